This is an optimization exercise on Yosys and OpenROAD, whose aim is small area, not a production implementation.
At most, simulation tests tie the RTL to the original design; equivalence was not proved.
Order is by start time. A run may have started before the one above it ended, and the first run may already hold edits.
Some runs may be left out. An edit can pass the tests and still lose a function that they never use.
No functional check of the RTL was part of runs 1, 4 to 9, 11 to 17 and 26.
No activity file was given, so power comes from the tool's default toggle rates.

==> flow/design.v <==
`default_nettype none
package sampler_pkg;
    localparam int N_CH            = 16;   
    localparam int WINDOW          = 64;   
    localparam int SYNC_STAGES_DEF = 2;    
    typedef logic [N_CH-1:0] ch_bits_t;
    typedef logic [WINDOW-1:0] window_t;
    typedef window_t [N_CH-1:0] frame_t;
    typedef struct packed {
        logic   ready;   
        frame_t frame;   
    } capture_t;
    typedef enum logic [1:0] {
        STAND_BY = 2'd0,   
        READING  = 2'd1,   
        WAITING  = 2'd2    
    } read_state_t;
endpackage
`default_nettype wire
`timescale 1ns/10ps
`default_nettype none
module pulse_sync #(
    parameter int SYNC_STAGES = 2   
) (
    input  logic clk_500,
    input  logic rst,
    input  logic pulse_n,   
    output logic det        
);
    logic [SYNC_STAGES-1:0] sync_q;   
    logic                   hist_q;   
    always_ff @(posedge clk_500) begin
        if (rst) begin
            sync_q <= '0;
        end else begin
            sync_q[0] <= ~pulse_n;   
            for (int i = 1; i < SYNC_STAGES; i++) begin
                sync_q[i] <= sync_q[i-1];
            end
        end
    end
    always_ff @(posedge clk_500) begin
        if (rst) begin
            hist_q <= 1'b0;
            det    <= 1'b0;
        end else begin
            hist_q <= sync_q[SYNC_STAGES-1];
            det    <= sync_q[SYNC_STAGES-1] & ~hist_q;   
        end
    end
endmodule
`default_nettype wire
`timescale 1ns/10ps
`default_nettype none
module window_shifter (
    input  logic                  clk_500,
    input  logic                  rst,
    input  sampler_pkg::ch_bits_t det,      
    output sampler_pkg::frame_t   window    
);
    localparam int W = sampler_pkg::WINDOW;
    logic [sampler_pkg::N_CH*W-1:0] window_flat;        
    logic [sampler_pkg::N_CH*W-1:0] window_next_flat;   
    sampler_pkg::frame_t            window_next;
    assign window_flat = window;
    assign window_next = window_next_flat;
    for (genvar c = 0; c < sampler_pkg::N_CH; c++) begin : g_shift
        assign window_next_flat[c*W +: W] = {det[c], window_flat[c*W+1 +: W-1]};   
    end
    always_ff @(posedge clk_500) begin
        if (rst) begin
            window <= '0;   
        end else begin
            window <= window_next;
        end
    end
endmodule
`default_nettype wire
`timescale 1ns/10ps
`default_nettype none
module event_capture (
    input  logic                  clk_500,
    input  logic                  rst,
    input  sampler_pkg::frame_t   window,        
    input  logic                  trig,          
    input  logic                  event_saved,   
    output sampler_pkg::capture_t evt            
);
    sampler_pkg::read_state_t read_state;        
    sampler_pkg::read_state_t read_state_next;
    sampler_pkg::capture_t    evt_next;          
    always_comb begin
        read_state_next = read_state;   
        evt_next        = '0;           
        case (read_state)
            sampler_pkg::STAND_BY: begin
                if (trig) begin
                    read_state_next = sampler_pkg::READING;   
                end
            end
            sampler_pkg::READING: begin
                evt_next.ready  = 1'b1;
                evt_next.frame  = window;
                read_state_next = sampler_pkg::WAITING;
            end
            sampler_pkg::WAITING: begin
                if (event_saved) begin
                    read_state_next = sampler_pkg::STAND_BY;   
                end
            end
            default: begin
                read_state_next = sampler_pkg::STAND_BY;   
            end
        endcase
    end
    always_ff @(posedge clk_500) begin
        if (rst) begin
            read_state <= sampler_pkg::STAND_BY;
            evt        <= '0;   
        end else begin
            read_state <= read_state_next;
            evt        <= evt_next;
        end
    end
endmodule
`default_nettype wire
`timescale 1ns/10ps
`default_nettype none
module sampler_top #(
    parameter int SYNC_STAGES = sampler_pkg::SYNC_STAGES_DEF   
) (
    input  logic                  clk_500,
    input  logic                  rst,
    input  sampler_pkg::ch_bits_t ch_n,          
    input  logic                  trig,          
    input  logic                  event_saved,   
    output sampler_pkg::capture_t evt            
);
    sampler_pkg::ch_bits_t det;      
    sampler_pkg::frame_t   window;   
    for (genvar c = 0; c < sampler_pkg::N_CH; c++) begin : g_sync
        pulse_sync #(
            .SYNC_STAGES (SYNC_STAGES)
        ) i_pulse_sync (
            .clk_500 (clk_500),
            .rst     (rst),
            .pulse_n (ch_n[c]),
            .det     (det[c])
        );
    end
    window_shifter i_window_shifter (
        .clk_500 (clk_500),
        .rst     (rst),
        .det     (det),
        .window  (window)
    );
    event_capture i_event_capture (
        .clk_500     (clk_500),
        .rst         (rst),
        .window      (window),
        .trig        (trig),
        .event_saved (event_saved),
        .evt         (evt)
    );
endmodule
`default_nettype wire
==> flow/run.sh <==
#!/bin/bash
# synth_recipe.tcl (not shown) runs the flow's synth.tcl, then flattens the netlist and writes it again
# the make line also repeats each setting of config.mk as NAME=value (left out here)
make -C /OpenROAD-flow-scripts/flow DESIGN_CONFIG=/design/flow/config.mk WORK_HOME=/design/flow/orfs CLKGATE_MAP_FILE= SYNTH_SCRIPT=/design/flow/synth_recipe.tcl finish
==> flow/config.mk <==
export PLATFORM = sky130hd
export DESIGN_NAME = sampler_top
export DESIGN_NICKNAME = sampler_top
export VERILOG_FILES = /design/flow/design.v
export SDC_FILE = /design/flow/constraint.sdc
export NUM_CORES = 4
export LEC_CHECK = 0
export CAP_MARGIN = 20
export CORE_MARGIN = 2
export CORE_UTILIZATION = 40
export SLEW_MARGIN = 20
==> flow/constraint.sdc <==
create_clock -name core_clock -period 3.0 [get_ports {clk_500}]
set_input_delay 0.6000 -clock core_clock [delete_from_list [all_inputs] [get_ports {clk_500}]]
set_output_delay 0.6000 -clock core_clock [all_outputs]
set_load 0.01 [all_outputs]
==> summary.txt, run 1 <==
CTS
  • Clock transition at path regs: 60 ps
  • CTS Hold Buffers Added: 0
  • Worst-Skew Late Latency: 800 ps
  • CTS tree: done
  • Num CTS Buffers: 202
  • Cts repair resizes: 0
  • Maximum root-to-sink buffer count: 3
  • Clock Sinks: 2115
  • H-tree lvl count: 4
  • Root Buffer: clkbuf_16
  • # Post-CTS Setup Buffers: 0

Global route
  • First-pass GRT wire length: 214.6 mm
  • Gr ovfl total: 0
  • Met3 Usage GRT: 8.241%
  • Met1 usage: 21.28%
  • Vias in the first global route: 33.65k
  • Met2 usage: 31.63%
  • Largest net degree at the start of global routing: 150
  • Gr usage total: 18.91%
  • Initial antenna violation count: 14
  • Grt peak-use layer: met2

Logic synthesis
  • Gate Count Post-Synth: 4570
  • Flops & latches, synth: 2115
  • Net Count, Synth: 4590
  • Largest family of logic cells by synthesized area: simple AND/OR/NAND/NOR gates
  • Post-Syn Area per Cell: 12.86 sq um
  • Sequential share of the synthesized area: 72.04%
  • Netlist cell types: 15
  • Yosys top cell area share: 72.04%
  • Simple-gate area share of the yosys netlist: 25.35%
  • Ys Warns: 3
  • Adder-cell share of the synthesized area: 0%
  • Mapped Area: 58780 sq um
  • Multiplexer area fraction after synthesis: 0%
  • Compound-Gate Fraction of Synth Area: 0.008515%
  • Yosys top cell by area: dfxtp_1
  • Xor/xnor share of the synthesized area: 0%
  • Ranking of synthesized cells by area: dfxtp_1 72%, nor2b_1 12%, nor3b_1 11%

STA
  • Period utilisation layout: 82.06%
  • Worst slew pin tran: 825.4 ps
  • Min setup slack post-route: 538.3 ps
  • Setup violations, final: 0
  • Final hold violations: 0
  • Rel. slew slack: 44.97%
  • Max Clk Rate: 406.2 MHz
  • Setup_tns: 0 ps
  • RSZ-0062 raised after global routing: false
  • Skew final: 30.27 ps
  • Slew Limit Fails: 0
  • Clock period minus worst slack: 2462 ps

Cells and area
  • Final Util: 53.45%
  • Final Net Count: 5571
  • Fillers: 12.54k
  • Fraction of layout cells with a size suffix above 1: 8.757%
  • Layout area overhead: 32.54%

Floorplanning
  • Die area: 150000 sq um
  • Initial Util: 40.33%
  • Core ar.: 145700 sq um
  • IO Pins: 1045
  • Die Ht: 387.3 um
  • Row cnt: 140
  • Die X: 387.3 um

Critical path
  • Worst setup SP type: flip-flop
  • Slowest cell on crit path: clkdlybuf4s50_1
  • Crit end category: output pin
  • Worst Path Required: 2400 ps
  • R2R cell count: 4
  • Critical path arrival: 1860 ps
  • Maximum fanout along the worst path: 1
  • Critical-path cell list: clkdlybuf4s50_1
  • Reg2reg start: i_event_capture.read_state[1]
  • CP peak stage delay: 790 ps
  • CP bufs+invs: 1
  • Reg2Reg Capture Point: i_event_capture.evt[688]
  • CP delay by family, top: buffers and inverters
  • Crit. path cell count: 1
  • Setup CP Type: flip-flop to output pin
  • R2R Setup Slk: 1250 ps

Placement
  • GP Congestion: 0.8186
  • PortBufs: 1044
  • DP Worst Slack: 847.9 ps
  • Final HPWL DP: 101.1 mm

Power and ir drop
  • Leakage: 27.71 nW
  • VDD IR-drop max: 0.0006234 V
  • Final total power: 54.72 mW
  • Cell Pwr Density: 702.4 nW/um^2

Route
  • Drt pass-1 iters: 4
  • Final wirelength: 146.5 mm
  • Vias/cell: 4.417
  • Remaining DRCs: 0
  • Final ANT Viol Nets: 0
  • WL/cell: 19.17 um
  • Via count: 33.76k
  • Iteration-0 DRC Markers: 1575

Hold path
  • Hold Crit Class: input port to flip-flop
  • Min-Delay Endpoint: i_window_shifter.window[933]
  • Hold Crit Depth: 2
  • Min-delay src: rst

Outcome
  • Status: no timing/DRC/antenna violations

Run
  • MaxCap Viol Count: 0
[registers in the layout, summed over array words and instances, names as in the netlist]
signal                      cells
i_event_capture.evt          1025
g_sync.i_pulse_sync.hist_q     16
g_sync.i_pulse_sync.sync_q     32
i_window_shifter.window      1024
g_sync.i_pulse_sync.det        16
i_event_capture.read_state      2
[stage by stage]
| step | instance area, sq um | cells | hold slack (ps) |
|---|---|---|---|
| floorplan | 58780 | 4570 | 367.4 |
| detailed placement | 71020 | 7264 | 372.7 |
| finish | 77900 | 7642 | 282.9 |
| global placement | 71020 | 7264 | 371.9 |
| global route | 77890 | 7639 | 272.8 |
| CTS | 77890 | 7638 | 236.6 |
[worst max-delay path by stage]
stage	start	end	slack, ps
after global routing	i_event_capture.evt[469]	evt[469]	470
after global placement	rst	i_event_capture.evt[256]	850
after detailed placement	rst	i_event_capture.evt[256]	850
final	i_event_capture.evt[472]	evt[472]	540
after CTS	i_event_capture.evt[469]	evt[469]	440
after floorplan	rst	i_event_capture.evt[956]	1430
[placed cells by master (no fill, tap or decap)]
master	netlist	routed
a21oi_1	1	1
and2_1	16	16
buf_12	0	29
buf_16	0	1
buf_4	4	42
bufinv_16	0	12
clkbuf_1	187	48
clkbuf_16	0	208
clkbuf_8	0	51
clkdlybuf4s50_1	0	1043
clkinv_16	0	4
clkinv_2	0	41
clkinv_4	0	1
clkinvlp_4	0	3
dfxtp_1	2115	2115
diode_2	0	4
inv_16	0	1
inv_6	0	4
inv_8	0	1
nand2b_4	0	1
nor2_1	16	16
nor2b_1	1129	1129
nor3b_1	851	851
nor3b_2	101	100
nor3b_4	0	1
nor4b_1	1	1
or3b_2	1	1
[cells in the mapped netlist]
cell / n
a21oi_1: 1
and2_1: 16
buf_1: 10
buf_2: 125
buf_4: 4
buf_6: 12
clkbuf_1: 187
dfxtp_1: 2115
nand2b_1: 1
nor2_1: 16
nor2b_1: 1129
nor3b_1: 851
nor3b_2: 101
nor4b_1: 1
or3b_2: 1
[cell families (layout without fill, tap and decap cells)]
logic type | Yosys count | in the layout
DFF | 2115 | 2115
and+or+nand+nor | 2116 | 2116
buffers and inverters | 338 | 1489
other | 0 | 4
AOI/OAI and AO/OA | 1 | 1
[worst register-to-register path: stages (launching register included)]
cell	delay (ps)
dfxtp_1	410
nand2b_4	200
buf_12	240
buf_12	460
nor3b_1	310
[layer usage]
metal / up-vias / wire (um)
li1: 16600 / -
met2: 863 / 69820
met1: 16060 / 58670
met4: 14 / 4672
met3: 225 / 13270
met5: - / 95
[layout make-up]
| cell class | count | area [sq um] | area share [%] |
|---|---|---|---|
| timing repair buffer | 1115 | 11360 | 14.59 |
| clock buffer | 307 | 6087 | 7.814 |
| tap | 1917 | 2399 | 3.079 |
| multi-input combinational | 2117 | 14920 | 19.15 |
| clock inverter | 67 | 783.3 | 1.005 |
| antenna | 4 | 10.01 | 0.01285 |
| sequential | 2115 | 42340 | 54.35 |
[power breakdown]
| part | total [mW] | internal [mW] | switching (mW) | leakage (nW) |
|---|---|---|---|---|
| Sequential | 28.1 | 28.1 | 0.0148 | 17.0 |
| Combinational | 0.947 | 0.182 | 0.765 | 7.28 |
| Clock | 25.6 | 15.0 | 10.6 | 3.40 |
==> run 2, diff against run 1 <==
==> flow/design.v (replaced) <==
`default_nettype none
package sampler_pkg;
    localparam int N_CH            = 16;   
    localparam int WINDOW          = 64;   
    localparam int SYNC_STAGES_DEF = 2;    
    typedef logic [N_CH-1:0] ch_bits_t;
    typedef logic [WINDOW-1:0] window_t;
    typedef window_t [N_CH-1:0] frame_t;
    typedef struct packed {
        logic   ready;   
        frame_t frame;   
    } capture_t;
endpackage
`default_nettype wire
`timescale 1ns/10ps
`default_nettype none
module pulse_sync (
    input  logic clk_500,
    input  logic rst,
    input  logic pulse_n,   
    output logic det        
);
    logic [4:0] sync_q;   
    always_ff @(posedge clk_500) begin
        if (rst) begin
            sync_q <= '0;
        end else begin
            sync_q <= {sync_q[3:0], ~pulse_n};
        end
    end
    assign det = sync_q[3] & ~sync_q[4];
endmodule
`default_nettype wire
`timescale 1ns/10ps
`default_nettype none
module window_shifter (
    input  logic                  clk_500,
    input  logic                  rst,
    input  sampler_pkg::ch_bits_t det,      
    output logic [sampler_pkg::N_CH*sampler_pkg::WINDOW-1:0] window,   
    output logic [6:0]            age       
);
    localparam int W = sampler_pkg::WINDOW;
    logic [sampler_pkg::N_CH*W-1:0] hist_q;   
    always_ff @(posedge clk_500) begin
        for (int c = 0; c < sampler_pkg::N_CH; c++) begin
            hist_q[c*W +: W] <= {~det[c], hist_q[c*W+1 +: W-1]};
        end
    end
    assign window = ~hist_q;
    always_ff @(posedge clk_500) begin
        if (rst) begin
            age <= '0;
        end else if (!age[6]) begin
            age <= age + 7'd1;
        end
    end
endmodule
`default_nettype wire
`timescale 1ns/10ps
`default_nettype none
module event_capture (
    input  logic                  clk_500,
    input  logic                  rst,
    input  logic [sampler_pkg::N_CH*sampler_pkg::WINDOW-1:0] window,   
    input  logic [6:0]            age,           
    input  logic                  trig,          
    input  logic                  event_saved,   
    output sampler_pkg::capture_t evt            
);
    localparam int W = sampler_pkg::WINDOW;
    logic reading_q;   
    logic waiting_q;   
    logic ready_q;     
    always_ff @(posedge clk_500) begin
        if (rst) begin
            reading_q <= 1'b0;
            waiting_q <= 1'b0;
            ready_q   <= 1'b0;
        end else begin
            reading_q <= trig & ~reading_q & ~waiting_q;
            waiting_q <= reading_q | (waiting_q & ~event_saved);
            ready_q   <= reading_q;
        end
    end
    logic [8:0] hi_gt;   
    logic [8:0] hi_eq;   
    logic [7:0] lo_ge;   
    logic [W-1:0] take;  
    for (genvar i = 0; i < 9; i++) begin : g_hi
        assign hi_gt[i] = ready_q & (age[6:3] >  4'(i));
        assign hi_eq[i] = ready_q & (age[6:3] == 4'(i));
    end
    for (genvar j = 0; j < 8; j++) begin : g_lo
        assign lo_ge[j] = (age[2:0] >= 3'(j));
    end
    for (genvar b = 0; b < W; b++) begin : g_take
        localparam int K = W - b;   
        assign take[b] = hi_gt[K/8] | (hi_eq[K/8] & lo_ge[K%8]);
    end
    logic [sampler_pkg::N_CH*W-1:0] frame;
    for (genvar c = 0; c < sampler_pkg::N_CH; c++) begin : g_out
        assign frame[c*W +: W] = window[c*W +: W] & take;
    end
    assign evt = {ready_q, frame};
endmodule
`default_nettype wire
`timescale 1ns/10ps
`default_nettype none
module sampler_top (
    input  logic                  clk_500,
    input  logic                  rst,
    input  sampler_pkg::ch_bits_t ch_n,          
    input  logic                  trig,          
    input  logic                  event_saved,   
    output sampler_pkg::capture_t evt            
);
    sampler_pkg::ch_bits_t det;      
    logic [sampler_pkg::N_CH*sampler_pkg::WINDOW-1:0] window;   
    logic [6:0]            age;      
    for (genvar c = 0; c < sampler_pkg::N_CH; c++) begin : g_sync
        pulse_sync i_pulse_sync (
            .clk_500 (clk_500),
            .rst     (rst),
            .pulse_n (ch_n[c]),
            .det     (det[c])
        );
    end
    window_shifter i_window_shifter (
        .clk_500 (clk_500),
        .rst     (rst),
        .det     (det),
        .window  (window),
        .age     (age)
    );
    event_capture i_event_capture (
        .clk_500     (clk_500),
        .rst         (rst),
        .window      (window),
        .age         (age),
        .trig        (trig),
        .event_saved (event_saved),
        .evt         (evt)
    );
endmodule
`default_nettype wire
==> summary.txt, run 2 <==
Outcome
  • Status: did not finish
  • Stop stage: I/O pin placement
  • First error: [ERROR PPL-0024] Number of IO pins (1045) exceeds maximum number of available positions (974). Increase the die perimeter from 1082.78um to 1421.20um.

Logic synthesis
  • Netlist cell types: 59 (+44)
  • Post-synth top cells: 1114 x dfxtp_1, 989 x nor2_1, 69 x buf_2
  • Ys Warns: 3 (unchanged)
  • Gate Count Post-Synth: 2481 (-46%)
  • Flops & latches, synth: 1114 (-47%)
  • Net Count, Synth: 2506 (-45%)
  • Sequential share of the synthesized area: 78.39% (+6.3 points)
  • Ranking of synthesized cells by area: dfxtp_1 78%, nor2_1 13%, nor2b_1 1.5%
  • Yosys top cell area share: 78.39% (+6.3 points)
  • Yosys top cell by area: dfxtp_1
  • Top FF cell, synth: dfxtp_1
  • Post-synth EDFFs: 0 (unchanged)
  • Mapped Area: 28450 sq um (-52%)
  • Post-Syn Area per Cell: 11.47 sq um (-11%)
  • Ys async rst share: 0% (unchanged)
  • Most common cell in the netlist: dfxtp_1

Floorplanning
  • Die X: 270.7 um (-30%)
  • Initial Util: 40.49% (+0.16 points)
  • Die Ht: 270.7 um (-30%)
  • Row cnt: 97 (-31%)
[run 2: cell types whose count changed after synthesis, sizes merged, moves of 16 or more]
cell    delta
clkbuf   -155
nor3b    -951
dfxtp   -1001
nor2     +974
nor2b   -1063
buf       -74
a21oi     +64
nor3      +16
[run 2: cells by family after synthesis]
kind of cell / share of synthesized area (%)
AOI/OAI and AO/OA: 3.360
DFF: 78.39
xor gates and xnor gates: 0.09237
buffers and inverters: 1.926
and+or+nand+nor: 16.02
adders and majority gates: 0.2199
==> run 3, diff against run 2 <==
--- a/flow/config.mk
+++ b/flow/config.mk
@@ -6,6 +6,6 @@
 export NUM_CORES = 4
 export LEC_CHECK = 0
 export CAP_MARGIN = 20
-export CORE_MARGIN = 2
-export CORE_UTILIZATION = 40
+export CORE_AREA = 2 2 658 88
+export DIE_AREA = 0 0 660 90
 export SLEW_MARGIN = 20
==> summary.txt, run 3 <==
Outcome
  • Status: finished with violations
  • Layout Check Failures: negative setup slack

Critical path
  • Crit end category: output pin
  • CP bufs+invs: 5
  • Maximum fanout along the worst path: 16
  • Slowest cell on crit path: clkdlybuf4s50_1
  • Setup CP Type: flip-flop to output pin
  • Critical-path cell list: buf_4 > buf_12 > buf_12 > o21ai_1 > buf_4 > nor2_1 > clkdlybuf4s50_1
  • CP peak stage delay: 650 ps
  • CP delay by family, top: buffers and inverters
  • R2R Setup Slk: 1280 ps
  • Worst Path Required: 2400 ps
  • Critical path arrival: 2800 ps
  • Worst setup SP type: flip-flop

Logic synthesis
  • Ys async rst share: 0% (unchanged)
  • Yosys top cell area share: 78.39% (unchanged)
  • Gate Count Post-Synth: 2481 (unchanged)
  • Post-synth top cells: 1114 x dfxtp_1, 989 x nor2_1, 69 x buf_2
  • Post-synth EDFFs: 0 (unchanged)
  • Post-Syn Area per Cell: 11.47 sq um (unchanged)
  • Yosys top cell by area: dfxtp_1
  • Mapped Area: 28450 sq um (unchanged)
  • Netlist cell types: 59 (unchanged)
  • Ys Warns: 3 (unchanged)
  • Sequential share of the synthesized area: 78.39% (unchanged)
  • Flops & latches, synth: 1114 (unchanged)
  • Net Count, Synth: 2506 (unchanged)
  • Most common cell in the netlist: dfxtp_1
  • Ranking of synthesized cells by area: dfxtp_1 78%, nor2_1 13%, nor2b_1 1.5%
  • Top FF cell, synth: dfxtp_1

CTS
  • Num CTS Buffers: 66
  • CTS Hold Buffers Added: 0
  • Worst-Skew Late Latency: 640 ps
  • Clock transition at path regs: 90 ps
  • Maximum root-to-sink buffer count: 3
  • Root Buffer: clkbuf_16
  • H-tree lvl count: 3
  • CTS tree: done
  • Clock Sinks: 1114

Route
  • Final wirelength: 122.6 mm
  • Iteration-0 DRC Markers: 2542
  • Drt pass-1 iters: 5
  • Final ANT Viol Nets: 0
  • Vias/cell: 5.177
  • Via count: 24.77k
  • WL/cell: 25.61 um
  • Remaining DRCs: 0

Global route
  • Largest net degree at the start of global routing: 86
  • Gr ovfl total: 0
  • Initial antenna violation count: 4
  • First-pass GRT wire length: 151.3 mm
  • Gr usage total: 34.99%
  • Vias in the first global route: 22.20k

STA
  • Final hold violations: 0
  • Slew Limit Fails: 0
  • Rel. slew slack: 41.24%
  • Period utilisation layout: 113.4%
  • Skew final: 33.46 ps
  • Setup violations, final: 895
  • Min setup slack post-route: -401.5 ps
  • Worst slew pin tran: 881.4 ps
  • Clock period minus worst slack: 3402 ps
  • Setup_tns: -204130 ps
  • RSZ-0062 raised after global routing: true
  • Max Clk Rate: 294.0 MHz

Floorplanning
  • Die area: 59400 sq um
  • Initial Util: 51.47% (+11 points)
  • Die X: 660 um (+140%)
  • IO Pins: 1045
  • Row cnt: 31 (-68%)
  • Core ar.: 55270 sq um
  • Die Ht: 90 um (-67%)

Power and ir drop
  • Final total power: 26.30 mW
  • Cell Pwr Density: 554.3 nW/um^2
  • VDD IR-drop max: 0.0004040 V
  • Leakage: 24.69 nW

Cells and area
  • Layout area overhead: 66.79%
  • Most frequent cells in the layout: 1107 x dfxtp_1, 867 x nor2_1, 261 x clkdlybuf4s50_1
  • Fraction of layout cells with a size suffix above 1: 29.40%
  • Commonest non-fill, non-tap cell in the layout: dfxtp_1
  • Biggest register: i_window_shifter.hist_q
  • Largest registers: i_window_shifter.hist_q (1024), g_sync.i_pulse_sync.sync_q (80), i_window_shifter.age (7)
  • Max reg flops: 1024
  • Final Net Count: 3983

Placement
  • Final HPWL DP: 79.37 mm
  • GP Congestion: 1.100
  • PortBufs: 1044

Run
  • MaxCap Viol Count: 0

Hold path
  • Hold Crit Class: flip-flop to flip-flop
run 3: cell counts after synthesis:
No cell type changed its count.
run 3: metrics by stage:
stage	instances	utilization, %	setup WS (ps)	cell area (sq um)	hold WS [ps]
6_report	4785	85.86	-401.5	47450	331.6
5_1_grt	4782	85.84	-443.8	47450	342.5
4_1_cts	4547	79.81	-399.9	44110	336.7
3_5_place_dp	4325	73.97	-315.0	40890	335.3
3_3_place_gp	4325	73.97	-174.3	40890	333.3
2_1_floorplan	2481	-	144.3	28450	331.4
run 3: final cells by class:
class                           count  area, sq um
Clock buffer                       83         1839
Inverter                            5        21.27
Sequential cell                  1114        22320
Fill cell                        2686         7818
Antenna cell                        3        7.507
Timing Repair Buffer             1516        14940
Tap cell                          775        969.7
Multi-Input combinational cell   1255         6902
Clock inverter                     34        450.4
run 3: cell families after synthesis:
| family | synth area share [%] |
|---|---|
| and+or+nand+nor | 16.02 |
| DFF | 78.39 |
| AOI/OAI and AO/OA | 3.360 |
| buffers and inverters | 1.926 |
| adders and majority gates | 0.2199 |
| xor gates and xnor gates | 0.09237 |
run 3: final timing paths:
check                               start                      endpoint  cells after the start
max reg2reg       i_window_shifter.age[6]       i_window_shifter.age[4]                      5
min          i_window_shifter.hist_q[672]  i_window_shifter.hist_q[671]                      0
min reg2reg  i_window_shifter.hist_q[672]  i_window_shifter.hist_q[671]                      0
max               i_event_capture.ready_q                       evt[76]                      7
run 3: power by group:
part	total, mW	internal, mW	switching, mW
logic	0.456	0.203	0.253
registers	15.1	15.0	0.133
clock network	10.7	5.24	5.50
total	26.3	20.4	5.89
run 3: repair_timing:
item | in CTS | in global routing
setup buffers | 93 | 223
gates resized for setup | 857 | 1394
setup endpoints to repair | 1024 | 1016
gates cloned | 12 | 25
pin swaps | 32 | 46
endpoints found under the hold margin | 0 | 0
run 3: metal layers:
layer	vias to the layer above	global-route usage [%]	share of wire, %
li1	10690	-	-
met1	12360	50.45	42
met2	1436	52.39	44
met3	284	10.83	11
met4	6	5.805	2.3
met5	-	0	0.12
==> run 4, diff against run 3 <==
--- a/flow/design.v
+++ b/flow/design.v
@@ -38,7 +38,7 @@
     input  logic                  rst,
     input  sampler_pkg::ch_bits_t det,      
     output logic [sampler_pkg::N_CH*sampler_pkg::WINDOW-1:0] window,   
-    output logic [6:0]            age       
+    output logic [sampler_pkg::WINDOW-1:0] valid   
 );
     localparam int W = sampler_pkg::WINDOW;
     logic [sampler_pkg::N_CH*W-1:0] hist_q;   
@@ -50,9 +50,9 @@
     assign window = ~hist_q;
     always_ff @(posedge clk_500) begin
         if (rst) begin
-            age <= '0;
-        end else if (!age[6]) begin
-            age <= age + 7'd1;
+            valid <= '0;
+        end else begin
+            valid <= {1'b1, valid[W-1:1]};
         end
     end
 endmodule
@@ -63,7 +63,7 @@
     input  logic                  clk_500,
     input  logic                  rst,
     input  logic [sampler_pkg::N_CH*sampler_pkg::WINDOW-1:0] window,   
-    input  logic [6:0]            age,           
+    input  logic [sampler_pkg::WINDOW-1:0] valid,   
     input  logic                  trig,          
     input  logic                  event_saved,   
     output sampler_pkg::capture_t evt            
@@ -83,21 +83,8 @@
             ready_q   <= reading_q;
         end
     end
-    logic [8:0] hi_gt;   
-    logic [8:0] hi_eq;   
-    logic [7:0] lo_ge;   
-    logic [W-1:0] take;  
-    for (genvar i = 0; i < 9; i++) begin : g_hi
-        assign hi_gt[i] = ready_q & (age[6:3] >  4'(i));
-        assign hi_eq[i] = ready_q & (age[6:3] == 4'(i));
-    end
-    for (genvar j = 0; j < 8; j++) begin : g_lo
-        assign lo_ge[j] = (age[2:0] >= 3'(j));
-    end
-    for (genvar b = 0; b < W; b++) begin : g_take
-        localparam int K = W - b;   
-        assign take[b] = hi_gt[K/8] | (hi_eq[K/8] & lo_ge[K%8]);
-    end
+    logic [W-1:0] take;   
+    assign take = {W{ready_q}} & valid;
     logic [sampler_pkg::N_CH*W-1:0] frame;
     for (genvar c = 0; c < sampler_pkg::N_CH; c++) begin : g_out
         assign frame[c*W +: W] = window[c*W +: W] & take;
@@ -117,7 +104,7 @@
 );
     sampler_pkg::ch_bits_t det;      
     logic [sampler_pkg::N_CH*sampler_pkg::WINDOW-1:0] window;   
-    logic [6:0]            age;      
+    logic [sampler_pkg::WINDOW-1:0] valid;   
     for (genvar c = 0; c < sampler_pkg::N_CH; c++) begin : g_sync
         pulse_sync i_pulse_sync (
             .clk_500 (clk_500),
@@ -131,13 +118,13 @@
         .rst     (rst),
         .det     (det),
         .window  (window),
-        .age     (age)
+        .valid   (valid)
     );
     event_capture i_event_capture (
         .clk_500     (clk_500),
         .rst         (rst),
         .window      (window),
-        .age         (age),
+        .valid       (valid),
         .trig        (trig),
         .event_saved (event_saved),
         .evt         (evt)
==> summary.txt, run 4 <==
Route
  • WL/cell: 20.35 um (-21%)
  • Drt pass-1 iters: 5 (unchanged)
  • Via count: 20.42k (-18%)
  • Remaining DRCs: 0 (unchanged)
  • Iteration-0 DRC Markers: 1197 (-53%)
  • Vias/cell: 4.634 (-10%)
  • Final ANT Viol Nets: 0 (unchanged)
  • Final wirelength: 89.67 mm (-27%)

Logic synthesis
  • Gate Count Post-Synth: 2511 (+1.2%)
  • Post-Syn Area per Cell: 11.60 sq um (+1.2%)
  • Ranking of synthesized cells by area: dfxtp_1 80%, nor2_1 13%, nor2b_1 2.8%
  • Flops & latches, synth: 1171 (+5.1%)
  • Yosys top cell area share: 80.47% (+2.1 points)
  • Top FF cell, synth: dfxtp_1
  • Yosys top cell by area: dfxtp_1
  • Netlist cell types: 13 (-78%)
  • Ys async rst share: 0% (unchanged)
  • Post-synth top cells: 1171 x dfxtp_1, 1040 x nor2_1, 129 x nor2b_1
  • Sequential share of the synthesized area: 80.47% (+2.1 points)
  • Mapped Area: 29130 sq um (+2.4%)
  • Post-synth EDFFs: 0 (unchanged)
  • Most common cell in the netlist: dfxtp_1
  • Ys Warns: 3 (unchanged)
  • Net Count, Synth: 2531 (+1.0%)

Critical path
  • Reg2reg start: i_window_shifter.valid[6]
  • Maximum fanout along the worst path: 16 (unchanged)
  • Reg2Reg Capture Point: i_window_shifter.valid[5]
  • R2R Setup Slk: 2250 ps (+970 ps)
  • CP Capture Point: evt[706]
  • Crit end category: output pin
  • Crit path launch: i_event_capture.ready_q
  • Worst setup SP type: flip-flop
  • R2R cell count: 1 (-4)
  • Setup CP Type: flip-flop to output pin
  • Critical path arrival: 2470 ps (-330 ps)
  • Worst Path Required: 2400 ps (about the same)

Cells and area
  • Biggest register: i_window_shifter.hist_q
  • Final Net Count: 3596 (-9.7%)
  • Post-layout instance area: 44140 sq um (-7.0%)
  • Max reg flops: 1024 (unchanged)
  • Commonest non-fill, non-tap cell in the layout: dfxtp_1
  • Most frequent cells in the layout: 1170 x dfxtp_1, 1016 x nor2_1, 666 x clkdlybuf4s50_1
  • Fraction of layout cells with a size suffix above 1: 6.582% (-23 points)
  • Fillers: 3387 (+26%)
  • Layout area overhead: 51.54%
  • Largest registers: i_window_shifter.hist_q (1024), g_sync.i_pulse_sync.sync_q (80), i_window_shifter.valid (64)

Power and ir drop
  • Seq pwr share: 59.0% (+1.6 points)
  • Combinational power share: 0.8% (-0.9 points)
  • Net switching power: 5.576 mW (-5.3%)
  • Cell Int Power: 21.28 mW (+4.2%)
  • Clk pwr share: 40.3% (-0.5 points)
  • VDD IR-drop max: 0.0004837 V (+20%)
  • Cell Pwr Density: 608.4 nW/um^2 (+9.8%)
  • Leakage: 22.73 nW (-8.0%)
  • Sw Share: 20.76% (-1.6 points)
  • Final total power: 26.86 mW (+2.1%)

Placement
  • DP Worst Slack: 310.2 ps (+625.2 ps)
  • Post-DP Area: 40070 sq um (-2.0%)
  • Final HPWL DP: 64.02 mm (-19%)
  • PortBufs: 1044 (unchanged)
  • GP Congestion: 0.9932 (-9.7%)

STA
  • Final hold violations: 0 (unchanged)
  • Slew Limit Fails: 0 (unchanged)
  • Min setup slack post-route: -70.59 ps (+330.9 ps)
  • Setup violations, final: 49 (-95%)
  • Worst slew pin tran: 736.1 ps (-145.3 ps)
  • Rel. slew slack: 50.93% (+9.7 points)
  • RSZ-0062 raised after global routing: true
  • Clock period minus worst slack: 3071 ps (-330.9 ps)
  • Setup_tns: -1088 ps (+203040 ps)
  • Skew final: 28.89 ps (-4.573 ps)
  • Max Clk Rate: 325.7 MHz (+11%)
  • Period utilisation layout: 102.4% (-11 points)

CTS
  • CTS tree: done
  • Clock Sinks: 1171 (+5.1%)
  • H-tree lvl count: 3 (unchanged)
  • Num CTS Buffers: 68 (+3.0%)
  • Worst-Skew Late Latency: 630 ps (about the same)
  • CTS Hold Buffers Added: 0 (unchanged)
  • Clock transition at path regs: 90 ps (about the same)
  • Root Buffer: clkbuf_16
  • Maximum root-to-sink buffer count: 3 (unchanged)

Global route
  • Gr usage total: 28.57% (-6.4 points)
  • Gr ovfl total: 0 (unchanged)
  • First-pass GRT wire length: 127.9 mm (-15%)
  • Largest net degree at the start of global routing: 67 (-22%)
  • Initial antenna violation count: 4 (unchanged)
  • Vias in the first global route: 20.37k (-8.2%)

Hold path
  • Hold Crit Class: flip-flop to flip-flop

Floorplanning
  • Die Ht: 90 um (unchanged)
  • Initial Util: 52.70% (+1.2 points)
  • Die area: 59400 sq um (unchanged)
  • Die X: 660 um (unchanged)
  • Core ar.: 55270 sq um (unchanged)
  • Row cnt: 31 (unchanged)
  • IO Pins: 1045 (unchanged)

Run
  • MaxCap Viol Count: 0 (unchanged)

Outcome
  • Status: finished with violations
  • Layout Check Failures: negative setup slack
run 4: cells by family after synthesis:
logic type	share of synthesized area, %
AO/OA/AOI/OAI	0.02578
buffers and inverters	2.130
flip-flops	80.47
AND/OR/NAND/NOR	17.37
run 4: area by class of cell:
| class | instances | area [sq um] | share of cell area, % |
|---|---|---|---|
| flip-flops and latches | 1171 | 23450 | 53.11 |
| diodes | 1 | 2.502 | 0.005669 |
| clock buffers | 94 | 1962 | 4.444 |
| clock inverters | 31 | 435.4 | 0.9863 |
| multi-input cells | 1251 | 5737 | 13.00 |
| inverters | 1 | 3.754 | 0.008503 |
| repair buffers | 1083 | 11590 | 26.25 |
| well taps | 775 | 969.7 | 2.197 |
run 4: stage by stage:
stage          hold slack [ps]  util (%)  std cells
2_1_floorplan            331.4         -       2511
3_3_place_gp             333.4     72.50       4257
3_5_place_dp             335.2     72.50       4257
4_1_cts                  329.3     77.72       4393
5_1_grt                  341.8     79.87       4407
6_report                 340.0     79.87       4407
run 4: what timing repair did:
action | CTS | global route
cloned | 3 | 2
setup endpoints to repair | 945 | 749
pin swaps | 0 | 3
gates resized for setup | 201 | 347
setup buffers | 8 | 11
run 4: power by group through the flow:
stage	combinational [mW]	clock, mW	sequential [mW]
2_1_floorplan	0.0703	0	16.2
3_3_place_gp	0.108	0	16.2
3_5_place_dp	0.112	0	16.2
4_1_cts	0.163	10.9	15.8
5_1_grt	0.213	11.6	15.9
6_report	0.203	10.8	15.8
run 4: how the worst min path moves through the flow:
| stage | startpoint | endpoint | slack, ps | cells past startpoint |
|---|---|---|---|---|
| after floorplan | i_window_shifter.hist_q[1] | i_window_shifter.hist_q[0] | 330 | 0 |
| after global routing | i_window_shifter.hist_q[302] | i_window_shifter.hist_q[301] | 340 | 0 |
| final | i_window_shifter.hist_q[817] | i_window_shifter.hist_q[816] | 340 | 0 |
| after detailed placement | i_window_shifter.hist_q[420] | i_window_shifter.hist_q[419] | 340 | 0 |
| after global placement | i_window_shifter.hist_q[24] | i_window_shifter.hist_q[23] | 330 | 0 |
| after CTS | i_window_shifter.hist_q[817] | i_window_shifter.hist_q[816] | 330 | 0 |
run 4: per-layer routing:
metal	track usage, %	vias up	routed length (um)
met5	0	-	34
met2	48.62	523	43120
met4	5.326	4	1524
met1	37.52	10020	40020
li1	-	9741	-
met3	7.009	137	4975
run 4: worst max-delay path: stages, from the launching register on:
cell	delay (ps)
dfxtp_4	370
buf_4	130
buf_16	170
buf_4	220
nand2_4	150
nor2_1	180
clkdlybuf4s50_1	560
==> run 5, diff against run 4 <==
==> flow/flow/run.sh (new file) <==
#!/bin/bash
# Standard ORFS layout with two changes: the port buffers are the smallest
# buffer (buf_1) instead of the delay buffer buffer_ports picks by default,
# and CTS inserts no dummy loads. Each ORFS step logs to orfs/logs/; make's
# own output goes to standard.log.
set -uo pipefail
export BUFFER_PORTS_ARGS="-buffer_cell sky130_fd_sc_hd__buf_1"
export CTS_ARGS="-sink_clustering_enable -repair_clock_nets -dont_use_dummy_load"
bash standard.sh > standard.log 2>&1
==> flow/standard.sh (new file) <==
#!/bin/bash
# synth_recipe.tcl (not shown) runs the flow's synth.tcl, then flattens the netlist and writes it again
# the make line also repeats each setting of config.mk as NAME=value (left out here)
make -C /OpenROAD-flow-scripts/flow DESIGN_CONFIG=/design/flow/config.mk WORK_HOME=/design/flow/orfs CLKGATE_MAP_FILE= SYNTH_SCRIPT=/design/flow/synth_recipe.tcl "${@:-finish}"
--- a/flow/config.mk
+++ b/flow/config.mk
@@ -5,6 +5,7 @@
 export SDC_FILE = /design/flow/constraint.sdc
 export NUM_CORES = 4
 export LEC_CHECK = 0
+export ABC_AREA = 1
 export CAP_MARGIN = 20
 export CORE_AREA = 2 2 658 88
 export DIE_AREA = 0 0 660 90
removed: flow/run.sh
==> summary.txt, run 5 <==
Placement
  • DP Worst Slack: 595.3 ps (+285.1 ps)
  • GP Congestion: 1.015 (+2.2%)
  • Final HPWL DP: 63.37 mm (-1.0%)
  • PortBufs: 1044 (unchanged)

Critical path
  • CP peak stage delay: 500 ps (-60 ps)
  • Slowest cell on crit path: nand2_1
  • Critical path arrival: 2410 ps (-60 ps)
  • R2R cell count: 2 (+1)
  • Maximum fanout along the worst path: 63 (+47)
  • CP delay by family, top: simple AND/OR/NAND/NOR gates
  • Crit end category: output pin
  • Crit. path cell count: 4 (-2)
  • Worst setup SP type: flip-flop
  • Setup CP Type: flip-flop to output pin
  • Critical-path cell list: buf_12 > nand2_1 > nor2_1 > buf_1
  • CP bufs+invs: 2 (-2)
  • Worst Path Required: 2400 ps (about the same)

STA
  • Hold WS: 153.8 ps (-186.2 ps)
  • Rel. slew slack: 46.04% (-4.9 points)
  • Setup_tns: -24.32 ps (+1064 ps)
  • Skew final: 44.73 ps (+15.84 ps)
  • Setup violations, final: 3 (-94%)
  • Final hold violations: 0 (unchanged)
  • Max Clk Rate: 331.7 MHz (+1.9%)
  • Period utilisation layout: 100.5% (-1.9 points)
  • RSZ-0062 raised after global routing: true
  • Min setup slack post-route: -14.69 ps (+55.90 ps)
  • Slew Limit Fails: 0 (unchanged)
  • Clock period minus worst slack: 3015 ps (-55.90 ps)
  • Worst slew pin tran: 807.5 ps (+71.36 ps)

Cells and area
  • Layout area overhead: 20.73%
  • Multi-input gate area: 4760 sq um (-17%)
  • Fraction of layout cells with a size suffix above 1: 2.773% (-3.8 points)
  • Commonest non-fill, non-tap cell in the layout: dfxtp_1
  • Seq. cell area: 23440 sq um (about the same)
  • Final Net Count: 3700 (+2.9%)
  • # diodes: 0 (-1)
  • Max reg flops: 1024 (unchanged)
  • Largest registers: i_window_shifter.hist_q (1024), g_sync.i_pulse_sync.sync_q (80), i_window_shifter.valid (64)
  • Most frequent cells in the layout: 1170 x dfxtp_1, 1168 x nor2_1, 1043 x buf_1
  • Biggest register: i_window_shifter.hist_q
  • Fillers: 4644 (+37%)

Power and ir drop
  • VDD IR-drop max: 0.0003954 V (-18%)
  • Seq pwr share: 63.9% (+4.9 points)
  • Leakage: 13.54 nW (-40%)
  • Cell Int Power: 19.85 mW (-6.7%)
  • Final total power: 24.89 mW (-7.3%)
  • Clk pwr share: 35.7% (-4.6 points)
  • Net switching power: 5.048 mW (-9.5%)
  • Combinational power share: 0.4% (-0.4 points)
  • Sw Share: 20.28% (-0.48 points)
  • Cell Pwr Density: 703.6 nW/um^2 (+16%)

Outcome
  • Status: finished with violations
  • Layout Check Failures: negative setup slack

Logic synthesis
  • Ranking of synthesized cells by area: dfxtp_1 80%, nor2_1 15%, inv_1 1.7%
  • Compound-Gate Fraction of Synth Area: 0% (-0.026 points)
  • Yosys top cell by area: dfxtp_1
  • Sequential share of the synthesized area: 79.99% (-0.48 points)
  • Yosys top cell area share: 79.99% (-0.48 points)
  • Post-synth EDFFs: 0 (unchanged)
  • Most common cell in the netlist: dfxtp_1
  • Ys Warns: 3 (unchanged)
  • Adder-cell share of the synthesized area: 0% (unchanged)
  • Largest family of logic cells by synthesized area: simple AND/OR/NAND/NOR gates
  • Top FF cell, synth: dfxtp_1
  • Ys async rst share: 0% (unchanged)
  • Mapped Area: 29310 sq um (+0.60%)
  • Netlist cell types: 10 (-3)
  • Simple-gate area share of the yosys netlist: 16.19% (-1.2 points)
  • Net Count, Synth: 2664 (+5.3%)
  • Xor/xnor share of the synthesized area: 0% (unchanged)
  • Multiplexer area fraction after synthesis: 0% (unchanged)
  • Post-Syn Area per Cell: 11.08 sq um (-4.5%)
  • Gate Count Post-Synth: 2644 (+5.3%)
  • Flops & latches, synth: 1171 (unchanged)
  • Post-synth top cells: 1171 x dfxtp_1, 1168 x nor2_1, 132 x inv_1

CTS
  • CTS tree: done
  • Root Buffer: clkbuf_16
  • Maximum root-to-sink buffer count: 3 (unchanged)
  • Num CTS Buffers: 68 (unchanged)
  • Clock Sinks: 1171 (unchanged)
  • H-tree lvl count: 3 (unchanged)
  • Worst-Skew Late Latency: 610 ps (-20 ps)
  • Clock transition at path regs: 70 ps (-20 ps)

Floorplanning
  • Initial Util: 53.02% (+0.32 points)
  • Die X: 660 um (unchanged)
  • Row cnt: 31 (unchanged)
  • Die area: 59400 sq um (unchanged)
  • Die Ht: 90 um (unchanged)
  • Core ar.: 55270 sq um (unchanged)
  • IO Pins: 1045 (unchanged)

Route
  • WL/cell: 18.71 um (-8.1%)
  • Vias/cell: 4.593 (-0.89%)
  • Drt pass-1 iters: 5 (unchanged)
  • Iteration-0 DRC Markers: 1136 (-5.1%)
  • Met3 WL post-DR: 4.914 mm (-1.2%)
  • Via count: 20.45k (+0.15%)
  • Met2 Routed Length: 37.53 mm (-13%)
  • Highest metal used: met5
  • Remaining DRCs: 0 (unchanged)
  • Final wirelength: 83.30 mm (-7.1%)
  • Met1 WL: 39.80 mm (-0.54%)
  • Final ANT Viol Nets: 0 (unchanged)

Global route
  • Initial antenna violation count: 4 (unchanged)
  • First-pass GRT wire length: 122.2 mm (-4.5%)
  • Gr ovfl total: 0 (unchanged)
  • Largest net degree at the start of global routing: 64 (-4.5%)
  • Gr usage total: 27.25% (-1.3 points)
  • Vias in the first global route: 20.20k (-0.86%)

Hold path
  • Hold Crit Depth: 2 (+2)
  • Hold Crit Class: input port to flip-flop

Run
  • MaxCap Viol Count: 0 (unchanged)
## run 5: repair_timing
action,CTS,global route
pin swaps,0,0
cloned,0,0
hold buffers,0,0
resized for setup,2,4
setup buffers,0,0
setup endpoints to repair,13,295
## run 5: per-stage QoR
| step | util, % | area [sq um] | instances |
|---|---|---|---|
| 6_report | 64.01 | 35380 | 4453 |
| 5_1_grt | 64.01 | 35380 | 4453 |
| 4_1_cts | 63.99 | 35370 | 4453 |
| 3_5_place_dp | 60.91 | 33660 | 4385 |
| 3_3_place_gp | 60.91 | 33660 | 4385 |
| 2_1_floorplan | - | 29310 | 2644 |
## run 5: logic make-up after synthesis
| logic type | Yosys count |
|---|---|
| flip-flops | 1171 |
| AND/OR/NAND/NOR | 1253 |
| buffers and inverters | 220 |
## run 5: routing by layer
| layer | vias up | track usage [%] |
|---|---|---|
| met3 | 95 | 6.729 |
| met1 | 9967 | 38.65 |
| met2 | 512 | 42.96 |
| met4 | 2 | 4.713 |
| li1 | 9876 | - |
| met5 | - | 0 |
## run 5: final cells by class
class                           count  area share [%]
Sequential cell                  1171           66.26
Inverter                          132           1.400
Multi-Input combinational cell   1253           13.45
Clock buffer                       68           4.810
Timing Repair Buffer             1054           11.33
Tap cell                          775           2.741
## run 5: path summary, 6_finish.rpt
path / from / endpoint / slack (ps)
setup / recovery: i_event_capture.ready_q / evt[74] / -10
setup reg to reg: g_sync[3].i_pulse_sync.sync_q[3] / i_window_shifter.hist_q[255] / 1980
hold / removal: ch_n[13] / g_sync[13].i_pulse_sync.sync_q[0] / 150
hold reg to reg: i_window_shifter.hist_q[109] / i_window_shifter.hist_q[108] / 320
## run 5: power by group through the flow
stage          Combinational [mW]  Sequential (mW)  Clock, mW
3_3_place_gp                0.102             16.3          0
4_1_cts                     0.106             15.9       9.05
3_5_place_dp                0.105             16.3          0
5_1_grt                     0.120             15.9       9.72
2_1_floorplan              0.0759             16.2          0
6_report                    0.106             15.9       8.89
==> run 6, diff against run 5 <==
--- a/flow/flow/run.sh
+++ b/flow/flow/run.sh
@@ -5,5 +5,5 @@
 # own output goes to standard.log.
 set -uo pipefail
 export BUFFER_PORTS_ARGS="-buffer_cell sky130_fd_sc_hd__buf_1"
-export CTS_ARGS="-sink_clustering_enable -repair_clock_nets -dont_use_dummy_load"
+export CTS_ARGS="-sink_clustering_enable -repair_clock_nets -dont_use_dummy_load -buf_list {sky130_fd_sc_hd__clkbuf_8}"
 bash standard.sh > standard.log 2>&1
--- a/flow/config.mk
+++ b/flow/config.mk
@@ -9,4 +9,5 @@
 export CAP_MARGIN = 20
 export CORE_AREA = 2 2 658 88
 export DIE_AREA = 0 0 660 90
+export SETUP_SLACK_MARGIN = 0.15
 export SLEW_MARGIN = 20
==> summary.txt, run 6 <==
Outcome
  • Status: no timing/DRC/antenna violations

Critical path
  • CP peak stage delay: 450 ps (-50 ps)
  • Crit path launch: i_event_capture.ready_q
  • Slowest cell on crit path: dfxtp_4
  • R2R Setup Slk: 2010 ps (+30 ps)
  • R2R cell count: 2 (unchanged)
  • Reg2Reg Capture Point: i_window_shifter.hist_q[255]
  • Worst Path Required: 2400 ps (about the same)
  • Critical path arrival: 2210 ps (-200 ps)
  • Crit end category: output pin
  • CP bufs+invs: 3 (+1)
  • Worst setup SP type: flip-flop
  • Critical-path cell list: buf_4 > clkbuf_16 > nand2_4 > nor2_1 > buf_1
  • Maximum fanout along the worst path: 16 (-75%)
  • CP delay by family, top: buffers and inverters
  • Reg2reg start: g_sync[3].i_pulse_sync.sync_q[3]
  • Setup CP Type: flip-flop to output pin

Hold path
  • Min-delay src: ch_n[0]
  • Hold Crit Depth: 2 (unchanged)
  • Hold Crit Class: input port to flip-flop
  • Min-Delay Endpoint: g_sync[0].i_pulse_sync.sync_q[0]

Logic synthesis
  • Netlist cell types: 10 (unchanged)
  • Largest family of logic cells by synthesized area: simple AND/OR/NAND/NOR gates
  • Compound-Gate Fraction of Synth Area: 0% (unchanged)
  • Ys Warns: 3 (unchanged)
  • Yosys top cell area share: 79.99% (unchanged)
  • Net Count, Synth: 2664 (unchanged)
  • Multiplexer area fraction after synthesis: 0% (unchanged)
  • Gate Count Post-Synth: 2644 (unchanged)
  • Post-synth top cells: 1171 x dfxtp_1, 1168 x nor2_1, 132 x inv_1
  • Sequential share of the synthesized area: 79.99% (unchanged)
  • Ranking of synthesized cells by area: dfxtp_1 80%, nor2_1 15%, inv_1 1.7%
  • Adder-cell share of the synthesized area: 0% (unchanged)
  • Xor/xnor share of the synthesized area: 0% (unchanged)
  • Flops & latches, synth: 1171 (unchanged)
  • Simple-gate area share of the yosys netlist: 16.19% (unchanged)
  • Post-synth EDFFs: 0 (unchanged)
  • Mapped Area: 29310 sq um (unchanged)
  • Top FF cell, synth: dfxtp_1
  • Post-Syn Area per Cell: 11.08 sq um (unchanged)
  • Most common cell in the netlist: dfxtp_1
  • Yosys top cell by area: dfxtp_1
  • Ys async rst share: 0% (unchanged)

STA
  • Setup violations, final: 0 (-3)
  • Skew final: 70.03 ps (+25.30 ps)
  • Rel. slew slack: 56.63% (+11 points)
  • Worst slew pin tran: 650.5 ps (-156.9 ps)
  • Min setup slack post-route: 190.6 ps (+205.3 ps)
  • Period utilisation layout: 93.65% (-6.8 points)
  • Max Clk Rate: 356.0 MHz (+7.3%)
  • RSZ-0062 raised after global routing: true
  • Final hold violations: 0 (unchanged)
  • Hold WS: 66.60 ps (-87.17 ps)
  • Clock period minus worst slack: 2809 ps (-205.3 ps)
  • Slew Limit Fails: 0 (unchanged)

Route
  • WL/cell: 19.44 um (+3.9%)
  • Drt pass-1 iters: 5 (unchanged)
  • Final ANT Viol Nets: 0 (unchanged)
  • Via count: 20.89k (+2.1%)
  • Final wirelength: 87.88 mm (+5.5%)
  • Remaining DRCs: 0 (unchanged)
  • Vias/cell: 4.622 (+0.63%)
  • Iteration-0 DRC Markers: 1281 (+13%)

Placement
  • DP Worst Slack: 595.3 ps (unchanged)
  • Final HPWL DP: 63.37 mm (unchanged)
  • Post-placement cell count: 4385 (unchanged)
  • GP Congestion: 1.015 (unchanged)
  • PortBufs: 1044 (unchanged)

Cells and area
  • Largest registers: i_window_shifter.hist_q (1024), g_sync.i_pulse_sync.sync_q (80), i_window_shifter.valid (64)
  • Fraction of layout cells with a size suffix above 1: 5.963% (+3.2 points)
  • Post-route non-filler standard cell count: 4520 (+1.5%)
  • Commonest non-fill, non-tap cell in the layout: dfxtp_1
  • Final Util: 65.01% (+1.0 points)
  • Max reg flops: 1024 (unchanged)
  • Final Net Count: 3762 (+1.7%)
  • Most frequent cells in the layout: 1170 x dfxtp_1, 1163 x nor2_1, 1034 x buf_1
  • Biggest register: i_window_shifter.hist_q
  • Layout area overhead: 22.62%

Floorplanning
  • Die Ht: 90 um (unchanged)
  • Die X: 660 um (unchanged)
  • Row cnt: 31 (unchanged)
  • Die area: 59400 sq um (unchanged)
  • Initial Util: 53.02% (unchanged)
  • Core ar.: 55270 sq um (unchanged)
  • IO Pins: 1045 (unchanged)

CTS
  • Root Buffer: clkbuf_8
  • H-tree lvl count: 3 (unchanged)
  • Clock transition at path regs: 80 ps (about the same)
  • Worst-Skew Late Latency: 730 ps (+120 ps)
  • Maximum root-to-sink buffer count: 3 (unchanged)
  • Num CTS Buffers: 108 (+59%)
  • CTS tree: done
  • Clock Sinks: 1171 (unchanged)

Run
  • MaxCap Viol Count: 0 (unchanged)

Global route
  • Vias in the first global route: 20.37k (+0.87%)
  • Largest net degree at the start of global routing: 64 (unchanged)
  • Initial antenna violation count: 5 (+1)
  • Gr usage total: 27.64% (+0.39 points)
  • Gr ovfl total: 0 (unchanged)
  • First-pass GRT wire length: 123.9 mm (+1.4%)

Power and ir drop
  • VDD IR-drop max: 0.0003678 V (-7.0%)
  • Cell Pwr Density: 675.9 nW/um^2 (-3.9%)
  • Leakage: 14.18 nW (+4.7%)
[run 6: cell counts after synthesis]
No cell type changed its count.
[run 6: metrics by stage]
step	TNS [ps]	total power [mW]	area, sq um
2_1_floorplan	0	16.27	29310
3_3_place_gp	0	16.36	33660
3_5_place_dp	0	16.37	33660
4_1_cts	-2803	24.32	35280
5_1_grt	0	25.17	35930
6_report	0	24.29	35930
[run 6: cell families after synthesis]
kind of cell           Yosys count
AND/OR/NAND/NOR               1253
flip-flops                    1171
buffers and inverters          220
[run 6: worst max path at each step]
stage,cells past startpoint,slack (ps),to
final,5,190,evt[140]
after global routing,5,90,evt[1008]
after CTS,4,-80,evt[14]
after detailed placement,4,600,evt[284]
after global placement,4,620,evt[284]
after floorplan,5,1320,evt[100]
[run 6: cell type report]
| class | count | area, sq um |
|---|---|---|
| Fill cell | 4613 | 19340 |
| Tap cell | 775 | 969.7 |
| Clock buffer | 108 | 1486 |
| Inverter | 132 | 495.5 |
| Antenna cell | 5 | 12.51 |
| Multi-Input combinational cell | 1253 | 5176 |
| Timing Repair Buffer | 1076 | 4347 |
| Sequential cell | 1171 | 23450 |
[run 6: worst reg2reg max path: stages, from the launching register on]
cell	delay, ps
dfxtp_1	500
inv_1	120
or2_2	290
[run 6: per-layer routing]
metal  up-vias  GRT usage [%]  part of all wire [%]
met5         -              0                     0
met4         0          4.828                   1.1
met3        96          6.189                   5.8
met2       584          42.68                    43
met1     10210          40.31                    50
li1      10000              -                     -
[run 6: timing repair]
action,4_1_cts,5_1_grt
gates cloned,0,6
setup buffers,0,6
setup endpoints to repair,807,952
hold buffers,10,0
hold endpoints to repair,10,0
gates resized for setup,11,120
[run 6: where the power goes]
| part | switching (mW) | internal [mW] | total [mW] |
|---|---|---|---|
| Combinational | 0.118 | 0.0653 | 0.184 |
| Clock | 4.99 | 3.21 | 8.20 |
| Sequential | 0.141 | 15.8 | 15.9 |
| Total | 5.25 | 19.0 | 24.3 |
==> run 7, diff against run 6 <==
--- a/flow/flow/run.sh
+++ b/flow/flow/run.sh
@@ -5,5 +5,5 @@
 # own output goes to standard.log.
 set -uo pipefail
 export BUFFER_PORTS_ARGS="-buffer_cell sky130_fd_sc_hd__buf_1"
-export CTS_ARGS="-sink_clustering_enable -repair_clock_nets -dont_use_dummy_load -buf_list {sky130_fd_sc_hd__clkbuf_8}"
+export CTS_ARGS="-sink_clustering_enable -repair_clock_nets -dont_use_dummy_load"
 bash standard.sh > standard.log 2>&1
==> summary.txt, run 7 <==
Power and ir drop
  • Cell Pwr Density: 703.8 nW/um^2 (+4.1%)
  • Sw Share: 20.30% (-1.3 points)
  • Leakage: 13.54 nW (-4.5%)
  • Cell Int Power: 19.85 mW (+4.3%)
  • Combinational power share: 0.4% (-0.4 points)
  • Seq pwr share: 63.8% (-1.7 points)
  • Net switching power: 5.056 mW (-3.7%)
  • VDD IR-drop max: 0.0003974 V (+8.1%)
  • Clk pwr share: 35.7% (+1.9 points)
  • Final total power: 24.90 mW (+2.5%)

Floorplanning
  • Die area: 59400 sq um (unchanged)
  • Die X: 660 um (unchanged)
  • IO Pins: 1045 (unchanged)
  • Row cnt: 31 (unchanged)
  • Initial Util: 53.02% (unchanged)
  • Die Ht: 90 um (unchanged)
  • Core ar.: 55270 sq um (unchanged)

STA
  • Min setup slack post-route: -27.25 ps (-217.9 ps)
  • Setup_tns: -119.9 ps (-119.9 ps)
  • Final hold violations: 0 (unchanged)
  • Rel. slew slack: 50.70% (-5.9 points)
  • Hold WS: 154.8 ps (+88.20 ps)
  • Clock period minus worst slack: 3027 ps (+217.9 ps)
  • Setup violations, final: 6 (+6)
  • Slew Limit Fails: 0 (unchanged)
  • Max Clk Rate: 330.3 MHz (-7.2%)
  • Skew final: 44.24 ps (-25.79 ps)
  • Period utilisation layout: 100.9% (+7.3 points)
  • Worst slew pin tran: 737.8 ps (+87.22 ps)
  • RSZ-0062 raised after global routing: true

Global route
  • Largest net degree at the start of global routing: 64 (unchanged)
  • Gr ovfl total: 0 (unchanged)
  • Met2 usage: 42.96% (+0.28 points)
  • Grt peak-use layer: met2
  • Initial antenna violation count: 4 (-1)
  • Met3 Usage GRT: 6.729% (+0.54 points)
  • Gr usage total: 27.25% (-0.39 points)
  • First-pass GRT wire length: 122.2 mm (-1.4%)
  • Met1 usage: 38.65% (-1.7 points)
  • Vias in the first global route: 20.20k (-0.86%)

Hold path
  • Min-delay src: ch_n[9]
  • Hold Crit Depth: 2 (unchanged)
  • Hold Crit Class: input port to flip-flop
  • Min-Delay Endpoint: g_sync[9].i_pulse_sync.sync_q[0]

Critical path
  • Maximum fanout along the worst path: 63 (+47)
  • R2R Setup Slk: 1970 ps (-40 ps)
  • R2R cell count: 2 (unchanged)
  • Critical path arrival: 2430 ps (+220 ps)
  • Worst Path Required: 2400 ps (about the same)
  • Reg2Reg Capture Point: i_window_shifter.hist_q[255]
  • Slowest cell on crit path: nand2_1
  • Crit end category: output pin
  • Setup CP Type: flip-flop to output pin
  • Worst setup SP type: flip-flop
  • Reg2reg start: g_sync[3].i_pulse_sync.sync_q[3]
  • CP delay by family, top: simple AND/OR/NAND/NOR gates
  • Critical-path cell list: buf_12 > nand2_1 > nor2_1 > buf_1
  • CP peak stage delay: 510 ps (+60 ps)
  • Crit. path cell count: 4 (-1)
  • CP bufs+invs: 2 (-1)

Logic synthesis
  • Net Count, Synth: 2664 (unchanged)
  • Ranking of synthesized cells by area: dfxtp_1 80%, nor2_1 15%, inv_1 1.7%
  • Post-Syn Area per Cell: 11.08 sq um (unchanged)
  • Post-synth top cells: 1171 x dfxtp_1, 1168 x nor2_1, 132 x inv_1
  • Yosys top cell by area: dfxtp_1
  • Flops & latches, synth: 1171 (unchanged)
  • Yosys top cell area share: 79.99% (unchanged)
  • Netlist cell types: 10 (unchanged)
  • Ys async rst share: 0% (unchanged)
  • Mapped Area: 29310 sq um (unchanged)
  • Gate Count Post-Synth: 2644 (unchanged)
  • Most common cell in the netlist: dfxtp_1
  • Top FF cell, synth: dfxtp_1
  • Post-synth EDFFs: 0 (unchanged)
  • Ys Warns: 3 (unchanged)
  • Sequential share of the synthesized area: 79.99% (unchanged)

Outcome
  • Status: finished with violations
  • Layout Check Failures: negative setup slack

Cells and area
  • Fillers: 4648 (+0.76%)
  • Largest registers: i_window_shifter.hist_q (1024), g_sync.i_pulse_sync.sync_q (80), i_window_shifter.valid (64)
  • Post-layout instance area: 35390 sq um (-1.5%)
  • Most frequent cells in the layout: 1170 x dfxtp_1, 1168 x nor2_1, 1043 x buf_1
  • Seq. cell area: 23440 sq um (about the same)
  • Biggest register: i_window_shifter.hist_q
  • Multi-input gate area: 4765 sq um (-8.0%)
  • Final Net Count: 3700 (-1.6%)
  • Max reg flops: 1024 (unchanged)
  • Layout area overhead: 20.75%
  • Commonest non-fill, non-tap cell in the layout: dfxtp_1
  • Fraction of layout cells with a size suffix above 1: 2.828% (-3.1 points)
  • # diodes: 0 (-5)

CTS
  • Num CTS Buffers: 68 (-37%)
  • Maximum root-to-sink buffer count: 3 (unchanged)
  • Root Buffer: clkbuf_16
  • Clock transition at path regs: 90 ps (about the same)
  • CTS tree: done
  • CTS Hold Buffers Added: 0 (-10)
  • # Post-CTS Setup Buffers: 0 (unchanged)
  • Worst-Skew Late Latency: 610 ps (-120 ps)
  • H-tree lvl count: 3 (unchanged)
  • Clock Sinks: 1171 (unchanged)

Route
  • Drt pass-1 iters: 5 (unchanged)
  • Final ANT Viol Nets: 0 (unchanged)
  • WL/cell: 18.71 um (-3.8%)
  • Final wirelength: 83.30 mm (-5.2%)
  • Via count: 20.46k (-2.0%)
  • Remaining DRCs: 0 (unchanged)
  • Vias/cell: 4.596 (-0.57%)
  • Iteration-0 DRC Markers: 1143 (-11%)

Placement
  • PortBufs: 1044 (unchanged)
  • Post-DP Area: 33660 sq um (unchanged)
  • GP Congestion: 1.015 (unchanged)
  • DP Worst Slack: 595.3 ps (unchanged)
  • Final HPWL DP: 63.37 mm (unchanged)

Run
  • MaxCap Viol Count: 0 (unchanged)
-- run 7: cell count changes in the layout (fill, tap and decap cells not counted), sizes merged --
cell         before   now
dlygate4sd3      10     0
buf            1052  1053
diode             5     0
clkbuf          122    69
-- run 7: routing by layer --
layer  vias to the layer above  routed length (um)
li1                       9881                   -
met1                      9979               39740
met2                       507               37560
met3                        95                4969
met4                         2                1019
met5                         -                  13
-- run 7: worst max path at each step --
stage | endpoint | start | slack (ps)
global placement | evt[284] | i_event_capture.ready_q | 620
global route | evt[77] | i_event_capture.ready_q | -140
CTS | evt[478] | i_event_capture.ready_q | -30
floorplan | evt[100] | i_event_capture.ready_q | 1320
finish | evt[205] | i_event_capture.ready_q | -30
detailed placement | evt[284] | i_event_capture.ready_q | 600
-- run 7: final cells by class --
class                   instances  area share (%)
repair buffers               1054           11.33
flip-flops and latches       1171           66.25
inverters                     132           1.400
clock buffers                  68           4.809
well taps                     775           2.740
multi-input cells            1253           13.46
-- run 7: power groups by stage --
stage               clock, mW  combinational, mW  sequential (mW)
detailed placement          0              0.105             16.3
CTS                      9.05              0.106             15.9
finish                   8.90              0.107             15.9
global route             9.72              0.120             15.9
global placement            0              0.102             16.3
floorplan                   0             0.0759             16.2
-- run 7: stage by stage --
step / instances / utilization [%]
after floorplan: 2644 / -
final: 4453 / 64.02
after detailed placement: 4385 / 60.91
after global routing: 4453 / 64.02
after CTS: 4453 / 63.99
after global placement: 4385 / 60.91
-- run 7: cell families (layout without fill, tap and decap cells) --
logic type    Yosys count  after routing  synth area share (%)
buf+inv               220           1254                 3.817
flops                1171           1171                 79.99
simple gates         1253           1253                 16.19
-- run 7: repair_timing --
| action | in CTS | in global routing |
|---|---|---|
| setup endpoints to repair | 336 | 894 |
| pin swaps | 0 | 0 |
| resized for setup | 2 | 6 |
| cloned | 0 | 0 |
==> run 8, diff against run 7 <==
==> flow/design.v (replaced) <==
`default_nettype none
package sampler_pkg;
    localparam int N_CH            = 16;   
    localparam int WINDOW          = 64;   
    localparam int SYNC_STAGES_DEF = 2;    
    typedef logic [N_CH-1:0] ch_bits_t;
    typedef logic [WINDOW-1:0] window_t;
    typedef window_t [N_CH-1:0] frame_t;
    typedef struct packed {
        logic   ready;   
        frame_t frame;   
    } capture_t;
endpackage
`default_nettype wire
`timescale 1ns/10ps
`default_nettype none
module pulse_sync (
    input  logic clk_500,
    input  logic rst,
    input  logic pulse_n,   
    output logic det_n      
);
    logic s0_q;    
    logic s1_nq;   
    logic s2_q;    
    logic s3_q;    
    logic s4_nq;   
    always_ff @(posedge clk_500) begin
        s0_q  <= ~(rst | pulse_n);
        s1_nq <= ~(~rst & s0_q);
        s2_q  <= ~(rst | s1_nq);
        s3_q  <= ~rst & s2_q;
        s4_nq <= ~(~rst & s3_q);
    end
    assign det_n = ~(s3_q & s4_nq);
endmodule
`default_nettype wire
`timescale 1ns/10ps
`default_nettype none
module window_shifter (
    input  logic                  clk_500,
    input  logic                  rst,
    input  sampler_pkg::ch_bits_t det_n,    
    output logic [sampler_pkg::N_CH*sampler_pkg::WINDOW-1:0] window_n,   
    output logic [7:1]            lo_q,     
    output logic [8:1]            hi_q      
);
    localparam int W = sampler_pkg::WINDOW;
    logic [sampler_pkg::N_CH*W-1:0] hist_nq;   
    always_ff @(posedge clk_500) begin
        for (int c = 0; c < sampler_pkg::N_CH; c++) begin
            hist_nq[c*W +: W] <= {det_n[c], hist_nq[c*W+1 +: W-1]};
        end
    end
    assign window_n = hist_nq;
    always_ff @(posedge clk_500) begin
        if (rst) begin
            lo_q <= '0;
            hi_q <= '0;
        end else begin
            lo_q <= lo_q[7] ? 7'd0 : {lo_q[6:1], 1'b1};
            hi_q <= hi_q | ({hi_q[7:1], 1'b1} & {8{lo_q[7]}});
        end
    end
endmodule
`default_nettype wire
`timescale 1ns/10ps
`default_nettype none
module event_capture (
    input  logic                  clk_500,
    input  logic                  rst,
    input  logic [sampler_pkg::N_CH*sampler_pkg::WINDOW-1:0] window_n,   
    input  logic [7:1]            lo_q,          
    input  logic [8:1]            hi_q,
    input  logic                  trig,          
    input  logic                  event_saved,   
    output sampler_pkg::capture_t evt            
);
    localparam int W = sampler_pkg::WINDOW;
    logic reading_q;   
    logic waiting_q;   
    logic ready_q;     
    always_ff @(posedge clk_500) begin
        if (rst) begin
            reading_q <= 1'b0;
            waiting_q <= 1'b0;
            ready_q   <= 1'b0;
        end else begin
            reading_q <= trig & ~reading_q & ~waiting_q;
            waiting_q <= reading_q | (waiting_q & ~event_saved);
            ready_q   <= reading_q;
        end
    end
    logic [9:0] hi_r;    
    logic [7:0] lo_ge;   
    logic [W-1:0] take_n;
    assign hi_r  = {1'b0, {9{ready_q}} & {hi_q, 1'b1}};
    assign lo_ge = {lo_q, 1'b1};
    for (genvar b = 0; b < W; b++) begin : g_take
        localparam int K = W - b;   
        assign take_n[b] = ~(hi_r[K/8+1] | (hi_r[K/8] & lo_ge[K%8]));
    end
    logic [sampler_pkg::N_CH*W-1:0] frame;
    for (genvar c = 0; c < sampler_pkg::N_CH; c++) begin : g_out
        assign frame[c*W +: W] = ~(window_n[c*W +: W] | take_n);
    end
    assign evt = {ready_q, frame};
endmodule
`default_nettype wire
`timescale 1ns/10ps
`default_nettype none
module sampler_top (
    input  logic                  clk_500,
    input  logic                  rst,
    input  sampler_pkg::ch_bits_t ch_n,          
    input  logic                  trig,          
    input  logic                  event_saved,   
    output sampler_pkg::capture_t evt            
);
    sampler_pkg::ch_bits_t det_n;   
    logic [sampler_pkg::N_CH*sampler_pkg::WINDOW-1:0] window_n;   
    logic [7:1] lo_q;               
    logic [8:1] hi_q;               
    for (genvar c = 0; c < sampler_pkg::N_CH; c++) begin : g_sync
        pulse_sync i_pulse_sync (
            .clk_500 (clk_500),
            .rst     (rst),
            .pulse_n (ch_n[c]),
            .det_n   (det_n[c])
        );
    end
    window_shifter i_window_shifter (
        .clk_500  (clk_500),
        .rst      (rst),
        .det_n    (det_n),
        .window_n (window_n),
        .lo_q     (lo_q),
        .hi_q     (hi_q)
    );
    event_capture i_event_capture (
        .clk_500     (clk_500),
        .rst         (rst),
        .window_n    (window_n),
        .lo_q        (lo_q),
        .hi_q        (hi_q),
        .trig        (trig),
        .event_saved (event_saved),
        .evt         (evt)
    );
endmodule
`default_nettype wire
--- a/flow/flow/run.sh
+++ b/flow/flow/run.sh
@@ -5,5 +5,5 @@
 # own output goes to standard.log.
 set -uo pipefail
 export BUFFER_PORTS_ARGS="-buffer_cell sky130_fd_sc_hd__buf_1"
-export CTS_ARGS="-sink_clustering_enable -repair_clock_nets -dont_use_dummy_load"
+export CTS_ARGS="-sink_clustering_enable -repair_clock_nets -dont_use_dummy_load -buf_list {sky130_fd_sc_hd__clkbuf_8}"
 bash standard.sh > standard.log 2>&1
==> summary.txt, run 8 <==
CTS
  • Clock transition at path regs: 90 ps (about the same)
  • CTS tree: done
  • Clock Sinks: 1122 (-4.2%)
  • Num CTS Buffers: 105 (+54%)
  • H-tree lvl count: 3 (unchanged)
  • Root Buffer: clkbuf_8
  • Maximum root-to-sink buffer count: 3 (unchanged)
  • Worst-Skew Late Latency: 730 ps (+120 ps)

STA
  • Setup_tns: 0 ps (+119.9 ps)
  • Max Clk Rate: 336.0 MHz (+1.7%)
  • Slew Limit Fails: 0 (unchanged)
  • Rel. slew slack: 42.91% (-7.8 points)
  • Clock period minus worst slack: 2976 ps (-50.81 ps)
  • Period utilisation layout: 99.21% (-1.7 points)
  • Worst slew pin tran: 856.3 ps (+118.5 ps)
  • Final hold violations: 0 (unchanged)
  • RSZ-0062 raised after global routing: true
  • Skew final: 45.80 ps (+1.558 ps)
  • Setup violations, final: 0 (-6)

Power and ir drop
  • Cell Pwr Density: 600.2 nW/um^2 (-15%)
  • VDD IR-drop max: 0.0004244 V (+6.8%)
  • Leakage: 14.83 nW (+9.5%)
  • Final total power: 23.46 mW (-5.8%)

Critical path
  • CP Capture Point: evt[469]
  • R2R Setup Slk: 1740 ps (-230 ps)
  • Reg2reg start: i_window_shifter.lo_q[7]
  • Worst setup SP type: flip-flop
  • Crit path launch: i_event_capture.ready_q
  • R2R cell count: 4 (+2)
  • Crit end category: output pin
  • Maximum fanout along the worst path: 16 (-75%)
  • Setup CP Type: flip-flop to output pin
  • Critical path arrival: 2380 ps (-50 ps)
  • Worst Path Required: 2400 ps (about the same)
  • Reg2Reg Capture Point: i_window_shifter.lo_q[7]

Logic synthesis
  • Gate Count Post-Synth: 2572 (-2.7%)
  • Flops & latches, synth: 1122 (-4.2%)
  • Ys async rst share: 0% (unchanged)
  • Ranking of synthesized cells by area: dfxtp_1 76%, a21oi_1 15%, nor2_1 2.4%
  • Net Count, Synth: 2592 (-2.7%)
  • Top FF cell, synth: dfxtp_1
  • Yosys top cell by area: dfxtp_1
  • Post-synth EDFFs: 0 (unchanged)
  • Mapped Area: 29540 sq um (+0.80%)
  • Sequential share of the synthesized area: 76.04% (-4.0 points)
  • Post-synth top cells: 1122 x dfxtp_1, 903 x a21oi_1, 185 x nor2_1
  • Post-Syn Area per Cell: 11.49 sq um (+3.6%)
  • Netlist cell types: 14 (+4)
  • Most common cell in the netlist: dfxtp_1
  • Yosys top cell area share: 76.04% (-4.0 points)
  • Ys Warns: 3 (unchanged)

Cells and area
  • Commonest non-fill, non-tap cell in the layout: dfxtp_1
  • Fillers: 4175 (-10%)
  • Final Net Count: 3706 (+0.16%)
  • Biggest register: i_window_shifter.hist_nq
  • Most frequent cells in the layout: 1108 x dfxtp_1, 801 x buf_1, 759 x a21oi_1
  • Layout area overhead: 32.32%
  • Fraction of layout cells with a size suffix above 1: 19.41% (+17 points)
  • Final Util: 70.72% (+6.7 points)
  • Max reg flops: 1024 (unchanged)

Run
  • MaxCap Viol Count: 0 (unchanged)

Route
  • Final ANT Viol Nets: 0 (unchanged)
  • Drt pass-1 iters: 5 (unchanged)
  • Final wirelength: 95.90 mm (+15%)
  • Remaining DRCs: 0 (unchanged)
  • Via count: 23.61k (+15%)
  • Vias/cell: 5.294 (+15%)
  • Iteration-0 DRC Markers: 1736 (+52%)
  • WL/cell: 21.50 um (+15%)

Floorplanning
  • Die X: 660 um (unchanged)
  • Die area: 59400 sq um (unchanged)
  • Die Ht: 90 um (unchanged)
  • Row cnt: 31 (unchanged)
  • Initial Util: 53.44% (+0.42 points)
  • IO Pins: 1045 (unchanged)
  • Core ar.: 55270 sq um (unchanged)

Global route
  • First-pass GRT wire length: 125.5 mm (+2.7%)
  • Vias in the first global route: 21.12k (+4.6%)
  • Largest net degree at the start of global routing: 86 (+34%)
  • Gr usage total: 27.50% (+0.25 points)
  • Gr ovfl total: 0 (unchanged)
  • Initial antenna violation count: 0 (-4)

Placement
  • GP Congestion: 0.9611 (-5.3%)
  • PortBufs: 1044 (unchanged)
  • Final HPWL DP: 59.27 mm (-6.5%)

Hold path
  • Hold Crit Class: input port to flip-flop
  • Hold Crit Depth: 2 (unchanged)

Outcome
  • Status: no timing/DRC/antenna violations
## run 8: cell count changes in the layout (fill, tap and decap cells not counted), sizes merged
cell	before	now
inv	132	31
diode	0	1
nor3	0	1
clkinv	0	1
nand2	68	100
a21oi	0	903
nor2	1168	185
o21ai	0	1
clkbuf	69	244
buf	1053	1028
or2	16	0
dlygate4sd3	0	15
dfxtp	1171	1122
nand3	1	53
## run 8: repair_timing
action / 4_1_cts / 5_1_grt
hold buffers: 14 / 1
endpoints found under the setup margin: 1024 / 1010
gates cloned: 12 / 61
pin swaps: 25 / 33
resized for setup: 262 / 432
setup buffers: 10 / 29
endpoints found under the hold margin: 14 / 1
## run 8: power breakdown
part / leakage (nW) / internal [mW] / switching [mW]
Sequential: 9.14 / 15.1 / 0.138
Combinational: 4.93 / 0.0854 / 0.135
Clock: 0.755 / 3.12 / 4.89
Total: 14.8 / 18.3 / 5.16
## run 8: worst max-delay path, cell delays in order, from the launching register on
cell and delay [ps]:
dfxtp_4 490, buf_12 150, clkbuf_16 180, buf_12 150, nand3_4 210, a21oi_1 270
buf_1 210
## run 8: worst min path at each step
| stage | slack, ps | to | from |
|---|---|---|---|
| after global placement | 330 | i_window_shifter.hist_nq[678] | i_window_shifter.hist_nq[679] |
| after detailed placement | 340 | i_window_shifter.hist_nq[937] | i_window_shifter.hist_nq[938] |
| after global routing | 9 | g_sync[6].i_pulse_sync.s0_q | ch_n[6] |
| after CTS | 9 | g_sync[8].i_pulse_sync.s0_q | ch_n[8] |
| after floorplan | 330 | i_window_shifter.hist_nq[0] | i_window_shifter.hist_nq[1] |
| final | 70 | i_event_capture.waiting_q | event_saved |
## run 8: final cells by class
class                      count  area, sq um  share of cell area [%]
antenna                        1        2.502                0.006402
clock buffer                 105         1445                   3.697
inverter                      32        120.1                  0.3073
multi-input combinational   1243         7471                   19.11
sequential                  1122        22510                   57.59
tap                          775        969.7                   2.481
timing repair buffer        1182         6569                   16.81
## run 8: per-stage QoR
| stage | worst slack, ps | cell area [sq um] | std cells | hold slack, ps |
|---|---|---|---|---|
| 2_1_floorplan | 1171 | 29540 | 2572 | 331.4 |
| 3_3_place_gp | 309.2 | 33660 | 4227 | 333.1 |
| 3_5_place_dp | 287.1 | 33660 | 4227 | 335.2 |
| 4_1_cts | -18.16 | 36540 | 4368 | 9.049 |
| 5_1_grt | -63.74 | 39080 | 4459 | 8.843 |
| 6_report | 23.56 | 39090 | 4460 | 65.52 |
## run 8: routing by layer
| metal | global-route usage, % | vias up | wire length, um |
|---|---|---|---|
| met4 | 5.421 | 2 | 1745 |
| met2 | 45.76 | 927 | 45790 |
| met1 | 36.83 | 11630 | 41680 |
| li1 | - | 10890 | - |
| met3 | 6.761 | 161 | 6598 |
| met5 | 0 | - | 90 |
## run 8: logic make-up after synthesis
group	after synthesis	synth area share (%)
buffers and inverters	231	4.460
AOI/OAI and AO/OA	904	15.32
DFF	1122	76.04
and+or+nand+nor	315	4.185
==> run 9, diff against run 8 <==
--- a/flow/design.v
+++ b/flow/design.v
@@ -69,12 +69,12 @@
 module event_capture (
     input  logic                  clk_500,
     input  logic                  rst,
-    input  logic [sampler_pkg::N_CH*sampler_pkg::WINDOW-1:0] window_n,   
     input  logic [7:1]            lo_q,          
     input  logic [8:1]            hi_q,
     input  logic                  trig,          
     input  logic                  event_saved,   
-    output sampler_pkg::capture_t evt            
+    output logic                  ready,         
+    output logic [sampler_pkg::WINDOW-1:0] take_n   
 );
     localparam int W = sampler_pkg::WINDOW;
     logic reading_q;   
@@ -93,18 +93,13 @@
     end
     logic [9:0] hi_r;    
     logic [7:0] lo_ge;   
-    logic [W-1:0] take_n;
     assign hi_r  = {1'b0, {9{ready_q}} & {hi_q, 1'b1}};
     assign lo_ge = {lo_q, 1'b1};
     for (genvar b = 0; b < W; b++) begin : g_take
         localparam int K = W - b;   
         assign take_n[b] = ~(hi_r[K/8+1] | (hi_r[K/8] & lo_ge[K%8]));
     end
-    logic [sampler_pkg::N_CH*W-1:0] frame;
-    for (genvar c = 0; c < sampler_pkg::N_CH; c++) begin : g_out
-        assign frame[c*W +: W] = ~(window_n[c*W +: W] | take_n);
-    end
-    assign evt = {ready_q, frame};
+    assign ready = ready_q;
 endmodule
 `default_nettype wire
 `timescale 1ns/10ps
@@ -121,6 +116,8 @@
     logic [sampler_pkg::N_CH*sampler_pkg::WINDOW-1:0] window_n;   
     logic [7:1] lo_q;               
     logic [8:1] hi_q;               
+    logic       ready;              
+    logic [sampler_pkg::WINDOW-1:0] take_n;   
     for (genvar c = 0; c < sampler_pkg::N_CH; c++) begin : g_sync
         pulse_sync i_pulse_sync (
             .clk_500 (clk_500),
@@ -140,12 +137,18 @@
     event_capture i_event_capture (
         .clk_500     (clk_500),
         .rst         (rst),
-        .window_n    (window_n),
         .lo_q        (lo_q),
         .hi_q        (hi_q),
         .trig        (trig),
         .event_saved (event_saved),
-        .evt         (evt)
+        .ready       (ready),
+        .take_n      (take_n)
     );
+    logic [sampler_pkg::N_CH*sampler_pkg::WINDOW-1:0] frame;
+    for (genvar c = 0; c < sampler_pkg::N_CH; c++) begin : g_out
+        assign frame[c*sampler_pkg::WINDOW +: sampler_pkg::WINDOW] =
+            ~(window_n[c*sampler_pkg::WINDOW +: sampler_pkg::WINDOW] | take_n);
+    end
+    assign evt = {ready, frame};
 endmodule
 `default_nettype wire
--- a/flow/config.mk
+++ b/flow/config.mk
@@ -11,3 +11,4 @@
 export DIE_AREA = 0 0 660 90
 export SETUP_SLACK_MARGIN = 0.15
 export SLEW_MARGIN = 20
+export SYNTH_HIERARCHICAL = 1
==> summary.txt, run 9 <==
Hold path
  • Hold Crit Depth: 2 (unchanged)
  • Hold Crit Class: input port to flip-flop

STA
  • Max Clk Rate: 332.2 MHz (-1.1%)
  • Rel. slew slack: 58.17% (+15 points)
  • RSZ-0062 raised after global routing: true
  • Skew final: 73.82 ps (+28.02 ps)
  • Hold WS: 59.69 ps (-5.831 ps)
  • Setup violations, final: 3 (+3)
  • Setup_tns: -17.21 ps (-17.21 ps)
  • Final hold violations: 0 (unchanged)
  • Period utilisation layout: 100.4% (+1.1 points)
  • Clock period minus worst slack: 3011 ps (+34.24 ps)
  • Min setup slack post-route: -10.69 ps (-34.24 ps)
  • Slew Limit Fails: 0 (unchanged)
  • Worst slew pin tran: 625.1 ps (-231.2 ps)

CTS
  • CTS tree: done
  • Num CTS Buffers: 104 (-0.95%)
  • Maximum root-to-sink buffer count: 3 (unchanged)
  • Root Buffer: clkbuf_8
  • Clock Sinks: 1122 (unchanged)
  • Worst-Skew Late Latency: 750 ps (+20 ps)
  • H-tree lvl count: 3 (unchanged)
  • Clock transition at path regs: 80 ps (about the same)

Placement
  • PortBufs: 1044 (unchanged)
  • Post-placement cell count: 4333 (+2.5%)
  • Final HPWL DP: 61.57 mm (+3.9%)
  • GP Congestion: 1.004 (+4.4%)

Critical path
  • Crit. path cell count: 9 (+3)
  • Worst Path Required: 2400 ps (about the same)
  • R2R cell count: 2 (-2)
  • Worst setup SP type: flip-flop
  • Critical-path cell list: buf_8 > buf_12 > buf_16 > nand3_2 > nand2_2 > clkinvlp_4 > clkbuf_16 > nor2_2 > buf_2
  • CP bufs+invs: 6 (+2)
  • Maximum fanout along the worst path: 8 (-8)
  • Crit end category: output pin
  • CP peak stage delay: 470 ps (-20 ps)
  • Setup CP Type: flip-flop to output pin
  • Critical path arrival: 2410 ps (+30 ps)
  • CP delay by family, top: buffers and inverters
  • Slowest cell on crit path: dfxtp_4

Logic synthesis
  • Post-synth EDFFs: 0 (unchanged)
  • Mapped Area: 29600 sq um (+0.20%)
  • Net Count, Synth: 2663 (+2.7%)
  • Yosys top cell by area: dfxtp_1
  • Flops & latches, synth: 1122 (unchanged)
  • Gate Count Post-Synth: 2643 (+2.8%)
  • Ranking of synthesized cells by area: dfxtp_1 76%, nor2_1 12%, buf_6 4.9%
  • Most common cell in the netlist: dfxtp_1
  • Yosys top cell area share: 75.89% (-0.15 points)
  • Ys async rst share: 0% (unchanged)
  • Ys Warns: 9 (+6)
  • Post-Syn Area per Cell: 11.20 sq um (-2.5%)
  • Top FF cell, synth: dfxtp_1
  • Netlist cell types: 19 (+5)
  • Sequential share of the synthesized area: 75.89% (-0.15 points)
  • Post-synth top cells: 1122 x dfxtp_1, 979 x nor2_1, 129 x buf_6

Floorplanning
  • Core ar.: 55270 sq um (unchanged)
  • Die Ht: 90 um (unchanged)
  • Die area: 59400 sq um (unchanged)
  • IO Pins: 1045 (unchanged)
  • Initial Util: 53.55% (+0.11 points)
  • Die X: 660 um (unchanged)
  • Row cnt: 31 (unchanged)

Power and ir drop
  • Leakage: 15.78 nW (+6.4%)
  • Final total power: 23.42 mW (-0.15%)
  • VDD IR-drop max: 0.0003352 V (-21%)
  • Cell Pwr Density: 596.9 nW/um^2 (-0.54%)

Cells and area
  • Most frequent cells in the layout: 1110 x dfxtp_1, 749 x nor2_1, 611 x buf_1
  • Layout area overhead: 32.57%
  • Commonest non-fill, non-tap cell in the layout: dfxtp_1
  • Fraction of layout cells with a size suffix above 1: 29.93% (+11 points)
  • Final Util: 70.99% (+0.27 points)
  • Fillers: 4088 (-2.1%)
  • Max reg flops: 1024 (unchanged)
  • Final Net Count: 3781 (+2.0%)
  • Biggest register: i_window_shifter.hist_nq
  • Post-route non-filler standard cell count: 4535 (+1.7%)

Route
  • WL/cell: 19.60 um (-8.9%)
  • Via count: 21.08k (-11%)
  • Vias/cell: 4.648 (-12%)
  • Iteration-0 DRC Markers: 1404 (-19%)
  • Final ANT Viol Nets: 0 (unchanged)
  • Drt pass-1 iters: 5 (unchanged)
  • Remaining DRCs: 0 (unchanged)
  • Final wirelength: 88.87 mm (-7.3%)

Global route
  • Gr usage total: 27.96% (+0.45 points)
  • Gr ovfl total: 0 (unchanged)
  • Largest net degree at the start of global routing: 32 (-63%)
  • First-pass GRT wire length: 124.2 mm (-1.0%)
  • Vias in the first global route: 20.50k (-3.0%)
  • Initial antenna violation count: 1 (+1)

Outcome
  • Status: finished with violations
  • Layout Check Failures: negative setup slack

Run
  • MaxCap Viol Count: 0 (unchanged)
## run 9: changes by cell type in the layout (fill, tap and decap cells not counted), sizes merged, moves of 13 or more
cell,change
buf,+85
a21oi,-896
inv,+34
o21ai,+13
clkbuf,-104
nand2,+15
clkinvlp,+39
nor2,+897
## run 9: per-module statistics from Yosys (local to each module, per instance)
module | copies in the design | flip-flops and latches | cells
pulse_sync | 16 | 5 | 13
event_capture | 1 | 3 | 204
sampler_top | 1 | 0 | 1153
window_shifter | 1 | 1039 | 1078
## run 9: metal layers
layer | wire (um) | global-route usage, % | vias up
met5 | 0 | 0 | -
met4 | 1354 | 5.498 | 0
met3 | 6516 | 7.819 | 129
met2 | 41600 | 44.45 | 662
met1 | 39390 | 38.48 | 10190
li1 | - | - | 10100
## run 9: report_power, final
part / leakage [nW] / internal (mW) / switching [mW]
clock: 0.748 / 3.09 / 4.86
combinational: 5.89 / 0.0958 / 0.118
sequential: 9.14 / 15.1 / 0.156
total: 15.8 / 18.3 / 5.13
## run 9: kinds of logic (layout without fill, tap and decap cells)
kind of cell           count (synthesis)  after routing  share of synthesized area (%)
DFF                                 1122           1122                          75.89
and+or+nand+nor                     1247           1247                          17.14
buffers and inverters                253           1369                          6.620
AOI/OAI and AO/OA                     21             21                         0.3551
other                                  0              1                              0
## run 9: final cells by class
class	instances	area [sq um]	share of cell area, %
repair inverters	4	33.78	0.08610
repair buffers	1161	6934	17.67
clock buffers	104	1431	3.648
inverters	100	544.3	1.387
flip-flops and latches	1122	22490	57.32
diodes	1	2.502	0.006378
multi-input cells	1268	6833	17.41
well taps	775	969.7	2.471
## run 9: metrics by stage
stage	worst slack [ps]	area [sq um]
3_3_place_gp	656.0	33120
3_5_place_dp	601.8	33120
2_1_floorplan	1170	29600
5_1_grt	-87.79	39240
6_report	-10.69	39240
4_1_cts	-35.91	36440
## run 9: final timing paths
| path | end | slack, ps | from |
|---|---|---|---|
| worst min-delay path | g_sync[3].i_pulse_sync.s0_q | 60 | ch_n[3] |
| worst min register to register | i_window_shifter.hist_nq[678] | 280 | i_window_shifter.hist_nq[679] |
| worst max-delay path | evt[549] | -10 | i_event_capture.ready_q |
| worst max register to register | i_window_shifter.hi_q[5] | 1990 | i_window_shifter.hi_q[5] |
## run 9: repair_timing
| item | in CTS | in global routing |
|---|---|---|
| gates resized for setup | 422 | 914 |
| setup buffers | 38 | 27 |
| hold buffers | 11 | 1 |
| endpoints found under the hold margin | 11 | 1 |
| gates cloned | 9 | 11 |
| pin swaps | 36 | 136 |
| endpoints found under the setup margin | 853 | 874 |
==> run 10, diff against run 9 <==
--- a/flow/design.v
+++ b/flow/design.v
@@ -77,29 +77,31 @@
     output logic [sampler_pkg::WINDOW-1:0] take_n   
 );
     localparam int W = sampler_pkg::WINDOW;
-    logic reading_q;   
-    logic waiting_q;   
-    logic ready_q;     
+    logic       reading_q;   
+    logic       waiting_q;   
+    logic [8:0] ready_q;     
+    logic [8:1] hi_d;        
+    assign hi_d = hi_q | ({hi_q[7:1], 1'b1} & {8{lo_q[7]}});
     always_ff @(posedge clk_500) begin
         if (rst) begin
             reading_q <= 1'b0;
             waiting_q <= 1'b0;
-            ready_q   <= 1'b0;
+            ready_q   <= '0;
         end else begin
             reading_q <= trig & ~reading_q & ~waiting_q;
             waiting_q <= reading_q | (waiting_q & ~event_saved);
-            ready_q   <= reading_q;
+            ready_q   <= {hi_d, 1'b1} & {9{reading_q}};
         end
     end
     logic [9:0] hi_r;    
     logic [7:0] lo_ge;   
-    assign hi_r  = {1'b0, {9{ready_q}} & {hi_q, 1'b1}};
+    assign hi_r  = {1'b0, ready_q};
     assign lo_ge = {lo_q, 1'b1};
     for (genvar b = 0; b < W; b++) begin : g_take
         localparam int K = W - b;   
         assign take_n[b] = ~(hi_r[K/8+1] | (hi_r[K/8] & lo_ge[K%8]));
     end
-    assign ready = ready_q;
+    assign ready = ready_q[0];
 endmodule
 `default_nettype wire
 `timescale 1ns/10ps
--- a/flow/config.mk
+++ b/flow/config.mk
@@ -9,6 +9,6 @@
 export CAP_MARGIN = 20
 export CORE_AREA = 2 2 658 88
 export DIE_AREA = 0 0 660 90
-export SETUP_SLACK_MARGIN = 0.15
+export SETUP_SLACK_MARGIN = 0.05
 export SLEW_MARGIN = 20
 export SYNTH_HIERARCHICAL = 1
==> summary.txt, run 10 <==
CTS
  • Worst-Skew Late Latency: 710 ps (-40 ps)
  • Maximum root-to-sink buffer count: 3 (unchanged)
  • Num CTS Buffers: 105 (+0.96%)
  • Clock Sinks: 1130 (+0.71%)
  • CTS tree: done
  • H-tree lvl count: 3 (unchanged)
  • Root Buffer: clkbuf_8
  • # Post-CTS Setup Buffers: 0 (-100%)
  • Clock transition at path regs: 80 ps (about the same)

Power and ir drop
  • Combinational power share: 0.5% (-0.4 points)
  • Clk pwr share: 33.8% (about the same)
  • Seq pwr share: 65.6% (+0.5 points)
  • Cell Pwr Density: 669.3 nW/um^2 (+12%)
  • Final total power: 23.38 mW (-0.20%)
  • Cell Int Power: 18.37 mW (+0.44%)
  • Sw Share: 21.41% (-0.50 points)
  • Net switching power: 5.005 mW (-2.5%)
  • VDD IR-drop max: 0.0003173 V (-5.3%)
  • Leakage: 12.83 nW (-19%)

Logic synthesis
  • Ys Warns: 9 (unchanged)
  • Net Count, Synth: 2588 (-2.8%)
  • Ranking of synthesized cells by area: dfxtp_1 77%, nor2_1 13%, buf_6 5.4%
  • Top FF cell, synth: dfxtp_1
  • Post-synth EDFFs: 0 (unchanged)
  • Flops & latches, synth: 1130 (+0.71%)
  • Mapped Area: 29510 sq um (-0.30%)
  • Yosys top cell area share: 76.66% (+0.77 points)
  • Post-synth top cells: 1130 x dfxtp_1, 988 x nor2_1, 141 x buf_6
  • Ys async rst share: 0% (unchanged)
  • Sequential share of the synthesized area: 76.66% (+0.77 points)
  • Gate Count Post-Synth: 2568 (-2.8%)
  • Netlist cell types: 20 (+1)
  • Most common cell in the netlist: dfxtp_1
  • Post-Syn Area per Cell: 11.49 sq um (+2.6%)
  • Yosys top cell by area: dfxtp_1

STA
  • Max Clk Rate: 348.5 MHz (+4.9%)
  • Setup violations, final: 0 (-3)
  • Clock period minus worst slack: 2870 ps (-140.9 ps)
  • Setup_tns: 0 ps (+17.21 ps)
  • Final hold violations: 0 (unchanged)
  • Period utilisation layout: 95.66% (-4.7 points)
  • Worst slew pin tran: 783.4 ps (+158.3 ps)
  • Min setup slack post-route: 130.2 ps (+140.9 ps)
  • Skew final: 42.25 ps (-31.57 ps)
  • RSZ-0062 raised after global routing: true
  • Slew Limit Fails: 0 (unchanged)
  • Rel. slew slack: 47.72% (-10 points)
  • Hold WS: 52.85 ps (-6.832 ps)

Floorplanning
  • Row cnt: 31 (unchanged)
  • Die area: 59400 sq um (unchanged)
  • Die X: 660 um (unchanged)
  • IO Pins: 1045 (unchanged)
  • Die Ht: 90 um (unchanged)
  • Core ar.: 55270 sq um (unchanged)
  • Initial Util: 53.39% (-0.16 points)

Route
  • Final ANT Viol Nets: 0 (unchanged)
  • WL/cell: 19.06 um (-2.7%)
  • Remaining DRCs: 0 (unchanged)
  • Final wirelength: 83.93 mm (-5.5%)
  • Drt pass-1 iters: 5 (unchanged)
  • Via count: 20.43k (-3.1%)
  • Iteration-0 DRC Markers: 1515 (+7.9%)
  • Vias/cell: 4.640 (-0.16%)

Placement
  • Final HPWL DP: 63.95 mm (+3.9%)
  • Post-DP Area: 33210 sq um (+0.27%)
  • GP Congestion: 0.9530 (-5.1%)
  • DP Worst Slack: 509.7 ps (-92.11 ps)
  • PortBufs: 1044 (unchanged)
  • Post-placement cell count: 4286 (-1.1%)

Global route
  • Vias in the first global route: 20.26k (-1.1%)
  • Largest net degree at the start of global routing: 74 (+130%)
  • Initial antenna violation count: 1 (unchanged)
  • Gr usage total: 27.62% (-0.34 points)
  • Gr ovfl total: 0 (unchanged)
  • First-pass GRT wire length: 122.6 mm (-1.3%)

Critical path
  • Worst setup SP type: flip-flop
  • Crit end category: output pin
  • Critical path arrival: 2270 ps (-140 ps)
  • Setup CP Type: flip-flop to output pin
  • Maximum fanout along the worst path: 16 (+8)
  • Worst Path Required: 2400 ps (about the same)

Cells and area
  • Max reg flops: 1024 (unchanged)
  • Post-layout instance area: 34920 sq um (-11%)
  • Final Net Count: 3648 (-3.5%)
  • Commonest non-fill, non-tap cell in the layout: dfxtp_1
  • Post-route non-filler standard cell count: 4403 (-2.9%)
  • Biggest register: i_window_shifter.hist_nq
  • Fraction of layout cells with a size suffix above 1: 9.046% (-21 points)
  • Fillers: 4729 (+16%)
  • Layout area overhead: 18.36%
  • Seq. cell area: 22650 sq um (+0.70%)
  • Most frequent cells in the layout: 1118 x dfxtp_1, 1042 x buf_1, 984 x nor2_1
  • Multi-input gate area: 5202 sq um (-24%)
  • Final Util: 63.19% (-7.8 points)

Run
  • MaxCap Viol Count: 0 (unchanged)

Hold path
  • Hold Crit Class: input port to flip-flop

Outcome
  • Status: no timing/DRC/antenna violations
-- run 10: cell types whose count changed after synthesis, moves of 12 or more --
cell	previous run	this run
a21oi_1	7	68
nand3_1	50	1
buf_6	129	141
inv_1	76	40
o21ai_1	14	0
nand2_1	108	63
-- run 10: final cells by class --
type	count	area share [%]
diodes	2	0.01433
clock buffers	105	4.138
inverters	57	0.6198
multi-input cells	1228	14.90
flip-flops and latches	1130	64.84
well taps	775	2.776
repair buffers	1106	12.71
-- run 10: kinds of logic (layout without fill, tap and decap cells) --
kind of cell,Yosys count,after routing,synth area share [%]
AO/OA/AOI/OAI,70,70,1.213
other,0,2,0
AND/OR/NAND/NOR,1158,1158,15.70
flip-flops,1130,1130,76.66
buffers and inverters,210,1268,6.428
-- run 10: Yosys stat by module, one instance, submodules excluded --
module	flip-flops and latches	cells	times used	cell area [sq um]
sampler_top	0	1153	1	5537
window_shifter	1039	1078	1	21010
pulse_sync	5	13	16	130.1
event_capture	11	129	1	884.6
-- run 10: worst max-delay path: stages (launching register included) --
cell and delay (ps):
dfxtp_2 590, a21oi_1 270, buf_4 280, nor2_1 120, buf_1 280
-- run 10: path summary, 6_finish.rpt --
check / slack, ps / to / start / depth (start not counted)
min reg2reg: 320 / i_window_shifter.hist_nq[804] / i_window_shifter.hist_nq[805] / 0
max reg2reg: 2070 / i_window_shifter.lo_q[4] / i_window_shifter.lo_q[7] / 4
max: 130 / evt[971] / i_event_capture.ready_q[6] / 4
min: 50 / g_sync[1].i_pulse_sync.s0_q / ch_n[1] / 2
-- run 10: power by group through the flow --
stage	registers, mW	clock network, mW	logic [mW]
after floorplan	15.6	0	0.0565
after global placement	15.7	0	0.106
after global routing	15.4	8.75	0.134
final	15.3	7.91	0.123
after detailed placement	15.7	0	0.109
after CTS	15.3	8.06	0.120
-- run 10: repair_timing --
action | in CTS | in global routing
hold buffers | 9 | 1
resized for setup | 29 | 12
gates cloned | 0 | 0
pin swaps | 0 | 0
setup endpoints to repair | 421 | 93
hold endpoints to repair | 9 | 1
-- run 10: metal layers --
metal  wire (um)  up-vias  share of wire [%]  track usage [%]
li1            -     9768                  -                -
met1       39270    10040                 47            38.58
met2       38220      537                 46            43.86
met3        5507       87                6.6            7.441
met4         938        0                1.1            4.521
met5           0        -                  0                0
==> run 11, diff against run 10 <==
--- a/flow/design.v
+++ b/flow/design.v
@@ -17,22 +17,23 @@
 module pulse_sync (
     input  logic clk_500,
     input  logic rst,
+    input  logic rst_n,     
     input  logic pulse_n,   
     output logic det_n      
 );
     logic s0_q;    
     logic s1_nq;   
     logic s2_q;    
-    logic s3_q;    
-    logic s4_nq;   
+    logic s3_nq;   
+    logic s4_q;    
     always_ff @(posedge clk_500) begin
         s0_q  <= ~(rst | pulse_n);
-        s1_nq <= ~(~rst & s0_q);
+        s1_nq <= ~(rst_n & s0_q);
         s2_q  <= ~(rst | s1_nq);
-        s3_q  <= ~rst & s2_q;
-        s4_nq <= ~(~rst & s3_q);
+        s3_nq <= ~(rst_n & s2_q);
+        s4_q  <= ~(rst | s3_nq);
     end
-    assign det_n = ~(s3_q & s4_nq);
+    assign det_n = s3_nq | s4_q;
 endmodule
 `default_nettype wire
 `timescale 1ns/10ps
@@ -124,6 +125,7 @@
         pulse_sync i_pulse_sync (
             .clk_500 (clk_500),
             .rst     (rst),
+            .rst_n   (~rst),
             .pulse_n (ch_n[c]),
             .det_n   (det_n[c])
         );
--- a/flow/flow/run.sh
+++ b/flow/flow/run.sh
@@ -5,5 +5,6 @@
 # own output goes to standard.log.
 set -uo pipefail
 export BUFFER_PORTS_ARGS="-buffer_cell sky130_fd_sc_hd__buf_1"
+export PLACE_PINS_ARGS="-min_distance 1 -min_distance_in_tracks"
 export CTS_ARGS="-sink_clustering_enable -repair_clock_nets -dont_use_dummy_load -buf_list {sky130_fd_sc_hd__clkbuf_8}"
 bash standard.sh > standard.log 2>&1
--- a/flow/config.mk
+++ b/flow/config.mk
@@ -7,8 +7,8 @@
 export LEC_CHECK = 0
 export ABC_AREA = 1
 export CAP_MARGIN = 20
-export CORE_AREA = 2 2 658 88
-export DIE_AREA = 0 0 660 90
+export CORE_AREA = 2 2 214 214
+export DIE_AREA = 0 0 216 216
 export SETUP_SLACK_MARGIN = 0.05
 export SLEW_MARGIN = 20
 export SYNTH_HIERARCHICAL = 1
==> summary.txt, run 11 <==
Logic synthesis
  • Top FF cell, synth: dfxtp_1
  • Sequential share of the synthesized area: 76.65% (about the same)
  • Gate Count Post-Synth: 2569 (+0.039%)
  • Most common cell in the netlist: dfxtp_1
  • Post-synth EDFFs: 0 (unchanged)
  • Ys Warns: 9 (unchanged)
  • Yosys top cell area share: 76.65% (about the same)
  • Net Count, Synth: 2589 (+0.039%)
  • Flops & latches, synth: 1130 (unchanged)
  • Post-Syn Area per Cell: 11.49 sq um (about the same)
  • Post-synth top cells: 1130 x dfxtp_1, 988 x nor2_1, 141 x buf_6
  • Ranking of synthesized cells by area: dfxtp_1 77%, nor2_1 13%, buf_6 5.4%
  • Netlist cell types: 19 (-5.0%)
  • Ys async rst share: 0% (unchanged)
  • Mapped Area: 29510 sq um (about the same)
  • Yosys top cell by area: dfxtp_1

Route
  • Via count: 22.44k (+9.9%)
  • Drt pass-1 iters: 7 (+2)
  • Final wirelength: 96.22 mm (+15%)
  • Remaining DRCs: 0 (unchanged)
  • Iteration-0 DRC Markers: 1819 (+20%)
  • Final ANT Viol Nets: 0 (unchanged)
  • Vias/cell: 5.229 (+13%)
  • WL/cell: 22.42 um (+18%)

STA
  • Max Clk Rate: 350.3 MHz (+0.52%)
  • Final hold violations: 0 (unchanged)
  • RSZ-0062 raised after global routing: false
  • Worst slew pin tran: 795.9 ps (+12.47 ps)
  • Skew final: 42.47 ps (+0.2161 ps)
  • Rel. slew slack: 46.82% (-0.89 points)
  • Slew Limit Fails: 0 (unchanged)
  • Setup violations, final: 0 (unchanged)
  • Clock period minus worst slack: 2855 ps (-14.89 ps)
  • Hold WS: 87.29 ps (+34.43 ps)
  • Period utilisation layout: 95.16% (-0.50 points)
  • Min setup slack post-route: 145.1 ps (+14.89 ps)
  • Setup_tns: 0 ps (unchanged)

Critical path
  • Worst setup SP type: flip-flop
  • Slowest cell on crit path: dfxtp_1
  • CP peak stage delay: 630 ps (+40 ps)
  • Worst Path Required: 2400 ps (about the same)
  • Setup CP Type: flip-flop to output pin
  • Critical-path cell list: a21oi_1 > buf_4 > nor2_1 > buf_1
  • Critical path arrival: 2250 ps (-20 ps)
  • Crit end category: output pin
  • Maximum fanout along the worst path: 16 (unchanged)

Global route
  • Vias in the first global route: 22.11k (+9.1%)
  • Initial antenna violation count: 3 (+2)
  • Gr usage total: 40.82% (+13 points)
  • Largest net degree at the start of global routing: 33 (-55%)
  • First-pass GRT wire length: 138.2 mm (+13%)
  • Gr ovfl total: 0 (unchanged)

Placement
  • Final HPWL DP: 67.92 mm (+6.2%)
  • DP Worst Slack: 637.6 ps (+127.9 ps)
  • GP Congestion: 1.044 (+9.6%)
  • PortBufs: 1044 (unchanged)
  • Post-placement cell count: 4110 (-4.1%)

CTS
  • Maximum root-to-sink buffer count: 3 (unchanged)
  • # Post-CTS Setup Buffers: 0 (unchanged)
  • Num CTS Buffers: 159 (+51%)
  • Clock transition at path regs: 60 ps (-20 ps)
  • Root Buffer: clkbuf_8
  • CTS tree: done
  • Worst-Skew Late Latency: 800 ps (+90 ps)
  • Clock Sinks: 1130 (unchanged)
  • H-tree lvl count: 4 (+1)

Floorplanning
  • Die Ht: 216 um (+140%)
  • Initial Util: 66.59% (+13 points)
  • Row cnt: 77 (+150%)
  • Die area: 46660 sq um (-21%)
  • Die X: 216 um (-67%)
  • Core ar.: 44320 sq um (-20%)
  • IO Pins: 1045 (unchanged)

Cells and area
  • Commonest non-fill, non-tap cell in the layout: dfxtp_1
  • Layout area overhead: 20.12%
  • Final Util: 79.99% (+17 points)
  • Final Net Count: 3716 (+1.9%)
  • Most frequent cells in the layout: 1121 x dfxtp_1, 1033 x buf_1, 982 x nor2_1
  • Biggest register: i_window_shifter.hist_nq
  • Fraction of layout cells with a size suffix above 1: 9.800% (+0.75 points)
  • Max reg flops: 1024 (unchanged)
  • Post-route non-filler standard cell count: 4292 (-2.5%)

Hold path
  • Hold Crit Class: input port to flip-flop

Power and ir drop
  • Cell Pwr Density: 706.8 nW/um^2 (+5.6%)
  • Leakage: 13.35 nW (+4.0%)
  • VDD IR-drop max: 0.0005291 V (+67%)

Run
  • MaxCap Viol Count: 0 (unchanged)

Outcome
  • Status: no timing/DRC/antenna violations
run 11: final cells by class:
| class | count | area [sq um] |
|---|---|---|
| Antenna cell | 6 | 15.01 |
| Multi-Input combinational cell | 1228 | 5115 |
| Clock buffer | 159 | 2188 |
| Tap cell | 592 | 740.7 |
| Inverter | 58 | 220.2 |
| Fill cell | 2840 | 8867 |
| Timing Repair Buffer | 1119 | 4538 |
| Sequential cell | 1130 | 22630 |
run 11: worst max-delay path: cells and delay by family (launching register included):
family / cells / cell delay (ps)
compound gates: 1 / 150
flops: 1 / 630
buf+inv: 2 / 500
simple gates: 1 / 190
run 11: per-module statistics from Yosys (local to each module, per instance):
module	times used	area [sq um]	cells	flip-flops and latches
event_capture	1	884.6	129	11
pulse_sync	16	130.1	13	5
sampler_top	1	5540	1154	0
window_shifter	1	21010	1078	1039
run 11: report_power, final:
group	leakage (nW)	total (mW)	switching (mW)	internal, mW
sequential	9.20	15.4	0.139	15.2
clock	1.14	9.59	4.91	4.68
combinational	3.00	0.105	0.0619	0.0431
run 11: path summary, 6_finish.rpt:
path,start,endpoint,slack [ps],depth (start not counted)
worst max-delay path,i_window_shifter.lo_q[1],evt[231],150,4
worst min-delay path,event_saved,i_event_capture.waiting_q,90,4
worst max register to register,i_window_shifter.lo_q[1],i_window_shifter.lo_q[2],2080,2
worst min register to register,i_window_shifter.hist_nq[181],i_window_shifter.hist_nq[180],320,0
run 11: cells by family after synthesis:
logic type / share of synthesized area, %
simple gates: 15.70
flops: 76.65
buf+inv: 6.440
compound gates: 1.213
run 11: routing by layer:
layer	share of wire (%)	global-route usage, %
met1	34	42.46
met2	45	60.65
met3	13	22.85
met4	8.0	31.74
met5	0.19	4.375
run 11: metrics by stage:
step           power, mW  cell area, sq um
2_1_floorplan      15.67             29510
6_report           25.06             35450
5_1_grt            25.79             35440
3_3_place_gp       15.76             32950
3_5_place_dp       15.76             32970
4_1_cts            25.08             35360
run 11: repair_timing:
item,CTS,global route
resized for setup,8,26
endpoints found under the setup margin,134,322
endpoints found under the hold margin,17,0
hold buffers,17,0
==> run 12, diff against run 11 <==
--- a/flow/flow/run.sh
+++ b/flow/flow/run.sh
@@ -6,5 +6,5 @@
 set -uo pipefail
 export BUFFER_PORTS_ARGS="-buffer_cell sky130_fd_sc_hd__buf_1"
 export PLACE_PINS_ARGS="-min_distance 1 -min_distance_in_tracks"
-export CTS_ARGS="-sink_clustering_enable -repair_clock_nets -dont_use_dummy_load -buf_list {sky130_fd_sc_hd__clkbuf_8}"
+export CTS_ARGS="-sink_clustering_enable -repair_clock_nets -dont_use_dummy_load -buf_list {sky130_fd_sc_hd__clkbuf_8} -sink_clustering_size 18 -sink_clustering_max_diameter 40"
 bash standard.sh > standard.log 2>&1
==> summary.txt, run 12 <==
Outcome
  • Status: no timing/DRC/antenna violations

Route
  • Vias/cell: 5.171 (-1.1%)
  • Drt pass-1 iters: 9 (+2)
  • Final ANT Viol Nets: 0 (unchanged)
  • Via count: 21.79k (-2.9%)
  • WL/cell: 22.24 um (-0.81%)
  • Final wirelength: 93.73 mm (-2.6%)
  • Iteration-0 DRC Markers: 1890 (+3.9%)
  • Remaining DRCs: 0 (unchanged)

Hold path
  • Hold Crit Depth: 2 (-2)
  • Min-delay src: ch_n[15]
  • Min-Delay Endpoint: g_sync[15].i_pulse_sync.s0_q
  • Hold Crit Class: input port to flip-flop

Global route
  • Vias in the first global route: 21.22k (-4.0%)
  • Largest net degree at the start of global routing: 33 (unchanged)
  • Initial antenna violation count: 7 (+4)
  • Gr ovfl total: 0 (unchanged)
  • Gr usage total: 39.10% (-1.7 points)
  • First-pass GRT wire length: 133.6 mm (-3.4%)

Cells and area
  • Commonest non-fill, non-tap cell in the layout: dfxtp_1
  • Final Net Count: 3638 (-2.1%)
  • Fillers: 3046 (+7.3%)
  • Post-route non-filler standard cell count: 4215 (-1.8%)
  • Layout area overhead: 16.53%
  • Most frequent cells in the layout: 1124 x dfxtp_1, 1042 x buf_1, 984 x nor2_1
  • Biggest register: i_window_shifter.hist_nq
  • Max reg flops: 1024 (unchanged)
  • Fraction of layout cells with a size suffix above 1: 7.909% (-1.9 points)

CTS
  • Root Buffer: clkbuf_8
  • CTS tree: done
  • Maximum root-to-sink buffer count: 3 (unchanged)
  • Clock transition at path regs: 100 ps (+40 ps)
  • Clock Sinks: 1130 (unchanged)
  • Num CTS Buffers: 97 (-39%)
  • H-tree lvl count: 3 (-1)
  • Worst-Skew Late Latency: 700 ps (-100 ps)

Critical path
  • R2R Setup Slk: 2040 ps (-40 ps)
  • Reg2Reg Capture Point: i_window_shifter.lo_q[5]
  • CP bufs+invs: 2 (unchanged)
  • Worst Path Required: 2400 ps (about the same)
  • Maximum fanout along the worst path: 16 (unchanged)
  • R2R cell count: 2 (unchanged)
  • Critical path arrival: 2250 ps (about the same)
  • Crit end category: output pin
  • Reg2reg start: i_window_shifter.lo_q[4]
  • CP delay by family, top: flip-flops
  • Worst setup SP type: flip-flop
  • Critical-path cell list: a21oi_1 > buf_4 > nor2_1 > buf_1
  • Slowest cell on crit path: dfxtp_1
  • Setup CP Type: flip-flop to output pin
  • CP peak stage delay: 640 ps (about the same)

STA
  • Setup_tns: 0 ps (unchanged)
  • Worst slew pin tran: 962.5 ps (+166.7 ps)
  • Clock period minus worst slack: 2854 ps (-0.7230 ps)
  • Skew final: 73.33 ps (+30.86 ps)
  • RSZ-0062 raised after global routing: true
  • Final hold violations: 0 (unchanged)
  • Setup violations, final: 0 (unchanged)
  • Slew Limit Fails: 0 (unchanged)
  • Max Clk Rate: 350.4 MHz (about the same)
  • Period utilisation layout: 95.14% (about the same)
  • Min setup slack post-route: 145.8 ps (+0.7230 ps)
  • Rel. slew slack: 35.83% (-11 points)

Logic synthesis
  • Ranking of synthesized cells by area: dfxtp_1 77%, nor2_1 13%, buf_6 5.4%
  • Ys Warns: 9 (unchanged)
  • Flops & latches, synth: 1130 (unchanged)
  • Mapped Area: 29510 sq um (unchanged)
  • Post-Syn Area per Cell: 11.49 sq um (unchanged)
  • Sequential share of the synthesized area: 76.65% (unchanged)
  • Yosys top cell area share: 76.65% (unchanged)
  • Netlist cell types: 19 (unchanged)
  • Ys async rst share: 0% (unchanged)
  • Top FF cell, synth: dfxtp_1
  • Post-synth EDFFs: 0 (unchanged)
  • Post-synth top cells: 1130 x dfxtp_1, 988 x nor2_1, 141 x buf_6
  • Net Count, Synth: 2589 (unchanged)
  • Most common cell in the netlist: dfxtp_1
  • Yosys top cell by area: dfxtp_1
  • Gate Count Post-Synth: 2569 (unchanged)

Placement
  • Post-placement cell count: 4110 (unchanged)
  • DP Worst Slack: 637.6 ps (unchanged)
  • Final HPWL DP: 67.92 mm (unchanged)
  • PortBufs: 1044 (unchanged)
  • GP Congestion: 1.044 (unchanged)

Floorplanning
  • Row cnt: 77 (unchanged)
  • Die Ht: 216 um (unchanged)
  • Initial Util: 66.59% (unchanged)
  • Die area: 46660 sq um (unchanged)
  • Die X: 216 um (unchanged)
  • IO Pins: 1045 (unchanged)
  • Core ar.: 44320 sq um (unchanged)

Run
  • MaxCap Viol Count: 0 (unchanged)
## run 12: routing by layer
| layer | wire [um] | GRT usage [%] | vias to the layer above |
|---|---|---|---|
| li1 | - | - | 9738 |
| met3 | 11440 | 17.72 | 428 |
| met2 | 41490 | 58.91 | 1425 |
| met4 | 7846 | 30.62 | 8 |
| met1 | 32710 | 42.67 | 10200 |
| met5 | 242 | 4.167 | - |
## run 12: cell families (layout without fill, tap and decap cells)
kind of cell           after synthesis  count (layout)  share of synthesized area [%]
AO/OA/AOI/OAI                       70              70                          1.213
buffers and inverters              211            1258                          6.440
flip-flops                        1130            1130                          76.65
other                                0               7                              0
AND/OR/NAND/NOR                   1158            1158                          15.70
## run 12: how the worst max path moves through the flow
stage                 to  depth (start not counted)                        from  slack (ps)
4_1_cts         evt[588]                          3  i_event_capture.ready_q[7]          30
2_1_floorplan  evt[1017]                          6    i_window_shifter.lo_q[7]        1330
3_3_place_gp     evt[13]                          3  i_event_capture.ready_q[6]         490
5_1_grt         evt[912]                          3  i_event_capture.ready_q[7]          20
6_report        evt[150]                          4  i_event_capture.ready_q[5]         150
3_5_place_dp    evt[694]                          3    i_window_shifter.lo_q[2]         640
## run 12: final cells by class
cell class                      count  area [sq um]  area share, %
Timing Repair Buffer             1103          4367          12.70
Clock buffer                       97          1335          3.882
Multi-Input combinational cell   1228          5082          14.78
Antenna cell                        7         17.52        0.05093
Sequential cell                  1130         22630          65.80
Tap cell                          592         740.7          2.154
Inverter                           58         220.2         0.6403
## run 12: stage by stage
step                cell area, sq um  utilization [%]  hold slack [ps]
floorplan                      29510                -            331.7
global placement               32950            74.35            332.9
detailed placement             32970            74.39            335.5
CTS                            34340            77.49            4.997
global route                   34390            77.60            36.64
finish                         34390            77.60            52.86
## run 12: modules after synthesis, one instance, submodules excluded
module / cells inside / area (sq um)
sampler_top: 1154 / 5540
pulse_sync: 13 / 130.1
event_capture: 129 / 884.6
window_shifter: 1078 / 21010
## run 12: repair_timing
item,CTS,global route
setup endpoints to repair,57,114
setup buffers,0,0
gates resized for setup,5,10
hold endpoints to repair,1,0
hold buffers,1,0
Power of run 12 is not shown: the default activity estimate is doubtful for this run.
==> run 13, diff against run 12 <==
--- a/flow/flow/run.sh
+++ b/flow/flow/run.sh
@@ -6,5 +6,5 @@
 set -uo pipefail
 export BUFFER_PORTS_ARGS="-buffer_cell sky130_fd_sc_hd__buf_1"
 export PLACE_PINS_ARGS="-min_distance 1 -min_distance_in_tracks"
-export CTS_ARGS="-sink_clustering_enable -repair_clock_nets -dont_use_dummy_load -buf_list {sky130_fd_sc_hd__clkbuf_8} -sink_clustering_size 18 -sink_clustering_max_diameter 40"
+export CTS_ARGS="-sink_clustering_enable -repair_clock_nets -dont_use_dummy_load -buf_list {sky130_fd_sc_hd__clkbuf_16} -sink_clustering_size 32 -sink_clustering_max_diameter 50"
 bash standard.sh > standard.log 2>&1
--- a/flow/config.mk
+++ b/flow/config.mk
@@ -6,9 +6,9 @@
 export NUM_CORES = 4
 export LEC_CHECK = 0
 export ABC_AREA = 1
-export CAP_MARGIN = 20
-export CORE_AREA = 2 2 214 214
-export DIE_AREA = 0 0 216 216
+export CAP_MARGIN = 10
+export CORE_AREA = 2 2 204 204
+export DIE_AREA = 0 0 206 206
 export SETUP_SLACK_MARGIN = 0.05
-export SLEW_MARGIN = 20
+export SLEW_MARGIN = 10
 export SYNTH_HIERARCHICAL = 1
==> summary.txt, run 13 <==
Floorplanning
  • Initial Util: 72.77% (+6.2 points)
  • Die X: 206 um (-4.6%)
  • Die Ht: 206 um (-4.6%)
  • Row cnt: 74 (-3.9%)
  • IO Pins: 1045 (unchanged)

Logic synthesis
  • Net Count, Synth: 2589 (unchanged)
  • Post-Syn Area per Cell: 11.49 sq um (unchanged)
  • Sequential share of the synthesized area: 76.65% (unchanged)
  • Yosys top cell area share: 76.65% (unchanged)
  • Post-synth top cells: 1130 x dfxtp_1, 988 x nor2_1, 141 x buf_6
  • Most common cell in the netlist: dfxtp_1
  • Mapped Area: 29510 sq um (unchanged)
  • Top FF cell, synth: dfxtp_1
  • Netlist cell types: 19 (unchanged)
  • Ranking of synthesized cells by area: dfxtp_1 77%, nor2_1 13%, buf_6 5.4%
  • Ys Warns: 9 (unchanged)
  • Ys async rst share: 0% (unchanged)
  • Yosys top cell by area: dfxtp_1
  • Post-synth EDFFs: 0 (unchanged)
  • Flops & latches, synth: 1130 (unchanged)
  • Gate Count Post-Synth: 2569 (unchanged)

Outcome
  • Stop stage: global routing
  • First error: [ERROR GRT-0116] Global routing finished with congestion. Check the congestion regions in the DRC Viewer.
  • Status: did not finish

CTS
  • # Post-CTS Setup Buffers: 0 (unchanged)
  • Root Buffer: clkbuf_16
  • Num CTS Buffers: 53 (-45%)
  • Cts repair resizes: 4 (-1)
  • Maximum root-to-sink buffer count: 3 (unchanged)
  • CTS Hold Buffers Added: 0 (-1)
  • H-tree lvl count: 2 (-1)
  • Clock Sinks: 1130 (unchanged)

Placement
  • Final HPWL DP: 68.29 mm (+0.56%)
  • PortBufs: 1044 (unchanged)
  • GP Congestion: 1.061 (+1.6%)
  • Post-DP Area: 32920 sq um (-0.16%)
  • DP Worst Slack: 486.0 ps (-151.6 ps)

Global route
  • Gr ovfl total: 26
  • Largest net degree at the start of global routing: 33
  • Gr usage total: 44.52%
  • First-pass GRT wire length: 136.3 mm
  • Vias in the first global route: 22.50k
run 13: Yosys stat by module, one instance, submodules excluded:
| module | cells | times used | flip-flops and latches |
|---|---|---|---|
| event_capture | 129 | 1 | 11 |
| window_shifter | 1078 | 1 | 1039 |
| sampler_top | 1154 | 1 | 0 |
| pulse_sync | 13 | 16 | 5 |
run 13: through the flow:
| stage | cells | hold WS, ps | total power [mW] |
|---|---|---|---|
| after CTS | 4109 | 79.63 | 22.86 |
| after floorplan | 2569 | 331.7 | 15.67 |
| after detailed placement | 4056 | 335.5 | 15.76 |
| after global placement | 4055 | 332.9 | 15.75 |
run 13: per-layer routing:
metal	GRT overflow	GRT usage, %
met1	0	48.52
met2	21	67.34
met3	0	24.12
met4	5	28.24
met5	0	3.095
run 13: worst max-delay path by stage:
stage | from | to | slack, ps
2_1_floorplan | i_window_shifter.lo_q[7] | evt[1017] | 1330
3_3_place_gp | i_event_capture.ready_q[6] | evt[399] | 640
3_5_place_dp | i_event_capture.ready_q[6] | evt[399] | 490
4_1_cts | i_event_capture.ready_q[4] | evt[100] | 100
run 13: cells by family after synthesis:
logic type	share of synthesized area [%]
flops	76.65
simple gates	15.70
buf+inv	6.440
compound gates	1.213
run 13: power groups by stage:
stage          combinational, mW  sequential (mW)  clock, mW
3_3_place_gp              0.0779             15.7          0
2_1_floorplan             0.0537             15.6          0
3_5_place_dp              0.0808             15.7          0
4_1_cts                   0.0817             15.3       7.44
==> run 14, diff against run 13 <==
--- a/flow/config.mk
+++ b/flow/config.mk
@@ -6,9 +6,9 @@
 export NUM_CORES = 4
 export LEC_CHECK = 0
 export ABC_AREA = 1
-export CAP_MARGIN = 10
-export CORE_AREA = 2 2 204 204
-export DIE_AREA = 0 0 206 206
+export CAP_MARGIN = 20
+export CORE_AREA = 2 2 214 214
+export DIE_AREA = 0 0 216 216
 export SETUP_SLACK_MARGIN = 0.05
-export SLEW_MARGIN = 10
+export SLEW_MARGIN = 20
 export SYNTH_HIERARCHICAL = 1
==> summary.txt, run 14 <==
CTS
  • Worst-Skew Late Latency: 670 ps
  • Root Buffer: clkbuf_16
  • Num CTS Buffers: 56 (+5.7%)
  • Maximum root-to-sink buffer count: 3 (unchanged)
  • Clock Sinks: 1130 (unchanged)
  • Clock transition at path regs: 110 ps
  • # Post-CTS Setup Buffers: 0 (unchanged)
  • H-tree lvl count: 2 (unchanged)
  • CTS tree: done

Logic synthesis
  • Post-synth top cells: 1130 x dfxtp_1, 988 x nor2_1, 141 x buf_6
  • Most common cell in the netlist: dfxtp_1
  • Yosys top cell area share: 76.65% (unchanged)
  • Ys async rst share: 0% (unchanged)
  • Flops & latches, synth: 1130 (unchanged)
  • Yosys top cell by area: dfxtp_1
  • Top FF cell, synth: dfxtp_1
  • Ranking of synthesized cells by area: dfxtp_1 77%, nor2_1 13%, buf_6 5.4%
  • Ys Warns: 9 (unchanged)
  • Mapped Area: 29510 sq um (unchanged)
  • Gate Count Post-Synth: 2569 (unchanged)
  • Post-Syn Area per Cell: 11.49 sq um (unchanged)
  • Sequential share of the synthesized area: 76.65% (unchanged)
  • Netlist cell types: 19 (unchanged)
  • Post-synth EDFFs: 0 (unchanged)
  • Net Count, Synth: 2589 (unchanged)

Cells and area
  • Max reg flops: 1024
  • Post-layout instance area: 34450 sq um
  • Multi-input gate area: 5087 sq um
  • Fraction of layout cells with a size suffix above 1: 6.883%
  • Final Net Count: 3596
  • Most frequent cells in the layout: 1122 x dfxtp_1, 1043 x buf_1, 984 x nor2_1
  • Fillers: 3013
  • Biggest register: i_window_shifter.hist_nq
  • Seq. cell area: 22630 sq um
  • Layout area overhead: 16.73%
  • Commonest non-fill, non-tap cell in the layout: dfxtp_1

Global route
  • Gr ovfl total: 0
  • Initial antenna violation count: 5
  • Vias in the first global route: 20.87k
  • Largest net degree at the start of global routing: 33
  • Gr usage total: 38.84%
  • First-pass GRT wire length: 132.8 mm

Floorplanning
  • IO Pins: 1045 (unchanged)
  • Row cnt: 77 (+4.1%)
  • Die Ht: 216 um (+4.9%)
  • Die area: 46660 sq um
  • Die X: 216 um (+4.9%)
  • Initial Util: 66.59% (-6.2 points)
  • Core ar.: 44320 sq um

Route
  • Drt pass-1 iters: 7
  • Final ANT Viol Nets: 0
  • Via count: 21.76k
  • WL/cell: 22.34 um
  • Vias/cell: 5.216
  • Final wirelength: 93.18 mm
  • Iteration-0 DRC Markers: 1873
  • Remaining DRCs: 0

Critical path
  • Setup CP Type: flip-flop to output pin
  • R2R Setup Slk: 2080 ps
  • Worst setup SP type: flip-flop
  • R2R cell count: 4
  • Reg2reg start: i_window_shifter.lo_q[7]
  • Maximum fanout along the worst path: 16
  • Crit end category: output pin
  • Worst Path Required: 2400 ps
  • Reg2Reg Capture Point: i_window_shifter.lo_q[3]
  • Critical path arrival: 2230 ps

STA
  • Setup_tns: 0 ps
  • Setup violations, final: 0
  • Clock period minus worst slack: 2826 ps
  • Skew final: 54.43 ps
  • Rel. slew slack: 35.91%
  • Slew Limit Fails: 0
  • Final hold violations: 0
  • RSZ-0062 raised after global routing: false
  • Period utilisation layout: 94.19%
  • Max Clk Rate: 353.9 MHz
  • Worst slew pin tran: 960.4 ps

Run
  • MaxCap Viol Count: 0

Hold path
  • Hold Crit Depth: 2
  • Min-delay src: ch_n[3]
  • Min-Delay Endpoint: g_sync[3].i_pulse_sync.s0_q
  • Hold Crit Class: input port to flip-flop

Placement
  • PortBufs: 1044 (unchanged)
  • GP Congestion: 1.044 (-1.6%)
  • Post-DP Area: 32970 sq um (+0.16%)
  • Final HPWL DP: 67.92 mm (-0.55%)

Outcome
  • Status: no timing/DRC/antenna violations
==> run 14: cell counts after synthesis <==
Identical to the previous run, type by type.
==> run 14: logic make-up after synthesis <==
logic type             share of synthesized area, %
and+or+nand+nor                               15.70
DFF                                           76.65
buffers and inverters                         6.440
AOI/OAI and AO/OA                             1.213
==> run 14: layer usage <==
layer	GRT usage, %	wire length, um	vias to the layer above
li1	-	-	9672
met1	43.10	32530	10200
met2	59.24	41590	1432
met3	17.05	11090	457
met4	28.68	7967	0
met5	1.250	0	-
==> run 14: how the worst max path moves through the flow <==
stage	slack, ps	end	start
after floorplan	1330	evt[1017]	i_window_shifter.lo_q[7]
after global placement	490	evt[13]	i_event_capture.ready_q[6]
after detailed placement	640	evt[694]	i_window_shifter.lo_q[2]
after CTS	60	evt[800]	i_event_capture.ready_q[4]
after global routing	60	evt[99]	i_window_shifter.lo_q[5]
final	170	evt[228]	i_window_shifter.lo_q[4]
==> run 14: critical path, cell delays in order, from the launching register on <==
cell	delay (ps)
dfxtp_1	650
a21oi_1	130
buf_4	230
nor2_1	110
buf_1	470
==> run 14: metrics by stage <==
stage / hold slack (ps) / std cells / util (%) / setup WS, ps
4_1_cts: 41.58 / 4166 / 77.60 / 63.77
3_5_place_dp: 335.5 / 4110 / 74.39 / 637.6
5_1_grt: 47.84 / 4171 / 77.73 / 64.37
3_3_place_gp: 332.9 / 4110 / 74.35 / 485.9
2_1_floorplan: 331.7 / 2569 / - / 1329
6_report: 62.96 / 4171 / 77.73 / 174.2
==> run 14: Yosys stat by module (local to each module, per instance) <==
module,flip-flops and latches,cells inside,times used
window_shifter,1039,1078,1
sampler_top,0,1154,1
event_capture,11,129,1
pulse_sync,5,13,16
==> run 14: timing repair <==
action                                  in CTS  in global routing
gates resized for setup                      3                 14
hold buffers                                 0                  0
endpoints found under the setup margin      42                108
==> run 14: final cells by class <==
type,count,area share [%]
Sequential cell,1130,65.70
Multi-Input combinational cell,1228,14.77
Timing Repair Buffer,1102,12.64
Clock buffer,56,4.068
Tap cell,592,2.150
Inverter,58,0.6392
Antenna cell,5,0.03632
Power of run 14 is not shown: the default activity estimate is doubtful for this run.
==> run 15, diff against run 14 <==
--- a/flow/flow/run.sh
+++ b/flow/flow/run.sh
@@ -6,5 +6,5 @@
 set -uo pipefail
 export BUFFER_PORTS_ARGS="-buffer_cell sky130_fd_sc_hd__buf_1"
 export PLACE_PINS_ARGS="-min_distance 1 -min_distance_in_tracks"
-export CTS_ARGS="-sink_clustering_enable -repair_clock_nets -dont_use_dummy_load -buf_list {sky130_fd_sc_hd__clkbuf_16} -sink_clustering_size 32 -sink_clustering_max_diameter 50"
+export CTS_ARGS="-sink_clustering_enable -repair_clock_nets -dont_use_dummy_load -buf_list {sky130_fd_sc_hd__clkbuf_8} -sink_clustering_size 18 -sink_clustering_max_diameter 40"
 bash standard.sh > standard.log 2>&1
--- a/flow/config.mk
+++ b/flow/config.mk
@@ -6,6 +6,7 @@
 export NUM_CORES = 4
 export LEC_CHECK = 0
 export ABC_AREA = 1
+export ABC_CLOCK_PERIOD_IN_PS = 100000
 export CAP_MARGIN = 20
 export CORE_AREA = 2 2 214 214
 export DIE_AREA = 0 0 216 216
==> summary.txt, run 15 <==
Logic synthesis
  • Netlist cell types: 19 (unchanged)
  • Post-synth EDFFs: 0 (unchanged)
  • Post-synth top cells: 1130 x dfxtp_1, 988 x nor2_1, 141 x buf_6
  • Flops & latches, synth: 1130 (unchanged)
  • Mapped Area: 29510 sq um (unchanged)
  • Yosys top cell area share: 76.65% (unchanged)
  • Sequential share of the synthesized area: 76.65% (unchanged)
  • Ranking of synthesized cells by area: dfxtp_1 77%, nor2_1 13%, buf_6 5.4%
  • Yosys top cell by area: dfxtp_1
  • Net Count, Synth: 2589 (unchanged)
  • Gate Count Post-Synth: 2569 (unchanged)
  • Post-Syn Area per Cell: 11.49 sq um (unchanged)
  • Ys Warns: 9 (unchanged)
  • Most common cell in the netlist: dfxtp_1
  • Ys async rst share: 0% (unchanged)
  • Top FF cell, synth: dfxtp_1

Outcome
  • Status: no timing/DRC/antenna violations

Floorplanning
  • Initial Util: 66.59% (unchanged)
  • IO Pins: 1045 (unchanged)
  • Row cnt: 77 (unchanged)
  • Die area: 46660 sq um (unchanged)
  • Core ar.: 44320 sq um (unchanged)
  • Die X: 216 um (unchanged)
  • Die Ht: 216 um (unchanged)

Route
  • Remaining DRCs: 0 (unchanged)
  • Drt pass-1 iters: 9 (+2)
  • Iteration-0 DRC Markers: 1890 (+0.91%)
  • Vias/cell: 5.171 (-0.88%)
  • WL/cell: 22.24 um (-0.46%)
  • Final ANT Viol Nets: 0 (unchanged)
  • Final wirelength: 93.73 mm (+0.59%)
  • Via count: 21.79k (+0.17%)

Critical path
  • CP peak stage delay: 640 ps (about the same)
  • Critical-path cell list: a21oi_1 > buf_4 > nor2_1 > buf_1
  • Critical path arrival: 2250 ps (+20 ps)
  • Maximum fanout along the worst path: 16 (unchanged)
  • Worst Path Required: 2400 ps (about the same)
  • Crit end category: output pin
  • Slowest cell on crit path: dfxtp_1
  • Setup CP Type: flip-flop to output pin
  • Worst setup SP type: flip-flop

STA
  • Slew Limit Fails: 0 (unchanged)
  • RSZ-0062 raised after global routing: true
  • Max Clk Rate: 350.4 MHz (-0.99%)
  • Final hold violations: 0 (unchanged)
  • Period utilisation layout: 95.14% (+0.95 points)
  • Worst slew pin tran: 962.5 ps (+2.167 ps)
  • Clock period minus worst slack: 2854 ps (+28.39 ps)
  • Setup violations, final: 0 (unchanged)
  • Rel. slew slack: 35.83% (-0.076 points)
  • Skew final: 73.33 ps (+18.90 ps)
  • Setup_tns: 0 ps (unchanged)

Global route
  • Gr ovfl total: 0 (unchanged)
  • Vias in the first global route: 21.22k (+1.7%)
  • Initial antenna violation count: 7 (+2)
  • First-pass GRT wire length: 133.6 mm (+0.56%)
  • Gr usage total: 39.10% (+0.26 points)
  • Largest net degree at the start of global routing: 33 (unchanged)

CTS
  • Maximum root-to-sink buffer count: 3 (unchanged)
  • # Post-CTS Setup Buffers: 0 (unchanged)
  • Root Buffer: clkbuf_8
  • Clock Sinks: 1130 (unchanged)
  • Clock transition at path regs: 100 ps (about the same)
  • Worst-Skew Late Latency: 700 ps (+30 ps)
  • H-tree lvl count: 3 (+1)
  • CTS tree: done
  • Num CTS Buffers: 97 (+73%)

Cells and area
  • Most frequent cells in the layout: 1124 x dfxtp_1, 1042 x buf_1, 984 x nor2_1
  • Final Net Count: 3638 (+1.2%)
  • Fillers: 3046 (+1.1%)
  • Max reg flops: 1024 (unchanged)
  • Fraction of layout cells with a size suffix above 1: 7.909% (+1.0 points)
  • Commonest non-fill, non-tap cell in the layout: dfxtp_1
  • Biggest register: i_window_shifter.hist_nq
  • Layout area overhead: 16.53%

Placement
  • PortBufs: 1044 (unchanged)
  • Final HPWL DP: 67.92 mm (unchanged)
  • GP Congestion: 1.044 (unchanged)

Run
  • MaxCap Viol Count: 0 (unchanged)

Hold path
  • Hold Crit Class: input port to flip-flop
run 15: cell counts after synthesis:
Identical to the previous run, type by type.
run 15: kinds of logic (layout without fill, tap and decap cells):
logic type	Yosys count	count (layout)	share of synthesized area, %
AND/OR/NAND/NOR	1158	1158	15.70
other	0	7	0
AO/OA/AOI/OAI	70	70	1.213
buffers and inverters	211	1258	6.440
flip-flops	1130	1130	76.65
run 15: final timing paths:
kind / from / to / slack (ps) / cells past startpoint
hold reg to reg: i_window_shifter.hist_nq[213] / i_window_shifter.hist_nq[212] / 270 / 0
setup reg to reg: i_window_shifter.lo_q[4] / i_window_shifter.lo_q[5] / 2040 / 2
setup / recovery: i_event_capture.ready_q[5] / evt[150] / 150 / 4
hold / removal: ch_n[15] / g_sync[15].i_pulse_sync.s0_q / 50 / 2
run 15: critical path, delay by kind of cell (launching register included):
family          cells  cell delay (ps)
compound gates      1              160
simple gates        1              150
flops               1              640
buf+inv             2              640
run 15: routing by layer:
layer  track usage, %  part of all wire, %  wire length [um]
met2            58.91                   44             41490
met1            42.67                   35             32710
met4            30.62                  8.4              7846
met5            4.167                 0.26               242
met3            17.72                   12             11440
run 15: modules after synthesis (local to each module, per instance):
module | cell area, sq um | flip-flops and latches | times used
event_capture | 884.6 | 11 | 1
sampler_top | 5540 | 0 | 1
pulse_sync | 130.1 | 5 | 16
window_shifter | 21010 | 1039 | 1
run 15: what timing repair did:
action	4_1_cts	5_1_grt
hold endpoints to repair	1	0
setup endpoints to repair	57	114
resized for setup	5	10
hold buffers	1	0
run 15: stage by stage:
stage / hold slack [ps] / std cells / utilization, % / instance area [sq um] / setup slack (ps)
2_1_floorplan: 331.7 / 2569 / - / 29510 / 1329
3_3_place_gp: 332.9 / 4110 / 74.35 / 32950 / 485.9
3_5_place_dp: 335.5 / 4110 / 74.39 / 32970 / 637.6
4_1_cts: 4.997 / 4208 / 77.49 / 34340 / 34.24
5_1_grt: 36.64 / 4214 / 77.60 / 34390 / 17.27
6_report: 52.86 / 4215 / 77.60 / 34390 / 145.8
run 15: final cells by class:
class                      count  area, sq um  share of cell area [%]
multi-input combinational   1228         5082                   14.78
inverter                      58        220.2                  0.6403
clock buffer                  97         1335                   3.882
tap                          592        740.7                   2.154
sequential                  1130        22630                   65.80
timing repair buffer        1103         4367                   12.70
antenna                        7        17.52                 0.05093
Power of run 15 is not shown: the default activity estimate is doubtful for this run.
==> run 16, diff against run 15 <==
--- a/flow/flow/run.sh
+++ b/flow/flow/run.sh
@@ -6,5 +6,5 @@
 set -uo pipefail
 export BUFFER_PORTS_ARGS="-buffer_cell sky130_fd_sc_hd__buf_1"
 export PLACE_PINS_ARGS="-min_distance 1 -min_distance_in_tracks"
-export CTS_ARGS="-sink_clustering_enable -repair_clock_nets -dont_use_dummy_load -buf_list {sky130_fd_sc_hd__clkbuf_8} -sink_clustering_size 18 -sink_clustering_max_diameter 40"
+export CTS_ARGS="-sink_clustering_enable -repair_clock_nets -dont_use_dummy_load -buf_list {sky130_fd_sc_hd__clkbuf_8} -sink_clustering_size 20 -sink_clustering_max_diameter 45"
 bash standard.sh > standard.log 2>&1
==> summary.txt, run 16 <==
Outcome
  • Status: no timing/DRC/antenna violations

Critical path
  • Worst setup SP type: flip-flop
  • Setup CP Type: flip-flop to output pin
  • Slowest cell on crit path: a21oi_2
  • Reg2reg start: i_window_shifter.lo_q[4]
  • Maximum fanout along the worst path: 16 (unchanged)
  • R2R Setup Slk: 2060 ps (+20 ps)
  • Worst Path Required: 2400 ps (about the same)
  • CP delay by family, top: compound AO/OA/AOI/OAI gates
  • Crit path launch: i_event_capture.ready_q[7]
  • R2R cell count: 2 (unchanged)
  • CP peak stage delay: 780 ps (+140 ps)
  • Reg2Reg Capture Point: i_window_shifter.lo_q[5]
  • CP Capture Point: evt[333]
  • CP bufs+invs: 1 (-1)
  • Critical-path cell list: a21oi_2 > nor2_1 > buf_1
  • Crit. path cell count: 3 (-1)
  • Critical path arrival: 2280 ps (+30 ps)
  • Crit end category: output pin

Floorplanning
  • Core ar.: 44320 sq um (unchanged)
  • Die Ht: 216 um (unchanged)
  • Die area: 46660 sq um (unchanged)
  • Row cnt: 77 (unchanged)
  • Die X: 216 um (unchanged)
  • Initial Util: 66.59% (unchanged)
  • IO Pins: 1045 (unchanged)

STA
  • Setup_tns: 0 ps (unchanged)
  • Final hold violations: 0 (unchanged)
  • Period utilisation layout: 96.15% (+1.0 points)
  • Setup violations, final: 0 (unchanged)
  • Slew Limit Fails: 0 (unchanged)
  • Rel. slew slack: 32.77% (-3.1 points)
  • Worst slew pin tran: 1008 ps (+45.84 ps)
  • Skew final: 68.23 ps (-5.096 ps)
  • RSZ-0062 raised after global routing: true
  • Max Clk Rate: 346.7 MHz (-1.1%)
  • Clock period minus worst slack: 2885 ps (+30.32 ps)

Route
  • Vias/cell: 5.181 (+0.20%)
  • Drt pass-1 iters: 6 (-3)
  • Final ANT Viol Nets: 0 (unchanged)
  • Iteration-0 DRC Markers: 1892 (+0.11%)
  • Final wirelength: 92.45 mm (-1.4%)
  • Remaining DRCs: 0 (unchanged)
  • Via count: 21.74k (-0.25%)
  • WL/cell: 22.03 um (-0.92%)

Cells and area
  • Multi-input gate area: 5087 sq um (about the same)
  • Most frequent cells in the layout: 1124 x dfxtp_1, 1043 x buf_1, 984 x nor2_1
  • Final Net Count: 3619 (-0.52%)
  • Seq. cell area: 22630 sq um (unchanged)
  • Fraction of layout cells with a size suffix above 1: 7.423% (-0.49 points)
  • Layout area overhead: 15.67%
  • Commonest non-fill, non-tap cell in the layout: dfxtp_1
  • Biggest register: i_window_shifter.hist_nq
  • Fillers: 3091 (+1.5%)
  • Max reg flops: 1024 (unchanged)

Hold path
  • Hold Crit Class: input port to flip-flop
  • Min-delay src: ch_n[13]

Logic synthesis
  • Top FF cell, synth: dfxtp_1
  • Flops & latches, synth: 1130 (unchanged)
  • Most common cell in the netlist: dfxtp_1
  • Ys async rst share: 0% (unchanged)
  • Sequential share of the synthesized area: 76.65% (unchanged)
  • Ranking of synthesized cells by area: dfxtp_1 77%, nor2_1 13%, buf_6 5.4%
  • Gate Count Post-Synth: 2569 (unchanged)
  • Post-Syn Area per Cell: 11.49 sq um (unchanged)
  • Post-synth EDFFs: 0 (unchanged)
  • Netlist cell types: 19 (unchanged)
  • Yosys top cell area share: 76.65% (unchanged)
  • Mapped Area: 29510 sq um (unchanged)
  • Post-synth top cells: 1130 x dfxtp_1, 988 x nor2_1, 141 x buf_6
  • Yosys top cell by area: dfxtp_1
  • Ys Warns: 9 (unchanged)
  • Net Count, Synth: 2589 (unchanged)

CTS
  • CTS tree: done
  • Root Buffer: clkbuf_8
  • Worst-Skew Late Latency: 700 ps (about the same)
  • CTS Hold Buffers Added: 0 (-1)
  • Clock Sinks: 1130 (unchanged)
  • Maximum root-to-sink buffer count: 3 (unchanged)
  • Cts repair resizes: 5 (unchanged)
  • Num CTS Buffers: 79 (-19%)
  • H-tree lvl count: 3 (unchanged)
  • Clock transition at path regs: 110 ps (about the same)
  • # Post-CTS Setup Buffers: 0 (unchanged)

Placement
  • Final HPWL DP: 67.92 mm (unchanged)
  • PortBufs: 1044 (unchanged)
  • GP Congestion: 1.044 (unchanged)

Global route
  • Largest net degree at the start of global routing: 33 (unchanged)
  • First-pass GRT wire length: 133.1 mm (-0.34%)
  • Vias in the first global route: 21.03k (-0.92%)
  • Gr usage total: 38.80% (-0.31 points)
  • Initial antenna violation count: 6 (-1)
  • Gr ovfl total: 0 (unchanged)

Run
  • MaxCap Viol Count: 0 (unchanged)
## run 16: cell counts after synthesis
Identical to the previous run, type by type.
## run 16: how the worst min path moves through the flow
stage / end / cells past startpoint
after floorplan: i_window_shifter.hist_nq[0] / 0
after global placement: i_window_shifter.hist_nq[812] / 0
after detailed placement: i_window_shifter.hist_nq[35] / 0
after CTS: g_sync[13].i_pulse_sync.s0_q / 2
after global routing: g_sync[10].i_pulse_sync.s0_q / 2
final: g_sync[13].i_pulse_sync.s0_q / 2
## run 16: logic make-up after synthesis
group	count (synthesis)	share of synthesized area [%]
DFF	1130	76.65
AOI/OAI and AO/OA	70	1.213
buffers and inverters	211	6.440
and+or+nand+nor	1158	15.70
## run 16: metal layers
layer / global-route usage [%] / routed length, um / up-vias / share of wire, %
met3: 17.52 / 10540 / 433 / 11
met2: 58.69 / 41280 / 1402 / 45
met5: 0.6250 / 36 / - / 0.039
met4: 29.27 / 7795 / 2 / 8.4
li1: - / - / 9714 / -
met1: 42.94 / 32800 / 10190 / 35
## run 16: Yosys stat by module (local to each module, per instance)
module	flip-flops and latches	cells	area, sq um	copies in the design
sampler_top	0	1154	5540	1
event_capture	11	129	884.6	1
window_shifter	1039	1078	21010	1
pulse_sync	5	13	130.1	16
## run 16: final cells by class
type                            instances  area share [%]
Sequential cell                      1130           66.29
Multi-Input combinational cell       1228           14.90
Timing Repair Buffer                 1102           12.76
Clock buffer                           79           3.185
Tap cell                              592           2.170
Inverter                               58          0.6451
Antenna cell                            7         0.05131
## run 16: per-stage QoR
step,util [%],hold slack (ps),cell area [sq um],std cells,setup WS (ps)
2_1_floorplan,-,331.7,29510,2569,1329
4_1_cts,76.91,7.522,34090,4189,41.07
6_report,77.03,55.34,34140,4196,115.5
3_5_place_dp,74.39,335.5,32970,4110,637.6
3_3_place_gp,74.35,332.9,32950,4110,485.9
5_1_grt,77.02,7.649,34140,4195,37.57
Power of run 16 is not shown: the default activity estimate is doubtful for this run.
==> run 17, diff against run 16 <==
--- a/flow/design.v
+++ b/flow/design.v
@@ -149,10 +149,22 @@
         .take_n      (take_n)
     );
     logic [sampler_pkg::N_CH*sampler_pkg::WINDOW-1:0] frame;
-    for (genvar c = 0; c < sampler_pkg::N_CH; c++) begin : g_out
-        assign frame[c*sampler_pkg::WINDOW +: sampler_pkg::WINDOW] =
-            ~(window_n[c*sampler_pkg::WINDOW +: sampler_pkg::WINDOW] | take_n);
+    for (genvar i = 0; i < sampler_pkg::N_CH*sampler_pkg::WINDOW; i++) begin : g_out
+        evt_gate i_evt_gate (
+            .win_n  (window_n[i]),
+            .take_n (take_n[i % sampler_pkg::WINDOW]),
+            .evt    (frame[i])
+        );
     end
     assign evt = {ready, frame};
 endmodule
 `default_nettype wire
+`default_nettype none
+module evt_gate (
+    input  logic win_n,    
+    input  logic take_n,   
+    output logic evt       
+);
+    assign evt = ~(win_n | take_n);
+endmodule
+`default_nettype wire
==> summary.txt, run 17 <==
Cells and area
  • Final Net Count: 3626 (+0.19%)
  • Commonest non-fill, non-tap cell in the layout: dfxtp_1
  • Most frequent cells in the layout: 1123 x dfxtp_1, 1077 x nor2_1, 1043 x buf_1
  • Fraction of layout cells with a size suffix above 1: 4.967% (-2.5 points)
  • Final Util: 76.48% (-0.55 points)
  • Post-layout instance area: 33900 sq um (-0.71%)
  • Layout area overhead: 21.81%
  • Biggest register: i_window_shifter.hist_nq
  • Max reg flops: 1024 (unchanged)
  • Post-route non-filler standard cell count: 4203 (+0.17%)

Placement
  • Final HPWL DP: 70.25 mm (+3.4%)
  • GP Congestion: 1.054 (+0.94%)
  • PortBufs: 1044 (unchanged)
  • DP Worst Slack: 550.7 ps (-86.86 ps)
  • Post-DP Area: 32760 sq um (-0.64%)
  • Post-placement cell count: 4118 (+0.19%)

Global route
  • Initial antenna violation count: 6 (unchanged)
  • Vias in the first global route: 21.01k (-0.090%)
  • Largest net degree at the start of global routing: 27 (-18%)
  • Gr ovfl total: 0 (unchanged)
  • Gr usage total: 39.23% (+0.43 points)
  • First-pass GRT wire length: 133.3 mm (+0.11%)

Critical path
  • Critical-path cell list: buf_4 > a21oi_1 > buf_4 > nor2_1 > buf_1
  • Reg2Reg Capture Point: i_window_shifter.lo_q[7]
  • CP delay by family, top: buffers and inverters
  • R2R cell count: 4 (+2)
  • Reg2reg start: i_window_shifter.lo_q[7]
  • Worst Path Required: 2400 ps (about the same)
  • Setup CP Type: flip-flop to output pin
  • Worst setup SP type: flip-flop
  • Crit end category: output pin
  • R2R Setup Slk: 1890 ps (-170 ps)
  • CP peak stage delay: 510 ps (-270 ps)
  • CP bufs+invs: 3 (+2)
  • Slowest cell on crit path: dfxtp_1
  • Critical path's most frequent cell: buf_4
  • Critical path arrival: 2280 ps (about the same)
  • Maximum fanout along the worst path: 16 (unchanged)

STA
  • Period utilisation layout: 96.13% (about the same)
  • Max Clk Rate: 346.7 MHz (about the same)
  • Slew Limit Fails: 0 (unchanged)
  • Setup violations, final: 0 (unchanged)
  • Worst slew pin tran: 836.4 ps (-172.0 ps)
  • Clock period minus worst slack: 2884 ps (-0.5350 ps)
  • RSZ-0062 raised after global routing: true
  • Min setup slack post-route: 116.0 ps (+0.5350 ps)
  • Skew final: 58.64 ps (-9.589 ps)
  • Final hold violations: 0 (unchanged)
  • Rel. slew slack: 44.24% (+11 points)

Logic synthesis
  • Top FF cell, synth: dfxtp_1
  • Flops & latches, synth: 1130 (unchanged)
  • Ranking of synthesized cells by area: dfxtp_1 81%, nor2_1 15%, a21oi_1 1.2%
  • Post-synth EDFFs: 0 (unchanged)
  • Ys async rst share: 0% (unchanged)
  • Yosys top cell area share: 81.29% (+4.6 points)
  • Post-synth top cells: 1130 x dfxtp_1, 1084 x nor2_1, 68 x a21oi_1
  • Gate Count Post-Synth: 2441 (-5.0%)
  • Post-Syn Area per Cell: 11.40 sq um (-0.77%)
  • Mapped Area: 27830 sq um (-5.7%)
  • Yosys top cell by area: dfxtp_1
  • Netlist cell types: 18 (-1)
  • Ys Warns: 9 (unchanged)
  • Sequential share of the synthesized area: 81.29% (+4.6 points)
  • Net Count, Synth: 2461 (-4.9%)
  • Most common cell in the netlist: dfxtp_1

Hold path
  • Hold Crit Class: input port to flip-flop
  • Min-Delay Endpoint: g_sync[11].i_pulse_sync.s0_q
  • Min-delay src: ch_n[11]
  • Hold Crit Depth: 2 (unchanged)

Floorplanning
  • Die X: 216 um (unchanged)
  • IO Pins: 1045 (unchanged)
  • Core ar.: 44320 sq um (unchanged)
  • Row cnt: 77 (unchanged)
  • Die area: 46660 sq um (unchanged)
  • Initial Util: 62.79% (-3.8 points)
  • Die Ht: 216 um (unchanged)

Route
  • Iteration-0 DRC Markers: 1694 (-10%)
  • Drt pass-1 iters: 9 (+3)
  • Remaining DRCs: 0 (unchanged)
  • Final wirelength: 95.17 mm (+2.9%)
  • Vias/cell: 5.233 (+1.0%)
  • Final ANT Viol Nets: 0 (unchanged)
  • WL/cell: 22.64 um (+2.8%)
  • Via count: 21.99k (+1.2%)

CTS
  • Worst-Skew Late Latency: 670 ps (-30 ps)
  • Clock transition at path regs: 110 ps (about the same)
  • Num CTS Buffers: 78 (-1.3%)
  • H-tree lvl count: 3 (unchanged)
  • Root Buffer: clkbuf_8
  • # Post-CTS Setup Buffers: 0 (unchanged)
  • Clock Sinks: 1130 (unchanged)
  • CTS tree: done
  • Maximum root-to-sink buffer count: 3 (unchanged)
  • CTS Hold Buffers Added: 0 (unchanged)

Outcome
  • Status: no timing/DRC/antenna violations

Run
  • MaxCap Viol Count: 0 (unchanged)
==> run 17: worst max path at each step <==
stage                                     startpoint         to  slack (ps)  cells past startpoint
final                       i_window_shifter.lo_q[2]   evt[286]         120                      5
after global placement    i_event_capture.ready_q[5]   evt[343]         310                      3
after global routing      i_event_capture.ready_q[3]   evt[164]          50                      4
after CTS                 i_event_capture.ready_q[1]   evt[502]        -150                      3
after detailed placement  i_event_capture.ready_q[1]   evt[501]         550                      3
after floorplan             i_window_shifter.lo_q[7]  evt[1009]        1030                      4
==> run 17: final cells by class <==
| class | count | area (sq um) |
|---|---|---|
| tap | 592 | 740.7 |
| clock buffer | 78 | 1074 |
| antenna | 7 | 17.52 |
| sequential | 1130 | 22630 |
| fill | 3143 | 10420 |
| timing repair buffer | 1110 | 4419 |
| multi-input combinational | 1228 | 4793 |
| inverter | 58 | 220.2 |
==> run 17: modules after synthesis (local to each module, per instance) <==
module          times used  area [sq um]
evt_gate              1024         3.754
event_capture            1         884.6
pulse_sync              16         130.1
sampler_top              1         11.26
window_shifter           1         21010
==> run 17: cells by family (layout without fill, tap and decap cells) <==
group	count (synthesis)	after routing	share of synthesized area [%]
AOI/OAI and AO/OA	70	70	1.286
buffers and inverters	83	1246	1.637
DFF	1130	1130	81.29
other	0	7	0
and+or+nand+nor	1158	1158	15.78
==> run 17: timing repair <==
item,CTS,global route
setup endpoints to repair,88,48
gates resized for setup,2,13
pin swaps,0,0
==> run 17: metrics by stage <==
step | setup TNS (ps) | hold WS, ps
after floorplan | 0 | 331.7
after global routing | 0 | 24.49
after detailed placement | 0 | 335.6
after global placement | 0 | 333.1
final | 0 | 57.39
after CTS | -4121 | 21.71
==> run 17: layer usage <==
metal | GRT usage [%] | up-vias | routed length [um]
met5 | 0.1042 | - | 0
met4 | 31.80 | 0 | 8884
met3 | 15.32 | 540 | 10800
met2 | 61.61 | 1561 | 43280
met1 | 42.14 | 10190 | 32200
li1 | - | 9702 | -
Power of run 17 is not shown: the default activity estimate is doubtful for this run.
==> run 18, diff against run 17 <==
--- a/flow/design.v
+++ b/flow/design.v
@@ -17,23 +17,22 @@
 module pulse_sync (
     input  logic clk_500,
     input  logic rst,
-    input  logic rst_n,     
     input  logic pulse_n,   
     output logic det_n      
 );
     logic s0_q;    
-    logic s1_nq;   
+    logic s1_q;    
     logic s2_q;    
-    logic s3_nq;   
-    logic s4_q;    
+    logic s3_q;    
+    logic s4_nq;   
     always_ff @(posedge clk_500) begin
         s0_q  <= ~(rst | pulse_n);
-        s1_nq <= ~(rst_n & s0_q);
-        s2_q  <= ~(rst | s1_nq);
-        s3_nq <= ~(rst_n & s2_q);
-        s4_q  <= ~(rst | s3_nq);
+        s1_q  <= s0_q;
+        s2_q  <= s1_q;
+        s3_q  <= s2_q;
+        s4_nq <= ~s3_q;
     end
-    assign det_n = s3_nq | s4_q;
+    assign det_n = ~(s3_q & s4_nq);
 endmodule
 `default_nettype wire
 `timescale 1ns/10ps
@@ -44,7 +43,7 @@
     input  sampler_pkg::ch_bits_t det_n,    
     output logic [sampler_pkg::N_CH*sampler_pkg::WINDOW-1:0] window_n,   
     output logic [7:1]            lo_q,     
-    output logic [8:1]            hi_q      
+    output logic [9:1]            hi_q      
 );
     localparam int W = sampler_pkg::WINDOW;
     logic [sampler_pkg::N_CH*W-1:0] hist_nq;   
@@ -60,7 +59,7 @@
             hi_q <= '0;
         end else begin
             lo_q <= lo_q[7] ? 7'd0 : {lo_q[6:1], 1'b1};
-            hi_q <= hi_q | ({hi_q[7:1], 1'b1} & {8{lo_q[7]}});
+            hi_q <= hi_q | ({hi_q[8:1], 1'b1} & {9{lo_q[7]}});
         end
     end
 endmodule
@@ -71,7 +70,7 @@
     input  logic                  clk_500,
     input  logic                  rst,
     input  logic [7:1]            lo_q,          
-    input  logic [8:1]            hi_q,
+    input  logic [9:1]            hi_q,
     input  logic                  trig,          
     input  logic                  event_saved,   
     output logic                  ready,         
@@ -80,9 +79,9 @@
     localparam int W = sampler_pkg::WINDOW;
     logic       reading_q;   
     logic       waiting_q;   
-    logic [8:0] ready_q;     
-    logic [8:1] hi_d;        
-    assign hi_d = hi_q | ({hi_q[7:1], 1'b1} & {8{lo_q[7]}});
+    logic [9:0] ready_q;     
+    logic [9:1] hi_d;        
+    assign hi_d = hi_q | ({hi_q[8:1], 1'b1} & {9{lo_q[7]}});
     always_ff @(posedge clk_500) begin
         if (rst) begin
             reading_q <= 1'b0;
@@ -91,15 +90,15 @@
         end else begin
             reading_q <= trig & ~reading_q & ~waiting_q;
             waiting_q <= reading_q | (waiting_q & ~event_saved);
-            ready_q   <= {hi_d, 1'b1} & {9{reading_q}};
+            ready_q   <= {hi_d, 1'b1} & {10{reading_q}};
         end
     end
-    logic [9:0] hi_r;    
+    logic [10:0] hi_r;   
     logic [7:0] lo_ge;   
     assign hi_r  = {1'b0, ready_q};
     assign lo_ge = {lo_q, 1'b1};
     for (genvar b = 0; b < W; b++) begin : g_take
-        localparam int K = W - b;   
+        localparam int K = W + 4 - b;   
         assign take_n[b] = ~(hi_r[K/8+1] | (hi_r[K/8] & lo_ge[K%8]));
     end
     assign ready = ready_q[0];
@@ -118,14 +117,13 @@
     sampler_pkg::ch_bits_t det_n;   
     logic [sampler_pkg::N_CH*sampler_pkg::WINDOW-1:0] window_n;   
     logic [7:1] lo_q;               
-    logic [8:1] hi_q;               
+    logic [9:1] hi_q;               
     logic       ready;              
     logic [sampler_pkg::WINDOW-1:0] take_n;   
     for (genvar c = 0; c < sampler_pkg::N_CH; c++) begin : g_sync
         pulse_sync i_pulse_sync (
             .clk_500 (clk_500),
             .rst     (rst),
-            .rst_n   (~rst),
             .pulse_n (ch_n[c]),
             .det_n   (det_n[c])
         );
==> summary.txt, run 18 <==
Route
  • Remaining DRCs: 0 (unchanged)
  • Vias/cell: 5.139 (-1.8%)
  • Via count: 21.19k (-3.7%)
  • Final wirelength: 91.81 mm (-3.5%)
  • WL/cell: 22.27 um (-1.6%)
  • Final ANT Viol Nets: 0 (unchanged)
  • Drt pass-1 iters: 9 (unchanged)
  • Iteration-0 DRC Markers: 1930 (+14%)

Global route
  • Gr usage total: 38.72% (-0.51 points)
  • First-pass GRT wire length: 130.6 mm (-2.0%)
  • Largest net degree at the start of global routing: 28 (+3.7%)
  • Gr ovfl total: 0 (unchanged)
  • Vias in the first global route: 20.49k (-2.4%)
  • Initial antenna violation count: 4 (-2)

STA
  • Min setup slack post-route: 151.8 ps (+35.78 ps)
  • Skew final: 63.07 ps (+4.430 ps)
  • Slew Limit Fails: 0 (unchanged)
  • RSZ-0062 raised after global routing: false
  • Rel. slew slack: 41.49% (-2.7 points)
  • Final hold violations: 0 (unchanged)
  • Clock period minus worst slack: 2848 ps (-35.78 ps)
  • Max Clk Rate: 351.1 MHz (+1.3%)
  • Worst slew pin tran: 874.4 ps (+38.01 ps)
  • Hold WS: 49.78 ps (-7.617 ps)
  • Setup violations, final: 0 (unchanged)
  • Setup_tns: 0 ps (unchanged)
  • Period utilisation layout: 94.94% (-1.2 points)

Critical path
  • R2R cell count: 3 (-1)
  • Reg2Reg Capture Point: i_window_shifter.lo_q[2]
  • CP delay by family, top: buffers and inverters
  • Crit path launch: i_window_shifter.lo_q[4]
  • Slowest cell on crit path: dfxtp_1
  • R2R Setup Slk: 2060 ps (+170 ps)
  • Critical-path cell list: buf_4 > a21oi_1 > buf_4 > nor2_1 > buf_1
  • Setup CP Type: flip-flop to output pin
  • Worst setup SP type: flip-flop
  • CP bufs+invs: 3 (unchanged)
  • Critical path's most frequent cell: buf_4
  • Crit. path cell count: 5 (unchanged)
  • CP peak stage delay: 560 ps (+50 ps)
  • Crit end category: output pin
  • Critical path arrival: 2250 ps (-30 ps)
  • Worst Path Required: 2400 ps (about the same)
  • Maximum fanout along the worst path: 16 (unchanged)
  • CP Capture Point: evt[208]
  • Reg2reg start: i_window_shifter.lo_q[7]

Cells and area
  • Fraction of layout cells with a size suffix above 1: 4.936% (-0.031 points)
  • Final Net Count: 3547 (-2.2%)
  • Biggest register: i_window_shifter.hist_nq
  • Layout area overhead: 21.85% (about the same)
  • Max reg flops: 1024 (unchanged)
  • Fillers: 3232 (+2.8%)
  • Most frequent cells in the layout: 1124 x dfxtp_1, 1048 x nor2_1, 1039 x buf_1
  • Commonest non-fill, non-tap cell in the layout: dfxtp_1

Logic synthesis
  • Ranking of synthesized cells by area: dfxtp_1 82%, nor2_1 14%, a21oi_1 1.3%
  • Ys Warns: 9 (unchanged)
  • Yosys top cell by area: dfxtp_1
  • Yosys top cell area share: 82.13% (+0.83 points)
  • Post-synth EDFFs: 0 (unchanged)
  • Sequential share of the synthesized area: 82.13% (+0.83 points)
  • Most common cell in the netlist: dfxtp_1
  • Post-Syn Area per Cell: 11.65 sq um (+2.2%)
  • Netlist cell types: 18 (unchanged)
  • Top FF cell, synth: dfxtp_1
  • Gate Count Post-Synth: 2369 (-2.9%)
  • Ys async rst share: 0% (unchanged)
  • Net Count, Synth: 2389 (-2.9%)
  • Post-synth top cells: 1132 x dfxtp_1, 1052 x nor2_1, 71 x a21oi_1
  • Flops & latches, synth: 1132 (+0.18%)
  • Mapped Area: 27590 sq um (-0.84%)

CTS
  • Root Buffer: clkbuf_8
  • # Post-CTS Setup Buffers: 0 (unchanged)
  • Clock transition at path regs: 110 ps (about the same)
  • Num CTS Buffers: 81 (+3.8%)
  • Maximum root-to-sink buffer count: 3 (unchanged)
  • CTS tree: done
  • Worst-Skew Late Latency: 730 ps (+60 ps)
  • H-tree lvl count: 3 (unchanged)
  • Clock Sinks: 1132 (+0.18%)

Run
  • MaxCap Viol Count: 0 (unchanged)

Hold path
  • Hold Crit Class: input port to flip-flop

Floorplanning
  • IO Pins: 1045 (unchanged)
  • Initial Util: 62.26% (-0.53 points)
  • Die area: 46660 sq um (unchanged)
  • Row cnt: 77 (unchanged)
  • Die X: 216 um (unchanged)
  • Core ar.: 44320 sq um (unchanged)
  • Die Ht: 216 um (unchanged)

Placement
  • PortBufs: 1044 (unchanged)
  • DP Worst Slack: 627.1 ps (+76.32 ps)
  • GP Congestion: 1.016 (-3.6%)
  • Final HPWL DP: 65.81 mm (-6.3%)

Power and ir drop
  • Cell Pwr Density: 677.1 nW/um^2
  • VDD IR-drop max: 0.0005102 V
  • Leakage: 13.02 nW
  • Final total power: 22.77 mW

Outcome
  • Status: no timing/DRC/antenna violations
-- run 18: cell types whose count changed in the layout (fill, tap and decap cells not counted), sizes merged --
cell	previous run	this run
a21oi	70	72
nor2	1091	1060
dfxtp	1130	1132
inv	58	42
diode	7	5
buf	1109	1096
clkbuf	79	86
nand2	65	35
-- run 18: routing by layer --
metal | share of wire [%] | vias to the layer above | track usage [%]
met5 | 0.036 | - | 1.146
met4 | 9.1 | 2 | 30.94
met3 | 13 | 505 | 21.06
met2 | 44 | 1411 | 56.52
met1 | 35 | 9758 | 41.50
li1 | - | 9509 | -
-- run 18: what timing repair did --
item | in CTS | in global routing
hold buffers | 0 | 0
gates resized for setup | 4 | 17
endpoints found under the setup margin | 124 | 146
-- run 18: how the worst min path moves through the flow --
| stage | startpoint | end | slack, ps | cells past startpoint |
|---|---|---|---|---|
| 4_1_cts | ch_n[6] | g_sync[6].i_pulse_sync.s0_q | 7 | 2 |
| 3_5_place_dp | g_sync[10].i_pulse_sync.s1_q | g_sync[10].i_pulse_sync.s2_q | 310 | 0 |
| 6_report | ch_n[10] | g_sync[10].i_pulse_sync.s0_q | 50 | 2 |
| 5_1_grt | ch_n[12] | g_sync[12].i_pulse_sync.s0_q | 20 | 2 |
| 2_1_floorplan | g_sync[0].i_pulse_sync.s0_q | g_sync[0].i_pulse_sync.s1_q | 310 | 0 |
| 3_3_place_gp | g_sync[1].i_pulse_sync.s0_q | g_sync[1].i_pulse_sync.s1_q | 310 | 0 |
-- run 18: final cells by class --
| type | instances | area [sq um] | share of cell area, % |
|---|---|---|---|
| timing repair buffer | 1101 | 4353 | 12.95 |
| clock buffer | 81 | 1115 | 3.316 |
| antenna | 5 | 12.51 | 0.03721 |
| multi-input combinational | 1169 | 4568 | 13.59 |
| inverter | 42 | 160.2 | 0.4763 |
| tap | 592 | 740.7 | 2.203 |
| sequential | 1132 | 22670 | 67.44 |
-- run 18: logic make-up after synthesis --
family,Yosys count,share of synthesized area [%]
DFF,1132,82.13
and+or+nand+nor,1097,15.10
AOI/OAI and AO/OA,72,1.319
buffers and inverters,68,1.451
-- run 18: power by group --
group | total [mW] | internal [mW] | leakage, nW | switching [mW]
Clock | 6.73 | 2.43 | 0.582 | 4.30
Combinational | 0.0623 | 0.0291 | 3.09 | 0.0332
Sequential | 16.0 | 15.6 | 9.35 | 0.369
Total | 22.8 | 18.1 | 13.0 | 4.71
-- run 18: per-stage QoR --
stage | cell area, sq um | util (%) | std cells
2_1_floorplan | 27590 | - | 2369
3_3_place_gp | 32440 | 73.21 | 4036
3_5_place_dp | 32440 | 73.21 | 4036
4_1_cts | 33570 | 75.75 | 4117
5_1_grt | 33620 | 75.85 | 4119
6_report | 33620 | 75.87 | 4122
-- run 18: per-module statistics from Yosys (local to each module, per instance) --
module          cell area, sq um  flip-flops and latches  copies in the design  cells inside
evt_gate                   3.754                       0                  1024             1
sampler_top                7.507                       0                     1             1
pulse_sync                 111.4                       5                    16             8
window_shifter             21040                    1040                     1          1082
event_capture              923.4                      12                     1           134
==> run 19, diff against run 18 <==
--- a/flow/config.mk
+++ b/flow/config.mk
@@ -10,6 +10,7 @@
 export CAP_MARGIN = 20
 export CORE_AREA = 2 2 214 214
 export DIE_AREA = 0 0 216 216
+export GPL_TIMING_DRIVEN = 0
 export SETUP_SLACK_MARGIN = 0.05
 export SLEW_MARGIN = 20
 export SYNTH_HIERARCHICAL = 1
==> summary.txt, run 19 <==
Outcome
  • Status: finished with violations
  • Layout Check Failures: negative setup slack

STA
  • Final hold violations: 0 (unchanged)
  • Skew final: 50.30 ps (-12.78 ps)
  • Setup violations, final: 3 (+3)
  • RSZ-0062 raised after global routing: true
  • Min setup slack post-route: -12.48 ps (-164.3 ps)
  • Worst slew pin tran: 997.5 ps (+123.2 ps)
  • Period utilisation layout: 100.4% (+5.5 points)
  • Max Clk Rate: 332.0 MHz (-5.5%)
  • Setup_tns: -18.57 ps (-18.57 ps)
  • Clock period minus worst slack: 3012 ps (+164.3 ps)
  • Rel. slew slack: 33.50% (-8.0 points)
  • Slew Limit Fails: 0 (unchanged)

CTS
  • CTS tree: done
  • Worst-Skew Late Latency: 680 ps (-50 ps)
  • Num CTS Buffers: 78 (-3.7%)
  • Clock transition at path regs: 100 ps (about the same)
  • Clock Sinks: 1132 (unchanged)
  • H-tree lvl count: 3 (unchanged)
  • Maximum root-to-sink buffer count: 3 (unchanged)
  • Root Buffer: clkbuf_8

Route
  • Vias/cell: 5.040 (-1.9%)
  • Remaining DRCs: 0 (unchanged)
  • WL/cell: 21.56 um (-3.2%)
  • Drt pass-1 iters: 7 (-2)
  • Final ANT Viol Nets: 0 (unchanged)
  • Final wirelength: 88.44 mm (-3.7%)
  • Iteration-0 DRC Markers: 1430 (-26%)
  • Via count: 20.67k (-2.4%)

Floorplanning
  • Row cnt: 77 (unchanged)
  • Die area: 46660 sq um (unchanged)
  • Die Ht: 216 um (unchanged)
  • Core ar.: 44320 sq um (unchanged)
  • Die X: 216 um (unchanged)
  • Initial Util: 62.26% (unchanged)
  • IO Pins: 1045 (unchanged)

Cells and area
  • Biggest register: i_window_shifter.hist_nq
  • Final Net Count: 3526 (-0.59%)
  • Layout area overhead: 23.63%
  • Fillers: 3169 (-1.9%)
  • Post-route non-filler standard cell count: 4101 (-0.51%)
  • Commonest non-fill, non-tap cell in the layout: dfxtp_1
  • Max reg flops: 1024 (unchanged)
  • Most frequent cells in the layout: 1132 x dfxtp_1, 1044 x nor2_1, 1039 x buf_1
  • Fraction of layout cells with a size suffix above 1: 5.622% (+0.69 points)

Power and ir drop
  • Cell Pwr Density: 664.4 nW/um^2 (-1.9%)
  • Leakage: 13.11 nW (+0.66%)
  • VDD IR-drop max: 0.0005604 V (+9.8%)
  • Final total power: 22.67 mW (-0.45%)

Critical path
  • Worst setup SP type: flip-flop
  • Crit end category: output pin
  • Maximum fanout along the worst path: 16 (unchanged)
  • Critical path arrival: 2410 ps (+160 ps)
  • Setup CP Type: flip-flop to output pin
  • Worst Path Required: 2400 ps (about the same)
  • R2R Setup Slk: 2040 ps (-20 ps)

Logic synthesis
  • Netlist cell types: 18 (unchanged)
  • Gate Count Post-Synth: 2369 (unchanged)
  • Post-Syn Area per Cell: 11.65 sq um (unchanged)
  • Post-synth EDFFs: 0 (unchanged)
  • Top FF cell, synth: dfxtp_1
  • Yosys top cell by area: dfxtp_1
  • Post-synth top cells: 1132 x dfxtp_1, 1052 x nor2_1, 71 x a21oi_1
  • Yosys top cell area share: 82.13% (unchanged)
  • Ys async rst share: 0% (unchanged)
  • Most common cell in the netlist: dfxtp_1
  • Net Count, Synth: 2389 (unchanged)
  • Flops & latches, synth: 1132 (unchanged)
  • Mapped Area: 27590 sq um (unchanged)
  • Ranking of synthesized cells by area: dfxtp_1 82%, nor2_1 14%, a21oi_1 1.3%
  • Sequential share of the synthesized area: 82.13% (unchanged)
  • Ys Warns: 9 (unchanged)

Placement
  • GP Congestion: 0.9780 (-3.7%)
  • Post-placement cell count: 4015 (-0.52%)
  • Final HPWL DP: 63.91 mm (-2.9%)
  • PortBufs: 1044 (unchanged)

Global route
  • Initial antenna violation count: 5 (+1)
  • Gr usage total: 36.41% (-2.3 points)
  • Vias in the first global route: 19.70k (-3.9%)
  • Gr ovfl total: 0 (unchanged)
  • First-pass GRT wire length: 123.9 mm (-5.2%)
  • Largest net degree at the start of global routing: 21 (-25%)

Run
  • MaxCap Viol Count: 0 (unchanged)

Hold path
  • Hold Crit Class: input port to flip-flop
run 19: cell counts after synthesis:
No cell type changed its count.
run 19: worst paths after layout:
check,start,end,cells after the start
worst max register to register,i_window_shifter.lo_q[7],i_event_capture.ready_q[3],4
worst min-delay path,ch_n[3],g_sync[3].i_pulse_sync.s0_q,2
worst min register to register,i_window_shifter.hist_nq[741],i_window_shifter.hist_nq[740],0
worst max-delay path,i_window_shifter.lo_q[5],evt[151],4
run 19: power by group:
part           internal, mW  leakage (nW)  switching [mW]
sequential             15.6          9.34           0.311
combinational        0.0354          3.20          0.0535
clock                  2.34         0.561            4.32
total                  18.0          13.1            4.68
run 19: cell type report:
class,instances,area [sq um],share of cell area (%)
Antenna cell,5,12.51,0.03668
Buffer,26,254.0,0.7445
Clock buffer,78,1074,3.147
Inverter,42,160.2,0.4695
Multi-Input combinational cell,1169,5140,15.07
Sequential cell,1132,22660,66.43
Tap cell,592,740.7,2.171
Timing Repair Buffer,1057,4071,11.93
run 19: modules after synthesis (local to each module, per instance):
| module | flip-flops and latches | copies in the design | cells inside |
|---|---|---|---|
| event_capture | 12 | 1 | 134 |
| pulse_sync | 5 | 16 | 8 |
| sampler_top | 0 | 1 | 1 |
| window_shifter | 1040 | 1 | 1082 |
| evt_gate | 0 | 1024 | 1 |
run 19: stage by stage:
step,hold slack [ps],worst slack (ps),utilization [%],instance area (sq um)
finish,54.03,-12.48,76.98,34110
global route,17.82,-120.1,76.97,34110
CTS,10.27,24.74,76.32,33820
floorplan,309.6,1024,-,27590
global placement,309.6,68.03,72.78,32250
detailed placement,312.1,365.8,73.42,32540
run 19: cells by family after synthesis:
group                  synth area share [%]
DFF                                   82.13
and+or+nand+nor                       15.10
AOI/OAI and AO/OA                     1.319
buffers and inverters                 1.451
run 19: timing repair:
item,4_1_cts,5_1_grt
gates resized for setup,38,45
pin swaps,0,1
hold buffers,1,0
endpoints found under the setup margin,536,434
endpoints found under the hold margin,1,0
setup buffers,0,2
run 19: critical path, stage by stage (launching register included):
cell      delay [ps]
dfxtp_1          310
clkbuf_2         330
a21oi_2          740
nor2_1           130
buf_1            220
run 19: layer usage:
metal	GRT usage [%]	up-vias	routed length, um
met2	54.52	1195	38750
met4	30.48	0	8229
met5	1.250	-	0
met1	37.98	9566	30570
met3	18.69	442	10880
li1	-	9466	-
==> run 20, diff against run 19 <==
==> flow/flow/run.sh (replaced) <==
#!/bin/bash
# Standard ORFS layout (standard.sh, unchanged synthesis) with three changes:
#  - the port buffers are the smallest buffer (buf_1) instead of the delay
#    buffer buffer_ports picks by default;
#  - pins may sit one routing track apart, so a small square die fits all
#    1045 ports;
#  - CTS uses clkbuf_8 with larger sink clusters and inserts no dummy loads.
# Each ORFS step logs to orfs/logs/; make's own output goes to standard.log.
set -uo pipefail
export BUFFER_PORTS_ARGS="-buffer_cell sky130_fd_sc_hd__buf_1"
export PLACE_PINS_ARGS="-min_distance 1 -min_distance_in_tracks"
export CTS_ARGS="-sink_clustering_enable -repair_clock_nets -dont_use_dummy_load -buf_list {sky130_fd_sc_hd__clkbuf_8} -sink_clustering_size 20 -sink_clustering_max_diameter 45"
bash standard.sh > standard.log 2>&1
--- a/flow/config.mk
+++ b/flow/config.mk
@@ -10,7 +10,6 @@
 export CAP_MARGIN = 20
 export CORE_AREA = 2 2 214 214
 export DIE_AREA = 0 0 216 216
-export GPL_TIMING_DRIVEN = 0
 export SETUP_SLACK_MARGIN = 0.05
 export SLEW_MARGIN = 20
 export SYNTH_HIERARCHICAL = 1
==> summary.txt, run 20 <==
Outcome
  • Status: no timing/DRC/antenna violations

Logic synthesis
  • Flops & latches, synth: 1132 (unchanged)
  • Multiplexer area fraction after synthesis: 0% (unchanged)
  • Yosys top cell area share: 82.13% (unchanged)
  • Adder-cell share of the synthesized area: 0% (unchanged)
  • Top FF cell, synth: dfxtp_1
  • Largest family of logic cells by synthesized area: simple AND/OR/NAND/NOR gates
  • Most common cell in the netlist: dfxtp_1
  • Compound-Gate Fraction of Synth Area: 1.319% (unchanged)
  • Post-Syn Area per Cell: 11.65 sq um (unchanged)
  • Ys Warns: 9 (unchanged)
  • Xor/xnor share of the synthesized area: 0% (unchanged)
  • Post-synth top cells: 1132 x dfxtp_1, 1052 x nor2_1, 71 x a21oi_1
  • Mapped Area: 27590 sq um (unchanged)
  • Ys async rst share: 0% (unchanged)
  • Post-synth EDFFs: 0 (unchanged)
  • Simple-gate area share of the yosys netlist: 15.10% (unchanged)
  • Netlist cell types: 18 (unchanged)
  • Sequential share of the synthesized area: 82.13% (unchanged)
  • Net Count, Synth: 2389 (unchanged)
  • Gate Count Post-Synth: 2369 (unchanged)
  • Ranking of synthesized cells by area: dfxtp_1 82%, nor2_1 14%, a21oi_1 1.3%
  • Yosys top cell by area: dfxtp_1

Power and ir drop
  • Combinational power share: 0.3% (about the same)
  • Sw Share: 20.67% (about the same)
  • Seq pwr share: 70.2% (about the same)
  • Net switching power: 4.706 mW (+0.51%)
  • VDD IR-drop max: 0.0005102 V (-9.0%)
  • Final total power: 22.77 mW (+0.45%)
  • Leakage: 13.02 nW (-0.66%)
  • Cell Pwr Density: 677.1 nW/um^2 (+1.9%)
  • Clk pwr share: 29.6% (+0.2 points)
  • Cell Int Power: 18.06 mW (+0.43%)

Placement
  • GP Congestion: 1.016 (+3.9%)
  • PortBufs: 1044 (unchanged)
  • Post-DP Area: 32440 sq um (-0.29%)
  • Final HPWL DP: 65.81 mm (+3.0%)

Critical path
  • R2R cell count: 3 (-1)
  • R2R Setup Slk: 2060 ps (+20 ps)
  • Worst Path Required: 2400 ps (about the same)
  • Reg2reg start: i_window_shifter.lo_q[7]
  • Critical path arrival: 2250 ps (-160 ps)
  • CP delay by family, top: buffers and inverters
  • Critical path's most frequent cell: buf_4
  • Worst setup SP type: flip-flop
  • Critical-path cell list: buf_4 > a21oi_1 > buf_4 > nor2_1 > buf_1
  • CP bufs+invs: 3 (+1)
  • CP peak stage delay: 560 ps (-180 ps)
  • Reg2Reg Capture Point: i_window_shifter.lo_q[2]
  • Crit end category: output pin
  • Maximum fanout along the worst path: 16 (unchanged)
  • Setup CP Type: flip-flop to output pin
  • Slowest cell on crit path: dfxtp_1

Hold path
  • Min-Delay Endpoint: g_sync[10].i_pulse_sync.s0_q
  • Hold Crit Class: input port to flip-flop
  • Hold Crit Depth: 2 (unchanged)
  • Min-delay src: ch_n[10]

Route
  • Final ANT Viol Nets: 0 (unchanged)
  • WL/cell: 22.27 um (+3.3%)
  • Remaining DRCs: 0 (unchanged)
  • Vias/cell: 5.139 (+2.0%)
  • Via count: 21.19k (+2.5%)
  • Iteration-0 DRC Markers: 1930 (+35%)
  • Drt pass-1 iters: 9 (+2)
  • Final wirelength: 91.81 mm (+3.8%)

STA
  • Worst slew pin tran: 874.4 ps (-123.2 ps)
  • Clock period minus worst slack: 2848 ps (-164.3 ps)
  • RSZ-0062 raised after global routing: false
  • Period utilisation layout: 94.94% (-5.5 points)
  • Final hold violations: 0 (unchanged)
  • Skew final: 63.07 ps (+12.78 ps)
  • Rel. slew slack: 41.49% (+8.0 points)
  • Max Clk Rate: 351.1 MHz (+5.8%)
  • Slew Limit Fails: 0 (unchanged)
  • Setup violations, final: 0 (-3)

Global route
  • Vias in the first global route: 20.49k (+4.0%)
  • Initial antenna violation count: 4 (-1)
  • First-pass GRT wire length: 130.6 mm (+5.5%)
  • Gr ovfl total: 0 (unchanged)
  • Largest net degree at the start of global routing: 28 (+33%)
  • Gr usage total: 38.72% (+2.3 points)

Cells and area
  • Commonest non-fill, non-tap cell in the layout: dfxtp_1
  • Fillers: 3232 (+2.0%)
  • Fraction of layout cells with a size suffix above 1: 4.936% (-0.69 points)
  • Seq. cell area: 22670 sq um (about the same)
  • Post-layout instance area: 33620 sq um (-1.4%)
  • Multi-input gate area: 4568 sq um (-11%)
  • Max reg flops: 1024 (unchanged)
  • Most frequent cells in the layout: 1124 x dfxtp_1, 1048 x nor2_1, 1039 x buf_1
  • Biggest register: i_window_shifter.hist_nq
  • Final Net Count: 3547 (+0.60%)
  • Final Util: 75.87% (-1.1 points)
  • Layout area overhead: 21.85%

CTS
  • H-tree lvl count: 3 (unchanged)
  • CTS tree: done
  • Worst-Skew Late Latency: 730 ps (+50 ps)
  • Maximum root-to-sink buffer count: 3 (unchanged)
  • Clock transition at path regs: 110 ps (about the same)
  • CTS Hold Buffers Added: 0 (-1)
  • Num CTS Buffers: 81 (+3.8%)
  • Clock Sinks: 1132 (unchanged)
  • Root Buffer: clkbuf_8

Floorplanning
  • Die area: 46660 sq um (unchanged)
  • Row cnt: 77 (unchanged)
  • Die Ht: 216 um (unchanged)
  • Initial Util: 62.26% (unchanged)
  • Die X: 216 um (unchanged)
  • Core ar.: 44320 sq um (unchanged)
  • IO Pins: 1045 (unchanged)

Run
  • MaxCap Viol Count: 0 (unchanged)
## run 20: cell counts after synthesis
No cell type changed its count.
## run 20: worst max-delay path by stage
stage	startpoint	endpoint	slack, ps	cells after the start
after global routing	i_window_shifter.lo_q[1]	evt[339]	70	4
after CTS	i_event_capture.ready_q[3]	evt[372]	-60	3
after detailed placement	i_event_capture.ready_q[2]	evt[183]	630	3
after global placement	i_event_capture.ready_q[3]	evt[372]	650	3
after floorplan	i_window_shifter.lo_q[7]	evt[1021]	1020	4
final	i_window_shifter.lo_q[4]	evt[208]	150	5
## run 20: per-stage QoR
stage | setup slack [ps] | TNS [ps] | cells | hold WS, ps
finish | 151.8 | 0 | 4122 | 49.78
global placement | 651.4 | 0 | 4036 | 310.3
global route | 65.07 | 0 | 4119 | 19.97
floorplan | 1024 | 0 | 2369 | 309.6
detailed placement | 627.1 | 0 | 4036 | 312.1
CTS | -56.60 | -584.6 | 4117 | 7.401
## run 20: timing repair
item / CTS / global route
resized for setup: 4 / 17
setup buffers: 0 / 0
pin swaps: 0 / 0
setup endpoints to repair: 124 / 146
endpoints found under the hold margin: 0 / 0
## run 20: cell type report
class                           instances  area share (%)
Tap cell                              592           2.203
Multi-Input combinational cell       1169           13.59
Clock buffer                           81           3.316
Timing Repair Buffer                 1101           12.95
Antenna cell                            5         0.03721
Sequential cell                      1132           67.44
Inverter                               42          0.4763
## run 20: cells by family after synthesis
kind of cell	Yosys count
flip-flops	1132
buffers and inverters	68
AO/OA/AOI/OAI	72
AND/OR/NAND/NOR	1097
## run 20: per-module statistics from Yosys, one instance, submodules excluded
module / flip-flops and latches / cells
event_capture: 12 / 134
evt_gate: 0 / 1
pulse_sync: 5 / 8
sampler_top: 0 / 1
window_shifter: 1040 / 1082
## run 20: metal layers
metal	GRT usage (%)	up-vias	share of wire [%]
met5	1.146	-	0.036
met4	30.94	2	9.1
met3	21.06	505	13
met2	56.52	1411	44
met1	41.50	9758	35
li1	-	9509	-
## run 20: power groups by stage
stage	registers [mW]	logic, mW	clock network (mW)
6_report	16.0	0.0623	6.73
5_1_grt	16.0	0.0690	7.33
4_1_cts	15.9	0.0625	6.77
3_5_place_dp	16.3	0.0618	0
3_3_place_gp	16.3	0.0592	0
2_1_floorplan	16.1	0.0452	0
==> run 21, diff against run 20 <==
--- a/flow/config.mk
+++ b/flow/config.mk
@@ -8,8 +8,8 @@
 export ABC_AREA = 1
 export ABC_CLOCK_PERIOD_IN_PS = 100000
 export CAP_MARGIN = 20
-export CORE_AREA = 2 2 214 214
-export DIE_AREA = 0 0 216 216
+export CORE_AREA = 2 2 210 210
+export DIE_AREA = 0 0 212 212
 export SETUP_SLACK_MARGIN = 0.05
 export SLEW_MARGIN = 20
 export SYNTH_HIERARCHICAL = 1
==> summary.txt, run 21 <==
Logic synthesis
  • Post-synth top cells: 1132 x dfxtp_1, 1052 x nor2_1, 71 x a21oi_1
  • Post-Syn Area per Cell: 11.65 sq um (unchanged)
  • Ys Warns: 9 (unchanged)
  • Net Count, Synth: 2389 (unchanged)
  • Gate Count Post-Synth: 2369 (unchanged)
  • Post-synth EDFFs: 0 (unchanged)
  • Flops & latches, synth: 1132 (unchanged)
  • Mapped Area: 27590 sq um (unchanged)
  • Most common cell in the netlist: dfxtp_1
  • Top FF cell, synth: dfxtp_1
  • Ranking of synthesized cells by area: dfxtp_1 82%, nor2_1 14%, a21oi_1 1.3%
  • Yosys top cell by area: dfxtp_1
  • Ys async rst share: 0% (unchanged)
  • Netlist cell types: 18 (unchanged)
  • Sequential share of the synthesized area: 82.13% (unchanged)
  • Yosys top cell area share: 82.13% (unchanged)

Global route
  • Gr usage total: 39.63%
  • Vias in the first global route: 21.18k
  • First-pass GRT wire length: 127.3 mm
  • Gr ovfl total: 5
  • Largest net degree at the start of global routing: 28

Outcome
  • Status: did not finish
  • First error: [ERROR GRT-0116] Global routing finished with congestion. Check the congestion regions in the DRC Viewer.
  • Stop stage: global routing

CTS
  • Clock Sinks: 1132 (unchanged)
  • Num CTS Buffers: 76 (-6.2%)
  • Root Buffer: clkbuf_8
  • Maximum root-to-sink buffer count: 3 (unchanged)
  • H-tree lvl count: 3 (unchanged)
  • CTS Hold Buffers Added: 0 (unchanged)

Placement
  • Post-DP Area: 32410 sq um (-0.10%)
  • Post-placement cell count: 4025 (-0.27%)
  • Final HPWL DP: 64.53 mm (-1.9%)
  • PortBufs: 1044 (unchanged)
  • GP Congestion: 1.031 (+1.5%)

Floorplanning
  • Row cnt: 76 (-1.3%)
  • IO Pins: 1045 (unchanged)
  • Initial Util: 64.34% (+2.1 points)
  • Die X: 212 um (-1.9%)
  • Die Ht: 212 um (-1.9%)
## run 21: logic make-up after synthesis
group,synth area share (%)
buffers and inverters,1.451
DFF,82.13
AOI/OAI and AO/OA,1.319
and+or+nand+nor,15.10
## run 21: worst max-delay path by stage
stage                 to  slack [ps]  depth (start not counted)
2_1_floorplan  evt[1021]        1020                          4
3_3_place_gp   evt[1015]         640                          3
3_5_place_dp    evt[760]         570                          3
4_1_cts         evt[610]         -90                          3
## run 21: per-stage QoR
stage          TNS, ps  total power [mW]  setup slack (ps)
3_5_place_dp         0             16.35             567.9
3_3_place_gp         0             16.34             641.6
2_1_floorplan        0             16.17              1024
4_1_cts          -3179             22.58            -87.73
## run 21: power by group through the flow
stage | combinational [mW] | clock (mW) | sequential, mW
floorplan | 0.0452 | 0 | 16.1
global placement | 0.0584 | 0 | 16.3
CTS | 0.0628 | 6.56 | 16.0
detailed placement | 0.0616 | 0 | 16.3
## run 21: layer usage
layer  global-route usage, %  GRT overflow
met1                   41.25             0
met2                   60.78             5
met4                   32.73             0
met3                   19.01             0
met5                  0.2225             0
## run 21: repair_timing
item	in CTS
setup buffers	0
hold endpoints to repair	0
endpoints found under the setup margin	183
resized for setup	6
## run 21: Yosys stat by module, one instance, submodules excluded
module / copies in the design / flip-flops and latches / cells / area, sq um
sampler_top: 1 / 0 / 1 / 7.507
window_shifter: 1 / 1040 / 1082 / 21040
pulse_sync: 16 / 5 / 8 / 111.4
event_capture: 1 / 12 / 134 / 923.4
evt_gate: 1024 / 0 / 1 / 3.754
==> run 22, diff against run 21 <==
--- a/flow/flow/run.sh
+++ b/flow/flow/run.sh
@@ -9,5 +9,5 @@
 set -uo pipefail
 export BUFFER_PORTS_ARGS="-buffer_cell sky130_fd_sc_hd__buf_1"
 export PLACE_PINS_ARGS="-min_distance 1 -min_distance_in_tracks"
-export CTS_ARGS="-sink_clustering_enable -repair_clock_nets -dont_use_dummy_load -buf_list {sky130_fd_sc_hd__clkbuf_8} -sink_clustering_size 20 -sink_clustering_max_diameter 45"
+export CTS_ARGS="-sink_clustering_enable -repair_clock_nets -dont_use_dummy_load -buf_list {sky130_fd_sc_hd__clkbuf_4} -sink_clustering_size 11 -sink_clustering_max_diameter 30"
 bash standard.sh > standard.log 2>&1
--- a/flow/config.mk
+++ b/flow/config.mk
@@ -8,8 +8,8 @@
 export ABC_AREA = 1
 export ABC_CLOCK_PERIOD_IN_PS = 100000
 export CAP_MARGIN = 20
-export CORE_AREA = 2 2 210 210
-export DIE_AREA = 0 0 212 212
+export CORE_AREA = 2 2 214 214
+export DIE_AREA = 0 0 216 216
 export SETUP_SLACK_MARGIN = 0.05
 export SLEW_MARGIN = 20
 export SYNTH_HIERARCHICAL = 1
==> summary.txt, run 22 <==
Outcome
  • Status: finished with violations
  • Layout Check Failures: negative setup slack

Global route
  • Initial antenna violation count: 4
  • Largest net degree at the start of global routing: 28
  • Gr usage total: 39.82%
  • First-pass GRT wire length: 133.6 mm
  • Vias in the first global route: 21.23k
  • Gr ovfl total: 0

Cells and area
  • Biggest register: i_window_shifter.hist_nq
  • Final Net Count: 3649
  • Layout area overhead: 24.00%
  • Max reg flops: 1024
  • Commonest non-fill, non-tap cell in the layout: dfxtp_1
  • Most frequent cells in the layout: 1117 x dfxtp_1, 1032 x nor2_1, 967 x buf_1
  • Fraction of layout cells with a size suffix above 1: 9.815%
  • Fillers: 3180

Floorplanning
  • Row cnt: 77 (+1.3%)
  • Initial Util: 62.26% (-2.1 points)
  • Die area: 46660 sq um
  • Die Ht: 216 um (+1.9%)
  • Die X: 216 um (+1.9%)
  • Core ar.: 44320 sq um
  • IO Pins: 1045 (unchanged)

STA
  • Rel. slew slack: 47.30%
  • Hold WS: 286.1 ps
  • Period utilisation layout: 102.7%
  • Setup violations, final: 2
  • Max Clk Rate: 324.6 MHz
  • Min setup slack post-route: -80.81 ps
  • RSZ-0062 raised after global routing: true
  • Slew Limit Fails: 0
  • Final hold violations: 0
  • Worst slew pin tran: 790.5 ps
  • Clock period minus worst slack: 3081 ps
  • Skew final: 68.64 ps

CTS
  • Num CTS Buffers: 147 (+93%)
  • Clock Sinks: 1132 (unchanged)
  • Root Buffer: clkbuf_4
  • Maximum root-to-sink buffer count: 3 (unchanged)
  • Worst-Skew Late Latency: 960 ps
  • H-tree lvl count: 4 (+1)
  • CTS tree: done
  • Clock transition at path regs: 90 ps

Logic synthesis
  • Flops & latches, synth: 1132 (unchanged)
  • Netlist cell types: 18 (unchanged)
  • Sequential share of the synthesized area: 82.13% (unchanged)
  • Mapped Area: 27590 sq um (unchanged)
  • Yosys top cell area share: 82.13% (unchanged)
  • Ranking of synthesized cells by area: dfxtp_1 82%, nor2_1 14%, a21oi_1 1.3%
  • Most common cell in the netlist: dfxtp_1
  • Ys Warns: 9 (unchanged)
  • Gate Count Post-Synth: 2369 (unchanged)
  • Yosys top cell by area: dfxtp_1
  • Ys async rst share: 0% (unchanged)
  • Post-synth top cells: 1132 x dfxtp_1, 1052 x nor2_1, 71 x a21oi_1
  • Net Count, Synth: 2389 (unchanged)
  • Top FF cell, synth: dfxtp_1
  • Post-Syn Area per Cell: 11.65 sq um (unchanged)
  • Post-synth EDFFs: 0 (unchanged)

Critical path
  • Crit path launch: i_event_capture.ready_q[3]
  • Critical-path cell list: buf_4 > a21oi_4 > buf_4 > nor2_1 > buf_1
  • CP peak stage delay: 500 ps
  • CP Capture Point: evt[742]
  • Slowest cell on crit path: dfxtp_4
  • Reg2Reg Capture Point: i_window_shifter.hi_q[4]
  • Maximum fanout along the worst path: 13
  • CP bufs+invs: 3
  • R2R Setup Slk: 1980 ps
  • Worst Path Required: 2400 ps
  • Critical path arrival: 2480 ps
  • R2R cell count: 3
  • Setup CP Type: flip-flop to output pin
  • CP delay by family, top: buffers and inverters
  • Crit. path cell count: 5
  • Worst setup SP type: flip-flop
  • Critical path's most frequent cell: buf_4
  • Reg2reg start: i_window_shifter.lo_q[7]
  • Crit end category: output pin

Power and ir drop
  • Clk pwr share: 29.3%
  • Cell Int Power: 17.90 mW
  • Leakage: 13.59 nW
  • Net switching power: 4.802 mW
  • Cell Pwr Density: 663.5 nW/um^2
  • VDD IR-drop max: 0.0005954 V
  • Combinational power share: 0.4%
  • Sw Share: 21.15%
  • Seq pwr share: 70.4%

Route
  • Remaining DRCs: 0
  • Final wirelength: 94.31 mm
  • Via count: 21.87k
  • Final ANT Viol Nets: 0
  • Vias/cell: 5.179
  • WL/cell: 22.33 um
  • Drt pass-1 iters: 8
  • Iteration-0 DRC Markers: 1922

Placement
  • GP Congestion: 1.016 (-1.5%)
  • Final HPWL DP: 65.81 mm (+2.0%)
  • DP Worst Slack: 627.1 ps (+59.12 ps)
  • PortBufs: 1044 (unchanged)

Hold path
  • Hold Crit Class: flip-flop to flip-flop

Run
  • MaxCap Viol Count: 0
## run 22: cells by family (layout without fill, tap and decap cells)
kind of cell,after synthesis,after routing,share of synthesized area [%]
flip-flops,1132,1132,82.13
AND/OR/NAND/NOR,1097,1097,15.10
AO/OA/AOI/OAI,72,72,1.319
buffers and inverters,68,1326,1.451
other,0,4,0
## run 22: power groups by stage
stage / Sequential [mW] / Combinational, mW / Clock [mW]
after floorplan: 16.1 / 0.0452 / 0
after global placement: 16.3 / 0.0592 / 0
after detailed placement: 16.3 / 0.0618 / 0
after CTS: 15.9 / 0.0828 / 6.75
after global routing: 16.0 / 0.0946 / 7.37
final: 16.0 / 0.0875 / 6.64
## run 22: what timing repair did
item / in CTS / in global routing
pin swaps: 0 / 2
gates resized for setup: 55 / 111
setup endpoints to repair: 877 / 249
gates cloned: 0 / 1
setup buffers: 1 / 16
hold endpoints to repair: 18 / 0
hold buffers: 18 / 0
## run 22: layout make-up
cell class                      instances  area (sq um)  area share (%)
Multi-Input combinational cell       1169          4695           13.72
Timing Repair Buffer                 1137          4803           14.04
Sequential cell                      1132         22710           66.36
Antenna cell                            4         10.01         0.02925
Tap cell                              592         740.7           2.165
Inverter                               42         160.2          0.4680
Clock buffer                          147          1104           3.225
## run 22: worst min-delay path by stage
stage                                             from                           end  slack [ps]  cells after the start
after detailed placement  g_sync[10].i_pulse_sync.s1_q  g_sync[10].i_pulse_sync.s2_q         310                      0
after CTS                                          rst   g_sync[2].i_pulse_sync.s0_q         190                      2
after floorplan            g_sync[0].i_pulse_sync.s0_q   g_sync[0].i_pulse_sync.s1_q         310                      0
after global placement     g_sync[1].i_pulse_sync.s0_q   g_sync[1].i_pulse_sync.s1_q         310                      0
after global routing                           ch_n[5]   g_sync[5].i_pulse_sync.s0_q         260                      3
final                     g_sync[10].i_pulse_sync.s1_q  g_sync[10].i_pulse_sync.s2_q         290                      0
## run 22: per-stage QoR
stage / cell area [sq um] / util, % / total power [mW] / cells / setup TNS, ps
floorplan: 27590 / - / 16.17 / 2369 / 0
global placement: 32440 / 73.21 / 16.34 / 4036 / 0
detailed placement: 32440 / 73.21 / 16.35 / 4036 / 0
CTS: 33860 / 76.40 / 22.77 / 4202 / 0
global route: 34220 / 77.21 / 23.49 / 4223 / -330.2
finish: 34220 / 77.21 / 22.70 / 4223 / -101.0
## run 22: routing by layer
metal  vias up  part of all wire, %  routed length, um  GRT usage (%)
met5         -                 0.16                148         0.9375
met3       506                   13              12630          22.38
li1       9752                    -                  -              -
met4         6                  8.4               7888          33.01
met1     10020                   34              31810          42.33
met2      1587                   44              41840          57.43
## run 22: per-module statistics from Yosys (local to each module, per instance)
module | copies in the design | flip-flops and latches | cells inside | area (sq um)
sampler_top | 1 | 0 | 1 | 7.507
window_shifter | 1 | 1040 | 1082 | 21040
pulse_sync | 16 | 5 | 8 | 111.4
event_capture | 1 | 12 | 134 | 923.4
evt_gate | 1024 | 0 | 1 | 3.754
==> run 23, diff against run 22 <==
--- a/flow/flow/run.sh
+++ b/flow/flow/run.sh
@@ -9,5 +9,5 @@
 set -uo pipefail
 export BUFFER_PORTS_ARGS="-buffer_cell sky130_fd_sc_hd__buf_1"
 export PLACE_PINS_ARGS="-min_distance 1 -min_distance_in_tracks"
-export CTS_ARGS="-sink_clustering_enable -repair_clock_nets -dont_use_dummy_load -buf_list {sky130_fd_sc_hd__clkbuf_4} -sink_clustering_size 11 -sink_clustering_max_diameter 30"
+export CTS_ARGS="-sink_clustering_enable -repair_clock_nets -dont_use_dummy_load -buf_list {sky130_fd_sc_hd__clkbuf_8} -sink_clustering_size 20 -sink_clustering_max_diameter 45"
 bash standard.sh > standard.log 2>&1
--- a/flow/config.mk
+++ b/flow/config.mk
@@ -10,6 +10,5 @@
 export CAP_MARGIN = 20
 export CORE_AREA = 2 2 214 214
 export DIE_AREA = 0 0 216 216
-export SETUP_SLACK_MARGIN = 0.05
 export SLEW_MARGIN = 20
 export SYNTH_HIERARCHICAL = 1
==> summary.txt, run 23 <==
Outcome
  • Status: no timing/DRC/antenna violations

STA
  • Worst slew pin tran: 870.9 ps (+80.38 ps)
  • Max Clk Rate: 351.2 MHz (+8.2%)
  • Slew Limit Fails: 0 (unchanged)
  • Skew final: 64.51 ps (-4.129 ps)
  • Final hold violations: 0 (unchanged)
  • Period utilisation layout: 94.92% (-7.8 points)
  • Rel. slew slack: 41.72% (-5.6 points)
  • Min setup slack post-route: 152.3 ps (+233.1 ps)
  • RSZ-0062 raised after global routing: false
  • Setup violations, final: 0 (-2)
  • Clock period minus worst slack: 2848 ps (-233.1 ps)

Logic synthesis
  • Most common cell in the netlist: dfxtp_1
  • Netlist cell types: 18 (unchanged)
  • Yosys top cell area share: 82.13% (unchanged)
  • Yosys top cell by area: dfxtp_1
  • Top FF cell, synth: dfxtp_1
  • Post-synth top cells: 1132 x dfxtp_1, 1052 x nor2_1, 71 x a21oi_1
  • Gate Count Post-Synth: 2369 (unchanged)
  • Mapped Area: 27590 sq um (unchanged)
  • Flops & latches, synth: 1132 (unchanged)
  • Ranking of synthesized cells by area: dfxtp_1 82%, nor2_1 14%, a21oi_1 1.3%
  • Sequential share of the synthesized area: 82.13% (unchanged)
  • Post-synth EDFFs: 0 (unchanged)
  • Post-Syn Area per Cell: 11.65 sq um (unchanged)
  • Ys Warns: 9 (unchanged)
  • Net Count, Synth: 2389 (unchanged)
  • Ys async rst share: 0% (unchanged)

CTS
  • Maximum root-to-sink buffer count: 3 (unchanged)
  • Clock Sinks: 1132 (unchanged)
  • Worst-Skew Late Latency: 730 ps (-230 ps)
  • Root Buffer: clkbuf_8
  • CTS tree: done
  • CTS Hold Buffers Added: 0 (-18)
  • Clock transition at path regs: 110 ps (+20 ps)
  • Num CTS Buffers: 81 (-45%)
  • H-tree lvl count: 3 (-1)

Critical path
  • CP Capture Point: evt[208]
  • CP bufs+invs: 3 (unchanged)
  • CP peak stage delay: 560 ps (+60 ps)
  • Slowest cell on crit path: dfxtp_1
  • Crit end category: output pin
  • R2R cell count: 3 (unchanged)
  • Maximum fanout along the worst path: 16 (+3)
  • Critical path's most frequent cell: buf_4
  • Crit path launch: i_window_shifter.lo_q[4]
  • Worst Path Required: 2400 ps (about the same)
  • Worst setup SP type: flip-flop
  • Crit. path cell count: 5 (unchanged)
  • CP delay by family, top: buffers and inverters
  • Critical path arrival: 2250 ps (-230 ps)
  • Reg2reg start: i_window_shifter.lo_q[7]
  • Reg2Reg Capture Point: i_window_shifter.lo_q[2]
  • Setup CP Type: flip-flop to output pin
  • Critical-path cell list: buf_4 > a21oi_1 > buf_4 > nor2_1 > buf_1
  • R2R Setup Slk: 2070 ps (+90 ps)

Power and ir drop
  • Seq pwr share: 70.1% (-0.3 points)
  • Cell Int Power: 18.06 mW (+0.89%)
  • Net switching power: 4.714 mW (-1.8%)
  • Leakage: 13.01 nW (-4.2%)
  • Clk pwr share: 29.6% (+0.3 points)
  • Sw Share: 20.70% (-0.45 points)
  • VDD IR-drop max: 0.0005104 V (-14%)
  • Combinational power share: 0.3% (about the same)
  • Cell Pwr Density: 677.4 nW/um^2 (+2.1%)

Cells and area
  • Final Net Count: 3547 (-2.8%)
  • Post-route non-filler standard cell count: 4123 (-2.4%)
  • Layout area overhead: 21.84%
  • Commonest non-fill, non-tap cell in the layout: dfxtp_1
  • Biggest register: i_window_shifter.hist_nq
  • Fraction of layout cells with a size suffix above 1: 4.851% (-5.0 points)
  • Post-layout instance area: 33620 sq um (-1.7%)
  • Most frequent cells in the layout: 1124 x dfxtp_1, 1049 x nor2_1, 1041 x buf_1
  • Fillers: 3233 (+1.7%)
  • Max reg flops: 1024 (unchanged)

Placement
  • PortBufs: 1044 (unchanged)
  • GP Congestion: 1.016 (unchanged)
  • Post-DP Area: 32440 sq um (unchanged)
  • Final HPWL DP: 65.81 mm (unchanged)
  • DP Worst Slack: 627.1 ps (unchanged)
  • Post-placement cell count: 4036 (unchanged)

Floorplanning
  • Row cnt: 77 (unchanged)
  • Die X: 216 um (unchanged)
  • Die area: 46660 sq um (unchanged)
  • Die Ht: 216 um (unchanged)
  • Initial Util: 62.26% (unchanged)
  • Core ar.: 44320 sq um (unchanged)
  • IO Pins: 1045 (unchanged)

Global route
  • Vias in the first global route: 20.49k (-3.5%)
  • Initial antenna violation count: 4 (unchanged)
  • Largest net degree at the start of global routing: 28 (unchanged)
  • Gr usage total: 38.72% (-1.1 points)
  • Gr ovfl total: 0 (unchanged)
  • First-pass GRT wire length: 130.6 mm (-2.2%)

Hold path
  • Hold Crit Class: input port to flip-flop

Route
  • Final ANT Viol Nets: 0 (unchanged)
  • Remaining DRCs: 0 (unchanged)
  • Final wirelength: 91.59 mm (-2.9%)
  • Drt pass-1 iters: 7 (-1)
  • Vias/cell: 5.141 (-0.73%)
  • WL/cell: 22.21 um (-0.53%)
  • Iteration-0 DRC Markers: 2031 (+5.7%)
  • Via count: 21.20k (-3.1%)

Run
  • MaxCap Viol Count: 0 (unchanged)
==> run 23: how the worst min path moves through the flow <==
stage / cells past startpoint / slack, ps / start / endpoint
2_1_floorplan: 0 / 310 / g_sync[0].i_pulse_sync.s0_q / g_sync[0].i_pulse_sync.s1_q
3_3_place_gp: 0 / 310 / g_sync[1].i_pulse_sync.s0_q / g_sync[1].i_pulse_sync.s1_q
3_5_place_dp: 0 / 310 / g_sync[10].i_pulse_sync.s1_q / g_sync[10].i_pulse_sync.s2_q
4_1_cts: 2 / 7 / ch_n[6] / g_sync[6].i_pulse_sync.s0_q
5_1_grt: 2 / 20 / ch_n[12] / g_sync[12].i_pulse_sync.s0_q
6_report: 2 / 50 / ch_n[11] / g_sync[11].i_pulse_sync.s0_q
==> run 23: power by group through the flow <==
stage | sequential [mW] | combinational (mW) | clock [mW]
after floorplan | 16.1 | 0.0452 | 0
after global placement | 16.3 | 0.0592 | 0
after detailed placement | 16.3 | 0.0618 | 0
after CTS | 15.9 | 0.0625 | 6.77
after global routing | 16.0 | 0.0690 | 7.33
final | 16.0 | 0.0626 | 6.74
==> run 23: layout make-up <==
type / count / area (sq um) / share of cell area [%]
sequential: 1132 / 22670 / 67.44
tap: 592 / 740.7 / 2.203
antenna: 6 / 15.01 / 0.04466
inverter: 42 / 160.2 / 0.4764
timing repair buffer: 1101 / 4350 / 12.94
multi-input combinational: 1169 / 4566 / 13.58
clock buffer: 81 / 1115 / 3.316
==> run 23: timing repair <==
action,4_1_cts,5_1_grt
endpoints found under the setup margin,82,117
resized for setup,4,14
setup buffers,0,0
pin swaps,0,0
==> run 23: metal layers <==
metal  GRT usage [%]  share of wire, %  vias up
met5           1.146                 0        -
met4           30.94               8.8        0
met3           21.06                13      507
met2           56.52                44     1433
met1           41.50                34     9742
li1                -                 -     9516
==> run 23: cells by family (layout without fill, tap and decap cells) <==
family | count (synthesis) | count (layout) | synth area share, %
flops | 1132 | 1132 | 82.13
simple gates | 1097 | 1097 | 15.10
other cells | 0 | 6 | 0
buf+inv | 68 | 1224 | 1.451
compound gates | 72 | 72 | 1.319
==> run 23: per-module statistics from Yosys, one instance, submodules excluded <==
module	cell area (sq um)	cells	flip-flops and latches	copies in the design
window_shifter	21040	1082	1040	1
event_capture	923.4	134	12	1
pulse_sync	111.4	8	5	16
sampler_top	7.507	1	0	1
evt_gate	3.754	1	0	1024
==> run 23: worst reg2reg max path, cell delays in order (launching register included) <==
cell and delay [ps]:
dfxtp_4 570, nor2_8 80, inv_4 140, nor2_2 40
==> run 23: per-stage QoR <==
| step | power (mW) | TNS [ps] | utilization (%) | hold slack, ps |
|---|---|---|---|---|
| finish | 22.78 | 0 | 75.86 | 51.16 |
| global route | 23.42 | 0 | 75.84 | 19.97 |
| CTS | 22.77 | -584.6 | 75.75 | 7.401 |
| detailed placement | 16.35 | 0 | 73.21 | 312.1 |
| global placement | 16.34 | 0 | 73.21 | 310.3 |
| floorplan | 16.17 | 0 | - | 309.6 |
==> run 24, diff against run 23 <==
--- a/flow/config.mk
+++ b/flow/config.mk
@@ -7,8 +7,9 @@
 export LEC_CHECK = 0
 export ABC_AREA = 1
 export ABC_CLOCK_PERIOD_IN_PS = 100000
-export CAP_MARGIN = 20
+export CAP_MARGIN = 0
 export CORE_AREA = 2 2 214 214
 export DIE_AREA = 0 0 216 216
-export SLEW_MARGIN = 20
+export SETUP_SLACK_MARGIN = 0.05
+export SLEW_MARGIN = 0
 export SYNTH_HIERARCHICAL = 1
==> summary.txt, run 24 <==
Power and ir drop
  • Leakage: 13.02 nW (about the same)
  • Final total power: 22.77 mW (about the same)
  • Cell Pwr Density: 677.1 nW/um^2 (about the same)
  • VDD IR-drop max: 0.0005102 V (about the same)

STA
  • Clock period minus worst slack: 2848 ps (+0.5120 ps)
  • Skew final: 63.07 ps (-1.434 ps)
  • Worst slew pin tran: 874.4 ps (+3.472 ps)
  • RSZ-0062 raised after global routing: false
  • Final hold violations: 0 (unchanged)
  • Setup violations, final: 0 (unchanged)
  • Slew Limit Fails: 0 (unchanged)
  • Setup_tns: 0 ps (unchanged)
  • Period utilisation layout: 94.94% (about the same)
  • Rel. slew slack: 41.49% (-0.23 points)
  • Max Clk Rate: 351.1 MHz (about the same)

Route
  • Met3 WL post-DR: 11.84 mm (+0.49%)
  • Iteration-0 DRC Markers: 1930 (-5.0%)
  • Vias/cell: 5.139 (about the same)
  • Remaining DRCs: 0 (unchanged)
  • Via count: 21.19k (-0.061%)
  • Met1 WL: 31.69 mm (+0.35%)
  • Final ANT Viol Nets: 0 (unchanged)
  • WL/cell: 22.27 um (+0.27%)
  • Met2 Routed Length: 39.94 mm (-0.47%)
  • Drt pass-1 iters: 9 (+2)
  • Highest metal used: met5
  • Final wirelength: 91.81 mm (+0.24%)

Logic synthesis
  • Post-synth EDFFs: 0 (unchanged)
  • Flops & latches, synth: 1132 (unchanged)
  • Netlist cell types: 18 (unchanged)
  • Ys Warns: 9 (unchanged)
  • Net Count, Synth: 2389 (unchanged)
  • Post-Syn Area per Cell: 11.65 sq um (unchanged)
  • Ranking of synthesized cells by area: dfxtp_1 82%, nor2_1 14%, a21oi_1 1.3%
  • Ys async rst share: 0% (unchanged)
  • Yosys top cell area share: 82.13% (unchanged)
  • Post-synth top cells: 1132 x dfxtp_1, 1052 x nor2_1, 71 x a21oi_1
  • Most common cell in the netlist: dfxtp_1
  • Sequential share of the synthesized area: 82.13% (unchanged)
  • Top FF cell, synth: dfxtp_1
  • Mapped Area: 27590 sq um (unchanged)
  • Gate Count Post-Synth: 2369 (unchanged)
  • Yosys top cell by area: dfxtp_1

Floorplanning
  • Initial Util: 62.26% (unchanged)
  • Die X: 216 um (unchanged)
  • Row cnt: 77 (unchanged)
  • Core ar.: 44320 sq um (unchanged)
  • Die area: 46660 sq um (unchanged)
  • Die Ht: 216 um (unchanged)
  • IO Pins: 1045 (unchanged)

Critical path
  • Setup CP Type: flip-flop to output pin
  • Worst Path Required: 2400 ps (about the same)
  • R2R Setup Slk: 2060 ps (about the same)
  • Maximum fanout along the worst path: 16 (unchanged)
  • Crit end category: output pin
  • Worst setup SP type: flip-flop
  • Critical path arrival: 2250 ps (about the same)

CTS
  • H-tree lvl count: 3 (unchanged)
  • Root Buffer: clkbuf_8
  • # Post-CTS Setup Buffers: 0 (unchanged)
  • Clock transition at path regs: 110 ps (about the same)
  • Worst-Skew Late Latency: 730 ps (about the same)
  • Clock Sinks: 1132 (unchanged)
  • Maximum root-to-sink buffer count: 3 (unchanged)
  • Num CTS Buffers: 81 (unchanged)
  • CTS Hold Buffers Added: 0 (unchanged)
  • CTS tree: done

Cells and area
  • Fraction of layout cells with a size suffix above 1: 4.936% (+0.085 points)
  • Commonest non-fill, non-tap cell in the layout: dfxtp_1
  • Seq. cell area: 22670 sq um (unchanged)
  • Post-route non-filler standard cell count: 4122 (-0.024%)
  • Multi-input gate area: 4568 sq um (about the same)
  • Biggest register: i_window_shifter.hist_nq
  • Final Util: 75.87% (about the same)
  • Layout area overhead: 21.85% (about the same)
  • Final Net Count: 3547 (unchanged)
  • Max reg flops: 1024 (unchanged)
  • Fillers: 3232 (-0.031%)
  • Most frequent cells in the layout: 1124 x dfxtp_1, 1048 x nor2_1, 1039 x buf_1

Outcome
  • Status: no timing/DRC/antenna violations

Global route
  • Initial antenna violation count: 4 (unchanged)
  • Largest net degree at the start of global routing: 28 (unchanged)
  • Vias in the first global route: 20.49k (unchanged)
  • First-pass GRT wire length: 130.6 mm (unchanged)
  • Gr usage total: 38.72% (unchanged)
  • Gr ovfl total: 0 (unchanged)

Placement
  • Final HPWL DP: 65.81 mm (unchanged)
  • Post-placement cell count: 4036 (unchanged)
  • GP Congestion: 1.016 (unchanged)
  • PortBufs: 1044 (unchanged)

Hold path
  • Hold Crit Class: input port to flip-flop

Run
  • MaxCap Viol Count: 0 (unchanged)
[run 24: changes by cell type in the layout (fill, tap and decap cells not counted), sizes merged]
cell,previous run,this run
buf,1098,1096
clkbuf,84,86
diode,6,5
[run 24: cells by family (layout without fill, tap and decap cells)]
kind of cell           count (synthesis)  count (layout)  synth area share [%]
and+or+nand+nor                     1097            1097                 15.10
other                                  0               5                     0
buffers and inverters                 68            1224                 1.451
AOI/OAI and AO/OA                     72              72                 1.319
DFF                                 1132            1132                 82.13
[run 24: per-layer routing]
metal	vias up	GRT usage [%]
met3	505	21.06
li1	9509	-
met4	2	30.94
met1	9758	41.50
met5	-	1.146
met2	1411	56.52
[run 24: worst max-delay path, cell delays in order, from the launching register on]
cell	delay (ps)
dfxtp_1	560
buf_4	220
a21oi_1	70
buf_4	210
nor2_1	110
buf_1	400
[run 24: metrics by stage]
step                      cell area, sq um  worst slack, ps  hold WS, ps
after floorplan                      27590             1024        309.6
after global placement               32440            651.4        310.3
after detailed placement             32440            627.1        312.1
after CTS                            33570           -56.60        7.401
after global routing                 33620            65.07        19.97
final                                33620            151.8        49.78
[run 24: area by class of cell]
| class | count | share of cell area (%) |
|---|---|---|
| inverters | 42 | 0.4763 |
| diodes | 5 | 0.03721 |
| clock buffers | 81 | 3.316 |
| flip-flops and latches | 1132 | 67.44 |
| well taps | 592 | 2.203 |
| repair buffers | 1101 | 12.95 |
| multi-input cells | 1169 | 13.59 |
[run 24: final timing paths]
check	cells after the start	end	from
worst min-delay path	2	g_sync[10].i_pulse_sync.s0_q	ch_n[10]
worst min register to register	0	i_window_shifter.hist_nq[591]	i_window_shifter.hist_nq[592]
worst max register to register	3	i_window_shifter.lo_q[2]	i_window_shifter.lo_q[7]
worst max-delay path	5	evt[208]	i_window_shifter.lo_q[4]
[run 24: modules after synthesis, one instance, submodules excluded]
module	cell area [sq um]	times used	cells	flip-flops and latches
sampler_top	7.507	1	1	0
event_capture	923.4	1	134	12
pulse_sync	111.4	16	8	5
evt_gate	3.754	1024	1	0
window_shifter	21040	1	1082	1040
[run 24: what timing repair did]
| action | CTS | global route |
|---|---|---|
| setup endpoints to repair | 124 | 174 |
| hold endpoints to repair | 0 | 0 |
| resized for setup | 4 | 19 |
[run 24: power breakdown]
| part | internal, mW | total (mW) | switching, mW | leakage [nW] |
|---|---|---|---|---|
| registers | 15.6 | 16.0 | 0.369 | 9.35 |
| clock network | 2.43 | 6.73 | 4.30 | 0.582 |
| logic | 0.0291 | 0.0623 | 0.0332 | 3.09 |
==> run 25, diff against run 24 <==
--- a/flow/design.v
+++ b/flow/design.v
@@ -43,7 +43,8 @@
     input  sampler_pkg::ch_bits_t det_n,    
     output logic [sampler_pkg::N_CH*sampler_pkg::WINDOW-1:0] window_n,   
     output logic [7:1]            lo_q,     
-    output logic [9:1]            hi_q      
+    output logic [9:1]            hi_q,     
+    output logic [9:1]            hi_d      
 );
     localparam int W = sampler_pkg::WINDOW;
     logic [sampler_pkg::N_CH*W-1:0] hist_nq;   
@@ -53,13 +54,14 @@
         end
     end
     assign window_n = hist_nq;
+    assign hi_d = hi_q | ({hi_q[8:1], 1'b1} & {9{lo_q[7]}});
     always_ff @(posedge clk_500) begin
         if (rst) begin
             lo_q <= '0;
             hi_q <= '0;
         end else begin
             lo_q <= lo_q[7] ? 7'd0 : {lo_q[6:1], 1'b1};
-            hi_q <= hi_q | ({hi_q[8:1], 1'b1} & {9{lo_q[7]}});
+            hi_q <= hi_d;
         end
     end
 endmodule
@@ -70,7 +72,7 @@
     input  logic                  clk_500,
     input  logic                  rst,
     input  logic [7:1]            lo_q,          
-    input  logic [9:1]            hi_q,
+    input  logic [9:1]            hi_d,          
     input  logic                  trig,          
     input  logic                  event_saved,   
     output logic                  ready,         
@@ -80,8 +82,6 @@
     logic       reading_q;   
     logic       waiting_q;   
     logic [9:0] ready_q;     
-    logic [9:1] hi_d;        
-    assign hi_d = hi_q | ({hi_q[8:1], 1'b1} & {9{lo_q[7]}});
     always_ff @(posedge clk_500) begin
         if (rst) begin
             reading_q <= 1'b0;
@@ -118,6 +118,7 @@
     logic [sampler_pkg::N_CH*sampler_pkg::WINDOW-1:0] window_n;   
     logic [7:1] lo_q;               
     logic [9:1] hi_q;               
+    logic [9:1] hi_d;               
     logic       ready;              
     logic [sampler_pkg::WINDOW-1:0] take_n;   
     for (genvar c = 0; c < sampler_pkg::N_CH; c++) begin : g_sync
@@ -134,13 +135,14 @@
         .det_n    (det_n),
         .window_n (window_n),
         .lo_q     (lo_q),
-        .hi_q     (hi_q)
+        .hi_q     (hi_q),
+        .hi_d     (hi_d)
     );
     event_capture i_event_capture (
         .clk_500     (clk_500),
         .rst         (rst),
         .lo_q        (lo_q),
-        .hi_q        (hi_q),
+        .hi_d        (hi_d),
         .trig        (trig),
         .event_saved (event_saved),
         .ready       (ready),
--- a/flow/flow/run.sh
+++ b/flow/flow/run.sh
@@ -9,5 +9,5 @@
 set -uo pipefail
 export BUFFER_PORTS_ARGS="-buffer_cell sky130_fd_sc_hd__buf_1"
 export PLACE_PINS_ARGS="-min_distance 1 -min_distance_in_tracks"
-export CTS_ARGS="-sink_clustering_enable -repair_clock_nets -dont_use_dummy_load -buf_list {sky130_fd_sc_hd__clkbuf_8} -sink_clustering_size 20 -sink_clustering_max_diameter 45"
+export CTS_ARGS="-sink_clustering_enable -repair_clock_nets -dont_use_dummy_load -buf_list {sky130_fd_sc_hd__clkbuf_8} -sink_clustering_size 21 -sink_clustering_max_diameter 48"
 bash standard.sh > standard.log 2>&1
--- a/flow/config.mk
+++ b/flow/config.mk
@@ -7,9 +7,9 @@
 export LEC_CHECK = 0
 export ABC_AREA = 1
 export ABC_CLOCK_PERIOD_IN_PS = 100000
-export CAP_MARGIN = 0
+export CAP_MARGIN = 20
 export CORE_AREA = 2 2 214 214
 export DIE_AREA = 0 0 216 216
 export SETUP_SLACK_MARGIN = 0.05
-export SLEW_MARGIN = 0
+export SLEW_MARGIN = 20
 export SYNTH_HIERARCHICAL = 1
==> summary.txt, run 25 <==
STA
  • Max Clk Rate: 348.0 MHz (-0.89%)
  • Hold WS: 59.16 ps (+9.378 ps)
  • Final hold violations: 0 (unchanged)
  • Period utilisation layout: 95.79% (+0.85 points)
  • Setup violations, final: 0 (unchanged)
  • Skew final: 54.25 ps (-8.824 ps)
  • Slew Limit Fails: 0 (unchanged)
  • Min setup slack post-route: 126.3 ps (-25.44 ps)
  • Worst slew pin tran: 794.9 ps (-79.53 ps)
  • Setup_tns: 0 ps (unchanged)
  • RSZ-0062 raised after global routing: false
  • Clock period minus worst slack: 2874 ps (+25.44 ps)
  • Rel. slew slack: 47.01% (+5.5 points)

Route
  • Vias/cell: 5.139 (about the same)
  • Final ANT Viol Nets: 0 (unchanged)
  • Remaining DRCs: 0 (unchanged)
  • Via count: 21.17k (-0.052%)
  • Iteration-0 DRC Markers: 1834 (-5.0%)
  • WL/cell: 22.36 um (+0.38%)
  • Final wirelength: 92.12 mm (+0.33%)
  • Drt pass-1 iters: 8 (-1)

Logic synthesis
  • Net Count, Synth: 2393 (+0.17%)
  • Flops & latches, synth: 1132 (unchanged)
  • Ys async rst share: 0% (unchanged)
  • Ys Warns: 9 (unchanged)
  • Post-synth EDFFs: 0 (unchanged)
  • Sequential share of the synthesized area: 82.10% (about the same)
  • Ranking of synthesized cells by area: dfxtp_1 82%, nor2_1 14%, a21oi_1 1.0%
  • Top FF cell, synth: dfxtp_1
  • Yosys top cell area share: 82.10% (about the same)
  • Gate Count Post-Synth: 2373 (+0.17%)
  • Netlist cell types: 16 (-2)
  • Post-synth top cells: 1132 x dfxtp_1, 1058 x nor2_1, 57 x a21oi_1
  • Mapped Area: 27600 sq um (about the same)
  • Post-Syn Area per Cell: 11.63 sq um (-0.14%)
  • Most common cell in the netlist: dfxtp_1
  • Yosys top cell by area: dfxtp_1

Cells and area
  • Fraction of layout cells with a size suffix above 1: 5.250% (+0.31 points)
  • Fillers: 3212 (-0.62%)
  • Post-layout instance area: 33620 sq um (about the same)
  • Post-route non-filler standard cell count: 4120 (-0.049%)
  • Final Util: 75.87% (about the same)
  • Max reg flops: 1024 (unchanged)
  • Commonest non-fill, non-tap cell in the layout: dfxtp_1
  • Biggest register: i_window_shifter.hist_nq
  • Final Net Count: 3546 (-0.028%)
  • Layout area overhead: 21.82% (about the same)
  • Most frequent cells in the layout: 1124 x dfxtp_1, 1053 x nor2_1, 1030 x buf_1

Placement
  • PortBufs: 1044 (unchanged)
  • Final HPWL DP: 67.17 mm (+2.1%)
  • Post-placement cell count: 4044 (+0.20%)
  • DP Worst Slack: 600.3 ps (-26.74 ps)
  • GP Congestion: 1.021 (+0.49%)
  • Post-DP Area: 32500 sq um (+0.17%)

Power and ir drop
  • Leakage: 13.10 nW (+0.61%)
  • Final total power: 22.43 mW (-1.5%)
  • Cell Pwr Density: 667.0 nW/um^2 (-1.5%)
  • VDD IR-drop max: 0.0005794 V (+14%)

Critical path
  • Setup CP Type: flip-flop to output pin
  • Crit end category: output pin
  • Worst setup SP type: flip-flop
  • Critical path arrival: 2270 ps (+20 ps)
  • Worst Path Required: 2400 ps (about the same)
  • Maximum fanout along the worst path: 16 (unchanged)

Global route
  • Vias in the first global route: 20.47k (-0.13%)
  • Initial antenna violation count: 4 (unchanged)
  • Gr usage total: 38.51% (-0.21 points)
  • First-pass GRT wire length: 130.8 mm (+0.16%)
  • Largest net degree at the start of global routing: 32 (+14%)
  • Gr ovfl total: 0 (unchanged)

Hold path
  • Hold Crit Class: input port to flip-flop

CTS
  • Maximum root-to-sink buffer count: 3 (unchanged)
  • Worst-Skew Late Latency: 680 ps (-50 ps)
  • Root Buffer: clkbuf_8
  • H-tree lvl count: 3 (unchanged)
  • Clock transition at path regs: 120 ps (about the same)
  • CTS tree: done
  • Num CTS Buffers: 72 (-11%)
  • Clock Sinks: 1132 (unchanged)

Floorplanning
  • Die area: 46660 sq um (unchanged)
  • Initial Util: 62.28% (about the same)
  • Die X: 216 um (unchanged)
  • Die Ht: 216 um (unchanged)
  • Core ar.: 44320 sq um (unchanged)
  • IO Pins: 1045 (unchanged)
  • Row cnt: 77 (unchanged)

Run
  • MaxCap Viol Count: 0 (unchanged)

Outcome
  • Status: no timing/DRC/antenna violations
-- run 25: changes by cell type in the layout (fill, tap and decap cells not counted), sizes merged --
cell   before   now
a21oi      72    65
nor2     1060  1065
diode       5     4
inv        42    38
or2         1     0
nand2      35    46
buf      1096  1091
-- run 25: kinds of logic after synthesis --
group / after synthesis / synth area share [%]
AOI/OAI and AO/OA: 65 / 1.287
buffers and inverters: 64 / 1.351
DFF: 1132 / 82.10
and+or+nand+nor: 1112 / 15.26
-- run 25: repair_timing --
action                                  in CTS  in global routing
endpoints found under the setup margin     203                 98
hold buffers                                 0                  0
setup buffers                                0                  0
gates resized for setup                     19                 22
endpoints found under the hold margin        0                  0
-- run 25: worst paths after layout --
kind                                                     from                            end  slack, ps  cells past startpoint
worst max-delay path               i_event_capture.ready_q[5]                       evt[153]        130                      5
worst min register to register  i_window_shifter.hist_nq[849]  i_window_shifter.hist_nq[848]        310                      0
worst max register to register       i_window_shifter.lo_q[7]     i_event_capture.ready_q[2]       1900                      5
worst min-delay path                                  ch_n[3]    g_sync[3].i_pulse_sync.s0_q         60                      2
-- run 25: layout make-up --
class | count | area [sq um] | area share, %
antenna | 4 | 10.01 | 0.02977
clock buffer | 72 | 991.0 | 2.947
inverter | 38 | 145.1 | 0.4316
multi-input combinational | 1177 | 4666 | 13.88
sequential | 1132 | 22670 | 67.43
tap | 592 | 740.7 | 2.203
timing repair buffer | 1105 | 4398 | 13.08
-- run 25: modules after synthesis (local to each module, per instance) --
module / area (sq um) / copies in the design
window_shifter: 21080 / 1
pulse_sync: 111.4 / 16
evt_gate: 3.754 / 1024
event_capture: 892.1 / 1
sampler_top: 7.507 / 1
-- run 25: layer usage --
layer / share of wire, % / wire length [um] / global-route usage [%]
met5: 0.089 / 82 / 1.875
met4: 8.8 / 8146 / 30.25
met3: 12 / 10880 / 18.14
met2: 45 / 41540 / 59.08
met1: 34 / 31470 / 40.78
-- run 25: critical path: stages (launching register included) --
cell and delay (ps):
dfxtp_2 490, buf_4 240, a21oi_1 100, buf_4 220
nor2_1 110, buf_1 410
-- run 25: report_power, final --
group / switching, mW / total, mW / internal (mW)
registers: 0.348 / 16.0 / 15.6
logic: 0.0425 / 0.0742 / 0.0317
clock network: 4.22 / 6.40 / 2.18
total: 4.61 / 22.4 / 17.8
==> run 26, diff against run 25 <==
--- a/flow/design.v
+++ b/flow/design.v
@@ -76,7 +76,7 @@
     input  logic                  trig,          
     input  logic                  event_saved,   
     output logic                  ready,         
-    output logic [sampler_pkg::WINDOW-1:0] take_n   
+    output logic [9:0]            ready_age      
 );
     localparam int W = sampler_pkg::WINDOW;
     logic       reading_q;   
@@ -93,15 +93,25 @@
             ready_q   <= {hi_d, 1'b1} & {10{reading_q}};
         end
     end
+    assign ready     = ready_q[0];
+    assign ready_age = ready_q;
+endmodule
+`default_nettype wire
+`default_nettype none
+module take_mask (
+    input  logic [9:0]                     ready_age,   
+    input  logic [7:1]                     lo_q,        
+    output logic [sampler_pkg::WINDOW-1:0] take_n       
+);
+    localparam int W = sampler_pkg::WINDOW;
     logic [10:0] hi_r;   
-    logic [7:0] lo_ge;   
-    assign hi_r  = {1'b0, ready_q};
+    logic [7:0]  lo_ge;  
+    assign hi_r  = {1'b0, ready_age};
     assign lo_ge = {lo_q, 1'b1};
     for (genvar b = 0; b < W; b++) begin : g_take
         localparam int K = W + 4 - b;   
         assign take_n[b] = ~(hi_r[K/8+1] | (hi_r[K/8] & lo_ge[K%8]));
     end
-    assign ready = ready_q[0];
 endmodule
 `default_nettype wire
 `timescale 1ns/10ps
@@ -120,7 +130,8 @@
     logic [9:1] hi_q;               
     logic [9:1] hi_d;               
     logic       ready;              
-    logic [sampler_pkg::WINDOW-1:0] take_n;   
+    logic [9:0] ready_age;          
+    logic [sampler_pkg::WINDOW-1:0] take_n [2];   
     for (genvar c = 0; c < sampler_pkg::N_CH; c++) begin : g_sync
         pulse_sync i_pulse_sync (
             .clk_500 (clk_500),
@@ -146,13 +157,20 @@
         .trig        (trig),
         .event_saved (event_saved),
         .ready       (ready),
-        .take_n      (take_n)
+        .ready_age   (ready_age)
     );
+    for (genvar h = 0; h < 2; h++) begin : g_mask
+        take_mask i_take_mask (
+            .ready_age (ready_age),
+            .lo_q      (lo_q),
+            .take_n    (take_n[h])
+        );
+    end
     logic [sampler_pkg::N_CH*sampler_pkg::WINDOW-1:0] frame;
     for (genvar i = 0; i < sampler_pkg::N_CH*sampler_pkg::WINDOW; i++) begin : g_out
         evt_gate i_evt_gate (
             .win_n  (window_n[i]),
-            .take_n (take_n[i % sampler_pkg::WINDOW]),
+            .take_n (take_n[i / (sampler_pkg::N_CH*sampler_pkg::WINDOW/2)][i % sampler_pkg::WINDOW]),
             .evt    (frame[i])
         );
     end
==> summary.txt, run 26 <==
Power and ir drop
  • VDD IR-drop max: 0.0007061 V (+22%)
  • Combinational power share: 0.3% (about the same)
  • Leakage: 12.94 nW (-1.2%)
  • Cell Pwr Density: 664.6 nW/um^2 (-0.36%)
  • Sw Share: 20.47% (-0.10 points)
  • Clk pwr share: 28.2% (-0.3 points)
  • Seq pwr share: 71.5% (+0.4 points)
  • Net switching power: 4.569 mW (-0.98%)
  • Cell Int Power: 17.75 mW (-0.35%)

STA
  • Setup_tns: 0 ps (unchanged)
  • Rel. slew slack: 39.15% (-7.9 points)
  • Setup violations, final: 0 (unchanged)
  • Period utilisation layout: 95.61% (-0.18 points)
  • Skew final: 78.49 ps (+24.24 ps)
  • Worst slew pin tran: 912.7 ps (+117.9 ps)
  • Min setup slack post-route: 131.6 ps (+5.269 ps)
  • Max Clk Rate: 348.6 MHz (+0.18%)
  • RSZ-0062 raised after global routing: true
  • Final hold violations: 0 (unchanged)
  • Clock period minus worst slack: 2868 ps (-5.269 ps)
  • Slew Limit Fails: 0 (unchanged)

Logic synthesis
  • Adder-cell share of the synthesized area: 0% (unchanged)
  • Post-Syn Area per Cell: 11.43 sq um (-1.7%)
  • Most common cell in the netlist: dfxtp_1
  • Mapped Area: 28120 sq um (+1.9%)
  • Yosys top cell area share: 80.60% (-1.5 points)
  • Ys async rst share: 0% (unchanged)
  • Xor/xnor share of the synthesized area: 0% (unchanged)
  • Post-synth EDFFs: 0 (unchanged)
  • Multiplexer area fraction after synthesis: 0% (unchanged)
  • Netlist cell types: 17 (+1)
  • Ys Warns: 11 (+2)
  • Top FF cell, synth: dfxtp_1
  • Net Count, Synth: 2479 (+3.6%)
  • Ranking of synthesized cells by area: dfxtp_1 81%, nor2_1 14%, a21oi_1 1.9%
  • Largest family of logic cells by synthesized area: simple AND/OR/NAND/NOR gates
  • Yosys top cell by area: dfxtp_1
  • Flops & latches, synth: 1132 (unchanged)
  • Post-synth top cells: 1132 x dfxtp_1, 1065 x nor2_1, 109 x a21oi_1
  • Simple-gate area share of the yosys netlist: 15.10% (-0.16 points)
  • Sequential share of the synthesized area: 80.60% (-1.5 points)
  • Gate Count Post-Synth: 2459 (+3.6%)
  • Compound-Gate Fraction of Synth Area: 2.314% (+1.0 points)

CTS
  • Num CTS Buffers: 70 (-2.8%)
  • Clock transition at path regs: 120 ps (about the same)
  • Maximum root-to-sink buffer count: 3 (unchanged)
  • Clock Sinks: 1132 (unchanged)
  • Root Buffer: clkbuf_8
  • Worst-Skew Late Latency: 650 ps (-30 ps)
  • CTS Hold Buffers Added: 0 (unchanged)
  • CTS tree: done
  • H-tree lvl count: 3 (unchanged)

Placement
  • Post-DP Area: 32550 sq um (+0.16%)
  • DP Worst Slack: 453.8 ps (-146.5 ps)
  • GP Congestion: 1.025 (+0.41%)
  • Final HPWL DP: 68.28 mm (+1.6%)
  • PortBufs: 1044 (unchanged)

Critical path
  • Worst setup SP type: flip-flop
  • Maximum fanout along the worst path: 9 (-7)
  • R2R Setup Slk: 1670 ps (-230 ps)
  • Crit end category: output pin
  • Setup CP Type: flip-flop to output pin
  • Reg2Reg Capture Point: i_event_capture.ready_q[6]
  • Worst Path Required: 2400 ps (about the same)
  • Reg2reg start: i_window_shifter.lo_q[7]
  • R2R cell count: 5 (unchanged)
  • Critical path arrival: 2270 ps (about the same)

Global route
  • Gr usage total: 39.32% (+0.81 points)
  • Initial antenna violation count: 0 (-4)
  • First-pass GRT wire length: 132.5 mm (+1.3%)
  • Largest net degree at the start of global routing: 37 (+16%)
  • Vias in the first global route: 20.86k (+1.9%)
  • Gr ovfl total: 0 (unchanged)

Cells and area
  • Commonest non-fill, non-tap cell in the layout: dfxtp_1
  • Layout area overhead: 19.46%
  • Final Net Count: 3568 (+0.62%)
  • Max reg flops: 1024 (unchanged)
  • Fraction of layout cells with a size suffix above 1: 4.033% (-1.2 points)
  • Most frequent cells in the layout: 1124 x dfxtp_1, 1065 x nor2_1, 1032 x buf_1
  • Fillers: 3178 (-1.1%)
  • # diodes: 0 (-4)
  • Post-layout instance area: 33590 sq um (-0.12%)
  • Final Util: 75.78% (-0.087 points)
  • Biggest register: i_window_shifter.hist_nq

Floorplanning
  • Core ar.: 44320 sq um (unchanged)
  • Die X: 216 um (unchanged)
  • Die Ht: 216 um (unchanged)
  • Initial Util: 63.44% (+1.2 points)
  • IO Pins: 1045 (unchanged)
  • Row cnt: 77 (unchanged)
  • Die area: 46660 sq um (unchanged)

Route
  • Vias/cell: 5.235 (+1.9%)
  • WL/cell: 22.70 um (+1.5%)
  • Drt pass-1 iters: 6 (-2)
  • Iteration-0 DRC Markers: 1686 (-8.1%)
  • Final wirelength: 93.93 mm (+2.0%)
  • Final ANT Viol Nets: 0 (unchanged)
  • Remaining DRCs: 0 (unchanged)
  • Via count: 21.66k (+2.3%)

Hold path
  • Min-delay src: ch_n[12]
  • Hold Crit Depth: 2 (unchanged)
  • Min-Delay Endpoint: g_sync[12].i_pulse_sync.s0_q
  • Hold Crit Class: input port to flip-flop

Run
  • MaxCap Viol Count: 0 (unchanged)

Outcome
  • Status: no timing/DRC/antenna violations
==> run 26: critical path, stage by stage (launching register included) <==
cell	delay [ps]
dfxtp_2	590
buf_4	290
a21oi_1	220
nor2_1	150
buf_1	360
==> run 26: metal layers <==
layer  up-vias  global-route usage (%)  share of wire (%)  wire length [um]
met4         2                   36.46                 11              9946
met5         -                   1.250              0.048                45
li1       9656                       -                  -                 -
met1     10150                   41.16                 33             31260
met3       505                   16.74                 11             10680
met2      1354                   59.66                 45             42000
==> run 26: how the worst max path moves through the flow <==
| stage | endpoint | start |
|---|---|---|
| 2_1_floorplan | evt[1000] | i_event_capture.ready_q[4] |
| 3_3_place_gp | evt[943] | i_event_capture.ready_q[2] |
| 3_5_place_dp | evt[563] | i_event_capture.ready_q[2] |
| 4_1_cts | evt[69] | i_event_capture.ready_q[7] |
| 5_1_grt | evt[185] | i_window_shifter.lo_q[3] |
| 6_report | evt[297] | i_window_shifter.lo_q[3] |
==> run 26: power by group through the flow <==
stage               sequential, mW  combinational [mW]  clock (mW)
floorplan                     16.1              0.0568           0
global placement              16.3              0.0613           0
detailed placement            16.3              0.0643           0
CTS                           15.9              0.0647        6.34
global route                  16.0              0.0715        6.93
finish                        16.0              0.0652        6.30
==> run 26: Yosys stat by module, one instance, submodules excluded <==
module          cell area, sq um  flip-flops and latches
sampler_top                7.507                       0
window_shifter             21080                    1040
take_mask                  511.7                       0
evt_gate                   3.754                       0
event_capture              382.9                      12
pulse_sync                 111.4                       5
==> run 26: logic make-up (layout without fill, tap and decap cells) <==
group / Yosys count / after routing
AOI/OAI and AO/OA: 121 / 121
DFF: 1132 / 1132
and+or+nand+nor: 1120 / 1120
buffers and inverters: 86 / 1173
==> run 26: area by class of cell <==
| class | count | area, sq um | share of cell area, % |
|---|---|---|---|
| Timing Repair Buffer | 1065 | 4115 | 12.25 |
| Inverter | 38 | 145.1 | 0.4321 |
| Multi-Input combinational cell | 1241 | 4932 | 14.69 |
| Tap cell | 592 | 740.7 | 2.205 |
| Sequential cell | 1132 | 22690 | 67.56 |
| Clock buffer | 70 | 963.4 | 2.869 |
==> run 26: timing repair <==
action,4_1_cts,5_1_grt
resized for setup,7,20
gates cloned,0,0
setup buffers,0,0
endpoints found under the setup margin,379,64
==> run 26: per-stage QoR <==
step,std cells,hold slack [ps],power [mW]
3_5_place_dp,4068,312.1,16.35
2_1_floorplan,2459,309.6,16.18
6_report,4138,79.34,22.32
3_3_place_gp,4068,310.4,16.32
4_1_cts,4138,44.59,22.34
5_1_grt,4138,49.22,23.01
==> run 27, diff against run 26 <==
--- a/flow/design.v
+++ b/flow/design.v
@@ -71,7 +71,6 @@
 module event_capture (
     input  logic                  clk_500,
     input  logic                  rst,
-    input  logic [7:1]            lo_q,          
     input  logic [9:1]            hi_d,          
     input  logic                  trig,          
     input  logic                  event_saved,   
@@ -152,7 +151,6 @@
     event_capture i_event_capture (
         .clk_500     (clk_500),
         .rst         (rst),
-        .lo_q        (lo_q),
         .hi_d        (hi_d),
         .trig        (trig),
         .event_saved (event_saved),
==> summary.txt, run 27 <==
Logic synthesis
  • Post-synth EDFFs: 0 (unchanged)
  • Top FF cell, synth: dfxtp_1
  • Ranking of synthesized cells by area: dfxtp_1 81%, nor2_1 14%, a21oi_1 1.9%
  • Post-synth top cells: 1132 x dfxtp_1, 1065 x nor2_1, 109 x a21oi_1
  • Netlist cell types: 17 (unchanged)
  • Net Count, Synth: 2479 (unchanged)
  • Yosys top cell area share: 80.60% (unchanged)
  • Post-Syn Area per Cell: 11.43 sq um (unchanged)
  • Ys Warns: 11 (unchanged)
  • Ys async rst share: 0% (unchanged)
  • Yosys top cell by area: dfxtp_1
  • Most common cell in the netlist: dfxtp_1
  • Sequential share of the synthesized area: 80.60% (unchanged)
  • Gate Count Post-Synth: 2459 (unchanged)
  • Flops & latches, synth: 1132 (unchanged)
  • Mapped Area: 28120 sq um (unchanged)

Critical path
  • Setup CP Type: flip-flop to output pin
  • Maximum fanout along the worst path: 9 (unchanged)
  • Critical path arrival: 2270 ps (about the same)
  • Crit end category: output pin
  • Worst Path Required: 2400 ps (about the same)
  • Worst setup SP type: flip-flop
  • R2R cell count: 5 (unchanged)

Cells and area
  • Commonest non-fill, non-tap cell in the layout: dfxtp_1
  • Seq. cell area: 22690 sq um (unchanged)
  • Fraction of layout cells with a size suffix above 1: 4.033% (unchanged)
  • Max reg flops: 1024 (unchanged)
  • Biggest register: i_window_shifter.hist_nq
  • Most frequent cells in the layout: 1124 x dfxtp_1, 1065 x nor2_1, 1032 x buf_1
  • Multi-input gate area: 4932 sq um (unchanged)
  • Fillers: 3178 (unchanged)
  • Final Util: 75.78% (unchanged)
  • Layout area overhead: 19.46% (unchanged)
  • Final Net Count: 3568 (unchanged)
  • # diodes: 0 (unchanged)

Run
  • MaxCap Viol Count: 0 (unchanged)

STA
  • Period utilisation layout: 95.61% (unchanged)
  • Rel. slew slack: 39.15% (unchanged)
  • Max Clk Rate: 348.6 MHz (unchanged)
  • RSZ-0062 raised after global routing: true
  • Slew Limit Fails: 0 (unchanged)
  • Setup violations, final: 0 (unchanged)
  • Worst slew pin tran: 912.7 ps (unchanged)
  • Clock period minus worst slack: 2868 ps (unchanged)
  • Setup_tns: 0 ps (unchanged)
  • Skew final: 78.49 ps (unchanged)
  • Min setup slack post-route: 131.6 ps (unchanged)
  • Final hold violations: 0 (unchanged)

Placement
  • GP Congestion: 1.025 (unchanged)
  • PortBufs: 1044 (unchanged)
  • DP Worst Slack: 453.8 ps (unchanged)
  • Final HPWL DP: 68.28 mm (unchanged)

CTS
  • Root Buffer: clkbuf_8
  • Num CTS Buffers: 70 (unchanged)
  • Maximum root-to-sink buffer count: 3 (unchanged)
  • CTS tree: done
  • # Post-CTS Setup Buffers: 0 (unchanged)
  • H-tree lvl count: 3 (unchanged)
  • Worst-Skew Late Latency: 650 ps (about the same)
  • Clock Sinks: 1132 (unchanged)
  • Clock transition at path regs: 120 ps (about the same)

Floorplanning
  • Die area: 46660 sq um (unchanged)
  • Core ar.: 44320 sq um (unchanged)
  • Die Ht: 216 um (unchanged)
  • Initial Util: 63.44% (unchanged)
  • Row cnt: 77 (unchanged)
  • IO Pins: 1045 (unchanged)
  • Die X: 216 um (unchanged)

Global route
  • Vias in the first global route: 20.86k (unchanged)
  • Initial antenna violation count: 0 (unchanged)
  • Gr ovfl total: 0 (unchanged)
  • Gr usage total: 39.32% (unchanged)
  • First-pass GRT wire length: 132.5 mm (unchanged)
  • Largest net degree at the start of global routing: 37 (unchanged)

Route
  • Drt pass-1 iters: 6 (unchanged)
  • Remaining DRCs: 0 (unchanged)
  • Vias/cell: 5.235 (unchanged)
  • WL/cell: 22.70 um (unchanged)
  • Final ANT Viol Nets: 0 (unchanged)
  • Final wirelength: 93.93 mm (unchanged)
  • Via count: 21.66k (unchanged)
  • Iteration-0 DRC Markers: 1686 (unchanged)

Power and ir drop
  • Cell Pwr Density: 664.6 nW/um^2 (unchanged)
  • Cell Int Power: 17.75 mW (unchanged)
  • Net switching power: 4.569 mW (unchanged)
  • Clk pwr share: 28.2% (about the same)
  • VDD IR-drop max: 0.0007061 V (unchanged)
  • Sw Share: 20.47% (unchanged)
  • Seq pwr share: 71.5% (about the same)
  • Leakage: 12.94 nW (unchanged)
  • Final total power: 22.32 mW (unchanged)
  • Combinational power share: 0.3% (about the same)

Hold path
  • Hold Crit Class: input port to flip-flop
  • Hold Crit Depth: 2 (unchanged)

Outcome
  • Status: no timing/DRC/antenna violations
run 27: worst max-delay path, cell delays in order (launching register included):
cell and delay (ps):
dfxtp_2 590, buf_4 290, a21oi_1 220, nor2_1 150, buf_1 360
run 27: per-stage QoR:
step / hold slack [ps] / std cells / cell area [sq um]
finish: 79.34 / 4138 / 33590
global route: 49.22 / 4138 / 33590
CTS: 44.59 / 4138 / 33530
detailed placement: 312.1 / 4068 / 32550
global placement: 310.4 / 4068 / 32550
floorplan: 309.6 / 2459 / 28120
run 27: routing by layer:
metal,routed length (um),global-route usage (%),up-vias
met5,45,1.250,-
met2,42000,59.66,1354
met1,31260,41.16,10150
met3,10680,16.74,505
li1,-,-,9656
met4,9946,36.46,2
run 27: modules after synthesis (local to each module, per instance):
module | cell area (sq um) | flip-flops and latches
pulse_sync | 111.4 | 5
window_shifter | 21080 | 1040
take_mask | 511.7 | 0
evt_gate | 3.754 | 0
event_capture | 382.9 | 12
sampler_top | 7.507 | 0
run 27: power groups by stage:
stage / combinational [mW] / sequential [mW] / clock, mW
after floorplan: 0.0568 / 16.1 / 0
after detailed placement: 0.0643 / 16.3 / 0
final: 0.0652 / 16.0 / 6.30
after global routing: 0.0715 / 16.0 / 6.93
after CTS: 0.0647 / 15.9 / 6.34
after global placement: 0.0613 / 16.3 / 0
run 27: final timing paths:
check                                                    from                       endpoint  slack, ps
worst min register to register  i_window_shifter.hist_nq[417]  i_window_shifter.hist_nq[416]        270
worst min-delay path                                 ch_n[12]   g_sync[12].i_pulse_sync.s0_q         80
worst max-delay path                 i_window_shifter.lo_q[3]                       evt[297]        130
worst max register to register       i_window_shifter.lo_q[7]     i_event_capture.ready_q[6]       1670
run 27: logic make-up after synthesis:
group	synth area share, %
and+or+nand+nor	15.10
DFF	80.60
AOI/OAI and AO/OA	2.314
buffers and inverters	1.989
run 27: cell type report:
type | instances | area share (%)
tap | 592 | 2.205
clock buffer | 70 | 2.869
multi-input combinational | 1241 | 14.69
inverter | 38 | 0.4321
timing repair buffer | 1065 | 12.25
sequential | 1132 | 67.56
run 27: what timing repair did:
item,CTS,global route
setup endpoints to repair,379,64
resized for setup,7,20
hold buffers,0,0
==> run 28, diff against run 27 <==
==> flow/design.v: back to that of run 18 <==
==> summary.txt, run 28 <==
CTS
  • Clock Sinks: 1132 (unchanged)
  • Clock transition at path regs: 120 ps (about the same)
  • Worst-Skew Late Latency: 690 ps (+40 ps)
  • CTS tree: done
  • # Post-CTS Setup Buffers: 0 (unchanged)
  • Maximum root-to-sink buffer count: 3 (unchanged)
  • Num CTS Buffers: 72 (+2.9%)
  • CTS Hold Buffers Added: 0 (unchanged)
  • Root Buffer: clkbuf_8
  • H-tree lvl count: 3 (unchanged)

Power and ir drop
  • Cell Int Power: 17.81 mW (+0.33%)
  • Combinational power share: 0.3% (about the same)
  • VDD IR-drop max: 0.0005965 V (-16%)
  • Sw Share: 20.47% (about the same)
  • Net switching power: 4.585 mW (+0.34%)
  • Cell Pwr Density: 668.2 nW/um^2 (+0.54%)
  • Clk pwr share: 28.4% (+0.2 points)
  • Leakage: 12.95 nW (about the same)
  • Seq pwr share: 71.3% (-0.2 points)

Critical path
  • Crit end category: output pin
  • CP peak stage delay: 590 ps (about the same)
  • Critical path arrival: 2250 ps (-20 ps)
  • Worst setup SP type: flip-flop
  • Slowest cell on crit path: dfxtp_2
  • Worst Path Required: 2400 ps (about the same)
  • Setup CP Type: flip-flop to output pin
  • Critical path's most frequent cell: nor2_1
  • Maximum fanout along the worst path: 16 (+7)
  • Critical-path cell list: nor2_1 > buf_4 > nor2_1 > buf_1

Logic synthesis
  • Gate Count Post-Synth: 2369 (-3.7%)
  • Most common cell in the netlist: dfxtp_1
  • Mapped Area: 27590 sq um (-1.9%)
  • Post-Syn Area per Cell: 11.65 sq um (+1.9%)
  • Ranking of synthesized cells by area: dfxtp_1 82%, nor2_1 14%, a21oi_1 1.3%
  • Net Count, Synth: 2389 (-3.6%)
  • Netlist cell types: 18 (+1)
  • Post-synth EDFFs: 0 (unchanged)
  • Ys Warns: 9 (-2)
  • Yosys top cell by area: dfxtp_1
  • Post-synth top cells: 1132 x dfxtp_1, 1052 x nor2_1, 71 x a21oi_1
  • Yosys top cell area share: 82.13% (+1.5 points)
  • Flops & latches, synth: 1132 (unchanged)
  • Ys async rst share: 0% (unchanged)
  • Top FF cell, synth: dfxtp_1
  • Sequential share of the synthesized area: 82.13% (+1.5 points)

Placement
  • GP Congestion: 1.016 (-0.90%)
  • Post-DP Area: 32440 sq um (-0.33%)
  • PortBufs: 1044 (unchanged)
  • Final HPWL DP: 65.81 mm (-3.6%)

Floorplanning
  • Core ar.: 44320 sq um (unchanged)
  • Die X: 216 um (unchanged)
  • Die Ht: 216 um (unchanged)
  • Die area: 46660 sq um (unchanged)
  • Initial Util: 62.26% (-1.2 points)
  • Row cnt: 77 (unchanged)
  • IO Pins: 1045 (unchanged)

Cells and area
  • Layout area overhead: 21.46%
  • Final Util: 75.63% (-0.16 points)
  • Most frequent cells in the layout: 1124 x dfxtp_1, 1044 x nor2_1, 1040 x buf_1
  • Biggest register: i_window_shifter.hist_nq
  • Multi-input gate area: 4578 sq um (-7.2%)
  • Final Net Count: 3538 (-0.84%)
  • Seq. cell area: 22670 sq um (about the same)
  • Max reg flops: 1024 (unchanged)
  • Fillers: 3256 (+2.5%)
  • Commonest non-fill, non-tap cell in the layout: dfxtp_1
  • Fraction of layout cells with a size suffix above 1: 4.778% (+0.75 points)
  • Post-layout instance area: 33520 sq um (-0.21%)

Global route
  • Vias in the first global route: 20.30k (-2.7%)
  • Initial antenna violation count: 7 (+7)
  • Largest net degree at the start of global routing: 28 (-24%)
  • First-pass GRT wire length: 130.2 mm (-1.7%)
  • Gr usage total: 38.49% (-0.83 points)
  • Gr ovfl total: 0 (unchanged)

Route
  • Drt pass-1 iters: 7 (+1)
  • WL/cell: 21.93 um (-3.4%)
  • Via count: 21.14k (-2.4%)
  • Vias/cell: 5.137 (-1.9%)
  • Final ANT Viol Nets: 0 (unchanged)
  • Remaining DRCs: 0 (unchanged)
  • Final wirelength: 90.26 mm (-3.9%)
  • Iteration-0 DRC Markers: 1903 (+13%)

Run
  • MaxCap Viol Count: 0 (unchanged)

STA
  • Max Clk Rate: 350.9 MHz (+0.65%)
  • Final hold violations: 0 (unchanged)
  • Period utilisation layout: 95.00% (-0.62 points)
  • Skew final: 77.25 ps (-1.238 ps)
  • Setup violations, final: 0 (unchanged)
  • Worst slew pin tran: 778.3 ps (-134.4 ps)
  • Slew Limit Fails: 0 (unchanged)
  • Rel. slew slack: 48.11% (+9.0 points)
  • RSZ-0062 raised after global routing: false
  • Clock period minus worst slack: 2850 ps (-18.45 ps)
  • Setup_tns: 0 ps (unchanged)

Outcome
  • Status: no timing/DRC/antenna violations

Hold path
  • Hold Crit Class: input port to flip-flop
==> run 28: routing by layer <==
| metal | up-vias | part of all wire [%] | track usage [%] | wire (um) |
|---|---|---|---|---|
| li1 | 9482 | - | - | - |
| met1 | 9800 | 34 | 40.96 | 30670 |
| met2 | 1355 | 44 | 56.43 | 39780 |
| met3 | 507 | 13 | 21.37 | 11480 |
| met4 | 0 | 9.2 | 30.41 | 8322 |
| met5 | - | 0 | 0.2083 | 0 |
==> run 28: cell type report <==
cell class	count	area share (%)
Tap cell	592	2.210
Sequential cell	1132	67.65
Clock buffer	72	2.957
Multi-Input combinational cell	1169	13.66
Antenna cell	8	0.05973
Inverter	42	0.4778
Timing Repair Buffer	1101	12.98
==> run 28: logic make-up after synthesis <==
group	after synthesis	synth area share (%)
flops	1132	82.13
simple gates	1097	15.10
compound gates	72	1.319
buf+inv	68	1.451
==> run 28: final timing paths <==
check | from | to | slack, ps | depth (start not counted)
worst max-delay path | i_event_capture.ready_q[4] | evt[100] | 150 | 4
worst max register to register | i_window_shifter.lo_q[7] | i_window_shifter.lo_q[2] | 2010 | 3
worst min-delay path | ch_n[9] | g_sync[9].i_pulse_sync.s0_q | 50 | 2
worst min register to register | i_window_shifter.hist_nq[149] | i_window_shifter.hist_nq[148] | 270 | 0
==> run 28: per-module statistics from Yosys (local to each module, per instance) <==
module | flip-flops and latches | cell area [sq um] | copies in the design
event_capture | 12 | 923.4 | 1
evt_gate | 0 | 3.754 | 1024
pulse_sync | 5 | 111.4 | 16
sampler_top | 0 | 7.507 | 1
window_shifter | 1040 | 21040 | 1
==> run 28: worst max-delay path, delay by kind of cell, from the launching register on <==
kind | cells | cell delay, ps
buffers and inverters | 2 | 410
DFF | 1 | 590
and+or+nand+nor | 2 | 580
==> run 28: what timing repair did <==
action | in CTS | in global routing
resized for setup | 8 | 18
endpoints found under the hold margin | 0 | 0
endpoints found under the setup margin | 118 | 156
==> run 28: per-stage QoR <==
stage / power [mW] / std cells / setup WS (ps) / hold slack (ps)
2_1_floorplan: 16.17 / 2369 / 1024 / 309.6
3_3_place_gp: 16.34 / 4036 / 651.4 / 310.3
3_5_place_dp: 16.35 / 4036 / 627.1 / 312.1
4_1_cts: 22.44 / 4108 / 19.84 / 15.38
5_1_grt: 23.08 / 4110 / 53.49 / 23.82
6_report: 22.39 / 4116 / 150.1 / 54.16
==> run 28: power groups by stage <==
stage               registers, mW  clock network [mW]  logic (mW)
CTS                          15.9                6.43      0.0624
global route                 16.0                6.98      0.0690
global placement             16.3                   0      0.0592
detailed placement           16.3                   0      0.0618
finish                       16.0                6.36      0.0623
floorplan                    16.1                   0      0.0452
==> run 29, diff against run 28 <==
==> flow/design.v: back to that of run 27 <==
--- a/flow/flow/run.sh
+++ b/flow/flow/run.sh
@@ -9,5 +9,6 @@
 set -uo pipefail
 export BUFFER_PORTS_ARGS="-buffer_cell sky130_fd_sc_hd__buf_1"
 export PLACE_PINS_ARGS="-min_distance 1 -min_distance_in_tracks"
+export GPL_KEEP_OVERFLOW=0
 export CTS_ARGS="-sink_clustering_enable -repair_clock_nets -dont_use_dummy_load -buf_list {sky130_fd_sc_hd__clkbuf_8} -sink_clustering_size 21 -sink_clustering_max_diameter 48"
 bash standard.sh > standard.log 2>&1
==> summary.txt, run 29 <==
Floorplanning
  • Die X: 216 um (unchanged)
  • Core ar.: 44320 sq um (unchanged)
  • Initial Util: 63.44% (+1.2 points)
  • IO Pins: 1045 (unchanged)
  • Row cnt: 77 (unchanged)
  • Die Ht: 216 um (unchanged)
  • Die area: 46660 sq um (unchanged)

Placement
  • Final HPWL DP: 68.44 mm (+4.0%)
  • GP Congestion: 1.029 (+1.2%)
  • Post-DP Area: 32420 sq um (about the same)
  • Post-placement cell count: 4049 (+0.32%)
  • PortBufs: 1044 (unchanged)
  • DP Worst Slack: 272.5 ps (-354.6 ps)

Global route
  • Initial antenna violation count: 3 (-4)
  • Largest net degree at the start of global routing: 37 (+32%)
  • First-pass GRT wire length: 131.4 mm (+0.89%)
  • Gr usage total: 39.30% (+0.81 points)
  • Gr ovfl total: 0 (unchanged)
  • Vias in the first global route: 20.30k (unchanged)

STA
  • Clock period minus worst slack: 2895 ps (+45.02 ps)
  • Max Clk Rate: 345.4 MHz (-1.6%)
  • Setup violations, final: 0 (unchanged)
  • Setup_tns: 0 ps (unchanged)
  • Slew Limit Fails: 0 (unchanged)
  • Skew final: 54.25 ps (-23.00 ps)
  • Worst slew pin tran: 809.3 ps (+30.94 ps)
  • Period utilisation layout: 96.50% (+1.5 points)
  • Rel. slew slack: 46.05% (-2.1 points)
  • RSZ-0062 raised after global routing: true
  • Min setup slack post-route: 105.0 ps (-45.02 ps)
  • Final hold violations: 0 (unchanged)
  • Hold WS: 50.02 ps (-4.144 ps)

CTS
  • Maximum root-to-sink buffer count: 3 (unchanged)
  • H-tree lvl count: 3 (unchanged)
  • CTS tree: done
  • Worst-Skew Late Latency: 670 ps (-20 ps)
  • CTS Hold Buffers Added: 0 (unchanged)
  • Clock transition at path regs: 120 ps (about the same)
  • Root Buffer: clkbuf_8
  • Num CTS Buffers: 71 (-1.4%)
  • Clock Sinks: 1132 (unchanged)

Logic synthesis
  • Sequential share of the synthesized area: 80.60% (-1.5 points)
  • Ys async rst share: 0% (unchanged)
  • Net Count, Synth: 2479 (+3.8%)
  • Mapped Area: 28120 sq um (+1.9%)
  • Top FF cell, synth: dfxtp_1
  • Gate Count Post-Synth: 2459 (+3.8%)
  • Post-synth top cells: 1132 x dfxtp_1, 1065 x nor2_1, 109 x a21oi_1
  • Most common cell in the netlist: dfxtp_1
  • Netlist cell types: 17 (-1)
  • Yosys top cell by area: dfxtp_1
  • Ys Warns: 11 (+2)
  • Post-Syn Area per Cell: 11.43 sq um (-1.8%)
  • Flops & latches, synth: 1132 (unchanged)
  • Yosys top cell area share: 80.60% (-1.5 points)
  • Post-synth EDFFs: 0 (unchanged)
  • Ranking of synthesized cells by area: dfxtp_1 81%, nor2_1 14%, a21oi_1 1.9%

Cells and area
  • Commonest non-fill, non-tap cell in the layout: dfxtp_1
  • Final Net Count: 3550 (+0.34%)
  • Fillers: 3233 (-0.71%)
  • Fraction of layout cells with a size suffix above 1: 3.345% (-1.4 points)
  • Layout area overhead: 18.97%
  • Max reg flops: 1024 (unchanged)
  • Most frequent cells in the layout: 1117 x dfxtp_1, 1065 x nor2_1, 1040 x buf_1
  • Biggest register: i_window_shifter.hist_nq
  • Post-layout instance area: 33450 sq um (-0.20%)
  • Post-route non-filler standard cell count: 4121 (+0.12%)

Hold path
  • Min-delay src: ch_n[13]
  • Hold Crit Class: input port to flip-flop
  • Hold Crit Depth: 2 (unchanged)

Run
  • MaxCap Viol Count: 0 (unchanged)

Route
  • WL/cell: 23.04 um (+5.1%)
  • Vias/cell: 5.205 (+1.3%)
  • Final wirelength: 94.93 mm (+5.2%)
  • Iteration-0 DRC Markers: 1829 (-3.9%)
  • Final ANT Viol Nets: 0 (unchanged)
  • Remaining DRCs: 0 (unchanged)
  • Via count: 21.45k (+1.4%)
  • Drt pass-1 iters: 8 (+1)

Critical path
  • Worst Path Required: 2400 ps (about the same)
  • Setup CP Type: flip-flop to output pin
  • CP peak stage delay: 640 ps (+50 ps)
  • CP delay by family, top: flip-flops
  • Worst setup SP type: flip-flop
  • Crit. path cell count: 3 (-1)
  • CP bufs+invs: 1 (-1)
  • Critical-path cell list: a21oi_1 > nor2_1 > buf_1
  • Crit path launch: i_window_shifter.lo_q[5]
  • Maximum fanout along the worst path: 17 (+1)
  • Crit end category: output pin
  • Critical path arrival: 2290 ps (+40 ps)
  • R2R cell count: 4 (+1)
  • Reg2reg start: i_window_shifter.lo_q[7]
  • Slowest cell on crit path: dfxtp_4

Power and ir drop
  • VDD IR-drop max: 0.0005927 V (-0.65%)
  • Cell Pwr Density: 669.2 nW/um^2 (+0.15%)
  • Leakage: 12.82 nW (-1.0%)

Outcome
  • Status: no timing/DRC/antenna violations
==> run 29: changes by cell type in the layout (fill, tap and decap cells not counted), sizes merged <==
cell / before / now
a21oi: 72 / 121
buf: 1097 / 1043
clkbuf: 76 / 74
diode: 8 / 1
inv: 42 / 38
nand2: 35 / 46
nor2: 1060 / 1073
or2: 1 / 0
==> run 29: worst register-to-register path: stages, from the launching register on <==
cell and delay [ps]:
dfxtp_4 650, nand2_1 180, nand2_1 100, nand2_1 50
nor2_1 100
==> run 29: Yosys stat by module, one instance, submodules excluded <==
module | area, sq um | cells inside
event_capture | 382.9 | 44
sampler_top | 7.507 | 1
take_mask | 511.7 | 85
pulse_sync | 111.4 | 8
evt_gate | 3.754 | 1
window_shifter | 21080 | 1092
==> run 29: cell families after synthesis <==
group / synth area share (%)
flip-flops: 80.60
AO/OA/AOI/OAI: 2.314
AND/OR/NAND/NOR: 15.10
buffers and inverters: 1.989
==> run 29: path summary, 6_finish.rpt <==
path | to | slack (ps)
worst max-delay path | evt[159] | 110
worst min-delay path | g_sync[13].i_pulse_sync.s0_q | 50
worst max register to register | i_event_capture.ready_q[9] | 1890
worst min register to register | i_window_shifter.hist_nq[694] | 290
==> run 29: repair_timing <==
action                     in CTS  in global routing
setup buffers                   0                  0
setup endpoints to repair     375                117
gates resized for setup        15                  6
==> run 29: layer usage <==
metal / global-route usage (%) / part of all wire, % / vias up
li1: - / - / 9634
met1: 40.13 / 33 / 9858
met2: 59.28 / 44 / 1392
met3: 18.89 / 12 / 556
met4: 35.80 / 11 / 8
met5: 2.604 / 0.18 / -
==> run 29: report_power, final <==
| part | internal (mW) | switching (mW) | total, mW |
|---|---|---|---|
| clock network | 2.15 | 4.23 | 6.38 |
| registers | 15.6 | 0.350 | 15.9 |
| logic | 0.0278 | 0.0294 | 0.0572 |
==> run 29: metrics by stage <==
stage	utilization (%)	total power, mW
after floorplan	-	16.18
after global placement	73.02	16.32
after detailed placement	73.15	16.34
after CTS	75.44	22.42
after global routing	75.47	23.00
final	75.48	22.38
==> run 29: area by class of cell <==
cell class | count | area (sq um) | area share, %
antenna | 1 | 2.502 | 0.007481
clock buffer | 71 | 977.2 | 2.921
inverter | 38 | 145.1 | 0.4339
multi-input combinational | 1241 | 4910 | 14.68
sequential | 1132 | 22710 | 67.89
tap | 592 | 740.7 | 2.214
timing repair buffer | 1046 | 3964 | 11.85
==> run 30, diff against run 29 <==
==> flow/design.v: back to that of run 25 <==
==> summary.txt, run 30 <==
Logic synthesis
  • Gate Count Post-Synth: 2373 (-3.5%)
  • Ranking of synthesized cells by area: dfxtp_1 82%, nor2_1 14%, a21oi_1 1.0%
  • Post-Syn Area per Cell: 11.63 sq um (+1.7%)
  • Post-synth EDFFs: 0 (unchanged)
  • Yosys top cell by area: dfxtp_1
  • Post-synth top cells: 1132 x dfxtp_1, 1058 x nor2_1, 57 x a21oi_1
  • Net Count, Synth: 2393 (-3.5%)
  • Mapped Area: 27600 sq um (-1.8%)
  • Yosys top cell area share: 82.10% (+1.5 points)
  • Top FF cell, synth: dfxtp_1
  • Netlist cell types: 16 (-1)
  • Ys async rst share: 0% (unchanged)
  • Flops & latches, synth: 1132 (unchanged)
  • Ys Warns: 9 (-2)
  • Sequential share of the synthesized area: 82.10% (+1.5 points)
  • Most common cell in the netlist: dfxtp_1

Route
  • Iteration-0 DRC Markers: 1539 (-16%)
  • Remaining DRCs: 0 (unchanged)
  • Vias/cell: 5.067 (-2.6%)
  • Met1 WL: 31.00 mm (-1.3%)
  • WL/cell: 22.22 um (-3.6%)
  • Met3 WL post-DR: 10.32 mm (-9.1%)
  • Highest metal used: met5
  • Final ANT Viol Nets: 0 (unchanged)
  • Drt pass-1 iters: 7 (-1)
  • Met2 Routed Length: 40.27 mm (-4.2%)
  • Final wirelength: 90.36 mm (-4.8%)
  • Via count: 20.61k (-3.9%)

Global route
  • Initial antenna violation count: 4 (+1)
  • Gr ovfl total: 0 (unchanged)
  • First-pass GRT wire length: 125.9 mm (-4.2%)
  • Gr usage total: 37.18% (-2.1 points)
  • Vias in the first global route: 20.00k (-1.5%)
  • Largest net degree at the start of global routing: 29 (-22%)

Floorplanning
  • Die area: 46660 sq um (unchanged)
  • Core ar.: 44320 sq um (unchanged)
  • Row cnt: 77 (unchanged)
  • Initial Util: 62.28% (-1.2 points)
  • Die X: 216 um (unchanged)
  • Die Ht: 216 um (unchanged)
  • IO Pins: 1045 (unchanged)

STA
  • Slew Limit Fails: 0 (unchanged)
  • Max Clk Rate: 350.5 MHz (+1.5%)
  • Setup violations, final: 0 (unchanged)
  • Skew final: 43.24 ps (-11.00 ps)
  • Clock period minus worst slack: 2853 ps (-41.52 ps)
  • Worst slew pin tran: 929.2 ps (+120.0 ps)
  • Hold WS: 72.69 ps (+22.67 ps)
  • Setup_tns: 0 ps (unchanged)
  • Final hold violations: 0 (unchanged)
  • Rel. slew slack: 38.05% (-8.0 points)
  • RSZ-0062 raised after global routing: true
  • Period utilisation layout: 95.11% (-1.4 points)
  • Min setup slack post-route: 146.6 ps (+41.52 ps)

Cells and area
  • Biggest register: i_window_shifter.hist_nq
  • Fraction of layout cells with a size suffix above 1: 4.986% (+1.6 points)
  • Multi-input gate area: 4858 sq um (-1.0%)
  • Post-route non-filler standard cell count: 4067 (-1.3%)
  • Seq. cell area: 22690 sq um (about the same)
  • Fillers: 3268 (+1.1%)
  • Final Net Count: 3492 (-1.6%)
  • Final Util: 75.47% (about the same)
  • Max reg flops: 1024 (unchanged)
  • Layout area overhead: 21.18%
  • Commonest non-fill, non-tap cell in the layout: dfxtp_1
  • Most frequent cells in the layout: 1117 x dfxtp_1, 1050 x nor2_1, 1036 x buf_1
  • Post-layout instance area: 33450 sq um (about the same)

Power and ir drop
  • Cell Pwr Density: 668.1 nW/um^2 (-0.16%)
  • VDD IR-drop max: 0.0005823 V (-1.7%)
  • Leakage: 12.90 nW (+0.59%)
  • Final total power: 22.35 mW (-0.17%)

CTS
  • Cts repair resizes: 36 (+21)
  • Clock transition at path regs: 110 ps (about the same)
  • CTS tree: done
  • # Post-CTS Setup Buffers: 0 (unchanged)
  • Maximum root-to-sink buffer count: 3 (unchanged)
  • Worst-Skew Late Latency: 680 ps (about the same)
  • Root Buffer: clkbuf_8
  • CTS Hold Buffers Added: 0 (unchanged)
  • H-tree lvl count: 3 (unchanged)
  • Num CTS Buffers: 70 (-1.4%)
  • Clock Sinks: 1132 (unchanged)

Critical path
  • Worst setup SP type: flip-flop
  • Crit path launch: i_event_capture.ready_q[2]
  • Critical-path cell list: a21oi_2 > nor2_1 > buf_1
  • Setup CP Type: flip-flop to output pin
  • Slowest cell on crit path: a21oi_2
  • R2R cell count: 4 (unchanged)
  • Maximum fanout along the worst path: 16 (-1)
  • Crit end category: output pin
  • CP peak stage delay: 750 ps (+110 ps)
  • Reg2reg start: i_window_shifter.lo_q[7]
  • CP delay by family, top: compound AO/OA/AOI/OAI gates
  • Worst Path Required: 2400 ps (about the same)
  • CP bufs+invs: 1 (unchanged)
  • Reg2Reg Capture Point: i_event_capture.ready_q[3]
  • R2R Setup Slk: 2030 ps (+140 ps)
  • Critical path arrival: 2250 ps (-40 ps)

Placement
  • GP Congestion: 1.024 (-0.42%)
  • Post-placement cell count: 3992 (-1.4%)
  • PortBufs: 1044 (unchanged)
  • Final HPWL DP: 66.10 mm (-3.4%)
  • Post-DP Area: 32290 sq um (-0.40%)
  • DP Worst Slack: 371.9 ps (+99.37 ps)

Hold path
  • Min-delay src: ch_n[5]
  • Hold Crit Class: input port to flip-flop
  • Hold Crit Depth: 2 (unchanged)
  • Min-Delay Endpoint: g_sync[5].i_pulse_sync.s0_q

Outcome
  • Status: no timing/DRC/antenna violations

Run
  • MaxCap Viol Count: 0 (unchanged)
==> run 30: worst max path at each step <==
stage,endpoint,slack [ps],cells after the start
6_report,evt[877],150,3
5_1_grt,evt[49],-9,3
2_1_floorplan,evt[150],1050,4
3_5_place_dp,evt[330],370,3
4_1_cts,evt[944],10,3
3_3_place_gp,evt[125],-9,3
==> run 30: area by class of cell <==
| class | instances | share of cell area [%] |
|---|---|---|
| flip-flops and latches | 1132 | 67.85 |
| multi-input cells | 1177 | 14.53 |
| repair buffers | 1053 | 12.06 |
| clock buffers | 70 | 2.880 |
| well taps | 592 | 2.214 |
| inverters | 38 | 0.4339 |
| diodes | 5 | 0.03741 |
==> run 30: report_power, final <==
group / total [mW] / leakage [nW] / switching (mW) / internal (mW)
registers: 15.9 / 9.35 / 0.343 / 15.6
logic: 0.0611 / 3.04 / 0.0307 / 0.0304
clock network: 6.34 / 0.503 / 4.22 / 2.12
==> run 30: Yosys stat by module (local to each module, per instance) <==
module / flops+latches / area, sq um / copies in the design
pulse_sync: 5 / 111.4 / 16
sampler_top: 0 / 7.507 / 1
window_shifter: 1040 / 21080 / 1
event_capture: 12 / 892.1 / 1
evt_gate: 0 / 3.754 / 1024
==> run 30: cells by family after synthesis <==
group	count (synthesis)	synth area share, %
buffers and inverters	64	1.351
flip-flops	1132	82.10
AO/OA/AOI/OAI	65	1.287
AND/OR/NAND/NOR	1112	15.26
==> run 30: routing by layer <==
layer	vias up	global-route usage [%]
li1	9389	-
met4	4	32.35
met1	9526	39.02
met2	1244	56.80
met5	-	1.875
met3	444	16.39
==> run 31, diff against run 30 <==
--- a/flow/flow/run.sh
+++ b/flow/flow/run.sh
@@ -1,9 +1,11 @@
 #!/bin/bash
-# Standard ORFS layout (standard.sh, unchanged synthesis) with three changes:
+# Standard ORFS layout (standard.sh, unchanged synthesis) with four changes:
 #  - the port buffers are the smallest buffer (buf_1) instead of the delay
 #    buffer buffer_ports picks by default;
 #  - pins may sit one routing track apart, so a small square die fits all
 #    1045 ports;
+#  - timing-driven global placement does not keep the buffers its internal
+#    repair_design inserts (later repair steps fix any real violation);
 #  - CTS uses clkbuf_8 with larger sink clusters and inserts no dummy loads.
 # Each ORFS step logs to orfs/logs/; make's own output goes to standard.log.
 set -uo pipefail
==> summary.txt, run 31 <==
Hold path
  • Hold Crit Class: input port to flip-flop
  • Min-delay src: ch_n[5]
  • Min-Delay Endpoint: g_sync[5].i_pulse_sync.s0_q
  • Hold Crit Depth: 2 (unchanged)

CTS
  • Clock Sinks: 1132 (unchanged)
  • Worst-Skew Late Latency: 680 ps (about the same)
  • Num CTS Buffers: 70 (unchanged)
  • CTS tree: done
  • H-tree lvl count: 3 (unchanged)
  • # Post-CTS Setup Buffers: 0 (unchanged)
  • Root Buffer: clkbuf_8
  • Clock transition at path regs: 110 ps (about the same)
  • Maximum root-to-sink buffer count: 3 (unchanged)

Logic synthesis
  • Most common cell in the netlist: dfxtp_1
  • Largest family of logic cells by synthesized area: simple AND/OR/NAND/NOR gates
  • Sequential share of the synthesized area: 82.10% (unchanged)
  • Yosys top cell by area: dfxtp_1
  • Ys Warns: 9 (unchanged)
  • Compound-Gate Fraction of Synth Area: 1.287% (unchanged)
  • Mapped Area: 27600 sq um (unchanged)
  • Gate Count Post-Synth: 2373 (unchanged)
  • Netlist cell types: 16 (unchanged)
  • Top FF cell, synth: dfxtp_1
  • Yosys top cell area share: 82.10% (unchanged)
  • Xor/xnor share of the synthesized area: 0% (unchanged)
  • Flops & latches, synth: 1132 (unchanged)
  • Simple-gate area share of the yosys netlist: 15.26% (unchanged)
  • Post-synth EDFFs: 0 (unchanged)
  • Adder-cell share of the synthesized area: 0% (unchanged)
  • Ys async rst share: 0% (unchanged)
  • Multiplexer area fraction after synthesis: 0% (unchanged)
  • Ranking of synthesized cells by area: dfxtp_1 82%, nor2_1 14%, a21oi_1 1.0%
  • Net Count, Synth: 2393 (unchanged)
  • Post-synth top cells: 1132 x dfxtp_1, 1058 x nor2_1, 57 x a21oi_1
  • Post-Syn Area per Cell: 11.63 sq um (unchanged)

Route
  • Iteration-0 DRC Markers: 1539 (unchanged)
  • Final ANT Viol Nets: 0 (unchanged)
  • Drt pass-1 iters: 7 (unchanged)
  • WL/cell: 22.22 um (unchanged)
  • Via count: 20.61k (unchanged)
  • Vias/cell: 5.067 (unchanged)
  • Remaining DRCs: 0 (unchanged)
  • Final wirelength: 90.36 mm (unchanged)

Power and ir drop
  • Cell Int Power: 17.75 mW (unchanged)
  • Sw Share: 20.56% (unchanged)
  • Final total power: 22.35 mW (unchanged)
  • Seq pwr share: 71.4% (about the same)
  • VDD IR-drop max: 0.0005823 V (unchanged)
  • Combinational power share: 0.3% (about the same)
  • Net switching power: 4.595 mW (unchanged)
  • Leakage: 12.90 nW (unchanged)
  • Cell Pwr Density: 668.1 nW/um^2 (unchanged)
  • Clk pwr share: 28.4% (about the same)

Cells and area
  • Final Net Count: 3492 (unchanged)
  • Fillers: 3268 (unchanged)
  • Fraction of layout cells with a size suffix above 1: 4.986% (unchanged)
  • Most frequent cells in the layout: 1117 x dfxtp_1, 1050 x nor2_1, 1036 x buf_1
  • Commonest non-fill, non-tap cell in the layout: dfxtp_1
  • Max reg flops: 1024 (unchanged)
  • Biggest register: i_window_shifter.hist_nq
  • Layout area overhead: 21.18% (unchanged)
  • Final Util: 75.47% (unchanged)
  • Post-layout instance area: 33450 sq um (unchanged)

Placement
  • Final HPWL DP: 66.10 mm (unchanged)
  • PortBufs: 1044 (unchanged)
  • Post-DP Area: 32290 sq um (unchanged)
  • GP Congestion: 1.024 (unchanged)

Critical path
  • Maximum fanout along the worst path: 16 (unchanged)
  • Reg2Reg Capture Point: i_event_capture.ready_q[3]
  • Crit path launch: i_event_capture.ready_q[2]
  • Crit end category: output pin
  • Worst setup SP type: flip-flop
  • Reg2reg start: i_window_shifter.lo_q[7]
  • R2R cell count: 4 (unchanged)
  • R2R Setup Slk: 2030 ps (about the same)
  • Setup CP Type: flip-flop to output pin
  • Critical path arrival: 2250 ps (about the same)
  • Worst Path Required: 2400 ps (about the same)

Run
  • MaxCap Viol Count: 0 (unchanged)

Global route
  • Initial antenna violation count: 4 (unchanged)
  • Gr ovfl total: 0 (unchanged)
  • First-pass GRT wire length: 125.9 mm (unchanged)
  • Largest net degree at the start of global routing: 29 (unchanged)
  • Vias in the first global route: 20.00k (unchanged)
  • Gr usage total: 37.18% (unchanged)

STA
  • Final hold violations: 0 (unchanged)
  • Worst slew pin tran: 929.2 ps (unchanged)
  • Setup_tns: 0 ps (unchanged)
  • Setup violations, final: 0 (unchanged)
  • Clock period minus worst slack: 2853 ps (unchanged)
  • Rel. slew slack: 38.05% (unchanged)
  • Slew Limit Fails: 0 (unchanged)
  • Hold WS: 72.69 ps (unchanged)
  • Skew final: 43.24 ps (unchanged)
  • Period utilisation layout: 95.11% (unchanged)
  • RSZ-0062 raised after global routing: true
  • Max Clk Rate: 350.5 MHz (unchanged)

Floorplanning
  • Core ar.: 44320 sq um (unchanged)
  • Die Ht: 216 um (unchanged)
  • IO Pins: 1045 (unchanged)
  • Die X: 216 um (unchanged)
  • Die area: 46660 sq um (unchanged)
  • Row cnt: 77 (unchanged)
  • Initial Util: 62.28% (unchanged)

Outcome
  • Status: no timing/DRC/antenna violations
-- run 31: cell counts after synthesis --
No cell type changed its count.
-- run 31: layout make-up --
| type | count | area [sq um] | area share [%] |
|---|---|---|---|
| tap | 592 | 740.7 | 2.214 |
| timing repair buffer | 1053 | 4035 | 12.06 |
| multi-input combinational | 1177 | 4858 | 14.53 |
| clock buffer | 70 | 963.4 | 2.880 |
| antenna | 5 | 12.51 | 0.03741 |
| inverter | 38 | 145.1 | 0.4339 |
| sequential | 1132 | 22690 | 67.85 |
-- run 31: through the flow --
step / setup WS [ps] / cells
6_report: 146.6 / 4067
4_1_cts: 9.809 / 4062
3_5_place_dp: 371.9 / 3992
5_1_grt: -8.669 / 4067
3_3_place_gp: -8.954 / 3983
2_1_floorplan: 1051 / 2373
-- run 31: layer usage --
layer	up-vias	wire length (um)	part of all wire, %	GRT usage [%]
li1	9389	-	-	-
met1	9526	31000	34	39.02
met2	1244	40270	45	56.80
met3	444	10320	11	16.39
met4	4	8653	9.6	32.35
met5	-	115	0.13	1.875
-- run 31: critical path, stage by stage (launching register included) --
cell     delay, ps
dfxtp_2        520
a21oi_2        750
nor2_1         150
buf_1          170
-- run 31: power by group through the flow --
stage	Sequential [mW]	Clock, mW	Combinational (mW)
detailed placement	16.3	0	0.0610
global route	16.0	6.91	0.0669
finish	15.9	6.34	0.0611
floorplan	16.1	0	0.0481
global placement	16.3	0	0.0557
CTS	15.9	6.38	0.0616
-- run 31: timing repair --
item | 4_1_cts | 5_1_grt
endpoints found under the hold margin | 0 | 0
pin swaps | 0 | 0
hold buffers | 0 | 0
setup endpoints to repair | 640 | 185
resized for setup | 36 | 19
gates cloned | 0 | 0
-- run 31: Yosys stat by module, one instance, submodules excluded --
module / times used / cells inside / cell area [sq um]
window_shifter: 1 / 1092 / 21080
event_capture: 1 / 128 / 892.1
pulse_sync: 16 / 8 / 111.4
sampler_top: 1 / 1 / 7.507
evt_gate: 1024 / 1 / 3.754
-- run 31: logic make-up (layout without fill, tap and decap cells) --
logic type,count (synthesis),in the layout
DFF,1132,1132
and+or+nand+nor,1112,1112
other,0,5
buffers and inverters,64,1161
AOI/OAI and AO/OA,65,65
-- run 31: how the worst max path moves through the flow --
stage                           to  slack, ps  cells past startpoint
after CTS                 evt[944]         10                      3
after floorplan           evt[150]       1050                      4
after detailed placement  evt[330]        370                      3
final                     evt[877]        150                      3
after global routing       evt[49]         -9                      3
after global placement    evt[125]         -9                      3
==> run 32, diff against run 31 <==
--- a/flow/config.mk
+++ b/flow/config.mk
@@ -10,6 +10,5 @@
 export CAP_MARGIN = 20
 export CORE_AREA = 2 2 214 214
 export DIE_AREA = 0 0 216 216
-export SETUP_SLACK_MARGIN = 0.05
 export SLEW_MARGIN = 20
 export SYNTH_HIERARCHICAL = 1
==> summary.txt, run 32 <==
CTS
  • H-tree lvl count: 3 (unchanged)
  • Clock transition at path regs: 110 ps (about the same)
  • Clock Sinks: 1132 (unchanged)
  • CTS tree: done
  • Num CTS Buffers: 70 (unchanged)
  • Maximum root-to-sink buffer count: 3 (unchanged)
  • Worst-Skew Late Latency: 670 ps (about the same)
  • Root Buffer: clkbuf_8

Critical path
  • Reg2reg start: i_window_shifter.lo_q[7]
  • CP peak stage delay: 670 ps (-80 ps)
  • Maximum fanout along the worst path: 16 (unchanged)
  • Worst Path Required: 2400 ps (about the same)
  • Crit end category: output pin
  • CP bufs+invs: 1 (unchanged)
  • Crit path launch: i_event_capture.ready_q[4]
  • CP delay by family, top: flip-flops
  • Worst setup SP type: flip-flop
  • Critical-path cell list: a21oi_2 > nor2_1 > buf_1
  • Critical path arrival: 2290 ps (+40 ps)
  • Setup CP Type: flip-flop to output pin
  • Slowest cell on crit path: dfxtp_2

Floorplanning
  • Initial Util: 62.28% (unchanged)
  • Die Ht: 216 um (unchanged)
  • Core ar.: 44320 sq um (unchanged)
  • IO Pins: 1045 (unchanged)
  • Die X: 216 um (unchanged)
  • Die area: 46660 sq um (unchanged)
  • Row cnt: 77 (unchanged)

Route
  • WL/cell: 22.20 um (about the same)
  • Final wirelength: 90.29 mm (about the same)
  • Vias/cell: 5.054 (-0.26%)
  • Drt pass-1 iters: 8 (+1)
  • Final ANT Viol Nets: 0 (unchanged)
  • Iteration-0 DRC Markers: 1656 (+7.6%)
  • Remaining DRCs: 0 (unchanged)
  • Via count: 20.55k (-0.26%)

STA
  • Worst slew pin tran: 913.2 ps (-16.07 ps)
  • Skew final: 41.41 ps (-1.832 ps)
  • Clock period minus worst slack: 2890 ps (+36.94 ps)
  • Rel. slew slack: 39.12% (+1.1 points)
  • Slew Limit Fails: 0 (unchanged)
  • Period utilisation layout: 96.35% (+1.2 points)
  • Final hold violations: 0 (unchanged)
  • Max Clk Rate: 346.0 MHz (-1.3%)
  • Setup violations, final: 0 (unchanged)

Logic synthesis
  • Adder-cell share of the synthesized area: 0% (unchanged)
  • Simple-gate area share of the yosys netlist: 15.26% (unchanged)
  • Top FF cell, synth: dfxtp_1
  • Sequential share of the synthesized area: 82.10% (unchanged)
  • Post-Syn Area per Cell: 11.63 sq um (unchanged)
  • Yosys top cell area share: 82.10% (unchanged)
  • Yosys top cell by area: dfxtp_1
  • Largest family of logic cells by synthesized area: simple AND/OR/NAND/NOR gates
  • Post-synth top cells: 1132 x dfxtp_1, 1058 x nor2_1, 57 x a21oi_1
  • Gate Count Post-Synth: 2373 (unchanged)
  • Net Count, Synth: 2393 (unchanged)
  • Most common cell in the netlist: dfxtp_1
  • Ranking of synthesized cells by area: dfxtp_1 82%, nor2_1 14%, a21oi_1 1.0%
  • Multiplexer area fraction after synthesis: 0% (unchanged)
  • Ys async rst share: 0% (unchanged)
  • Post-synth EDFFs: 0 (unchanged)
  • Netlist cell types: 16 (unchanged)
  • Xor/xnor share of the synthesized area: 0% (unchanged)
  • Mapped Area: 27600 sq um (unchanged)
  • Flops & latches, synth: 1132 (unchanged)
  • Ys Warns: 9 (unchanged)
  • Compound-Gate Fraction of Synth Area: 1.287% (unchanged)

Global route
  • Largest net degree at the start of global routing: 29 (unchanged)
  • First-pass GRT wire length: 125.9 mm (about the same)
  • Initial antenna violation count: 5 (+1)
  • Vias in the first global route: 19.97k (-0.18%)
  • Gr usage total: 37.22% (+0.040 points)
  • Gr ovfl total: 0 (unchanged)

Power and ir drop
  • Net switching power: 4.583 mW (-0.27%)
  • Combinational power share: 0.3% (about the same)
  • VDD IR-drop max: 0.0005827 V (about the same)
  • Cell Int Power: 17.75 mW (about the same)
  • Leakage: 12.88 nW (-0.14%)
  • Sw Share: 20.52% (-0.046 points)
  • Cell Pwr Density: 668.6 nW/um^2 (about the same)
  • Clk pwr share: 28.3% (about the same)
  • Final total power: 22.34 mW (about the same)
  • Seq pwr share: 71.4% (about the same)

Cells and area
  • Commonest non-fill, non-tap cell in the layout: dfxtp_1
  • Most frequent cells in the layout: 1117 x dfxtp_1, 1050 x nor2_1, 1039 x buf_1
  • Biggest register: i_window_shifter.hist_nq
  • Max reg flops: 1024 (unchanged)
  • Final Util: 75.39% (-0.088 points)
  • Layout area overhead: 21.04%
  • Final Net Count: 3492 (unchanged)
  • Fraction of layout cells with a size suffix above 1: 4.899% (-0.086 points)

Placement
  • Final HPWL DP: 66.10 mm (unchanged)
  • PortBufs: 1044 (unchanged)
  • GP Congestion: 1.024 (unchanged)

Outcome
  • Status: no timing/DRC/antenna violations

Hold path
  • Hold Crit Class: input port to flip-flop
  • Min-delay src: ch_n[2]

Run
  • MaxCap Viol Count: 0 (unchanged)
==> run 32: cell counts after synthesis <==
Identical to the previous run, type by type.
==> run 32: path summary, 6_finish.rpt <==
check | endpoint | slack [ps] | cells past startpoint
worst max-delay path | evt[287] | 110 | 3
worst min-delay path | g_sync[2].i_pulse_sync.s0_q | 70 | 2
worst max register to register | i_event_capture.ready_q[3] | 2020 | 4
worst min register to register | g_sync[10].i_pulse_sync.s3_q | 300 | 0
==> run 32: final cells by class <==
type                    count  area [sq um]
multi-input cells        1177          4831
inverters                  38         145.1
fillers                  3275         10910
repair buffers           1053          4031
well taps                 592         740.7
flip-flops and latches   1132         22690
diodes                      5         12.51
clock buffers              70         963.4
==> run 32: kinds of logic after synthesis <==
| kind of cell | count (synthesis) |
|---|---|
| AO/OA/AOI/OAI | 65 |
| buffers and inverters | 64 |
| flip-flops | 1132 |
| AND/OR/NAND/NOR | 1112 |
==> run 32: stage by stage <==
| stage | instances | hold WS [ps] | cell area, sq um | setup slack (ps) | setup TNS (ps) |
|---|---|---|---|---|---|
| 6_report | 4067 | 73.43 | 33410 | 109.6 | 0 |
| 5_1_grt | 4067 | 38.21 | 33410 | -13.23 | -13.23 |
| 4_1_cts | 4062 | 33.88 | 33360 | 7.886 | 0 |
| 3_5_place_dp | 3992 | 312.1 | 32290 | 371.9 | 0 |
| 3_3_place_gp | 3983 | 309.9 | 32030 | -8.954 | -15.98 |
| 2_1_floorplan | 2373 | 309.6 | 27600 | 1051 | 0 |
==> run 32: power by group through the flow <==
stage / clock, mW / sequential [mW] / combinational (mW)
after global routing: 6.91 / 16.0 / 0.0667
after detailed placement: 0 / 16.3 / 0.0610
after CTS: 6.38 / 15.9 / 0.0616
after global placement: 0 / 16.3 / 0.0557
final: 6.33 / 15.9 / 0.0611
after floorplan: 0 / 16.1 / 0.0481
==> run 32: timing repair <==
item	CTS	global route
hold buffers	0	0
setup endpoints to repair	434	227
setup buffers	0	0
endpoints found under the hold margin	0	0
pin swaps	0	0
resized for setup	30	15
==> run 32: per-module statistics from Yosys (local to each module, per instance) <==
module	cells	area, sq um	flops+latches	copies in the design
pulse_sync	8	111.4	5	16
window_shifter	1092	21080	1040	1
evt_gate	1	3.754	0	1024
sampler_top	1	7.507	0	1
event_capture	128	892.1	12	1
==> run 32: layer usage <==
metal  global-route usage [%]  routed length (um)  vias up
li1                         -                   -     9393
met1                    39.22               31260     9526
met2                    56.91               40260     1205
met3                    16.45               10120      428
met4                    32.08                8612        2
met5                   0.7292                  43        -

static timing again, ports no longer ideal:
In the flow no input, the clock included, has a driving cell. The finished layouts below were timed again as built, in two steps.
Step 1 assumes that a clkbuf_16 drives the clock port and a buf_2 every other input.
Step 2 adds t to the input delays and takes it off the output delays; t is the mean of the earliest and latest rising clock arrival at the registers after step 1. Input paths then give back, and output paths get back, about the clock's delay inside the block.
Slacks: ideal / step 1 / step 2; pairs: ideal / step 1.
| run | shift t [ns] | setup slack, ns | latest minus earliest clock arrival (ns) | slew at the worst register clock pin (ns) |
|---|---|---|---|---|
| run 1 | 0.867 | 0.538 / 0.455 / 0.890 | 0.037 / 0.037 | 0.06 / 0.06 |
| run 3 | 0.703 | -0.402 / -0.477 / 0.226 | 0.035 / 0.034 | 0.10 / 0.10 |
| run 4 | 0.703 | -0.071 / -0.158 / 0.545 | 0.036 / 0.036 | 0.10 / 0.10 |
| run 5 | 0.655 | -0.015 / -0.084 / 0.572 | 0.047 / 0.047 | 0.09 / 0.09 |
| run 6 | 0.765 | 0.191 / 0.124 / 0.889 | 0.071 / 0.072 | 0.09 / 0.09 |
| run 7 | 0.655 | -0.027 / -0.096 / 0.559 | 0.047 / 0.047 | 0.09 / 0.09 |
| run 8 | 0.790 | 0.024 / -0.063 / 0.727 | 0.050 / 0.050 | 0.09 / 0.09 |
| run 9 | 0.778 | -0.011 / -0.075 / 0.703 | 0.079 / 0.079 | 0.11 / 0.11 |
| run 10 | 0.755 | 0.130 / 0.067 / 0.822 | 0.052 / 0.052 | 0.09 / 0.09 |
| run 11 | 0.838 | 0.145 / 0.085 / 0.922 | 0.053 / 0.053 | 0.07 / 0.07 |
| run 12 | 0.710 | 0.146 / 0.087 / 0.797 | 0.104 / 0.104 | 0.11 / 0.11 |
| run 14 | 0.697 | 0.174 / 0.111 / 0.808 | 0.064 / 0.063 | 0.12 / 0.12 |
| run 15 | 0.710 | 0.146 / 0.087 / 0.797 | 0.104 / 0.104 | 0.11 / 0.11 |
| run 16 | 0.725 | 0.115 / 0.055 / 0.780 | 0.083 / 0.083 | 0.12 / 0.12 |
| run 17 | 0.701 | 0.116 / 0.061 / 0.762 | 0.074 / 0.074 | 0.12 / 0.12 |
| run 18 | 0.742 | 0.152 / 0.093 / 0.835 | 0.088 / 0.088 | 0.11 / 0.11 |
| run 19 | 0.731 | -0.012 / -0.068 / 0.663 | 0.093 / 0.093 | 0.12 / 0.12 |
| run 20 | 0.742 | 0.152 / 0.093 / 0.835 | 0.088 / 0.088 | 0.11 / 0.11 |
| run 22 | 0.980 | -0.081 / -0.138 / 0.842 | 0.081 / 0.082 | 0.11 / 0.11 |
| run 23 | 0.746 | 0.152 / 0.092 / 0.839 | 0.089 / 0.089 | 0.11 / 0.11 |
| run 24 | 0.742 | 0.152 / 0.093 / 0.835 | 0.088 / 0.088 | 0.11 / 0.11 |
| run 25 | 0.710 | 0.126 / 0.069 / 0.778 | 0.083 / 0.083 | 0.12 / 0.12 |
| run 26 | 0.672 | 0.132 / 0.076 / 0.748 | 0.092 / 0.092 | 0.12 / 0.12 |
| run 27 | 0.672 | 0.132 / 0.076 / 0.748 | 0.092 / 0.092 | 0.12 / 0.12 |
| run 28 | 0.706 | 0.150 / 0.093 / 0.799 | 0.079 / 0.078 | 0.12 / 0.12 |
| run 29 | 0.706 | 0.105 / 0.048 / 0.753 | 0.069 / 0.069 | 0.12 / 0.12 |
| run 30 | 0.702 | 0.147 / 0.090 / 0.792 | 0.059 / 0.060 | 0.12 / 0.12 |
| run 31 | 0.702 | 0.147 / 0.090 / 0.792 | 0.059 / 0.060 | 0.12 / 0.12 |
| run 32 | 0.700 | 0.110 / 0.054 / 0.753 | 0.061 / 0.061 | 0.12 / 0.12 |
